Context: an optimization exercise on an open-source flow, tuned for small area, a short achievable clock period and few clock cycles per item. The choices shown serve that exercise and are no tape-out recipe.
RTL that was checked went through simulation tests only; none was proved equivalent to the original.
Order is by start time. A run may have started before the one above it ended, and the first run may already hold edits.
Not every run is shown, and edits may drop behaviour that the tests do not exercise.
No functional check of the RTL was part of run 2.

File: design.v
package hilo_pkg;
    localparam int word_w = 32;
    localparam int hilo_w = 2 * word_w;    
    localparam int div_steps = 32;
    localparam int div_cnt_w = $clog2(div_steps + 1);
    typedef logic [word_w-1:0] word_t;
    typedef enum logic [2:0] {
        op_mult  = 3'd0,    
        op_multu = 3'd1,    
        op_div   = 3'd2,    
        op_divu  = 3'd3,    
        op_mthi  = 3'd4,    
        op_mtlo  = 3'd5,    
        op_mfhi  = 3'd6,    
        op_mflo  = 3'd7     
    } hilo_op_t;
    typedef struct packed {
        word_t hi;
        word_t lo;
    } hilo_pair_t;
    typedef union packed {
        hilo_pair_t          pair;
        logic [hilo_w-1:0]   prod;
    } hilo_word_t;
endpackage
`timescale 1ns/10ps
module mul_pipe (
    input  logic                 clk,
    input  logic                 rst,
    input  logic                 op_valid,
    input  hilo_pkg::hilo_op_t   op,
    input  hilo_pkg::word_t      rs_value,
    input  hilo_pkg::word_t      rt_value,
    input  logic                 div_busy,
    output logic                 pipe_hi_we,
    output logic                 pipe_lo_we,
    output hilo_pkg::hilo_word_t pipe_value
);
    logic                  accept;
    logic                  is_mul;
    logic                  mul_signed;
    logic                  s1_is_mul;
    logic                  s1_we_hi;
    logic                  s1_we_lo;
    logic signed [hilo_pkg::word_w:0] s1_a;           
    logic signed [hilo_pkg::word_w:0] s1_b;
    hilo_pkg::word_t                 s1_move;
    logic signed [hilo_pkg::hilo_w-1:0] prod_full;
    assign accept     = op_valid && !div_busy;    
    assign is_mul     = (op == hilo_pkg::op_mult) || (op == hilo_pkg::op_multu);
    assign mul_signed = (op == hilo_pkg::op_mult);
    always_ff @(posedge clk) begin
        if (rst) begin
            s1_is_mul <= 1'b0;
            s1_we_hi  <= 1'b0;
            s1_we_lo  <= 1'b0;
        end else begin
            s1_is_mul <= accept && is_mul;
            s1_we_hi  <= accept && (is_mul || (op == hilo_pkg::op_mthi));
            s1_we_lo  <= accept && (is_mul || (op == hilo_pkg::op_mtlo));
        end
    end
    always_ff @(posedge clk) begin
        if (accept) begin
            s1_a    <= {mul_signed & rs_value[hilo_pkg::word_w-1], rs_value};    
            s1_b    <= {mul_signed & rt_value[hilo_pkg::word_w-1], rt_value};
            s1_move <= rs_value;
        end
    end
    assign prod_full = s1_a * s1_b;
    always_comb begin
        if (s1_is_mul) begin
            pipe_value.prod = prod_full;
        end else begin
            pipe_value.pair.hi = s1_move;
            pipe_value.pair.lo = s1_move;
        end
    end
    assign pipe_hi_we = s1_we_hi;
    assign pipe_lo_we = s1_we_lo;
endmodule
`timescale 1ns/10ps
module div_iter (
    input  logic                 clk,
    input  logic                 rst,
    input  logic                 op_valid,
    input  hilo_pkg::hilo_op_t   op,
    input  hilo_pkg::word_t      rs_value,
    input  hilo_pkg::word_t      rt_value,
    output logic                 div_busy,
    output logic                 div_done,
    output hilo_pkg::hilo_word_t div_value
);
    logic                  start;
    logic                  div_signed;
    hilo_pkg::word_t                 rs_mag;
    hilo_pkg::word_t                 rt_mag;
    logic                  busy_q;
    logic [hilo_pkg::div_cnt_w-1:0]  cnt_q;
    hilo_pkg::word_t                 rem_q;             
    hilo_pkg::word_t                 quo_q;             
    hilo_pkg::word_t                 dvs_q;             
    logic                  quo_neg_q;
    logic                  rem_neg_q;
    logic [hilo_pkg::word_w:0]       shifted;
    logic [hilo_pkg::word_w:0]       trial;
    logic                  fits;
    hilo_pkg::word_t                 rem_n;
    hilo_pkg::word_t                 quo_n;
    assign start      = op_valid && !busy_q && ((op == hilo_pkg::op_div) || (op == hilo_pkg::op_divu));
    assign div_signed = (op == hilo_pkg::op_div);
    assign rs_mag = (div_signed && rs_value[hilo_pkg::word_w-1]) ? -rs_value : rs_value;
    assign rt_mag = (div_signed && rt_value[hilo_pkg::word_w-1]) ? -rt_value : rt_value;
    assign shifted = {rem_q, quo_q[hilo_pkg::word_w-1]};
    assign trial   = shifted - {1'b0, dvs_q};
    assign fits    = !trial[hilo_pkg::word_w];          
    assign rem_n   = fits ? trial[hilo_pkg::word_w-1:0] : shifted[hilo_pkg::word_w-1:0];
    assign quo_n   = {quo_q[hilo_pkg::word_w-2:0], fits};
    always_ff @(posedge clk) begin
        if (rst) begin
            busy_q <= 1'b0;
            cnt_q  <= '0;
        end else if (start) begin
            busy_q <= 1'b1;
            cnt_q  <= hilo_pkg::div_cnt_w'(hilo_pkg::div_steps);
        end else if (busy_q) begin
            cnt_q <= cnt_q - 1'b1;
            if (cnt_q == hilo_pkg::div_cnt_w'(1)) begin
                busy_q <= 1'b0;               
            end
        end
    end
    always_ff @(posedge clk) begin
        if (start) begin
            rem_q     <= '0;
            quo_q     <= rs_mag;
            dvs_q     <= rt_mag;
            quo_neg_q <= div_signed && (rs_value[hilo_pkg::word_w-1] ^ rt_value[hilo_pkg::word_w-1]);
            rem_neg_q <= div_signed && rs_value[hilo_pkg::word_w-1];    
        end else if (busy_q) begin
            rem_q <= rem_n;
            quo_q <= quo_n;
        end
    end
    assign div_value.pair.hi = rem_neg_q ? -rem_n : rem_n;
    assign div_value.pair.lo = quo_neg_q ? -quo_n : quo_n;
    assign div_done = busy_q && (cnt_q == hilo_pkg::div_cnt_w'(1));
    assign div_busy = busy_q;
endmodule
`timescale 1ns/10ps
module hilo_regs (
    input  logic                 clk,
    input  logic                 rst,
    input  logic                 pipe_hi_we,
    input  logic                 pipe_lo_we,
    input  hilo_pkg::hilo_word_t pipe_value,
    input  logic                 div_done,
    input  hilo_pkg::hilo_word_t div_value,
    output hilo_pkg::word_t      hi,
    output hilo_pkg::word_t      lo
);
    hilo_pkg::word_t hi_q;
    hilo_pkg::word_t lo_q;
    always_ff @(posedge clk) begin
        if (rst) begin
            hi_q <= '0;
        end else if (pipe_hi_we) begin
            hi_q <= pipe_value.pair.hi;
        end else if (div_done) begin
            hi_q <= div_value.pair.hi;          
        end
    end
    always_ff @(posedge clk) begin
        if (rst) begin
            lo_q <= '0;
        end else if (pipe_lo_we) begin
            lo_q <= pipe_value.pair.lo;
        end else if (div_done) begin
            lo_q <= div_value.pair.lo;          
        end
    end
    assign hi = hi_q;
    assign lo = lo_q;
endmodule
`timescale 1ns/10ps
module mfhl_read (
    input  logic                 clk,
    input  logic                 rst,
    input  logic                 op_valid,
    input  hilo_pkg::hilo_op_t   op,
    input  logic                 div_busy,
    input  logic                 pipe_hi_we,
    input  logic                 pipe_lo_we,
    input  hilo_pkg::hilo_word_t pipe_value,
    input  hilo_pkg::word_t      hi,
    input  hilo_pkg::word_t      lo,
    output logic                 rd_valid,
    output hilo_pkg::word_t      rd_data
);
    logic  read_req;
    hilo_pkg::word_t hi_fwd;
    hilo_pkg::word_t lo_fwd;
    hilo_pkg::word_t rd_sel;
    assign read_req = op_valid && !div_busy && ((op == hilo_pkg::op_mfhi) || (op == hilo_pkg::op_mflo));
    assign hi_fwd = pipe_hi_we ? pipe_value.pair.hi : hi;
    assign lo_fwd = pipe_lo_we ? pipe_value.pair.lo : lo;
    assign rd_sel = (op == hilo_pkg::op_mfhi) ? hi_fwd : lo_fwd;
    always_ff @(posedge clk) begin
        if (rst) begin
            rd_valid <= 1'b0;
        end else begin
            rd_valid <= read_req;               
        end
    end
    always_ff @(posedge clk) begin
        if (read_req) begin
            rd_data <= rd_sel;
        end
    end
endmodule
`timescale 1ns/10ps
module hilo_unit_top (
    input  logic               clk,
    input  logic               rst,
    input  logic               op_valid,
    input  hilo_pkg::hilo_op_t op,
    input  hilo_pkg::word_t    rs_value,
    input  hilo_pkg::word_t    rt_value,
    output logic               div_busy,
    output logic               rd_valid,
    output hilo_pkg::word_t    rd_data
);
    logic       pipe_hi_we;
    logic       pipe_lo_we;
    hilo_pkg::hilo_word_t pipe_value;
    logic       div_done;
    hilo_pkg::hilo_word_t div_value;
    hilo_pkg::word_t      hi;
    hilo_pkg::word_t      lo;
    mul_pipe u_mul_pipe (
        .clk        (clk),
        .rst        (rst),
        .op_valid   (op_valid),
        .op         (op),
        .rs_value   (rs_value),
        .rt_value   (rt_value),
        .div_busy   (div_busy),
        .pipe_hi_we (pipe_hi_we),
        .pipe_lo_we (pipe_lo_we),
        .pipe_value (pipe_value)
    );
    div_iter u_div_iter (
        .clk        (clk),
        .rst        (rst),
        .op_valid   (op_valid),
        .op         (op),
        .rs_value   (rs_value),
        .rt_value   (rt_value),
        .div_busy   (div_busy),
        .div_done   (div_done),
        .div_value  (div_value)
    );
    hilo_regs u_hilo_regs (
        .clk        (clk),
        .rst        (rst),
        .pipe_hi_we (pipe_hi_we),
        .pipe_lo_we (pipe_lo_we),
        .pipe_value (pipe_value),
        .div_done   (div_done),
        .div_value  (div_value),
        .hi         (hi),
        .lo         (lo)
    );
    mfhl_read u_mfhl_read (
        .clk        (clk),
        .rst        (rst),
        .op_valid   (op_valid),
        .op         (op),
        .div_busy   (div_busy),
        .pipe_hi_we (pipe_hi_we),
        .pipe_lo_we (pipe_lo_we),
        .pipe_value (pipe_value),
        .hi         (hi),
        .lo         (lo),
        .rd_valid   (rd_valid),
        .rd_data    (rd_data)
    );
endmodule
File: run.sh
#!/bin/bash
# synth_recipe.tcl (not shown) runs the flow's synth.tcl, then flattens the netlist and writes it again
# the make line also repeats each setting of config.mk as NAME=value (left out here)
make -C /OpenROAD-flow-scripts/flow DESIGN_CONFIG=/design/flow/config.mk WORK_HOME=/design/flow/orfs CLKGATE_MAP_FILE= SYNTH_SCRIPT=/design/flow/synth_recipe.tcl finish
File: config.mk
export PLATFORM = sky130hd
export DESIGN_NAME = hilo_unit_top
export DESIGN_NICKNAME = hilo_unit_top
export VERILOG_FILES = /design/flow/design.v
export SDC_FILE = /design/flow/constraint.sdc
export NUM_CORES = 4
export LEC_CHECK = 0
export CAP_MARGIN = 20
export CORE_MARGIN = 2
export CORE_UTILIZATION = 40
export SLEW_MARGIN = 20
File: constraint.sdc
create_clock -name core_clock -period 9.0 [get_ports {clk}]
set_input_delay 1.8000 -clock core_clock [delete_from_list [all_inputs] [get_ports {clk}]]
set_output_delay 1.8000 -clock core_clock [all_outputs]
set_load 0.01 [all_outputs]
==> run_results.csv, run 1 <==
group,metric,value,unit
timing,hold_violations,0,
global_routing,grtUsageTotal,0.234,
clock_tree,h-tree-depth,2,
place,hpwlAfterDp,128,mm
clock_tree,clockBufferDepth,3,
timing,setup_viol,0,
min_path,min_path_type,"register to register",
timing,rsz0062_at_grt,"yes",
synth,synth_cell_type_count,80,
global_routing,grt-ovfl-total,0,
synth,synth-seq-area-share,0.130,
critical_path,timing.rr.start,"u_mul_pipe.s1_move[17]",
synth,synth_nets,7426,
detailed_routing,final_antenna_net_count,0,
critical_path,rrSetupSlack,0.36,ns
timing,maxSlewViolCount,0,
critical_path,cp_common_cell,"fa_1",
synth,syn-mean-instance-area,9.08,µm²
synth,synth_fa_ha_area_frac,0.473,
timing,clock_skew,0.0241,ns
floorplan,io_pins,104,
floorplan,chipWidth,373,µm
detailed_routing,drtIter0Drc,3029,
floorplan,dieArea,0.139,mm²
critical_path,reg2reg_to,"u_mfhl_read.rd_data[29]",
critical_path,worstRegToRegCells,26,
synth,synth_compound_area_frac,0.0860,
synth,synth_comb_area_leader,"adder cells",
critical_path,arrival,8.93,ns
timing,tightest_slew,1.15,ns
timing,relSlewSlack,0.228,
critical_path,critPathSlowestCell,"fa_1",
cells_and_area,syn_to_final_growth,9.26,%
floorplan,rows,135,
cells_and_area,nNetsFinal,7421,
min_path,hold_depth,2,
synth,synth_mux_area_frac,0.00709,
floorplan,start_util,0.402,
clock_tree,cts_made_buffers,35,
clock_tree,cts_tree,"done",
timing,min_period,8.64,ns
floorplan,die_h,373,µm
global_routing,grt_pass1_wl,251,mm
synth,synthSimpleGateAreaFrac,0.162,
timing,timing.hold.ws,0.480,ns
detailed_routing,drc,0,
critical_path,start_kind,"register",
global_routing,grt_max_degree,76,
status,status,"timing/DRC/antenna clean",
synth,yosysWarnings,4,
critical_path,worstPathMaxFanout,29,
floorplan,core,0.135,mm²
run,cap_violations,0,
cells_and_area,layout-drive-gt1-share,0.0453,
timing,max_freq,116,MHz
clock_tree,cts_root_buffer,"clkbuf_16",
global_routing,grt_pass1_vias,43300,
min_path,holdPathEnd,"u_hilo_regs.lo_q[21]",
timing,finalCritPeriodShare,0.960,
synth,syn-cell-area,0.0543,mm²
clock_tree,postCtsHoldBufs,0,
synth,synthXorXnorAreaFrac,0.0350,
critical_path,path_class,"register to register",
critical_path,endpoint_kind,"register",
synth,async_flop_share,0,
cells_and_area,post-route-util,0.439,
clock_tree,cts_sinks,271,
clock_tree,path_clk_slew,0.06,ns
min_path,hp-start,"u_hilo_regs.lo_q[21]",
detailed_routing,wl_per_cell,20.2,µm
detailed_routing,routed-via-count,40700,
detailed_routing,firstDrtPassIters,6,
clock_tree,clk_latency,0.57,ns
place,gp_congestion,0.919,
critical_path,required,9.29,ns
global_routing,antenna_found_initial,10,
synth,ys_ff_latch,271,
synth,syn_inst,5980,
detailed_routing,routed_wl,157,mm
critical_path,max_stage_delay,0.61,ns
detailed_routing,vias_per_cell,5.23,
synth,yosys_most_used_dff,"edfxtp_1",
synth,synth-edff-count,164,
place,port_buffers,103,
metrics by stage:
step	setup WS (ns)	area, µm²	setup TNS, ns	cells
2_1_floorplan	0.942	54300	0	5980
3_3_place_gp	0.223	58000	0	7700
3_5_place_dp	0.132	58000	0	7700
4_1_cts	0.109	59100	0	7764
5_1_grt	-0.0336	59400	-0.0336	7783
6_report	0.363	59400	0	7784
metal layers:
layer	global-route usage	share of wire	vias to the layer above
met4	0.0557	0.026	0
met3	0.0249	0.056	172
met1	0.325	0.44	21100
li1	-	-	18300
met2	0.392	0.48	1210
met5	0	0	-
registers in the layout (all words and copies together), names as in the netlist, 2 cells and up:
name                 flops
u_mul_pipe.s1_b         33
u_div_iter.dvs_q        32
u_div_iter.quo_q        32
u_div_iter.rem_q        32
u_hilo_regs.hi_q        32
u_hilo_regs.lo_q        32
u_mfhl_read.rd_data     32
u_mul_pipe.s1_move      31
u_div_iter.cnt_q         6
u_mul_pipe.s1_a          2
cell usage in the layout (no fill, tap or decap), types with 15 or more instances in the layout:
cell type and instances:
inv_1 1223, fa_1 1125, nand2_1 740, and2_1 576, ha_1 250, a21oi_1 212
nor2_1 203, o21ai_0 193, edfxtp_1 164, xnor2_1 121, buf_4 121, dfxtp_1 105
clkdlybuf4s50_1 102, xor2_1 96, nor3_1 58, a21o_1 49, nand3_1 40, buf_12 40
o31ai_1 36, clkbuf_16 36, mux2i_1 34, or3_1 33, a211oi_1 29, nand2b_1 27
nor4_1 23, a31oi_1 22, nor2b_1 21, o211ai_1 19, o21a_1 18, a311oi_1 17
nand4_1 15, a22o_1 15
worst max-delay path, delay by kind of cell, from the launching register on:
| kind | cells | cell delay, ns |
|---|---|---|
| muxes | 1 | 0.11 |
| and+or+nand+nor | 4 | 1.12 |
| DFF | 1 | 0.52 |
| buffers and inverters | 4 | 0.51 |
| AOI/OAI and AO/OA | 8 | 1.52 |
| adders and majority gates | 9 | 4.57 |
what timing repair did:
action                                  4_1_cts  5_1_grt
resized for setup                             0       16
setup buffers                                 0       17
endpoints found under the setup margin        0       19
cell type report:
cell class,instances,area [µm²]
clock buffers,49,990
multi-input cells,4165,41500
clock inverters,15,104
diodes,1,2.50
repair buffers,271,2830
well taps,1781,2230
inverters,1231,4630
fillers,13200,75800
flip-flops and latches,271,7070
logic make-up (layout without fill, tap and decap cells):
kind of cell             count (synthesis)  count (layout)
XOR/XNOR                               217             217
AND/OR/NAND/NOR                       1797            1797
other                                    0               1
AO/OA/AOI/OAI                          737             737
adder cells (fa/ha/maj)               1376            1376
flip-flops                             271             271
buffers and inverters                 1544            1566
multiplexers                            38              38
how the worst max path moves through the flow:
stage | from | end | depth (start not counted)
floorplan | u_mul_pipe.s1_b[0] | u_mfhl_read.rd_data[29] | 27
global placement | u_mul_pipe.s1_move[28] | u_mfhl_read.rd_data[29] | 27
detailed placement | u_mul_pipe.s1_move[28] | u_mfhl_read.rd_data[27] | 27
CTS | u_mul_pipe.s1_move[28] | u_mfhl_read.rd_data[27] | 27
global route | u_mul_pipe.s1_move[13] | u_mfhl_read.rd_data[29] | 29
finish | u_mul_pipe.s1_move[17] | u_mfhl_read.rd_data[29] | 26
synth_stat cells (all sizes together) (61+ instances only):
master / count / area share
nor3: 61 / 0.0058
and2: 576 / 0.066
xnor2: 121 / 0.020
a21oi: 213 / 0.020
nor2: 207 / 0.014
dfxtp: 107 / 0.039
o21ai: 200 / 0.019
fa: 1126 / 0.41
inv: 1229 / 0.085
nand2: 740 / 0.051
clkbuf: 300 / 0.021
edfxtp: 164 / 0.091
ha: 250 / 0.058
xor2: 96 / 0.015
Testbench counts, summed over its fixed seeds: cycles 19,732, items 4,660.
Power of run 1 is not shown: default switching activity piles up to over one toggle a cycle in this logic, so the estimate is an artifact.
==> run 2: changes to the inputs <==
==> design.v (replaced) <==
package hilo_pkg;
    localparam int word_w = 32;
    localparam int hilo_w = 2 * word_w;    
    localparam int div_steps = 32;
    localparam int div_cnt_w = $clog2(div_steps + 1);
    typedef logic [word_w-1:0] word_t;
    typedef enum logic [2:0] {
        op_mult  = 3'd0,    
        op_multu = 3'd1,    
        op_div   = 3'd2,    
        op_divu  = 3'd3,    
        op_mthi  = 3'd4,    
        op_mtlo  = 3'd5,    
        op_mfhi  = 3'd6,    
        op_mflo  = 3'd7     
    } hilo_op_t;
    typedef struct packed {
        word_t hi;
        word_t lo;
    } hilo_pair_t;
    typedef union packed {
        hilo_pair_t          pair;
        logic [hilo_w-1:0]   prod;
    } hilo_word_t;
endpackage
`timescale 1ns/10ps
module mul_pipe (
    input  logic [32:0] a,
    input  logic [8:0]  d,
    input  logic [63:0] p_in,
    output logic [63:0] p_out
);
    logic [3:0]  neg;
    logic [3:0]  one;
    logic [3:0]  two;
    logic [33:0] mag  [4];
    logic [33:0] row  [4];       
    logic [32:0] row4;           
    logic [63:0] sum;
    logic [9:0]  db;
    assign db = {d, 1'b0};
    always_comb begin
        for (int i = 0; i < 4; i++) begin
            neg[i] = db[2*i+2] & ~(db[2*i+1] & db[2*i]);
            one[i] = db[2*i+1] ^ db[2*i];
            two[i] = (db[2*i+2] & ~db[2*i+1] & ~db[2*i]) | (~db[2*i+2] & db[2*i+1] & db[2*i]);
            mag[i] = ({34{one[i]}} & {a[32], a}) | ({34{two[i]}} & {a, 1'b0});
            row[i] = mag[i] ^ {34{neg[i]}};
        end
        row4 = {33{d[7] & ~d[8]}} & a;
    end
    localparam logic [63:0] K = -(64'h2_0000_0000 + 64'h8_0000_0000 + 64'h20_0000_0000
                                 + 64'h80_0000_0000 + 64'h100_0000_0000);
    assign sum = {p_in[55:0], 8'd0}
               + {30'd0, ~row[0][33], row[0][32:0]}
               + {28'd0, ~row[1][33], row[1][32:0], 2'd0}
               + {26'd0, ~row[2][33], row[2][32:0], 4'd0}
               + {24'd0, ~row[3][33], row[3][32:0], 6'd0}
               + {23'd0, ~(row4[32]), row4[31:0], 8'd0}
               + {57'd0, neg[3], 1'b0, neg[2], 1'b0, neg[1], 1'b0, neg[0]}
               + K;
    assign p_out = sum;
endmodule
`timescale 1ns/10ps
module div_iter (
    input  logic [31:0] x,
    output logic [5:0]  n
);
    always_comb begin
        n = 6'd32;
        for (int i = 0; i < 32; i++) begin
            if (x[i]) n = 6'(31 - i);
        end
    end
endmodule
`timescale 1ns/10ps
module hilo_unit_top (
    input  logic               clk,
    input  logic               rst,
    input  logic               op_valid,
    input  hilo_pkg::hilo_op_t op,
    input  hilo_pkg::word_t    rs_value,
    input  hilo_pkg::word_t    rt_value,
    output logic               div_busy,
    output logic               rd_valid,
    output hilo_pkg::word_t    rd_data
);
    logic [31:0] hi_q;
    logic [31:0] lo_q;
    logic [32:0] a_q;            
    logic [31:0] b_q;            
    logic [8:0]  dig_q;          
    logic        sgn_q;          
    logic        busy_q;
    logic        mul_q;          
    logic        first_q;        
    logic [1:0]  j_q;            
    logic        setup_q;        
    logic        step_q;         
    logic        fix_q;          
    logic [5:0]  cnt_q;          
    logic        qneg_q;
    logic        rneg_q;
    logic        rd_valid_q;
    logic        rd_hi_q;
    logic acc;
    logic acc_mul;
    logic acc_div;
    logic acc_mthi;
    logic acc_mtlo;
    logic acc_rd;
    logic op_sgn;
    assign acc      = op_valid && !busy_q && !rst;
    assign acc_mul  = acc && (op[2:1] == 2'b00);
    assign acc_div  = acc && (op[2:1] == 2'b01);
    assign acc_mthi = acc && (op == hilo_pkg::op_mthi);
    assign acc_mtlo = acc && (op == hilo_pkg::op_mtlo);
    assign acc_rd   = acc && (op[2:1] == 2'b11);
    assign op_sgn   = !op[0];        
    logic       fit8;
    logic       fit16;
    logic       fit24;
    logic [1:0] t_in;
    logic [7:0] top_in;
    assign fit8  = op_sgn ? ((&rt_value[31:7])  || !(|rt_value[31:7]))  : !(|rt_value[31:8]);
    assign fit16 = op_sgn ? ((&rt_value[31:15]) || !(|rt_value[31:15])) : !(|rt_value[31:16]);
    assign fit24 = op_sgn ? ((&rt_value[31:23]) || !(|rt_value[31:23])) : !(|rt_value[31:24]);
    assign t_in  = fit8 ? 2'd0 : fit16 ? 2'd1 : fit24 ? 2'd2 : 2'd3;
    always_comb begin
        case (t_in)
            2'd0:    top_in = rt_value[7:0];
            2'd1:    top_in = rt_value[15:8];
            2'd2:    top_in = rt_value[23:16];
            default: top_in = rt_value[31:24];
        endcase
    end
    logic [63:0] p_in;
    logic [63:0] p_out;
    logic [1:0]  j_nx;
    logic [7:0]  dig_nx;
    assign p_in = first_q ? 64'd0 : {hi_q, lo_q};
    mul_pipe u_mul (
        .a     (a_q),
        .d     (dig_q),
        .p_in  (p_in),
        .p_out (p_out)
    );
    assign j_nx = j_q - 2'd1;
    always_comb begin
        case (j_nx)
            2'd0:    dig_nx = b_q[7:0];
            2'd1:    dig_nx = b_q[15:8];
            2'd2:    dig_nx = b_q[23:16];
            default: dig_nx = b_q[31:24];
        endcase
    end
    logic        aneg;           
    logic        bneg;           
    logic [31:0] neg_in;
    logic [31:0] neg_out;
    logic [31:0] abs_a;
    logic [5:0]  za;
    logic [5:0]  zb;
    logic [5:0]  za_adj;
    logic [6:0]  skip;           
    logic [3:0]  skip4;          
    logic [63:0] norm;
    assign aneg    = sgn_q && b_q[31];
    assign bneg    = sgn_q && a_q[31];
    assign neg_in  = fix_q ? lo_q : b_q;
    assign neg_out = -neg_in;
    assign abs_a   = aneg ? neg_out : b_q;
    div_iter u_clz_a (.x(aneg ? ~b_q : b_q),            .n(za));
    div_iter u_clz_b (.x(bneg ? ~a_q[31:0] : a_q[31:0]), .n(zb));
    assign za_adj = za - {5'd0, aneg};
    assign skip   = (zb == 6'd32) ? 7'd0 : (7'd31 + {1'b0, za_adj} - {1'b0, zb});
    assign skip4  = (skip >= 7'd32) ? 4'd8 : skip[5:2];
    assign norm   = {32'd0, abs_a} << {skip4, 2'b00};
    logic [32:0] shifted;
    logic [32:0] trial;
    logic        fits;
    assign shifted = {hi_q, lo_q[31]};
    assign trial   = shifted + (bneg ? {1'b1, a_q[31:0]} : ~{1'b0, a_q[31:0]}) + {32'd0, !bneg};
    assign fits    = !trial[32];
    logic       fix_need;
    logic [5:0] steps0;          
    logic [5:0] cnt_nx;
    assign fix_need = qneg_q || rneg_q;
    assign steps0   = 6'd32 - {skip4, 2'b00};
    assign cnt_nx   = cnt_q - 6'd1;
    always_ff @(posedge clk) begin
        if (rst) begin
            busy_q  <= 1'b0;
            mul_q   <= 1'b0;
            first_q <= 1'b0;
            setup_q <= 1'b0;
            step_q  <= 1'b0;
            fix_q   <= 1'b0;
        end else begin
            first_q <= 1'b0;
            setup_q <= 1'b0;
            fix_q   <= 1'b0;
            if (mul_q) begin
                mul_q  <= (j_q != 2'd0);
                busy_q <= (j_q > 2'd1);
            end
            if (setup_q) begin
                step_q <= (steps0 != 6'd0);
                fix_q  <= (steps0 == 6'd0) && fix_need;
                busy_q <= ({1'b0, steps0} + {6'd0, fix_need}) > 7'd1;
            end
            if (step_q) begin
                step_q <= (cnt_q != 6'd1);
                fix_q  <= (cnt_q == 6'd1) && fix_need;
                busy_q <= ({1'b0, cnt_nx} + {6'd0, fix_need}) > 7'd1;
            end
            if (acc_mul) begin
                mul_q   <= 1'b1;
                first_q <= 1'b1;
                busy_q  <= (t_in != 2'd0);
            end
            if (acc_div) begin
                setup_q <= 1'b1;
                busy_q  <= 1'b1;
            end
        end
    end
    always_ff @(posedge clk) begin
        if (acc_mul || acc_div) begin
            a_q   <= acc_div ? {1'b0, rt_value} : {op_sgn && rs_value[31], rs_value};
            b_q   <= acc_div ? rs_value : rt_value;
            sgn_q <= op_sgn;
        end
        if (acc_mul) begin
            j_q   <= t_in;
            dig_q <= {op_sgn && top_in[7], top_in};
        end else if (mul_q) begin
            j_q   <= j_nx;
            dig_q <= {1'b0, dig_nx};
        end
        if (acc_div) begin
            qneg_q <= op_sgn && (rs_value[31] ^ rt_value[31]);
            rneg_q <= op_sgn && rs_value[31];
        end
        if (setup_q) begin
            cnt_q <= steps0;
        end else if (step_q) begin
            cnt_q <= cnt_nx;
        end
    end
    logic [31:0] hi_eng;
    logic [31:0] lo_eng;
    logic        eng_we;
    always_comb begin
        eng_we = mul_q || setup_q || step_q || fix_q;
        hi_eng = hi_q;
        lo_eng = lo_q;
        if (mul_q) begin
            hi_eng = p_out[63:32];
            lo_eng = p_out[31:0];
        end
        if (setup_q) begin
            hi_eng = norm[63:32];
            lo_eng = norm[31:0];
        end
        if (step_q) begin
            hi_eng = fits ? trial[31:0] : shifted[31:0];
            lo_eng = {lo_q[30:0], fits};
        end
        if (fix_q) begin
            hi_eng = rneg_q ? -hi_q : hi_q;
            lo_eng = qneg_q ? neg_out : lo_q;
        end
    end
    always_ff @(posedge clk) begin
        if (rst) begin
            hi_q <= '0;
            lo_q <= '0;
        end else begin
            if (acc_mthi) begin
                hi_q <= rs_value;
            end else if (eng_we) begin
                hi_q <= hi_eng;
            end
            if (acc_mtlo) begin
                lo_q <= rs_value;
            end else if (eng_we) begin
                lo_q <= lo_eng;
            end
        end
    end
    always_ff @(posedge clk) begin
        if (rst) begin
            rd_valid_q <= 1'b0;
        end else begin
            rd_valid_q <= acc_rd;
        end
        if (acc_rd) begin
            rd_hi_q <= (op == hilo_pkg::op_mfhi);
        end
    end
    assign rd_valid = rd_valid_q;
    assign rd_data  = rd_hi_q ? hi_q : lo_q;
    assign div_busy = busy_q;
endmodule
==> run_results.csv, run 2 <==
group,metric,value,unit
synth,syn_inst,3856,
critical_path,rrSetupSlack,1.01,ns
detailed_routing,firstDrtPassIters,11,
floorplan,core,0.0728,mm²
synth,yosysWarnings,5,
place,hpwlAfterDp,112,mm
critical_path,arrival,8.32,ns
synth,syn-cell-area,0.0294,mm²
critical_path,worstPathMaxFanout,24,
global_routing,grt_pass1_wl,209,mm
global_routing,grtUsageTotal,0.377,
clock_tree,cts_made_buffers,17,
global_routing,antenna_found_initial,12,
detailed_routing,drc,0,
floorplan,dieArea,0.0756,mm²
synth,ys_ff_latch,157,
floorplan,chipWidth,275,µm
global_routing,grt_max_degree,73,
global_routing,grt_pass1_vias,29100,
timing,rsz0062_at_grt,"no",
cells_and_area,multi_input_area,0.0233,mm²
synth,syn-mean-instance-area,7.62,µm²
status,status,"timing/DRC/antenna clean",
clock_tree,cts_sinks,157,
synth,yosys.area.top_type,"ha_1",
detailed_routing,drtIter0Drc,4883,
synth,synth_cell_type_count,104,
min_path,min_path_type,"register to register",
clock_tree,ctsResizeCount,0,
synth,synth_area_leaders,"ha_1 10%, edfxtp_1 8.8%, fa_1 8.6%",
clock_tree,clk_latency,0.48,ns
cells_and_area,design_area,0.0318,mm²
floorplan,rows,99,
critical_path,endpoint_kind,"register",
synth,synth-edff-count,86,
timing,relSlewSlack,0.165,
critical_path,required,9.33,ns
timing,min_period,7.99,ns
clock_tree,postCtsHoldBufs,0,
cells_and_area,final_common_cell,"nand2_1",
clock_tree,cts_tree,"done",
place,pre_cts_slack,1.30,ns
cells_and_area,largest_reg_flops,33,
cells_and_area,largest-register,"a_q",
timing,setup_viol,0,
clock_tree,h-tree-depth,4,
clock_tree,clockBufferDepth,2,
timing,tightest_slew,1.24,ns
place,gp_congestion,1.05,
detailed_routing,vias_per_cell,6.73,
floorplan,start_util,0.403,
timing,setup_ws,1.01,ns
detailed_routing,final_antenna_net_count,0,
timing,timing.hold.ws,0.607,ns
critical_path,path_class,"register to register",
cells_and_area,nNetsFinal,4190,
clock_tree,cts_setup_buffers,0,
place,port_buffers,103,
cells_and_area,nFillCells,7515,
timing,fin_tns_setup,0,ns
detailed_routing,wl_per_cell,30.9,µm
timing,hold_violations,0,
clock_tree,cts_root_buffer,"clkbuf_16",
place,place_area,0.0312,mm²
synth,yosysMostFrequentCell,"nand2_1",
cells_and_area,register_area,0.00401,mm²
timing,clock_skew,0.0213,ns
cells_and_area,syn_to_final_growth,8.32,%
synth,synth-seq-area-share,0.136,
floorplan,die_h,275,µm
detailed_routing,routed_wl,146,mm
critical_path,start_kind,"register",
floorplan,io_pins,104,
run,cap_violations,0,
cells_and_area,layout-drive-gt1-share,0.0693,
synth,yosys-top-cells-count,"435 x nand2_1, 262 x clkbuf_1, 243 x ha_1",
synth,yosys_most_used_dff,"edfxtp_1",
clock_tree,path_clk_slew,0.08,ns
global_routing,grt-ovfl-total,0,
cells_and_area,final_cell_mix,"434 x nand2_1, 243 x ha_1, 235 x inv_1",
synth,synth_top_area_share,0.103,
timing,finalCritPeriodShare,0.888,
timing,max_freq,125,MHz
synth,synth_nets,4295,
timing,maxSlewViolCount,0,
synth,async_flop_share,0,
detailed_routing,routed-via-count,31800,
## run 2: cells by family after synthesis
family | after synthesis | synth area share
muxes | 164 | 0.0587
xor gates and xnor gates | 259 | 0.0772
and+or+nand+nor | 1200 | 0.198
adders and majority gates | 369 | 0.189
DFF | 157 | 0.136
buffers and inverters | 563 | 0.0737
AOI/OAI and AO/OA | 1144 | 0.267
## run 2: final cells by class
class,count,share of cell area
Clock buffer,17,0.0134
Multi-Input combinational cell,3136,0.734
Clock inverter,15,0.00566
Antenna cell,7,0.000550
Inverter,240,0.0283
Timing Repair Buffer,199,0.0548
Tap cell,959,0.0377
Sequential cell,157,0.126
## run 2: final timing paths
path / start / endpoint / depth (start not counted)
hold reg to reg: hi_q[30] / hi_q[31] / 2
hold / removal: hi_q[30] / hi_q[31] / 2
setup / recovery: b_q[31] / lo_q[14] / 24
setup reg to reg: b_q[31] / lo_q[14] / 24
## run 2: through the flow
| step | util | cells |
|---|---|---|
| floorplan | - | 3856 |
| global placement | 0.428 | 4690 |
| detailed placement | 0.428 | 4691 |
| CTS | 0.437 | 4723 |
| global route | 0.437 | 4724 |
| finish | 0.437 | 4730 |
## run 2: per-layer routing
layer,vias to the layer above,GRT usage,share of wire,routed length (µm)
met4,12,0.198,0.059,8700
met3,418,0.0865,0.12,17900
met2,2163,0.548,0.41,60600
li1,13800,-,-,-
met5,-,0,0.00052,76
met1,15400,0.517,0.40,59100
## run 2: critical path, cell delays in order, from the launching register on
cell and delay (ns):
edfxtp_1 0.66, nand2_1 0.79, nor3_1 0.12, o221ai_1 0.29, a21oi_1 0.10, o21ai_0 0.09, nand3b_1 0.13, or2_2 0.30
and4_1 0.21, o31a_1 0.29, ha_1 0.29, inv_1 0.04, ha_1 0.28, ha_1 0.23, fa_1 0.50, a21o_1 0.21
a211oi_1 0.24, mux2i_1 0.24, a221oi_4 0.30, buf_4 0.26, inv_1 0.47, o21ai_0 1.06, o21ai_0 0.22, a222oi_1 0.39
nor2_1 0.10
Power of run 2 is not shown: the default activity estimate is doubtful for this run.
==> run 3: changes to the inputs <==
--- a/design.v
+++ b/design.v
@@ -27,5 +27,5 @@
 module mul_pipe (
     input  logic [32:0] a,
-    input  logic [8:0]  d,
+    input  logic [12:0] sel,         
     input  logic [63:0] p_in,
     output logic [63:0] p_out
@@ -38,15 +38,13 @@
     logic [32:0] row4;           
     logic [63:0] sum;
-    logic [9:0]  db;
-    assign db = {d, 1'b0};
+    assign neg = sel[3:0];
+    assign one = sel[7:4];
+    assign two = sel[11:8];
     always_comb begin
         for (int i = 0; i < 4; i++) begin
-            neg[i] = db[2*i+2] & ~(db[2*i+1] & db[2*i]);
-            one[i] = db[2*i+1] ^ db[2*i];
-            two[i] = (db[2*i+2] & ~db[2*i+1] & ~db[2*i]) | (~db[2*i+2] & db[2*i+1] & db[2*i]);
             mag[i] = ({34{one[i]}} & {a[32], a}) | ({34{two[i]}} & {a, 1'b0});
             row[i] = mag[i] ^ {34{neg[i]}};
         end
-        row4 = {33{d[7] & ~d[8]}} & a;
+        row4 = {33{sel[12]}} & a;
     end
     localparam logic [63:0] K = -(64'h2_0000_0000 + 64'h8_0000_0000 + 64'h20_0000_0000
@@ -62,4 +60,22 @@
     assign p_out = sum;
 endmodule
+module mul_enc (
+    input  logic [8:0]  d,
+    output logic [12:0] sel
+);
+    logic [9:0] db;
+    logic [3:0] neg;
+    logic [3:0] one;
+    logic [3:0] two;
+    assign db = {d, 1'b0};
+    always_comb begin
+        for (int i = 0; i < 4; i++) begin
+            neg[i] = db[2*i+2] & ~(db[2*i+1] & db[2*i]);
+            one[i] = db[2*i+1] ^ db[2*i];
+            two[i] = (db[2*i+2] & ~db[2*i+1] & ~db[2*i]) | (~db[2*i+2] & db[2*i+1] & db[2*i]);
+        end
+    end
+    assign sel = {d[7] & ~d[8], two, one, neg};
+endmodule
 `timescale 1ns/10ps
 module div_iter (
@@ -90,6 +106,7 @@
     logic [32:0] a_q;            
     logic [31:0] b_q;            
-    logic [8:0]  dig_q;          
+    logic [12:0] sel_q;          
     logic        sgn_q;          
+    logic        cin_q;          
     logic        busy_q;
     logic        mul_q;          
@@ -103,5 +120,4 @@
     logic        rneg_q;
     logic        rd_valid_q;
-    logic        rd_hi_q;
     logic acc;
     logic acc_mul;
@@ -111,5 +127,5 @@
     logic acc_rd;
     logic op_sgn;
-    assign acc      = op_valid && !busy_q && !rst;
+    assign acc      = op_valid && !div_busy && !rst;
     assign acc_mul  = acc && (op[2:1] == 2'b00);
     assign acc_div  = acc && (op[2:1] == 2'b01);
@@ -118,19 +134,31 @@
     assign acc_rd   = acc && (op[2:1] == 2'b11);
     assign op_sgn   = !op[0];        
-    logic       fit8;
-    logic       fit16;
-    logic       fit24;
-    logic [1:0] t_in;
-    logic [7:0] top_in;
-    assign fit8  = op_sgn ? ((&rt_value[31:7])  || !(|rt_value[31:7]))  : !(|rt_value[31:8]);
-    assign fit16 = op_sgn ? ((&rt_value[31:15]) || !(|rt_value[31:15])) : !(|rt_value[31:16]);
-    assign fit24 = op_sgn ? ((&rt_value[31:23]) || !(|rt_value[31:23])) : !(|rt_value[31:24]);
-    assign t_in  = fit8 ? 2'd0 : fit16 ? 2'd1 : fit24 ? 2'd2 : 2'd3;
+    logic [1:0]  t_rs;
+    logic [1:0]  t_rt;
+    logic        swap;
+    logic [31:0] mcand_in;
+    logic [31:0] mplier_in;
+    logic [1:0]  t_in;
+    logic [7:0]  top_in;
+    logic [2:0] f_rs;            
+    logic [2:0] f_rt;
+    assign f_rs[0] = op_sgn ? ((&rs_value[31:7])  || !(|rs_value[31:7]))  : !(|rs_value[31:8]);
+    assign f_rs[1] = op_sgn ? ((&rs_value[31:15]) || !(|rs_value[31:15])) : !(|rs_value[31:16]);
+    assign f_rs[2] = op_sgn ? ((&rs_value[31:23]) || !(|rs_value[31:23])) : !(|rs_value[31:24]);
+    assign f_rt[0] = op_sgn ? ((&rt_value[31:7])  || !(|rt_value[31:7]))  : !(|rt_value[31:8]);
+    assign f_rt[1] = op_sgn ? ((&rt_value[31:15]) || !(|rt_value[31:15])) : !(|rt_value[31:16]);
+    assign f_rt[2] = op_sgn ? ((&rt_value[31:23]) || !(|rt_value[31:23])) : !(|rt_value[31:24]);
+    assign t_rs    = f_rs[0] ? 2'd0 : f_rs[1] ? 2'd1 : f_rs[2] ? 2'd2 : 2'd3;
+    assign t_rt    = f_rt[0] ? 2'd0 : f_rt[1] ? 2'd1 : f_rt[2] ? 2'd2 : 2'd3;
+    assign swap      = (t_rs < t_rt);
+    assign mcand_in  = swap ? rt_value : rs_value;
+    assign mplier_in = swap ? rs_value : rt_value;
+    assign t_in      = swap ? t_rs : t_rt;
     always_comb begin
         case (t_in)
-            2'd0:    top_in = rt_value[7:0];
-            2'd1:    top_in = rt_value[15:8];
-            2'd2:    top_in = rt_value[23:16];
-            default: top_in = rt_value[31:24];
+            2'd0:    top_in = mplier_in[7:0];
+            2'd1:    top_in = mplier_in[15:8];
+            2'd2:    top_in = mplier_in[23:16];
+            default: top_in = mplier_in[31:24];
         endcase
     end
@@ -139,8 +167,15 @@
     logic [1:0]  j_nx;
     logic [7:0]  dig_nx;
+    logic [8:0]  dig_d;
+    logic [12:0] sel_d;
     assign p_in = first_q ? 64'd0 : {hi_q, lo_q};
+    assign dig_d = acc_mul ? {op_sgn && top_in[7], top_in} : {1'b0, dig_nx};
+    mul_enc u_enc (
+        .d   (dig_d),
+        .sel (sel_d)
+    );
     mul_pipe u_mul (
         .a     (a_q),
-        .d     (dig_q),
+        .sel   (sel_q),
         .p_in  (p_in),
         .p_out (p_out)
@@ -167,25 +202,35 @@
     logic [63:0] norm;
     assign aneg    = sgn_q && b_q[31];
-    assign bneg    = sgn_q && a_q[31];
+    assign bneg    = !cin_q;
     assign neg_in  = fix_q ? lo_q : b_q;
     assign neg_out = -neg_in;
     assign abs_a   = aneg ? neg_out : b_q;
     div_iter u_clz_a (.x(aneg ? ~b_q : b_q),            .n(za));
-    div_iter u_clz_b (.x(bneg ? ~a_q[31:0] : a_q[31:0]), .n(zb));
+    div_iter u_clz_b (.x(~a_q[31:0]),                    .n(zb));
     assign za_adj = za - {5'd0, aneg};
     assign skip   = (zb == 6'd32) ? 7'd0 : (7'd31 + {1'b0, za_adj} - {1'b0, zb});
     assign skip4  = (skip >= 7'd32) ? 4'd8 : skip[5:2];
     assign norm   = {32'd0, abs_a} << {skip4, 2'b00};
-    logic [32:0] shifted;
-    logic [32:0] trial;
-    logic        fits;
-    assign shifted = {hi_q, lo_q[31]};
-    assign trial   = shifted + (bneg ? {1'b1, a_q[31:0]} : ~{1'b0, a_q[31:0]}) + {32'd0, !bneg};
-    assign fits    = !trial[32];
+    logic [32:0] shifted1;
+    logic [32:0] trial1;
+    logic        fits1;
+    logic [31:0] rem1;
+    logic [32:0] shifted2;
+    logic [32:0] trial2;
+    logic        fits2;
+    logic [31:0] rem2;
+    assign shifted1 = {hi_q, lo_q[31]};
+    assign trial1   = shifted1 + a_q + {32'd0, cin_q};
+    assign fits1    = !trial1[32];
+    assign rem1     = fits1 ? trial1[31:0] : shifted1[31:0];
+    assign shifted2 = {rem1, lo_q[30]};
+    assign trial2   = shifted2 + a_q + {32'd0, cin_q};
+    assign fits2    = !trial2[32];
+    assign rem2     = fits2 ? trial2[31:0] : shifted2[31:0];
     logic       fix_need;
     logic [5:0] steps0;          
     logic [5:0] cnt_nx;
     assign fix_need = qneg_q || rneg_q;
-    assign steps0   = 6'd32 - {skip4, 2'b00};
+    assign steps0   = 6'd16 - {1'b0, skip4, 1'b0};    
     assign cnt_nx   = cnt_q - 6'd1;
     always_ff @(posedge clk) begin
@@ -228,14 +273,19 @@
     always_ff @(posedge clk) begin
         if (acc_mul || acc_div) begin
-            a_q   <= acc_div ? {1'b0, rt_value} : {op_sgn && rs_value[31], rs_value};
-            b_q   <= acc_div ? rs_value : rt_value;
+            if (acc_div) begin
+                a_q   <= (op_sgn && rt_value[31]) ? {1'b1, rt_value} : ~{1'b0, rt_value};
+                cin_q <= !(op_sgn && rt_value[31]);
+            end else begin
+                a_q   <= {op_sgn && mcand_in[31], mcand_in};
+            end
+            b_q   <= acc_div ? rs_value : mplier_in;
             sgn_q <= op_sgn;
         end
         if (acc_mul) begin
             j_q   <= t_in;
-            dig_q <= {op_sgn && top_in[7], top_in};
+            sel_q <= sel_d;
         end else if (mul_q) begin
             j_q   <= j_nx;
-            dig_q <= {1'b0, dig_nx};
+            sel_q <= sel_d;
         end
         if (acc_div) begin
@@ -265,6 +315,6 @@
         end
         if (step_q) begin
-            hi_eng = fits ? trial[31:0] : shifted[31:0];
-            lo_eng = {lo_q[30:0], fits};
+            hi_eng = rem2;
+            lo_eng = {lo_q[29:0], fits1, fits2};
         end
         if (fix_q) begin
@@ -290,16 +340,76 @@
         end
     end
+    logic       eng_act;         
+    logic       eng_cont;        
+    logic       eng_last;        
+    logic [1:0] rq_v;            
+    logic [1:0] rq_hi;           
+    logic [1:0] rq_w;            
+    logic       head_rdy;        
+    logic       head_fwd;        
+    logic       head_go;
+    logic       head_go_blk;     
+    logic       blk_rd;
+    logic       blk_mv;
+    logic       blk_md;
+    logic [1:0] v1;
+    logic [1:0] hi1;
+    logic [1:0] w1;
+    logic [31:0] rd_data_q;
+    assign eng_act  = mul_q || setup_q || step_q || fix_q;
+    assign eng_cont = (mul_q && (j_q != 2'd0))
+                   || (setup_q && ((steps0 != 6'd0) || fix_need))
+                   || (step_q && ((cnt_q != 6'd1) || fix_need));
+    assign eng_last = eng_act && !eng_cont;
+    assign head_rdy    = rq_v[0] && !rq_w[0];
+    assign head_fwd    = rq_v[0] && rq_w[0] && eng_last;
+    assign head_go     = head_rdy || head_fwd;
+    assign head_go_blk = head_rdy || (rq_v[0] && rq_w[0] && eng_act && !busy_q);
+    assign blk_rd = rq_v[1] && !head_go_blk;                          
+    assign blk_mv = busy_q || rq_v[1] || (rq_v[0] && !head_rdy);      
+    assign blk_md = busy_q || (rq_v[1] && !head_go_blk);              
+    always_comb begin
+        if (head_go) begin
+            v1  = {1'b0, rq_v[1]};
+            hi1 = {1'b0, rq_hi[1]};
+            w1  = {1'b0, rq_w[1]};
+        end else begin
+            v1  = rq_v;
+            hi1 = rq_hi;
+            w1  = rq_w;
+        end
+        if (eng_last) begin
+            w1 = 2'b00;
+        end
+    end
     always_ff @(posedge clk) begin
         if (rst) begin
+            rq_v       <= 2'b00;
             rd_valid_q <= 1'b0;
         end else begin
-            rd_valid_q <= acc_rd;
+            rd_valid_q <= head_go;
+            rq_v  <= v1;
+            rq_hi <= hi1;
+            rq_w  <= w1;
+            if (acc_rd) begin
+                if (!v1[0]) begin
+                    rq_v[0]  <= 1'b1;
+                    rq_hi[0] <= (op == hilo_pkg::op_mfhi);
+                    rq_w[0]  <= eng_cont;
+                end else begin
+                    rq_v[1]  <= 1'b1;
+                    rq_hi[1] <= (op == hilo_pkg::op_mfhi);
+                    rq_w[1]  <= eng_cont;
+                end
+            end
         end
-        if (acc_rd) begin
-            rd_hi_q <= (op == hilo_pkg::op_mfhi);
+        if (head_rdy) begin
+            rd_data_q <= rq_hi[0] ? hi_q : lo_q;
+        end else if (head_fwd) begin
+            rd_data_q <= rq_hi[0] ? hi_eng : lo_eng;
         end
     end
     assign rd_valid = rd_valid_q;
-    assign rd_data  = rd_hi_q ? hi_q : lo_q;
-    assign div_busy = busy_q;
+    assign rd_data  = rd_data_q;
+    assign div_busy = (op[2:1] == 2'b11) ? blk_rd : op[2] ? blk_mv : blk_md;
 endmodule
--- a/config.mk
+++ b/config.mk
@@ -6,6 +6,8 @@
 export NUM_CORES = 4
 export LEC_CHECK = 0
+export ABC_CLOCK_PERIOD_IN_PS = 4500
 export CAP_MARGIN = 20
 export CORE_MARGIN = 2
 export CORE_UTILIZATION = 40
+export SETUP_SLACK_MARGIN = 4.0
 export SLEW_MARGIN = 20
==> run_results.csv, run 3 <==
group,metric,value,unit
status,status,"timing/DRC/antenna clean",
synth,synth_fa_ha_area_frac,0.177,
timing,clock_skew,0.0148,ns
detailed_routing,wl_per_cell,31.9,µm
synth,yosys_most_used_dff,"edfxtp_1",
synth,yosysMostFrequentCell,"nor2_1",
synth,async_flop_share,0,
critical_path,endpoint_kind,"register",
global_routing,grt_pass1_vias,35800,
cells_and_area,final_cell_mix,"342 x buf_4, 308 x nor2_1, 296 x inv_1",
critical_path,cp_common_cell,"o21ai_1",
global_routing,grtUsageTotal,0.408,
detailed_routing,vias_per_cell,6.72,
synth,synthSimpleGateAreaFrac,0.175,
global_routing,antenna_found_initial,10,
clock_tree,postCtsHoldBufs,0,
cells_and_area,largest-register,"a_q",
place,hpwlAfterDp,132,mm
synth,synth_nets,4809,
critical_path,path_class,"register to register",
synth,synth_comb_area_leader,"compound AO/OA/AOI/OAI gates",
clock_tree,cts_made_buffers,17,
timing,setup_viol,0,
floorplan,io_pins,104,
cells_and_area,final_common_cell,"buf_4",
cells_and_area,largest_reg_flops,33,
clock_tree,clk_latency,0.53,ns
detailed_routing,routed-via-count,38600,
timing,hold_violations,0,
timing,maxSlewViolCount,0,
synth,synth_compound_area_frac,0.267,
critical_path,start_kind,"register",
detailed_routing,routed_wl,183,mm
timing,fin_tns_setup,0,ns
synth,syn-mean-instance-area,7.81,µm²
floorplan,start_util,0.405,
global_routing,grt_max_degree,70,
cells_and_area,layout-drive-gt1-share,0.245,
timing,rsz0062_at_grt,"yes",
synth,synth_area_leaders,"edfxtp_1 11%, ha_1 10%, fa_1 7.5%",
timing,tightest_slew,1.21,ns
timing,max_freq,144,MHz
synth,synth_top_area_share,0.112,
clock_tree,cts_tree,"done",
cells_and_area,syn_to_final_growth,28.3,%
synth,syn-cell-area,0.0339,mm²
floorplan,dieArea,0.0870,mm²
critical_path,required,9.26,ns
detailed_routing,drtIter0Drc,5784,
min_path,min_path_type,"register to register",
floorplan,die_h,295,µm
floorplan,core,0.0837,mm²
detailed_routing,drc,0,
clock_tree,h-tree-depth,4,
place,gp_congestion,1.12,
floorplan,rows,106,
critical_path,critPathSlowestCell,"mux4_2",
clock_tree,path_clk_slew,0.09,ns
global_routing,grt_pass1_wl,256,mm
place,port_buffers,103,
synth,yosys.area.top_type,"edfxtp_1",
clock_tree,cts_sinks,199,
timing,relSlewSlack,0.184,
synth,synth_cell_type_count,98,
clock_tree,cts_root_buffer,"clkbuf_16",
detailed_routing,firstDrtPassIters,10,
run,cap_violations,0,
synth,yosysWarnings,6,
critical_path,worstPathMaxFanout,7,
synth,synthXorXnorAreaFrac,0.0786,
synth,syn_inst,4337,
synth,synth-edff-count,126,
synth,ys_ff_latch,199,
detailed_routing,final_antenna_net_count,0,
synth,synth-seq-area-share,0.155,
clock_tree,clockBufferDepth,2,
timing,finalCritPeriodShare,0.774,
cells_and_area,nFillCells,7941,
synth,yosys-top-cells-count,"336 x nor2_1, 311 x nand2_1, 304 x inv_1",
critical_path,arrival,7.23,ns
synth,synth_mux_area_frac,0.0730,
global_routing,grt-ovfl-total,0,
timing,min_period,6.96,ns
floorplan,chipWidth,295,µm
critical_path,max_stage_delay,0.50,ns
cells_and_area,nNetsFinal,5060,
==> run 3: cell types whose count changed after synthesis, sizes merged, moves of 33 or more <==
cell,previous run,this run
a211oi,36,90
edfxtp,86,126
nand2,435,311
a21oi,233,293
xnor2,139,217
inv,238,305
nor2,236,336
xor2,120,87
==> run 3: logic make-up after synthesis <==
group / after synthesis
xor gates and xnor gates: 304
buffers and inverters: 656
adders and majority gates: 402
AOI/OAI and AO/OA: 1340
and+or+nand+nor: 1218
DFF: 199
muxes: 218
==> run 3: metal layers <==
| metal | GRT usage | vias to the layer above | share of wire |
|---|---|---|---|
| met5 | 0.00222 | - | 0.00056 |
| met4 | 0.279 | 6 | 0.085 |
| met3 | 0.165 | 735 | 0.14 |
| met2 | 0.577 | 2928 | 0.40 |
| met1 | 0.504 | 18600 | 0.37 |
| li1 | - | 16400 | - |
==> run 3: area by class of cell <==
class / count / area [µm²] / share of cell area
tap: 1134 / 1420 / 0.0326
timing repair buffer: 571 / 5380 / 0.124
clock buffer: 17 / 425 / 0.00979
clock inverter: 15 / 181 / 0.00417
inverter: 310 / 1190 / 0.0274
multi-input combinational: 3487 / 29600 / 0.680
antenna: 10 / 25.0 / 0.000576
timing repair inverter: 2 / 18.8 / 0.000432
sequential: 199 / 5260 / 0.121
==> run 3: through the flow <==
stage,util,setup slack [ns],hold slack [ns],cell area (µm²),instances
finish,0.519,2.04,0.533,43500,5745
detailed placement,0.434,0.780,0.487,36300,5374
global route,0.519,1.77,0.559,43400,5735
CTS,0.500,2.09,0.522,41900,5665
global placement,0.434,0.837,0.492,36300,5374
floorplan,-,2.33,0.460,34200,4337
==> run 3: worst paths after layout <==
kind | startpoint | endpoint | slack [ns] | cells past startpoint
max reg2reg | b_q[31] | rd_data_q[29] | 2.04 | 30
min reg2reg | busy_q | busy_q | 0.53 | 2
min | busy_q | busy_q | 0.53 | 2
max | b_q[31] | rd_data_q[29] | 2.04 | 30
==> run 3: what timing repair did <==
| item | CTS | global route |
|---|---|---|
| pin swaps | 180 | 147 |
| cloned | 10 | 2 |
| setup buffers | 249 | 68 |
| endpoints found under the setup margin | 237 | 173 |
| resized for setup | 664 | 227 |
==> run 3: critical path, delay by kind of cell (launching register included) <==
kind | cells | cell delay (ns)
adders and majority gates | 3 | 0.81
muxes | 2 | 0.78
AOI/OAI and AO/OA | 17 | 3.06
DFF | 1 | 0.47
and+or+nand+nor | 3 | 1.02
buffers and inverters | 4 | 0.42
xor gates and xnor gates | 1 | 0.11
Testbench counts for the RTL of run 3, summed over its fixed seeds: cycles 7,323, items 4,660.
Power of run 3 is not shown: the default activity estimate is doubtful for this run.
==> run 4: changes to the inputs <==
==> design.v (replaced) <==
package hilo_pkg;
    localparam int word_w = 32;
    localparam int hilo_w = 2 * word_w;    
    localparam int div_steps = 32;
    localparam int div_cnt_w = $clog2(div_steps + 1);
    typedef logic [word_w-1:0] word_t;
    typedef enum logic [2:0] {
        op_mult  = 3'd0,    
        op_multu = 3'd1,    
        op_div   = 3'd2,    
        op_divu  = 3'd3,    
        op_mthi  = 3'd4,    
        op_mtlo  = 3'd5,    
        op_mfhi  = 3'd6,    
        op_mflo  = 3'd7     
    } hilo_op_t;
    typedef struct packed {
        word_t hi;
        word_t lo;
    } hilo_pair_t;
    typedef union packed {
        hilo_pair_t          pair;
        logic [hilo_w-1:0]   prod;
    } hilo_word_t;
endpackage
`timescale 1ns/10ps
module mul_pipe (
    input  logic [32:0] a,
    input  logic [12:0] sel,         
    input  logic [63:0] s_in,
    input  logic [63:0] c_in,
    output logic [63:0] s_out,
    output logic [63:0] c_out
);
    logic [3:0] neg;
    logic [3:0] one;
    logic [3:0] two;
    logic       r4;
    assign neg = sel[3:0];
    assign one = sel[7:4];
    assign two = sel[11:8];
    assign r4  = sel[12];
    wire w0 = one[0] & a[0];
    wire w1 = w0 ^ neg[0];
    wire w2 = (one[0] & a[1]) | (two[0] & a[0]);
    wire w3 = w2 ^ neg[0];
    wire w4 = (one[0] & a[2]) | (two[0] & a[1]);
    wire w5 = w4 ^ neg[0];
    wire w6 = (one[0] & a[3]) | (two[0] & a[2]);
    wire w7 = w6 ^ neg[0];
    wire w8 = (one[0] & a[4]) | (two[0] & a[3]);
    wire w9 = w8 ^ neg[0];
    wire w10 = (one[0] & a[5]) | (two[0] & a[4]);
    wire w11 = w10 ^ neg[0];
    wire w12 = (one[0] & a[6]) | (two[0] & a[5]);
    wire w13 = w12 ^ neg[0];
    wire w14 = (one[0] & a[7]) | (two[0] & a[6]);
    wire w15 = w14 ^ neg[0];
    wire w16 = (one[0] & a[8]) | (two[0] & a[7]);
    wire w17 = w16 ^ neg[0];
    wire w18 = (one[0] & a[9]) | (two[0] & a[8]);
    wire w19 = w18 ^ neg[0];
    wire w20 = (one[0] & a[10]) | (two[0] & a[9]);
    wire w21 = w20 ^ neg[0];
    wire w22 = (one[0] & a[11]) | (two[0] & a[10]);
    wire w23 = w22 ^ neg[0];
    wire w24 = (one[0] & a[12]) | (two[0] & a[11]);
    wire w25 = w24 ^ neg[0];
    wire w26 = (one[0] & a[13]) | (two[0] & a[12]);
    wire w27 = w26 ^ neg[0];
    wire w28 = (one[0] & a[14]) | (two[0] & a[13]);
    wire w29 = w28 ^ neg[0];
    wire w30 = (one[0] & a[15]) | (two[0] & a[14]);
    wire w31 = w30 ^ neg[0];
    wire w32 = (one[0] & a[16]) | (two[0] & a[15]);
    wire w33 = w32 ^ neg[0];
    wire w34 = (one[0] & a[17]) | (two[0] & a[16]);
    wire w35 = w34 ^ neg[0];
    wire w36 = (one[0] & a[18]) | (two[0] & a[17]);
    wire w37 = w36 ^ neg[0];
    wire w38 = (one[0] & a[19]) | (two[0] & a[18]);
    wire w39 = w38 ^ neg[0];
    wire w40 = (one[0] & a[20]) | (two[0] & a[19]);
    wire w41 = w40 ^ neg[0];
    wire w42 = (one[0] & a[21]) | (two[0] & a[20]);
    wire w43 = w42 ^ neg[0];
    wire w44 = (one[0] & a[22]) | (two[0] & a[21]);
    wire w45 = w44 ^ neg[0];
    wire w46 = (one[0] & a[23]) | (two[0] & a[22]);
    wire w47 = w46 ^ neg[0];
    wire w48 = (one[0] & a[24]) | (two[0] & a[23]);
    wire w49 = w48 ^ neg[0];
    wire w50 = (one[0] & a[25]) | (two[0] & a[24]);
    wire w51 = w50 ^ neg[0];
    wire w52 = (one[0] & a[26]) | (two[0] & a[25]);
    wire w53 = w52 ^ neg[0];
    wire w54 = (one[0] & a[27]) | (two[0] & a[26]);
    wire w55 = w54 ^ neg[0];
    wire w56 = (one[0] & a[28]) | (two[0] & a[27]);
    wire w57 = w56 ^ neg[0];
    wire w58 = (one[0] & a[29]) | (two[0] & a[28]);
    wire w59 = w58 ^ neg[0];
    wire w60 = (one[0] & a[30]) | (two[0] & a[29]);
    wire w61 = w60 ^ neg[0];
    wire w62 = (one[0] & a[31]) | (two[0] & a[30]);
    wire w63 = w62 ^ neg[0];
    wire w64 = (one[0] & a[32]) | (two[0] & a[31]);
    wire w65 = w64 ^ neg[0];
    wire w66 = (one[0] & a[32]) | (two[0] & a[32]);
    wire w67 = w66 ^ neg[0];
    wire w68 = ~w67;
    wire w69 = one[1] & a[0];
    wire w70 = w69 ^ neg[1];
    wire w71 = (one[1] & a[1]) | (two[1] & a[0]);
    wire w72 = w71 ^ neg[1];
    wire w73 = (one[1] & a[2]) | (two[1] & a[1]);
    wire w74 = w73 ^ neg[1];
    wire w75 = (one[1] & a[3]) | (two[1] & a[2]);
    wire w76 = w75 ^ neg[1];
    wire w77 = (one[1] & a[4]) | (two[1] & a[3]);
    wire w78 = w77 ^ neg[1];
    wire w79 = (one[1] & a[5]) | (two[1] & a[4]);
    wire w80 = w79 ^ neg[1];
    wire w81 = (one[1] & a[6]) | (two[1] & a[5]);
    wire w82 = w81 ^ neg[1];
    wire w83 = (one[1] & a[7]) | (two[1] & a[6]);
    wire w84 = w83 ^ neg[1];
    wire w85 = (one[1] & a[8]) | (two[1] & a[7]);
    wire w86 = w85 ^ neg[1];
    wire w87 = (one[1] & a[9]) | (two[1] & a[8]);
    wire w88 = w87 ^ neg[1];
    wire w89 = (one[1] & a[10]) | (two[1] & a[9]);
    wire w90 = w89 ^ neg[1];
    wire w91 = (one[1] & a[11]) | (two[1] & a[10]);
    wire w92 = w91 ^ neg[1];
    wire w93 = (one[1] & a[12]) | (two[1] & a[11]);
    wire w94 = w93 ^ neg[1];
    wire w95 = (one[1] & a[13]) | (two[1] & a[12]);
    wire w96 = w95 ^ neg[1];
    wire w97 = (one[1] & a[14]) | (two[1] & a[13]);
    wire w98 = w97 ^ neg[1];
    wire w99 = (one[1] & a[15]) | (two[1] & a[14]);
    wire w100 = w99 ^ neg[1];
    wire w101 = (one[1] & a[16]) | (two[1] & a[15]);
    wire w102 = w101 ^ neg[1];
    wire w103 = (one[1] & a[17]) | (two[1] & a[16]);
    wire w104 = w103 ^ neg[1];
    wire w105 = (one[1] & a[18]) | (two[1] & a[17]);
    wire w106 = w105 ^ neg[1];
    wire w107 = (one[1] & a[19]) | (two[1] & a[18]);
    wire w108 = w107 ^ neg[1];
    wire w109 = (one[1] & a[20]) | (two[1] & a[19]);
    wire w110 = w109 ^ neg[1];
    wire w111 = (one[1] & a[21]) | (two[1] & a[20]);
    wire w112 = w111 ^ neg[1];
    wire w113 = (one[1] & a[22]) | (two[1] & a[21]);
    wire w114 = w113 ^ neg[1];
    wire w115 = (one[1] & a[23]) | (two[1] & a[22]);
    wire w116 = w115 ^ neg[1];
    wire w117 = (one[1] & a[24]) | (two[1] & a[23]);
    wire w118 = w117 ^ neg[1];
    wire w119 = (one[1] & a[25]) | (two[1] & a[24]);
    wire w120 = w119 ^ neg[1];
    wire w121 = (one[1] & a[26]) | (two[1] & a[25]);
    wire w122 = w121 ^ neg[1];
    wire w123 = (one[1] & a[27]) | (two[1] & a[26]);
    wire w124 = w123 ^ neg[1];
    wire w125 = (one[1] & a[28]) | (two[1] & a[27]);
    wire w126 = w125 ^ neg[1];
    wire w127 = (one[1] & a[29]) | (two[1] & a[28]);
    wire w128 = w127 ^ neg[1];
    wire w129 = (one[1] & a[30]) | (two[1] & a[29]);
    wire w130 = w129 ^ neg[1];
    wire w131 = (one[1] & a[31]) | (two[1] & a[30]);
    wire w132 = w131 ^ neg[1];
    wire w133 = (one[1] & a[32]) | (two[1] & a[31]);
    wire w134 = w133 ^ neg[1];
    wire w135 = (one[1] & a[32]) | (two[1] & a[32]);
    wire w136 = w135 ^ neg[1];
    wire w137 = ~w136;
    wire w138 = one[2] & a[0];
    wire w139 = w138 ^ neg[2];
    wire w140 = (one[2] & a[1]) | (two[2] & a[0]);
    wire w141 = w140 ^ neg[2];
    wire w142 = (one[2] & a[2]) | (two[2] & a[1]);
    wire w143 = w142 ^ neg[2];
    wire w144 = (one[2] & a[3]) | (two[2] & a[2]);
    wire w145 = w144 ^ neg[2];
    wire w146 = (one[2] & a[4]) | (two[2] & a[3]);
    wire w147 = w146 ^ neg[2];
    wire w148 = (one[2] & a[5]) | (two[2] & a[4]);
    wire w149 = w148 ^ neg[2];
    wire w150 = (one[2] & a[6]) | (two[2] & a[5]);
    wire w151 = w150 ^ neg[2];
    wire w152 = (one[2] & a[7]) | (two[2] & a[6]);
    wire w153 = w152 ^ neg[2];
    wire w154 = (one[2] & a[8]) | (two[2] & a[7]);
    wire w155 = w154 ^ neg[2];
    wire w156 = (one[2] & a[9]) | (two[2] & a[8]);
    wire w157 = w156 ^ neg[2];
    wire w158 = (one[2] & a[10]) | (two[2] & a[9]);
    wire w159 = w158 ^ neg[2];
    wire w160 = (one[2] & a[11]) | (two[2] & a[10]);
    wire w161 = w160 ^ neg[2];
    wire w162 = (one[2] & a[12]) | (two[2] & a[11]);
    wire w163 = w162 ^ neg[2];
    wire w164 = (one[2] & a[13]) | (two[2] & a[12]);
    wire w165 = w164 ^ neg[2];
    wire w166 = (one[2] & a[14]) | (two[2] & a[13]);
    wire w167 = w166 ^ neg[2];
    wire w168 = (one[2] & a[15]) | (two[2] & a[14]);
    wire w169 = w168 ^ neg[2];
    wire w170 = (one[2] & a[16]) | (two[2] & a[15]);
    wire w171 = w170 ^ neg[2];
    wire w172 = (one[2] & a[17]) | (two[2] & a[16]);
    wire w173 = w172 ^ neg[2];
    wire w174 = (one[2] & a[18]) | (two[2] & a[17]);
    wire w175 = w174 ^ neg[2];
    wire w176 = (one[2] & a[19]) | (two[2] & a[18]);
    wire w177 = w176 ^ neg[2];
    wire w178 = (one[2] & a[20]) | (two[2] & a[19]);
    wire w179 = w178 ^ neg[2];
    wire w180 = (one[2] & a[21]) | (two[2] & a[20]);
    wire w181 = w180 ^ neg[2];
    wire w182 = (one[2] & a[22]) | (two[2] & a[21]);
    wire w183 = w182 ^ neg[2];
    wire w184 = (one[2] & a[23]) | (two[2] & a[22]);
    wire w185 = w184 ^ neg[2];
    wire w186 = (one[2] & a[24]) | (two[2] & a[23]);
    wire w187 = w186 ^ neg[2];
    wire w188 = (one[2] & a[25]) | (two[2] & a[24]);
    wire w189 = w188 ^ neg[2];
    wire w190 = (one[2] & a[26]) | (two[2] & a[25]);
    wire w191 = w190 ^ neg[2];
    wire w192 = (one[2] & a[27]) | (two[2] & a[26]);
    wire w193 = w192 ^ neg[2];
    wire w194 = (one[2] & a[28]) | (two[2] & a[27]);
    wire w195 = w194 ^ neg[2];
    wire w196 = (one[2] & a[29]) | (two[2] & a[28]);
    wire w197 = w196 ^ neg[2];
    wire w198 = (one[2] & a[30]) | (two[2] & a[29]);
    wire w199 = w198 ^ neg[2];
    wire w200 = (one[2] & a[31]) | (two[2] & a[30]);
    wire w201 = w200 ^ neg[2];
    wire w202 = (one[2] & a[32]) | (two[2] & a[31]);
    wire w203 = w202 ^ neg[2];
    wire w204 = (one[2] & a[32]) | (two[2] & a[32]);
    wire w205 = w204 ^ neg[2];
    wire w206 = ~w205;
    wire w207 = one[3] & a[0];
    wire w208 = w207 ^ neg[3];
    wire w209 = (one[3] & a[1]) | (two[3] & a[0]);
    wire w210 = w209 ^ neg[3];
    wire w211 = (one[3] & a[2]) | (two[3] & a[1]);
    wire w212 = w211 ^ neg[3];
    wire w213 = (one[3] & a[3]) | (two[3] & a[2]);
    wire w214 = w213 ^ neg[3];
    wire w215 = (one[3] & a[4]) | (two[3] & a[3]);
    wire w216 = w215 ^ neg[3];
    wire w217 = (one[3] & a[5]) | (two[3] & a[4]);
    wire w218 = w217 ^ neg[3];
    wire w219 = (one[3] & a[6]) | (two[3] & a[5]);
    wire w220 = w219 ^ neg[3];
    wire w221 = (one[3] & a[7]) | (two[3] & a[6]);
    wire w222 = w221 ^ neg[3];
    wire w223 = (one[3] & a[8]) | (two[3] & a[7]);
    wire w224 = w223 ^ neg[3];
    wire w225 = (one[3] & a[9]) | (two[3] & a[8]);
    wire w226 = w225 ^ neg[3];
    wire w227 = (one[3] & a[10]) | (two[3] & a[9]);
    wire w228 = w227 ^ neg[3];
    wire w229 = (one[3] & a[11]) | (two[3] & a[10]);
    wire w230 = w229 ^ neg[3];
    wire w231 = (one[3] & a[12]) | (two[3] & a[11]);
    wire w232 = w231 ^ neg[3];
    wire w233 = (one[3] & a[13]) | (two[3] & a[12]);
    wire w234 = w233 ^ neg[3];
    wire w235 = (one[3] & a[14]) | (two[3] & a[13]);
    wire w236 = w235 ^ neg[3];
    wire w237 = (one[3] & a[15]) | (two[3] & a[14]);
    wire w238 = w237 ^ neg[3];
    wire w239 = (one[3] & a[16]) | (two[3] & a[15]);
    wire w240 = w239 ^ neg[3];
    wire w241 = (one[3] & a[17]) | (two[3] & a[16]);
    wire w242 = w241 ^ neg[3];
    wire w243 = (one[3] & a[18]) | (two[3] & a[17]);
    wire w244 = w243 ^ neg[3];
    wire w245 = (one[3] & a[19]) | (two[3] & a[18]);
    wire w246 = w245 ^ neg[3];
    wire w247 = (one[3] & a[20]) | (two[3] & a[19]);
    wire w248 = w247 ^ neg[3];
    wire w249 = (one[3] & a[21]) | (two[3] & a[20]);
    wire w250 = w249 ^ neg[3];
    wire w251 = (one[3] & a[22]) | (two[3] & a[21]);
    wire w252 = w251 ^ neg[3];
    wire w253 = (one[3] & a[23]) | (two[3] & a[22]);
    wire w254 = w253 ^ neg[3];
    wire w255 = (one[3] & a[24]) | (two[3] & a[23]);
    wire w256 = w255 ^ neg[3];
    wire w257 = (one[3] & a[25]) | (two[3] & a[24]);
    wire w258 = w257 ^ neg[3];
    wire w259 = (one[3] & a[26]) | (two[3] & a[25]);
    wire w260 = w259 ^ neg[3];
    wire w261 = (one[3] & a[27]) | (two[3] & a[26]);
    wire w262 = w261 ^ neg[3];
    wire w263 = (one[3] & a[28]) | (two[3] & a[27]);
    wire w264 = w263 ^ neg[3];
    wire w265 = (one[3] & a[29]) | (two[3] & a[28]);
    wire w266 = w265 ^ neg[3];
    wire w267 = (one[3] & a[30]) | (two[3] & a[29]);
    wire w268 = w267 ^ neg[3];
    wire w269 = (one[3] & a[31]) | (two[3] & a[30]);
    wire w270 = w269 ^ neg[3];
    wire w271 = (one[3] & a[32]) | (two[3] & a[31]);
    wire w272 = w271 ^ neg[3];
    wire w273 = (one[3] & a[32]) | (two[3] & a[32]);
    wire w274 = w273 ^ neg[3];
    wire w275 = ~w274;
    wire w276 = r4 & a[0];
    wire w277 = r4 & a[1];
    wire w278 = r4 & a[2];
    wire w279 = r4 & a[3];
    wire w280 = r4 & a[4];
    wire w281 = r4 & a[5];
    wire w282 = r4 & a[6];
    wire w283 = r4 & a[7];
    wire w284 = r4 & a[8];
    wire w285 = r4 & a[9];
    wire w286 = r4 & a[10];
    wire w287 = r4 & a[11];
    wire w288 = r4 & a[12];
    wire w289 = r4 & a[13];
    wire w290 = r4 & a[14];
    wire w291 = r4 & a[15];
    wire w292 = r4 & a[16];
    wire w293 = r4 & a[17];
    wire w294 = r4 & a[18];
    wire w295 = r4 & a[19];
    wire w296 = r4 & a[20];
    wire w297 = r4 & a[21];
    wire w298 = r4 & a[22];
    wire w299 = r4 & a[23];
    wire w300 = r4 & a[24];
    wire w301 = r4 & a[25];
    wire w302 = r4 & a[26];
    wire w303 = r4 & a[27];
    wire w304 = r4 & a[28];
    wire w305 = r4 & a[29];
    wire w306 = r4 & a[30];
    wire w307 = r4 & a[31];
    wire w308 = r4 & a[32];
    wire w309 = ~w308;
    wire w310 = s_in[0] ^ c_in[0];
    wire w311 = s_in[0] & c_in[0];
    wire w312 = s_in[1] ^ c_in[1] ^ w19;
    wire w313 = (s_in[1] & c_in[1]) | (s_in[1] & w19) | (c_in[1] & w19);
    wire w314 = s_in[2] ^ c_in[2] ^ w21;
    wire w315 = (s_in[2] & c_in[2]) | (s_in[2] & w21) | (c_in[2] & w21);
    wire w316 = s_in[3] ^ c_in[3] ^ w23;
    wire w317 = (s_in[3] & c_in[3]) | (s_in[3] & w23) | (c_in[3] & w23);
    wire w318 = s_in[4] ^ c_in[4] ^ w25;
    wire w319 = (s_in[4] & c_in[4]) | (s_in[4] & w25) | (c_in[4] & w25);
    wire w320 = s_in[5] ^ c_in[5] ^ w27;
    wire w321 = (s_in[5] & c_in[5]) | (s_in[5] & w27) | (c_in[5] & w27);
    wire w322 = s_in[6] ^ c_in[6] ^ w29;
    wire w323 = (s_in[6] & c_in[6]) | (s_in[6] & w29) | (c_in[6] & w29);
    wire w324 = s_in[7] ^ c_in[7] ^ w31;
    wire w325 = (s_in[7] & c_in[7]) | (s_in[7] & w31) | (c_in[7] & w31);
    wire w326 = s_in[8] ^ c_in[8] ^ w33;
    wire w327 = (s_in[8] & c_in[8]) | (s_in[8] & w33) | (c_in[8] & w33);
    wire w328 = s_in[9] ^ c_in[9] ^ w35;
    wire w329 = (s_in[9] & c_in[9]) | (s_in[9] & w35) | (c_in[9] & w35);
    wire w330 = s_in[10] ^ c_in[10] ^ w37;
    wire w331 = (s_in[10] & c_in[10]) | (s_in[10] & w37) | (c_in[10] & w37);
    wire w332 = s_in[11] ^ c_in[11] ^ w39;
    wire w333 = (s_in[11] & c_in[11]) | (s_in[11] & w39) | (c_in[11] & w39);
    wire w334 = s_in[12] ^ c_in[12] ^ w41;
    wire w335 = (s_in[12] & c_in[12]) | (s_in[12] & w41) | (c_in[12] & w41);
    wire w336 = s_in[13] ^ c_in[13] ^ w43;
    wire w337 = (s_in[13] & c_in[13]) | (s_in[13] & w43) | (c_in[13] & w43);
    wire w338 = s_in[14] ^ c_in[14] ^ w45;
    wire w339 = (s_in[14] & c_in[14]) | (s_in[14] & w45) | (c_in[14] & w45);
    wire w340 = s_in[15] ^ c_in[15] ^ w47;
    wire w341 = (s_in[15] & c_in[15]) | (s_in[15] & w47) | (c_in[15] & w47);
    wire w342 = s_in[16] ^ c_in[16] ^ w49;
    wire w343 = (s_in[16] & c_in[16]) | (s_in[16] & w49) | (c_in[16] & w49);
    wire w344 = s_in[17] ^ c_in[17] ^ w51;
    wire w345 = (s_in[17] & c_in[17]) | (s_in[17] & w51) | (c_in[17] & w51);
    wire w346 = s_in[18] ^ c_in[18] ^ w53;
    wire w347 = (s_in[18] & c_in[18]) | (s_in[18] & w53) | (c_in[18] & w53);
    wire w348 = s_in[19] ^ c_in[19] ^ w55;
    wire w349 = (s_in[19] & c_in[19]) | (s_in[19] & w55) | (c_in[19] & w55);
    wire w350 = s_in[20] ^ c_in[20] ^ w57;
    wire w351 = (s_in[20] & c_in[20]) | (s_in[20] & w57) | (c_in[20] & w57);
    wire w352 = s_in[21] ^ c_in[21] ^ w59;
    wire w353 = (s_in[21] & c_in[21]) | (s_in[21] & w59) | (c_in[21] & w59);
    wire w354 = s_in[22] ^ c_in[22] ^ w61;
    wire w355 = (s_in[22] & c_in[22]) | (s_in[22] & w61) | (c_in[22] & w61);
    wire w356 = s_in[23] ^ c_in[23] ^ w63;
    wire w357 = (s_in[23] & c_in[23]) | (s_in[23] & w63) | (c_in[23] & w63);
    wire w358 = s_in[24] ^ c_in[24] ^ w65;
    wire w359 = (s_in[24] & c_in[24]) | (s_in[24] & w65) | (c_in[24] & w65);
    wire w360 = s_in[25] ^ c_in[25] ^ w68;
    wire w361 = (s_in[25] & c_in[25]) | (s_in[25] & w68) | (c_in[25] & w68);
    wire w362 = w132 ^ w197;
    wire w363 = w132 & w197;
    wire w364 = s_in[26] ^ c_in[26] ^ w134;
    wire w365 = (s_in[26] & c_in[26]) | (s_in[26] & w134) | (c_in[26] & w134);
    wire w366 = w199 ^ w264;
    wire w367 = w199 & w264;
    wire w368 = s_in[27] ^ c_in[27] ^ w137;
    wire w369 = (s_in[27] & c_in[27]) | (s_in[27] & w137) | (c_in[27] & w137);
    wire w370 = s_in[28] ^ c_in[28];
    wire w371 = s_in[28] & c_in[28];
    wire w372 = w13 ^ w78;
    wire w373 = w13 & w78;
    wire w374 = w15 ^ w80;
    wire w375 = w15 & w80;
    wire w376 = w17 ^ w82 ^ w147;
    wire w377 = (w17 & w82) | (w17 & w147) | (w82 & w147);
    wire w378 = w212 ^ w276;
    wire w379 = w212 & w276;
    wire w380 = w84 ^ w149 ^ w214;
    wire w381 = (w84 & w149) | (w84 & w214) | (w149 & w214);
    wire w382 = w277 ^ w312 ^ w311;
    wire w383 = (w277 & w312) | (w277 & w311) | (w312 & w311);
    wire w384 = w86 ^ w151 ^ w216;
    wire w385 = (w86 & w151) | (w86 & w216) | (w151 & w216);
    wire w386 = w278 ^ w314 ^ w313;
    wire w387 = (w278 & w314) | (w278 & w313) | (w314 & w313);
    wire w388 = w88 ^ w153 ^ w218;
    wire w389 = (w88 & w153) | (w88 & w218) | (w153 & w218);
    wire w390 = w279 ^ w316 ^ w315;
    wire w391 = (w279 & w316) | (w279 & w315) | (w316 & w315);
    wire w392 = w90 ^ w155 ^ w220;
    wire w393 = (w90 & w155) | (w90 & w220) | (w155 & w220);
    wire w394 = w280 ^ w318 ^ w317;
    wire w395 = (w280 & w318) | (w280 & w317) | (w318 & w317);
    wire w396 = w92 ^ w157 ^ w222;
    wire w397 = (w92 & w157) | (w92 & w222) | (w157 & w222);
    wire w398 = w281 ^ w320 ^ w319;
    wire w399 = (w281 & w320) | (w281 & w319) | (w320 & w319);
    wire w400 = w94 ^ w159 ^ w224;
    wire w401 = (w94 & w159) | (w94 & w224) | (w159 & w224);
    wire w402 = w282 ^ w322 ^ w321;
    wire w403 = (w282 & w322) | (w282 & w321) | (w322 & w321);
    wire w404 = w96 ^ w161 ^ w226;
    wire w405 = (w96 & w161) | (w96 & w226) | (w161 & w226);
    wire w406 = w283 ^ w324 ^ w323;
    wire w407 = (w283 & w324) | (w283 & w323) | (w324 & w323);
    wire w408 = w98 ^ w163 ^ w228;
    wire w409 = (w98 & w163) | (w98 & w228) | (w163 & w228);
    wire w410 = w284 ^ w326 ^ w325;
    wire w411 = (w284 & w326) | (w284 & w325) | (w326 & w325);
    wire w412 = w100 ^ w165 ^ w230;
    wire w413 = (w100 & w165) | (w100 & w230) | (w165 & w230);
    wire w414 = w285 ^ w328 ^ w327;
    wire w415 = (w285 & w328) | (w285 & w327) | (w328 & w327);
    wire w416 = w102 ^ w167 ^ w232;
    wire w417 = (w102 & w167) | (w102 & w232) | (w167 & w232);
    wire w418 = w286 ^ w330 ^ w329;
    wire w419 = (w286 & w330) | (w286 & w329) | (w330 & w329);
    wire w420 = w104 ^ w169 ^ w234;
    wire w421 = (w104 & w169) | (w104 & w234) | (w169 & w234);
    wire w422 = w287 ^ w332 ^ w331;
    wire w423 = (w287 & w332) | (w287 & w331) | (w332 & w331);
    wire w424 = w106 ^ w171 ^ w236;
    wire w425 = (w106 & w171) | (w106 & w236) | (w171 & w236);
    wire w426 = w288 ^ w334 ^ w333;
    wire w427 = (w288 & w334) | (w288 & w333) | (w334 & w333);
    wire w428 = w108 ^ w173 ^ w238;
    wire w429 = (w108 & w173) | (w108 & w238) | (w173 & w238);
    wire w430 = w289 ^ w336 ^ w335;
    wire w431 = (w289 & w336) | (w289 & w335) | (w336 & w335);
    wire w432 = w110 ^ w175 ^ w240;
    wire w433 = (w110 & w175) | (w110 & w240) | (w175 & w240);
    wire w434 = w290 ^ w338 ^ w337;
    wire w435 = (w290 & w338) | (w290 & w337) | (w338 & w337);
    wire w436 = w112 ^ w177 ^ w242;
    wire w437 = (w112 & w177) | (w112 & w242) | (w177 & w242);
    wire w438 = w291 ^ w340 ^ w339;
    wire w439 = (w291 & w340) | (w291 & w339) | (w340 & w339);
    wire w440 = w114 ^ w179 ^ w244;
    wire w441 = (w114 & w179) | (w114 & w244) | (w179 & w244);
    wire w442 = w292 ^ w342 ^ w341;
    wire w443 = (w292 & w342) | (w292 & w341) | (w342 & w341);
    wire w444 = w116 ^ w181 ^ w246;
    wire w445 = (w116 & w181) | (w116 & w246) | (w181 & w246);
    wire w446 = w293 ^ w344 ^ w343;
    wire w447 = (w293 & w344) | (w293 & w343) | (w344 & w343);
    wire w448 = w118 ^ w183 ^ w248;
    wire w449 = (w118 & w183) | (w118 & w248) | (w183 & w248);
    wire w450 = w294 ^ w346 ^ w345;
    wire w451 = (w294 & w346) | (w294 & w345) | (w346 & w345);
    wire w452 = w120 ^ w185 ^ w250;
    wire w453 = (w120 & w185) | (w120 & w250) | (w185 & w250);
    wire w454 = w295 ^ w348 ^ w347;
    wire w455 = (w295 & w348) | (w295 & w347) | (w348 & w347);
    wire w456 = w122 ^ w187 ^ w252;
    wire w457 = (w122 & w187) | (w122 & w252) | (w187 & w252);
    wire w458 = w296 ^ w350 ^ w349;
    wire w459 = (w296 & w350) | (w296 & w349) | (w350 & w349);
    wire w460 = w124 ^ w189 ^ w254;
    wire w461 = (w124 & w189) | (w124 & w254) | (w189 & w254);
    wire w462 = w297 ^ w352 ^ w351;
    wire w463 = (w297 & w352) | (w297 & w351) | (w352 & w351);
    wire w464 = w126 ^ w191 ^ w256;
    wire w465 = (w126 & w191) | (w126 & w256) | (w191 & w256);
    wire w466 = w298 ^ w354 ^ w353;
    wire w467 = (w298 & w354) | (w298 & w353) | (w354 & w353);
    wire w468 = w128 ^ w193 ^ w258;
    wire w469 = (w128 & w193) | (w128 & w258) | (w193 & w258);
    wire w470 = w299 ^ w356 ^ w355;
    wire w471 = (w299 & w356) | (w299 & w355) | (w356 & w355);
    wire w472 = w130 ^ w195 ^ w260;
    wire w473 = (w130 & w195) | (w130 & w260) | (w195 & w260);
    wire w474 = w300 ^ w358 ^ w357;
    wire w475 = (w300 & w358) | (w300 & w357) | (w358 & w357);
    wire w476 = w262 ^ w301 ^ 1'b1;
    wire w477 = (w262 & w301) | (w262 & 1'b1) | (w301 & 1'b1);
    wire w478 = w360 ^ w362 ^ w359;
    wire w479 = (w360 & w362) | (w360 & w359) | (w362 & w359);
    wire w480 = w302 ^ 1'b1 ^ w364;
    wire w481 = (w302 & 1'b1) | (w302 & w364) | (1'b1 & w364);
    wire w482 = w366 ^ w361 ^ w363;
    wire w483 = (w366 & w361) | (w366 & w363) | (w361 & w363);
    wire w484 = w201 ^ w266 ^ w303;
    wire w485 = (w201 & w266) | (w201 & w303) | (w266 & w303);
    wire w486 = w368 ^ w365 ^ w367;
    wire w487 = (w368 & w365) | (w368 & w367) | (w365 & w367);
    wire w488 = w203 ^ w268 ^ w304;
    wire w489 = (w203 & w268) | (w203 & w304) | (w268 & w304);
    wire w490 = 1'b1 ^ w370 ^ w369;
    wire w491 = (1'b1 & w370) | (1'b1 & w369) | (w370 & w369);
    wire w492 = s_in[29] ^ c_in[29] ^ w206;
    wire w493 = (s_in[29] & c_in[29]) | (s_in[29] & w206) | (c_in[29] & w206);
    wire w494 = w270 ^ w305 ^ w371;
    wire w495 = (w270 & w305) | (w270 & w371) | (w305 & w371);
    wire w496 = s_in[30] ^ c_in[30] ^ w272;
    wire w497 = (s_in[30] & c_in[30]) | (s_in[30] & w272) | (c_in[30] & w272);
    wire w498 = w306 ^ 1'b1;
    wire w499 = w306 & 1'b1;
    wire w500 = s_in[31] ^ c_in[31] ^ w275;
    wire w501 = (s_in[31] & c_in[31]) | (s_in[31] & w275) | (c_in[31] & w275);
    wire w502 = w9 ^ w74;
    wire w503 = w9 & w74;
    wire w504 = w11 ^ w76;
    wire w505 = w11 & w76;
    wire w506 = w143 ^ w208 ^ neg[3];
    wire w507 = (w143 & w208) | (w143 & neg[3]) | (w208 & neg[3]);
    wire w508 = w145 ^ w210 ^ w374;
    wire w509 = (w145 & w210) | (w145 & w374) | (w210 & w374);
    wire w510 = w310 ^ w376 ^ w378;
    wire w511 = (w310 & w376) | (w310 & w378) | (w376 & w378);
    wire w512 = w380 ^ w382 ^ w377;
    wire w513 = (w380 & w382) | (w380 & w377) | (w382 & w377);
    wire w514 = w384 ^ w386 ^ w381;
    wire w515 = (w384 & w386) | (w384 & w381) | (w386 & w381);
    wire w516 = w388 ^ w390 ^ w385;
    wire w517 = (w388 & w390) | (w388 & w385) | (w390 & w385);
    wire w518 = w392 ^ w394 ^ w389;
    wire w519 = (w392 & w394) | (w392 & w389) | (w394 & w389);
    wire w520 = w396 ^ w398 ^ w393;
    wire w521 = (w396 & w398) | (w396 & w393) | (w398 & w393);
    wire w522 = w400 ^ w402 ^ w397;
    wire w523 = (w400 & w402) | (w400 & w397) | (w402 & w397);
    wire w524 = w404 ^ w406 ^ w401;
    wire w525 = (w404 & w406) | (w404 & w401) | (w406 & w401);
    wire w526 = w408 ^ w410 ^ w405;
    wire w527 = (w408 & w410) | (w408 & w405) | (w410 & w405);
    wire w528 = w412 ^ w414 ^ w409;
    wire w529 = (w412 & w414) | (w412 & w409) | (w414 & w409);
    wire w530 = w416 ^ w418 ^ w413;
    wire w531 = (w416 & w418) | (w416 & w413) | (w418 & w413);
    wire w532 = w420 ^ w422 ^ w417;
    wire w533 = (w420 & w422) | (w420 & w417) | (w422 & w417);
    wire w534 = w424 ^ w426 ^ w421;
    wire w535 = (w424 & w426) | (w424 & w421) | (w426 & w421);
    wire w536 = w428 ^ w430 ^ w425;
    wire w537 = (w428 & w430) | (w428 & w425) | (w430 & w425);
    wire w538 = w432 ^ w434 ^ w429;
    wire w539 = (w432 & w434) | (w432 & w429) | (w434 & w429);
    wire w540 = w436 ^ w438 ^ w433;
    wire w541 = (w436 & w438) | (w436 & w433) | (w438 & w433);
    wire w542 = w440 ^ w442 ^ w437;
    wire w543 = (w440 & w442) | (w440 & w437) | (w442 & w437);
    wire w544 = w444 ^ w446 ^ w441;
    wire w545 = (w444 & w446) | (w444 & w441) | (w446 & w441);
    wire w546 = w448 ^ w450 ^ w445;
    wire w547 = (w448 & w450) | (w448 & w445) | (w450 & w445);
    wire w548 = w452 ^ w454 ^ w449;
    wire w549 = (w452 & w454) | (w452 & w449) | (w454 & w449);
    wire w550 = w456 ^ w458 ^ w453;
    wire w551 = (w456 & w458) | (w456 & w453) | (w458 & w453);
    wire w552 = w460 ^ w462 ^ w457;
    wire w553 = (w460 & w462) | (w460 & w457) | (w462 & w457);
    wire w554 = w464 ^ w466 ^ w461;
    wire w555 = (w464 & w466) | (w464 & w461) | (w466 & w461);
    wire w556 = w468 ^ w470 ^ w465;
    wire w557 = (w468 & w470) | (w468 & w465) | (w470 & w465);
    wire w558 = w472 ^ w474 ^ w469;
    wire w559 = (w472 & w474) | (w472 & w469) | (w474 & w469);
    wire w560 = w476 ^ w478 ^ w473;
    wire w561 = (w476 & w478) | (w476 & w473) | (w478 & w473);
    wire w562 = w480 ^ w482 ^ w477;
    wire w563 = (w480 & w482) | (w480 & w477) | (w482 & w477);
    wire w564 = w484 ^ w486 ^ w481;
    wire w565 = (w484 & w486) | (w484 & w481) | (w486 & w481);
    wire w566 = w488 ^ w490 ^ w485;
    wire w567 = (w488 & w490) | (w488 & w485) | (w490 & w485);
    wire w568 = w492 ^ w494 ^ w489;
    wire w569 = (w492 & w494) | (w492 & w489) | (w494 & w489);
    wire w570 = w496 ^ w498 ^ w493;
    wire w571 = (w496 & w498) | (w496 & w493) | (w498 & w493);
    wire w572 = w307 ^ w500 ^ w497;
    wire w573 = (w307 & w500) | (w307 & w497) | (w500 & w497);
    wire w574 = s_in[32] ^ c_in[32] ^ w309;
    wire w575 = (s_in[32] & c_in[32]) | (s_in[32] & w309) | (c_in[32] & w309);
    wire w576 = s_in[33] ^ c_in[33];
    wire w577 = s_in[33] & c_in[33];
    wire w578 = s_in[34] ^ c_in[34];
    wire w579 = s_in[34] & c_in[34];
    wire w580 = s_in[35] ^ c_in[35];
    wire w581 = s_in[35] & c_in[35];
    wire w582 = s_in[36] ^ c_in[36];
    wire w583 = s_in[36] & c_in[36];
    wire w584 = s_in[37] ^ c_in[37];
    wire w585 = s_in[37] & c_in[37];
    wire w586 = s_in[38] ^ c_in[38];
    wire w587 = s_in[38] & c_in[38];
    wire w588 = s_in[39] ^ c_in[39];
    wire w589 = s_in[39] & c_in[39];
    wire w590 = s_in[40] ^ c_in[40];
    wire w591 = s_in[40] & c_in[40];
    wire w592 = s_in[41] ^ c_in[41];
    wire w593 = s_in[41] & c_in[41];
    wire w594 = s_in[42] ^ c_in[42];
    wire w595 = s_in[42] & c_in[42];
    wire w596 = s_in[43] ^ c_in[43];
    wire w597 = s_in[43] & c_in[43];
    wire w598 = s_in[44] ^ c_in[44];
    wire w599 = s_in[44] & c_in[44];
    wire w600 = s_in[45] ^ c_in[45];
    wire w601 = s_in[45] & c_in[45];
    wire w602 = s_in[46] ^ c_in[46];
    wire w603 = s_in[46] & c_in[46];
    wire w604 = s_in[47] ^ c_in[47];
    wire w605 = s_in[47] & c_in[47];
    wire w606 = s_in[48] ^ c_in[48];
    wire w607 = s_in[48] & c_in[48];
    wire w608 = s_in[49] ^ c_in[49];
    wire w609 = s_in[49] & c_in[49];
    wire w610 = s_in[50] ^ c_in[50];
    wire w611 = s_in[50] & c_in[50];
    wire w612 = s_in[51] ^ c_in[51];
    wire w613 = s_in[51] & c_in[51];
    wire w614 = s_in[52] ^ c_in[52];
    wire w615 = s_in[52] & c_in[52];
    wire w616 = s_in[53] ^ c_in[53];
    wire w617 = s_in[53] & c_in[53];
    wire w618 = s_in[54] ^ c_in[54];
    wire w619 = s_in[54] & c_in[54];
    wire w620 = s_in[55] ^ c_in[55];
    wire w621 = s_in[55] & c_in[55];
    wire w622 = w5 ^ w70;
    wire w623 = w5 & w70;
    wire w624 = w7 ^ w72;
    wire w625 = w7 & w72;
    wire w626 = w139 ^ neg[2] ^ w502;
    wire w627 = (w139 & neg[2]) | (w139 & w502) | (neg[2] & w502);
    wire w628 = w141 ^ w504 ^ w503;
    wire w629 = (w141 & w504) | (w141 & w503) | (w504 & w503);
    wire w630 = w372 ^ w506 ^ w505;
    wire w631 = (w372 & w506) | (w372 & w505) | (w506 & w505);
    wire w632 = w373 ^ w508 ^ w507;
    wire w633 = (w373 & w508) | (w373 & w507) | (w508 & w507);
    wire w634 = w375 ^ w510 ^ w509;
    wire w635 = (w375 & w510) | (w375 & w509) | (w510 & w509);
    wire w636 = w379 ^ w512 ^ w511;
    wire w637 = (w379 & w512) | (w379 & w511) | (w512 & w511);
    wire w638 = w383 ^ w514 ^ w513;
    wire w639 = (w383 & w514) | (w383 & w513) | (w514 & w513);
    wire w640 = w387 ^ w516 ^ w515;
    wire w641 = (w387 & w516) | (w387 & w515) | (w516 & w515);
    wire w642 = w391 ^ w518 ^ w517;
    wire w643 = (w391 & w518) | (w391 & w517) | (w518 & w517);
    wire w644 = w395 ^ w520 ^ w519;
    wire w645 = (w395 & w520) | (w395 & w519) | (w520 & w519);
    wire w646 = w399 ^ w522 ^ w521;
    wire w647 = (w399 & w522) | (w399 & w521) | (w522 & w521);
    wire w648 = w403 ^ w524 ^ w523;
    wire w649 = (w403 & w524) | (w403 & w523) | (w524 & w523);
    wire w650 = w407 ^ w526 ^ w525;
    wire w651 = (w407 & w526) | (w407 & w525) | (w526 & w525);
    wire w652 = w411 ^ w528 ^ w527;
    wire w653 = (w411 & w528) | (w411 & w527) | (w528 & w527);
    wire w654 = w415 ^ w530 ^ w529;
    wire w655 = (w415 & w530) | (w415 & w529) | (w530 & w529);
    wire w656 = w419 ^ w532 ^ w531;
    wire w657 = (w419 & w532) | (w419 & w531) | (w532 & w531);
    wire w658 = w423 ^ w534 ^ w533;
    wire w659 = (w423 & w534) | (w423 & w533) | (w534 & w533);
    wire w660 = w427 ^ w536 ^ w535;
    wire w661 = (w427 & w536) | (w427 & w535) | (w536 & w535);
    wire w662 = w431 ^ w538 ^ w537;
    wire w663 = (w431 & w538) | (w431 & w537) | (w538 & w537);
    wire w664 = w435 ^ w540 ^ w539;
    wire w665 = (w435 & w540) | (w435 & w539) | (w540 & w539);
    wire w666 = w439 ^ w542 ^ w541;
    wire w667 = (w439 & w542) | (w439 & w541) | (w542 & w541);
    wire w668 = w443 ^ w544 ^ w543;
    wire w669 = (w443 & w544) | (w443 & w543) | (w544 & w543);
    wire w670 = w447 ^ w546 ^ w545;
    wire w671 = (w447 & w546) | (w447 & w545) | (w546 & w545);
    wire w672 = w451 ^ w548 ^ w547;
    wire w673 = (w451 & w548) | (w451 & w547) | (w548 & w547);
    wire w674 = w455 ^ w550 ^ w549;
    wire w675 = (w455 & w550) | (w455 & w549) | (w550 & w549);
    wire w676 = w459 ^ w552 ^ w551;
    wire w677 = (w459 & w552) | (w459 & w551) | (w552 & w551);
    wire w678 = w463 ^ w554 ^ w553;
    wire w679 = (w463 & w554) | (w463 & w553) | (w554 & w553);
    wire w680 = w467 ^ w556 ^ w555;
    wire w681 = (w467 & w556) | (w467 & w555) | (w556 & w555);
    wire w682 = w471 ^ w558 ^ w557;
    wire w683 = (w471 & w558) | (w471 & w557) | (w558 & w557);
    wire w684 = w475 ^ w560 ^ w559;
    wire w685 = (w475 & w560) | (w475 & w559) | (w560 & w559);
    wire w686 = w479 ^ w562 ^ w561;
    wire w687 = (w479 & w562) | (w479 & w561) | (w562 & w561);
    wire w688 = w483 ^ w564 ^ w563;
    wire w689 = (w483 & w564) | (w483 & w563) | (w564 & w563);
    wire w690 = w487 ^ w566 ^ w565;
    wire w691 = (w487 & w566) | (w487 & w565) | (w566 & w565);
    wire w692 = w491 ^ w568 ^ w567;
    wire w693 = (w491 & w568) | (w491 & w567) | (w568 & w567);
    wire w694 = w495 ^ w570 ^ w569;
    wire w695 = (w495 & w570) | (w495 & w569) | (w570 & w569);
    wire w696 = w499 ^ w572 ^ w571;
    wire w697 = (w499 & w572) | (w499 & w571) | (w572 & w571);
    wire w698 = w501 ^ w574 ^ w573;
    wire w699 = (w501 & w574) | (w501 & w573) | (w574 & w573);
    wire w700 = 1'b1 ^ w576 ^ w575;
    wire w701 = (1'b1 & w576) | (1'b1 & w575) | (w576 & w575);
    wire w702 = 1'b1 ^ w578 ^ w577;
    wire w703 = (1'b1 & w578) | (1'b1 & w577) | (w578 & w577);
    wire w704 = 1'b1 ^ w580 ^ w579;
    wire w705 = (1'b1 & w580) | (1'b1 & w579) | (w580 & w579);
    wire w706 = 1'b1 ^ w582 ^ w581;
    wire w707 = (1'b1 & w582) | (1'b1 & w581) | (w582 & w581);
    wire w708 = 1'b1 ^ w584 ^ w583;
    wire w709 = (1'b1 & w584) | (1'b1 & w583) | (w584 & w583);
    wire w710 = 1'b1 ^ w586 ^ w585;
    wire w711 = (1'b1 & w586) | (1'b1 & w585) | (w586 & w585);
    wire w712 = 1'b1 ^ w588 ^ w587;
    wire w713 = (1'b1 & w588) | (1'b1 & w587) | (w588 & w587);
    wire w714 = 1'b1 ^ w590 ^ w589;
    wire w715 = (1'b1 & w590) | (1'b1 & w589) | (w590 & w589);
    wire w716 = 1'b1 ^ w592 ^ w591;
    wire w717 = (1'b1 & w592) | (1'b1 & w591) | (w592 & w591);
    wire w718 = 1'b1 ^ w594 ^ w593;
    wire w719 = (1'b1 & w594) | (1'b1 & w593) | (w594 & w593);
    wire w720 = 1'b1 ^ w596 ^ w595;
    wire w721 = (1'b1 & w596) | (1'b1 & w595) | (w596 & w595);
    wire w722 = 1'b1 ^ w598 ^ w597;
    wire w723 = (1'b1 & w598) | (1'b1 & w597) | (w598 & w597);
    wire w724 = 1'b1 ^ w600 ^ w599;
    wire w725 = (1'b1 & w600) | (1'b1 & w599) | (w600 & w599);
    wire w726 = 1'b1 ^ w602 ^ w601;
    wire w727 = (1'b1 & w602) | (1'b1 & w601) | (w602 & w601);
    wire w728 = 1'b1 ^ w604 ^ w603;
    wire w729 = (1'b1 & w604) | (1'b1 & w603) | (w604 & w603);
    wire w730 = 1'b1 ^ w606 ^ w605;
    wire w731 = (1'b1 & w606) | (1'b1 & w605) | (w606 & w605);
    wire w732 = 1'b1 ^ w608 ^ w607;
    wire w733 = (1'b1 & w608) | (1'b1 & w607) | (w608 & w607);
    wire w734 = 1'b1 ^ w610 ^ w609;
    wire w735 = (1'b1 & w610) | (1'b1 & w609) | (w610 & w609);
    wire w736 = 1'b1 ^ w612 ^ w611;
    wire w737 = (1'b1 & w612) | (1'b1 & w611) | (w612 & w611);
    wire w738 = 1'b1 ^ w614 ^ w613;
    wire w739 = (1'b1 & w614) | (1'b1 & w613) | (w614 & w613);
    wire w740 = 1'b1 ^ w616 ^ w615;
    wire w741 = (1'b1 & w616) | (1'b1 & w615) | (w616 & w615);
    wire w742 = 1'b1 ^ w618 ^ w617;
    wire w743 = (1'b1 & w618) | (1'b1 & w617) | (w618 & w617);
    wire w744 = 1'b1 ^ w620 ^ w619;
    wire w745 = (1'b1 & w620) | (1'b1 & w619) | (w620 & w619);
    assign s_out[0] = w1;
    assign c_out[0] = neg[0];
    assign s_out[1] = w3;
    assign c_out[1] = 1'b0;
    assign s_out[2] = neg[1];
    assign c_out[2] = w622;
    assign s_out[3] = w624;
    assign c_out[3] = w623;
    assign s_out[4] = w626;
    assign c_out[4] = w625;
    assign s_out[5] = w628;
    assign c_out[5] = w627;
    assign s_out[6] = w630;
    assign c_out[6] = w629;
    assign s_out[7] = w632;
    assign c_out[7] = w631;
    assign s_out[8] = w634;
    assign c_out[8] = w633;
    assign s_out[9] = w636;
    assign c_out[9] = w635;
    assign s_out[10] = w638;
    assign c_out[10] = w637;
    assign s_out[11] = w640;
    assign c_out[11] = w639;
    assign s_out[12] = w642;
    assign c_out[12] = w641;
    assign s_out[13] = w644;
    assign c_out[13] = w643;
    assign s_out[14] = w646;
    assign c_out[14] = w645;
    assign s_out[15] = w648;
    assign c_out[15] = w647;
    assign s_out[16] = w650;
    assign c_out[16] = w649;
    assign s_out[17] = w652;
    assign c_out[17] = w651;
    assign s_out[18] = w654;
    assign c_out[18] = w653;
    assign s_out[19] = w656;
    assign c_out[19] = w655;
    assign s_out[20] = w658;
    assign c_out[20] = w657;
    assign s_out[21] = w660;
    assign c_out[21] = w659;
    assign s_out[22] = w662;
    assign c_out[22] = w661;
    assign s_out[23] = w664;
    assign c_out[23] = w663;
    assign s_out[24] = w666;
    assign c_out[24] = w665;
    assign s_out[25] = w668;
    assign c_out[25] = w667;
    assign s_out[26] = w670;
    assign c_out[26] = w669;
    assign s_out[27] = w672;
    assign c_out[27] = w671;
    assign s_out[28] = w674;
    assign c_out[28] = w673;
    assign s_out[29] = w676;
    assign c_out[29] = w675;
    assign s_out[30] = w678;
    assign c_out[30] = w677;
    assign s_out[31] = w680;
    assign c_out[31] = w679;
    assign s_out[32] = w682;
    assign c_out[32] = w681;
    assign s_out[33] = w684;
    assign c_out[33] = w683;
    assign s_out[34] = w686;
    assign c_out[34] = w685;
    assign s_out[35] = w688;
    assign c_out[35] = w687;
    assign s_out[36] = w690;
    assign c_out[36] = w689;
    assign s_out[37] = w692;
    assign c_out[37] = w691;
    assign s_out[38] = w694;
    assign c_out[38] = w693;
    assign s_out[39] = w696;
    assign c_out[39] = w695;
    assign s_out[40] = w698;
    assign c_out[40] = w697;
    assign s_out[41] = w700;
    assign c_out[41] = w699;
    assign s_out[42] = w702;
    assign c_out[42] = w701;
    assign s_out[43] = w704;
    assign c_out[43] = w703;
    assign s_out[44] = w706;
    assign c_out[44] = w705;
    assign s_out[45] = w708;
    assign c_out[45] = w707;
    assign s_out[46] = w710;
    assign c_out[46] = w709;
    assign s_out[47] = w712;
    assign c_out[47] = w711;
    assign s_out[48] = w714;
    assign c_out[48] = w713;
    assign s_out[49] = w716;
    assign c_out[49] = w715;
    assign s_out[50] = w718;
    assign c_out[50] = w717;
    assign s_out[51] = w720;
    assign c_out[51] = w719;
    assign s_out[52] = w722;
    assign c_out[52] = w721;
    assign s_out[53] = w724;
    assign c_out[53] = w723;
    assign s_out[54] = w726;
    assign c_out[54] = w725;
    assign s_out[55] = w728;
    assign c_out[55] = w727;
    assign s_out[56] = w730;
    assign c_out[56] = w729;
    assign s_out[57] = w732;
    assign c_out[57] = w731;
    assign s_out[58] = w734;
    assign c_out[58] = w733;
    assign s_out[59] = w736;
    assign c_out[59] = w735;
    assign s_out[60] = w738;
    assign c_out[60] = w737;
    assign s_out[61] = w740;
    assign c_out[61] = w739;
    assign s_out[62] = w742;
    assign c_out[62] = w741;
    assign s_out[63] = w744;
    assign c_out[63] = w743;
endmodule
module mul_enc (
    input  logic [8:0]  d,
    output logic [12:0] sel
);
    logic [9:0] db;
    logic [3:0] neg;
    logic [3:0] one;
    logic [3:0] two;
    assign db = {d, 1'b0};
    always_comb begin
        for (int i = 0; i < 4; i++) begin
            neg[i] = db[2*i+2] & ~(db[2*i+1] & db[2*i]);
            one[i] = db[2*i+1] ^ db[2*i];
            two[i] = (db[2*i+2] & ~db[2*i+1] & ~db[2*i]) | (~db[2*i+2] & db[2*i+1] & db[2*i]);
        end
    end
    assign sel = {d[7] & ~d[8], two, one, neg};
endmodule
`timescale 1ns/10ps
module div_iter (
    input  logic [31:0] x,
    output logic [5:0]  n
);
    logic [15:0] v1;
    logic [15:0] n1;
    logic [7:0]  v2;
    logic [15:0] n2;             
    logic [3:0]  v3;
    logic [11:0] n3;             
    logic [1:0]  v4;
    logic [7:0]  n4;             
    logic        v5;
    logic [4:0]  n5;
    always_comb begin
        for (int i = 0; i < 16; i++) begin
            v1[i] = x[2*i+1] | x[2*i];
            n1[i] = !x[2*i+1];
        end
        for (int i = 0; i < 8; i++) begin
            v2[i]         = v1[2*i+1] | v1[2*i];
            n2[2*i +: 2]  = v1[2*i+1] ? {1'b0, n1[2*i+1]} : {1'b1, n1[2*i]};
        end
        for (int i = 0; i < 4; i++) begin
            v3[i]         = v2[2*i+1] | v2[2*i];
            n3[3*i +: 3]  = v2[2*i+1] ? {1'b0, n2[4*i+2 +: 2]} : {1'b1, n2[4*i +: 2]};
        end
        for (int i = 0; i < 2; i++) begin
            v4[i]         = v3[2*i+1] | v3[2*i];
            n4[4*i +: 4]  = v3[2*i+1] ? {1'b0, n3[6*i+3 +: 3]} : {1'b1, n3[6*i +: 3]};
        end
        v5 = v4[1] | v4[0];
        n5 = v4[1] ? {1'b0, n4[7:4]} : {1'b1, n4[3:0]};
    end
    assign n = v5 ? {1'b0, n5} : 6'd32;
endmodule
`timescale 1ns/10ps
module hilo_unit_top (
    input  logic               clk,
    input  logic               rst,
    input  logic               op_valid,
    input  hilo_pkg::hilo_op_t op,
    input  hilo_pkg::word_t    rs_value,
    input  hilo_pkg::word_t    rt_value,
    output logic               div_busy,
    output logic               rd_valid,
    output hilo_pkg::word_t    rd_data
);
    logic [31:0] hi_q;
    logic [31:0] lo_q;
    logic [32:0] a_q;            
    logic [31:0] b_q;            
    logic [12:0] sel_q;          
    logic [1:0]  j_q;            
    logic        cin_q;          
    logic        aneg_q;         
    logic        qneg_q;
    logic        rneg_q;
    logic [63:0] s_q;
    logic [63:0] c_q;
    logic        busy_q;         
    logic        mul_q;          
    logic        first_q;        
    logic        setup_q;        
    logic        step_q;         
    logic [4:0]  cnt_q;          
    logic        wb_q;           
    logic        wbdiv_q;        
    logic        wbqn_q;         
    logic        wbrn_q;         
    logic acc;
    logic acc_mul;
    logic acc_div;
    logic acc_mthi;
    logic acc_mtlo;
    logic acc_rd;
    logic op_sgn;
    assign acc      = op_valid && !div_busy && !rst;
    assign acc_mul  = acc && (op[2:1] == 2'b00);
    assign acc_div  = acc && (op[2:1] == 2'b01);
    assign acc_mthi = acc && (op == hilo_pkg::op_mthi);
    assign acc_mtlo = acc && (op == hilo_pkg::op_mtlo);
    assign acc_rd   = acc && (op[2:1] == 2'b11);
    assign op_sgn   = !op[0];        
    logic [2:0]  f_rs;           
    logic [2:0]  f_rt;
    logic [1:0]  t_rs;
    logic [1:0]  t_rt;
    logic        swap;
    logic [31:0] mcand_in;
    logic [31:0] mplier_in;
    logic [1:0]  t_in;
    logic [7:0]  top_in;
    assign f_rs[0] = op_sgn ? ((&rs_value[31:7])  || !(|rs_value[31:7]))  : !(|rs_value[31:8]);
    assign f_rs[1] = op_sgn ? ((&rs_value[31:15]) || !(|rs_value[31:15])) : !(|rs_value[31:16]);
    assign f_rs[2] = op_sgn ? ((&rs_value[31:23]) || !(|rs_value[31:23])) : !(|rs_value[31:24]);
    assign f_rt[0] = op_sgn ? ((&rt_value[31:7])  || !(|rt_value[31:7]))  : !(|rt_value[31:8]);
    assign f_rt[1] = op_sgn ? ((&rt_value[31:15]) || !(|rt_value[31:15])) : !(|rt_value[31:16]);
    assign f_rt[2] = op_sgn ? ((&rt_value[31:23]) || !(|rt_value[31:23])) : !(|rt_value[31:24]);
    assign t_rs    = f_rs[0] ? 2'd0 : f_rs[1] ? 2'd1 : f_rs[2] ? 2'd2 : 2'd3;
    assign t_rt    = f_rt[0] ? 2'd0 : f_rt[1] ? 2'd1 : f_rt[2] ? 2'd2 : 2'd3;
    assign swap      = |(f_rs & ~f_rt);
    assign mcand_in  = swap ? rt_value : rs_value;
    assign mplier_in = swap ? rs_value : rt_value;
    assign t_in      = swap ? t_rs : t_rt;
    logic [7:0] top_rs;
    logic [7:0] top_rt;
    always_comb begin
        case (t_rs)
            2'd0:    top_rs = rs_value[7:0];
            2'd1:    top_rs = rs_value[15:8];
            2'd2:    top_rs = rs_value[23:16];
            default: top_rs = rs_value[31:24];
        endcase
        case (t_rt)
            2'd0:    top_rt = rt_value[7:0];
            2'd1:    top_rt = rt_value[15:8];
            2'd2:    top_rt = rt_value[23:16];
            default: top_rt = rt_value[31:24];
        endcase
    end
    assign top_in = swap ? top_rs : top_rt;
    logic [1:0]  j_nx;
    logic [7:0]  dig_nx;
    logic [8:0]  dig_d;
    logic [12:0] sel_d;
    logic [63:0] s_mul;
    logic [63:0] c_mul;
    assign j_nx = j_q - 2'd1;
    always_comb begin
        case (j_nx)
            2'd0:    dig_nx = b_q[7:0];
            2'd1:    dig_nx = b_q[15:8];
            2'd2:    dig_nx = b_q[23:16];
            default: dig_nx = b_q[31:24];
        endcase
    end
    assign dig_d = acc_mul ? {op_sgn && top_in[7], top_in} : {1'b0, dig_nx};
    mul_enc u_enc (
        .d   (dig_d),
        .sel (sel_d)
    );
    mul_pipe u_mul (
        .a     (a_q),
        .sel   (sel_q),
        .s_in  (first_q ? 64'd0 : s_q),
        .c_in  (first_q ? 64'd0 : c_q),
        .s_out (s_mul),
        .c_out (c_mul)
    );
    logic        aneg_in;
    logic        bneg_in;
    logic [5:0]  za;
    logic [5:0]  zb;
    logic [5:0]  za_adj;
    logic [6:0]  skip;
    logic [3:0]  skip4;
    logic [31:0] abs_a;
    logic [63:0] norm;
    logic [32:0] dn;             
    logic [34:0] d3;             
    logic [4:0]  steps0;         
    assign aneg_in = op_sgn && rs_value[31];
    assign bneg_in = op_sgn && rt_value[31];
    logic [5:0] za_q;
    logic [5:0] zb_q;
    div_iter u_clz_a (.x(aneg_in ? ~rs_value : rs_value), .n(za));
    div_iter u_clz_b (.x(bneg_in ? ~rt_value : rt_value), .n(zb));
    assign za_adj = za_q - {5'd0, aneg_q};
    assign skip   = (zb_q == 6'd32) ? 7'd0 : (7'd31 + {1'b0, za_adj} - {1'b0, zb_q});
    assign skip4  = (skip >= 7'd32) ? 4'd8 : skip[5:2];
    assign abs_a  = aneg_q ? -b_q : b_q;
    assign norm   = {32'd0, abs_a} << {skip4, 2'b00};
    assign dn     = a_q + {32'd0, cin_q};
    assign d3     = {a_q[32], a_q[32], a_q} + {a_q[32], a_q, 1'b0} + {33'd0, cin_q, cin_q};
    assign steps0 = 5'd16 - {skip4, 1'b0};
    logic [35:0] sh2;
    logic [35:0] t1;
    logic [35:0] t2;
    logic [35:0] t3;
    logic [1:0]  qd;
    logic [31:0] rem_nx;
    assign sh2 = {2'b00, s_q[63:32], s_q[31:30]};
    assign t1  = sh2 + {{3{a_q[32]}}, a_q};
    assign t2  = sh2 + {{2{a_q[32]}}, a_q, 1'b0};
    assign t3  = sh2 + {c_q[34], c_q[34:0]};
    always_comb begin
        if (!t3[35]) begin
            qd     = 2'd3;
            rem_nx = t3[31:0];
        end else if (!t2[35]) begin
            qd     = 2'd2;
            rem_nx = t2[31:0];
        end else if (!t1[35]) begin
            qd     = 2'd1;
            rem_nx = t1[31:0];
        end else begin
            qd     = 2'd0;
            rem_nx = sh2[31:0];
        end
    end
    logic [64:0] wb_x;
    logic [64:0] wb_y;
    logic [64:0] wb_sum;
    logic [31:0] wb_hi;
    logic [31:0] wb_lo;
    assign wb_x   = wbdiv_q ? {s_q[63:32] ^ {32{wbrn_q}}, wbrn_q, s_q[31:0] ^ {32{wbqn_q}}}
                            : {s_q[63:32], 1'b1, s_q[31:0]};
    assign wb_y   = wbdiv_q ? {32'd0, wbrn_q, 32'd0} : {c_q[63:32], 1'b0, c_q[31:0]};
    assign wb_sum = wb_x + wb_y + {64'd0, wbdiv_q && wbqn_q};
    assign wb_hi  = wb_sum[64:33];
    assign wb_lo  = wb_sum[31:0];
    logic eng_act;
    logic eng_act_q;             
    assign eng_act = eng_act_q;
    always_ff @(posedge clk) begin
        if (rst) begin
            busy_q  <= 1'b0;
            mul_q   <= 1'b0;
            first_q <= 1'b0;
            setup_q <= 1'b0;
            step_q  <= 1'b0;
            wb_q    <= 1'b0;
            eng_act_q <= 1'b0;
        end else begin
            eng_act_q <= acc_mul || acc_div
                      || (mul_q && (j_q != 2'd0))
                      || (setup_q && (steps0 != 5'd0))
                      || (step_q && (cnt_q != 5'd1));
            first_q <= 1'b0;
            setup_q <= 1'b0;
            wb_q    <= 1'b0;
            if (mul_q) begin
                mul_q  <= (j_q != 2'd0);
                busy_q <= (j_q > 2'd1);
                if (j_q == 2'd0) begin
                    wb_q    <= 1'b1;
                    wbdiv_q <= 1'b0;
                end
            end
            if (setup_q) begin
                step_q <= (steps0 != 5'd0);
                busy_q <= (steps0 > 5'd1);
                if (steps0 == 5'd0) begin
                    wb_q    <= 1'b1;
                    wbdiv_q <= 1'b1;
                    wbqn_q  <= qneg_q;
                    wbrn_q  <= rneg_q;
                end
            end
            if (step_q) begin
                step_q <= (cnt_q != 5'd1);
                busy_q <= (cnt_q > 5'd2);
                if (cnt_q == 5'd1) begin
                    wb_q    <= 1'b1;
                    wbdiv_q <= 1'b1;
                    wbqn_q  <= qneg_q;
                    wbrn_q  <= rneg_q;
                end
            end
            if (acc_mul) begin
                mul_q   <= 1'b1;
                first_q <= 1'b1;
                busy_q  <= (t_in != 2'd0);
            end
            if (acc_div) begin
                setup_q <= 1'b1;
                busy_q  <= 1'b1;
            end
        end
    end
    always_ff @(posedge clk) begin
        if (acc_mul) begin
            a_q   <= {op_sgn && mcand_in[31], mcand_in};
            b_q   <= mplier_in;
            j_q   <= t_in;
            sel_q <= sel_d;
        end else if (acc_div) begin
            a_q     <= bneg_in ? {1'b1, rt_value} : ~{1'b0, rt_value};
            cin_q   <= !bneg_in;
            b_q     <= rs_value;
            aneg_q  <= aneg_in;
            qneg_q  <= op_sgn && (rs_value[31] ^ rt_value[31]);
            rneg_q  <= aneg_in;
            za_q    <= za;
            zb_q    <= zb;
        end else if (mul_q) begin
            j_q   <= j_nx;
            sel_q <= sel_d;
        end else if (setup_q) begin
            a_q   <= dn;
        end
        if (mul_q) begin
            s_q <= s_mul;
            c_q <= c_mul;
        end else if (setup_q) begin
            s_q <= norm;
            c_q <= {29'd0, d3};
        end else if (step_q) begin
            s_q <= {rem_nx, s_q[29:0], qd};
        end
        if (setup_q) begin
            cnt_q <= steps0;
        end else if (step_q) begin
            cnt_q <= cnt_q - 5'd1;
        end
    end
    always_ff @(posedge clk) begin
        if (rst) begin
            hi_q <= '0;
            lo_q <= '0;
        end else begin
            if (acc_mthi) begin
                hi_q <= rs_value;
            end else if (wb_q) begin
                hi_q <= wb_hi;
            end
            if (acc_mtlo) begin
                lo_q <= rs_value;
            end else if (wb_q) begin
                lo_q <= wb_lo;
            end
        end
    end
    logic        rd_valid_q;
    logic [31:0] rd_data_q;
    logic [1:0]  rq_v;           
    logic [1:0]  rq_hi;          
    logic [1:0]  rq_w;           
    logic        head_rdy;       
    logic        head_fwd;       
    logic        head_go;
    logic        blk_rd;
    logic        blk_mv;
    logic        blk_md;
    logic [1:0]  v1;
    logic [1:0]  hi1;
    logic [1:0]  w1;
    assign head_rdy = rq_v[0] && !rq_w[0];
    assign head_fwd = rq_v[0] && rq_w[0] && wb_q;
    assign head_go  = head_rdy || head_fwd;
    assign blk_rd = rq_v[1] && !head_go;
    assign blk_mv = eng_act || rq_v[1] || (rq_v[0] && !head_go);
    assign blk_md = busy_q;
    always_comb begin
        if (head_go) begin
            v1  = {1'b0, rq_v[1]};
            hi1 = {1'b0, rq_hi[1]};
            w1  = {1'b0, rq_w[1]};
        end else begin
            v1  = rq_v;
            hi1 = rq_hi;
            w1  = rq_w;
        end
        if (wb_q) begin
            w1 = 2'b00;
        end
    end
    always_ff @(posedge clk) begin
        if (rst) begin
            rq_v       <= 2'b00;
            rd_valid_q <= 1'b0;
        end else begin
            rd_valid_q <= head_go;
            rq_v  <= v1;
            rq_hi <= hi1;
            rq_w  <= w1;
            if (acc_rd) begin
                if (!v1[0]) begin
                    rq_v[0]  <= 1'b1;
                    rq_hi[0] <= (op == hilo_pkg::op_mfhi);
                    rq_w[0]  <= eng_act;
                end else begin
                    rq_v[1]  <= 1'b1;
                    rq_hi[1] <= (op == hilo_pkg::op_mfhi);
                    rq_w[1]  <= eng_act;
                end
            end
        end
        if (head_rdy) begin
            rd_data_q <= rq_hi[0] ? hi_q : lo_q;
        end else if (head_fwd) begin
            rd_data_q <= rq_hi[0] ? wb_hi : wb_lo;
        end
    end
    assign rd_valid = rd_valid_q;
    assign rd_data  = rd_data_q;
    assign div_busy = (op[2:1] == 2'b11) ? blk_rd : op[2] ? blk_mv : blk_md;
endmodule
--- a/config.mk
+++ b/config.mk
@@ -6,8 +6,8 @@
 export NUM_CORES = 4
 export LEC_CHECK = 0
-export ABC_CLOCK_PERIOD_IN_PS = 4500
+export ABC_CLOCK_PERIOD_IN_PS = 4300
 export CAP_MARGIN = 20
 export CORE_MARGIN = 2
 export CORE_UTILIZATION = 40
-export SETUP_SLACK_MARGIN = 4.0
+export SETUP_SLACK_MARGIN = 4.6
 export SLEW_MARGIN = 20
==> run_results.csv, run 4 <==
group,metric,value,unit
floorplan,core,0.102,mm²
critical_path,required,9.32,ns
detailed_routing,firstDrtPassIters,8,
global_routing,grt_max_degree,74,
timing,hold_violations,0,
timing,setup_viol,0,
detailed_routing,final_antenna_net_count,0,
clock_tree,clk_latency,0.62,ns
critical_path,endpoint_kind,"register",
cells_and_area,final_cell_mix,"438 x nand2_1, 321 x nor2_1, 287 x ha_1",
synth,yosys_most_used_dff,"edfxtp_1",
timing,setup_ws,4.38,ns
clock_tree,cts_root_buffer,"clkbuf_16",
place,hpwlAfterDp,136,mm
synth,async_flop_share,0,
synth,synth_top_area_share,0.195,
global_routing,grtUsageTotal,0.332,
timing,finalCritPeriodShare,0.514,
synth,synth_nets,5385,
global_routing,grt-ovfl-total,0,
synth,syn-mean-instance-area,8.47,µm²
synth,syn-cell-area,0.0410,mm²
global_routing,grt_pass1_wl,258,mm
synth,synth-edff-count,266,
synth,yosys.area.top_type,"edfxtp_1",
timing,fin_tns_setup,0,ns
cells_and_area,syn_to_final_growth,15.5,%
synth,synth-seq-area-share,0.231,
floorplan,start_util,0.403,
detailed_routing,routed_wl,179,mm
status,status,"timing/DRC/antenna clean",
synth,ys_ff_latch,341,
critical_path,arrival,4.94,ns
synth,synth_cell_type_count,91,
clock_tree,h-tree-depth,2,
synth,yosysMostFrequentCell,"nand2_1",
floorplan,dieArea,0.105,mm²
synth,yosys-top-cells-count,"456 x nand2_1, 336 x nor2_1, 313 x a21oi_1",
synth,syn_inst,4842,
clock_tree,cts_made_buffers,43,
place,pre_cts_slack,2.14,ns
synth,yosysWarnings,3,
cells_and_area,top_regs,"c_q: 64 flops, s_q: 64 flops, a_q: 33 flops",
timing,tightest_slew,1.10,ns
place,gp_congestion,1.05,
critical_path,path_class,"register to register",
critical_path,worstPathMaxFanout,6,
detailed_routing,drtIter0Drc,4557,
detailed_routing,wl_per_cell,28.4,µm
run,cap_violations,0,
detailed_routing,routed-via-count,39800,
global_routing,antenna_found_initial,12,
clock_tree,path_clk_slew,0.06,ns
place,port_buffers,103,
clock_tree,cts_sinks,341,
detailed_routing,vias_per_cell,6.32,
critical_path,start_kind,"register",
timing,min_period,4.62,ns
floorplan,chipWidth,324,µm
timing,clock_skew,0.0308,ns
clock_tree,clockBufferDepth,3,
floorplan,io_pins,104,
global_routing,grt_pass1_vias,37600,
floorplan,die_h,324,µm
floorplan,rows,117,
synth,synth_area_leaders,"edfxtp_1 19%, ha_1 9.5%, fa_1 8.0%",
timing,rsz0062_at_grt,"yes",
timing,maxSlewViolCount,0,
cells_and_area,final_common_cell,"nand2_1",
detailed_routing,drc,0,
clock_tree,cts_tree,"done",
timing,relSlewSlack,0.268,
cells_and_area,nNetsFinal,5429,
cells_and_area,layout-drive-gt1-share,0.128,
min_path,min_path_type,"register to register",
timing,max_freq,216,MHz
==> run 4: cell types whose count changed in the layout (fill, tap and decap cells not counted), moves of 36 or more <==
cell / before / now
ha_1: 248 / 287
nand2_1: 290 / 438
nor2b_1: 40 / 148
fa_1: 122 / 160
nand2b_1: 62 / 103
buf_4: 342 / 189
edfxtp_1: 126 / 266
xor2_1: 86 / 219
a21oi_1: 212 / 286
a211oi_1: 57 / 93
o21ai_0: 170 / 260
buf_6: 75 / 18
==> run 4: logic make-up (layout without fill, tap and decap cells) <==
kind of cell / after synthesis / count (layout) / share of synthesized area
and+or+nand+nor: 1410 / 1412 / 0.164
AOI/OAI and AO/OA: 1414 / 1415 / 0.231
buffers and inverters: 608 / 683 / 0.0571
DFF: 341 / 341 / 0.231
muxes: 161 / 161 / 0.0485
adders and majority gates: 473 / 473 / 0.174
other: 0 / 8 / 0
xor gates and xnor gates: 435 / 435 / 0.0929
==> run 4: layout make-up <==
cell class	count	area, µm²
Timing Repair Buffer	328	3020
Fill cell	9953	54400
Timing Repair inverter	3	23.8
Sequential cell	341	9500
Inverter	273	1070
Multi-Input combinational cell	3896	30600
Clock inverter	27	325
Antenna cell	8	20.0
Clock buffer	52	1110
Tap cell	1368	1710
==> run 4: path summary, 6_finish.rpt <==
check / startpoint / end / slack [ns] / depth (start not counted)
min reg2reg: c_q[1] / c_q[1] / 0.49 / 2
max reg2reg: rneg_q / s_q[59] / 4.38 / 18
max: rneg_q / s_q[59] / 4.38 / 18
min: c_q[1] / c_q[1] / 0.49 / 2
==> run 4: timing repair <==
action	in CTS	in global routing
setup buffers	70	52
pin swaps	44	66
setup endpoints to repair	241	154
endpoints found under the hold margin	0	0
gates cloned	11	1
gates resized for setup	214	214
hold buffers	0	0
==> run 4: per-stage QoR <==
step / util / cell area, µm² / cells / hold slack (ns)
after global placement: 0.425 / 43200 / 6075 / 0.482
after global routing: 0.465 / 47300 / 6290 / 0.558
after floorplan: - / 41100 / 4842 / 0.493
final: 0.465 / 47300 / 6296 / 0.492
after CTS: 0.454 / 46200 / 6235 / 0.497
after detailed placement: 0.425 / 43300 / 6075 / 0.482
==> run 4: per-layer routing <==
metal,global-route usage,vias up,share of wire
met5,0,-,0.000073
met2,0.513,2100,0.44
li1,-,17700,-
met3,0.0728,452,0.11
met4,0.144,2,0.048
met1,0.446,19600,0.40
==> run 4: critical path, stage by stage (launching register included) <==
cell and delay [ns]:
edfxtp_1 0.44, ha_4 0.20, ha_4 0.26, inv_2 0.04, ha_4 0.26, ha_4 0.14, fa_2 0.20, a21o_1 0.19
buf_6 0.12, nand4_1 0.17, mux2_4 0.35, a211oi_4 0.25, buf_6 0.15, buf_12 0.15, nor2_4 0.04, nor2_4 0.12
o21ai_4 0.09, a222oi_1 0.94, o211ai_1 0.18
Testbench counts for the RTL of run 4, summed over its fixed seeds: cycles 7,397, items 4,660.
Power of run 4 is not shown: the default activity estimate is doubtful for this run.
==> run 5: changes to the inputs <==
--- a/design.v
+++ b/design.v
@@ -986,5 +986,5 @@
     logic [31:0] lo_q;
     logic [32:0] a_q;            
-    logic [31:0] b_q;            
+    logic [34:0] b_q;            
     logic [12:0] sel_q;          
     logic [1:0]  j_q;            
@@ -1005,16 +1005,17 @@
     logic        wbqn_q;         
     logic        wbrn_q;         
+    logic        wbhi_q;         
+    logic        wblo_q;         
+    logic        wbsw_q;         
+    logic        mvhi_q;         
+    logic        mvlo_q;         
     logic acc;
     logic acc_mul;
     logic acc_div;
-    logic acc_mthi;
-    logic acc_mtlo;
     logic acc_rd;
     logic op_sgn;
     assign acc      = op_valid && !div_busy && !rst;
-    assign acc_mul  = acc && (op[2:1] == 2'b00);
+    assign acc_mul  = acc && ((op[2:1] == 2'b00) || (op[2:1] == 2'b10));   
     assign acc_div  = acc && (op[2:1] == 2'b01);
-    assign acc_mthi = acc && (op == hilo_pkg::op_mthi);
-    assign acc_mtlo = acc && (op == hilo_pkg::op_mtlo);
     assign acc_rd   = acc && (op[2:1] == 2'b11);
     assign op_sgn   = !op[0];        
@@ -1036,5 +1037,5 @@
     assign t_rs    = f_rs[0] ? 2'd0 : f_rs[1] ? 2'd1 : f_rs[2] ? 2'd2 : 2'd3;
     assign t_rt    = f_rt[0] ? 2'd0 : f_rt[1] ? 2'd1 : f_rt[2] ? 2'd2 : 2'd3;
-    assign swap      = |(f_rs & ~f_rt);
+    assign swap      = !op[2] && |(f_rs & ~f_rt);
     assign mcand_in  = swap ? rt_value : rs_value;
     assign mplier_in = swap ? rs_value : rt_value;
@@ -1072,5 +1073,7 @@
         endcase
     end
-    assign dig_d = acc_mul ? {op_sgn && top_in[7], top_in} : {1'b0, dig_nx};
+    assign dig_d = !acc_mul ? {1'b0, dig_nx}
+                 : op[2]    ? 9'd1                       
+                 :            {op_sgn && top_in[7], top_in};
     mul_enc u_enc (
         .d   (dig_d),
@@ -1089,10 +1092,8 @@
     logic [5:0]  za;
     logic [5:0]  zb;
-    logic [5:0]  za_adj;
     logic [6:0]  skip;
     logic [3:0]  skip4;
     logic [31:0] abs_a;
     logic [63:0] norm;
-    logic [32:0] dn;             
     logic [34:0] d3;             
     logic [4:0]  steps0;         
@@ -1100,13 +1101,11 @@
     assign bneg_in = op_sgn && rt_value[31];
     logic [5:0] za_q;
-    logic [5:0] zb_q;
+    logic [5:0] nzb_q;           
     div_iter u_clz_a (.x(aneg_in ? ~rs_value : rs_value), .n(za));
     div_iter u_clz_b (.x(bneg_in ? ~rt_value : rt_value), .n(zb));
-    assign za_adj = za_q - {5'd0, aneg_q};
-    assign skip   = (zb_q == 6'd32) ? 7'd0 : (7'd31 + {1'b0, za_adj} - {1'b0, zb_q});
-    assign skip4  = (skip >= 7'd32) ? 4'd8 : skip[5:2];
-    assign abs_a  = aneg_q ? -b_q : b_q;
+    assign skip   = {1'b0, za_q} + {2'd0, nzb_q[4:0]} - {6'd0, aneg_q};
+    assign skip4  = nzb_q[5] ? 4'd0 : (skip >= 7'd32) ? 4'd8 : skip[5:2];
+    assign abs_a  = aneg_q ? -b_q[31:0] : b_q[31:0];
     assign norm   = {32'd0, abs_a} << {skip4, 2'b00};
-    assign dn     = a_q + {32'd0, cin_q};
     assign d3     = {a_q[32], a_q[32], a_q} + {a_q[32], a_q, 1'b0} + {33'd0, cin_q, cin_q};
     assign steps0 = 5'd16 - {skip4, 1'b0};
@@ -1118,7 +1117,7 @@
     logic [31:0] rem_nx;
     assign sh2 = {2'b00, s_q[63:32], s_q[31:30]};
-    assign t1  = sh2 + {{3{a_q[32]}}, a_q};
-    assign t2  = sh2 + {{2{a_q[32]}}, a_q, 1'b0};
-    assign t3  = sh2 + {c_q[34], c_q[34:0]};
+    assign t1  = sh2 + {{3{a_q[32]}}, a_q} + {35'd0, cin_q};
+    assign t2  = sh2 + {{2{a_q[32]}}, a_q, cin_q} + {35'd0, cin_q};
+    assign t3  = sh2 + {b_q[34], b_q[34:0]};
     always_comb begin
         if (!t3[35]) begin
@@ -1172,5 +1171,4 @@
                 if (j_q == 2'd0) begin
                     wb_q    <= 1'b1;
-                    wbdiv_q <= 1'b0;
                 end
             end
@@ -1180,7 +1178,4 @@
                 if (steps0 == 5'd0) begin
                     wb_q    <= 1'b1;
-                    wbdiv_q <= 1'b1;
-                    wbqn_q  <= qneg_q;
-                    wbrn_q  <= rneg_q;
                 end
             end
@@ -1190,7 +1185,4 @@
                 if (cnt_q == 5'd1) begin
                     wb_q    <= 1'b1;
-                    wbdiv_q <= 1'b1;
-                    wbqn_q  <= qneg_q;
-                    wbrn_q  <= rneg_q;
                 end
             end
@@ -1198,5 +1190,5 @@
                 mul_q   <= 1'b1;
                 first_q <= 1'b1;
-                busy_q  <= (t_in != 2'd0);
+                busy_q  <= !op[2] && (t_in != 2'd0);
             end
             if (acc_div) begin
@@ -1207,33 +1199,46 @@
     end
     always_ff @(posedge clk) begin
+        if (eng_act_q) begin
+            wbdiv_q <= !mul_q;
+            wbqn_q  <= !mul_q && qneg_q;
+            wbrn_q  <= !mul_q && rneg_q;
+            wbhi_q  <= !(mul_q && mvlo_q);
+            wblo_q  <= !(mul_q && mvhi_q);
+            wbsw_q  <= mul_q && mvhi_q;
+        end
+    end
+    always_ff @(posedge clk) begin
+        if (acc_mul) begin
+            mvhi_q <= (op == hilo_pkg::op_mthi);
+            mvlo_q <= (op == hilo_pkg::op_mtlo);
+        end
         if (acc_mul) begin
             a_q   <= {op_sgn && mcand_in[31], mcand_in};
-            b_q   <= mplier_in;
-            j_q   <= t_in;
+            b_q   <= {3'd0, mplier_in};
+            j_q   <= op[2] ? 2'd0 : t_in;
             sel_q <= sel_d;
         end else if (acc_div) begin
             a_q     <= bneg_in ? {1'b1, rt_value} : ~{1'b0, rt_value};
             cin_q   <= !bneg_in;
-            b_q     <= rs_value;
+            b_q     <= {3'd0, rs_value};
             aneg_q  <= aneg_in;
             qneg_q  <= op_sgn && (rs_value[31] ^ rt_value[31]);
             rneg_q  <= aneg_in;
             za_q    <= za;
-            zb_q    <= zb;
+            nzb_q   <= {zb[5], ~zb[4:0]};    
         end else if (mul_q) begin
             j_q   <= j_nx;
             sel_q <= sel_d;
         end else if (setup_q) begin
-            a_q   <= dn;
+            b_q   <= d3;
         end
-        if (mul_q) begin
-            s_q <= s_mul;
-            c_q <= c_mul;
-        end else if (setup_q) begin
+        if (setup_q) begin
             s_q <= norm;
-            c_q <= {29'd0, d3};
         end else if (step_q) begin
             s_q <= {rem_nx, s_q[29:0], qd};
+        end else begin
+            s_q <= s_mul;
         end
+        c_q <= c_mul;
         if (setup_q) begin
             cnt_q <= steps0;
@@ -1242,46 +1247,41 @@
         end
     end
+    logic [31:0] hi_new;
+    logic [31:0] lo_new;
+    assign hi_new = !wbhi_q ? hi_q : wbsw_q ? wb_lo : wb_hi;
+    assign lo_new = !wblo_q ? lo_q : wb_lo;
     always_ff @(posedge clk) begin
         if (rst) begin
             hi_q <= '0;
             lo_q <= '0;
-        end else begin
-            if (acc_mthi) begin
-                hi_q <= rs_value;
-            end else if (wb_q) begin
-                hi_q <= wb_hi;
-            end
-            if (acc_mtlo) begin
-                lo_q <= rs_value;
-            end else if (wb_q) begin
-                lo_q <= wb_lo;
-            end
+        end else if (wb_q) begin
+            hi_q <= hi_new;
+            lo_q <= lo_new;
         end
     end
     logic        rd_valid_q;
     logic [31:0] rd_data_q;
-    logic [1:0]  rq_v;           
-    logic [1:0]  rq_hi;          
-    logic [1:0]  rq_w;           
+    logic [2:0]  rq_v;           
+    logic [2:0]  rq_hi;          
+    logic [2:0]  rq_w;           
     logic        head_rdy;       
     logic        head_fwd;       
     logic        head_go;
     logic        blk_rd;
-    logic        blk_mv;
     logic        blk_md;
-    logic [1:0]  v1;
-    logic [1:0]  hi1;
-    logic [1:0]  w1;
+    logic [2:0]  v1;
+    logic [2:0]  hi1;
+    logic [2:0]  w1;
+    logic [2:0]  ins;            
     assign head_rdy = rq_v[0] && !rq_w[0];
     assign head_fwd = rq_v[0] && rq_w[0] && wb_q;
     assign head_go  = head_rdy || head_fwd;
-    assign blk_rd = rq_v[1] && !head_go;
-    assign blk_mv = eng_act || rq_v[1] || (rq_v[0] && !head_go);
-    assign blk_md = busy_q;
+    assign blk_rd = rq_v[2] && !head_go;
+    assign blk_md = busy_q || (rq_v[2] && !head_go);
     always_comb begin
         if (head_go) begin
-            v1  = {1'b0, rq_v[1]};
-            hi1 = {1'b0, rq_hi[1]};
-            w1  = {1'b0, rq_w[1]};
+            v1  = {1'b0, rq_v[2:1]};
+            hi1 = {1'b0, rq_hi[2:1]};
+            w1  = {1'b0, rq_w[2:1]};
         end else begin
             v1  = rq_v;
@@ -1290,26 +1290,22 @@
         end
         if (wb_q) begin
-            w1 = 2'b00;
+            w1 = 3'b000;
         end
+        ins = v1[0] ? (v1[1] ? 3'b100 : 3'b010) : 3'b001;
     end
     always_ff @(posedge clk) begin
         if (rst) begin
-            rq_v       <= 2'b00;
+            rq_v       <= 3'b000;
             rd_valid_q <= 1'b0;
         end else begin
             rd_valid_q <= head_go;
-            rq_v  <= v1;
-            rq_hi <= hi1;
-            rq_w  <= w1;
             if (acc_rd) begin
-                if (!v1[0]) begin
-                    rq_v[0]  <= 1'b1;
-                    rq_hi[0] <= (op == hilo_pkg::op_mfhi);
-                    rq_w[0]  <= eng_act;
-                end else begin
-                    rq_v[1]  <= 1'b1;
-                    rq_hi[1] <= (op == hilo_pkg::op_mfhi);
-                    rq_w[1]  <= eng_act;
-                end
+                rq_v  <= v1 | ins;
+                rq_hi <= (hi1 & ~ins) | (ins & {3{op == hilo_pkg::op_mfhi}});
+                rq_w  <= (w1 & ~ins) | (ins & {3{eng_act}});
+            end else begin
+                rq_v  <= v1;
+                rq_hi <= hi1;
+                rq_w  <= w1;
             end
         end
@@ -1317,9 +1313,9 @@
             rd_data_q <= rq_hi[0] ? hi_q : lo_q;
         end else if (head_fwd) begin
-            rd_data_q <= rq_hi[0] ? wb_hi : wb_lo;
+            rd_data_q <= rq_hi[0] ? hi_new : lo_new;
         end
     end
     assign rd_valid = rd_valid_q;
     assign rd_data  = rd_data_q;
-    assign div_busy = (op[2:1] == 2'b11) ? blk_rd : op[2] ? blk_mv : blk_md;
+    assign div_busy = (op[2:1] == 2'b11) ? blk_rd : blk_md;
 endmodule
--- a/config.mk
+++ b/config.mk
@@ -10,4 +10,4 @@
 export CORE_MARGIN = 2
 export CORE_UTILIZATION = 40
-export SETUP_SLACK_MARGIN = 4.6
+export SETUP_SLACK_MARGIN = 4.5
 export SLEW_MARGIN = 20
==> run_results.csv, run 5 <==
group,metric,value,unit
status,status,"timing/DRC/antenna clean",
detailed_routing,final_antenna_net_count,0,
cells_and_area,final_common_cell,"nand2_1",
place,port_buffers,103,
synth,synth_top_area_share,0.111,
detailed_routing,routed_wl,161,mm
clock_tree,cts_root_buffer,"clkbuf_16",
global_routing,grt_max_degree,68,
critical_path,path_buf_inv,3,
floorplan,core,0.0980,mm²
critical_path,start_kind,"input pin",
synth,yosys.area.top_type,"edfxtp_1",
floorplan,start_util,0.402,
timing,setup_viol,0,
detailed_routing,wl_per_cell,26.2,µm
critical_path,cp_common_cell,"nor2_4",
clock_tree,clockBufferDepth,3,
synth,yosys_most_used_dff,"dfxtp_1",
cells_and_area,syn_to_final_growth,11.9,%
global_routing,grtUsageTotal,0.307,
timing,clock_skew,0.0208,ns
detailed_routing,drc,0,
detailed_routing,routed-via-count,38000,
synth,synth_cell_type_count,101,
detailed_routing,drtIter0Drc,4499,
synth,yosysWarnings,3,
critical_path,critPathTopFamily,"buffers and inverters",
place,gp_congestion,1.04,
clock_tree,h-tree-depth,2,
synth,syn-mean-instance-area,8.10,µm²
floorplan,die_h,318,µm
cells_and_area,top_regs,"s_q: 64 flops, c_q: 63 flops, b_q: 35 flops",
clock_tree,postCtsHoldBufs,0,
floorplan,dieArea,0.101,mm²
critical_path,worstPathMaxFanout,9,
critical_path,path_cells,"clkdlybuf4s50_1 -> nand4_1 -> nor2_1 -> and3_1 -> nor2_4 -> a221oi_4 -> nor2_4 -> buf_4 -> a2111oi_2 -> o32a_2 -> inv_2 -> ha_1",
timing,setup_ws,4.49,ns
clock_tree,cts_made_buffers,45,
timing,hold_violations,0,
timing,finalCritPeriodShare,0.501,
cells_and_area,final_cell_mix,"420 x nand2_1, 365 x a21oi_1, 309 x ha_1",
cells_and_area,largest_reg_flops,64,
detailed_routing,firstDrtPassIters,9,
clock_tree,path_clk_slew,0.06,ns
place,hpwlAfterDp,122,mm
synth,synth_area_leaders,"edfxtp_1 11%, dfxtp_1 10%, ha_1 9.9%",
place,place_area,0.0414,mm²
critical_path,critPathSlowestCell,"clkdlybuf4s50_1",
global_routing,grt_pass1_wl,236,mm
floorplan,chipWidth,318,µm
cells_and_area,largest-register,"s_q",
critical_path,arrival,4.86,ns
synth,async_flop_share,0,
cells_and_area,post-route-util,0.449,
timing,maxSlewViolCount,0,
critical_path,max_stage_delay,0.78,ns
clock_tree,clk_latency,0.61,ns
clock_tree,cts_sinks,351,
synth,ys_ff_latch,351,
clock_tree,cts_tree,"done",
synth,yosysMostFrequentCell,"nand2_1",
cells_and_area,nFillCells,9722,
synth,synth-edff-count,146,
cells_and_area,nNetsFinal,5352,
cells_and_area,layout-drive-gt1-share,0.0797,
place,pre_cts_slack,2.79,ns
synth,syn_inst,4857,
synth,syn-cell-area,0.0394,mm²
global_routing,grt-ovfl-total,0,
cells_and_area,design_area,0.0440,mm²
detailed_routing,vias_per_cell,6.19,
timing,relSlewSlack,0.276,
run,cap_violations,0,
floorplan,io_pins,104,
global_routing,grt_pass1_vias,35900,
min_path,min_path_type,"register to register",
timing,fin_tns_setup,0,ns
timing,tightest_slew,1.08,ns
critical_path,path_class,"input pin to register",
global_routing,antenna_found_initial,7,
timing,max_freq,222,MHz
critical_path,required,9.35,ns
critical_path,endpoint_kind,"register",
synth,synth_nets,5399,
synth,synth-seq-area-share,0.216,
synth,yosys-top-cells-count,"426 x nand2_1, 371 x a21oi_1, 310 x ha_1",
timing,rsz0062_at_grt,"yes",
floorplan,rows,115,
timing,min_period,4.51,ns
## run 5: cell types whose count changed after synthesis, moves of 25 or more
cell and change:
dfxtp_1 +130, nor2_1 -28, a21oi_1 +58, a211oi_1 -41
a221oi_1 -25, nand2_1 -30, xnor2_1 -30, mux4_2 -26
inv_1 +25, edfxtp_1 -120
## run 5: final timing paths
check / from / endpoint / slack, ns / cells after the start
worst min-delay path: hi_q[25] / hi_q[25] / 0.46 / 2
worst max-delay path: rt_value[13] / sel_q[6] / 4.49 / 12
worst min register to register: hi_q[25] / hi_q[25] / 0.46 / 2
worst max register to register: rneg_q / s_q[1] / 4.52 / 15
## run 5: metal layers
layer / routed length (µm) / global-route usage / part of all wire / vias to the layer above
met1: 66000 / 0.406 / 0.41 / 18200
met5: 57 / 0 / 0.00035 / -
met2: 68900 / 0.470 / 0.43 / 1994
met3: 16100 / 0.0645 / 0.10 / 422
met4: 9990 / 0.162 / 0.062 / 8
li1: - / - / - / 17400
## run 5: through the flow
step | cells | hold WS, ns
floorplan | 4857 | 0.346
global placement | 5995 | 0.438
detailed placement | 5995 | 0.445
CTS | 6106 | 0.454
global route | 6133 | 0.472
finish | 6136 | 0.455
## run 5: area by class of cell
class | instances | area [µm²] | share of cell area
clock buffer | 53 | 1190 | 0.0270
timing repair buffer | 247 | 2250 | 0.0511
multi-input combinational | 3868 | 28900 | 0.657
sequential | 351 | 8490 | 0.193
inverter | 297 | 1120 | 0.0254
tap | 1287 | 1610 | 0.0366
clock inverter | 30 | 413 | 0.00938
antenna | 3 | 7.51 | 0.000171
## run 5: kinds of logic after synthesis
family                   synth area share
AO/OA/AOI/OAI                       0.247
AND/OR/NAND/NOR                     0.174
multiplexers                       0.0334
adder cells (fa/ha/maj)             0.181
buffers and inverters              0.0618
XOR/XNOR                           0.0870
flip-flops                          0.216
## run 5: tightest hold or removal path, stage by stage (launching register included)
cell and delay (ns):
dfxtp_1 0.31, nand2_1 0.05, a21oi_1 0.05
## run 5: timing repair
| action | 4_1_cts | 5_1_grt |
|---|---|---|
| cloned | 0 | 2 |
| pin swaps | 9 | 20 |
| resized for setup | 92 | 121 |
| setup buffers | 28 | 24 |
| setup endpoints to repair | 182 | 123 |
| hold endpoints to repair | 0 | 0 |
Testbench counts for the RTL of run 5, summed over its fixed seeds: cycles 7,086, items 4,660.
Power of run 5 is not shown: the default activity estimate is doubtful for this run.
==> run 6: changes to the inputs <==
--- a/design.v
+++ b/design.v
@@ -971,4 +971,33 @@
     assign n = v5 ? {1'b0, n5} : 6'd32;
 endmodule
+module sk_add #(
+    parameter int W = 32
+) (
+    input  logic [W-1:0] a,
+    input  logic [W-1:0] b,
+    input  logic         cin,
+    output logic [W-1:0] s
+);
+    localparam int N = W + 1;              
+    localparam int L = $clog2(N);
+    logic [N-1:0] g [L+1];
+    logic [N-1:0] p [L+1];
+    always_comb begin
+        g[0] = {a & b, cin};
+        p[0] = {a ^ b, 1'b0};
+        for (int l = 0; l < L; l++) begin
+            for (int i = 0; i < N; i++) begin
+                if (((i >> l) & 1) == 1) begin
+                    g[l+1][i] = g[l][i] | (p[l][i] & g[l][((i >> l) << l) - 1]);
+                    p[l+1][i] = p[l][i] & p[l][((i >> l) << l) - 1];
+                end else begin
+                    g[l+1][i] = g[l][i];
+                    p[l+1][i] = p[l][i];
+                end
+            end
+        end
+    end
+    assign s = (a ^ b) ^ g[L][W-1:0];
+endmodule
 `timescale 1ns/10ps
 module hilo_unit_top (
@@ -1117,7 +1146,7 @@
     logic [31:0] rem_nx;
     assign sh2 = {2'b00, s_q[63:32], s_q[31:30]};
-    assign t1  = sh2 + {{3{a_q[32]}}, a_q} + {35'd0, cin_q};
-    assign t2  = sh2 + {{2{a_q[32]}}, a_q, cin_q} + {35'd0, cin_q};
-    assign t3  = sh2 + {b_q[34], b_q[34:0]};
+    sk_add #(.W(36)) u_t1 (.a(sh2), .b({{3{a_q[32]}}, a_q}),        .cin(cin_q), .s(t1));
+    sk_add #(.W(36)) u_t2 (.a(sh2), .b({{2{a_q[32]}}, a_q, cin_q}), .cin(cin_q), .s(t2));
+    sk_add #(.W(36)) u_t3 (.a(sh2), .b({b_q[34], b_q[34:0]}),      .cin(1'b0),  .s(t3));
     always_comb begin
         if (!t3[35]) begin
@@ -1143,5 +1172,5 @@
                             : {s_q[63:32], 1'b1, s_q[31:0]};
     assign wb_y   = wbdiv_q ? {32'd0, wbrn_q, 32'd0} : {c_q[63:32], 1'b0, c_q[31:0]};
-    assign wb_sum = wb_x + wb_y + {64'd0, wbdiv_q && wbqn_q};
+    sk_add #(.W(65)) u_wb (.a(wb_x), .b(wb_y), .cin(wbdiv_q && wbqn_q), .s(wb_sum));
     assign wb_hi  = wb_sum[64:33];
     assign wb_lo  = wb_sum[31:0];
==> run_results.csv, run 6 <==
group,metric,value,unit
status,status,"timing/DRC/antenna clean",
global_routing,grt-ovfl-total,0,
global_routing,grtUsageTotal,0.313,
critical_path,worstPathMaxFanout,16,
synth,synth_area_leaders,"edfxtp_1 12%, dfxtp_1 11%, ha_1 10%",
timing,setup_viol,0,
critical_path,max_stage_delay,0.54,ns
detailed_routing,final_antenna_net_count,0,
synth,syn-mean-instance-area,8.31,µm²
place,gp_congestion,1.02,
place,hpwlAfterDp,116,mm
critical_path,path_cells,"nand2_4 -> buf_12 -> buf_16 -> xnor2_1 -> ha_1 -> a211oi_2 -> nor2_1 -> a211o_1 -> a311oi_4 -> o21ai_4 -> o2111ai_4 -> a21oi_4 -> o21ai_1 -> a21oi_1 -> nor2_1 -> fa_2 -> xnor2_2 -> xnor2_1 -> nor2_1 -> a21oi_2 -> a21o_1 -> o21ai_0",
cells_and_area,layout-drive-gt1-share,0.105,
global_routing,grt_max_degree,96,
critical_path,start_kind,"register",
cells_and_area,final_cell_mix,"389 x nand2_1, 307 x ha_1, 297 x inv_1",
timing,maxSlewViolCount,0,
cells_and_area,top_regs,"s_q: 64 flops, c_q: 63 flops, b_q: 35 flops",
clock_tree,cts_root_buffer,"clkbuf_16",
synth,synth_top_area_share,0.116,
timing,max_freq,219,MHz
synth,async_flop_share,0,
cells_and_area,syn_to_final_growth,14.5,%
clock_tree,cts_sinks,351,
detailed_routing,vias_per_cell,6.11,
floorplan,dieArea,0.0966,mm²
clock_tree,clk_latency,0.61,ns
run,cap_violations,0,
critical_path,path_buf_inv,2,
timing,min_period,4.57,ns
detailed_routing,firstDrtPassIters,11,
critical_path,arrival,4.87,ns
detailed_routing,wl_per_cell,26.7,µm
cells_and_area,largest_reg_flops,64,
global_routing,antenna_found_initial,4,
timing,rsz0062_at_grt,"yes",
clock_tree,path_clk_slew,0.06,ns
timing,relSlewSlack,0.357,
timing,clock_skew,0.0426,ns
critical_path,critPathSlowestCell,"edfxtp_1",
critical_path,path_class,"register to register",
clock_tree,clockBufferDepth,3,
clock_tree,h-tree-depth,2,
synth,yosys.area.top_type,"edfxtp_1",
synth,yosys-top-cells-count,"400 x nand2_1, 309 x ha_1, 300 x inv_1",
floorplan,core,0.0933,mm²
clock_tree,cts_made_buffers,45,
cells_and_area,final_common_cell,"nand2_1",
cells_and_area,largest-register,"s_q",
detailed_routing,routed-via-count,35900,
floorplan,io_pins,104,
synth,syn-cell-area,0.0376,mm²
synth,yosys_most_used_dff,"dfxtp_1",
synth,ys_ff_latch,351,
detailed_routing,routed_wl,156,mm
synth,synth-edff-count,146,
synth,syn_inst,4532,
clock_tree,postCtsHoldBufs,0,
min_path,min_path_type,"register to register",
floorplan,rows,112,
critical_path,required,9.30,ns
synth,yosysMostFrequentCell,"nand2_1",
clock_tree,cts_tree,"done",
timing,hold_violations,0,
synth,synth_cell_type_count,89,
synth,synth_nets,5086,
global_routing,grt_pass1_vias,33600,
global_routing,grt_pass1_wl,229,mm
timing,finalCritPeriodShare,0.508,
detailed_routing,drc,0,
place,place_area,0.0398,mm²
synth,yosysWarnings,9,
critical_path,critPathTopFamily,"compound AO/OA/AOI/OAI gates",
cells_and_area,design_area,0.0431,mm²
floorplan,chipWidth,311,µm
floorplan,start_util,0.403,
detailed_routing,drtIter0Drc,4141,
cells_and_area,nNetsFinal,5127,
synth,synth-seq-area-share,0.225,
timing,fin_tns_setup,0,ns
critical_path,endpoint_kind,"register",
place,port_buffers,103,
critical_path,cp_common_cell,"nor2_1",
floorplan,die_h,311,µm
timing,tightest_slew,0.961,ns
[run 6: cell families after synthesis]
logic type / synth area share
compound gates: 0.224
xor+xnor: 0.0870
fa+ha+maj: 0.196
buf+inv: 0.0617
flops: 0.225
mux: 0.0309
simple gates: 0.175
[run 6: cell type report]
| type | count | area [µm²] |
|---|---|---|
| Tap cell | 1254 | 1570 |
| Clock inverter | 22 | 224 |
| Timing Repair inverter | 2 | 10.0 |
| Fill cell | 9195 | 50200 |
| Clock buffer | 61 | 1240 |
| Inverter | 304 | 1170 |
| Multi-Input combinational cell | 3579 | 27700 |
| Timing Repair Buffer | 290 | 2670 |
| Antenna cell | 5 | 12.5 |
| Sequential cell | 351 | 8500 |
[run 6: repair_timing]
item                       4_1_cts  5_1_grt
setup endpoints to repair      297       92
gates resized for setup        175      135
pin swaps                       32       40
cloned                           8        5
setup buffers                   47       50
[run 6: through the flow]
stage / util / hold WS [ns] / cells / worst slack, ns
2_1_floorplan: - / 0.346 / 4532 / 4.42
3_3_place_gp: 0.427 / 0.439 / 5670 / 2.84
3_5_place_dp: 0.427 / 0.447 / 5670 / 2.75
4_1_cts: 0.453 / 0.455 / 5808 / 4.39
5_1_grt: 0.462 / 0.472 / 5863 / 4.27
6_report: 0.462 / 0.455 / 5868 / 4.43
[run 6: layer usage]
layer / part of all wire / up-vias / wire, µm / GRT usage
met3: 0.093 / 392 / 14600 / 0.0553
met4: 0.062 / 2 / 9690 / 0.158
met1: 0.41 / 17300 / 63700 / 0.420
met2: 0.44 / 1859 / 68500 / 0.481
met5: 0.000083 / - / 13 / 0
li1: - / 16300 / - / -
[run 6: tightest hold or removal path, stage by stage (launching register included)]
cell     delay (ns)
dfxtp_1        0.31
nand2_1        0.05
a21oi_1        0.05
[run 6: worst paths after layout]
check | from | to | slack [ns] | cells after the start
setup / recovery | wbqn_q | rd_data_q[31] | 4.43 | 22
hold / removal | lo_q[3] | lo_q[3] | 0.46 | 2
setup reg to reg | wbqn_q | rd_data_q[31] | 4.43 | 22
hold reg to reg | lo_q[3] | lo_q[3] | 0.46 | 2
Testbench counts for the RTL of run 6, summed over its fixed seeds: cycles 7,086, items 4,660.
Power of run 6 is not shown: the default activity estimate is doubtful for this run.
==> run 7: changes to the inputs <==
--- a/config.mk
+++ b/config.mk
@@ -12,2 +12,3 @@
 export SETUP_SLACK_MARGIN = 4.5
 export SLEW_MARGIN = 20
+export TNS_END_PERCENT = 10
==> run_results.csv, run 7 <==
group,metric,value,unit
synth,yosys_most_used_dff,"dfxtp_1",
synth,synth_top_area_share,0.116,
min_path,holdPathEnd,"lo_q[14]",
detailed_routing,routed_wl,159,mm
synth,yosys.area.top_type,"edfxtp_1",
critical_path,rrSetupSlack,4.37,ns
timing,min_period,4.63,ns
synth,synth-edff-count,146,
detailed_routing,final_antenna_net_count,0,
critical_path,start_kind,"register",
timing,tightest_slew,1.19,ns
synth,syn-mean-instance-area,8.31,µm²
critical_path,endpoint_kind,"register",
timing,fin_tns_setup,0,ns
cells_and_area,largest-register,"s_q",
synth,synth_area_leaders,"edfxtp_1 12%, dfxtp_1 11%, ha_1 10%",
synth,syn_inst,4532,
min_path,hp-start,"lo_q[14]",
timing,clock_skew,0.0623,ns
synth,ys_ff_latch,351,
cells_and_area,top_regs,"s_q: 64 flops, c_q: 63 flops, b_q: 35 flops",
detailed_routing,wl_per_cell,27.3,µm
synth,yosysWarnings,9,
place,port_buffers,103,
synth,async_flop_share,0,
global_routing,grt_pass1_wl,230,mm
critical_path,timing.rr.start,"first_q",
cells_and_area,final_common_cell,"nand2_1",
floorplan,core,0.0933,mm²
clock_tree,cts_made_buffers,47,
cells_and_area,final_cells,5836,
global_routing,grtUsageTotal,0.317,
place,hpwlAfterDp,119,mm
detailed_routing,firstDrtPassIters,9,
timing,rsz0062_at_grt,"yes",
floorplan,chipWidth,311,µm
synth,synth_cell_type_count,89,
global_routing,antenna_found_initial,8,
detailed_routing,drtIter0Drc,3710,
cells_and_area,nFillCells,9213,
synth,synth-seq-area-share,0.225,
synth,syn-cell-area,0.0376,mm²
critical_path,path_class,"register to register",
critical_path,required,9.43,ns
global_routing,grt_max_degree,104,
timing,max_freq,216,MHz
clock_tree,cts_sinks,351,
global_routing,grt_pass1_vias,33700,
floorplan,dieArea,0.0966,mm²
detailed_routing,vias_per_cell,6.15,
cells_and_area,syn_to_final_growth,13.9,%
synth,yosys-top-cells-count,"400 x nand2_1, 309 x ha_1, 300 x inv_1",
timing,finalCritPeriodShare,0.514,
floorplan,rows,112,
cells_and_area,nNetsFinal,5094,
floorplan,start_util,0.403,
floorplan,io_pins,104,
clock_tree,clk_latency,0.65,ns
cells_and_area,final_cell_mix,"387 x nand2_1, 302 x ha_1, 298 x inv_1",
synth,yosysMostFrequentCell,"nand2_1",
place,gp_congestion,1.02,
detailed_routing,drc,0,
critical_path,worstPathMaxFanout,103,
global_routing,grt-ovfl-total,0,
timing,hold_violations,0,
critical_path,reg2reg_to,"s_q[27]",
detailed_routing,routed-via-count,35900,
synth,synth_nets,5086,
floorplan,die_h,311,µm
cells_and_area,largest_reg_flops,64,
status,status,"timing/DRC/antenna clean",
critical_path,worstRegToRegCells,9,
clock_tree,clockBufferDepth,3,
clock_tree,path_clk_slew,0.06,ns
timing,maxSlewViolCount,0,
cells_and_area,layout-drive-gt1-share,0.0959,
min_path,min_path_type,"register to register",
clock_tree,cts_tree,"done",
timing,relSlewSlack,0.206,
run,cap_violations,0,
critical_path,arrival,5.06,ns
timing,setup_viol,0,
min_path,hold_depth,2,
clock_tree,cts_root_buffer,"clkbuf_16",
clock_tree,h-tree-depth,2,
place,dp.cells,5674,
-- run 7: stage by stage --
| step | hold slack, ns | cell area (µm²) | util | setup WS (ns) |
|---|---|---|---|---|
| floorplan | 0.346 | 37800 | - | 4.42 |
| global placement | 0.441 | 39800 | 0.427 | 2.83 |
| detailed placement | 0.446 | 39900 | 0.427 | 2.80 |
| CTS | 0.454 | 42200 | 0.452 | 4.34 |
| global route | 0.478 | 42900 | 0.459 | 4.24 |
| finish | 0.452 | 42900 | 0.459 | 4.37 |
-- run 7: repair_timing --
item / CTS / global route
endpoints found under the setup margin: 274 / 184
setup buffers: 31 / 29
pin swaps: 24 / 41
gates cloned: 7 / 4
gates resized for setup: 141 / 104
hold buffers: 0 / 0
-- run 7: area by class of cell --
cell class                 count  area (µm²)  area share
inverter                     304        1170      0.0273
tap                         1254        1570      0.0366
antenna                        3        7.51    0.000175
sequential                   351        8490       0.198
timing repair buffer         257        2420      0.0564
clock buffer                  50        1190      0.0277
clock inverter                38         372     0.00867
timing repair inverter         2        12.5    0.000292
multi-input combinational   3577       27600       0.645
-- run 7: worst max-delay path, stage by stage (launching register included) --
cell,delay (ns)
dfxtp_2,0.44
buf_4,0.75
nand2b_1,0.23
fa_1,0.47
fa_1,0.53
fa_1,0.52
inv_1,0.05
fa_1,0.48
mux2i_1,0.69
o22ai_1,0.19
-- run 7: worst max-delay path by stage --
stage / startpoint / endpoint / depth (start not counted)
CTS: rneg_q / s_q[49] / 19
floorplan: rt_value[24] / b_q[5] / 13
global placement: rt_value[31] / sel_q[7] / 9
detailed placement: rt_value[31] / sel_q[5] / 11
global route: wbdiv_q / rd_data_q[31] / 23
finish: first_q / s_q[27] / 9
-- run 7: layer usage --
layer	GRT usage	part of all wire
met5	0	0.000063
met1	0.416	0.41
met4	0.173	0.063
met3	0.0595	0.089
met2	0.494	0.44
-- run 7: cell families (layout without fill, tap and decap cells) --
logic type,count (synthesis),after routing,share of synthesized area
AND/OR/NAND/NOR,1337,1340,0.175
AO/OA/AOI/OAI,1265,1265,0.224
buffers and inverters,607,651,0.0617
adder cells (fa/ha/maj),484,484,0.196
XOR/XNOR,374,374,0.0870
flip-flops,351,351,0.225
multiplexers,114,114,0.0309
other,0,3,0
Power of run 7 is not shown: the default activity estimate is doubtful for this run.
==> run 8: changes to the inputs <==
--- a/design.v
+++ b/design.v
@@ -971,33 +971,4 @@
     assign n = v5 ? {1'b0, n5} : 6'd32;
 endmodule
-module sk_add #(
-    parameter int W = 32
-) (
-    input  logic [W-1:0] a,
-    input  logic [W-1:0] b,
-    input  logic         cin,
-    output logic [W-1:0] s
-);
-    localparam int N = W + 1;              
-    localparam int L = $clog2(N);
-    logic [N-1:0] g [L+1];
-    logic [N-1:0] p [L+1];
-    always_comb begin
-        g[0] = {a & b, cin};
-        p[0] = {a ^ b, 1'b0};
-        for (int l = 0; l < L; l++) begin
-            for (int i = 0; i < N; i++) begin
-                if (((i >> l) & 1) == 1) begin
-                    g[l+1][i] = g[l][i] | (p[l][i] & g[l][((i >> l) << l) - 1]);
-                    p[l+1][i] = p[l][i] & p[l][((i >> l) << l) - 1];
-                end else begin
-                    g[l+1][i] = g[l][i];
-                    p[l+1][i] = p[l][i];
-                end
-            end
-        end
-    end
-    assign s = (a ^ b) ^ g[L][W-1:0];
-endmodule
 `timescale 1ns/10ps
 module hilo_unit_top (
@@ -1016,5 +987,5 @@
     logic [32:0] a_q;            
     logic [34:0] b_q;            
-    logic [12:0] sel_q;          
+    logic [8:0]  dig_q;          
     logic [1:0]  j_q;            
     logic        cin_q;          
@@ -1090,5 +1061,5 @@
     logic [7:0]  dig_nx;
     logic [8:0]  dig_d;
-    logic [12:0] sel_d;
+    logic [12:0] sel;
     logic [63:0] s_mul;
     logic [63:0] c_mul;
@@ -1106,10 +1077,10 @@
                  :            {op_sgn && top_in[7], top_in};
     mul_enc u_enc (
-        .d   (dig_d),
-        .sel (sel_d)
+        .d   (dig_q),
+        .sel (sel)
     );
     mul_pipe u_mul (
         .a     (a_q),
-        .sel   (sel_q),
+        .sel   (sel),
         .s_in  (first_q ? 64'd0 : s_q),
         .c_in  (first_q ? 64'd0 : c_q),
@@ -1133,5 +1104,5 @@
     div_iter u_clz_a (.x(aneg_in ? ~rs_value : rs_value), .n(za));
     div_iter u_clz_b (.x(bneg_in ? ~rt_value : rt_value), .n(zb));
-    assign skip   = {1'b0, za_q} + {2'd0, nzb_q[4:0]} - {6'd0, aneg_q};
+    assign skip   = {1'b0, za_q} + {2'd0, nzb_q[4:0]};
     assign skip4  = nzb_q[5] ? 4'd0 : (skip >= 7'd32) ? 4'd8 : skip[5:2];
     assign abs_a  = aneg_q ? -b_q[31:0] : b_q[31:0];
@@ -1146,7 +1117,7 @@
     logic [31:0] rem_nx;
     assign sh2 = {2'b00, s_q[63:32], s_q[31:30]};
-    sk_add #(.W(36)) u_t1 (.a(sh2), .b({{3{a_q[32]}}, a_q}),        .cin(cin_q), .s(t1));
-    sk_add #(.W(36)) u_t2 (.a(sh2), .b({{2{a_q[32]}}, a_q, cin_q}), .cin(cin_q), .s(t2));
-    sk_add #(.W(36)) u_t3 (.a(sh2), .b({b_q[34], b_q[34:0]}),      .cin(1'b0),  .s(t3));
+    assign t1  = sh2 + {{3{a_q[32]}}, a_q} + {35'd0, cin_q};
+    assign t2  = sh2 + {{2{a_q[32]}}, a_q, cin_q} + {35'd0, cin_q};
+    assign t3  = sh2 + {b_q[34], b_q[34:0]};
     always_comb begin
         if (!t3[35]) begin
@@ -1169,8 +1140,7 @@
     logic [31:0] wb_hi;
     logic [31:0] wb_lo;
-    assign wb_x   = wbdiv_q ? {s_q[63:32] ^ {32{wbrn_q}}, wbrn_q, s_q[31:0] ^ {32{wbqn_q}}}
-                            : {s_q[63:32], 1'b1, s_q[31:0]};
-    assign wb_y   = wbdiv_q ? {32'd0, wbrn_q, 32'd0} : {c_q[63:32], 1'b0, c_q[31:0]};
-    sk_add #(.W(65)) u_wb (.a(wb_x), .b(wb_y), .cin(wbdiv_q && wbqn_q), .s(wb_sum));
+    assign wb_x   = {s_q[63:32] ^ {32{wbrn_q}}, !wbdiv_q || wbrn_q, s_q[31:0] ^ {32{wbqn_q}}};
+    assign wb_y   = {c_q[63:32], wbrn_q, c_q[31:0]};
+    assign wb_sum = wb_x + wb_y + {64'd0, wbqn_q};
     assign wb_hi  = wb_sum[64:33];
     assign wb_lo  = wb_sum[31:0];
@@ -1246,5 +1216,5 @@
             b_q   <= {3'd0, mplier_in};
             j_q   <= op[2] ? 2'd0 : t_in;
-            sel_q <= sel_d;
+            dig_q <= dig_d;
         end else if (acc_div) begin
             a_q     <= bneg_in ? {1'b1, rt_value} : ~{1'b0, rt_value};
@@ -1254,9 +1224,9 @@
             qneg_q  <= op_sgn && (rs_value[31] ^ rt_value[31]);
             rneg_q  <= aneg_in;
-            za_q    <= za;
+            za_q    <= za - {5'd0, aneg_in};     
             nzb_q   <= {zb[5], ~zb[4:0]};    
         end else if (mul_q) begin
             j_q   <= j_nx;
-            sel_q <= sel_d;
+            dig_q <= dig_d;
         end else if (setup_q) begin
             b_q   <= d3;
@@ -1269,5 +1239,5 @@
             s_q <= s_mul;
         end
-        c_q <= c_mul;
+        c_q <= mul_q ? c_mul : 64'd0;
         if (setup_q) begin
             cnt_q <= steps0;
--- a/config.mk
+++ b/config.mk
@@ -12,3 +12,2 @@
 export SETUP_SLACK_MARGIN = 4.5
 export SLEW_MARGIN = 20
-export TNS_END_PERCENT = 10
==> run_results.csv, run 8 <==
group,metric,value,unit
status,status,"timing/DRC/antenna clean",
detailed_routing,vias_per_cell,6.16,
floorplan,chipWidth,314,µm
place,gp_congestion,1.01,
timing,max_freq,222,MHz
synth,yosys.area.top_type,"edfxtp_1",
floorplan,start_util,0.404,
clock_tree,cts_made_buffers,43,
clock_tree,h-tree-depth,2,
synth,synth_area_leaders,"edfxtp_1 11%, dfxtp_1 11%, ha_1 10%",
synth,syn-mean-instance-area,8.08,µm²
detailed_routing,routed-via-count,37100,
timing,min_period,4.50,ns
timing,maxSlewViolCount,0,
detailed_routing,drtIter0Drc,4547,
synth,synth_cell_type_count,100,
cells_and_area,largest_reg_flops,64,
clock_tree,cts_root_buffer,"clkbuf_16",
synth,syn-cell-area,0.0383,mm²
timing,setup_ws,4.50,ns
global_routing,grt_max_degree,111,
cells_and_area,nFillCells,9521,
cells_and_area,multi_input_area,0.0281,mm²
clock_tree,cts_sinks,347,
synth,yosysMostFrequentCell,"nand2_1",
critical_path,start_kind,"input pin",
synth,synth-edff-count,142,
critical_path,path_class,"input pin to register",
cells_and_area,final_common_cell,"nand2_1",
place,port_buffers,103,
detailed_routing,wl_per_cell,26.1,µm
global_routing,grt_pass1_wl,229,mm
timing,finalCritPeriodShare,0.500,
cells_and_area,layout-drive-gt1-share,0.0764,
floorplan,die_h,314,µm
global_routing,antenna_found_initial,7,
critical_path,endpoint_kind,"register",
synth,syn_inst,4747,
cells_and_area,syn_to_final_growth,12.1,%
timing,clock_skew,0.0307,ns
critical_path,required,9.27,ns
timing,fin_tns_setup,0,ns
floorplan,rows,113,
synth,yosys-top-cells-count,"415 x nand2_1, 402 x nor2_1, 341 x a21oi_1",
critical_path,arrival,4.77,ns
clock_tree,cts_tree,"done",
timing,tightest_slew,1.28,ns
detailed_routing,final_antenna_net_count,0,
clock_tree,postCtsHoldBufs,0,
clock_tree,path_clk_slew,0.06,ns
cells_and_area,top_regs,"s_q: 64 flops, c_q: 63 flops, b_q: 35 flops",
floorplan,io_pins,104,
timing,rsz0062_at_grt,"yes",
synth,yosys_most_used_dff,"dfxtp_1",
place,pre_cts_slack,2.16,ns
timing,setup_viol,0,
synth,yosysWarnings,3,
critical_path,worstPathMaxFanout,60,
detailed_routing,routed_wl,158,mm
synth,synth_top_area_share,0.111,
synth,async_flop_share,0,
floorplan,dieArea,0.0984,mm²
place,hpwlAfterDp,118,mm
cells_and_area,nNetsFinal,5268,
synth,synth-seq-area-share,0.218,
run,cap_violations,0,
global_routing,grt-ovfl-total,0,
global_routing,grt_pass1_vias,34900,
cells_and_area,largest-register,"s_q",
synth,ys_ff_latch,347,
global_routing,grtUsageTotal,0.309,
detailed_routing,drc,0,
timing,hold_violations,0,
clock_tree,clk_latency,0.61,ns
detailed_routing,firstDrtPassIters,9,
floorplan,core,0.0950,mm²
timing,timing.hold.ws,0.455,ns
clock_tree,clockBufferDepth,3,
cells_and_area,final_cell_mix,"412 x nand2_1, 399 x nor2_1, 336 x a21oi_1",
cells_and_area,register_area,0.00838,mm²
synth,synth_nets,5284,
timing,relSlewSlack,0.137,
min_path,min_path_type,"register to register",
[run 8: cell type report]
| cell class | count | share of cell area |
|---|---|---|
| diodes | 2 | 0.000116 |
| multi-input cells | 3803 | 0.653 |
| repair inverters | 1 | 0.000175 |
| well taps | 1265 | 0.0368 |
| flip-flops and latches | 347 | 0.195 |
| repair buffers | 239 | 0.0536 |
| clock inverters | 28 | 0.00745 |
| inverters | 296 | 0.0263 |
| clock buffers | 52 | 0.0273 |
[run 8: worst max-delay path, cell delays in order]
cell	delay, ns
buf_2	0.11
buf_8	0.21
clkinv_1	0.09
buf_4	0.28
nand3_1	0.12
buf_4	0.20
or3_1	0.40
nor2_1	0.70
mux2i_1	0.82
[run 8: repair_timing]
action,4_1_cts,5_1_grt
cloned,4,4
setup buffers,14,30
endpoints found under the setup margin,181,162
pin swaps,5,15
gates resized for setup,74,102
[run 8: final timing paths]
| path | from | to | slack (ns) | cells past startpoint |
|---|---|---|---|---|
| worst min register to register | lo_q[25] | lo_q[25] | 0.45 | 2 |
| worst max register to register | dig_q[1] | s_q[35] | 4.56 | 16 |
| worst min-delay path | lo_q[25] | lo_q[25] | 0.45 | 2 |
| worst max-delay path | rst | rq_hi[2] | 4.50 | 9 |
[run 8: kinds of logic (layout without fill, tap and decap cells)]
kind of cell               count (synthesis)  after routing  synth area share
buffers and inverters                    601            616            0.0606
muxes                                    132            132            0.0351
other                                      0              2                 0
adders and majority gates                467            467             0.184
and+or+nand+nor                         1408           1410             0.174
DFF                                      347            347             0.218
AOI/OAI and AO/OA                       1432           1434             0.246
xor gates and xnor gates                 360            360            0.0822
[run 8: metal layers]
| metal | routed length (µm) | vias up | GRT usage |
|---|---|---|---|
| met2 | 67200 | 2040 | 0.465 |
| met5 | 16 | - | 0 |
| met4 | 11700 | 2 | 0.198 |
| li1 | - | 17000 | - |
| met3 | 15700 | 441 | 0.0624 |
| met1 | 63000 | 17700 | 0.404 |
[run 8: stage by stage]
| step | utilization | cells | instance area (µm²) |
|---|---|---|---|
| after floorplan | - | 4747 | 38300 |
| after global placement | 0.426 | 5897 | 40500 |
| after detailed placement | 0.426 | 5898 | 40500 |
| after CTS | 0.445 | 5996 | 42300 |
| after global routing | 0.452 | 6031 | 43000 |
| final | 0.452 | 6033 | 43000 |
Testbench counts for the RTL of run 8, summed over its fixed seeds: cycles 7,086, items 4,660.
Power of run 8 is not shown: the default activity estimate is doubtful for this run.
==> run 9: changes to the inputs <==
==> design.v (replaced) <==
package hilo_pkg;
    localparam int word_w = 32;
    localparam int hilo_w = 2 * word_w;    
    localparam int div_steps = 32;
    localparam int div_cnt_w = $clog2(div_steps + 1);
    typedef logic [word_w-1:0] word_t;
    typedef enum logic [2:0] {
        op_mult  = 3'd0,    
        op_multu = 3'd1,    
        op_div   = 3'd2,    
        op_divu  = 3'd3,    
        op_mthi  = 3'd4,    
        op_mtlo  = 3'd5,    
        op_mfhi  = 3'd6,    
        op_mflo  = 3'd7     
    } hilo_op_t;
    typedef struct packed {
        word_t hi;
        word_t lo;
    } hilo_pair_t;
    typedef union packed {
        hilo_pair_t          pair;
        logic [hilo_w-1:0]   prod;
    } hilo_word_t;
endpackage
`timescale 1ns/10ps
module mul_pipe (
    input  logic [32:0] a,
    input  logic [17:0] sel,         
    input  logic [63:0] s_in,
    input  logic [63:0] c_in,
    output logic [63:0] s_out,
    output logic [63:0] c_out
);
    logic [5:0] neg;
    logic [5:0] one;
    logic [5:0] two;
    assign neg = sel[5:0];
    assign one = sel[11:6];
    assign two = sel[17:12];
    wire w0 = one[0] & a[0];
    wire w1 = w0 ^ neg[0];
    wire w2 = (one[0] & a[1]) | (two[0] & a[0]);
    wire w3 = w2 ^ neg[0];
    wire w4 = (one[0] & a[2]) | (two[0] & a[1]);
    wire w5 = w4 ^ neg[0];
    wire w6 = (one[0] & a[3]) | (two[0] & a[2]);
    wire w7 = w6 ^ neg[0];
    wire w8 = (one[0] & a[4]) | (two[0] & a[3]);
    wire w9 = w8 ^ neg[0];
    wire w10 = (one[0] & a[5]) | (two[0] & a[4]);
    wire w11 = w10 ^ neg[0];
    wire w12 = (one[0] & a[6]) | (two[0] & a[5]);
    wire w13 = w12 ^ neg[0];
    wire w14 = (one[0] & a[7]) | (two[0] & a[6]);
    wire w15 = w14 ^ neg[0];
    wire w16 = (one[0] & a[8]) | (two[0] & a[7]);
    wire w17 = w16 ^ neg[0];
    wire w18 = (one[0] & a[9]) | (two[0] & a[8]);
    wire w19 = w18 ^ neg[0];
    wire w20 = (one[0] & a[10]) | (two[0] & a[9]);
    wire w21 = w20 ^ neg[0];
    wire w22 = (one[0] & a[11]) | (two[0] & a[10]);
    wire w23 = w22 ^ neg[0];
    wire w24 = (one[0] & a[12]) | (two[0] & a[11]);
    wire w25 = w24 ^ neg[0];
    wire w26 = (one[0] & a[13]) | (two[0] & a[12]);
    wire w27 = w26 ^ neg[0];
    wire w28 = (one[0] & a[14]) | (two[0] & a[13]);
    wire w29 = w28 ^ neg[0];
    wire w30 = (one[0] & a[15]) | (two[0] & a[14]);
    wire w31 = w30 ^ neg[0];
    wire w32 = (one[0] & a[16]) | (two[0] & a[15]);
    wire w33 = w32 ^ neg[0];
    wire w34 = (one[0] & a[17]) | (two[0] & a[16]);
    wire w35 = w34 ^ neg[0];
    wire w36 = (one[0] & a[18]) | (two[0] & a[17]);
    wire w37 = w36 ^ neg[0];
    wire w38 = (one[0] & a[19]) | (two[0] & a[18]);
    wire w39 = w38 ^ neg[0];
    wire w40 = (one[0] & a[20]) | (two[0] & a[19]);
    wire w41 = w40 ^ neg[0];
    wire w42 = (one[0] & a[21]) | (two[0] & a[20]);
    wire w43 = w42 ^ neg[0];
    wire w44 = (one[0] & a[22]) | (two[0] & a[21]);
    wire w45 = w44 ^ neg[0];
    wire w46 = (one[0] & a[23]) | (two[0] & a[22]);
    wire w47 = w46 ^ neg[0];
    wire w48 = (one[0] & a[24]) | (two[0] & a[23]);
    wire w49 = w48 ^ neg[0];
    wire w50 = (one[0] & a[25]) | (two[0] & a[24]);
    wire w51 = w50 ^ neg[0];
    wire w52 = (one[0] & a[26]) | (two[0] & a[25]);
    wire w53 = w52 ^ neg[0];
    wire w54 = (one[0] & a[27]) | (two[0] & a[26]);
    wire w55 = w54 ^ neg[0];
    wire w56 = (one[0] & a[28]) | (two[0] & a[27]);
    wire w57 = w56 ^ neg[0];
    wire w58 = (one[0] & a[29]) | (two[0] & a[28]);
    wire w59 = w58 ^ neg[0];
    wire w60 = (one[0] & a[30]) | (two[0] & a[29]);
    wire w61 = w60 ^ neg[0];
    wire w62 = (one[0] & a[31]) | (two[0] & a[30]);
    wire w63 = w62 ^ neg[0];
    wire w64 = (one[0] & a[32]) | (two[0] & a[31]);
    wire w65 = w64 ^ neg[0];
    wire w66 = (one[0] & a[32]) | (two[0] & a[32]);
    wire w67 = w66 ^ neg[0];
    wire w68 = ~w67;
    wire w69 = one[1] & a[0];
    wire w70 = w69 ^ neg[1];
    wire w71 = (one[1] & a[1]) | (two[1] & a[0]);
    wire w72 = w71 ^ neg[1];
    wire w73 = (one[1] & a[2]) | (two[1] & a[1]);
    wire w74 = w73 ^ neg[1];
    wire w75 = (one[1] & a[3]) | (two[1] & a[2]);
    wire w76 = w75 ^ neg[1];
    wire w77 = (one[1] & a[4]) | (two[1] & a[3]);
    wire w78 = w77 ^ neg[1];
    wire w79 = (one[1] & a[5]) | (two[1] & a[4]);
    wire w80 = w79 ^ neg[1];
    wire w81 = (one[1] & a[6]) | (two[1] & a[5]);
    wire w82 = w81 ^ neg[1];
    wire w83 = (one[1] & a[7]) | (two[1] & a[6]);
    wire w84 = w83 ^ neg[1];
    wire w85 = (one[1] & a[8]) | (two[1] & a[7]);
    wire w86 = w85 ^ neg[1];
    wire w87 = (one[1] & a[9]) | (two[1] & a[8]);
    wire w88 = w87 ^ neg[1];
    wire w89 = (one[1] & a[10]) | (two[1] & a[9]);
    wire w90 = w89 ^ neg[1];
    wire w91 = (one[1] & a[11]) | (two[1] & a[10]);
    wire w92 = w91 ^ neg[1];
    wire w93 = (one[1] & a[12]) | (two[1] & a[11]);
    wire w94 = w93 ^ neg[1];
    wire w95 = (one[1] & a[13]) | (two[1] & a[12]);
    wire w96 = w95 ^ neg[1];
    wire w97 = (one[1] & a[14]) | (two[1] & a[13]);
    wire w98 = w97 ^ neg[1];
    wire w99 = (one[1] & a[15]) | (two[1] & a[14]);
    wire w100 = w99 ^ neg[1];
    wire w101 = (one[1] & a[16]) | (two[1] & a[15]);
    wire w102 = w101 ^ neg[1];
    wire w103 = (one[1] & a[17]) | (two[1] & a[16]);
    wire w104 = w103 ^ neg[1];
    wire w105 = (one[1] & a[18]) | (two[1] & a[17]);
    wire w106 = w105 ^ neg[1];
    wire w107 = (one[1] & a[19]) | (two[1] & a[18]);
    wire w108 = w107 ^ neg[1];
    wire w109 = (one[1] & a[20]) | (two[1] & a[19]);
    wire w110 = w109 ^ neg[1];
    wire w111 = (one[1] & a[21]) | (two[1] & a[20]);
    wire w112 = w111 ^ neg[1];
    wire w113 = (one[1] & a[22]) | (two[1] & a[21]);
    wire w114 = w113 ^ neg[1];
    wire w115 = (one[1] & a[23]) | (two[1] & a[22]);
    wire w116 = w115 ^ neg[1];
    wire w117 = (one[1] & a[24]) | (two[1] & a[23]);
    wire w118 = w117 ^ neg[1];
    wire w119 = (one[1] & a[25]) | (two[1] & a[24]);
    wire w120 = w119 ^ neg[1];
    wire w121 = (one[1] & a[26]) | (two[1] & a[25]);
    wire w122 = w121 ^ neg[1];
    wire w123 = (one[1] & a[27]) | (two[1] & a[26]);
    wire w124 = w123 ^ neg[1];
    wire w125 = (one[1] & a[28]) | (two[1] & a[27]);
    wire w126 = w125 ^ neg[1];
    wire w127 = (one[1] & a[29]) | (two[1] & a[28]);
    wire w128 = w127 ^ neg[1];
    wire w129 = (one[1] & a[30]) | (two[1] & a[29]);
    wire w130 = w129 ^ neg[1];
    wire w131 = (one[1] & a[31]) | (two[1] & a[30]);
    wire w132 = w131 ^ neg[1];
    wire w133 = (one[1] & a[32]) | (two[1] & a[31]);
    wire w134 = w133 ^ neg[1];
    wire w135 = (one[1] & a[32]) | (two[1] & a[32]);
    wire w136 = w135 ^ neg[1];
    wire w137 = ~w136;
    wire w138 = one[2] & a[0];
    wire w139 = w138 ^ neg[2];
    wire w140 = (one[2] & a[1]) | (two[2] & a[0]);
    wire w141 = w140 ^ neg[2];
    wire w142 = (one[2] & a[2]) | (two[2] & a[1]);
    wire w143 = w142 ^ neg[2];
    wire w144 = (one[2] & a[3]) | (two[2] & a[2]);
    wire w145 = w144 ^ neg[2];
    wire w146 = (one[2] & a[4]) | (two[2] & a[3]);
    wire w147 = w146 ^ neg[2];
    wire w148 = (one[2] & a[5]) | (two[2] & a[4]);
    wire w149 = w148 ^ neg[2];
    wire w150 = (one[2] & a[6]) | (two[2] & a[5]);
    wire w151 = w150 ^ neg[2];
    wire w152 = (one[2] & a[7]) | (two[2] & a[6]);
    wire w153 = w152 ^ neg[2];
    wire w154 = (one[2] & a[8]) | (two[2] & a[7]);
    wire w155 = w154 ^ neg[2];
    wire w156 = (one[2] & a[9]) | (two[2] & a[8]);
    wire w157 = w156 ^ neg[2];
    wire w158 = (one[2] & a[10]) | (two[2] & a[9]);
    wire w159 = w158 ^ neg[2];
    wire w160 = (one[2] & a[11]) | (two[2] & a[10]);
    wire w161 = w160 ^ neg[2];
    wire w162 = (one[2] & a[12]) | (two[2] & a[11]);
    wire w163 = w162 ^ neg[2];
    wire w164 = (one[2] & a[13]) | (two[2] & a[12]);
    wire w165 = w164 ^ neg[2];
    wire w166 = (one[2] & a[14]) | (two[2] & a[13]);
    wire w167 = w166 ^ neg[2];
    wire w168 = (one[2] & a[15]) | (two[2] & a[14]);
    wire w169 = w168 ^ neg[2];
    wire w170 = (one[2] & a[16]) | (two[2] & a[15]);
    wire w171 = w170 ^ neg[2];
    wire w172 = (one[2] & a[17]) | (two[2] & a[16]);
    wire w173 = w172 ^ neg[2];
    wire w174 = (one[2] & a[18]) | (two[2] & a[17]);
    wire w175 = w174 ^ neg[2];
    wire w176 = (one[2] & a[19]) | (two[2] & a[18]);
    wire w177 = w176 ^ neg[2];
    wire w178 = (one[2] & a[20]) | (two[2] & a[19]);
    wire w179 = w178 ^ neg[2];
    wire w180 = (one[2] & a[21]) | (two[2] & a[20]);
    wire w181 = w180 ^ neg[2];
    wire w182 = (one[2] & a[22]) | (two[2] & a[21]);
    wire w183 = w182 ^ neg[2];
    wire w184 = (one[2] & a[23]) | (two[2] & a[22]);
    wire w185 = w184 ^ neg[2];
    wire w186 = (one[2] & a[24]) | (two[2] & a[23]);
    wire w187 = w186 ^ neg[2];
    wire w188 = (one[2] & a[25]) | (two[2] & a[24]);
    wire w189 = w188 ^ neg[2];
    wire w190 = (one[2] & a[26]) | (two[2] & a[25]);
    wire w191 = w190 ^ neg[2];
    wire w192 = (one[2] & a[27]) | (two[2] & a[26]);
    wire w193 = w192 ^ neg[2];
    wire w194 = (one[2] & a[28]) | (two[2] & a[27]);
    wire w195 = w194 ^ neg[2];
    wire w196 = (one[2] & a[29]) | (two[2] & a[28]);
    wire w197 = w196 ^ neg[2];
    wire w198 = (one[2] & a[30]) | (two[2] & a[29]);
    wire w199 = w198 ^ neg[2];
    wire w200 = (one[2] & a[31]) | (two[2] & a[30]);
    wire w201 = w200 ^ neg[2];
    wire w202 = (one[2] & a[32]) | (two[2] & a[31]);
    wire w203 = w202 ^ neg[2];
    wire w204 = (one[2] & a[32]) | (two[2] & a[32]);
    wire w205 = w204 ^ neg[2];
    wire w206 = ~w205;
    wire w207 = one[3] & a[0];
    wire w208 = w207 ^ neg[3];
    wire w209 = (one[3] & a[1]) | (two[3] & a[0]);
    wire w210 = w209 ^ neg[3];
    wire w211 = (one[3] & a[2]) | (two[3] & a[1]);
    wire w212 = w211 ^ neg[3];
    wire w213 = (one[3] & a[3]) | (two[3] & a[2]);
    wire w214 = w213 ^ neg[3];
    wire w215 = (one[3] & a[4]) | (two[3] & a[3]);
    wire w216 = w215 ^ neg[3];
    wire w217 = (one[3] & a[5]) | (two[3] & a[4]);
    wire w218 = w217 ^ neg[3];
    wire w219 = (one[3] & a[6]) | (two[3] & a[5]);
    wire w220 = w219 ^ neg[3];
    wire w221 = (one[3] & a[7]) | (two[3] & a[6]);
    wire w222 = w221 ^ neg[3];
    wire w223 = (one[3] & a[8]) | (two[3] & a[7]);
    wire w224 = w223 ^ neg[3];
    wire w225 = (one[3] & a[9]) | (two[3] & a[8]);
    wire w226 = w225 ^ neg[3];
    wire w227 = (one[3] & a[10]) | (two[3] & a[9]);
    wire w228 = w227 ^ neg[3];
    wire w229 = (one[3] & a[11]) | (two[3] & a[10]);
    wire w230 = w229 ^ neg[3];
    wire w231 = (one[3] & a[12]) | (two[3] & a[11]);
    wire w232 = w231 ^ neg[3];
    wire w233 = (one[3] & a[13]) | (two[3] & a[12]);
    wire w234 = w233 ^ neg[3];
    wire w235 = (one[3] & a[14]) | (two[3] & a[13]);
    wire w236 = w235 ^ neg[3];
    wire w237 = (one[3] & a[15]) | (two[3] & a[14]);
    wire w238 = w237 ^ neg[3];
    wire w239 = (one[3] & a[16]) | (two[3] & a[15]);
    wire w240 = w239 ^ neg[3];
    wire w241 = (one[3] & a[17]) | (two[3] & a[16]);
    wire w242 = w241 ^ neg[3];
    wire w243 = (one[3] & a[18]) | (two[3] & a[17]);
    wire w244 = w243 ^ neg[3];
    wire w245 = (one[3] & a[19]) | (two[3] & a[18]);
    wire w246 = w245 ^ neg[3];
    wire w247 = (one[3] & a[20]) | (two[3] & a[19]);
    wire w248 = w247 ^ neg[3];
    wire w249 = (one[3] & a[21]) | (two[3] & a[20]);
    wire w250 = w249 ^ neg[3];
    wire w251 = (one[3] & a[22]) | (two[3] & a[21]);
    wire w252 = w251 ^ neg[3];
    wire w253 = (one[3] & a[23]) | (two[3] & a[22]);
    wire w254 = w253 ^ neg[3];
    wire w255 = (one[3] & a[24]) | (two[3] & a[23]);
    wire w256 = w255 ^ neg[3];
    wire w257 = (one[3] & a[25]) | (two[3] & a[24]);
    wire w258 = w257 ^ neg[3];
    wire w259 = (one[3] & a[26]) | (two[3] & a[25]);
    wire w260 = w259 ^ neg[3];
    wire w261 = (one[3] & a[27]) | (two[3] & a[26]);
    wire w262 = w261 ^ neg[3];
    wire w263 = (one[3] & a[28]) | (two[3] & a[27]);
    wire w264 = w263 ^ neg[3];
    wire w265 = (one[3] & a[29]) | (two[3] & a[28]);
    wire w266 = w265 ^ neg[3];
    wire w267 = (one[3] & a[30]) | (two[3] & a[29]);
    wire w268 = w267 ^ neg[3];
    wire w269 = (one[3] & a[31]) | (two[3] & a[30]);
    wire w270 = w269 ^ neg[3];
    wire w271 = (one[3] & a[32]) | (two[3] & a[31]);
    wire w272 = w271 ^ neg[3];
    wire w273 = (one[3] & a[32]) | (two[3] & a[32]);
    wire w274 = w273 ^ neg[3];
    wire w275 = ~w274;
    wire w276 = one[4] & a[0];
    wire w277 = w276 ^ neg[4];
    wire w278 = (one[4] & a[1]) | (two[4] & a[0]);
    wire w279 = w278 ^ neg[4];
    wire w280 = (one[4] & a[2]) | (two[4] & a[1]);
    wire w281 = w280 ^ neg[4];
    wire w282 = (one[4] & a[3]) | (two[4] & a[2]);
    wire w283 = w282 ^ neg[4];
    wire w284 = (one[4] & a[4]) | (two[4] & a[3]);
    wire w285 = w284 ^ neg[4];
    wire w286 = (one[4] & a[5]) | (two[4] & a[4]);
    wire w287 = w286 ^ neg[4];
    wire w288 = (one[4] & a[6]) | (two[4] & a[5]);
    wire w289 = w288 ^ neg[4];
    wire w290 = (one[4] & a[7]) | (two[4] & a[6]);
    wire w291 = w290 ^ neg[4];
    wire w292 = (one[4] & a[8]) | (two[4] & a[7]);
    wire w293 = w292 ^ neg[4];
    wire w294 = (one[4] & a[9]) | (two[4] & a[8]);
    wire w295 = w294 ^ neg[4];
    wire w296 = (one[4] & a[10]) | (two[4] & a[9]);
    wire w297 = w296 ^ neg[4];
    wire w298 = (one[4] & a[11]) | (two[4] & a[10]);
    wire w299 = w298 ^ neg[4];
    wire w300 = (one[4] & a[12]) | (two[4] & a[11]);
    wire w301 = w300 ^ neg[4];
    wire w302 = (one[4] & a[13]) | (two[4] & a[12]);
    wire w303 = w302 ^ neg[4];
    wire w304 = (one[4] & a[14]) | (two[4] & a[13]);
    wire w305 = w304 ^ neg[4];
    wire w306 = (one[4] & a[15]) | (two[4] & a[14]);
    wire w307 = w306 ^ neg[4];
    wire w308 = (one[4] & a[16]) | (two[4] & a[15]);
    wire w309 = w308 ^ neg[4];
    wire w310 = (one[4] & a[17]) | (two[4] & a[16]);
    wire w311 = w310 ^ neg[4];
    wire w312 = (one[4] & a[18]) | (two[4] & a[17]);
    wire w313 = w312 ^ neg[4];
    wire w314 = (one[4] & a[19]) | (two[4] & a[18]);
    wire w315 = w314 ^ neg[4];
    wire w316 = (one[4] & a[20]) | (two[4] & a[19]);
    wire w317 = w316 ^ neg[4];
    wire w318 = (one[4] & a[21]) | (two[4] & a[20]);
    wire w319 = w318 ^ neg[4];
    wire w320 = (one[4] & a[22]) | (two[4] & a[21]);
    wire w321 = w320 ^ neg[4];
    wire w322 = (one[4] & a[23]) | (two[4] & a[22]);
    wire w323 = w322 ^ neg[4];
    wire w324 = (one[4] & a[24]) | (two[4] & a[23]);
    wire w325 = w324 ^ neg[4];
    wire w326 = (one[4] & a[25]) | (two[4] & a[24]);
    wire w327 = w326 ^ neg[4];
    wire w328 = (one[4] & a[26]) | (two[4] & a[25]);
    wire w329 = w328 ^ neg[4];
    wire w330 = (one[4] & a[27]) | (two[4] & a[26]);
    wire w331 = w330 ^ neg[4];
    wire w332 = (one[4] & a[28]) | (two[4] & a[27]);
    wire w333 = w332 ^ neg[4];
    wire w334 = (one[4] & a[29]) | (two[4] & a[28]);
    wire w335 = w334 ^ neg[4];
    wire w336 = (one[4] & a[30]) | (two[4] & a[29]);
    wire w337 = w336 ^ neg[4];
    wire w338 = (one[4] & a[31]) | (two[4] & a[30]);
    wire w339 = w338 ^ neg[4];
    wire w340 = (one[4] & a[32]) | (two[4] & a[31]);
    wire w341 = w340 ^ neg[4];
    wire w342 = (one[4] & a[32]) | (two[4] & a[32]);
    wire w343 = w342 ^ neg[4];
    wire w344 = ~w343;
    wire w345 = one[5] & a[0];
    wire w346 = w345 ^ neg[5];
    wire w347 = (one[5] & a[1]) | (two[5] & a[0]);
    wire w348 = w347 ^ neg[5];
    wire w349 = (one[5] & a[2]) | (two[5] & a[1]);
    wire w350 = w349 ^ neg[5];
    wire w351 = (one[5] & a[3]) | (two[5] & a[2]);
    wire w352 = w351 ^ neg[5];
    wire w353 = (one[5] & a[4]) | (two[5] & a[3]);
    wire w354 = w353 ^ neg[5];
    wire w355 = (one[5] & a[5]) | (two[5] & a[4]);
    wire w356 = w355 ^ neg[5];
    wire w357 = (one[5] & a[6]) | (two[5] & a[5]);
    wire w358 = w357 ^ neg[5];
    wire w359 = (one[5] & a[7]) | (two[5] & a[6]);
    wire w360 = w359 ^ neg[5];
    wire w361 = (one[5] & a[8]) | (two[5] & a[7]);
    wire w362 = w361 ^ neg[5];
    wire w363 = (one[5] & a[9]) | (two[5] & a[8]);
    wire w364 = w363 ^ neg[5];
    wire w365 = (one[5] & a[10]) | (two[5] & a[9]);
    wire w366 = w365 ^ neg[5];
    wire w367 = (one[5] & a[11]) | (two[5] & a[10]);
    wire w368 = w367 ^ neg[5];
    wire w369 = (one[5] & a[12]) | (two[5] & a[11]);
    wire w370 = w369 ^ neg[5];
    wire w371 = (one[5] & a[13]) | (two[5] & a[12]);
    wire w372 = w371 ^ neg[5];
    wire w373 = (one[5] & a[14]) | (two[5] & a[13]);
    wire w374 = w373 ^ neg[5];
    wire w375 = (one[5] & a[15]) | (two[5] & a[14]);
    wire w376 = w375 ^ neg[5];
    wire w377 = (one[5] & a[16]) | (two[5] & a[15]);
    wire w378 = w377 ^ neg[5];
    wire w379 = (one[5] & a[17]) | (two[5] & a[16]);
    wire w380 = w379 ^ neg[5];
    wire w381 = (one[5] & a[18]) | (two[5] & a[17]);
    wire w382 = w381 ^ neg[5];
    wire w383 = (one[5] & a[19]) | (two[5] & a[18]);
    wire w384 = w383 ^ neg[5];
    wire w385 = (one[5] & a[20]) | (two[5] & a[19]);
    wire w386 = w385 ^ neg[5];
    wire w387 = (one[5] & a[21]) | (two[5] & a[20]);
    wire w388 = w387 ^ neg[5];
    wire w389 = (one[5] & a[22]) | (two[5] & a[21]);
    wire w390 = w389 ^ neg[5];
    wire w391 = (one[5] & a[23]) | (two[5] & a[22]);
    wire w392 = w391 ^ neg[5];
    wire w393 = (one[5] & a[24]) | (two[5] & a[23]);
    wire w394 = w393 ^ neg[5];
    wire w395 = (one[5] & a[25]) | (two[5] & a[24]);
    wire w396 = w395 ^ neg[5];
    wire w397 = (one[5] & a[26]) | (two[5] & a[25]);
    wire w398 = w397 ^ neg[5];
    wire w399 = (one[5] & a[27]) | (two[5] & a[26]);
    wire w400 = w399 ^ neg[5];
    wire w401 = (one[5] & a[28]) | (two[5] & a[27]);
    wire w402 = w401 ^ neg[5];
    wire w403 = (one[5] & a[29]) | (two[5] & a[28]);
    wire w404 = w403 ^ neg[5];
    wire w405 = (one[5] & a[30]) | (two[5] & a[29]);
    wire w406 = w405 ^ neg[5];
    wire w407 = (one[5] & a[31]) | (two[5] & a[30]);
    wire w408 = w407 ^ neg[5];
    wire w409 = (one[5] & a[32]) | (two[5] & a[31]);
    wire w410 = w409 ^ neg[5];
    wire w411 = (one[5] & a[32]) | (two[5] & a[32]);
    wire w412 = w411 ^ neg[5];
    wire w413 = ~w412;
    wire w414 = w21 ^ w86;
    wire w415 = w21 & w86;
    wire w416 = s_in[0] ^ c_in[0] ^ w23;
    wire w417 = (s_in[0] & c_in[0]) | (s_in[0] & w23) | (c_in[0] & w23);
    wire w418 = w88 ^ w153;
    wire w419 = w88 & w153;
    wire w420 = s_in[1] ^ c_in[1] ^ w25;
    wire w421 = (s_in[1] & c_in[1]) | (s_in[1] & w25) | (c_in[1] & w25);
    wire w422 = w90 ^ w155 ^ w220;
    wire w423 = (w90 & w155) | (w90 & w220) | (w155 & w220);
    wire w424 = s_in[2] ^ c_in[2] ^ w27;
    wire w425 = (s_in[2] & c_in[2]) | (s_in[2] & w27) | (c_in[2] & w27);
    wire w426 = w92 ^ w157 ^ w222;
    wire w427 = (w92 & w157) | (w92 & w222) | (w157 & w222);
    wire w428 = s_in[3] ^ c_in[3] ^ w29;
    wire w429 = (s_in[3] & c_in[3]) | (s_in[3] & w29) | (c_in[3] & w29);
    wire w430 = w94 ^ w159 ^ w224;
    wire w431 = (w94 & w159) | (w94 & w224) | (w159 & w224);
    wire w432 = s_in[4] ^ c_in[4] ^ w31;
    wire w433 = (s_in[4] & c_in[4]) | (s_in[4] & w31) | (c_in[4] & w31);
    wire w434 = w96 ^ w161 ^ w226;
    wire w435 = (w96 & w161) | (w96 & w226) | (w161 & w226);
    wire w436 = s_in[5] ^ c_in[5] ^ w33;
    wire w437 = (s_in[5] & c_in[5]) | (s_in[5] & w33) | (c_in[5] & w33);
    wire w438 = w98 ^ w163 ^ w228;
    wire w439 = (w98 & w163) | (w98 & w228) | (w163 & w228);
    wire w440 = s_in[6] ^ c_in[6] ^ w35;
    wire w441 = (s_in[6] & c_in[6]) | (s_in[6] & w35) | (c_in[6] & w35);
    wire w442 = w100 ^ w165 ^ w230;
    wire w443 = (w100 & w165) | (w100 & w230) | (w165 & w230);
    wire w444 = s_in[7] ^ c_in[7] ^ w37;
    wire w445 = (s_in[7] & c_in[7]) | (s_in[7] & w37) | (c_in[7] & w37);
    wire w446 = w102 ^ w167 ^ w232;
    wire w447 = (w102 & w167) | (w102 & w232) | (w167 & w232);
    wire w448 = s_in[8] ^ c_in[8] ^ w39;
    wire w449 = (s_in[8] & c_in[8]) | (s_in[8] & w39) | (c_in[8] & w39);
    wire w450 = w104 ^ w169 ^ w234;
    wire w451 = (w104 & w169) | (w104 & w234) | (w169 & w234);
    wire w452 = s_in[9] ^ c_in[9] ^ w41;
    wire w453 = (s_in[9] & c_in[9]) | (s_in[9] & w41) | (c_in[9] & w41);
    wire w454 = w106 ^ w171 ^ w236;
    wire w455 = (w106 & w171) | (w106 & w236) | (w171 & w236);
    wire w456 = s_in[10] ^ c_in[10] ^ w43;
    wire w457 = (s_in[10] & c_in[10]) | (s_in[10] & w43) | (c_in[10] & w43);
    wire w458 = w108 ^ w173 ^ w238;
    wire w459 = (w108 & w173) | (w108 & w238) | (w173 & w238);
    wire w460 = s_in[11] ^ c_in[11] ^ w45;
    wire w461 = (s_in[11] & c_in[11]) | (s_in[11] & w45) | (c_in[11] & w45);
    wire w462 = w110 ^ w175 ^ w240;
    wire w463 = (w110 & w175) | (w110 & w240) | (w175 & w240);
    wire w464 = s_in[12] ^ c_in[12] ^ w47;
    wire w465 = (s_in[12] & c_in[12]) | (s_in[12] & w47) | (c_in[12] & w47);
    wire w466 = w112 ^ w177 ^ w242;
    wire w467 = (w112 & w177) | (w112 & w242) | (w177 & w242);
    wire w468 = s_in[13] ^ c_in[13] ^ w49;
    wire w469 = (s_in[13] & c_in[13]) | (s_in[13] & w49) | (c_in[13] & w49);
    wire w470 = w114 ^ w179 ^ w244;
    wire w471 = (w114 & w179) | (w114 & w244) | (w179 & w244);
    wire w472 = s_in[14] ^ c_in[14] ^ w51;
    wire w473 = (s_in[14] & c_in[14]) | (s_in[14] & w51) | (c_in[14] & w51);
    wire w474 = w116 ^ w181 ^ w246;
    wire w475 = (w116 & w181) | (w116 & w246) | (w181 & w246);
    wire w476 = s_in[15] ^ c_in[15] ^ w53;
    wire w477 = (s_in[15] & c_in[15]) | (s_in[15] & w53) | (c_in[15] & w53);
    wire w478 = w118 ^ w183 ^ w248;
    wire w479 = (w118 & w183) | (w118 & w248) | (w183 & w248);
    wire w480 = s_in[16] ^ c_in[16] ^ w55;
    wire w481 = (s_in[16] & c_in[16]) | (s_in[16] & w55) | (c_in[16] & w55);
    wire w482 = w120 ^ w185 ^ w250;
    wire w483 = (w120 & w185) | (w120 & w250) | (w185 & w250);
    wire w484 = s_in[17] ^ c_in[17] ^ w57;
    wire w485 = (s_in[17] & c_in[17]) | (s_in[17] & w57) | (c_in[17] & w57);
    wire w486 = w122 ^ w187 ^ w252;
    wire w487 = (w122 & w187) | (w122 & w252) | (w187 & w252);
    wire w488 = s_in[18] ^ c_in[18] ^ w59;
    wire w489 = (s_in[18] & c_in[18]) | (s_in[18] & w59) | (c_in[18] & w59);
    wire w490 = w124 ^ w189 ^ w254;
    wire w491 = (w124 & w189) | (w124 & w254) | (w189 & w254);
    wire w492 = s_in[19] ^ c_in[19] ^ w61;
    wire w493 = (s_in[19] & c_in[19]) | (s_in[19] & w61) | (c_in[19] & w61);
    wire w494 = w126 ^ w191 ^ w256;
    wire w495 = (w126 & w191) | (w126 & w256) | (w191 & w256);
    wire w496 = s_in[20] ^ c_in[20] ^ w63;
    wire w497 = (s_in[20] & c_in[20]) | (s_in[20] & w63) | (c_in[20] & w63);
    wire w498 = w128 ^ w193 ^ w258;
    wire w499 = (w128 & w193) | (w128 & w258) | (w193 & w258);
    wire w500 = s_in[21] ^ c_in[21] ^ w65;
    wire w501 = (s_in[21] & c_in[21]) | (s_in[21] & w65) | (c_in[21] & w65);
    wire w502 = w130 ^ w195 ^ w260;
    wire w503 = (w130 & w195) | (w130 & w260) | (w195 & w260);
    wire w504 = s_in[22] ^ c_in[22] ^ w68;
    wire w505 = (s_in[22] & c_in[22]) | (s_in[22] & w68) | (c_in[22] & w68);
    wire w506 = w132 ^ w197 ^ w262;
    wire w507 = (w132 & w197) | (w132 & w262) | (w197 & w262);
    wire w508 = w327 ^ w392;
    wire w509 = w327 & w392;
    wire w510 = s_in[23] ^ c_in[23] ^ w134;
    wire w511 = (s_in[23] & c_in[23]) | (s_in[23] & w134) | (c_in[23] & w134);
    wire w512 = w199 ^ w264 ^ w329;
    wire w513 = (w199 & w264) | (w199 & w329) | (w264 & w329);
    wire w514 = w394 ^ 1'b1;
    wire w515 = w394 & 1'b1;
    wire w516 = s_in[24] ^ c_in[24] ^ w137;
    wire w517 = (s_in[24] & c_in[24]) | (s_in[24] & w137) | (c_in[24] & w137);
    wire w518 = w201 ^ w266 ^ w331;
    wire w519 = (w201 & w266) | (w201 & w331) | (w266 & w331);
    wire w520 = s_in[25] ^ c_in[25] ^ w203;
    wire w521 = (s_in[25] & c_in[25]) | (s_in[25] & w203) | (c_in[25] & w203);
    wire w522 = w268 ^ w333;
    wire w523 = w268 & w333;
    wire w524 = s_in[26] ^ c_in[26] ^ w206;
    wire w525 = (s_in[26] & c_in[26]) | (s_in[26] & w206) | (c_in[26] & w206);
    wire w526 = s_in[27] ^ c_in[27];
    wire w527 = s_in[27] & c_in[27];
    wire w528 = w13 ^ w78;
    wire w529 = w13 & w78;
    wire w530 = w15 ^ w80;
    wire w531 = w15 & w80;
    wire w532 = w17 ^ w82 ^ w147;
    wire w533 = (w17 & w82) | (w17 & w147) | (w82 & w147);
    wire w534 = w212 ^ w277;
    wire w535 = w212 & w277;
    wire w536 = w19 ^ w84 ^ w149;
    wire w537 = (w19 & w84) | (w19 & w149) | (w84 & w149);
    wire w538 = w214 ^ w279;
    wire w539 = w214 & w279;
    wire w540 = w151 ^ w216 ^ w281;
    wire w541 = (w151 & w216) | (w151 & w281) | (w216 & w281);
    wire w542 = w346 ^ neg[5] ^ w414;
    wire w543 = (w346 & neg[5]) | (w346 & w414) | (neg[5] & w414);
    wire w544 = w218 ^ w283 ^ w348;
    wire w545 = (w218 & w283) | (w218 & w348) | (w283 & w348);
    wire w546 = w416 ^ w418 ^ w415;
    wire w547 = (w416 & w418) | (w416 & w415) | (w418 & w415);
    wire w548 = w285 ^ w350 ^ w420;
    wire w549 = (w285 & w350) | (w285 & w420) | (w350 & w420);
    wire w550 = w422 ^ w417 ^ w419;
    wire w551 = (w422 & w417) | (w422 & w419) | (w417 & w419);
    wire w552 = w287 ^ w352 ^ w424;
    wire w553 = (w287 & w352) | (w287 & w424) | (w352 & w424);
    wire w554 = w426 ^ w421 ^ w423;
    wire w555 = (w426 & w421) | (w426 & w423) | (w421 & w423);
    wire w556 = w289 ^ w354 ^ w428;
    wire w557 = (w289 & w354) | (w289 & w428) | (w354 & w428);
    wire w558 = w430 ^ w425 ^ w427;
    wire w559 = (w430 & w425) | (w430 & w427) | (w425 & w427);
    wire w560 = w291 ^ w356 ^ w432;
    wire w561 = (w291 & w356) | (w291 & w432) | (w356 & w432);
    wire w562 = w434 ^ w429 ^ w431;
    wire w563 = (w434 & w429) | (w434 & w431) | (w429 & w431);
    wire w564 = w293 ^ w358 ^ w436;
    wire w565 = (w293 & w358) | (w293 & w436) | (w358 & w436);
    wire w566 = w438 ^ w433 ^ w435;
    wire w567 = (w438 & w433) | (w438 & w435) | (w433 & w435);
    wire w568 = w295 ^ w360 ^ w440;
    wire w569 = (w295 & w360) | (w295 & w440) | (w360 & w440);
    wire w570 = w442 ^ w437 ^ w439;
    wire w571 = (w442 & w437) | (w442 & w439) | (w437 & w439);
    wire w572 = w297 ^ w362 ^ w444;
    wire w573 = (w297 & w362) | (w297 & w444) | (w362 & w444);
    wire w574 = w446 ^ w441 ^ w443;
    wire w575 = (w446 & w441) | (w446 & w443) | (w441 & w443);
    wire w576 = w299 ^ w364 ^ w448;
    wire w577 = (w299 & w364) | (w299 & w448) | (w364 & w448);
    wire w578 = w450 ^ w445 ^ w447;
    wire w579 = (w450 & w445) | (w450 & w447) | (w445 & w447);
    wire w580 = w301 ^ w366 ^ w452;
    wire w581 = (w301 & w366) | (w301 & w452) | (w366 & w452);
    wire w582 = w454 ^ w449 ^ w451;
    wire w583 = (w454 & w449) | (w454 & w451) | (w449 & w451);
    wire w584 = w303 ^ w368 ^ w456;
    wire w585 = (w303 & w368) | (w303 & w456) | (w368 & w456);
    wire w586 = w458 ^ w453 ^ w455;
    wire w587 = (w458 & w453) | (w458 & w455) | (w453 & w455);
    wire w588 = w305 ^ w370 ^ w460;
    wire w589 = (w305 & w370) | (w305 & w460) | (w370 & w460);
    wire w590 = w462 ^ w457 ^ w459;
    wire w591 = (w462 & w457) | (w462 & w459) | (w457 & w459);
    wire w592 = w307 ^ w372 ^ w464;
    wire w593 = (w307 & w372) | (w307 & w464) | (w372 & w464);
    wire w594 = w466 ^ w461 ^ w463;
    wire w595 = (w466 & w461) | (w466 & w463) | (w461 & w463);
    wire w596 = w309 ^ w374 ^ w468;
    wire w597 = (w309 & w374) | (w309 & w468) | (w374 & w468);
    wire w598 = w470 ^ w465 ^ w467;
    wire w599 = (w470 & w465) | (w470 & w467) | (w465 & w467);
    wire w600 = w311 ^ w376 ^ w472;
    wire w601 = (w311 & w376) | (w311 & w472) | (w376 & w472);
    wire w602 = w474 ^ w469 ^ w471;
    wire w603 = (w474 & w469) | (w474 & w471) | (w469 & w471);
    wire w604 = w313 ^ w378 ^ w476;
    wire w605 = (w313 & w378) | (w313 & w476) | (w378 & w476);
    wire w606 = w478 ^ w473 ^ w475;
    wire w607 = (w478 & w473) | (w478 & w475) | (w473 & w475);
    wire w608 = w315 ^ w380 ^ w480;
    wire w609 = (w315 & w380) | (w315 & w480) | (w380 & w480);
    wire w610 = w482 ^ w477 ^ w479;
    wire w611 = (w482 & w477) | (w482 & w479) | (w477 & w479);
    wire w612 = w317 ^ w382 ^ w484;
    wire w613 = (w317 & w382) | (w317 & w484) | (w382 & w484);
    wire w614 = w486 ^ w481 ^ w483;
    wire w615 = (w486 & w481) | (w486 & w483) | (w481 & w483);
    wire w616 = w319 ^ w384 ^ w488;
    wire w617 = (w319 & w384) | (w319 & w488) | (w384 & w488);
    wire w618 = w490 ^ w485 ^ w487;
    wire w619 = (w490 & w485) | (w490 & w487) | (w485 & w487);
    wire w620 = w321 ^ w386 ^ w492;
    wire w621 = (w321 & w386) | (w321 & w492) | (w386 & w492);
    wire w622 = w494 ^ w489 ^ w491;
    wire w623 = (w494 & w489) | (w494 & w491) | (w489 & w491);
    wire w624 = w323 ^ w388 ^ w496;
    wire w625 = (w323 & w388) | (w323 & w496) | (w388 & w496);
    wire w626 = w498 ^ w493 ^ w495;
    wire w627 = (w498 & w493) | (w498 & w495) | (w493 & w495);
    wire w628 = w325 ^ w390 ^ w500;
    wire w629 = (w325 & w390) | (w325 & w500) | (w390 & w500);
    wire w630 = w502 ^ w497 ^ w499;
    wire w631 = (w502 & w497) | (w502 & w499) | (w497 & w499);
    wire w632 = 1'b1 ^ w504 ^ w506;
    wire w633 = (1'b1 & w504) | (1'b1 & w506) | (w504 & w506);
    wire w634 = w508 ^ w501 ^ w503;
    wire w635 = (w508 & w501) | (w508 & w503) | (w501 & w503);
    wire w636 = w510 ^ w512 ^ w514;
    wire w637 = (w510 & w512) | (w510 & w514) | (w512 & w514);
    wire w638 = w505 ^ w507 ^ w509;
    wire w639 = (w505 & w507) | (w505 & w509) | (w507 & w509);
    wire w640 = w396 ^ w516 ^ w518;
    wire w641 = (w396 & w516) | (w396 & w518) | (w516 & w518);
    wire w642 = w511 ^ w513 ^ w515;
    wire w643 = (w511 & w513) | (w511 & w515) | (w513 & w515);
    wire w644 = w398 ^ 1'b1 ^ w520;
    wire w645 = (w398 & 1'b1) | (w398 & w520) | (1'b1 & w520);
    wire w646 = w522 ^ w517 ^ w519;
    wire w647 = (w522 & w517) | (w522 & w519) | (w517 & w519);
    wire w648 = w270 ^ w335 ^ w400;
    wire w649 = (w270 & w335) | (w270 & w400) | (w335 & w400);
    wire w650 = w524 ^ w521 ^ w523;
    wire w651 = (w524 & w521) | (w524 & w523) | (w521 & w523);
    wire w652 = w272 ^ w337 ^ w402;
    wire w653 = (w272 & w337) | (w272 & w402) | (w337 & w402);
    wire w654 = 1'b1 ^ w526 ^ w525;
    wire w655 = (1'b1 & w526) | (1'b1 & w525) | (w526 & w525);
    wire w656 = s_in[28] ^ c_in[28] ^ w275;
    wire w657 = (s_in[28] & c_in[28]) | (s_in[28] & w275) | (c_in[28] & w275);
    wire w658 = w339 ^ w404 ^ w527;
    wire w659 = (w339 & w404) | (w339 & w527) | (w404 & w527);
    wire w660 = s_in[29] ^ c_in[29] ^ w341;
    wire w661 = (s_in[29] & c_in[29]) | (s_in[29] & w341) | (c_in[29] & w341);
    wire w662 = w406 ^ 1'b1;
    wire w663 = w406 & 1'b1;
    wire w664 = s_in[30] ^ c_in[30] ^ w344;
    wire w665 = (s_in[30] & c_in[30]) | (s_in[30] & w344) | (c_in[30] & w344);
    wire w666 = s_in[31] ^ c_in[31];
    wire w667 = s_in[31] & c_in[31];
    wire w668 = w9 ^ w74;
    wire w669 = w9 & w74;
    wire w670 = w11 ^ w76;
    wire w671 = w11 & w76;
    wire w672 = w143 ^ w208 ^ neg[3];
    wire w673 = (w143 & w208) | (w143 & neg[3]) | (w208 & neg[3]);
    wire w674 = w145 ^ w210 ^ w530;
    wire w675 = (w145 & w210) | (w145 & w530) | (w210 & w530);
    wire w676 = neg[4] ^ w532 ^ w534;
    wire w677 = (neg[4] & w532) | (neg[4] & w534) | (w532 & w534);
    wire w678 = w536 ^ w538 ^ w533;
    wire w679 = (w536 & w538) | (w536 & w533) | (w538 & w533);
    wire w680 = w540 ^ w542 ^ w537;
    wire w681 = (w540 & w542) | (w540 & w537) | (w542 & w537);
    wire w682 = w544 ^ w546 ^ w541;
    wire w683 = (w544 & w546) | (w544 & w541) | (w546 & w541);
    wire w684 = w548 ^ w550 ^ w545;
    wire w685 = (w548 & w550) | (w548 & w545) | (w550 & w545);
    wire w686 = w552 ^ w554 ^ w549;
    wire w687 = (w552 & w554) | (w552 & w549) | (w554 & w549);
    wire w688 = w556 ^ w558 ^ w553;
    wire w689 = (w556 & w558) | (w556 & w553) | (w558 & w553);
    wire w690 = w560 ^ w562 ^ w557;
    wire w691 = (w560 & w562) | (w560 & w557) | (w562 & w557);
    wire w692 = w564 ^ w566 ^ w561;
    wire w693 = (w564 & w566) | (w564 & w561) | (w566 & w561);
    wire w694 = w568 ^ w570 ^ w565;
    wire w695 = (w568 & w570) | (w568 & w565) | (w570 & w565);
    wire w696 = w572 ^ w574 ^ w569;
    wire w697 = (w572 & w574) | (w572 & w569) | (w574 & w569);
    wire w698 = w576 ^ w578 ^ w573;
    wire w699 = (w576 & w578) | (w576 & w573) | (w578 & w573);
    wire w700 = w580 ^ w582 ^ w577;
    wire w701 = (w580 & w582) | (w580 & w577) | (w582 & w577);
    wire w702 = w584 ^ w586 ^ w581;
    wire w703 = (w584 & w586) | (w584 & w581) | (w586 & w581);
    wire w704 = w588 ^ w590 ^ w585;
    wire w705 = (w588 & w590) | (w588 & w585) | (w590 & w585);
    wire w706 = w592 ^ w594 ^ w589;
    wire w707 = (w592 & w594) | (w592 & w589) | (w594 & w589);
    wire w708 = w596 ^ w598 ^ w593;
    wire w709 = (w596 & w598) | (w596 & w593) | (w598 & w593);
    wire w710 = w600 ^ w602 ^ w597;
    wire w711 = (w600 & w602) | (w600 & w597) | (w602 & w597);
    wire w712 = w604 ^ w606 ^ w601;
    wire w713 = (w604 & w606) | (w604 & w601) | (w606 & w601);
    wire w714 = w608 ^ w610 ^ w605;
    wire w715 = (w608 & w610) | (w608 & w605) | (w610 & w605);
    wire w716 = w612 ^ w614 ^ w609;
    wire w717 = (w612 & w614) | (w612 & w609) | (w614 & w609);
    wire w718 = w616 ^ w618 ^ w613;
    wire w719 = (w616 & w618) | (w616 & w613) | (w618 & w613);
    wire w720 = w620 ^ w622 ^ w617;
    wire w721 = (w620 & w622) | (w620 & w617) | (w622 & w617);
    wire w722 = w624 ^ w626 ^ w621;
    wire w723 = (w624 & w626) | (w624 & w621) | (w626 & w621);
    wire w724 = w628 ^ w630 ^ w625;
    wire w725 = (w628 & w630) | (w628 & w625) | (w630 & w625);
    wire w726 = w632 ^ w634 ^ w629;
    wire w727 = (w632 & w634) | (w632 & w629) | (w634 & w629);
    wire w728 = w636 ^ w638 ^ w633;
    wire w729 = (w636 & w638) | (w636 & w633) | (w638 & w633);
    wire w730 = w640 ^ w642 ^ w637;
    wire w731 = (w640 & w642) | (w640 & w637) | (w642 & w637);
    wire w732 = w644 ^ w646 ^ w641;
    wire w733 = (w644 & w646) | (w644 & w641) | (w646 & w641);
    wire w734 = w648 ^ w650 ^ w645;
    wire w735 = (w648 & w650) | (w648 & w645) | (w650 & w645);
    wire w736 = w652 ^ w654 ^ w649;
    wire w737 = (w652 & w654) | (w652 & w649) | (w654 & w649);
    wire w738 = w656 ^ w658 ^ w653;
    wire w739 = (w656 & w658) | (w656 & w653) | (w658 & w653);
    wire w740 = w660 ^ w662 ^ w657;
    wire w741 = (w660 & w662) | (w660 & w657) | (w662 & w657);
    wire w742 = w408 ^ w664 ^ w661;
    wire w743 = (w408 & w664) | (w408 & w661) | (w664 & w661);
    wire w744 = w410 ^ 1'b1 ^ w666;
    wire w745 = (w410 & 1'b1) | (w410 & w666) | (1'b1 & w666);
    wire w746 = s_in[32] ^ c_in[32] ^ w413;
    wire w747 = (s_in[32] & c_in[32]) | (s_in[32] & w413) | (c_in[32] & w413);
    wire w748 = s_in[33] ^ c_in[33];
    wire w749 = s_in[33] & c_in[33];
    wire w750 = s_in[34] ^ c_in[34];
    wire w751 = s_in[34] & c_in[34];
    wire w752 = s_in[35] ^ c_in[35];
    wire w753 = s_in[35] & c_in[35];
    wire w754 = s_in[36] ^ c_in[36];
    wire w755 = s_in[36] & c_in[36];
    wire w756 = s_in[37] ^ c_in[37];
    wire w757 = s_in[37] & c_in[37];
    wire w758 = s_in[38] ^ c_in[38];
    wire w759 = s_in[38] & c_in[38];
    wire w760 = s_in[39] ^ c_in[39];
    wire w761 = s_in[39] & c_in[39];
    wire w762 = s_in[40] ^ c_in[40];
    wire w763 = s_in[40] & c_in[40];
    wire w764 = s_in[41] ^ c_in[41];
    wire w765 = s_in[41] & c_in[41];
    wire w766 = s_in[42] ^ c_in[42];
    wire w767 = s_in[42] & c_in[42];
    wire w768 = s_in[43] ^ c_in[43];
    wire w769 = s_in[43] & c_in[43];
    wire w770 = s_in[44] ^ c_in[44];
    wire w771 = s_in[44] & c_in[44];
    wire w772 = s_in[45] ^ c_in[45];
    wire w773 = s_in[45] & c_in[45];
    wire w774 = s_in[46] ^ c_in[46];
    wire w775 = s_in[46] & c_in[46];
    wire w776 = s_in[47] ^ c_in[47];
    wire w777 = s_in[47] & c_in[47];
    wire w778 = s_in[48] ^ c_in[48];
    wire w779 = s_in[48] & c_in[48];
    wire w780 = s_in[49] ^ c_in[49];
    wire w781 = s_in[49] & c_in[49];
    wire w782 = s_in[50] ^ c_in[50];
    wire w783 = s_in[50] & c_in[50];
    wire w784 = s_in[51] ^ c_in[51];
    wire w785 = s_in[51] & c_in[51];
    wire w786 = s_in[52] ^ c_in[52];
    wire w787 = s_in[52] & c_in[52];
    wire w788 = w5 ^ w70;
    wire w789 = w5 & w70;
    wire w790 = w7 ^ w72;
    wire w791 = w7 & w72;
    wire w792 = w139 ^ neg[2] ^ w668;
    wire w793 = (w139 & neg[2]) | (w139 & w668) | (neg[2] & w668);
    wire w794 = w141 ^ w670 ^ w669;
    wire w795 = (w141 & w670) | (w141 & w669) | (w670 & w669);
    wire w796 = w528 ^ w672 ^ w671;
    wire w797 = (w528 & w672) | (w528 & w671) | (w672 & w671);
    wire w798 = w529 ^ w674 ^ w673;
    wire w799 = (w529 & w674) | (w529 & w673) | (w674 & w673);
    wire w800 = w531 ^ w676 ^ w675;
    wire w801 = (w531 & w676) | (w531 & w675) | (w676 & w675);
    wire w802 = w535 ^ w678 ^ w677;
    wire w803 = (w535 & w678) | (w535 & w677) | (w678 & w677);
    wire w804 = w539 ^ w680 ^ w679;
    wire w805 = (w539 & w680) | (w539 & w679) | (w680 & w679);
    wire w806 = w543 ^ w682 ^ w681;
    wire w807 = (w543 & w682) | (w543 & w681) | (w682 & w681);
    wire w808 = w547 ^ w684 ^ w683;
    wire w809 = (w547 & w684) | (w547 & w683) | (w684 & w683);
    wire w810 = w551 ^ w686 ^ w685;
    wire w811 = (w551 & w686) | (w551 & w685) | (w686 & w685);
    wire w812 = w555 ^ w688 ^ w687;
    wire w813 = (w555 & w688) | (w555 & w687) | (w688 & w687);
    wire w814 = w559 ^ w690 ^ w689;
    wire w815 = (w559 & w690) | (w559 & w689) | (w690 & w689);
    wire w816 = w563 ^ w692 ^ w691;
    wire w817 = (w563 & w692) | (w563 & w691) | (w692 & w691);
    wire w818 = w567 ^ w694 ^ w693;
    wire w819 = (w567 & w694) | (w567 & w693) | (w694 & w693);
    wire w820 = w571 ^ w696 ^ w695;
    wire w821 = (w571 & w696) | (w571 & w695) | (w696 & w695);
    wire w822 = w575 ^ w698 ^ w697;
    wire w823 = (w575 & w698) | (w575 & w697) | (w698 & w697);
    wire w824 = w579 ^ w700 ^ w699;
    wire w825 = (w579 & w700) | (w579 & w699) | (w700 & w699);
    wire w826 = w583 ^ w702 ^ w701;
    wire w827 = (w583 & w702) | (w583 & w701) | (w702 & w701);
    wire w828 = w587 ^ w704 ^ w703;
    wire w829 = (w587 & w704) | (w587 & w703) | (w704 & w703);
    wire w830 = w591 ^ w706 ^ w705;
    wire w831 = (w591 & w706) | (w591 & w705) | (w706 & w705);
    wire w832 = w595 ^ w708 ^ w707;
    wire w833 = (w595 & w708) | (w595 & w707) | (w708 & w707);
    wire w834 = w599 ^ w710 ^ w709;
    wire w835 = (w599 & w710) | (w599 & w709) | (w710 & w709);
    wire w836 = w603 ^ w712 ^ w711;
    wire w837 = (w603 & w712) | (w603 & w711) | (w712 & w711);
    wire w838 = w607 ^ w714 ^ w713;
    wire w839 = (w607 & w714) | (w607 & w713) | (w714 & w713);
    wire w840 = w611 ^ w716 ^ w715;
    wire w841 = (w611 & w716) | (w611 & w715) | (w716 & w715);
    wire w842 = w615 ^ w718 ^ w717;
    wire w843 = (w615 & w718) | (w615 & w717) | (w718 & w717);
    wire w844 = w619 ^ w720 ^ w719;
    wire w845 = (w619 & w720) | (w619 & w719) | (w720 & w719);
    wire w846 = w623 ^ w722 ^ w721;
    wire w847 = (w623 & w722) | (w623 & w721) | (w722 & w721);
    wire w848 = w627 ^ w724 ^ w723;
    wire w849 = (w627 & w724) | (w627 & w723) | (w724 & w723);
    wire w850 = w631 ^ w726 ^ w725;
    wire w851 = (w631 & w726) | (w631 & w725) | (w726 & w725);
    wire w852 = w635 ^ w728 ^ w727;
    wire w853 = (w635 & w728) | (w635 & w727) | (w728 & w727);
    wire w854 = w639 ^ w730 ^ w729;
    wire w855 = (w639 & w730) | (w639 & w729) | (w730 & w729);
    wire w856 = w643 ^ w732 ^ w731;
    wire w857 = (w643 & w732) | (w643 & w731) | (w732 & w731);
    wire w858 = w647 ^ w734 ^ w733;
    wire w859 = (w647 & w734) | (w647 & w733) | (w734 & w733);
    wire w860 = w651 ^ w736 ^ w735;
    wire w861 = (w651 & w736) | (w651 & w735) | (w736 & w735);
    wire w862 = w655 ^ w738 ^ w737;
    wire w863 = (w655 & w738) | (w655 & w737) | (w738 & w737);
    wire w864 = w659 ^ w740 ^ w739;
    wire w865 = (w659 & w740) | (w659 & w739) | (w740 & w739);
    wire w866 = w663 ^ w742 ^ w741;
    wire w867 = (w663 & w742) | (w663 & w741) | (w742 & w741);
    wire w868 = w665 ^ w744 ^ w743;
    wire w869 = (w665 & w744) | (w665 & w743) | (w744 & w743);
    wire w870 = w667 ^ w746 ^ w745;
    wire w871 = (w667 & w746) | (w667 & w745) | (w746 & w745);
    wire w872 = 1'b1 ^ w748 ^ w747;
    wire w873 = (1'b1 & w748) | (1'b1 & w747) | (w748 & w747);
    wire w874 = 1'b1 ^ w750 ^ w749;
    wire w875 = (1'b1 & w750) | (1'b1 & w749) | (w750 & w749);
    wire w876 = 1'b1 ^ w752 ^ w751;
    wire w877 = (1'b1 & w752) | (1'b1 & w751) | (w752 & w751);
    wire w878 = 1'b1 ^ w754 ^ w753;
    wire w879 = (1'b1 & w754) | (1'b1 & w753) | (w754 & w753);
    wire w880 = 1'b1 ^ w756 ^ w755;
    wire w881 = (1'b1 & w756) | (1'b1 & w755) | (w756 & w755);
    wire w882 = 1'b1 ^ w758 ^ w757;
    wire w883 = (1'b1 & w758) | (1'b1 & w757) | (w758 & w757);
    wire w884 = 1'b1 ^ w760 ^ w759;
    wire w885 = (1'b1 & w760) | (1'b1 & w759) | (w760 & w759);
    wire w886 = 1'b1 ^ w762 ^ w761;
    wire w887 = (1'b1 & w762) | (1'b1 & w761) | (w762 & w761);
    wire w888 = 1'b1 ^ w764 ^ w763;
    wire w889 = (1'b1 & w764) | (1'b1 & w763) | (w764 & w763);
    wire w890 = 1'b1 ^ w766 ^ w765;
    wire w891 = (1'b1 & w766) | (1'b1 & w765) | (w766 & w765);
    wire w892 = 1'b1 ^ w768 ^ w767;
    wire w893 = (1'b1 & w768) | (1'b1 & w767) | (w768 & w767);
    wire w894 = 1'b1 ^ w770 ^ w769;
    wire w895 = (1'b1 & w770) | (1'b1 & w769) | (w770 & w769);
    wire w896 = 1'b1 ^ w772 ^ w771;
    wire w897 = (1'b1 & w772) | (1'b1 & w771) | (w772 & w771);
    wire w898 = 1'b1 ^ w774 ^ w773;
    wire w899 = (1'b1 & w774) | (1'b1 & w773) | (w774 & w773);
    wire w900 = 1'b1 ^ w776 ^ w775;
    wire w901 = (1'b1 & w776) | (1'b1 & w775) | (w776 & w775);
    wire w902 = 1'b1 ^ w778 ^ w777;
    wire w903 = (1'b1 & w778) | (1'b1 & w777) | (w778 & w777);
    wire w904 = 1'b1 ^ w780 ^ w779;
    wire w905 = (1'b1 & w780) | (1'b1 & w779) | (w780 & w779);
    wire w906 = 1'b1 ^ w782 ^ w781;
    wire w907 = (1'b1 & w782) | (1'b1 & w781) | (w782 & w781);
    wire w908 = 1'b1 ^ w784 ^ w783;
    wire w909 = (1'b1 & w784) | (1'b1 & w783) | (w784 & w783);
    wire w910 = 1'b1 ^ w786 ^ w785;
    wire w911 = (1'b1 & w786) | (1'b1 & w785) | (w786 & w785);
    assign s_out[0] = w1;
    assign c_out[0] = neg[0];
    assign s_out[1] = w3;
    assign c_out[1] = 1'b0;
    assign s_out[2] = neg[1];
    assign c_out[2] = w788;
    assign s_out[3] = w790;
    assign c_out[3] = w789;
    assign s_out[4] = w792;
    assign c_out[4] = w791;
    assign s_out[5] = w794;
    assign c_out[5] = w793;
    assign s_out[6] = w796;
    assign c_out[6] = w795;
    assign s_out[7] = w798;
    assign c_out[7] = w797;
    assign s_out[8] = w800;
    assign c_out[8] = w799;
    assign s_out[9] = w802;
    assign c_out[9] = w801;
    assign s_out[10] = w804;
    assign c_out[10] = w803;
    assign s_out[11] = w806;
    assign c_out[11] = w805;
    assign s_out[12] = w808;
    assign c_out[12] = w807;
    assign s_out[13] = w810;
    assign c_out[13] = w809;
    assign s_out[14] = w812;
    assign c_out[14] = w811;
    assign s_out[15] = w814;
    assign c_out[15] = w813;
    assign s_out[16] = w816;
    assign c_out[16] = w815;
    assign s_out[17] = w818;
    assign c_out[17] = w817;
    assign s_out[18] = w820;
    assign c_out[18] = w819;
    assign s_out[19] = w822;
    assign c_out[19] = w821;
    assign s_out[20] = w824;
    assign c_out[20] = w823;
    assign s_out[21] = w826;
    assign c_out[21] = w825;
    assign s_out[22] = w828;
    assign c_out[22] = w827;
    assign s_out[23] = w830;
    assign c_out[23] = w829;
    assign s_out[24] = w832;
    assign c_out[24] = w831;
    assign s_out[25] = w834;
    assign c_out[25] = w833;
    assign s_out[26] = w836;
    assign c_out[26] = w835;
    assign s_out[27] = w838;
    assign c_out[27] = w837;
    assign s_out[28] = w840;
    assign c_out[28] = w839;
    assign s_out[29] = w842;
    assign c_out[29] = w841;
    assign s_out[30] = w844;
    assign c_out[30] = w843;
    assign s_out[31] = w846;
    assign c_out[31] = w845;
    assign s_out[32] = w848;
    assign c_out[32] = w847;
    assign s_out[33] = w850;
    assign c_out[33] = w849;
    assign s_out[34] = w852;
    assign c_out[34] = w851;
    assign s_out[35] = w854;
    assign c_out[35] = w853;
    assign s_out[36] = w856;
    assign c_out[36] = w855;
    assign s_out[37] = w858;
    assign c_out[37] = w857;
    assign s_out[38] = w860;
    assign c_out[38] = w859;
    assign s_out[39] = w862;
    assign c_out[39] = w861;
    assign s_out[40] = w864;
    assign c_out[40] = w863;
    assign s_out[41] = w866;
    assign c_out[41] = w865;
    assign s_out[42] = w868;
    assign c_out[42] = w867;
    assign s_out[43] = w870;
    assign c_out[43] = w869;
    assign s_out[44] = w872;
    assign c_out[44] = w871;
    assign s_out[45] = w874;
    assign c_out[45] = w873;
    assign s_out[46] = w876;
    assign c_out[46] = w875;
    assign s_out[47] = w878;
    assign c_out[47] = w877;
    assign s_out[48] = w880;
    assign c_out[48] = w879;
    assign s_out[49] = w882;
    assign c_out[49] = w881;
    assign s_out[50] = w884;
    assign c_out[50] = w883;
    assign s_out[51] = w886;
    assign c_out[51] = w885;
    assign s_out[52] = w888;
    assign c_out[52] = w887;
    assign s_out[53] = w890;
    assign c_out[53] = w889;
    assign s_out[54] = w892;
    assign c_out[54] = w891;
    assign s_out[55] = w894;
    assign c_out[55] = w893;
    assign s_out[56] = w896;
    assign c_out[56] = w895;
    assign s_out[57] = w898;
    assign c_out[57] = w897;
    assign s_out[58] = w900;
    assign c_out[58] = w899;
    assign s_out[59] = w902;
    assign c_out[59] = w901;
    assign s_out[60] = w904;
    assign c_out[60] = w903;
    assign s_out[61] = w906;
    assign c_out[61] = w905;
    assign s_out[62] = w908;
    assign c_out[62] = w907;
    assign s_out[63] = w910;
    assign c_out[63] = w909;
endmodule
module mul_enc (
    input  logic [11:0] d,
    output logic [17:0] sel
);
    logic [12:0] db;
    logic [5:0]  neg;
    logic [5:0]  one;
    logic [5:0]  two;
    assign db = {d, 1'b0};
    always_comb begin
        for (int i = 0; i < 6; i++) begin
            neg[i] = db[2*i+2] & ~(db[2*i+1] & db[2*i]);
            one[i] = db[2*i+1] ^ db[2*i];
            two[i] = (db[2*i+2] & ~db[2*i+1] & ~db[2*i]) | (~db[2*i+2] & db[2*i+1] & db[2*i]);
        end
    end
    assign sel = {two, one, neg};
endmodule
`timescale 1ns/10ps
module div_iter (
    input  logic [31:0] x,
    output logic [5:0]  n
);
    logic [15:0] v1;
    logic [15:0] n1;
    logic [7:0]  v2;
    logic [15:0] n2;             
    logic [3:0]  v3;
    logic [11:0] n3;             
    logic [1:0]  v4;
    logic [7:0]  n4;             
    logic        v5;
    logic [4:0]  n5;
    always_comb begin
        for (int i = 0; i < 16; i++) begin
            v1[i] = x[2*i+1] | x[2*i];
            n1[i] = !x[2*i+1];
        end
        for (int i = 0; i < 8; i++) begin
            v2[i]         = v1[2*i+1] | v1[2*i];
            n2[2*i +: 2]  = v1[2*i+1] ? {1'b0, n1[2*i+1]} : {1'b1, n1[2*i]};
        end
        for (int i = 0; i < 4; i++) begin
            v3[i]         = v2[2*i+1] | v2[2*i];
            n3[3*i +: 3]  = v2[2*i+1] ? {1'b0, n2[4*i+2 +: 2]} : {1'b1, n2[4*i +: 2]};
        end
        for (int i = 0; i < 2; i++) begin
            v4[i]         = v3[2*i+1] | v3[2*i];
            n4[4*i +: 4]  = v3[2*i+1] ? {1'b0, n3[6*i+3 +: 3]} : {1'b1, n3[6*i +: 3]};
        end
        v5 = v4[1] | v4[0];
        n5 = v4[1] ? {1'b0, n4[7:4]} : {1'b1, n4[3:0]};
    end
    assign n = v5 ? {1'b0, n5} : 6'd32;
endmodule
`timescale 1ns/10ps
module hilo_unit_top (
    input  logic               clk,
    input  logic               rst,
    input  logic               op_valid,
    input  hilo_pkg::hilo_op_t op,
    input  hilo_pkg::word_t    rs_value,
    input  hilo_pkg::word_t    rt_value,
    output logic               div_busy,
    output logic               rd_valid,
    output hilo_pkg::word_t    rd_data
);
    logic [31:0] hi_q;
    logic [31:0] lo_q;
    logic [32:0] a_q;            
    logic [34:0] b_q;            
    logic [11:0] dig_q;          
    logic [1:0]  j_q;            
    logic        cin_q;          
    logic        aneg_q;         
    logic        qneg_q;
    logic        rneg_q;
    logic [63:0] s_q;
    logic [63:0] c_q;
    logic        busy_q;         
    logic        mul_q;          
    logic        first_q;        
    logic        setup_q;        
    logic        step_q;         
    logic [4:0]  cnt_q;          
    logic        wb_q;           
    logic        wbdiv_q;        
    logic        wbqn_q;         
    logic        wbrn_q;         
    logic        wbhi_q;         
    logic        wblo_q;         
    logic        wbsw_q;         
    logic        mvhi_q;         
    logic        mvlo_q;         
    logic acc;
    logic acc_mul;
    logic acc_div;
    logic acc_rd;
    logic op_sgn;
    assign acc      = op_valid && !div_busy && !rst;
    assign acc_mul  = acc && ((op[2:1] == 2'b00) || (op[2:1] == 2'b10));   
    assign acc_div  = acc && (op[2:1] == 2'b01);
    assign acc_rd   = acc && (op[2:1] == 2'b11);
    assign op_sgn   = !op[0];        
    logic [1:0]  f_rs;           
    logic [1:0]  f_rt;
    logic [1:0]  t_rs;
    logic [1:0]  t_rt;
    logic        swap;
    logic [31:0] mcand_in;
    logic [31:0] mplier_in;
    logic [1:0]  t_in;
    logic [10:0] top_in;
    assign f_rs[0] = op_sgn ? ((&rs_value[31:10]) || !(|rs_value[31:10])) : !(|rs_value[31:11]);
    assign f_rs[1] = op_sgn ? ((&rs_value[31:21]) || !(|rs_value[31:21])) : !(|rs_value[31:22]);
    assign f_rt[0] = op_sgn ? ((&rt_value[31:10]) || !(|rt_value[31:10])) : !(|rt_value[31:11]);
    assign f_rt[1] = op_sgn ? ((&rt_value[31:21]) || !(|rt_value[31:21])) : !(|rt_value[31:22]);
    assign t_rs    = f_rs[0] ? 2'd0 : f_rs[1] ? 2'd1 : 2'd2;
    assign t_rt    = f_rt[0] ? 2'd0 : f_rt[1] ? 2'd1 : 2'd2;
    assign swap      = !op[2] && |(f_rs & ~f_rt);
    assign mcand_in  = swap ? rt_value : rs_value;
    assign mplier_in = swap ? rs_value : rt_value;
    assign t_in      = swap ? t_rs : t_rt;
    logic [10:0] top_rs;
    logic [10:0] top_rt;
    always_comb begin
        case (t_rs)
            2'd0:    top_rs = rs_value[10:0];
            2'd1:    top_rs = rs_value[21:11];
            default: top_rs = {op_sgn && rs_value[31], rs_value[31:22]};
        endcase
        case (t_rt)
            2'd0:    top_rt = rt_value[10:0];
            2'd1:    top_rt = rt_value[21:11];
            default: top_rt = {op_sgn && rt_value[31], rt_value[31:22]};
        endcase
    end
    assign top_in = swap ? top_rs : top_rt;
    logic [1:0]  j_nx;
    logic [10:0] dig_nx;
    logic [11:0] dig_d;
    logic [17:0] sel;
    logic [63:0] s_mul;
    logic [63:0] c_mul;
    assign j_nx = j_q - 2'd1;
    always_comb begin
        case (j_nx)
            2'd0:    dig_nx = b_q[10:0];
            default: dig_nx = b_q[21:11];
        endcase
    end
    assign dig_d = !acc_mul ? {1'b0, dig_nx}
                 : op[2]    ? 12'd1                      
                 :            {op_sgn && top_in[10], top_in};
    mul_enc u_enc (
        .d   (dig_q),
        .sel (sel)
    );
    mul_pipe u_mul (
        .a     (a_q),
        .sel   (sel),
        .s_in  (first_q ? 64'd0 : s_q),
        .c_in  (first_q ? 64'd0 : c_q),
        .s_out (s_mul),
        .c_out (c_mul)
    );
    logic        aneg_in;
    logic        bneg_in;
    logic [5:0]  za;
    logic [5:0]  zb;
    logic [6:0]  skip;
    logic [3:0]  skip4;
    logic [31:0] abs_a;
    logic [63:0] norm;
    logic [34:0] d3;             
    logic [4:0]  steps0;         
    assign aneg_in = op_sgn && rs_value[31];
    assign bneg_in = op_sgn && rt_value[31];
    logic [5:0] za_q;
    logic [5:0] nzb_q;           
    div_iter u_clz_a (.x(aneg_in ? ~rs_value : rs_value), .n(za));
    div_iter u_clz_b (.x(bneg_in ? ~rt_value : rt_value), .n(zb));
    assign skip   = {1'b0, za_q} + {2'd0, nzb_q[4:0]};
    assign skip4  = nzb_q[5] ? 4'd0 : (skip >= 7'd32) ? 4'd8 : skip[5:2];
    assign abs_a  = aneg_q ? -b_q[31:0] : b_q[31:0];
    assign norm   = {32'd0, abs_a} << {skip4, 2'b00};
    assign d3     = {a_q[32], a_q[32], a_q} + {a_q[32], a_q, 1'b0} + {33'd0, cin_q, cin_q};
    assign steps0 = 5'd16 - {skip4, 1'b0};
    logic [35:0] sh2;
    logic [35:0] t1;
    logic [35:0] t2;
    logic [35:0] t3;
    logic [1:0]  qd;
    logic [31:0] rem_nx;
    assign sh2 = {2'b00, s_q[63:32], s_q[31:30]};
    assign t1  = sh2 + {{3{a_q[32]}}, a_q} + {35'd0, cin_q};
    assign t2  = sh2 + {{2{a_q[32]}}, a_q, cin_q} + {35'd0, cin_q};
    assign t3  = sh2 + {b_q[34], b_q[34:0]};
    always_comb begin
        if (!t3[35]) begin
            qd     = 2'd3;
            rem_nx = t3[31:0];
        end else if (!t2[35]) begin
            qd     = 2'd2;
            rem_nx = t2[31:0];
        end else if (!t1[35]) begin
            qd     = 2'd1;
            rem_nx = t1[31:0];
        end else begin
            qd     = 2'd0;
            rem_nx = sh2[31:0];
        end
    end
    logic [64:0] wb_x;
    logic [64:0] wb_y;
    logic [64:0] wb_sum;
    logic [31:0] wb_hi;
    logic [31:0] wb_lo;
    assign wb_x   = {s_q[63:32] ^ {32{wbrn_q}}, !wbdiv_q || wbrn_q, s_q[31:0] ^ {32{wbqn_q}}};
    assign wb_y   = {c_q[63:32], wbrn_q, c_q[31:0]};
    assign wb_sum = wb_x + wb_y + {64'd0, wbqn_q};
    assign wb_hi  = wb_sum[64:33];
    assign wb_lo  = wb_sum[31:0];
    logic eng_act;
    logic eng_act_q;             
    assign eng_act = eng_act_q;
    always_ff @(posedge clk) begin
        if (rst) begin
            busy_q  <= 1'b0;
            mul_q   <= 1'b0;
            first_q <= 1'b0;
            setup_q <= 1'b0;
            step_q  <= 1'b0;
            wb_q    <= 1'b0;
            eng_act_q <= 1'b0;
        end else begin
            eng_act_q <= acc_mul || acc_div
                      || (mul_q && (j_q != 2'd0))
                      || (setup_q && (steps0 != 5'd0))
                      || (step_q && (cnt_q != 5'd1));
            first_q <= 1'b0;
            setup_q <= 1'b0;
            wb_q    <= 1'b0;
            if (mul_q) begin
                mul_q  <= (j_q != 2'd0);
                busy_q <= (j_q > 2'd1);
                if (j_q == 2'd0) begin
                    wb_q    <= 1'b1;
                end
            end
            if (setup_q) begin
                step_q <= (steps0 != 5'd0);
                busy_q <= (steps0 > 5'd1);
                if (steps0 == 5'd0) begin
                    wb_q    <= 1'b1;
                end
            end
            if (step_q) begin
                step_q <= (cnt_q != 5'd1);
                busy_q <= (cnt_q > 5'd2);
                if (cnt_q == 5'd1) begin
                    wb_q    <= 1'b1;
                end
            end
            if (acc_mul) begin
                mul_q   <= 1'b1;
                first_q <= 1'b1;
                busy_q  <= !op[2] && (t_in != 2'd0);
            end
            if (acc_div) begin
                setup_q <= 1'b1;
                busy_q  <= 1'b1;
            end
        end
    end
    always_ff @(posedge clk) begin
        if (eng_act_q) begin
            wbdiv_q <= !mul_q;
            wbqn_q  <= !mul_q && qneg_q;
            wbrn_q  <= !mul_q && rneg_q;
            wbhi_q  <= !(mul_q && mvlo_q);
            wblo_q  <= !(mul_q && mvhi_q);
            wbsw_q  <= mul_q && mvhi_q;
        end
    end
    always_ff @(posedge clk) begin
        if (acc_mul) begin
            mvhi_q <= (op == hilo_pkg::op_mthi);
            mvlo_q <= (op == hilo_pkg::op_mtlo);
        end
        if (acc_mul) begin
            a_q   <= {op_sgn && mcand_in[31], mcand_in};
            b_q   <= {3'd0, mplier_in};
            j_q   <= op[2] ? 2'd0 : t_in;
            dig_q <= dig_d;
        end else if (acc_div) begin
            a_q     <= bneg_in ? {1'b1, rt_value} : ~{1'b0, rt_value};
            cin_q   <= !bneg_in;
            b_q     <= {3'd0, rs_value};
            aneg_q  <= aneg_in;
            qneg_q  <= op_sgn && (rs_value[31] ^ rt_value[31]);
            rneg_q  <= aneg_in;
            za_q    <= za - {5'd0, aneg_in};     
            nzb_q   <= {zb[5], ~zb[4:0]};    
        end else if (mul_q) begin
            j_q   <= j_nx;
            dig_q <= dig_d;
        end else if (setup_q) begin
            b_q   <= d3;
        end
        if (setup_q) begin
            s_q <= norm;
        end else if (step_q) begin
            s_q <= {rem_nx, s_q[29:0], qd};
        end else begin
            s_q <= s_mul;
        end
        c_q <= mul_q ? c_mul : 64'd0;
        if (setup_q) begin
            cnt_q <= steps0;
        end else if (step_q) begin
            cnt_q <= cnt_q - 5'd1;
        end
    end
    logic [31:0] hi_new;
    logic [31:0] lo_new;
    assign hi_new = !wbhi_q ? hi_q : wbsw_q ? wb_lo : wb_hi;
    assign lo_new = !wblo_q ? lo_q : wb_lo;
    always_ff @(posedge clk) begin
        if (rst) begin
            hi_q <= '0;
            lo_q <= '0;
        end else if (wb_q) begin
            hi_q <= hi_new;
            lo_q <= lo_new;
        end
    end
    logic        rd_valid_q;
    logic [31:0] rd_data_q;
    logic [2:0]  rq_v;           
    logic [2:0]  rq_hi;          
    logic [2:0]  rq_w;           
    logic        head_rdy;       
    logic        head_fwd;       
    logic        head_go;
    logic        blk_rd;
    logic        blk_md;
    logic [2:0]  v1;
    logic [2:0]  hi1;
    logic [2:0]  w1;
    logic [2:0]  ins;            
    assign head_rdy = rq_v[0] && !rq_w[0];
    assign head_fwd = rq_v[0] && rq_w[0] && wb_q;
    assign head_go  = head_rdy || head_fwd;
    assign blk_rd = rq_v[2] && !head_go;
    assign blk_md = busy_q || (rq_v[2] && !head_go);
    always_comb begin
        if (head_go) begin
            v1  = {1'b0, rq_v[2:1]};
            hi1 = {1'b0, rq_hi[2:1]};
            w1  = {1'b0, rq_w[2:1]};
        end else begin
            v1  = rq_v;
            hi1 = rq_hi;
            w1  = rq_w;
        end
        if (wb_q) begin
            w1 = 3'b000;
        end
        ins = v1[0] ? (v1[1] ? 3'b100 : 3'b010) : 3'b001;
    end
    always_ff @(posedge clk) begin
        if (rst) begin
            rq_v       <= 3'b000;
            rd_valid_q <= 1'b0;
        end else begin
            rd_valid_q <= head_go;
            if (acc_rd) begin
                rq_v  <= v1 | ins;
                rq_hi <= (hi1 & ~ins) | (ins & {3{op == hilo_pkg::op_mfhi}});
                rq_w  <= (w1 & ~ins) | (ins & {3{eng_act}});
            end else begin
                rq_v  <= v1;
                rq_hi <= hi1;
                rq_w  <= w1;
            end
        end
        if (head_rdy) begin
            rd_data_q <= rq_hi[0] ? hi_q : lo_q;
        end else if (head_fwd) begin
            rd_data_q <= rq_hi[0] ? hi_new : lo_new;
        end
    end
    assign rd_valid = rd_valid_q;
    assign rd_data  = rd_data_q;
    assign div_busy = (op[2:1] == 2'b11) ? blk_rd : blk_md;
endmodule
==> run_results.csv, run 9 <==
group,metric,value,unit
status,status,"timing/DRC/antenna clean",
global_routing,grtUsageTotal,0.317,
min_path,hold_depth,2,
synth,yosys-top-cells-count,"447 x nand2_1, 361 x a21oi_1, 328 x nor2_1",
run,cap_violations,0,
synth,yosys.area.top_type,"edfxtp_1",
timing,timing.hold.ws,0.454,ns
clock_tree,h-tree-depth,2,
floorplan,start_util,0.403,
detailed_routing,wl_per_cell,27.3,µm
critical_path,critPathTopFamily,"compound AO/OA/AOI/OAI gates",
floorplan,chipWidth,321,µm
timing,rsz0062_at_grt,"yes",
global_routing,grt_pass1_wl,244,mm
cells_and_area,largest-register,"s_q",
synth,syn-cell-area,0.0402,mm²
cells_and_area,top_regs,"s_q: 64 flops, c_q: 63 flops, b_q: 35 flops",
global_routing,grt_pass1_vias,36200,
detailed_routing,vias_per_cell,6.29,
synth,ys_ff_latch,350,
synth,syn-mean-instance-area,8.14,µm²
clock_tree,clockBufferDepth,3,
floorplan,io_pins,104,
timing,hold_violations,0,
synth,synth_cell_type_count,97,
synth,yosysMostFrequentCell,"nand2_1",
global_routing,antenna_found_initial,4,
timing,finalCritPeriodShare,0.496,
critical_path,endpoint_kind,"register",
critical_path,start_kind,"register",
critical_path,path_cells,"buf_12 -> buf_12 -> xor2_1 -> ha_1 -> a2111oi_0 -> o21ai_0 -> a31oi_1 -> o221ai_2 -> a31oi_2 -> o21ai_1 -> o22ai_1 -> xnor2_1 -> nor2_1 -> a211o_1 -> a31oi_1",
critical_path,rrSetupSlack,4.53,ns
timing,tightest_slew,1.08,ns
critical_path,path_buf_inv,2,
timing,max_freq,224,MHz
clock_tree,path_clk_slew,0.06,ns
critical_path,critPathSlowestCell,"a2111oi_0",
floorplan,core,0.0999,mm²
timing,setup_viol,0,
min_path,holdPathEnd,"hi_q[8]",
global_routing,grt-ovfl-total,0,
critical_path,worstPathMaxFanout,7,
synth,syn_inst,4946,
detailed_routing,drc,0,
synth,yosysWarnings,3,
place,hpwlAfterDp,124,mm
synth,synth_area_leaders,"edfxtp_1 11%, dfxtp_1 10%, fa_1 9.6%",
timing,min_period,4.47,ns
detailed_routing,firstDrtPassIters,6,
min_path,hp-start,"hi_q[8]",
global_routing,grt_max_degree,81,
detailed_routing,routed_wl,169,mm
detailed_routing,drtIter0Drc,4709,
place,port_buffers,103,
detailed_routing,final_antenna_net_count,0,
synth,synth-seq-area-share,0.210,
critical_path,max_stage_delay,0.47,ns
critical_path,required,9.47,ns
synth,synth-edff-count,145,
cells_and_area,nNetsFinal,5425,
synth,yosys_most_used_dff,"dfxtp_1",
critical_path,arrival,4.94,ns
clock_tree,cts_tree,"done",
cells_and_area,largest_reg_flops,64,
floorplan,rows,116,
detailed_routing,routed-via-count,38900,
timing,clock_skew,0.0370,ns
clock_tree,cts_root_buffer,"clkbuf_16",
place,gp_congestion,1.05,
min_path,min_path_type,"register to register",
floorplan,die_h,321,µm
clock_tree,cts_sinks,350,
critical_path,path_class,"register to register",
cells_and_area,final_cell_mix,"443 x nand2_1, 355 x a21oi_1, 325 x nor2_1",
critical_path,timing.rr.start,"wbqn_q",
cells_and_area,syn_to_final_growth,11.1,%
floorplan,dieArea,0.103,mm²
timing,relSlewSlack,0.280,
cells_and_area,layout-drive-gt1-share,0.0699,
critical_path,reg2reg_to,"rd_data_q[19]",
critical_path,worstRegToRegCells,15,
clock_tree,clk_latency,0.65,ns
clock_tree,cts_made_buffers,45,
timing,fin_tns_setup,0,ns
synth,async_flop_share,0,
synth,synth_nets,5512,
cells_and_area,final_common_cell,"nand2_1",
timing,maxSlewViolCount,0,
synth,synth_top_area_share,0.108,
-- run 9: how the worst max path moves through the flow --
stage,from,endpoint,slack (ns),cells past startpoint
2_1_floorplan,rs_value[7],za_q[4],4.54,14
3_3_place_gp,op[0],b_q[1],2.27,14
3_5_place_dp,op[0],b_q[9],2.21,14
4_1_cts,dig_q[5],s_q[35],4.50,15
5_1_grt,za_q[0],s_q[50],4.30,13
6_report,wbqn_q,rd_data_q[19],4.53,15
-- run 9: layout make-up --
class / instances / area, µm²
antenna: 1 / 2.50
clock buffer: 55 / 1190
tap: 1298 / 1620
timing repair buffer: 216 / 2160
multi-input combinational: 3948 / 29900
clock inverter: 28 / 270
fill: 9898 / 55100
sequential: 350 / 8470
timing repair inverter: 1 / 5.00
inverter: 297 / 1130
-- run 9: cell families (layout without fill, tap and decap cells) --
| logic type | Yosys count | after routing | share of synthesized area |
|---|---|---|---|
| muxes | 136 | 136 | 0.0342 |
| adders and majority gates | 496 | 496 | 0.190 |
| buffers and inverters | 648 | 597 | 0.0622 |
| other | 0 | 1 | 0 |
| and+or+nand+nor | 1371 | 1371 | 0.164 |
| xor gates and xnor gates | 441 | 441 | 0.0962 |
| DFF | 350 | 350 | 0.210 |
| AOI/OAI and AO/OA | 1504 | 1504 | 0.243 |
-- run 9: repair_timing --
action                                 CTS  global route
cloned                                   1             2
setup endpoints to repair              293           129
pin swaps                                1             8
hold buffers                             0             0
setup buffers                           12            12
resized for setup                       85           108
endpoints found under the hold margin    0             0
-- run 9: layer usage --
| metal | GRT usage | vias up | wire, µm |
|---|---|---|---|
| met4 | 0.144 | 8 | 8530 |
| met2 | 0.487 | 2187 | 73800 |
| met5 | 0 | - | 60 |
| li1 | - | 17500 | - |
| met3 | 0.0681 | 379 | 17600 |
| met1 | 0.427 | 18900 | 69300 |
-- run 9: worst min-delay path: stages, from the launching register on --
cell     delay, ns
dfxtp_1       0.31
nand2_1       0.05
a21oi_1       0.05
-- run 9: per-stage QoR --
step,cell area [µm²],util,instances,setup slack [ns]
final,44700,0.448,6194,4.53
after global routing,44700,0.448,6193,4.30
after CTS,44100,0.442,6179,4.50
after detailed placement,42300,0.424,6083,2.21
after global placement,42300,0.424,6083,2.27
after floorplan,40200,-,4946,4.54
Testbench counts for the RTL of run 9, summed over its fixed seeds: cycles 6,524, items 4,660.
Power of run 9 is not shown: the default activity estimate is doubtful for this run.
==> run 10: changes to the inputs <==
--- a/design.v
+++ b/design.v
@@ -1475,4 +1475,4 @@
     assign rd_valid = rd_valid_q;
     assign rd_data  = rd_data_q;
-    assign div_busy = (op[2:1] == 2'b11) ? blk_rd : blk_md;
+    assign div_busy = blk_rd || (busy_q && !(op[2] && op[1]));
 endmodule
==> run_results.csv, run 10 <==
group,metric,value,unit
critical_path,arrival,5.05,ns
synth,synth-edff-count,145,
detailed_routing,final_antenna_net_count,0,
timing,finalCritPeriodShare,0.501,
synth,synth_cell_type_count,103,
timing,rsz0062_at_grt,"yes",
place,port_buffers,103,
critical_path,path_class,"register to register",
global_routing,use_met1,0.424,
min_path,min_path_type,"register to register",
timing,tightest_slew,1.15,ns
synth,yosys_most_used_dff,"dfxtp_1",
global_routing,grtUsageTotal,0.321,
timing,min_period,4.51,ns
detailed_routing,drc,0,
clock_tree,cts_root_buffer,"clkbuf_16",
cells_and_area,syn_to_final_growth,12.0,%
synth,ys_ff_latch,350,
global_routing,grt-ovfl-total,0,
synth,syn-mean-instance-area,8.12,µm²
timing,maxSlewViolCount,0,
global_routing,use_met3,0.0772,
timing,hold_violations,0,
cells_and_area,nNetsFinal,5555,
cells_and_area,final_cell_mix,"415 x nand2_1, 361 x nor2_1, 356 x a21oi_1",
critical_path,worstPathMaxFanout,12,
clock_tree,h-tree-depth,2,
synth,syn_inst,5037,
global_routing,grt_max_degree,80,
critical_path,start_kind,"register",
timing,max_freq,222,MHz
cells_and_area,top_regs,"s_q: 64 flops, c_q: 63 flops, b_q: 35 flops",
detailed_routing,routed-via-count,40100,
timing,relSlewSlack,0.233,
timing,fin_tns_setup,0,ns
place,gp_congestion,1.02,
cells_and_area,largest-register,"s_q",
synth,synth-seq-area-share,0.207,
critical_path,required,9.54,ns
cells_and_area,final_common_cell,"nand2_1",
run,cap_violations,0,
cells_and_area,nFillCells,10200,
synth,yosys.area.top_type,"edfxtp_1",
detailed_routing,vias_per_cell,6.27,
detailed_routing,routed_wl,173,mm
synth,synth_top_area_share,0.107,
critical_path,endpoint_kind,"register",
timing,clock_skew,0.0441,ns
floorplan,io_pins,104,
detailed_routing,wl_per_cell,27.0,µm
floorplan,core,0.102,mm²
timing,timing.hold.ws,0.452,ns
status,status,"timing/DRC/antenna clean",
cells_and_area,layout-drive-gt1-share,0.0754,
clock_tree,clockBufferDepth,3,
floorplan,dieArea,0.105,mm²
floorplan,rows,117,
global_routing,antenna_found_initial,11,
synth,yosys-top-cells-count,"419 x nand2_1, 365 x nor2_1, 362 x a21oi_1",
clock_tree,clk_latency,0.67,ns
global_routing,use_met2,0.485,
detailed_routing,firstDrtPassIters,8,
cells_and_area,multi_input_area,0.0304,mm²
cells_and_area,largest_reg_flops,64,
cells_and_area,register_area,0.00847,mm²
detailed_routing,drtIter0Drc,4798,
floorplan,chipWidth,324,µm
synth,synth_area_leaders,"edfxtp_1 11%, dfxtp_1 10%, fa_1 9.4%",
synth,yosysWarnings,3,
clock_tree,cts_tree,"done",
synth,async_flop_share,0,
clock_tree,path_clk_slew,0.07,ns
synth,yosysMostFrequentCell,"nand2_1",
timing,setup_viol,0,
synth,synth_nets,5603,
place,hpwlAfterDp,126,mm
global_routing,busiest_layer,"met2",
clock_tree,cts_sinks,350,
floorplan,die_h,324,µm
floorplan,start_util,0.402,
clock_tree,cts_made_buffers,46,
global_routing,grt_pass1_wl,250,mm
global_routing,grt_pass1_vias,37200,
synth,syn-cell-area,0.0409,mm²
==> run 10: cell families after synthesis <==
kind of cell    share of synthesized area
compound gates                      0.246
simple gates                        0.170
buf+inv                            0.0614
fa+ha+maj                           0.187
xor+xnor                           0.0913
flops                               0.207
mux                                0.0374
==> run 10: final timing paths <==
check | to | slack (ns) | from | depth (start not counted)
setup reg to reg | s_q[34] | 4.49 | b_q[8] | 12
setup / recovery | s_q[34] | 4.49 | b_q[8] | 12
hold / removal | lo_q[25] | 0.45 | lo_q[25] | 2
hold reg to reg | lo_q[25] | 0.45 | lo_q[25] | 2
==> run 10: metal layers <==
metal | wire [µm] | up-vias | part of all wire
met5 | 33 | - | 0.00019
met4 | 10000 | 6 | 0.058
met3 | 19400 | 436 | 0.11
met2 | 74000 | 2344 | 0.43
met1 | 69500 | 19300 | 0.40
li1 | - | 18000 | -
==> run 10: what timing repair did <==
| item | in CTS | in global routing |
|---|---|---|
| endpoints found under the setup margin | 206 | 144 |
| hold buffers | 0 | 0 |
| setup buffers | 11 | 34 |
| pin swaps | 5 | 12 |
| cloned | 6 | 3 |
| resized for setup | 102 | 64 |
==> run 10: critical path: stages, from the launching register on <==
cell      delay, ns
edfxtp_1       0.61
ha_1           0.44
a21oi_1        0.16
o21ai_0        0.23
or2_2          0.35
o21ai_1        0.47
a22oi_2        0.22
a211o_1        0.31
buf_4          0.21
nor2_1         0.37
buf_4          0.27
nand2_1        0.39
o221ai_1       0.35
==> run 10: cell type report <==
type | count | share of cell area
Inverter | 310 | 0.0257
Multi-Input combinational cell | 4037 | 0.663
Antenna cell | 2 | 0.000109
Sequential cell | 350 | 0.185
Clock buffer | 54 | 0.0269
Tap cell | 1368 | 0.0374
Clock inverter | 32 | 0.00891
Timing Repair Buffer | 243 | 0.0525
Timing Repair inverter | 1 | 0.000109
==> run 10: stage by stage <==
step / cell area, µm² / setup slack [ns] / instances / utilization
floorplan: 40900 / 4.51 / 5037 / -
global placement: 43100 / 1.93 / 6253 / 0.424
detailed placement: 43100 / 1.89 / 6254 / 0.424
CTS: 45200 / 4.50 / 6357 / 0.445
global route: 45800 / 4.44 / 6396 / 0.451
finish: 45800 / 4.49 / 6397 / 0.451
Testbench counts for the RTL of run 10, summed over its fixed seeds: cycles 6,524, items 4,660.
Power of run 10 is not shown: the default activity estimate is doubtful for this run.
==> run 11: changes to the inputs <==
--- a/config.mk
+++ b/config.mk
@@ -9,5 +9,5 @@
 export CAP_MARGIN = 20
 export CORE_MARGIN = 2
-export CORE_UTILIZATION = 40
+export CORE_UTILIZATION = 55
 export SETUP_SLACK_MARGIN = 4.5
 export SLEW_MARGIN = 20
==> run_results.csv, run 11 <==
group,metric,value,unit
detailed_routing,routed-via-count,40200,
clock_tree,cts_sinks,350,
synth,synth_cell_type_count,103,
timing,clock_skew,0.0216,ns
floorplan,die_h,277,µm
timing,relSlewSlack,0.220,
critical_path,path_class,"register to register",
clock_tree,clockBufferDepth,3,
detailed_routing,routed_wl,168,mm
global_routing,antenna_found_initial,9,
cells_and_area,final_cell_mix,"416 x nand2_1, 361 x nor2_1, 357 x a21oi_1",
detailed_routing,vias_per_cell,6.71,
place,port_buffers,103,
clock_tree,cts_tree,"done",
synth,synth-seq-area-share,0.207,
synth,syn-cell-area,0.0409,mm²
place,hpwlAfterDp,124,mm
critical_path,worstPathMaxFanout,34,
detailed_routing,final_antenna_net_count,0,
critical_path,cp_common_cell,"fa_1",
critical_path,worstRegToRegCells,13,
detailed_routing,firstDrtPassIters,6,
synth,async_flop_share,0,
global_routing,grtUsageTotal,0.421,
cells_and_area,nNetsFinal,5560,
critical_path,max_stage_delay,0.59,ns
synth,syn-mean-instance-area,8.12,µm²
run,cap_violations,0,
floorplan,start_util,0.557,
critical_path,path_depth,13,
timing,rsz0062_at_grt,"yes",
cells_and_area,final_common_cell,"nand2_1",
clock_tree,h-tree-depth,2,
synth,syn_inst,5037,
timing,tightest_slew,1.17,ns
critical_path,path_buf_inv,2,
cells_and_area,syn_to_final_growth,10.3,%
status,status,"timing/DRC/antenna clean",
synth,yosys-top-cells-count,"419 x nand2_1, 365 x nor2_1, 362 x a21oi_1",
synth,synth_area_leaders,"edfxtp_1 11%, dfxtp_1 10%, fa_1 9.4%",
floorplan,io_pins,104,
timing,fin_tns_setup,0,ns
cells_and_area,layout-drive-gt1-share,0.0775,
detailed_routing,drtIter0Drc,5434,
floorplan,chipWidth,277,µm
detailed_routing,drc,0,
critical_path,critPathSlowestCell,"fa_1",
cells_and_area,largest_reg_flops,64,
synth,synth_nets,5603,
synth,yosys_most_used_dff,"dfxtp_1",
critical_path,required,9.47,ns
clock_tree,clk_latency,0.62,ns
timing,hold_violations,0,
floorplan,dieArea,0.0765,mm²
critical_path,path_cells,"ha_4 -> nand2b_2 -> buf_6 -> xnor2_1 -> fa_1 -> inv_1 -> fa_1 -> fa_1 -> fa_1 -> nand2_1 -> o221ai_1 -> a211oi_2 -> o221ai_1",
synth,ys_ff_latch,350,
min_path,min_path_type,"register to register",
cells_and_area,top_regs,"s_q: 64 flops, c_q: 63 flops, b_q: 35 flops",
min_path,hold_depth,2,
global_routing,grt_pass1_vias,37100,
global_routing,grt_pass1_wl,244,mm
timing,max_freq,222,MHz
synth,yosysWarnings,3,
global_routing,grt-ovfl-total,0,
floorplan,rows,99,
floorplan,core,0.0733,mm²
timing,maxSlewViolCount,0,
synth,synth-edff-count,145,
clock_tree,cts_root_buffer,"clkbuf_16",
timing,finalCritPeriodShare,0.501,
clock_tree,path_clk_slew,0.06,ns
detailed_routing,wl_per_cell,28.0,µm
synth,yosysMostFrequentCell,"nand2_1",
timing,min_period,4.51,ns
cells_and_area,largest-register,"s_q",
place,gp_congestion,1.05,
critical_path,arrival,4.97,ns
critical_path,start_kind,"register",
critical_path,critPathTopFamily,"adder cells",
critical_path,endpoint_kind,"register",
synth,synth_top_area_share,0.107,
clock_tree,cts_made_buffers,44,
global_routing,grt_max_degree,68,
timing,setup_viol,0,
synth,yosys.area.top_type,"edfxtp_1",
run 11: layout make-up:
| class | count | area, µm² |
|---|---|---|
| antenna | 2 | 5.00 |
| clock buffer | 54 | 1140 |
| clock inverter | 28 | 254 |
| fill | 6642 | 28200 |
| inverter | 310 | 1170 |
| multi-input combinational | 4034 | 30400 |
| sequential | 350 | 8470 |
| tap | 959 | 1200 |
| timing repair buffer | 253 | 2440 |
| timing repair inverter | 1 | 7.51 |
run 11: logic make-up after synthesis:
kind of cell,after synthesis,share of synthesized area
XOR/XNOR,426,0.0913
flip-flops,350,0.207
AND/OR/NAND/NOR,1437,0.170
adder cells (fa/ha/maj),496,0.187
AO/OA/AOI/OAI,1525,0.246
multiplexers,150,0.0374
buffers and inverters,653,0.0614
run 11: per-stage QoR:
step / std cells / util / area, µm² / hold WS [ns] / setup WS [ns]
2_1_floorplan: 5037 / - / 40900 / 0.432 / 4.51
3_3_place_gp: 5847 / 0.581 / 42600 / 0.437 / 2.12
3_5_place_dp: 5847 / 0.581 / 42600 / 0.445 / 1.99
4_1_cts: 5946 / 0.605 / 44400 / 0.454 / 4.50
5_1_grt: 5989 / 0.615 / 45100 / 0.481 / 4.44
6_report: 5991 / 0.615 / 45100 / 0.453 / 4.49
run 11: final timing paths:
| check | startpoint | to | slack, ns |
|---|---|---|---|
| worst max-delay path | dig_q[5] | s_q[34] | 4.49 |
| worst min-delay path | lo_q[27] | lo_q[27] | 0.45 |
| worst max register to register | dig_q[5] | s_q[34] | 4.49 |
| worst min register to register | lo_q[27] | lo_q[27] | 0.45 |
run 11: routing by layer:
metal | vias to the layer above | GRT usage | part of all wire
met5 | - | 0 | 0.00015
met4 | 4 | 0.194 | 0.057
met3 | 495 | 0.0983 | 0.13
met2 | 2527 | 0.622 | 0.41
met1 | 19200 | 0.584 | 0.40
li1 | 18000 | - | -
run 11: worst min-delay path, cell delays in order, from the launching register on:
cell     delay, ns
dfxtp_1       0.30
nand2_1       0.05
a21oi_1       0.05
run 11: timing repair:
action	CTS	global route
setup buffers	15	36
hold endpoints to repair	0	0
endpoints found under the setup margin	219	160
gates cloned	2	6
resized for setup	125	91
hold buffers	0	0
pin swaps	3	14
Power of run 11 is not shown: the default activity estimate is doubtful for this run.
==> run 12: changes to the inputs <==
--- a/design.v
+++ b/design.v
@@ -1135,4 +1135,33 @@
     assign n = v5 ? {1'b0, n5} : 6'd32;
 endmodule
+module sk_add #(
+    parameter int W = 32
+) (
+    input  logic [W-1:0] a,
+    input  logic [W-1:0] b,
+    input  logic         cin,
+    output logic [W-1:0] s
+);
+    localparam int N = W + 1;              
+    localparam int L = $clog2(N);
+    logic [N-1:0] g [L+1];
+    logic [N-1:0] p [L+1];
+    always_comb begin
+        g[0] = {a & b, cin};
+        p[0] = {a ^ b, 1'b0};
+        for (int l = 0; l < L; l++) begin
+            for (int i = 0; i < N; i++) begin
+                if (((i >> l) & 1) == 1) begin
+                    g[l+1][i] = g[l][i] | (p[l][i] & g[l][((i >> l) << l) - 1]);
+                    p[l+1][i] = p[l][i] & p[l][((i >> l) << l) - 1];
+                end else begin
+                    g[l+1][i] = g[l][i];
+                    p[l+1][i] = p[l][i];
+                end
+            end
+        end
+    end
+    assign s = (a ^ b) ^ g[L][W-1:0];
+endmodule
 `timescale 1ns/10ps
 module hilo_unit_top (
@@ -1275,7 +1304,7 @@
     logic [31:0] rem_nx;
     assign sh2 = {2'b00, s_q[63:32], s_q[31:30]};
-    assign t1  = sh2 + {{3{a_q[32]}}, a_q} + {35'd0, cin_q};
-    assign t2  = sh2 + {{2{a_q[32]}}, a_q, cin_q} + {35'd0, cin_q};
-    assign t3  = sh2 + {b_q[34], b_q[34:0]};
+    sk_add #(.W(36)) u_t1 (.a(sh2), .b({{3{a_q[32]}}, a_q}),        .cin(cin_q), .s(t1));
+    sk_add #(.W(36)) u_t2 (.a(sh2), .b({{2{a_q[32]}}, a_q, cin_q}), .cin(cin_q), .s(t2));
+    sk_add #(.W(36)) u_t3 (.a(sh2), .b({b_q[34], b_q[34:0]}),      .cin(1'b0),  .s(t3));
     always_comb begin
         if (!t3[35]) begin
@@ -1300,5 +1329,5 @@
     assign wb_x   = {s_q[63:32] ^ {32{wbrn_q}}, !wbdiv_q || wbrn_q, s_q[31:0] ^ {32{wbqn_q}}};
     assign wb_y   = {c_q[63:32], wbrn_q, c_q[31:0]};
-    assign wb_sum = wb_x + wb_y + {64'd0, wbqn_q};
+    sk_add #(.W(65)) u_wb (.a(wb_x), .b(wb_y), .cin(wbqn_q), .s(wb_sum));
     assign wb_hi  = wb_sum[64:33];
     assign wb_lo  = wb_sum[31:0];
--- a/config.mk
+++ b/config.mk
@@ -9,5 +9,5 @@
 export CAP_MARGIN = 20
 export CORE_MARGIN = 2
-export CORE_UTILIZATION = 55
+export CORE_UTILIZATION = 40
 export SETUP_SLACK_MARGIN = 4.5
 export SLEW_MARGIN = 20
==> run_results.csv, run 12 <==
group,metric,value,unit
floorplan,dieArea,0.0971,mm²
min_path,min_path_type,"register to register",
global_routing,grtUsageTotal,0.306,
floorplan,rows,112,
synth,yosysMostFrequentCell,"nand2_1",
synth,synth_cell_type_count,86,
cells_and_area,syn_to_final_growth,16.5,%
synth,syn-mean-instance-area,8.40,µm²
synth,syn-cell-area,0.0379,mm²
cells_and_area,final_cells,5855,
clock_tree,cts_tree,"done",
global_routing,grt-ovfl-total,0,
detailed_routing,firstDrtPassIters,10,
synth,synth_area_leaders,"edfxtp_1 12%, dfxtp_1 11%, fa_1 11%",
clock_tree,path_clk_slew,0.06,ns
clock_tree,clockBufferDepth,3,
detailed_routing,routed-via-count,35700,
synth,syn_inst,4505,
place,hpwlAfterDp,109,mm
timing,clock_skew,0.0211,ns
cells_and_area,largest_reg_flops,64,
critical_path,required,9.35,ns
critical_path,arrival,4.91,ns
cells_and_area,largest-register,"s_q",
synth,yosys_most_used_dff,"dfxtp_1",
synth,yosys-top-cells-count,"396 x nand2_1, 303 x ha_1, 296 x xor2_1",
critical_path,endpoint_kind,"register",
cells_and_area,top_regs,"s_q: 64 flops, c_q: 63 flops, b_q: 35 flops",
timing,tightest_slew,1.05,ns
floorplan,core,0.0936,mm²
critical_path,worstSetupStartpoint,"s_q[32]",
global_routing,grt_max_degree,75,
cells_and_area,nNetsFinal,5141,
place,gp_congestion,0.998,
cells_and_area,final_cell_mix,"389 x nand2_1, 295 x ha_1, 291 x xor2_1",
synth,yosys.area.top_type,"edfxtp_1",
clock_tree,postCtsHoldBufs,0,
clock_tree,clk_latency,0.62,ns
global_routing,antenna_found_initial,4,
run,cap_violations,0,
place,port_buffers,103,
timing,finalCritPeriodShare,0.507,
synth,async_flop_share,0,
clock_tree,cts_made_buffers,46,
timing,relSlewSlack,0.291,
clock_tree,cts_sinks,350,
critical_path,start_kind,"register",
critical_path,worstPathMaxFanout,6,
timing,setup_ws,4.44,ns
status,status,"timing/DRC/antenna clean",
detailed_routing,routed_wl,157,mm
timing,hold_violations,0,
cells_and_area,final_common_cell,"nand2_1",
floorplan,io_pins,104,
cells_and_area,num_antenna_cells,0,
floorplan,start_util,0.404,
floorplan,chipWidth,312,µm
synth,synth_nets,5083,
timing,setup_viol,0,
global_routing,grt_pass1_wl,225,mm
global_routing,grt_pass1_vias,33700,
place,pre_cts_slack,2.71,ns
critical_path,path_class,"register to register",
critical_path,crit_path_end,"rd_data_q[31]",
synth,synth-seq-area-share,0.223,
detailed_routing,drtIter0Drc,4415,
place,dp.cells,5639,
clock_tree,h-tree-depth,2,
detailed_routing,final_antenna_net_count,0,
critical_path,worstRegToRegCells,20,
critical_path,reg2reg_to,"rd_data_q[31]",
place,place_area,0.0401,mm²
synth,ys_ff_latch,350,
timing,maxSlewViolCount,0,
synth,synth_top_area_share,0.115,
timing,min_period,4.56,ns
clock_tree,cts_root_buffer,"clkbuf_16",
timing,fin_tns_setup,0,ns
synth,synth-edff-count,145,
detailed_routing,wl_per_cell,26.8,µm
floorplan,die_h,312,µm
timing,max_freq,219,MHz
critical_path,rrSetupSlack,4.44,ns
cells_and_area,layout-drive-gt1-share,0.104,
synth,yosysWarnings,9,
critical_path,timing.rr.start,"s_q[32]",
cells_and_area,design_area,0.0441,mm²
detailed_routing,drc,0,
timing,rsz0062_at_grt,"yes",
detailed_routing,vias_per_cell,6.10,
run 12: cell types whose count changed after synthesis, moves of 18 or more:
cell,before,now
nand3_1,92,72
nor2_1,365,283
a21oi_1,362,292
nor3_1,89,57
o21ai_0,287,263
and3_1,41,20
a31oi_1,58,35
a22oi_1,208,190
nand2_1,419,396
a21o_1,94,62
run 12: routing by layer:
metal	track usage	up-vias	share of wire
met5	0	-	0.00017
met4	0.140	4	0.054
met3	0.0675	385	0.11
met2	0.468	1974	0.43
met1	0.412	17300	0.40
li1	-	16100	-
run 12: final cells by class:
cell class / count / area [µm²]
clock buffer: 58 / 1270
clock inverter: 28 / 322
fill: 9156 / 49500
inverter: 296 / 1140
multi-input combinational: 3549 / 28000
sequential: 350 / 8470
tap: 1254 / 1570
timing repair buffer: 318 / 3290
timing repair inverter: 2 / 13.8
run 12: worst min-delay path by stage:
stage	startpoint	slack [ns]	end	depth (start not counted)
final	lo_q[29]	0.45	lo_q[29]	2
after global routing	lo_q[22]	0.47	lo_q[22]	2
after CTS	lo_q[29]	0.45	lo_q[29]	2
after detailed placement	lo_q[29]	0.44	lo_q[29]	2
after global placement	lo_q[29]	0.44	lo_q[29]	2
after floorplan	lo_q[14]	0.43	lo_q[14]	2
run 12: repair_timing:
| item | in CTS | in global routing |
|---|---|---|
| resized for setup | 143 | 129 |
| endpoints found under the setup margin | 246 | 134 |
| pin swaps | 40 | 57 |
| gates cloned | 8 | 11 |
| setup buffers | 48 | 62 |
run 12: stage by stage:
| stage | utilization | hold slack [ns] |
|---|---|---|
| 3_5_place_dp | 0.429 | 0.445 |
| 6_report | 0.471 | 0.450 |
| 4_1_cts | 0.457 | 0.453 |
| 2_1_floorplan | - | 0.432 |
| 3_3_place_gp | 0.428 | 0.438 |
| 5_1_grt | 0.471 | 0.470 |
run 12: logic make-up (layout without fill, tap and decap cells):
family,after synthesis,after routing,share of synthesized area
AO/OA/AOI/OAI,1269,1271,0.218
AND/OR/NAND/NOR,1194,1194,0.151
buffers and inverters,608,702,0.0607
adder cells (fa/ha/maj),508,508,0.209
XOR/XNOR,427,427,0.0988
flip-flops,350,350,0.223
multiplexers,149,149,0.0400
run 12: worst max-delay path, cell delays in order (launching register included):
cell and delay, ns:
dfxtp_1 0.64, xor2_1 0.14, ha_1 0.37, nand2_1 0.12
nor3_2 0.25, nand4_1 0.28, nor4b_4 0.40, o21ai_4 0.12
a211oi_4 0.32, o21ai_2 0.12, a31oi_4 0.14, a21o_1 0.14
a21oi_2 0.05, fa_2 0.35, xor2_2 0.17, xnor2_2 0.24
nand2_1 0.11, o21ai_2 0.07, nand2_1 0.07, o211ai_1 0.10
o21ai_1 0.08
Testbench counts for the RTL of run 12, summed over its fixed seeds: cycles 6,524, items 4,660.
Power of run 12 is not shown: the default activity estimate is doubtful for this run.
==> run 13: changes to the inputs <==
--- a/design.v
+++ b/design.v
@@ -1135,33 +1135,4 @@
     assign n = v5 ? {1'b0, n5} : 6'd32;
 endmodule
-module sk_add #(
-    parameter int W = 32
-) (
-    input  logic [W-1:0] a,
-    input  logic [W-1:0] b,
-    input  logic         cin,
-    output logic [W-1:0] s
-);
-    localparam int N = W + 1;              
-    localparam int L = $clog2(N);
-    logic [N-1:0] g [L+1];
-    logic [N-1:0] p [L+1];
-    always_comb begin
-        g[0] = {a & b, cin};
-        p[0] = {a ^ b, 1'b0};
-        for (int l = 0; l < L; l++) begin
-            for (int i = 0; i < N; i++) begin
-                if (((i >> l) & 1) == 1) begin
-                    g[l+1][i] = g[l][i] | (p[l][i] & g[l][((i >> l) << l) - 1]);
-                    p[l+1][i] = p[l][i] & p[l][((i >> l) << l) - 1];
-                end else begin
-                    g[l+1][i] = g[l][i];
-                    p[l+1][i] = p[l][i];
-                end
-            end
-        end
-    end
-    assign s = (a ^ b) ^ g[L][W-1:0];
-endmodule
 `timescale 1ns/10ps
 module hilo_unit_top (
@@ -1304,7 +1275,7 @@
     logic [31:0] rem_nx;
     assign sh2 = {2'b00, s_q[63:32], s_q[31:30]};
-    sk_add #(.W(36)) u_t1 (.a(sh2), .b({{3{a_q[32]}}, a_q}),        .cin(cin_q), .s(t1));
-    sk_add #(.W(36)) u_t2 (.a(sh2), .b({{2{a_q[32]}}, a_q, cin_q}), .cin(cin_q), .s(t2));
-    sk_add #(.W(36)) u_t3 (.a(sh2), .b({b_q[34], b_q[34:0]}),      .cin(1'b0),  .s(t3));
+    assign t1  = sh2 + {{3{a_q[32]}}, a_q} + {35'd0, cin_q};
+    assign t2  = sh2 + {{2{a_q[32]}}, a_q, cin_q} + {35'd0, cin_q};
+    assign t3  = sh2 + {b_q[34], b_q[34:0]};
     always_comb begin
         if (!t3[35]) begin
@@ -1329,5 +1300,5 @@
     assign wb_x   = {s_q[63:32] ^ {32{wbrn_q}}, !wbdiv_q || wbrn_q, s_q[31:0] ^ {32{wbqn_q}}};
     assign wb_y   = {c_q[63:32], wbrn_q, c_q[31:0]};
-    sk_add #(.W(65)) u_wb (.a(wb_x), .b(wb_y), .cin(wbqn_q), .s(wb_sum));
+    assign wb_sum = wb_x + wb_y + {64'd0, wbqn_q};
     assign wb_hi  = wb_sum[64:33];
     assign wb_lo  = wb_sum[31:0];
@@ -1402,6 +1373,4 @@
             a_q   <= {op_sgn && mcand_in[31], mcand_in};
             b_q   <= {3'd0, mplier_in};
-            j_q   <= op[2] ? 2'd0 : t_in;
-            dig_q <= dig_d;
         end else if (acc_div) begin
             a_q     <= bneg_in ? {1'b1, rt_value} : ~{1'b0, rt_value};
@@ -1411,12 +1380,11 @@
             qneg_q  <= op_sgn && (rs_value[31] ^ rt_value[31]);
             rneg_q  <= aneg_in;
-            za_q    <= za - {5'd0, aneg_in};     
-            nzb_q   <= {zb[5], ~zb[4:0]};    
-        end else if (mul_q) begin
-            j_q   <= j_nx;
-            dig_q <= dig_d;
         end else if (setup_q) begin
             b_q   <= d3;
         end
+        j_q   <= !acc_mul ? j_nx : op[2] ? 2'd0 : t_in;
+        dig_q <= dig_d;
+        za_q  <= za - {5'd0, aneg_in};           
+        nzb_q <= {zb[5], ~zb[4:0]};              
         if (setup_q) begin
             s_q <= norm;
@@ -1496,12 +1464,12 @@
             end
         end
-        if (head_rdy) begin
-            rd_data_q <= rq_hi[0] ? hi_q : lo_q;
-        end else if (head_fwd) begin
+        if (head_fwd) begin
             rd_data_q <= rq_hi[0] ? hi_new : lo_new;
+        end else begin
+            rd_data_q <= rq_hi[0] ? hi_q : lo_q;
         end
     end
     assign rd_valid = rd_valid_q;
     assign rd_data  = rd_data_q;
-    assign div_busy = blk_rd || (busy_q && !(op[2] && op[1]));
+    assign div_busy = (op[2:1] == 2'b11) ? blk_rd : blk_md;
 endmodule
==> run_results.csv, run 13 <==
group,metric,value,unit
clock_tree,path_clk_slew,0.06,ns
synth,synth_top_area_share,0.133,
place,gp_congestion,1.02,
timing,min_period,4.52,ns
cells_and_area,largest_reg_flops,64,
synth,yosysWarnings,3,
synth,yosys_most_used_dff,"dfxtp_1",
critical_path,endpoint_kind,"output pin",
cells_and_area,layout-drive-gt1-share,0.0728,
critical_path,arrival,2.72,ns
cells_and_area,final_cell_mix,"361 x nand2_1, 360 x nor2_1, 321 x a21oi_1",
timing,clock_skew,0.0376,ns
synth,synth_nets,5452,
clock_tree,postCtsHoldBufs,0,
synth,synth_area_leaders,"dfxtp_1 13%, fa_1 9.7%, ha_1 9.6%",
timing,rsz0062_at_grt,"yes",
critical_path,worstPathMaxFanout,12,
clock_tree,cts_root_buffer,"clkbuf_16",
cells_and_area,design_area,0.0440,mm²
timing,setup_viol,0,
synth,syn_inst,4886,
timing,setup_ws,4.48,ns
place,port_buffers,103,
global_routing,antenna_found_initial,4,
clock_tree,cts_tree,"done",
detailed_routing,drc,0,
cells_and_area,top_regs,"s_q: 64 flops, c_q: 63 flops, b_q: 35 flops",
timing,maxSlewViolCount,0,
floorplan,die_h,318,µm
floorplan,io_pins,104,
timing,hold_violations,0,
cells_and_area,num_antenna_cells,0,
timing,fin_tns_setup,0,ns
synth,synth-seq-area-share,0.200,
detailed_routing,final_antenna_net_count,0,
place,pre_cts_slack,2.55,ns
cells_and_area,syn_to_final_growth,11.4,%
global_routing,grtUsageTotal,0.309,
critical_path,start_kind,"input pin",
synth,synth-edff-count,87,
clock_tree,h-tree-depth,2,
cells_and_area,final_common_cell,"nand2_1",
place,place_area,0.0416,mm²
critical_path,path_class,"input pin to output pin",
floorplan,core,0.0981,mm²
place,dp.cells,6018,
global_routing,grt_pass1_vias,35700,
status,status,"timing/DRC/antenna clean",
timing,tightest_slew,1.13,ns
synth,ys_ff_latch,350,
synth,async_flop_share,0,
floorplan,start_util,0.402,
detailed_routing,routed_wl,163,mm
clock_tree,cts_sinks,350,
detailed_routing,vias_per_cell,6.19,
synth,yosys.area.top_type,"dfxtp_1",
clock_tree,clk_latency,0.63,ns
timing,relSlewSlack,0.248,
synth,syn-cell-area,0.0395,mm²
detailed_routing,routed-via-count,38000,
floorplan,rows,115,
clock_tree,clockBufferDepth,3,
global_routing,grt_max_degree,62,
synth,synth_cell_type_count,91,
timing,finalCritPeriodShare,0.503,
cells_and_area,largest-register,"s_q",
floorplan,chipWidth,318,µm
detailed_routing,wl_per_cell,26.5,µm
place,hpwlAfterDp,121,mm
synth,yosys-top-cells-count,"365 x nor2_1, 362 x nand2_1, 328 x a21oi_1",
global_routing,grt-ovfl-total,0,
cells_and_area,final_cells,6133,
min_path,min_path_type,"register to register",
timing,max_freq,221,MHz
detailed_routing,firstDrtPassIters,6,
critical_path,required,7.20,ns
synth,syn-mean-instance-area,8.08,µm²
global_routing,grt_pass1_wl,237,mm
floorplan,dieArea,0.101,mm²
cells_and_area,nNetsFinal,5375,
run,cap_violations,0,
detailed_routing,drtIter0Drc,4266,
clock_tree,cts_made_buffers,45,
synth,yosysMostFrequentCell,"nor2_1",
## run 13: cell types whose count changed after synthesis, sizes merged, moves of 34 or more
cell,previous run,this run
edfxtp,145,87
dfxtp,205,263
a211oi,55,89
nand2,397,362
nor2,283,367
a21oi,292,329
## run 13: cells by family after synthesis
group | after synthesis | synth area share
buffers and inverters | 645 | 0.0623
DFF | 350 | 0.200
and+or+nand+nor | 1324 | 0.161
adders and majority gates | 496 | 0.194
muxes | 171 | 0.0445
AOI/OAI and AO/OA | 1467 | 0.242
xor gates and xnor gates | 433 | 0.0961
## run 13: worst max-delay path: stages
cell	delay [ns]
buf_4	0.23
nand2_4	0.15
a22o_1	0.22
dlygate4sd2_1	0.32
## run 13: area by class of cell
type | instances | area (µm²)
Clock buffer | 55 | 1250
Clock inverter | 29 | 272
Fill cell | 9728 | 54200
Inverter | 301 | 1140
Multi-Input combinational cell | 3894 | 29700
Sequential cell | 350 | 7900
Tap cell | 1287 | 1610
Timing Repair Buffer | 216 | 2110
Timing Repair inverter | 1 | 5.00
## run 13: layer usage
| metal | up-vias | GRT usage | routed length, µm |
|---|---|---|---|
| met5 | - | 0 | 57 |
| met4 | 8 | 0.152 | 9110 |
| met3 | 370 | 0.0587 | 15800 |
| met2 | 2032 | 0.476 | 71100 |
| met1 | 18300 | 0.414 | 66800 |
| li1 | 17300 | - | - |
## run 13: path summary, 6_finish.rpt
| path | from | end | slack (ns) | cells past startpoint |
|---|---|---|---|---|
| min reg2reg | lo_q[16] | lo_q[16] | 0.45 | 2 |
| max reg2reg | dig_q[9] | s_q[33] | 4.61 | 11 |
| max | op[2] | div_busy | 4.48 | 4 |
| min | lo_q[16] | lo_q[16] | 0.45 | 2 |
## run 13: metrics by stage
step / utilization / hold WS (ns)
floorplan: - / 0.430
global placement: 0.423 / 0.440
detailed placement: 0.424 / 0.445
CTS: 0.444 / 0.455
global route: 0.448 / 0.477
finish: 0.448 / 0.454
## run 13: timing repair
action | CTS | global route
resized for setup | 92 | 94
setup buffers | 20 | 4
pin swaps | 5 | 4
endpoints found under the setup margin | 217 | 112
gates cloned | 3 | 4
Testbench counts for the RTL of run 13, summed over its fixed seeds: cycles 6,524, items 4,660.
Power of run 13 is not shown: the default activity estimate is doubtful for this run.
==> run 14: changes to the inputs <==
--- a/design.v
+++ b/design.v
@@ -1135,4 +1135,33 @@
     assign n = v5 ? {1'b0, n5} : 6'd32;
 endmodule
+module sk_add #(
+    parameter int W = 32
+) (
+    input  logic [W-1:0] a,
+    input  logic [W-1:0] b,
+    input  logic         cin,
+    output logic [W-1:0] s
+);
+    localparam int N = W + 1;              
+    localparam int L = $clog2(N);
+    logic [N-1:0] g [L+1];
+    logic [N-1:0] p [L+1];
+    always_comb begin
+        g[0] = {a & b, cin};
+        p[0] = {a ^ b, 1'b0};
+        for (int l = 0; l < L; l++) begin
+            for (int i = 0; i < N; i++) begin
+                if (((i >> l) & 1) == 1) begin
+                    g[l+1][i] = g[l][i] | (p[l][i] & g[l][((i >> l) << l) - 1]);
+                    p[l+1][i] = p[l][i] & p[l][((i >> l) << l) - 1];
+                end else begin
+                    g[l+1][i] = g[l][i];
+                    p[l+1][i] = p[l][i];
+                end
+            end
+        end
+    end
+    assign s = (a ^ b) ^ g[L][W-1:0];
+endmodule
 `timescale 1ns/10ps
 module hilo_unit_top (
@@ -1275,7 +1304,7 @@
     logic [31:0] rem_nx;
     assign sh2 = {2'b00, s_q[63:32], s_q[31:30]};
-    assign t1  = sh2 + {{3{a_q[32]}}, a_q} + {35'd0, cin_q};
-    assign t2  = sh2 + {{2{a_q[32]}}, a_q, cin_q} + {35'd0, cin_q};
-    assign t3  = sh2 + {b_q[34], b_q[34:0]};
+    sk_add #(.W(36)) u_t1 (.a(sh2), .b({{3{a_q[32]}}, a_q}),        .cin(cin_q), .s(t1));
+    sk_add #(.W(36)) u_t2 (.a(sh2), .b({{2{a_q[32]}}, a_q, cin_q}), .cin(cin_q), .s(t2));
+    sk_add #(.W(36)) u_t3 (.a(sh2), .b({b_q[34], b_q[34:0]}),      .cin(1'b0),  .s(t3));
     always_comb begin
         if (!t3[35]) begin
@@ -1300,5 +1329,5 @@
     assign wb_x   = {s_q[63:32] ^ {32{wbrn_q}}, !wbdiv_q || wbrn_q, s_q[31:0] ^ {32{wbqn_q}}};
     assign wb_y   = {c_q[63:32], wbrn_q, c_q[31:0]};
-    assign wb_sum = wb_x + wb_y + {64'd0, wbqn_q};
+    sk_add #(.W(65)) u_wb (.a(wb_x), .b(wb_y), .cin(wbqn_q), .s(wb_sum));
     assign wb_hi  = wb_sum[64:33];
     assign wb_lo  = wb_sum[31:0];
==> run_results.csv, run 14 <==
group,metric,value,unit
status,status,"timing/DRC/antenna clean",
timing,rsz0062_at_grt,"yes",
clock_tree,h-tree-depth,2,
cells_and_area,top_regs,"s_q: 64 flops, c_q: 63 flops, b_q: 35 flops",
floorplan,io_pins,104,
synth,synth_area_leaders,"dfxtp_1 14%, fa_1 11%, ha_1 10%",
cells_and_area,largest_reg_flops,64,
synth,syn_inst,4553,
timing,relSlewSlack,0.244,
timing,maxSlewViolCount,0,
floorplan,start_util,0.404,
detailed_routing,drtIter0Drc,4017,
critical_path,path_class,"input pin to output pin",
clock_tree,path_clk_slew,0.06,ns
clock_tree,cts_root_buffer,"clkbuf_16",
synth,synth_nets,5131,
timing,max_freq,217,MHz
place,gp_congestion,1.01,
critical_path,rrSetupSlack,4.55,ns
detailed_routing,final_antenna_net_count,0,
cells_and_area,final_cell_mix,"360 x nand2_1, 313 x nor2_1, 301 x ha_1",
cells_and_area,nNetsFinal,5113,
synth,ys_ff_latch,350,
clock_tree,clockBufferDepth,3,
floorplan,rows,112,
place,place_area,0.0398,mm²
clock_tree,cts_sinks,350,
min_path,min_path_type,"register to register",
synth,yosysWarnings,9,
detailed_routing,vias_per_cell,6.04,
critical_path,required,7.20,ns
cells_and_area,largest-register,"s_q",
global_routing,grt_pass1_vias,33500,
timing,clock_skew,0.0337,ns
synth,yosysMostFrequentCell,"nand2_1",
detailed_routing,firstDrtPassIters,8,
critical_path,endpoint_kind,"output pin",
synth,async_flop_share,0,
global_routing,grt-ovfl-total,0,
timing,hold_violations,0,
cells_and_area,design_area,0.0424,mm²
place,port_buffers,103,
place,hpwlAfterDp,112,mm
floorplan,core,0.0933,mm²
floorplan,dieArea,0.0967,mm²
global_routing,grtUsageTotal,0.305,
floorplan,chipWidth,311,µm
cells_and_area,layout-drive-gt1-share,0.0831,
run,cap_violations,0,
global_routing,grt_max_degree,61,
synth,syn-mean-instance-area,8.28,µm²
synth,yosys_most_used_dff,"dfxtp_1",
cells_and_area,final_common_cell,"nand2_1",
synth,synth_top_area_share,0.140,
clock_tree,clk_latency,0.62,ns
timing,setup_viol,0,
clock_tree,cts_tree,"done",
critical_path,start_kind,"input pin",
detailed_routing,drc,0,
clock_tree,cts_made_buffers,46,
timing,finalCritPeriodShare,0.511,
clock_tree,postCtsHoldBufs,0,
synth,yosys.area.top_type,"dfxtp_1",
critical_path,worstPathMaxFanout,13,
timing,min_period,4.60,ns
synth,synth_cell_type_count,97,
synth,synth-seq-area-share,0.209,
timing,tightest_slew,1.13,ns
global_routing,antenna_found_initial,5,
detailed_routing,wl_per_cell,26.1,µm
detailed_routing,routed-via-count,35200,
cells_and_area,syn_to_final_growth,12.3,%
synth,synth-edff-count,87,
floorplan,die_h,311,µm
detailed_routing,routed_wl,152,mm
timing,fin_tns_setup,0,ns
synth,yosys-top-cells-count,"365 x nand2_1, 315 x nor2_1, 303 x ha_1",
synth,syn-cell-area,0.0377,mm²
critical_path,arrival,2.80,ns
global_routing,grt_pass1_wl,223,mm
-- run 14: logic make-up (layout without fill, tap and decap cells) --
| kind of cell | count (synthesis) | in the layout | share of synthesized area |
|---|---|---|---|
| AO/OA/AOI/OAI | 1276 | 1277 | 0.222 |
| XOR/XNOR | 423 | 423 | 0.0983 |
| adder cells (fa/ha/maj) | 508 | 508 | 0.209 |
| buffers and inverters | 597 | 614 | 0.0602 |
| flip-flops | 350 | 350 | 0.209 |
| multiplexers | 157 | 157 | 0.0420 |
| other | 0 | 1 | 0 |
| AND/OR/NAND/NOR | 1242 | 1242 | 0.159 |
-- run 14: layer usage --
| metal | GRT usage | share of wire | vias up | routed length [µm] |
|---|---|---|---|---|
| li1 | - | - | 16100 | - |
| met1 | 0.411 | 0.42 | 17000 | 63200 |
| met2 | 0.468 | 0.43 | 1796 | 66100 |
| met3 | 0.0662 | 0.099 | 330 | 15100 |
| met4 | 0.135 | 0.050 | 2 | 7540 |
| met5 | 0 | 0.00013 | - | 20 |
-- run 14: path summary, 6_finish.rpt --
kind,startpoint,endpoint,cells after the start
max reg2reg,s_q[38],s_q[45],13
min reg2reg,lo_q[1],lo_q[1],2
min,lo_q[1],lo_q[1],2
max,op[2],div_busy,4
-- run 14: cell type report --
type	count	area (µm²)
fillers	9241	51000
multi-input cells	3607	28000
flip-flops and latches	350	7890
repair buffers	242	2260
well taps	1254	1570
clock buffers	54	1250
inverters	286	1090
clock inverters	30	303
repair inverters	2	10.0
diodes	1	2.50
-- run 14: stage by stage --
stage | hold WS [ns] | setup slack, ns | util | instances
floorplan | 0.433 | 4.54 | - | 4553
finish | 0.455 | 4.40 | 0.454 | 5826
detailed placement | 0.444 | 3.01 | 0.426 | 5679
global placement | 0.439 | 3.09 | 0.426 | 5679
CTS | 0.452 | 4.10 | 0.450 | 5805
global route | 0.476 | 4.35 | 0.454 | 5825
-- run 14: timing repair --
| action | in CTS | in global routing |
|---|---|---|
| gates resized for setup | 98 | 70 |
| setup buffers | 36 | 19 |
| cloned | 6 | 1 |
| pin swaps | 26 | 22 |
| setup endpoints to repair | 194 | 62 |
-- run 14: worst max-delay path, stage by stage --
cell and delay, ns:
clkdlybuf4s18_2 0.41, nand2_4 0.17, a22o_1 0.22, dlymetal6s2s_1 0.20
Testbench counts for the RTL of run 14, summed over its fixed seeds: cycles 6,524, items 4,660.
Power of run 14 is not shown: the default activity estimate is doubtful for this run.
==> run 15: changes to the inputs <==
--- a/design.v
+++ b/design.v
@@ -1135,33 +1135,4 @@
     assign n = v5 ? {1'b0, n5} : 6'd32;
 endmodule
-module sk_add #(
-    parameter int W = 32
-) (
-    input  logic [W-1:0] a,
-    input  logic [W-1:0] b,
-    input  logic         cin,
-    output logic [W-1:0] s
-);
-    localparam int N = W + 1;              
-    localparam int L = $clog2(N);
-    logic [N-1:0] g [L+1];
-    logic [N-1:0] p [L+1];
-    always_comb begin
-        g[0] = {a & b, cin};
-        p[0] = {a ^ b, 1'b0};
-        for (int l = 0; l < L; l++) begin
-            for (int i = 0; i < N; i++) begin
-                if (((i >> l) & 1) == 1) begin
-                    g[l+1][i] = g[l][i] | (p[l][i] & g[l][((i >> l) << l) - 1]);
-                    p[l+1][i] = p[l][i] & p[l][((i >> l) << l) - 1];
-                end else begin
-                    g[l+1][i] = g[l][i];
-                    p[l+1][i] = p[l][i];
-                end
-            end
-        end
-    end
-    assign s = (a ^ b) ^ g[L][W-1:0];
-endmodule
 `timescale 1ns/10ps
 module hilo_unit_top (
@@ -1304,7 +1275,7 @@
     logic [31:0] rem_nx;
     assign sh2 = {2'b00, s_q[63:32], s_q[31:30]};
-    sk_add #(.W(36)) u_t1 (.a(sh2), .b({{3{a_q[32]}}, a_q}),        .cin(cin_q), .s(t1));
-    sk_add #(.W(36)) u_t2 (.a(sh2), .b({{2{a_q[32]}}, a_q, cin_q}), .cin(cin_q), .s(t2));
-    sk_add #(.W(36)) u_t3 (.a(sh2), .b({b_q[34], b_q[34:0]}),      .cin(1'b0),  .s(t3));
+    assign t1  = sh2 + {{3{a_q[32]}}, a_q} + {35'd0, cin_q};
+    assign t2  = sh2 + {{2{a_q[32]}}, a_q, cin_q} + {35'd0, cin_q};
+    assign t3  = sh2 + {b_q[34], b_q[34:0]};
     always_comb begin
         if (!t3[35]) begin
@@ -1329,5 +1300,5 @@
     assign wb_x   = {s_q[63:32] ^ {32{wbrn_q}}, !wbdiv_q || wbrn_q, s_q[31:0] ^ {32{wbqn_q}}};
     assign wb_y   = {c_q[63:32], wbrn_q, c_q[31:0]};
-    sk_add #(.W(65)) u_wb (.a(wb_x), .b(wb_y), .cin(wbqn_q), .s(wb_sum));
+    assign wb_sum = wb_x + wb_y + {64'd0, wbqn_q};
     assign wb_hi  = wb_sum[64:33];
     assign wb_lo  = wb_sum[31:0];
--- a/config.mk
+++ b/config.mk
@@ -10,4 +10,5 @@
 export CORE_MARGIN = 2
 export CORE_UTILIZATION = 40
+export CTS_BUF_LIST = sky130_fd_sc_hd__clkbuf_8
 export SETUP_SLACK_MARGIN = 4.5
 export SLEW_MARGIN = 20
==> run_results.csv, run 15 <==
group,metric,value,unit
detailed_routing,final_antenna_net_count,0,
timing,max_freq,225,MHz
synth,ys_ff_latch,350,
global_routing,use_met3,0.0586,
synth,yosys.area.top_type,"dfxtp_1",
min_path,hold_depth,2,
critical_path,worstRegToRegCells,12,
timing,maxSlewViolCount,0,
clock_tree,cts_tree,"done",
critical_path,required,7.20,ns
detailed_routing,firstDrtPassIters,6,
cells_and_area,final_cell_mix,"361 x nand2_1, 361 x nor2_1, 321 x a21oi_1",
timing,relSlewSlack,0.253,
place,hpwlAfterDp,121,mm
floorplan,die_h,318,µm
global_routing,grtUsageTotal,0.311,
global_routing,grt-ovfl-total,0,
floorplan,dieArea,0.101,mm²
cells_and_area,register_area,0.00790,mm²
clock_tree,clockBufferDepth,3,
detailed_routing,vias_per_cell,6.19,
timing,fin_tns_setup,0,ns
global_routing,antenna_found_initial,4,
min_path,holdPathEnd,"lo_q[8]",
timing,setup_viol,0,
min_path,hp-start,"lo_q[8]",
cells_and_area,largest_reg_flops,64,
critical_path,rrSetupSlack,4.61,ns
critical_path,arrival,2.64,ns
clock_tree,path_clk_slew,0.06,ns
detailed_routing,drc,0,
global_routing,use_met2,0.481,
critical_path,endpoint_kind,"output pin",
floorplan,start_util,0.402,
global_routing,busiest_layer,"met2",
timing,tightest_slew,1.12,ns
synth,synth-seq-area-share,0.200,
timing,clock_skew,0.0655,ns
global_routing,grt_pass1_wl,238,mm
global_routing,grt_max_degree,62,
cells_and_area,syn_to_final_growth,11.0,%
critical_path,worstPathMaxFanout,12,
synth,yosysWarnings,3,
cells_and_area,nNetsFinal,5395,
clock_tree,cts_made_buffers,70,
synth,synth_cell_type_count,91,
synth,yosysMostFrequentCell,"nor2_1",
floorplan,io_pins,104,
synth,syn-cell-area,0.0395,mm²
timing,min_period,4.44,ns
synth,syn_inst,4886,
clock_tree,cts_sinks,350,
global_routing,use_met1,0.416,
critical_path,timing.rr.start,"dig_q[3]",
cells_and_area,layout-drive-gt1-share,0.0759,
synth,yosys_most_used_dff,"dfxtp_1",
detailed_routing,wl_per_cell,26.5,µm
global_routing,grt_pass1_vias,36000,
cells_and_area,top_regs,"s_q: 64 flops, c_q: 63 flops, b_q: 35 flops",
synth,yosys-top-cells-count,"365 x nor2_1, 362 x nand2_1, 328 x a21oi_1",
synth,synth_top_area_share,0.133,
critical_path,start_kind,"input pin",
run,cap_violations,0,
place,gp_congestion,1.02,
clock_tree,clk_latency,0.72,ns
detailed_routing,routed-via-count,38200,
floorplan,rows,115,
cells_and_area,largest-register,"s_q",
min_path,min_path_type,"register to register",
critical_path,worstSetupStartpoint,"op[2]",
synth,syn-mean-instance-area,8.08,µm²
cells_and_area,multi_input_area,0.0297,mm²
timing,hold_violations,0,
timing,finalCritPeriodShare,0.493,
synth,synth_area_leaders,"dfxtp_1 13%, fa_1 9.7%, ha_1 9.6%",
critical_path,path_class,"input pin to output pin",
cells_and_area,nFillCells,9726,
timing,rsz0062_at_grt,"yes",
clock_tree,cts_root_buffer,"clkbuf_8",
floorplan,chipWidth,318,µm
synth,synth-edff-count,87,
synth,synth_nets,5452,
synth,async_flop_share,0,
floorplan,core,0.0981,mm²
place,port_buffers,103,
detailed_routing,drtIter0Drc,4738,
critical_path,reg2reg_to,"s_q[37]",
detailed_routing,routed_wl,163,mm
clock_tree,h-tree-depth,3,
status,status,"timing/DRC/antenna clean",
run 15: changes by cell type after synthesis, sizes merged, moves of 13 or more:
| cell | before | now |
|---|---|---|
| o22ai | 63 | 83 |
| o21ai | 265 | 304 |
| clkbuf | 257 | 291 |
| fa | 205 | 192 |
| nor2 | 317 | 367 |
| or2 | 22 | 9 |
| mux2 | 11 | 25 |
| a21o | 63 | 93 |
| a211oi | 45 | 89 |
| nand3 | 82 | 95 |
| inv | 282 | 298 |
| o211ai | 66 | 39 |
| a31oi | 38 | 60 |
| a21oi | 293 | 329 |
run 15: metrics by stage:
stage	utilization	cells	cell area [µm²]	setup WS, ns	hold WS [ns]
4_1_cts	0.443	6169	43500	4.40	0.455
3_5_place_dp	0.424	6018	41600	2.55	0.445
6_report	0.446	6173	43800	4.56	0.453
2_1_floorplan	-	4886	39500	4.50	0.430
3_3_place_gp	0.423	6017	41500	2.54	0.440
5_1_grt	0.446	6173	43800	4.49	0.477
run 15: timing repair:
action	CTS	global route
setup buffers	20	1
pin swaps	5	4
hold buffers	0	0
setup endpoints to repair	199	108
resized for setup	87	87
cloned	3	2
run 15: cell families after synthesis:
group | after synthesis | synth area share
buffers and inverters | 645 | 0.0623
AND/OR/NAND/NOR | 1324 | 0.161
XOR/XNOR | 433 | 0.0961
flip-flops | 350 | 0.200
multiplexers | 171 | 0.0445
AO/OA/AOI/OAI | 1467 | 0.242
adder cells (fa/ha/maj) | 496 | 0.194
run 15: critical path, stage by stage:
cell	delay, ns
buf_6	0.17
nand2_4	0.13
a22o_1	0.21
dlygate4sd2_1	0.32
run 15: how the worst max path moves through the flow:
stage | slack, ns | to
after floorplan | 4.50 | b_q[0]
after global placement | 2.54 | a_q[10]
after detailed placement | 2.55 | a_q[0]
after CTS | 4.40 | s_q[60]
after global routing | 4.49 | za_q[4]
final | 4.56 | div_busy
run 15: area by class of cell:
cell class | instances | area share
multi-input combinational | 3893 | 0.677
sequential | 350 | 0.180
timing repair buffer | 212 | 0.0472
tap | 1287 | 0.0368
clock buffer | 83 | 0.0261
inverter | 301 | 0.0260
clock inverter | 45 | 0.00637
timing repair inverter | 1 | 0.000114
antenna | 1 | 0.0000571
run 15: layer usage:
metal	vias up	share of wire
met1	18400	0.41
met5	-	0.00024
met4	6	0.055
li1	17300	-
met3	415	0.096
met2	2059	0.44
Testbench counts for the RTL of run 15, summed over its fixed seeds: cycles 6,524, items 4,660.
Power of run 15 is not shown: the default activity estimate is doubtful for this run.
==> run 16: changes to the inputs <==
--- a/design.v
+++ b/design.v
@@ -1135,4 +1135,33 @@
     assign n = v5 ? {1'b0, n5} : 6'd32;
 endmodule
+module sk_add #(
+    parameter int W = 32
+) (
+    input  logic [W-1:0] a,
+    input  logic [W-1:0] b,
+    input  logic         cin,
+    output logic [W-1:0] s
+);
+    localparam int N = W + 1;              
+    localparam int L = $clog2(N);
+    logic [N-1:0] g [L+1];
+    logic [N-1:0] p [L+1];
+    always_comb begin
+        g[0] = {a & b, cin};
+        p[0] = {a ^ b, 1'b0};
+        for (int l = 0; l < L; l++) begin
+            for (int i = 0; i < N; i++) begin
+                if (((i >> l) & 1) == 1) begin
+                    g[l+1][i] = g[l][i] | (p[l][i] & g[l][((i >> l) << l) - 1]);
+                    p[l+1][i] = p[l][i] & p[l][((i >> l) << l) - 1];
+                end else begin
+                    g[l+1][i] = g[l][i];
+                    p[l+1][i] = p[l][i];
+                end
+            end
+        end
+    end
+    assign s = (a ^ b) ^ g[L][W-1:0];
+endmodule
 `timescale 1ns/10ps
 module hilo_unit_top (
@@ -1275,7 +1304,7 @@
     logic [31:0] rem_nx;
     assign sh2 = {2'b00, s_q[63:32], s_q[31:30]};
-    assign t1  = sh2 + {{3{a_q[32]}}, a_q} + {35'd0, cin_q};
-    assign t2  = sh2 + {{2{a_q[32]}}, a_q, cin_q} + {35'd0, cin_q};
-    assign t3  = sh2 + {b_q[34], b_q[34:0]};
+    sk_add #(.W(36)) u_t1 (.a(sh2), .b({{3{a_q[32]}}, a_q}),        .cin(cin_q), .s(t1));
+    sk_add #(.W(36)) u_t2 (.a(sh2), .b({{2{a_q[32]}}, a_q, cin_q}), .cin(cin_q), .s(t2));
+    sk_add #(.W(36)) u_t3 (.a(sh2), .b({b_q[34], b_q[34:0]}),      .cin(1'b0),  .s(t3));
     always_comb begin
         if (!t3[35]) begin
@@ -1300,5 +1329,5 @@
     assign wb_x   = {s_q[63:32] ^ {32{wbrn_q}}, !wbdiv_q || wbrn_q, s_q[31:0] ^ {32{wbqn_q}}};
     assign wb_y   = {c_q[63:32], wbrn_q, c_q[31:0]};
-    assign wb_sum = wb_x + wb_y + {64'd0, wbqn_q};
+    sk_add #(.W(65)) u_wb (.a(wb_x), .b(wb_y), .cin(wbqn_q), .s(wb_sum));
     assign wb_hi  = wb_sum[64:33];
     assign wb_lo  = wb_sum[31:0];
--- a/config.mk
+++ b/config.mk
@@ -10,5 +10,4 @@
 export CORE_MARGIN = 2
 export CORE_UTILIZATION = 40
-export CTS_BUF_LIST = sky130_fd_sc_hd__clkbuf_8
-export SETUP_SLACK_MARGIN = 4.5
+export SETUP_SLACK_MARGIN = 4.6
 export SLEW_MARGIN = 20
==> run_results.csv, run 16 <==
group,metric,value,unit
critical_path,path_cells,"buf_6 -> buf_12 -> xor2_1 -> ha_1 -> and4_4 -> and2_4 -> nand2_2 -> or4_4 -> o21ai_4 -> nand2_2 -> a21o_1 -> a311oi_4 -> a21o_1 -> a21oi_2 -> fa_2 -> xor2_2 -> xnor2_2 -> nand2_1 -> o21ai_2 -> nand2_1 -> o211ai_1 -> o21ai_1",
timing,clock_skew,0.0379,ns
timing,fin_tns_setup,0,ns
clock_tree,path_clk_slew,0.06,ns
synth,synth_nets,5131,
place,pre_cts_slack,3.11,ns
timing,max_freq,227,MHz
detailed_routing,vias_per_cell,6.07,
detailed_routing,drc,0,
floorplan,start_util,0.404,
synth,synth-seq-area-share,0.209,
synth,synth_area_leaders,"dfxtp_1 14%, fa_1 11%, ha_1 10%",
critical_path,path_class,"register to register",
synth,syn-cell-area,0.0377,mm²
timing,maxSlewViolCount,0,
status,status,"timing/DRC/antenna clean",
floorplan,chipWidth,311,µm
floorplan,die_h,311,µm
place,hpwlAfterDp,112,mm
detailed_routing,final_antenna_net_count,0,
cells_and_area,design_area,0.0425,mm²
synth,synth_cell_type_count,97,
timing,timing.hold.ws,0.451,ns
global_routing,grtUsageTotal,0.305,
critical_path,arrival,4.89,ns
clock_tree,cts_root_buffer,"clkbuf_16",
min_path,hp-start,"hi_q[16]",
synth,synth_top_area_share,0.140,
floorplan,rows,112,
clock_tree,h-tree-depth,2,
cells_and_area,nNetsFinal,5114,
critical_path,worstSetupStartpoint,"wbqn_q",
clock_tree,clk_latency,0.63,ns
timing,min_period,4.40,ns
critical_path,start_kind,"register",
floorplan,dieArea,0.0967,mm²
run,cap_violations,0,
critical_path,worstPathMaxFanout,5,
detailed_routing,wl_per_cell,26.2,µm
timing,hold_violations,0,
cells_and_area,final_cell_mix,"361 x nand2_1, 311 x nor2_1, 299 x ha_1",
synth,yosys_most_used_dff,"dfxtp_1",
clock_tree,cts_tree,"done",
synth,async_flop_share,0,
floorplan,core,0.0933,mm²
timing,rsz0062_at_grt,"yes",
critical_path,max_stage_delay,0.43,ns
global_routing,grt_pass1_wl,223,mm
clock_tree,cts_sinks,350,
synth,yosysWarnings,9,
synth,yosys-top-cells-count,"365 x nand2_1, 315 x nor2_1, 303 x ha_1",
critical_path,critPathSlowestCell,"or4_4",
timing,setup_viol,0,
critical_path,path_buf_inv,2,
place,place_area,0.0398,mm²
global_routing,grt_max_degree,71,
cells_and_area,layout-drive-gt1-share,0.0877,
cells_and_area,largest-register,"s_q",
synth,syn-mean-instance-area,8.28,µm²
detailed_routing,drtIter0Drc,4103,
global_routing,grt-ovfl-total,0,
min_path,min_path_type,"register to register",
cells_and_area,multi_input_area,0.0280,mm²
place,gp_congestion,1.04,
critical_path,critPathTopFamily,"compound AO/OA/AOI/OAI gates",
clock_tree,clockBufferDepth,3,
timing,setup_ws,4.60,ns
cells_and_area,largest_reg_flops,64,
synth,yosys.area.top_type,"dfxtp_1",
cells_and_area,top_regs,"s_q: 64 flops, c_q: 63 flops, b_q: 35 flops",
synth,synth-edff-count,87,
critical_path,required,9.49,ns
place,port_buffers,103,
synth,yosysMostFrequentCell,"nand2_1",
detailed_routing,firstDrtPassIters,7,
global_routing,antenna_found_initial,9,
critical_path,timing.rr.start,"wbqn_q",
cells_and_area,final_common_cell,"nand2_1",
clock_tree,postCtsHoldBufs,0,
critical_path,endpoint_kind,"register",
synth,ys_ff_latch,350,
detailed_routing,routed_wl,153,mm
timing,finalCritPeriodShare,0.489,
cells_and_area,register_area,0.00790,mm²
cells_and_area,nFillCells,9287,
timing,relSlewSlack,0.284,
floorplan,io_pins,104,
synth,syn_inst,4553,
cells_and_area,syn_to_final_growth,12.7,%
timing,tightest_slew,1.07,ns
clock_tree,cts_made_buffers,46,
global_routing,grt_pass1_vias,33200,
detailed_routing,routed-via-count,35400,
==> run 16: cell types whose count changed in the layout (fill, tap and decap cells not counted), sizes merged, moves of 14 or more <==
| cell | previous run | this run |
|---|---|---|
| o211ai | 39 | 66 |
| mux2 | 25 | 11 |
| a211oi | 89 | 45 |
| a21oi | 329 | 293 |
| o22ai | 83 | 63 |
| a31oi | 61 | 38 |
| a21o | 93 | 63 |
| clkbuf | 90 | 76 |
| buf | 108 | 141 |
| nor2 | 368 | 317 |
| o21ai | 304 | 265 |
| inv | 319 | 283 |
==> run 16: kinds of logic (layout without fill, tap and decap cells) <==
logic type / after synthesis / in the layout / share of synthesized area
AOI/OAI and AO/OA: 1276 / 1276 / 0.222
and+or+nand+nor: 1242 / 1242 / 0.159
buffers and inverters: 597 / 617 / 0.0602
adders and majority gates: 508 / 508 / 0.209
xor gates and xnor gates: 423 / 423 / 0.0983
DFF: 350 / 350 / 0.209
muxes: 157 / 157 / 0.0420
other: 0 / 2 / 0
==> run 16: final timing paths <==
| path | endpoint | slack [ns] | cells after the start |
|---|---|---|---|
| worst max-delay path | rd_data_q[31] | 4.60 | 22 |
| worst min register to register | hi_q[16] | 0.45 | 2 |
| worst min-delay path | hi_q[16] | 0.45 | 2 |
| worst max register to register | rd_data_q[31] | 4.60 | 22 |
==> run 16: layout make-up <==
cell class,instances,share of cell area
inverters,286,0.0255
multi-input cells,3606,0.659
repair buffers,244,0.0528
repair inverters,2,0.000235
diodes,2,0.000118
clock buffers,58,0.0308
flip-flops and latches,350,0.186
clock inverters,27,0.00851
well taps,1254,0.0369
==> run 16: through the flow <==
stage	std cells	utilization
floorplan	4553	-
global placement	5684	0.427
detailed placement	5685	0.427
CTS	5804	0.450
global route	5828	0.455
finish	5829	0.455
==> run 16: timing repair <==
item                       4_1_cts  5_1_grt
setup buffers                   29       21
gates cloned                     5        1
pin swaps                       24       21
setup endpoints to repair      133       98
gates resized for setup        108      126
==> run 16: per-layer routing <==
layer	vias up	track usage	wire length, µm
met5	-	0	70
met4	10	0.138	8030
met3	361	0.0642	15100
met2	1826	0.465	65800
met1	17100	0.414	63600
li1	16100	-	-
==> run 16: tightest hold or removal path, cell delays in order (launching register included) <==
cell	delay (ns)
dfxtp_1	0.30
nand2_1	0.05
a21oi_1	0.05
Testbench counts for the RTL of run 16, summed over its fixed seeds: cycles 6,524, items 4,660.
Power of run 16 is not shown: the default activity estimate is doubtful for this run.
==> run 17: changes to the inputs <==
--- a/config.mk
+++ b/config.mk
@@ -10,4 +10,5 @@
 export CORE_MARGIN = 2
 export CORE_UTILIZATION = 40
-export SETUP_SLACK_MARGIN = 4.6
+export CTS_BUF_LIST = sky130_fd_sc_hd__clkbuf_8
+export SETUP_SLACK_MARGIN = 4.5
 export SLEW_MARGIN = 20
==> run_results.csv, run 17 <==
group,metric,value,unit
synth,yosysWarnings,9,
timing,min_period,4.61,ns
synth,yosys_most_used_dff,"dfxtp_1",
critical_path,path_class,"input pin to output pin",
run,cap_violations,0,
place,port_buffers,103,
floorplan,rows,112,
synth,syn-cell-area,0.0377,mm²
place,gp_congestion,1.01,
status,status,"timing/DRC/antenna clean",
place,dp.cells,5679,
global_routing,grtUsageTotal,0.306,
global_routing,grt_max_degree,61,
detailed_routing,wl_per_cell,25.9,µm
floorplan,chipWidth,311,µm
critical_path,worstSetupStartpoint,"op[2]",
synth,async_flop_share,0,
global_routing,grt-ovfl-total,0,
timing,relSlewSlack,0.224,
timing,rsz0062_at_grt,"yes",
floorplan,io_pins,104,
clock_tree,cts_made_buffers,71,
clock_tree,cts_sinks,350,
timing,maxSlewViolCount,0,
critical_path,required,7.20,ns
critical_path,worstPathMaxFanout,13,
floorplan,die_h,311,µm
cells_and_area,layout-drive-gt1-share,0.0875,
clock_tree,h-tree-depth,3,
detailed_routing,routed_wl,152,mm
cells_and_area,largest-register,"s_q",
place,hpwlAfterDp,112,mm
timing,hold_violations,0,
global_routing,antenna_found_initial,11,
synth,ys_ff_latch,350,
cells_and_area,final_cells,5877,
min_path,hp-start,"lo_q[29]",
synth,yosys.area.top_type,"dfxtp_1",
clock_tree,cts_root_buffer,"clkbuf_8",
cells_and_area,largest_reg_flops,64,
synth,synth-edff-count,87,
timing,clock_skew,0.0646,ns
floorplan,core,0.0933,mm²
detailed_routing,vias_per_cell,6.01,
clock_tree,clk_latency,0.73,ns
detailed_routing,drc,0,
critical_path,start_kind,"input pin",
floorplan,start_util,0.404,
cells_and_area,final_common_cell,"nand2_1",
critical_path,endpoint_kind,"output pin",
timing,setup_viol,0,
critical_path,arrival,2.81,ns
synth,syn-mean-instance-area,8.28,µm²
clock_tree,cts_tree,"done",
cells_and_area,top_regs,"s_q: 64 flops, c_q: 63 flops, b_q: 35 flops",
synth,synth_top_area_share,0.140,
timing,fin_tns_setup,0,ns
detailed_routing,firstDrtPassIters,6,
detailed_routing,routed-via-count,35300,
global_routing,grt_pass1_wl,224,mm
detailed_routing,drtIter0Drc,3910,
synth,yosys-top-cells-count,"365 x nand2_1, 315 x nor2_1, 303 x ha_1",
cells_and_area,syn_to_final_growth,12.3,%
synth,synth_cell_type_count,97,
clock_tree,clockBufferDepth,3,
synth,synth-seq-area-share,0.209,
clock_tree,postCtsHoldBufs,0,
detailed_routing,final_antenna_net_count,0,
timing,finalCritPeriodShare,0.512,
timing,tightest_slew,1.16,ns
floorplan,dieArea,0.0967,mm²
clock_tree,path_clk_slew,0.06,ns
timing,max_freq,217,MHz
cells_and_area,nNetsFinal,5139,
critical_path,timing.rr.start,"wbqn_q",
global_routing,grt_pass1_vias,33600,
synth,synth_nets,5131,
synth,syn_inst,4553,
cells_and_area,final_cell_mix,"360 x nand2_1, 313 x nor2_1, 301 x ha_1",
min_path,min_path_type,"register to register",
synth,synth_area_leaders,"dfxtp_1 14%, fa_1 11%, ha_1 10%",
synth,yosysMostFrequentCell,"nand2_1",
==> run 17: cell type report <==
| type | count | area [µm²] |
|---|---|---|
| timing repair buffer | 243 | 2300 |
| fill | 9269 | 51000 |
| tap | 1254 | 1570 |
| sequential | 350 | 7890 |
| clock inverter | 49 | 383 |
| timing repair inverter | 2 | 10.0 |
| antenna | 4 | 10.0 |
| multi-input combinational | 3607 | 28000 |
| clock buffer | 82 | 1130 |
| inverter | 286 | 1090 |
==> run 17: timing repair <==
action / 4_1_cts / 5_1_grt
setup buffers: 33 / 23
resized for setup: 89 / 70
pin swaps: 26 / 22
setup endpoints to repair: 140 / 86
cloned: 6 / 1
==> run 17: final timing paths <==
path,end,slack [ns],depth (start not counted)
worst max-delay path,div_busy,4.39,4
worst max register to register,rd_data_q[31],4.57,22
worst min register to register,lo_q[29],0.45,2
worst min-delay path,lo_q[29],0.45,2
==> run 17: cell families after synthesis <==
logic type | synth area share
mux | 0.0420
simple gates | 0.159
fa+ha+maj | 0.209
compound gates | 0.222
xor+xnor | 0.0983
buf+inv | 0.0602
flops | 0.209
==> run 17: worst max-delay path, stage by stage <==
cell and delay, ns:
clkdlybuf4s18_2 0.41, nand2_4 0.17, a22o_1 0.22, dlymetal6s2s_1 0.20
==> run 17: metal layers <==
metal  vias up  share of wire  global-route usage  wire length [µm]
met5         -              0                   0                 0
met4         0          0.051               0.142              7750
met3       324          0.099              0.0686             15100
met2      1767           0.43               0.465             66000
met1     17100           0.42               0.412             63500
li1      16200              -                   -                 -
==> run 17: stage by stage <==
step | util | hold WS, ns | instance area, µm² | worst slack, ns
after CTS | 0.449 | 0.453 | 41900 | 4.10
after detailed placement | 0.426 | 0.444 | 39800 | 3.01
after floorplan | - | 0.433 | 37700 | 4.54
final | 0.454 | 0.453 | 42400 | 4.39
after global placement | 0.426 | 0.439 | 39800 | 3.09
after global routing | 0.454 | 0.475 | 42400 | 4.33
Power of run 17 is not shown: the default activity estimate is doubtful for this run.
==> run 18: changes to the inputs <==
--- a/config.mk
+++ b/config.mk
@@ -11,4 +11,4 @@
 export CORE_UTILIZATION = 40
 export CTS_BUF_LIST = sky130_fd_sc_hd__clkbuf_8
-export SETUP_SLACK_MARGIN = 4.5
+export SETUP_SLACK_MARGIN = 4.6
 export SLEW_MARGIN = 20
==> run_results.csv, run 18 <==
group,metric,value,unit
synth,yosys-top-cells-count,"365 x nand2_1, 315 x nor2_1, 303 x ha_1",
cells_and_area,final_cells,5875,
clock_tree,cts_sinks,350,
critical_path,worstPathMaxFanout,8,
cells_and_area,top_regs,"s_q: 64 flops, c_q: 63 flops, b_q: 35 flops",
timing,rsz0062_at_grt,"yes",
global_routing,use_met2,0.469,
place,dp.cells,5685,
place,gp_congestion,1.04,
cells_and_area,nNetsFinal,5142,
synth,syn-cell-area,0.0377,mm²
critical_path,start_kind,"register",
clock_tree,cts_root_buffer,"clkbuf_8",
timing,setup_viol,0,
global_routing,busiest_layer,"met2",
synth,syn-mean-instance-area,8.28,µm²
place,port_buffers,103,
synth,yosysWarnings,9,
floorplan,io_pins,104,
clock_tree,clockBufferDepth,3,
critical_path,critPathTopFamily,"compound AO/OA/AOI/OAI gates",
floorplan,core,0.0933,mm²
timing,fin_tns_setup,0,ns
critical_path,path_cells,"buf_6 -> buf_16 -> xor2_2 -> ha_1 -> and4_4 -> and2_4 -> nand2_2 -> or4_4 -> o21ai_4 -> nand2_2 -> a21o_1 -> a311oi_4 -> a21o_1 -> a21oi_2 -> fa_2 -> xor2_2 -> xnor2_2 -> nand2_1 -> o21ai_2 -> nand2_1 -> o211ai_1 -> o21ai_1",
floorplan,rows,112,
synth,synth_top_area_share,0.140,
detailed_routing,drtIter0Drc,4204,
synth,ys_ff_latch,350,
global_routing,grt_pass1_vias,33500,
detailed_routing,routed_wl,153,mm
timing,hold_violations,0,
cells_and_area,final_common_cell,"nand2_1",
timing,finalCritPeriodShare,0.491,
timing,tightest_slew,1.14,ns
synth,syn_inst,4553,
cells_and_area,syn_to_final_growth,13.0,%
synth,yosysMostFrequentCell,"nand2_1",
global_routing,grt_pass1_wl,224,mm
global_routing,grt_max_degree,71,
cells_and_area,largest-register,"s_q",
critical_path,max_stage_delay,0.43,ns
clock_tree,cts_made_buffers,70,
min_path,min_path_type,"register to register",
timing,max_freq,226,MHz
critical_path,required,9.58,ns
clock_tree,h-tree-depth,3,
timing,min_period,4.42,ns
critical_path,endpoint_kind,"register",
synth,synth-edff-count,87,
synth,yosys_most_used_dff,"dfxtp_1",
critical_path,arrival,5.00,ns
detailed_routing,vias_per_cell,6.06,
critical_path,critPathSlowestCell,"or4_4",
timing,clock_skew,0.0524,ns
detailed_routing,routed-via-count,35600,
global_routing,grt-ovfl-total,0,
floorplan,die_h,311,µm
floorplan,dieArea,0.0967,mm²
floorplan,chipWidth,311,µm
run,cap_violations,0,
detailed_routing,drc,0,
global_routing,antenna_found_initial,8,
synth,synth-seq-area-share,0.209,
synth,synth_cell_type_count,97,
critical_path,path_buf_inv,2,
floorplan,start_util,0.404,
status,status,"timing/DRC/antenna clean",
clock_tree,cts_tree,"done",
place,hpwlAfterDp,112,mm
timing,relSlewSlack,0.235,
detailed_routing,firstDrtPassIters,8,
cells_and_area,final_cell_mix,"361 x nand2_1, 311 x nor2_1, 301 x ha_1",
global_routing,grtUsageTotal,0.306,
detailed_routing,wl_per_cell,26.1,µm
cells_and_area,layout-drive-gt1-share,0.0972,
detailed_routing,final_antenna_net_count,0,
timing,maxSlewViolCount,0,
synth,async_flop_share,0,
global_routing,use_met3,0.0659,
synth,synth_area_leaders,"dfxtp_1 14%, fa_1 11%, ha_1 10%",
critical_path,path_class,"register to register",
clock_tree,clk_latency,0.74,ns
cells_and_area,largest_reg_flops,64,
clock_tree,path_clk_slew,0.06,ns
synth,synth_nets,5131,
synth,yosys.area.top_type,"dfxtp_1",
global_routing,use_met1,0.413,
==> run 18: cell type report <==
cell class	instances	area, µm²
diodes	2	5.00
clock buffers	75	1030
clock inverters	52	717
fillers	9283	50700
inverters	286	1090
multi-input cells	3606	28000
flip-flops and latches	350	7900
well taps	1254	1570
repair buffers	248	2250
repair inverters	2	10.0
==> run 18: worst min-delay path: stages (launching register included) <==
cell	delay (ns)
dfxtp_1	0.30
nand2_1	0.05
a21oi_1	0.05
==> run 18: metrics by stage <==
step           instance area [µm²]  utilization  setup slack (ns)  hold WS [ns]
5_1_grt                      42600        0.456              4.37         0.472
2_1_floorplan                37700            -              4.55         0.433
3_3_place_gp                 39800        0.427              3.20         0.439
3_5_place_dp                 39800        0.427              3.11         0.445
4_1_cts                      42100        0.451              4.47         0.453
6_report                     42600        0.456              4.58         0.451
==> run 18: final timing paths <==
path            start            end  slack, ns  depth (start not counted)
max reg2reg    wbqn_q  rd_data_q[31]       4.58                         22
min reg2reg  hi_q[16]       hi_q[16]       0.45                          2
max            wbqn_q  rd_data_q[31]       4.58                         22
min          hi_q[16]       hi_q[16]       0.45                          2
==> run 18: cells by family (layout without fill, tap and decap cells) <==
| logic type | Yosys count | count (layout) | synth area share |
|---|---|---|---|
| simple gates | 1242 | 1242 | 0.159 |
| mux | 157 | 157 | 0.0420 |
| buf+inv | 597 | 663 | 0.0602 |
| fa+ha+maj | 508 | 508 | 0.209 |
| compound gates | 1276 | 1276 | 0.222 |
| other cells | 0 | 2 | 0 |
| xor+xnor | 423 | 423 | 0.0983 |
| flops | 350 | 350 | 0.209 |
==> run 18: per-layer routing <==
layer	up-vias	routed length, µm
met3	395	16600
met4	6	8360
li1	16100	-
met5	-	39
met2	1935	66200
met1	17100	61900
==> run 18: timing repair <==
action,in CTS,in global routing
gates cloned,4,2
endpoints found under the setup margin,128,93
setup buffers,28,27
hold buffers,0,0
pin swaps,25,27
gates resized for setup,99,154
Power of run 18 is not shown: the default activity estimate is doubtful for this run.
==> run 19: changes to the inputs <==
--- a/config.mk
+++ b/config.mk
@@ -10,5 +10,4 @@
 export CORE_MARGIN = 2
 export CORE_UTILIZATION = 40
-export CTS_BUF_LIST = sky130_fd_sc_hd__clkbuf_8
-export SETUP_SLACK_MARGIN = 4.6
+export SETUP_SLACK_MARGIN = 4.7
 export SLEW_MARGIN = 20
==> run_results.csv, run 19 <==
group,metric,value,unit
cells_and_area,final_common_cell,"nand2_1",
synth,async_flop_share,0,
critical_path,worstRegToRegCells,23,
place,port_buffers,103,
cells_and_area,final_cells,5888,
global_routing,use_met2,0.476,
timing,maxSlewViolCount,0,
synth,yosys-top-cells-count,"365 x nand2_1, 315 x nor2_1, 303 x ha_1",
global_routing,grt-ovfl-total,0,
timing,setup_viol,0,
synth,synth_compound_area_frac,0.222,
synth,synth-edff-count,87,
synth,synth_fa_ha_area_frac,0.209,
clock_tree,clockBufferDepth,3,
synth,yosys.area.top_type,"dfxtp_1",
critical_path,required,9.48,ns
detailed_routing,vias_per_cell,6.12,
cells_and_area,post-route-util,0.466,
floorplan,die_h,311,µm
cells_and_area,nNetsFinal,5172,
detailed_routing,final_antenna_net_count,0,
synth,syn-mean-instance-area,8.28,µm²
place,place_area,0.0398,mm²
clock_tree,cts_root_buffer,"clkbuf_16",
global_routing,grt_pass1_vias,34100,
detailed_routing,drtIter0Drc,4208,
timing,rsz0062_at_grt,"yes",
synth,synth_comb_area_leader,"compound AO/OA/AOI/OAI gates",
clock_tree,path_clk_slew,0.06,ns
timing,tightest_slew,1.20,ns
cells_and_area,syn_to_final_growth,15.4,%
synth,synth_area_leaders,"dfxtp_1 14%, fa_1 11%, ha_1 10%",
synth,synth_nets,5131,
status,status,"timing/DRC/antenna clean",
clock_tree,cts_tree,"done",
global_routing,use_met1,0.415,
clock_tree,h-tree-depth,2,
timing,min_period,4.46,ns
synth,yosysMostFrequentCell,"nand2_1",
cells_and_area,final_cell_mix,"360 x nand2_1, 311 x nor2_1, 299 x ha_1",
cells_and_area,largest-register,"s_q",
global_routing,grt_max_degree,56,
cells_and_area,design_area,0.0435,mm²
synth,yosysWarnings,9,
timing,hold_violations,0,
floorplan,rows,112,
clock_tree,cts_sinks,350,
cells_and_area,largest_reg_flops,64,
timing,relSlewSlack,0.197,
detailed_routing,wl_per_cell,26.7,µm
synth,synth_mux_area_frac,0.0420,
place,hpwlAfterDp,113,mm
cells_and_area,top_regs,"s_q: 64 flops, c_q: 63 flops, b_q: 35 flops",
critical_path,path_class,"register to register",
global_routing,antenna_found_initial,4,
global_routing,use_met3,0.0674,
synth,synth_cell_type_count,97,
min_path,min_path_type,"register to register",
floorplan,core,0.0933,mm²
detailed_routing,firstDrtPassIters,6,
timing,max_freq,224,MHz
timing,finalCritPeriodShare,0.495,
global_routing,grtUsageTotal,0.311,
critical_path,endpoint_kind,"register",
cells_and_area,nFillCells,9142,
floorplan,start_util,0.404,
synth,synth_top_area_share,0.140,
synth,syn-cell-area,0.0377,mm²
synth,ys_ff_latch,350,
critical_path,start_kind,"register",
synth,yosys_most_used_dff,"dfxtp_1",
synth,synth-seq-area-share,0.209,
cells_and_area,layout-drive-gt1-share,0.105,
place,gp_congestion,1.02,
clock_tree,clk_latency,0.62,ns
place,dp.cells,5680,
global_routing,grt_pass1_wl,227,mm
run,cap_violations,0,
clock_tree,cts_made_buffers,46,
timing,clock_skew,0.0301,ns
synth,synthXorXnorAreaFrac,0.0983,
synth,syn_inst,4553,
detailed_routing,drc,0,
detailed_routing,routed-via-count,36000,
critical_path,worstPathMaxFanout,8,
synth,synthSimpleGateAreaFrac,0.159,
floorplan,io_pins,104,
global_routing,busiest_layer,"met2",
min_path,hold_depth,2,
critical_path,arrival,4.93,ns
floorplan,dieArea,0.0967,mm²
timing,fin_tns_setup,0,ns
floorplan,chipWidth,311,µm
detailed_routing,routed_wl,157,mm
-- run 19: cell counts after synthesis --
Identical to the previous run, type by type.
-- run 19: timing repair --
item	4_1_cts	5_1_grt
resized for setup	175	137
cloned	7	6
setup buffers	61	46
setup endpoints to repair	260	109
pin swaps	21	32
hold buffers	0	0
-- run 19: worst paths after layout --
kind	end	slack, ns	startpoint
setup / recovery	rd_data_q[31]	4.54	wbqn_q
hold / removal	hi_q[16]	0.45	hi_q[16]
setup reg to reg	rd_data_q[31]	4.54	wbqn_q
hold reg to reg	hi_q[16]	0.45	hi_q[16]
-- run 19: cells by family (layout without fill, tap and decap cells) --
group                    count (synthesis)  in the layout
AND/OR/NAND/NOR                       1242           1243
other                                    0              2
flip-flops                             350            350
XOR/XNOR                               423            423
adder cells (fa/ha/maj)                508            508
buffers and inverters                  597            675
multiplexers                           157            157
AO/OA/AOI/OAI                         1276           1276
-- run 19: layout make-up --
type / count / area, µm² / share of cell area
sequential: 350 / 7910 / 0.182
timing repair buffer: 301 / 3000 / 0.0689
clock buffer: 58 / 1260 / 0.0289
multi-input combinational: 3607 / 28300 / 0.650
timing repair inverter: 2 / 10.0 / 0.000230
tap: 1254 / 1570 / 0.0361
inverter: 286 / 1100 / 0.0253
clock inverter: 28 / 395 / 0.00909
antenna: 2 / 5.00 / 0.000115
-- run 19: worst max-delay path: stages, from the launching register on --
cell      delay, ns
edfxtp_1       0.39
buf_6          0.16
buf_12         0.14
buf_4          0.15
xor2_2         0.16
ha_1           0.33
and4_1         0.22
and3_4         0.21
a211o_1        0.18
a31oi_4        0.06
o21ai_4        0.22
nand2_2        0.11
a21o_1         0.25
a311oi_4       0.24
a21o_1         0.17
a21oi_2        0.07
fa_2           0.35
xor2_2         0.16
xnor2_2        0.23
nand2_1        0.10
o21ai_2        0.09
nand2_1        0.08
o211ai_1       0.13
o21ai_1        0.09
-- run 19: layer usage --
layer	share of wire	wire length, µm	vias to the layer above
met3	0.11	16600	413
li1	-	-	16200
met2	0.43	67900	1934
met4	0.057	8990	2
met5	0.000083	13	-
met1	0.41	63700	17400
-- run 19: metrics by stage --
stage / setup slack [ns] / hold WS, ns
after CTS: 4.49 / 0.454
after global placement: 3.17 / 0.439
after global routing: 4.37 / 0.466
after detailed placement: 3.08 / 0.446
final: 4.54 / 0.455
after floorplan: 4.67 / 0.433
Power of run 19 is not shown: the default activity estimate is doubtful for this run.
==> run 20: changes to the inputs <==
--- a/config.mk
+++ b/config.mk
@@ -10,4 +10,5 @@
 export CORE_MARGIN = 2
 export CORE_UTILIZATION = 40
-export SETUP_SLACK_MARGIN = 4.7
+export GPL_TIMING_DRIVEN = 0
+export SETUP_SLACK_MARGIN = 4.6
 export SLEW_MARGIN = 20
==> run_results.csv, run 20 <==
group,metric,value,unit
timing,setup_viol,0,
timing,hold_violations,0,
synth,synth_top_area_share,0.140,
cells_and_area,largest-register,"s_q",
floorplan,chipWidth,311,µm
timing,finalCritPeriodShare,0.533,
cells_and_area,layout-drive-gt1-share,0.102,
global_routing,grt_pass1_wl,239,mm
timing,maxSlewViolCount,0,
detailed_routing,firstDrtPassIters,8,
critical_path,worstRegToRegCells,22,
cells_and_area,largest_reg_flops,64,
place,pre_cts_slack,2.62,ns
clock_tree,cts_made_buffers,48,
floorplan,rows,112,
synth,yosys_most_used_dff,"dfxtp_1",
place,gp_congestion,1.07,
global_routing,grt_max_degree,33,
cells_and_area,final_common_cell,"nand2_1",
min_path,hold_depth,2,
cells_and_area,post-route-util,0.467,
synth,syn_inst,4553,
synth,async_flop_share,0,
global_routing,grtUsageTotal,0.333,
cells_and_area,top_regs,"s_q: 64 flops, c_q: 63 flops, b_q: 35 flops",
timing,rsz0062_at_grt,"yes",
timing,tightest_slew,1.11,ns
critical_path,endpoint_kind,"register",
synth,synth-seq-area-share,0.209,
cells_and_area,syn_to_final_growth,15.6,%
min_path,hp-start,"lo_q[22]",
synth,yosysWarnings,9,
timing,fin_tns_setup,0,ns
critical_path,rrSetupSlack,4.20,ns
floorplan,io_pins,104,
synth,syn-cell-area,0.0377,mm²
floorplan,die_h,311,µm
floorplan,core,0.0933,mm²
cells_and_area,nFillCells,9288,
run,cap_violations,0,
detailed_routing,drtIter0Drc,4288,
cells_and_area,multi_input_area,0.0282,mm²
synth,synth-edff-count,87,
clock_tree,h-tree-depth,2,
synth,syn-mean-instance-area,8.28,µm²
cells_and_area,register_area,0.00789,mm²
critical_path,start_kind,"register",
synth,ys_ff_latch,350,
critical_path,arrival,5.28,ns
global_routing,grt-ovfl-total,0,
synth,synth_nets,5131,
detailed_routing,routed_wl,167,mm
min_path,min_path_type,"register to register",
detailed_routing,routed-via-count,36900,
floorplan,start_util,0.404,
critical_path,worstPathMaxFanout,7,
critical_path,required,9.49,ns
timing,relSlewSlack,0.255,
synth,yosysMostFrequentCell,"nand2_1",
critical_path,reg2reg_to,"rd_data_q[31]",
place,hpwlAfterDp,132,mm
detailed_routing,final_antenna_net_count,0,
clock_tree,path_clk_slew,0.06,ns
floorplan,dieArea,0.0967,mm²
place,port_buffers,67,
critical_path,timing.rr.start,"wbqn_q",
synth,yosys.area.top_type,"dfxtp_1",
cells_and_area,final_cell_mix,"361 x nand2_1, 309 x nor2_1, 301 x ha_1",
clock_tree,cts_tree,"done",
clock_tree,cts_sinks,350,
timing,min_period,4.80,ns
timing,clock_skew,0.0244,ns
clock_tree,clk_latency,0.63,ns
detailed_routing,wl_per_cell,27.5,µm
status,status,"timing/DRC/antenna clean",
clock_tree,cts_root_buffer,"clkbuf_16",
timing,setup_ws,4.20,ns
detailed_routing,drc,0,
synth,synth_area_leaders,"dfxtp_1 14%, fa_1 11%, ha_1 10%",
synth,yosys-top-cells-count,"365 x nand2_1, 315 x nor2_1, 303 x ha_1",
global_routing,grt_pass1_vias,35200,
timing,max_freq,208,MHz
cells_and_area,nNetsFinal,5352,
synth,synth_cell_type_count,97,
global_routing,antenna_found_initial,5,
min_path,holdPathEnd,"lo_q[22]",
clock_tree,clockBufferDepth,3,
detailed_routing,vias_per_cell,6.09,
critical_path,path_class,"register to register",
run 20: cell counts after synthesis:
No cell type changed its count.
run 20: worst max-delay path by stage:
stage          slack [ns]  cells after the start  startpoint       endpoint
2_1_floorplan        4.55                     22      wbqn_q  rd_data_q[31]
3_3_place_gp         2.00                      8       op[1]        b_q[23]
3_5_place_dp         2.62                     11       op[1]        b_q[31]
4_1_cts              4.13                     22      wbqn_q  rd_data_q[31]
5_1_grt              3.99                     23      wbqn_q  rd_data_q[31]
6_report             4.20                     22      wbqn_q  rd_data_q[31]
run 20: cells by family (layout without fill, tap and decap cells):
group / Yosys count / count (layout) / synth area share
xor+xnor: 423 / 423 / 0.0983
mux: 157 / 157 / 0.0420
flops: 350 / 350 / 0.209
fa+ha+maj: 508 / 508 / 0.209
compound gates: 1276 / 1276 / 0.222
simple gates: 1242 / 1242 / 0.159
other cells: 0 / 2 / 0
buf+inv: 597 / 857 / 0.0602
run 20: stage by stage:
stage                     instance area, µm²  hold slack [ns]  cells
after floorplan                        37700            0.433   4553
after global placement                 39900            0.441   5874
after detailed placement               40000            0.449   5876
after CTS                              42400            0.456   6006
after global routing                   43600            0.478   6067
final                                  43600            0.454   6069
run 20: worst max-delay path: stages, from the launching register on:
cell	delay [ns]
edfxtp_1	0.50
buf_6	0.20
buf_12	0.14
xor2_2	0.14
ha_1	0.33
and4_1	0.22
and2_4	0.15
nand2_2	0.05
or4_4	0.43
o21ai_4	0.26
nand2_4	0.10
a21o_4	0.23
a311oi_4	0.21
a21o_1	0.17
a21oi_2	0.07
fa_2	0.38
xor2_2	0.17
xnor2_2	0.30
nand2_1	0.12
o21ai_2	0.12
nand2_1	0.08
o211ai_1	0.15
o21ai_1	0.12
run 20: routing by layer:
metal	share of wire	global-route usage	vias up
met2	0.43	0.518	2097
met5	0.000078	0	-
li1	-	-	16600
met4	0.083	0.234	2
met3	0.093	0.0644	524
met1	0.39	0.415	17700
run 20: cell type report:
class,instances,area share
antenna,2,0.000115
clock inverter,30,0.00815
inverter,286,0.0247
sequential,350,0.181
clock buffer,59,0.0309
buffer,311,0.0354
multi-input combinational,3606,0.646
timing repair buffer,171,0.0377
tap,1254,0.0360
run 20: repair_timing:
action                     CTS  global route
hold buffers                 0             0
setup buffers               41            60
cloned                       0             1
pin swaps                   24            55
setup endpoints to repair  285           143
gates resized for setup    175           229
Power of run 20 is not shown: the default activity estimate is doubtful for this run.
==> run 21: changes to the inputs <==
--- a/config.mk
+++ b/config.mk
@@ -10,4 +10,5 @@
 export CORE_MARGIN = 2
 export CORE_UTILIZATION = 40
+export CTS_BUF_LIST = sky130_fd_sc_hd__clkbuf_8
 export GPL_TIMING_DRIVEN = 0
 export SETUP_SLACK_MARGIN = 4.6
==> run_results.csv, run 21 <==
group,metric,value,unit
critical_path,critPathSlowestCell,"edfxtp_1",
cells_and_area,syn_to_final_growth,15.0,%
critical_path,timing.rr.start,"wbqn_q",
clock_tree,postCtsHoldBufs,0,
cells_and_area,final_common_cell,"nand2_1",
clock_tree,cts_made_buffers,70,
clock_tree,path_clk_slew,0.06,ns
synth,async_flop_share,0,
clock_tree,clk_latency,0.72,ns
timing,max_freq,205,MHz
global_routing,grt_pass1_wl,239,mm
min_path,min_path_type,"register to register",
synth,synth-edff-count,87,
critical_path,start_kind,"register",
cells_and_area,final_cell_mix,"360 x nand2_1, 309 x nor2_1, 301 x ha_1",
floorplan,dieArea,0.0967,mm²
synth,synth_area_leaders,"dfxtp_1 14%, fa_1 11%, ha_1 10%",
floorplan,core,0.0933,mm²
timing,maxSlewViolCount,0,
detailed_routing,firstDrtPassIters,9,
critical_path,path_class,"register to register",
synth,syn-mean-instance-area,8.28,µm²
run,cap_violations,0,
timing,min_period,4.88,ns
synth,syn-cell-area,0.0377,mm²
synth,synthXorXnorAreaFrac,0.0983,
min_path,hold_depth,2,
critical_path,rrSetupSlack,4.12,ns
cells_and_area,layout-drive-gt1-share,0.104,
clock_tree,clockBufferDepth,3,
timing,setup_viol,0,
timing,hold_violations,0,
synth,synth_comb_area_leader,"compound AO/OA/AOI/OAI gates",
min_path,holdPathEnd,"lo_q[22]",
critical_path,worstRegToRegCells,22,
clock_tree,cts_sinks,350,
place,gp_congestion,1.07,
place,port_buffers,67,
synth,yosysMostFrequentCell,"nand2_1",
detailed_routing,vias_per_cell,6.06,
floorplan,io_pins,104,
synth,yosys.area.top_type,"dfxtp_1",
global_routing,grt_pass1_vias,35300,
synth,synth_mux_area_frac,0.0420,
timing,relSlewSlack,0.232,
synth,syn_inst,4553,
detailed_routing,drc,0,
clock_tree,cts_tree,"done",
critical_path,arrival,5.41,ns
critical_path,worstPathMaxFanout,7,
critical_path,path_buf_inv,2,
timing,finalCritPeriodShare,0.542,
synth,yosys_most_used_dff,"dfxtp_1",
floorplan,die_h,311,µm
cells_and_area,top_regs,"s_q: 64 flops, c_q: 63 flops, b_q: 35 flops",
cells_and_area,nNetsFinal,5373,
floorplan,chipWidth,311,µm
cells_and_area,largest-register,"s_q",
critical_path,endpoint_kind,"register",
timing,clock_skew,0.0456,ns
synth,yosysWarnings,9,
critical_path,reg2reg_to,"rd_data_q[31]",
clock_tree,h-tree-depth,3,
detailed_routing,drtIter0Drc,4436,
place,pre_cts_slack,2.62,ns
timing,fin_tns_setup,0,ns
place,hpwlAfterDp,132,mm
synth,synth_cell_type_count,97,
synth,synth-seq-area-share,0.209,
floorplan,start_util,0.404,
synth,synth_top_area_share,0.140,
synth,yosys-top-cells-count,"365 x nand2_1, 315 x nor2_1, 303 x ha_1",
critical_path,max_stage_delay,0.50,ns
synth,synth_compound_area_frac,0.222,
global_routing,grtUsageTotal,0.334,
global_routing,grt-ovfl-total,0,
critical_path,required,9.53,ns
cells_and_area,largest_reg_flops,64,
min_path,hp-start,"lo_q[22]",
detailed_routing,wl_per_cell,27.3,µm
critical_path,path_cells,"buf_6 -> buf_12 -> xor2_2 -> ha_1 -> and4_1 -> and2_4 -> nand2_2 -> or4_4 -> o21ai_4 -> nand2_4 -> a21o_4 -> a311oi_4 -> a21o_1 -> a21oi_2 -> fa_2 -> xor2_2 -> xnor2_2 -> nand2_1 -> o21ai_2 -> nand2_1 -> o211ai_1 -> o21ai_1",
synth,ys_ff_latch,350,
detailed_routing,final_antenna_net_count,0,
timing,tightest_slew,1.15,ns
synth,synth_nets,5131,
synth,synthSimpleGateAreaFrac,0.159,
timing,rsz0062_at_grt,"yes",
detailed_routing,routed_wl,167,mm
detailed_routing,routed-via-count,37000,
global_routing,grt_max_degree,33,
clock_tree,cts_root_buffer,"clkbuf_8",
floorplan,rows,112,
critical_path,critPathTopFamily,"compound AO/OA/AOI/OAI gates",
status,status,"timing/DRC/antenna clean",
timing,setup_ws,4.12,ns
synth,synth_fa_ha_area_frac,0.209,
global_routing,antenna_found_initial,7,
run 21: cell counts after synthesis:
Identical to the previous run, type by type.
run 21: routing by layer:
layer,routed length [µm],global-route usage,part of all wire,vias up
met5,29,0,0.00017,-
met4,14000,0.233,0.084,4
met3,15500,0.0720,0.093,520
met2,72200,0.520,0.43,2096
met1,65100,0.411,0.39,17800
li1,-,-,-,16600
run 21: metrics by stage:
step | utilization | hold WS, ns | instances | cell area [µm²]
floorplan | - | 0.433 | 4553 | 37700
global placement | 0.428 | 0.441 | 5874 | 39900
detailed placement | 0.428 | 0.449 | 5876 | 40000
CTS | 0.453 | 0.455 | 6040 | 42300
global route | 0.465 | 0.481 | 6110 | 43400
finish | 0.465 | 0.455 | 6110 | 43400
run 21: worst register-to-register path: stages, from the launching register on:
cell      delay [ns]
edfxtp_1        0.50
buf_6           0.21
buf_12          0.15
xor2_2          0.14
ha_1            0.33
and4_1          0.23
and2_4          0.15
nand2_2         0.05
or4_4           0.43
o21ai_4         0.26
nand2_4         0.10
a21o_4          0.23
a311oi_4        0.22
a21o_1          0.17
a21oi_2         0.07
fa_2            0.38
xor2_2          0.17
xnor2_2         0.31
nand2_1         0.12
o21ai_2         0.13
nand2_1         0.08
o211ai_1        0.15
o21ai_1         0.14
run 21: logic make-up after synthesis:
| logic type | Yosys count |
|---|---|
| compound gates | 1276 |
| simple gates | 1242 |
| buf+inv | 597 |
| fa+ha+maj | 508 |
| xor+xnor | 423 |
| flops | 350 |
| mux | 157 |
run 21: area by class of cell:
class                   instances  area [µm²]
fillers                      9332       50000
inverters                     286        1080
repair buffers                170        1620
multi-input cells            3606       28100
diodes                          4        10.0
clock inverters                44         398
clock buffers                  85        1170
flip-flops and latches        350        7890
well taps                    1254        1570
plain buffers                 311        1490
run 21: worst max-delay path by stage:
stage | startpoint | endpoint | depth (start not counted)
final | wbqn_q | rd_data_q[31] | 22
after global routing | wbqn_q | rd_data_q[31] | 23
after CTS | wbqn_q | rd_data_q[31] | 22
after detailed placement | op[1] | b_q[31] | 11
after global placement | op[1] | b_q[23] | 8
after floorplan | wbqn_q | rd_data_q[31] | 22
run 21: timing repair:
action | CTS | global route
resized for setup | 175 | 183
pin swaps | 24 | 52
setup buffers | 35 | 65
endpoints found under the setup margin | 282 | 147
cloned | 0 | 1
Power of run 21 is not shown: the default activity estimate is doubtful for this run.

afterwards: timing with drivers on the ports:
In the flow no input, the clock included, has a driving cell. The finished layouts below were timed again as built, in two steps. Step 1 sets driving cells, clkbuf_16 on the clock port and buf_2 on the other inputs (assumed; they add their load-dependent delay and slew). Step 2 moves the port delays by t, midway between the first and last clock arrival at a register: inputs arrive t later, outputs are due t later. That takes back most of the time a late clock gives input paths. a / b / c = ideal ports / drivers / drivers and shift; a / b = the first two.
| run | t (ns) | slack for setup (ns) | hold WS [ns] | worst slew at a driven data input, ns | cell pins on the clock port's net |
|---|---|---|---|---|---|
| run 1 | 0.607 | 0.363 / 0.363 / 0.363 | 0.480 / 0.480 / 0.480 | 0.07 | 1 |
| run 2 | 0.525 | 1.010 / 1.010 / 1.010 | 0.607 / 0.607 / 0.607 | 0.05 | 1 |
| run 3 | 0.587 | 2.035 / 2.035 / 2.035 | 0.533 / 0.533 / 0.533 | 0.05 | 1 |
| run 4 | 0.672 | 4.377 / 4.377 / 3.975 | 0.492 / 0.492 / 0.492 | 0.04 | 1 |
| run 5 | 0.677 | 4.493 / 4.477 / 3.866 | 0.455 / 0.455 / 0.455 | 0.04 | 1 |
| run 6 | 0.663 | 4.430 / 4.430 / 3.953 | 0.455 / 0.455 / 0.455 | 0.04 | 1 |
| run 7 | 0.690 | 4.370 / 4.370 / 3.730 | 0.452 / 0.452 / 0.452 | 0.05 | 1 |
| run 8 | 0.661 | 4.497 / 4.545 / 3.884 | 0.455 / 0.455 / 0.455 | 0.10 | 1 |
| run 9 | 0.706 | 4.534 / 4.511 / 3.982 | 0.454 / 0.454 / 0.454 | 0.10 | 1 |
| run 10 | 0.728 | 4.490 / 4.431 / 3.920 | 0.452 / 0.452 / 0.452 | 0.14 | 1 |
| run 11 | 0.677 | 4.494 / 4.455 / 3.961 | 0.453 / 0.453 / 0.453 | 0.09 | 1 |
| run 12 | 0.683 | 4.437 / 4.437 / 3.947 | 0.450 / 0.450 / 0.450 | 0.07 | 1 |
| run 13 | 0.694 | 4.475 / 4.444 / 3.973 | 0.454 / 0.454 / 0.454 | 0.07 | 1 |
| run 14 | 0.674 | 4.399 / 4.332 / 3.977 | 0.455 / 0.455 / 0.455 | 0.08 | 1 |
| run 15 | 0.753 | 4.560 / 4.496 / 3.920 | 0.453 / 0.453 / 0.453 | 0.08 | 1 |
| run 16 | 0.687 | 4.603 / 4.568 / 4.119 | 0.451 / 0.451 / 0.451 | 0.08 | 1 |
| run 17 | 0.760 | 4.392 / 4.342 / 3.877 | 0.453 / 0.453 / 0.453 | 0.07 | 1 |
| run 18 | 0.778 | 4.579 / 4.559 / 4.023 | 0.451 / 0.451 / 0.451 | 0.08 | 1 |
| run 19 | 0.684 | 4.544 / 4.544 / 4.149 | 0.455 / 0.455 / 0.455 | 0.08 | 1 |
| run 20 | 0.697 | 4.202 / 4.202 / 4.044 | 0.454 / 0.454 / 0.454 | 0.06 | 1 |
| run 21 | 0.760 | 4.120 / 4.120 / 3.909 | 0.455 / 0.455 / 0.455 | 0.05 | 1 |
After both steps every run listed still meets setup and hold.
